Source: an optimization exercise on an open RTL-to-GDS flow (aim: small area and a short achievable clock period). Production flows keep margins and buffers that such runs may drop. RTL that was checked went through simulation tests only; none was proved equivalent to the original. Order is by start time. A run may have started before the one above it ended, and the first run may already hold edits. Not every run is shown, and edits may drop behaviour that the tests do not exercise. The RTL of runs 1, 2, 4 to 7 and 29 was laid out without a check of its function. Power figures rest on the tool's default switching activity, not on a simulated workload.

$ cat flow/constraint.sdc
create_clock -name core_clock -period 3.5 [get_ports {clk}]
set_input_delay 0.7000 -clock core_clock [delete_from_list [all_inputs] [get_ports {clk}]]
set_output_delay 0.7000 -clock core_clock [all_outputs]
set_load 0.01 [all_outputs]
$ cat flow/design.v
package wallace_pkg;
	localparam int OPERAND_W = 32;
	localparam int PRODUCT_W = 2 * OPERAND_W;
	localparam int NUM_PP = OPERAND_W;
	localparam int CSA_LEVELS = 8;
	localparam int ADD_STAGES = 2;
	localparam int LATENCY = 1 + CSA_LEVELS + ADD_STAGES;
	typedef logic [OPERAND_W-1:0] operand_t;
	typedef logic [PRODUCT_W-1:0] product_t;
endpackage
module wallace_mul (
	input  logic                  clk,
	input  logic                  rst_n,
	input  logic                  in_valid,
	input  logic [31:0]           a,
	input  logic [31:0]           b,
	output logic [63:0]           product,
	output logic                  out_valid
);
	logic one1;
	logic two2;
	logic ro3;
	logic rt4;
	logic rn5;
	logic one6;
	logic two7;
	logic ro8;
	logic rt9;
	logic rn10;
	logic one11;
	logic two12;
	logic ro13;
	logic rt14;
	logic rn15;
	logic one16;
	logic two17;
	logic ro18;
	logic rt19;
	logic rn20;
	logic one21;
	logic two22;
	logic ro23;
	logic rt24;
	logic rn25;
	logic one26;
	logic two27;
	logic ro28;
	logic rt29;
	logic rn30;
	logic one31;
	logic two32;
	logic ro33;
	logic rt34;
	logic rn35;
	logic one36;
	logic two37;
	logic ro38;
	logic rt39;
	logic rn40;
	logic one41;
	logic two42;
	logic ro43;
	logic rt44;
	logic rn45;
	logic one46;
	logic two47;
	logic ro48;
	logic rt49;
	logic rn50;
	logic one51;
	logic two52;
	logic ro53;
	logic rt54;
	logic rn55;
	logic one56;
	logic two57;
	logic ro58;
	logic rt59;
	logic rn60;
	logic one61;
	logic two62;
	logic ro63;
	logic rt64;
	logic rn65;
	logic one66;
	logic two67;
	logic ro68;
	logic rt69;
	logic rn70;
	logic one71;
	logic two72;
	logic ro73;
	logic rt74;
	logic rn75;
	logic one76;
	logic two77;
	logic ro78;
	logic rt79;
	logic rn80;
	logic rb81;
	logic ra82;
	logic ra83;
	logic ra84;
	logic ra85;
	logic ra86;
	logic ra87;
	logic ra88;
	logic ra89;
	logic ra90;
	logic ra91;
	logic ra92;
	logic ra93;
	logic ra94;
	logic ra95;
	logic ra96;
	logic ra97;
	logic ra98;
	logic ra99;
	logic ra100;
	logic ra101;
	logic ra102;
	logic ra103;
	logic ra104;
	logic ra105;
	logic ra106;
	logic ra107;
	logic ra108;
	logic ra109;
	logic ra110;
	logic ra111;
	logic ra112;
	logic ra113;
	logic pp114;
	logic pp115;
	logic pp116;
	logic pp117;
	logic pp118;
	logic pp119;
	logic pp120;
	logic pp121;
	logic pp122;
	logic pp123;
	logic pp124;
	logic pp125;
	logic pp126;
	logic pp127;
	logic pp128;
	logic pp129;
	logic pp130;
	logic pp131;
	logic pp132;
	logic pp133;
	logic pp134;
	logic pp135;
	logic pp136;
	logic pp137;
	logic pp138;
	logic pp139;
	logic pp140;
	logic pp141;
	logic pp142;
	logic pp143;
	logic pp144;
	logic pp145;
	logic pp146;
	logic ns147;
	logic pp148;
	logic pp149;
	logic pp150;
	logic pp151;
	logic pp152;
	logic pp153;
	logic pp154;
	logic pp155;
	logic pp156;
	logic pp157;
	logic pp158;
	logic pp159;
	logic pp160;
	logic pp161;
	logic pp162;
	logic pp163;
	logic pp164;
	logic pp165;
	logic pp166;
	logic pp167;
	logic pp168;
	logic pp169;
	logic pp170;
	logic pp171;
	logic pp172;
	logic pp173;
	logic pp174;
	logic pp175;
	logic pp176;
	logic pp177;
	logic pp178;
	logic pp179;
	logic pp180;
	logic ns181;
	logic pp182;
	logic pp183;
	logic pp184;
	logic pp185;
	logic pp186;
	logic pp187;
	logic pp188;
	logic pp189;
	logic pp190;
	logic pp191;
	logic pp192;
	logic pp193;
	logic pp194;
	logic pp195;
	logic pp196;
	logic pp197;
	logic pp198;
	logic pp199;
	logic pp200;
	logic pp201;
	logic pp202;
	logic pp203;
	logic pp204;
	logic pp205;
	logic pp206;
	logic pp207;
	logic pp208;
	logic pp209;
	logic pp210;
	logic pp211;
	logic pp212;
	logic pp213;
	logic pp214;
	logic ns215;
	logic pp216;
	logic pp217;
	logic pp218;
	logic pp219;
	logic pp220;
	logic pp221;
	logic pp222;
	logic pp223;
	logic pp224;
	logic pp225;
	logic pp226;
	logic pp227;
	logic pp228;
	logic pp229;
	logic pp230;
	logic pp231;
	logic pp232;
	logic pp233;
	logic pp234;
	logic pp235;
	logic pp236;
	logic pp237;
	logic pp238;
	logic pp239;
	logic pp240;
	logic pp241;
	logic pp242;
	logic pp243;
	logic pp244;
	logic pp245;
	logic pp246;
	logic pp247;
	logic pp248;
	logic ns249;
	logic pp250;
	logic pp251;
	logic pp252;
	logic pp253;
	logic pp254;
	logic pp255;
	logic pp256;
	logic pp257;
	logic pp258;
	logic pp259;
	logic pp260;
	logic pp261;
	logic pp262;
	logic pp263;
	logic pp264;
	logic pp265;
	logic pp266;
	logic pp267;
	logic pp268;
	logic pp269;
	logic pp270;
	logic pp271;
	logic pp272;
	logic pp273;
	logic pp274;
	logic pp275;
	logic pp276;
	logic pp277;
	logic pp278;
	logic pp279;
	logic pp280;
	logic pp281;
	logic pp282;
	logic ns283;
	logic pp284;
	logic pp285;
	logic pp286;
	logic pp287;
	logic pp288;
	logic pp289;
	logic pp290;
	logic pp291;
	logic pp292;
	logic pp293;
	logic pp294;
	logic pp295;
	logic pp296;
	logic pp297;
	logic pp298;
	logic pp299;
	logic pp300;
	logic pp301;
	logic pp302;
	logic pp303;
	logic pp304;
	logic pp305;
	logic pp306;
	logic pp307;
	logic pp308;
	logic pp309;
	logic pp310;
	logic pp311;
	logic pp312;
	logic pp313;
	logic pp314;
	logic pp315;
	logic pp316;
	logic ns317;
	logic pp318;
	logic pp319;
	logic pp320;
	logic pp321;
	logic pp322;
	logic pp323;
	logic pp324;
	logic pp325;
	logic pp326;
	logic pp327;
	logic pp328;
	logic pp329;
	logic pp330;
	logic pp331;
	logic pp332;
	logic pp333;
	logic pp334;
	logic pp335;
	logic pp336;
	logic pp337;
	logic pp338;
	logic pp339;
	logic pp340;
	logic pp341;
	logic pp342;
	logic pp343;
	logic pp344;
	logic pp345;
	logic pp346;
	logic pp347;
	logic pp348;
	logic pp349;
	logic pp350;
	logic ns351;
	logic pp352;
	logic pp353;
	logic pp354;
	logic pp355;
	logic pp356;
	logic pp357;
	logic pp358;
	logic pp359;
	logic pp360;
	logic pp361;
	logic pp362;
	logic pp363;
	logic pp364;
	logic pp365;
	logic pp366;
	logic pp367;
	logic pp368;
	logic pp369;
	logic pp370;
	logic pp371;
	logic pp372;
	logic pp373;
	logic pp374;
	logic pp375;
	logic pp376;
	logic pp377;
	logic pp378;
	logic pp379;
	logic pp380;
	logic pp381;
	logic pp382;
	logic pp383;
	logic pp384;
	logic ns385;
	logic pp386;
	logic pp387;
	logic pp388;
	logic pp389;
	logic pp390;
	logic pp391;
	logic pp392;
	logic pp393;
	logic pp394;
	logic pp395;
	logic pp396;
	logic pp397;
	logic pp398;
	logic pp399;
	logic pp400;
	logic pp401;
	logic pp402;
	logic pp403;
	logic pp404;
	logic pp405;
	logic pp406;
	logic pp407;
	logic pp408;
	logic pp409;
	logic pp410;
	logic pp411;
	logic pp412;
	logic pp413;
	logic pp414;
	logic pp415;
	logic pp416;
	logic pp417;
	logic pp418;
	logic ns419;
	logic pp420;
	logic pp421;
	logic pp422;
	logic pp423;
	logic pp424;
	logic pp425;
	logic pp426;
	logic pp427;
	logic pp428;
	logic pp429;
	logic pp430;
	logic pp431;
	logic pp432;
	logic pp433;
	logic pp434;
	logic pp435;
	logic pp436;
	logic pp437;
	logic pp438;
	logic pp439;
	logic pp440;
	logic pp441;
	logic pp442;
	logic pp443;
	logic pp444;
	logic pp445;
	logic pp446;
	logic pp447;
	logic pp448;
	logic pp449;
	logic pp450;
	logic pp451;
	logic pp452;
	logic ns453;
	logic pp454;
	logic pp455;
	logic pp456;
	logic pp457;
	logic pp458;
	logic pp459;
	logic pp460;
	logic pp461;
	logic pp462;
	logic pp463;
	logic pp464;
	logic pp465;
	logic pp466;
	logic pp467;
	logic pp468;
	logic pp469;
	logic pp470;
	logic pp471;
	logic pp472;
	logic pp473;
	logic pp474;
	logic pp475;
	logic pp476;
	logic pp477;
	logic pp478;
	logic pp479;
	logic pp480;
	logic pp481;
	logic pp482;
	logic pp483;
	logic pp484;
	logic pp485;
	logic pp486;
	logic ns487;
	logic pp488;
	logic pp489;
	logic pp490;
	logic pp491;
	logic pp492;
	logic pp493;
	logic pp494;
	logic pp495;
	logic pp496;
	logic pp497;
	logic pp498;
	logic pp499;
	logic pp500;
	logic pp501;
	logic pp502;
	logic pp503;
	logic pp504;
	logic pp505;
	logic pp506;
	logic pp507;
	logic pp508;
	logic pp509;
	logic pp510;
	logic pp511;
	logic pp512;
	logic pp513;
	logic pp514;
	logic pp515;
	logic pp516;
	logic pp517;
	logic pp518;
	logic pp519;
	logic pp520;
	logic ns521;
	logic pp522;
	logic pp523;
	logic pp524;
	logic pp525;
	logic pp526;
	logic pp527;
	logic pp528;
	logic pp529;
	logic pp530;
	logic pp531;
	logic pp532;
	logic pp533;
	logic pp534;
	logic pp535;
	logic pp536;
	logic pp537;
	logic pp538;
	logic pp539;
	logic pp540;
	logic pp541;
	logic pp542;
	logic pp543;
	logic pp544;
	logic pp545;
	logic pp546;
	logic pp547;
	logic pp548;
	logic pp549;
	logic pp550;
	logic pp551;
	logic pp552;
	logic pp553;
	logic pp554;
	logic ns555;
	logic pp556;
	logic pp557;
	logic pp558;
	logic pp559;
	logic pp560;
	logic pp561;
	logic pp562;
	logic pp563;
	logic pp564;
	logic pp565;
	logic pp566;
	logic pp567;
	logic pp568;
	logic pp569;
	logic pp570;
	logic pp571;
	logic pp572;
	logic pp573;
	logic pp574;
	logic pp575;
	logic pp576;
	logic pp577;
	logic pp578;
	logic pp579;
	logic pp580;
	logic pp581;
	logic pp582;
	logic pp583;
	logic pp584;
	logic pp585;
	logic pp586;
	logic pp587;
	logic pp588;
	logic ns589;
	logic pp590;
	logic pp591;
	logic pp592;
	logic pp593;
	logic pp594;
	logic pp595;
	logic pp596;
	logic pp597;
	logic pp598;
	logic pp599;
	logic pp600;
	logic pp601;
	logic pp602;
	logic pp603;
	logic pp604;
	logic pp605;
	logic pp606;
	logic pp607;
	logic pp608;
	logic pp609;
	logic pp610;
	logic pp611;
	logic pp612;
	logic pp613;
	logic pp614;
	logic pp615;
	logic pp616;
	logic pp617;
	logic pp618;
	logic pp619;
	logic pp620;
	logic pp621;
	logic pp622;
	logic ns623;
	logic pp624;
	logic pp625;
	logic pp626;
	logic pp627;
	logic pp628;
	logic pp629;
	logic pp630;
	logic pp631;
	logic pp632;
	logic pp633;
	logic pp634;
	logic pp635;
	logic pp636;
	logic pp637;
	logic pp638;
	logic pp639;
	logic pp640;
	logic pp641;
	logic pp642;
	logic pp643;
	logic pp644;
	logic pp645;
	logic pp646;
	logic pp647;
	logic pp648;
	logic pp649;
	logic pp650;
	logic pp651;
	logic pp652;
	logic pp653;
	logic pp654;
	logic pp655;
	logic pp656;
	logic ns657;
	logic pp658;
	logic pp659;
	logic pp660;
	logic pp661;
	logic pp662;
	logic pp663;
	logic pp664;
	logic pp665;
	logic pp666;
	logic pp667;
	logic pp668;
	logic pp669;
	logic pp670;
	logic pp671;
	logic pp672;
	logic pp673;
	logic pp674;
	logic pp675;
	logic pp676;
	logic pp677;
	logic pp678;
	logic pp679;
	logic pp680;
	logic pp681;
	logic pp682;
	logic pp683;
	logic pp684;
	logic pp685;
	logic pp686;
	logic pp687;
	logic pp688;
	logic pp689;
	logic s690;
	logic c691;
	logic s692;
	logic c693;
	logic s694;
	logic c695;
	logic s696;
	logic c697;
	logic s698;
	logic c699;
	logic s700;
	logic c701;
	logic s702;
	logic c703;
	logic s704;
	logic c705;
	logic s706;
	logic c707;
	logic s708;
	logic c709;
	logic s710;
	logic c711;
	logic s712;
	logic c713;
	logic s714;
	logic c715;
	logic s716;
	logic c717;
	logic s718;
	logic c719;
	logic s720;
	logic c721;
	logic s722;
	logic c723;
	logic s724;
	logic c725;
	logic s726;
	logic c727;
	logic s728;
	logic c729;
	logic s730;
	logic c731;
	logic s732;
	logic c733;
	logic s734;
	logic c735;
	logic s736;
	logic c737;
	logic s738;
	logic c739;
	logic s740;
	logic c741;
	logic s742;
	logic c743;
	logic s744;
	logic c745;
	logic s746;
	logic c747;
	logic s748;
	logic c749;
	logic s750;
	logic c751;
	logic s752;
	logic c753;
	logic s754;
	logic c755;
	logic s756;
	logic c757;
	logic s758;
	logic c759;
	logic s760;
	logic c761;
	logic s762;
	logic c763;
	logic s764;
	logic c765;
	logic s766;
	logic c767;
	logic s768;
	logic c769;
	logic s770;
	logic c771;
	logic s772;
	logic c773;
	logic s774;
	logic c775;
	logic s776;
	logic c777;
	logic s778;
	logic c779;
	logic s780;
	logic c781;
	logic s782;
	logic c783;
	logic s784;
	logic c785;
	logic s786;
	logic c787;
	logic s788;
	logic c789;
	logic s790;
	logic c791;
	logic s792;
	logic c793;
	logic s794;
	logic c795;
	logic s796;
	logic c797;
	logic s798;
	logic c799;
	logic s800;
	logic c801;
	logic s802;
	logic c803;
	logic s804;
	logic c805;
	logic s806;
	logic c807;
	logic s808;
	logic c809;
	logic s810;
	logic c811;
	logic s812;
	logic c813;
	logic s814;
	logic c815;
	logic s816;
	logic c817;
	logic s818;
	logic c819;
	logic s820;
	logic c821;
	logic s822;
	logic c823;
	logic s824;
	logic c825;
	logic s826;
	logic c827;
	logic s828;
	logic c829;
	logic s830;
	logic c831;
	logic s832;
	logic c833;
	logic s834;
	logic c835;
	logic s836;
	logic c837;
	logic s838;
	logic c839;
	logic s840;
	logic c841;
	logic s842;
	logic c843;
	logic s844;
	logic c845;
	logic s846;
	logic c847;
	logic s848;
	logic c849;
	logic s850;
	logic c851;
	logic s852;
	logic c853;
	logic s854;
	logic c855;
	logic s856;
	logic c857;
	logic s858;
	logic c859;
	logic s860;
	logic c861;
	logic s862;
	logic c863;
	logic s864;
	logic c865;
	logic s866;
	logic c867;
	logic s868;
	logic c869;
	logic s870;
	logic c871;
	logic s872;
	logic c873;
	logic s874;
	logic c875;
	logic s876;
	logic c877;
	logic s878;
	logic c879;
	logic s880;
	logic c881;
	logic s882;
	logic c883;
	logic s884;
	logic c885;
	logic s886;
	logic c887;
	logic s888;
	logic c889;
	logic s890;
	logic c891;
	logic s892;
	logic c893;
	logic s894;
	logic c895;
	logic s896;
	logic c897;
	logic s898;
	logic c899;
	logic s900;
	logic c901;
	logic s902;
	logic c903;
	logic s904;
	logic c905;
	logic s906;
	logic c907;
	logic s908;
	logic c909;
	logic s910;
	logic c911;
	logic s912;
	logic c913;
	logic s914;
	logic c915;
	logic s916;
	logic c917;
	logic s918;
	logic c919;
	logic s920;
	logic c921;
	logic s922;
	logic c923;
	logic s924;
	logic c925;
	logic s926;
	logic c927;
	logic s928;
	logic c929;
	logic s930;
	logic c931;
	logic s932;
	logic c933;
	logic s934;
	logic c935;
	logic s936;
	logic c937;
	logic s938;
	logic c939;
	logic s940;
	logic c941;
	logic s942;
	logic c943;
	logic s944;
	logic c945;
	logic s946;
	logic c947;
	logic s948;
	logic c949;
	logic s950;
	logic c951;
	logic s952;
	logic c953;
	logic s954;
	logic c955;
	logic s956;
	logic c957;
	logic s958;
	logic c959;
	logic s960;
	logic c961;
	logic s962;
	logic c963;
	logic s964;
	logic c965;
	logic s966;
	logic c967;
	logic s968;
	logic c969;
	logic s970;
	logic c971;
	logic s972;
	logic c973;
	logic s974;
	logic c975;
	logic s976;
	logic c977;
	logic s978;
	logic c979;
	logic s980;
	logic c981;
	logic s982;
	logic c983;
	logic s984;
	logic c985;
	logic s986;
	logic c987;
	logic s988;
	logic c989;
	logic s990;
	logic c991;
	logic s992;
	logic c993;
	logic s994;
	logic c995;
	logic s996;
	logic c997;
	logic s998;
	logic c999;
	logic s1000;
	logic c1001;
	logic s1002;
	logic c1003;
	logic s1004;
	logic c1005;
	logic s1006;
	logic c1007;
	logic s1008;
	logic c1009;
	logic s1010;
	logic c1011;
	logic s1012;
	logic c1013;
	logic s1014;
	logic c1015;
	logic s1016;
	logic c1017;
	logic s1018;
	logic c1019;
	logic s1020;
	logic c1021;
	logic s1022;
	logic c1023;
	logic s1024;
	logic c1025;
	logic s1026;
	logic c1027;
	logic s1028;
	logic c1029;
	logic s1030;
	logic c1031;
	logic s1032;
	logic c1033;
	logic s1034;
	logic c1035;
	logic s1036;
	logic c1037;
	logic s1038;
	logic c1039;
	logic s1040;
	logic c1041;
	logic s1042;
	logic c1043;
	logic s1044;
	logic c1045;
	logic s1046;
	logic c1047;
	logic s1048;
	logic c1049;
	logic s1050;
	logic c1051;
	logic s1052;
	logic c1053;
	logic s1054;
	logic c1055;
	logic s1056;
	logic c1057;
	logic s1058;
	logic c1059;
	logic s1060;
	logic c1061;
	logic s1062;
	logic c1063;
	logic s1064;
	logic c1065;
	logic s1066;
	logic c1067;
	logic s1068;
	logic c1069;
	logic s1070;
	logic c1071;
	logic s1072;
	logic c1073;
	logic s1074;
	logic c1075;
	logic s1076;
	logic c1077;
	logic s1078;
	logic c1079;
	logic s1080;
	logic c1081;
	logic s1082;
	logic c1083;
	logic s1084;
	logic c1085;
	logic s1086;
	logic c1087;
	logic s1088;
	logic c1089;
	logic s1090;
	logic c1091;
	logic s1092;
	logic c1093;
	logic s1094;
	logic c1095;
	logic s1096;
	logic c1097;
	logic s1098;
	logic c1099;
	logic s1100;
	logic c1101;
	logic s1102;
	logic c1103;
	logic s1104;
	logic c1105;
	logic s1106;
	logic c1107;
	logic s1108;
	logic c1109;
	logic s1110;
	logic c1111;
	logic s1112;
	logic c1113;
	logic s1114;
	logic c1115;
	logic s1116;
	logic c1117;
	logic s1118;
	logic c1119;
	logic s1120;
	logic c1121;
	logic s1122;
	logic c1123;
	logic s1124;
	logic c1125;
	logic s1126;
	logic c1127;
	logic s1128;
	logic c1129;
	logic s1130;
	logic c1131;
	logic s1132;
	logic c1133;
	logic s1134;
	logic c1135;
	logic s1136;
	logic c1137;
	logic s1138;
	logic c1139;
	logic s1140;
	logic c1141;
	logic s1142;
	logic c1143;
	logic s1144;
	logic c1145;
	logic s1146;
	logic c1147;
	logic s1148;
	logic c1149;
	logic s1150;
	logic c1151;
	logic s1152;
	logic c1153;
	logic s1154;
	logic c1155;
	logic s1156;
	logic c1157;
	logic s1158;
	logic c1159;
	logic s1160;
	logic c1161;
	logic s1162;
	logic c1163;
	logic s1164;
	logic c1165;
	logic s1166;
	logic c1167;
	logic s1168;
	logic c1169;
	logic s1170;
	logic c1171;
	logic s1172;
	logic c1173;
	logic s1174;
	logic c1175;
	logic s1176;
	logic c1177;
	logic s1178;
	logic c1179;
	logic s1180;
	logic c1181;
	logic s1182;
	logic c1183;
	logic s1184;
	logic c1185;
	logic s1186;
	logic c1187;
	logic s1188;
	logic c1189;
	logic s1190;
	logic c1191;
	logic s1192;
	logic c1193;
	logic s1194;
	logic c1195;
	logic s1196;
	logic c1197;
	logic s1198;
	logic c1199;
	logic s1200;
	logic c1201;
	logic s1202;
	logic c1203;
	logic s1204;
	logic c1205;
	logic s1206;
	logic c1207;
	logic s1208;
	logic c1209;
	logic s1210;
	logic c1211;
	logic s1212;
	logic c1213;
	logic s1214;
	logic c1215;
	logic s1216;
	logic c1217;
	logic s1218;
	logic c1219;
	logic s1220;
	logic c1221;
	logic s1222;
	logic c1223;
	logic s1224;
	logic c1225;
	logic s1226;
	logic c1227;
	logic s1228;
	logic c1229;
	logic s1230;
	logic c1231;
	logic s1232;
	logic c1233;
	logic s1234;
	logic c1235;
	logic s1236;
	logic c1237;
	logic s1238;
	logic c1239;
	logic s1240;
	logic c1241;
	logic s1242;
	logic c1243;
	logic s1244;
	logic c1245;
	logic s1246;
	logic c1247;
	logic s1248;
	logic c1249;
	logic s1250;
	logic c1251;
	logic s1252;
	logic c1253;
	logic s1254;
	logic c1255;
	logic s1256;
	logic c1257;
	logic s1258;
	logic c1259;
	logic s1260;
	logic c1261;
	logic s1262;
	logic c1263;
	logic s1264;
	logic c1265;
	logic s1266;
	logic c1267;
	logic s1268;
	logic c1269;
	logic s1270;
	logic c1271;
	logic s1272;
	logic c1273;
	logic s1274;
	logic c1275;
	logic s1276;
	logic c1277;
	logic s1278;
	logic c1279;
	logic s1280;
	logic c1281;
	logic s1282;
	logic c1283;
	logic s1284;
	logic c1285;
	logic s1286;
	logic c1287;
	logic s1288;
	logic c1289;
	logic s1290;
	logic c1291;
	logic s1292;
	logic c1293;
	logic s1294;
	logic c1295;
	logic s1296;
	logic c1297;
	logic s1298;
	logic c1299;
	logic s1300;
	logic c1301;
	logic s1302;
	logic c1303;
	logic s1304;
	logic c1305;
	logic s1306;
	logic c1307;
	logic s1308;
	logic c1309;
	logic s1310;
	logic c1311;
	logic s1312;
	logic c1313;
	logic s1314;
	logic c1315;
	logic s1316;
	logic c1317;
	logic s1318;
	logic c1319;
	logic s1320;
	logic c1321;
	logic s1322;
	logic c1323;
	logic s1324;
	logic c1325;
	logic s1326;
	logic c1327;
	logic s1328;
	logic c1329;
	logic s1330;
	logic c1331;
	logic s1332;
	logic c1333;
	logic s1334;
	logic c1335;
	logic s1336;
	logic c1337;
	logic s1338;
	logic c1339;
	logic s1340;
	logic c1341;
	logic s1342;
	logic c1343;
	logic s1344;
	logic c1345;
	logic s1346;
	logic c1347;
	logic s1348;
	logic c1349;
	logic s1350;
	logic c1351;
	logic s1352;
	logic c1353;
	logic s1354;
	logic c1355;
	logic s1356;
	logic c1357;
	logic s1358;
	logic c1359;
	logic s1360;
	logic c1361;
	logic s1362;
	logic c1363;
	logic s1364;
	logic c1365;
	logic s1366;
	logic c1367;
	logic s1368;
	logic c1369;
	logic s1370;
	logic c1371;
	logic s1372;
	logic c1373;
	logic s1374;
	logic c1375;
	logic s1376;
	logic c1377;
	logic s1378;
	logic c1379;
	logic s1380;
	logic c1381;
	logic s1382;
	logic c1383;
	logic s1384;
	logic c1385;
	logic s1386;
	logic c1387;
	logic s1388;
	logic c1389;
	logic s1390;
	logic c1391;
	logic s1392;
	logic c1393;
	logic s1394;
	logic c1395;
	logic s1396;
	logic c1397;
	logic s1398;
	logic c1399;
	logic s1400;
	logic c1401;
	logic s1402;
	logic c1403;
	logic s1404;
	logic c1405;
	logic s1406;
	logic c1407;
	logic s1408;
	logic c1409;
	logic s1410;
	logic c1411;
	logic s1412;
	logic c1413;
	logic s1414;
	logic c1415;
	logic s1416;
	logic c1417;
	logic s1418;
	logic c1419;
	logic s1420;
	logic c1421;
	logic s1422;
	logic c1423;
	logic s1424;
	logic c1425;
	logic s1426;
	logic c1427;
	logic s1428;
	logic c1429;
	logic s1430;
	logic c1431;
	logic s1432;
	logic c1433;
	logic s1434;
	logic c1435;
	logic s1436;
	logic c1437;
	logic s1438;
	logic c1439;
	logic s1440;
	logic c1441;
	logic r1442;
	logic r1443;
	logic r1444;
	logic r1445;
	logic r1446;
	logic r1447;
	logic r1448;
	logic r1449;
	logic r1450;
	logic r1451;
	logic r1452;
	logic r1453;
	logic r1454;
	logic r1455;
	logic r1456;
	logic r1457;
	logic r1458;
	logic r1459;
	logic r1460;
	logic r1461;
	logic r1462;
	logic r1463;
	logic r1464;
	logic r1465;
	logic r1466;
	logic r1467;
	logic r1468;
	logic r1469;
	logic r1470;
	logic r1471;
	logic r1472;
	logic r1473;
	logic r1474;
	logic r1475;
	logic r1476;
	logic r1477;
	logic r1478;
	logic r1479;
	logic r1480;
	logic r1481;
	logic r1482;
	logic r1483;
	logic r1484;
	logic r1485;
	logic r1486;
	logic r1487;
	logic r1488;
	logic r1489;
	logic r1490;
	logic r1491;
	logic r1492;
	logic r1493;
	logic r1494;
	logic r1495;
	logic r1496;
	logic r1497;
	logic r1498;
	logic r1499;
	logic r1500;
	logic r1501;
	logic r1502;
	logic r1503;
	logic r1504;
	logic r1505;
	logic r1506;
	logic r1507;
	logic r1508;
	logic r1509;
	logic r1510;
	logic r1511;
	logic r1512;
	logic r1513;
	logic r1514;
	logic r1515;
	logic r1516;
	logic r1517;
	logic r1518;
	logic r1519;
	logic r1520;
	logic r1521;
	logic r1522;
	logic r1523;
	logic r1524;
	logic r1525;
	logic r1526;
	logic r1527;
	logic r1528;
	logic r1529;
	logic r1530;
	logic r1531;
	logic r1532;
	logic r1533;
	logic r1534;
	logic r1535;
	logic r1536;
	logic r1537;
	logic r1538;
	logic r1539;
	logic r1540;
	logic r1541;
	logic r1542;
	logic r1543;
	logic r1544;
	logic r1545;
	logic r1546;
	logic r1547;
	logic r1548;
	logic r1549;
	logic r1550;
	logic r1551;
	logic r1552;
	logic r1553;
	logic r1554;
	logic r1555;
	logic r1556;
	logic r1557;
	logic r1558;
	logic r1559;
	logic r1560;
	logic r1561;
	logic r1562;
	logic r1563;
	logic r1564;
	logic r1565;
	logic r1566;
	logic r1567;
	logic r1568;
	logic r1569;
	logic r1570;
	logic r1571;
	logic r1572;
	logic r1573;
	logic r1574;
	logic r1575;
	logic r1576;
	logic r1577;
	logic r1578;
	logic r1579;
	logic r1580;
	logic r1581;
	logic r1582;
	logic r1583;
	logic r1584;
	logic r1585;
	logic r1586;
	logic r1587;
	logic r1588;
	logic r1589;
	logic r1590;
	logic r1591;
	logic r1592;
	logic r1593;
	logic r1594;
	logic r1595;
	logic r1596;
	logic r1597;
	logic r1598;
	logic r1599;
	logic r1600;
	logic r1601;
	logic r1602;
	logic r1603;
	logic r1604;
	logic r1605;
	logic r1606;
	logic r1607;
	logic r1608;
	logic r1609;
	logic r1610;
	logic r1611;
	logic r1612;
	logic r1613;
	logic r1614;
	logic r1615;
	logic r1616;
	logic r1617;
	logic r1618;
	logic r1619;
	logic r1620;
	logic r1621;
	logic r1622;
	logic r1623;
	logic r1624;
	logic r1625;
	logic r1626;
	logic r1627;
	logic r1628;
	logic r1629;
	logic r1630;
	logic r1631;
	logic r1632;
	logic r1633;
	logic r1634;
	logic r1635;
	logic r1636;
	logic r1637;
	logic r1638;
	logic r1639;
	logic r1640;
	logic r1641;
	logic r1642;
	logic r1643;
	logic r1644;
	logic r1645;
	logic r1646;
	logic r1647;
	logic r1648;
	logic r1649;
	logic r1650;
	logic r1651;
	logic r1652;
	logic r1653;
	logic r1654;
	logic r1655;
	logic r1656;
	logic r1657;
	logic r1658;
	logic r1659;
	logic r1660;
	logic r1661;
	logic r1662;
	logic r1663;
	logic r1664;
	logic r1665;
	logic r1666;
	logic r1667;
	logic r1668;
	logic r1669;
	logic r1670;
	logic r1671;
	logic r1672;
	logic r1673;
	logic s1674;
	logic c1675;
	logic s1676;
	logic c1677;
	logic s1678;
	logic c1679;
	logic s1680;
	logic c1681;
	logic s1682;
	logic c1683;
	logic s1684;
	logic c1685;
	logic s1686;
	logic c1687;
	logic s1688;
	logic c1689;
	logic s1690;
	logic c1691;
	logic s1692;
	logic c1693;
	logic s1694;
	logic c1695;
	logic s1696;
	logic c1697;
	logic s1698;
	logic c1699;
	logic s1700;
	logic c1701;
	logic s1702;
	logic c1703;
	logic s1704;
	logic c1705;
	logic s1706;
	logic c1707;
	logic s1708;
	logic c1709;
	logic s1710;
	logic c1711;
	logic s1712;
	logic c1713;
	logic s1714;
	logic c1715;
	logic s1716;
	logic c1717;
	logic s1718;
	logic c1719;
	logic s1720;
	logic c1721;
	logic s1722;
	logic c1723;
	logic s1724;
	logic c1725;
	logic s1726;
	logic c1727;
	logic s1728;
	logic c1729;
	logic s1730;
	logic c1731;
	logic s1732;
	logic c1733;
	logic s1734;
	logic c1735;
	logic s1736;
	logic c1737;
	logic s1738;
	logic c1739;
	logic s1740;
	logic c1741;
	logic s1742;
	logic c1743;
	logic s1744;
	logic c1745;
	logic s1746;
	logic c1747;
	logic s1748;
	logic c1749;
	logic s1750;
	logic c1751;
	logic s1752;
	logic c1753;
	logic s1754;
	logic c1755;
	logic s1756;
	logic c1757;
	logic s1758;
	logic c1759;
	logic s1760;
	logic c1761;
	logic s1762;
	logic c1763;
	logic s1764;
	logic c1765;
	logic s1766;
	logic c1767;
	logic s1768;
	logic c1769;
	logic s1770;
	logic c1771;
	logic s1772;
	logic c1773;
	logic s1774;
	logic c1775;
	logic s1776;
	logic c1777;
	logic s1778;
	logic c1779;
	logic s1780;
	logic c1781;
	logic s1782;
	logic c1783;
	logic s1784;
	logic c1785;
	logic s1786;
	logic c1787;
	logic s1788;
	logic c1789;
	logic s1790;
	logic c1791;
	logic s1792;
	logic c1793;
	logic s1794;
	logic c1795;
	logic s1796;
	logic c1797;
	logic s1798;
	logic c1799;
	logic s1800;
	logic c1801;
	logic s1802;
	logic c1803;
	logic s1804;
	logic c1805;
	logic s1806;
	logic c1807;
	logic s1808;
	logic c1809;
	logic s1810;
	logic c1811;
	logic s1812;
	logic c1813;
	logic s1814;
	logic c1815;
	logic s1816;
	logic c1817;
	logic s1818;
	logic c1819;
	logic s1820;
	logic c1821;
	logic s1822;
	logic c1823;
	logic s1824;
	logic c1825;
	logic s1826;
	logic c1827;
	logic s1828;
	logic c1829;
	logic s1830;
	logic c1831;
	logic s1832;
	logic c1833;
	logic s1834;
	logic c1835;
	logic s1836;
	logic c1837;
	logic s1838;
	logic c1839;
	logic s1840;
	logic c1841;
	logic s1842;
	logic c1843;
	logic s1844;
	logic c1845;
	logic s1846;
	logic c1847;
	logic s1848;
	logic c1849;
	logic s1850;
	logic c1851;
	logic s1852;
	logic c1853;
	logic s1854;
	logic c1855;
	logic s1856;
	logic c1857;
	logic s1858;
	logic c1859;
	logic s1860;
	logic c1861;
	logic s1862;
	logic c1863;
	logic s1864;
	logic c1865;
	logic s1866;
	logic c1867;
	logic s1868;
	logic c1869;
	logic s1870;
	logic c1871;
	logic s1872;
	logic c1873;
	logic s1874;
	logic c1875;
	logic s1876;
	logic c1877;
	logic s1878;
	logic c1879;
	logic s1880;
	logic c1881;
	logic s1882;
	logic c1883;
	logic s1884;
	logic c1885;
	logic s1886;
	logic c1887;
	logic s1888;
	logic c1889;
	logic s1890;
	logic c1891;
	logic s1892;
	logic c1893;
	logic s1894;
	logic c1895;
	logic s1896;
	logic c1897;
	logic s1898;
	logic c1899;
	logic s1900;
	logic c1901;
	logic s1902;
	logic c1903;
	logic s1904;
	logic c1905;
	logic s1906;
	logic c1907;
	logic s1908;
	logic c1909;
	logic s1910;
	logic c1911;
	logic s1912;
	logic c1913;
	logic s1914;
	logic c1915;
	logic s1916;
	logic c1917;
	logic s1918;
	logic c1919;
	logic s1920;
	logic c1921;
	logic s1922;
	logic c1923;
	logic s1924;
	logic c1925;
	logic s1926;
	logic c1927;
	logic s1928;
	logic c1929;
	logic s1930;
	logic c1931;
	logic s1932;
	logic c1933;
	logic s1934;
	logic c1935;
	logic s1936;
	logic c1937;
	logic s1938;
	logic c1939;
	logic s1940;
	logic c1941;
	logic s1942;
	logic c1943;
	logic s1944;
	logic c1945;
	logic s1946;
	logic c1947;
	logic s1948;
	logic c1949;
	logic s1950;
	logic c1951;
	logic s1952;
	logic c1953;
	logic s1954;
	logic c1955;
	logic s1956;
	logic c1957;
	logic s1958;
	logic c1959;
	logic s1960;
	logic c1961;
	logic s1962;
	logic c1963;
	logic s1964;
	logic c1965;
	logic s1966;
	logic c1967;
	logic s1968;
	logic c1969;
	logic rx1970;
	logic rx1971;
	logic rx1972;
	logic rx1973;
	logic rx1974;
	logic rx1975;
	logic rx1976;
	logic rx1977;
	logic rx1978;
	logic rx1979;
	logic rx1980;
	logic rx1981;
	logic rx1982;
	logic rx1983;
	logic rx1984;
	logic rx1985;
	logic rx1986;
	logic rx1987;
	logic rx1988;
	logic rx1989;
	logic rx1990;
	logic rx1991;
	logic rx1992;
	logic rx1993;
	logic rx1994;
	logic rx1995;
	logic rx1996;
	logic rx1997;
	logic rx1998;
	logic rx1999;
	logic rx2000;
	logic rx2001;
	logic rx2002;
	logic rx2003;
	logic rx2004;
	logic rx2005;
	logic rx2006;
	logic rx2007;
	logic rx2008;
	logic rx2009;
	logic rx2010;
	logic rx2011;
	logic rx2012;
	logic rx2013;
	logic rx2014;
	logic rx2015;
	logic rx2016;
	logic rx2017;
	logic rx2018;
	logic rx2019;
	logic rx2020;
	logic rx2021;
	logic rx2022;
	logic rx2023;
	logic rx2024;
	logic rx2025;
	logic rx2026;
	logic rx2027;
	logic rx2028;
	logic rx2029;
	logic rx2030;
	logic rx2031;
	logic rx2032;
	logic rx2033;
	logic ry2034;
	logic ry2035;
	logic ry2036;
	logic ry2037;
	logic ry2038;
	logic ry2039;
	logic ry2040;
	logic ry2041;
	logic ry2042;
	logic ry2043;
	logic ry2044;
	logic ry2045;
	logic ry2046;
	logic ry2047;
	logic ry2048;
	logic ry2049;
	logic ry2050;
	logic ry2051;
	logic ry2052;
	logic ry2053;
	logic ry2054;
	logic ry2055;
	logic ry2056;
	logic ry2057;
	logic ry2058;
	logic ry2059;
	logic ry2060;
	logic ry2061;
	logic ry2062;
	logic ry2063;
	logic ry2064;
	logic ry2065;
	logic ry2066;
	logic ry2067;
	logic ry2068;
	logic ry2069;
	logic ry2070;
	logic ry2071;
	logic ry2072;
	logic ry2073;
	logic ry2074;
	logic ry2075;
	logic ry2076;
	logic ry2077;
	logic ry2078;
	logic ry2079;
	logic ry2080;
	logic ry2081;
	logic ry2082;
	logic ry2083;
	logic ry2084;
	logic ry2085;
	logic ry2086;
	logic ry2087;
	logic ry2088;
	logic ry2089;
	logic ry2090;
	logic ry2091;
	logic ry2092;
	logic ry2093;
	logic ry2094;
	logic ry2095;
	logic ry2096;
	logic [63:0] prod_d;
	logic [3:0] vld;
	assign one1 = b[0] ^ 1'b0;
	assign two2 = (b[1] & ~b[0] & ~1'b0) | (~b[1] & b[0] & 1'b0);
	assign one6 = b[2] ^ b[1];
	assign two7 = (b[3] & ~b[2] & ~b[1]) | (~b[3] & b[2] & b[1]);
	assign one11 = b[4] ^ b[3];
	assign two12 = (b[5] & ~b[4] & ~b[3]) | (~b[5] & b[4] & b[3]);
	assign one16 = b[6] ^ b[5];
	assign two17 = (b[7] & ~b[6] & ~b[5]) | (~b[7] & b[6] & b[5]);
	assign one21 = b[8] ^ b[7];
	assign two22 = (b[9] & ~b[8] & ~b[7]) | (~b[9] & b[8] & b[7]);
	assign one26 = b[10] ^ b[9];
	assign two27 = (b[11] & ~b[10] & ~b[9]) | (~b[11] & b[10] & b[9]);
	assign one31 = b[12] ^ b[11];
	assign two32 = (b[13] & ~b[12] & ~b[11]) | (~b[13] & b[12] & b[11]);
	assign one36 = b[14] ^ b[13];
	assign two37 = (b[15] & ~b[14] & ~b[13]) | (~b[15] & b[14] & b[13]);
	assign one41 = b[16] ^ b[15];
	assign two42 = (b[17] & ~b[16] & ~b[15]) | (~b[17] & b[16] & b[15]);
	assign one46 = b[18] ^ b[17];
	assign two47 = (b[19] & ~b[18] & ~b[17]) | (~b[19] & b[18] & b[17]);
	assign one51 = b[20] ^ b[19];
	assign two52 = (b[21] & ~b[20] & ~b[19]) | (~b[21] & b[20] & b[19]);
	assign one56 = b[22] ^ b[21];
	assign two57 = (b[23] & ~b[22] & ~b[21]) | (~b[23] & b[22] & b[21]);
	assign one61 = b[24] ^ b[23];
	assign two62 = (b[25] & ~b[24] & ~b[23]) | (~b[25] & b[24] & b[23]);
	assign one66 = b[26] ^ b[25];
	assign two67 = (b[27] & ~b[26] & ~b[25]) | (~b[27] & b[26] & b[25]);
	assign one71 = b[28] ^ b[27];
	assign two72 = (b[29] & ~b[28] & ~b[27]) | (~b[29] & b[28] & b[27]);
	assign one76 = b[30] ^ b[29];
	assign two77 = (b[31] & ~b[30] & ~b[29]) | (~b[31] & b[30] & b[29]);
	assign pp114 = ((ra82 & ro3)) ^ rn5;
	assign pp115 = ((ra83 & ro3) | (ra82 & rt4)) ^ rn5;
	assign pp116 = ((ra84 & ro3) | (ra83 & rt4)) ^ rn5;
	assign pp117 = ((ra85 & ro3) | (ra84 & rt4)) ^ rn5;
	assign pp118 = ((ra86 & ro3) | (ra85 & rt4)) ^ rn5;
	assign pp119 = ((ra87 & ro3) | (ra86 & rt4)) ^ rn5;
	assign pp120 = ((ra88 & ro3) | (ra87 & rt4)) ^ rn5;
	assign pp121 = ((ra89 & ro3) | (ra88 & rt4)) ^ rn5;
	assign pp122 = ((ra90 & ro3) | (ra89 & rt4)) ^ rn5;
	assign pp123 = ((ra91 & ro3) | (ra90 & rt4)) ^ rn5;
	assign pp124 = ((ra92 & ro3) | (ra91 & rt4)) ^ rn5;
	assign pp125 = ((ra93 & ro3) | (ra92 & rt4)) ^ rn5;
	assign pp126 = ((ra94 & ro3) | (ra93 & rt4)) ^ rn5;
	assign pp127 = ((ra95 & ro3) | (ra94 & rt4)) ^ rn5;
	assign pp128 = ((ra96 & ro3) | (ra95 & rt4)) ^ rn5;
	assign pp129 = ((ra97 & ro3) | (ra96 & rt4)) ^ rn5;
	assign pp130 = ((ra98 & ro3) | (ra97 & rt4)) ^ rn5;
	assign pp131 = ((ra99 & ro3) | (ra98 & rt4)) ^ rn5;
	assign pp132 = ((ra100 & ro3) | (ra99 & rt4)) ^ rn5;
	assign pp133 = ((ra101 & ro3) | (ra100 & rt4)) ^ rn5;
	assign pp134 = ((ra102 & ro3) | (ra101 & rt4)) ^ rn5;
	assign pp135 = ((ra103 & ro3) | (ra102 & rt4)) ^ rn5;
	assign pp136 = ((ra104 & ro3) | (ra103 & rt4)) ^ rn5;
	assign pp137 = ((ra105 & ro3) | (ra104 & rt4)) ^ rn5;
	assign pp138 = ((ra106 & ro3) | (ra105 & rt4)) ^ rn5;
	assign pp139 = ((ra107 & ro3) | (ra106 & rt4)) ^ rn5;
	assign pp140 = ((ra108 & ro3) | (ra107 & rt4)) ^ rn5;
	assign pp141 = ((ra109 & ro3) | (ra108 & rt4)) ^ rn5;
	assign pp142 = ((ra110 & ro3) | (ra109 & rt4)) ^ rn5;
	assign pp143 = ((ra111 & ro3) | (ra110 & rt4)) ^ rn5;
	assign pp144 = ((ra112 & ro3) | (ra111 & rt4)) ^ rn5;
	assign pp145 = ((ra113 & ro3) | (ra112 & rt4)) ^ rn5;
	assign pp146 = ((ra113 & rt4)) ^ rn5;
	assign ns147 = ~rn5;
	assign pp148 = ((ra82 & ro8)) ^ rn10;
	assign pp149 = ((ra83 & ro8) | (ra82 & rt9)) ^ rn10;
	assign pp150 = ((ra84 & ro8) | (ra83 & rt9)) ^ rn10;
	assign pp151 = ((ra85 & ro8) | (ra84 & rt9)) ^ rn10;
	assign pp152 = ((ra86 & ro8) | (ra85 & rt9)) ^ rn10;
	assign pp153 = ((ra87 & ro8) | (ra86 & rt9)) ^ rn10;
	assign pp154 = ((ra88 & ro8) | (ra87 & rt9)) ^ rn10;
	assign pp155 = ((ra89 & ro8) | (ra88 & rt9)) ^ rn10;
	assign pp156 = ((ra90 & ro8) | (ra89 & rt9)) ^ rn10;
	assign pp157 = ((ra91 & ro8) | (ra90 & rt9)) ^ rn10;
	assign pp158 = ((ra92 & ro8) | (ra91 & rt9)) ^ rn10;
	assign pp159 = ((ra93 & ro8) | (ra92 & rt9)) ^ rn10;
	assign pp160 = ((ra94 & ro8) | (ra93 & rt9)) ^ rn10;
	assign pp161 = ((ra95 & ro8) | (ra94 & rt9)) ^ rn10;
	assign pp162 = ((ra96 & ro8) | (ra95 & rt9)) ^ rn10;
	assign pp163 = ((ra97 & ro8) | (ra96 & rt9)) ^ rn10;
	assign pp164 = ((ra98 & ro8) | (ra97 & rt9)) ^ rn10;
	assign pp165 = ((ra99 & ro8) | (ra98 & rt9)) ^ rn10;
	assign pp166 = ((ra100 & ro8) | (ra99 & rt9)) ^ rn10;
	assign pp167 = ((ra101 & ro8) | (ra100 & rt9)) ^ rn10;
	assign pp168 = ((ra102 & ro8) | (ra101 & rt9)) ^ rn10;
	assign pp169 = ((ra103 & ro8) | (ra102 & rt9)) ^ rn10;
	assign pp170 = ((ra104 & ro8) | (ra103 & rt9)) ^ rn10;
	assign pp171 = ((ra105 & ro8) | (ra104 & rt9)) ^ rn10;
	assign pp172 = ((ra106 & ro8) | (ra105 & rt9)) ^ rn10;
	assign pp173 = ((ra107 & ro8) | (ra106 & rt9)) ^ rn10;
	assign pp174 = ((ra108 & ro8) | (ra107 & rt9)) ^ rn10;
	assign pp175 = ((ra109 & ro8) | (ra108 & rt9)) ^ rn10;
	assign pp176 = ((ra110 & ro8) | (ra109 & rt9)) ^ rn10;
	assign pp177 = ((ra111 & ro8) | (ra110 & rt9)) ^ rn10;
	assign pp178 = ((ra112 & ro8) | (ra111 & rt9)) ^ rn10;
	assign pp179 = ((ra113 & ro8) | (ra112 & rt9)) ^ rn10;
	assign pp180 = ((ra113 & rt9)) ^ rn10;
	assign ns181 = ~rn10;
	assign pp182 = ((ra82 & ro13)) ^ rn15;
	assign pp183 = ((ra83 & ro13) | (ra82 & rt14)) ^ rn15;
	assign pp184 = ((ra84 & ro13) | (ra83 & rt14)) ^ rn15;
	assign pp185 = ((ra85 & ro13) | (ra84 & rt14)) ^ rn15;
	assign pp186 = ((ra86 & ro13) | (ra85 & rt14)) ^ rn15;
	assign pp187 = ((ra87 & ro13) | (ra86 & rt14)) ^ rn15;
	assign pp188 = ((ra88 & ro13) | (ra87 & rt14)) ^ rn15;
	assign pp189 = ((ra89 & ro13) | (ra88 & rt14)) ^ rn15;
	assign pp190 = ((ra90 & ro13) | (ra89 & rt14)) ^ rn15;
	assign pp191 = ((ra91 & ro13) | (ra90 & rt14)) ^ rn15;
	assign pp192 = ((ra92 & ro13) | (ra91 & rt14)) ^ rn15;
	assign pp193 = ((ra93 & ro13) | (ra92 & rt14)) ^ rn15;
	assign pp194 = ((ra94 & ro13) | (ra93 & rt14)) ^ rn15;
	assign pp195 = ((ra95 & ro13) | (ra94 & rt14)) ^ rn15;
	assign pp196 = ((ra96 & ro13) | (ra95 & rt14)) ^ rn15;
	assign pp197 = ((ra97 & ro13) | (ra96 & rt14)) ^ rn15;
	assign pp198 = ((ra98 & ro13) | (ra97 & rt14)) ^ rn15;
	assign pp199 = ((ra99 & ro13) | (ra98 & rt14)) ^ rn15;
	assign pp200 = ((ra100 & ro13) | (ra99 & rt14)) ^ rn15;
	assign pp201 = ((ra101 & ro13) | (ra100 & rt14)) ^ rn15;
	assign pp202 = ((ra102 & ro13) | (ra101 & rt14)) ^ rn15;
	assign pp203 = ((ra103 & ro13) | (ra102 & rt14)) ^ rn15;
	assign pp204 = ((ra104 & ro13) | (ra103 & rt14)) ^ rn15;
	assign pp205 = ((ra105 & ro13) | (ra104 & rt14)) ^ rn15;
	assign pp206 = ((ra106 & ro13) | (ra105 & rt14)) ^ rn15;
	assign pp207 = ((ra107 & ro13) | (ra106 & rt14)) ^ rn15;
	assign pp208 = ((ra108 & ro13) | (ra107 & rt14)) ^ rn15;
	assign pp209 = ((ra109 & ro13) | (ra108 & rt14)) ^ rn15;
	assign pp210 = ((ra110 & ro13) | (ra109 & rt14)) ^ rn15;
	assign pp211 = ((ra111 & ro13) | (ra110 & rt14)) ^ rn15;
	assign pp212 = ((ra112 & ro13) | (ra111 & rt14)) ^ rn15;
	assign pp213 = ((ra113 & ro13) | (ra112 & rt14)) ^ rn15;
	assign pp214 = ((ra113 & rt14)) ^ rn15;
	assign ns215 = ~rn15;
	assign pp216 = ((ra82 & ro18)) ^ rn20;
	assign pp217 = ((ra83 & ro18) | (ra82 & rt19)) ^ rn20;
	assign pp218 = ((ra84 & ro18) | (ra83 & rt19)) ^ rn20;
	assign pp219 = ((ra85 & ro18) | (ra84 & rt19)) ^ rn20;
	assign pp220 = ((ra86 & ro18) | (ra85 & rt19)) ^ rn20;
	assign pp221 = ((ra87 & ro18) | (ra86 & rt19)) ^ rn20;
	assign pp222 = ((ra88 & ro18) | (ra87 & rt19)) ^ rn20;
	assign pp223 = ((ra89 & ro18) | (ra88 & rt19)) ^ rn20;
	assign pp224 = ((ra90 & ro18) | (ra89 & rt19)) ^ rn20;
	assign pp225 = ((ra91 & ro18) | (ra90 & rt19)) ^ rn20;
	assign pp226 = ((ra92 & ro18) | (ra91 & rt19)) ^ rn20;
	assign pp227 = ((ra93 & ro18) | (ra92 & rt19)) ^ rn20;
	assign pp228 = ((ra94 & ro18) | (ra93 & rt19)) ^ rn20;
	assign pp229 = ((ra95 & ro18) | (ra94 & rt19)) ^ rn20;
	assign pp230 = ((ra96 & ro18) | (ra95 & rt19)) ^ rn20;
	assign pp231 = ((ra97 & ro18) | (ra96 & rt19)) ^ rn20;
	assign pp232 = ((ra98 & ro18) | (ra97 & rt19)) ^ rn20;
	assign pp233 = ((ra99 & ro18) | (ra98 & rt19)) ^ rn20;
	assign pp234 = ((ra100 & ro18) | (ra99 & rt19)) ^ rn20;
	assign pp235 = ((ra101 & ro18) | (ra100 & rt19)) ^ rn20;
	assign pp236 = ((ra102 & ro18) | (ra101 & rt19)) ^ rn20;
	assign pp237 = ((ra103 & ro18) | (ra102 & rt19)) ^ rn20;
	assign pp238 = ((ra104 & ro18) | (ra103 & rt19)) ^ rn20;
	assign pp239 = ((ra105 & ro18) | (ra104 & rt19)) ^ rn20;
	assign pp240 = ((ra106 & ro18) | (ra105 & rt19)) ^ rn20;
	assign pp241 = ((ra107 & ro18) | (ra106 & rt19)) ^ rn20;
	assign pp242 = ((ra108 & ro18) | (ra107 & rt19)) ^ rn20;
	assign pp243 = ((ra109 & ro18) | (ra108 & rt19)) ^ rn20;
	assign pp244 = ((ra110 & ro18) | (ra109 & rt19)) ^ rn20;
	assign pp245 = ((ra111 & ro18) | (ra110 & rt19)) ^ rn20;
	assign pp246 = ((ra112 & ro18) | (ra111 & rt19)) ^ rn20;
	assign pp247 = ((ra113 & ro18) | (ra112 & rt19)) ^ rn20;
	assign pp248 = ((ra113 & rt19)) ^ rn20;
	assign ns249 = ~rn20;
	assign pp250 = ((ra82 & ro23)) ^ rn25;
	assign pp251 = ((ra83 & ro23) | (ra82 & rt24)) ^ rn25;
	assign pp252 = ((ra84 & ro23) | (ra83 & rt24)) ^ rn25;
	assign pp253 = ((ra85 & ro23) | (ra84 & rt24)) ^ rn25;
	assign pp254 = ((ra86 & ro23) | (ra85 & rt24)) ^ rn25;
	assign pp255 = ((ra87 & ro23) | (ra86 & rt24)) ^ rn25;
	assign pp256 = ((ra88 & ro23) | (ra87 & rt24)) ^ rn25;
	assign pp257 = ((ra89 & ro23) | (ra88 & rt24)) ^ rn25;
	assign pp258 = ((ra90 & ro23) | (ra89 & rt24)) ^ rn25;
	assign pp259 = ((ra91 & ro23) | (ra90 & rt24)) ^ rn25;
	assign pp260 = ((ra92 & ro23) | (ra91 & rt24)) ^ rn25;
	assign pp261 = ((ra93 & ro23) | (ra92 & rt24)) ^ rn25;
	assign pp262 = ((ra94 & ro23) | (ra93 & rt24)) ^ rn25;
	assign pp263 = ((ra95 & ro23) | (ra94 & rt24)) ^ rn25;
	assign pp264 = ((ra96 & ro23) | (ra95 & rt24)) ^ rn25;
	assign pp265 = ((ra97 & ro23) | (ra96 & rt24)) ^ rn25;
	assign pp266 = ((ra98 & ro23) | (ra97 & rt24)) ^ rn25;
	assign pp267 = ((ra99 & ro23) | (ra98 & rt24)) ^ rn25;
	assign pp268 = ((ra100 & ro23) | (ra99 & rt24)) ^ rn25;
	assign pp269 = ((ra101 & ro23) | (ra100 & rt24)) ^ rn25;
	assign pp270 = ((ra102 & ro23) | (ra101 & rt24)) ^ rn25;
	assign pp271 = ((ra103 & ro23) | (ra102 & rt24)) ^ rn25;
	assign pp272 = ((ra104 & ro23) | (ra103 & rt24)) ^ rn25;
	assign pp273 = ((ra105 & ro23) | (ra104 & rt24)) ^ rn25;
	assign pp274 = ((ra106 & ro23) | (ra105 & rt24)) ^ rn25;
	assign pp275 = ((ra107 & ro23) | (ra106 & rt24)) ^ rn25;
	assign pp276 = ((ra108 & ro23) | (ra107 & rt24)) ^ rn25;
	assign pp277 = ((ra109 & ro23) | (ra108 & rt24)) ^ rn25;
	assign pp278 = ((ra110 & ro23) | (ra109 & rt24)) ^ rn25;
	assign pp279 = ((ra111 & ro23) | (ra110 & rt24)) ^ rn25;
	assign pp280 = ((ra112 & ro23) | (ra111 & rt24)) ^ rn25;
	assign pp281 = ((ra113 & ro23) | (ra112 & rt24)) ^ rn25;
	assign pp282 = ((ra113 & rt24)) ^ rn25;
	assign ns283 = ~rn25;
	assign pp284 = ((ra82 & ro28)) ^ rn30;
	assign pp285 = ((ra83 & ro28) | (ra82 & rt29)) ^ rn30;
	assign pp286 = ((ra84 & ro28) | (ra83 & rt29)) ^ rn30;
	assign pp287 = ((ra85 & ro28) | (ra84 & rt29)) ^ rn30;
	assign pp288 = ((ra86 & ro28) | (ra85 & rt29)) ^ rn30;
	assign pp289 = ((ra87 & ro28) | (ra86 & rt29)) ^ rn30;
	assign pp290 = ((ra88 & ro28) | (ra87 & rt29)) ^ rn30;
	assign pp291 = ((ra89 & ro28) | (ra88 & rt29)) ^ rn30;
	assign pp292 = ((ra90 & ro28) | (ra89 & rt29)) ^ rn30;
	assign pp293 = ((ra91 & ro28) | (ra90 & rt29)) ^ rn30;
	assign pp294 = ((ra92 & ro28) | (ra91 & rt29)) ^ rn30;
	assign pp295 = ((ra93 & ro28) | (ra92 & rt29)) ^ rn30;
	assign pp296 = ((ra94 & ro28) | (ra93 & rt29)) ^ rn30;
	assign pp297 = ((ra95 & ro28) | (ra94 & rt29)) ^ rn30;
	assign pp298 = ((ra96 & ro28) | (ra95 & rt29)) ^ rn30;
	assign pp299 = ((ra97 & ro28) | (ra96 & rt29)) ^ rn30;
	assign pp300 = ((ra98 & ro28) | (ra97 & rt29)) ^ rn30;
	assign pp301 = ((ra99 & ro28) | (ra98 & rt29)) ^ rn30;
	assign pp302 = ((ra100 & ro28) | (ra99 & rt29)) ^ rn30;
	assign pp303 = ((ra101 & ro28) | (ra100 & rt29)) ^ rn30;
	assign pp304 = ((ra102 & ro28) | (ra101 & rt29)) ^ rn30;
	assign pp305 = ((ra103 & ro28) | (ra102 & rt29)) ^ rn30;
	assign pp306 = ((ra104 & ro28) | (ra103 & rt29)) ^ rn30;
	assign pp307 = ((ra105 & ro28) | (ra104 & rt29)) ^ rn30;
	assign pp308 = ((ra106 & ro28) | (ra105 & rt29)) ^ rn30;
	assign pp309 = ((ra107 & ro28) | (ra106 & rt29)) ^ rn30;
	assign pp310 = ((ra108 & ro28) | (ra107 & rt29)) ^ rn30;
	assign pp311 = ((ra109 & ro28) | (ra108 & rt29)) ^ rn30;
	assign pp312 = ((ra110 & ro28) | (ra109 & rt29)) ^ rn30;
	assign pp313 = ((ra111 & ro28) | (ra110 & rt29)) ^ rn30;
	assign pp314 = ((ra112 & ro28) | (ra111 & rt29)) ^ rn30;
	assign pp315 = ((ra113 & ro28) | (ra112 & rt29)) ^ rn30;
	assign pp316 = ((ra113 & rt29)) ^ rn30;
	assign ns317 = ~rn30;
	assign pp318 = ((ra82 & ro33)) ^ rn35;
	assign pp319 = ((ra83 & ro33) | (ra82 & rt34)) ^ rn35;
	assign pp320 = ((ra84 & ro33) | (ra83 & rt34)) ^ rn35;
	assign pp321 = ((ra85 & ro33) | (ra84 & rt34)) ^ rn35;
	assign pp322 = ((ra86 & ro33) | (ra85 & rt34)) ^ rn35;
	assign pp323 = ((ra87 & ro33) | (ra86 & rt34)) ^ rn35;
	assign pp324 = ((ra88 & ro33) | (ra87 & rt34)) ^ rn35;
	assign pp325 = ((ra89 & ro33) | (ra88 & rt34)) ^ rn35;
	assign pp326 = ((ra90 & ro33) | (ra89 & rt34)) ^ rn35;
	assign pp327 = ((ra91 & ro33) | (ra90 & rt34)) ^ rn35;
	assign pp328 = ((ra92 & ro33) | (ra91 & rt34)) ^ rn35;
	assign pp329 = ((ra93 & ro33) | (ra92 & rt34)) ^ rn35;
	assign pp330 = ((ra94 & ro33) | (ra93 & rt34)) ^ rn35;
	assign pp331 = ((ra95 & ro33) | (ra94 & rt34)) ^ rn35;
	assign pp332 = ((ra96 & ro33) | (ra95 & rt34)) ^ rn35;
	assign pp333 = ((ra97 & ro33) | (ra96 & rt34)) ^ rn35;
	assign pp334 = ((ra98 & ro33) | (ra97 & rt34)) ^ rn35;
	assign pp335 = ((ra99 & ro33) | (ra98 & rt34)) ^ rn35;
	assign pp336 = ((ra100 & ro33) | (ra99 & rt34)) ^ rn35;
	assign pp337 = ((ra101 & ro33) | (ra100 & rt34)) ^ rn35;
	assign pp338 = ((ra102 & ro33) | (ra101 & rt34)) ^ rn35;
	assign pp339 = ((ra103 & ro33) | (ra102 & rt34)) ^ rn35;
	assign pp340 = ((ra104 & ro33) | (ra103 & rt34)) ^ rn35;
	assign pp341 = ((ra105 & ro33) | (ra104 & rt34)) ^ rn35;
	assign pp342 = ((ra106 & ro33) | (ra105 & rt34)) ^ rn35;
	assign pp343 = ((ra107 & ro33) | (ra106 & rt34)) ^ rn35;
	assign pp344 = ((ra108 & ro33) | (ra107 & rt34)) ^ rn35;
	assign pp345 = ((ra109 & ro33) | (ra108 & rt34)) ^ rn35;
	assign pp346 = ((ra110 & ro33) | (ra109 & rt34)) ^ rn35;
	assign pp347 = ((ra111 & ro33) | (ra110 & rt34)) ^ rn35;
	assign pp348 = ((ra112 & ro33) | (ra111 & rt34)) ^ rn35;
	assign pp349 = ((ra113 & ro33) | (ra112 & rt34)) ^ rn35;
	assign pp350 = ((ra113 & rt34)) ^ rn35;
	assign ns351 = ~rn35;
	assign pp352 = ((ra82 & ro38)) ^ rn40;
	assign pp353 = ((ra83 & ro38) | (ra82 & rt39)) ^ rn40;
	assign pp354 = ((ra84 & ro38) | (ra83 & rt39)) ^ rn40;
	assign pp355 = ((ra85 & ro38) | (ra84 & rt39)) ^ rn40;
	assign pp356 = ((ra86 & ro38) | (ra85 & rt39)) ^ rn40;
	assign pp357 = ((ra87 & ro38) | (ra86 & rt39)) ^ rn40;
	assign pp358 = ((ra88 & ro38) | (ra87 & rt39)) ^ rn40;
	assign pp359 = ((ra89 & ro38) | (ra88 & rt39)) ^ rn40;
	assign pp360 = ((ra90 & ro38) | (ra89 & rt39)) ^ rn40;
	assign pp361 = ((ra91 & ro38) | (ra90 & rt39)) ^ rn40;
	assign pp362 = ((ra92 & ro38) | (ra91 & rt39)) ^ rn40;
	assign pp363 = ((ra93 & ro38) | (ra92 & rt39)) ^ rn40;
	assign pp364 = ((ra94 & ro38) | (ra93 & rt39)) ^ rn40;
	assign pp365 = ((ra95 & ro38) | (ra94 & rt39)) ^ rn40;
	assign pp366 = ((ra96 & ro38) | (ra95 & rt39)) ^ rn40;
	assign pp367 = ((ra97 & ro38) | (ra96 & rt39)) ^ rn40;
	assign pp368 = ((ra98 & ro38) | (ra97 & rt39)) ^ rn40;
	assign pp369 = ((ra99 & ro38) | (ra98 & rt39)) ^ rn40;
	assign pp370 = ((ra100 & ro38) | (ra99 & rt39)) ^ rn40;
	assign pp371 = ((ra101 & ro38) | (ra100 & rt39)) ^ rn40;
	assign pp372 = ((ra102 & ro38) | (ra101 & rt39)) ^ rn40;
	assign pp373 = ((ra103 & ro38) | (ra102 & rt39)) ^ rn40;
	assign pp374 = ((ra104 & ro38) | (ra103 & rt39)) ^ rn40;
	assign pp375 = ((ra105 & ro38) | (ra104 & rt39)) ^ rn40;
	assign pp376 = ((ra106 & ro38) | (ra105 & rt39)) ^ rn40;
	assign pp377 = ((ra107 & ro38) | (ra106 & rt39)) ^ rn40;
	assign pp378 = ((ra108 & ro38) | (ra107 & rt39)) ^ rn40;
	assign pp379 = ((ra109 & ro38) | (ra108 & rt39)) ^ rn40;
	assign pp380 = ((ra110 & ro38) | (ra109 & rt39)) ^ rn40;
	assign pp381 = ((ra111 & ro38) | (ra110 & rt39)) ^ rn40;
	assign pp382 = ((ra112 & ro38) | (ra111 & rt39)) ^ rn40;
	assign pp383 = ((ra113 & ro38) | (ra112 & rt39)) ^ rn40;
	assign pp384 = ((ra113 & rt39)) ^ rn40;
	assign ns385 = ~rn40;
	assign pp386 = ((ra82 & ro43)) ^ rn45;
	assign pp387 = ((ra83 & ro43) | (ra82 & rt44)) ^ rn45;
	assign pp388 = ((ra84 & ro43) | (ra83 & rt44)) ^ rn45;
	assign pp389 = ((ra85 & ro43) | (ra84 & rt44)) ^ rn45;
	assign pp390 = ((ra86 & ro43) | (ra85 & rt44)) ^ rn45;
	assign pp391 = ((ra87 & ro43) | (ra86 & rt44)) ^ rn45;
	assign pp392 = ((ra88 & ro43) | (ra87 & rt44)) ^ rn45;
	assign pp393 = ((ra89 & ro43) | (ra88 & rt44)) ^ rn45;
	assign pp394 = ((ra90 & ro43) | (ra89 & rt44)) ^ rn45;
	assign pp395 = ((ra91 & ro43) | (ra90 & rt44)) ^ rn45;
	assign pp396 = ((ra92 & ro43) | (ra91 & rt44)) ^ rn45;
	assign pp397 = ((ra93 & ro43) | (ra92 & rt44)) ^ rn45;
	assign pp398 = ((ra94 & ro43) | (ra93 & rt44)) ^ rn45;
	assign pp399 = ((ra95 & ro43) | (ra94 & rt44)) ^ rn45;
	assign pp400 = ((ra96 & ro43) | (ra95 & rt44)) ^ rn45;
	assign pp401 = ((ra97 & ro43) | (ra96 & rt44)) ^ rn45;
	assign pp402 = ((ra98 & ro43) | (ra97 & rt44)) ^ rn45;
	assign pp403 = ((ra99 & ro43) | (ra98 & rt44)) ^ rn45;
	assign pp404 = ((ra100 & ro43) | (ra99 & rt44)) ^ rn45;
	assign pp405 = ((ra101 & ro43) | (ra100 & rt44)) ^ rn45;
	assign pp406 = ((ra102 & ro43) | (ra101 & rt44)) ^ rn45;
	assign pp407 = ((ra103 & ro43) | (ra102 & rt44)) ^ rn45;
	assign pp408 = ((ra104 & ro43) | (ra103 & rt44)) ^ rn45;
	assign pp409 = ((ra105 & ro43) | (ra104 & rt44)) ^ rn45;
	assign pp410 = ((ra106 & ro43) | (ra105 & rt44)) ^ rn45;
	assign pp411 = ((ra107 & ro43) | (ra106 & rt44)) ^ rn45;
	assign pp412 = ((ra108 & ro43) | (ra107 & rt44)) ^ rn45;
	assign pp413 = ((ra109 & ro43) | (ra108 & rt44)) ^ rn45;
	assign pp414 = ((ra110 & ro43) | (ra109 & rt44)) ^ rn45;
	assign pp415 = ((ra111 & ro43) | (ra110 & rt44)) ^ rn45;
	assign pp416 = ((ra112 & ro43) | (ra111 & rt44)) ^ rn45;
	assign pp417 = ((ra113 & ro43) | (ra112 & rt44)) ^ rn45;
	assign pp418 = ((ra113 & rt44)) ^ rn45;
	assign ns419 = ~rn45;
	assign pp420 = ((ra82 & ro48)) ^ rn50;
	assign pp421 = ((ra83 & ro48) | (ra82 & rt49)) ^ rn50;
	assign pp422 = ((ra84 & ro48) | (ra83 & rt49)) ^ rn50;
	assign pp423 = ((ra85 & ro48) | (ra84 & rt49)) ^ rn50;
	assign pp424 = ((ra86 & ro48) | (ra85 & rt49)) ^ rn50;
	assign pp425 = ((ra87 & ro48) | (ra86 & rt49)) ^ rn50;
	assign pp426 = ((ra88 & ro48) | (ra87 & rt49)) ^ rn50;
	assign pp427 = ((ra89 & ro48) | (ra88 & rt49)) ^ rn50;
	assign pp428 = ((ra90 & ro48) | (ra89 & rt49)) ^ rn50;
	assign pp429 = ((ra91 & ro48) | (ra90 & rt49)) ^ rn50;
	assign pp430 = ((ra92 & ro48) | (ra91 & rt49)) ^ rn50;
	assign pp431 = ((ra93 & ro48) | (ra92 & rt49)) ^ rn50;
	assign pp432 = ((ra94 & ro48) | (ra93 & rt49)) ^ rn50;
	assign pp433 = ((ra95 & ro48) | (ra94 & rt49)) ^ rn50;
	assign pp434 = ((ra96 & ro48) | (ra95 & rt49)) ^ rn50;
	assign pp435 = ((ra97 & ro48) | (ra96 & rt49)) ^ rn50;
	assign pp436 = ((ra98 & ro48) | (ra97 & rt49)) ^ rn50;
	assign pp437 = ((ra99 & ro48) | (ra98 & rt49)) ^ rn50;
	assign pp438 = ((ra100 & ro48) | (ra99 & rt49)) ^ rn50;
	assign pp439 = ((ra101 & ro48) | (ra100 & rt49)) ^ rn50;
	assign pp440 = ((ra102 & ro48) | (ra101 & rt49)) ^ rn50;
	assign pp441 = ((ra103 & ro48) | (ra102 & rt49)) ^ rn50;
	assign pp442 = ((ra104 & ro48) | (ra103 & rt49)) ^ rn50;
	assign pp443 = ((ra105 & ro48) | (ra104 & rt49)) ^ rn50;
	assign pp444 = ((ra106 & ro48) | (ra105 & rt49)) ^ rn50;
	assign pp445 = ((ra107 & ro48) | (ra106 & rt49)) ^ rn50;
	assign pp446 = ((ra108 & ro48) | (ra107 & rt49)) ^ rn50;
	assign pp447 = ((ra109 & ro48) | (ra108 & rt49)) ^ rn50;
	assign pp448 = ((ra110 & ro48) | (ra109 & rt49)) ^ rn50;
	assign pp449 = ((ra111 & ro48) | (ra110 & rt49)) ^ rn50;
	assign pp450 = ((ra112 & ro48) | (ra111 & rt49)) ^ rn50;
	assign pp451 = ((ra113 & ro48) | (ra112 & rt49)) ^ rn50;
	assign pp452 = ((ra113 & rt49)) ^ rn50;
	assign ns453 = ~rn50;
	assign pp454 = ((ra82 & ro53)) ^ rn55;
	assign pp455 = ((ra83 & ro53) | (ra82 & rt54)) ^ rn55;
	assign pp456 = ((ra84 & ro53) | (ra83 & rt54)) ^ rn55;
	assign pp457 = ((ra85 & ro53) | (ra84 & rt54)) ^ rn55;
	assign pp458 = ((ra86 & ro53) | (ra85 & rt54)) ^ rn55;
	assign pp459 = ((ra87 & ro53) | (ra86 & rt54)) ^ rn55;
	assign pp460 = ((ra88 & ro53) | (ra87 & rt54)) ^ rn55;
	assign pp461 = ((ra89 & ro53) | (ra88 & rt54)) ^ rn55;
	assign pp462 = ((ra90 & ro53) | (ra89 & rt54)) ^ rn55;
	assign pp463 = ((ra91 & ro53) | (ra90 & rt54)) ^ rn55;
	assign pp464 = ((ra92 & ro53) | (ra91 & rt54)) ^ rn55;
	assign pp465 = ((ra93 & ro53) | (ra92 & rt54)) ^ rn55;
	assign pp466 = ((ra94 & ro53) | (ra93 & rt54)) ^ rn55;
	assign pp467 = ((ra95 & ro53) | (ra94 & rt54)) ^ rn55;
	assign pp468 = ((ra96 & ro53) | (ra95 & rt54)) ^ rn55;
	assign pp469 = ((ra97 & ro53) | (ra96 & rt54)) ^ rn55;
	assign pp470 = ((ra98 & ro53) | (ra97 & rt54)) ^ rn55;
	assign pp471 = ((ra99 & ro53) | (ra98 & rt54)) ^ rn55;
	assign pp472 = ((ra100 & ro53) | (ra99 & rt54)) ^ rn55;
	assign pp473 = ((ra101 & ro53) | (ra100 & rt54)) ^ rn55;
	assign pp474 = ((ra102 & ro53) | (ra101 & rt54)) ^ rn55;
	assign pp475 = ((ra103 & ro53) | (ra102 & rt54)) ^ rn55;
	assign pp476 = ((ra104 & ro53) | (ra103 & rt54)) ^ rn55;
	assign pp477 = ((ra105 & ro53) | (ra104 & rt54)) ^ rn55;
	assign pp478 = ((ra106 & ro53) | (ra105 & rt54)) ^ rn55;
	assign pp479 = ((ra107 & ro53) | (ra106 & rt54)) ^ rn55;
	assign pp480 = ((ra108 & ro53) | (ra107 & rt54)) ^ rn55;
	assign pp481 = ((ra109 & ro53) | (ra108 & rt54)) ^ rn55;
	assign pp482 = ((ra110 & ro53) | (ra109 & rt54)) ^ rn55;
	assign pp483 = ((ra111 & ro53) | (ra110 & rt54)) ^ rn55;
	assign pp484 = ((ra112 & ro53) | (ra111 & rt54)) ^ rn55;
	assign pp485 = ((ra113 & ro53) | (ra112 & rt54)) ^ rn55;
	assign pp486 = ((ra113 & rt54)) ^ rn55;
	assign ns487 = ~rn55;
	assign pp488 = ((ra82 & ro58)) ^ rn60;
	assign pp489 = ((ra83 & ro58) | (ra82 & rt59)) ^ rn60;
	assign pp490 = ((ra84 & ro58) | (ra83 & rt59)) ^ rn60;
	assign pp491 = ((ra85 & ro58) | (ra84 & rt59)) ^ rn60;
	assign pp492 = ((ra86 & ro58) | (ra85 & rt59)) ^ rn60;
	assign pp493 = ((ra87 & ro58) | (ra86 & rt59)) ^ rn60;
	assign pp494 = ((ra88 & ro58) | (ra87 & rt59)) ^ rn60;
	assign pp495 = ((ra89 & ro58) | (ra88 & rt59)) ^ rn60;
	assign pp496 = ((ra90 & ro58) | (ra89 & rt59)) ^ rn60;
	assign pp497 = ((ra91 & ro58) | (ra90 & rt59)) ^ rn60;
	assign pp498 = ((ra92 & ro58) | (ra91 & rt59)) ^ rn60;
	assign pp499 = ((ra93 & ro58) | (ra92 & rt59)) ^ rn60;
	assign pp500 = ((ra94 & ro58) | (ra93 & rt59)) ^ rn60;
	assign pp501 = ((ra95 & ro58) | (ra94 & rt59)) ^ rn60;
	assign pp502 = ((ra96 & ro58) | (ra95 & rt59)) ^ rn60;
	assign pp503 = ((ra97 & ro58) | (ra96 & rt59)) ^ rn60;
	assign pp504 = ((ra98 & ro58) | (ra97 & rt59)) ^ rn60;
	assign pp505 = ((ra99 & ro58) | (ra98 & rt59)) ^ rn60;
	assign pp506 = ((ra100 & ro58) | (ra99 & rt59)) ^ rn60;
	assign pp507 = ((ra101 & ro58) | (ra100 & rt59)) ^ rn60;
	assign pp508 = ((ra102 & ro58) | (ra101 & rt59)) ^ rn60;
	assign pp509 = ((ra103 & ro58) | (ra102 & rt59)) ^ rn60;
	assign pp510 = ((ra104 & ro58) | (ra103 & rt59)) ^ rn60;
	assign pp511 = ((ra105 & ro58) | (ra104 & rt59)) ^ rn60;
	assign pp512 = ((ra106 & ro58) | (ra105 & rt59)) ^ rn60;
	assign pp513 = ((ra107 & ro58) | (ra106 & rt59)) ^ rn60;
	assign pp514 = ((ra108 & ro58) | (ra107 & rt59)) ^ rn60;
	assign pp515 = ((ra109 & ro58) | (ra108 & rt59)) ^ rn60;
	assign pp516 = ((ra110 & ro58) | (ra109 & rt59)) ^ rn60;
	assign pp517 = ((ra111 & ro58) | (ra110 & rt59)) ^ rn60;
	assign pp518 = ((ra112 & ro58) | (ra111 & rt59)) ^ rn60;
	assign pp519 = ((ra113 & ro58) | (ra112 & rt59)) ^ rn60;
	assign pp520 = ((ra113 & rt59)) ^ rn60;
	assign ns521 = ~rn60;
	assign pp522 = ((ra82 & ro63)) ^ rn65;
	assign pp523 = ((ra83 & ro63) | (ra82 & rt64)) ^ rn65;
	assign pp524 = ((ra84 & ro63) | (ra83 & rt64)) ^ rn65;
	assign pp525 = ((ra85 & ro63) | (ra84 & rt64)) ^ rn65;
	assign pp526 = ((ra86 & ro63) | (ra85 & rt64)) ^ rn65;
	assign pp527 = ((ra87 & ro63) | (ra86 & rt64)) ^ rn65;
	assign pp528 = ((ra88 & ro63) | (ra87 & rt64)) ^ rn65;
	assign pp529 = ((ra89 & ro63) | (ra88 & rt64)) ^ rn65;
	assign pp530 = ((ra90 & ro63) | (ra89 & rt64)) ^ rn65;
	assign pp531 = ((ra91 & ro63) | (ra90 & rt64)) ^ rn65;
	assign pp532 = ((ra92 & ro63) | (ra91 & rt64)) ^ rn65;
	assign pp533 = ((ra93 & ro63) | (ra92 & rt64)) ^ rn65;
	assign pp534 = ((ra94 & ro63) | (ra93 & rt64)) ^ rn65;
	assign pp535 = ((ra95 & ro63) | (ra94 & rt64)) ^ rn65;
	assign pp536 = ((ra96 & ro63) | (ra95 & rt64)) ^ rn65;
	assign pp537 = ((ra97 & ro63) | (ra96 & rt64)) ^ rn65;
	assign pp538 = ((ra98 & ro63) | (ra97 & rt64)) ^ rn65;
	assign pp539 = ((ra99 & ro63) | (ra98 & rt64)) ^ rn65;
	assign pp540 = ((ra100 & ro63) | (ra99 & rt64)) ^ rn65;
	assign pp541 = ((ra101 & ro63) | (ra100 & rt64)) ^ rn65;
	assign pp542 = ((ra102 & ro63) | (ra101 & rt64)) ^ rn65;
	assign pp543 = ((ra103 & ro63) | (ra102 & rt64)) ^ rn65;
	assign pp544 = ((ra104 & ro63) | (ra103 & rt64)) ^ rn65;
	assign pp545 = ((ra105 & ro63) | (ra104 & rt64)) ^ rn65;
	assign pp546 = ((ra106 & ro63) | (ra105 & rt64)) ^ rn65;
	assign pp547 = ((ra107 & ro63) | (ra106 & rt64)) ^ rn65;
	assign pp548 = ((ra108 & ro63) | (ra107 & rt64)) ^ rn65;
	assign pp549 = ((ra109 & ro63) | (ra108 & rt64)) ^ rn65;
	assign pp550 = ((ra110 & ro63) | (ra109 & rt64)) ^ rn65;
	assign pp551 = ((ra111 & ro63) | (ra110 & rt64)) ^ rn65;
	assign pp552 = ((ra112 & ro63) | (ra111 & rt64)) ^ rn65;
	assign pp553 = ((ra113 & ro63) | (ra112 & rt64)) ^ rn65;
	assign pp554 = ((ra113 & rt64)) ^ rn65;
	assign ns555 = ~rn65;
	assign pp556 = ((ra82 & ro68)) ^ rn70;
	assign pp557 = ((ra83 & ro68) | (ra82 & rt69)) ^ rn70;
	assign pp558 = ((ra84 & ro68) | (ra83 & rt69)) ^ rn70;
	assign pp559 = ((ra85 & ro68) | (ra84 & rt69)) ^ rn70;
	assign pp560 = ((ra86 & ro68) | (ra85 & rt69)) ^ rn70;
	assign pp561 = ((ra87 & ro68) | (ra86 & rt69)) ^ rn70;
	assign pp562 = ((ra88 & ro68) | (ra87 & rt69)) ^ rn70;
	assign pp563 = ((ra89 & ro68) | (ra88 & rt69)) ^ rn70;
	assign pp564 = ((ra90 & ro68) | (ra89 & rt69)) ^ rn70;
	assign pp565 = ((ra91 & ro68) | (ra90 & rt69)) ^ rn70;
	assign pp566 = ((ra92 & ro68) | (ra91 & rt69)) ^ rn70;
	assign pp567 = ((ra93 & ro68) | (ra92 & rt69)) ^ rn70;
	assign pp568 = ((ra94 & ro68) | (ra93 & rt69)) ^ rn70;
	assign pp569 = ((ra95 & ro68) | (ra94 & rt69)) ^ rn70;
	assign pp570 = ((ra96 & ro68) | (ra95 & rt69)) ^ rn70;
	assign pp571 = ((ra97 & ro68) | (ra96 & rt69)) ^ rn70;
	assign pp572 = ((ra98 & ro68) | (ra97 & rt69)) ^ rn70;
	assign pp573 = ((ra99 & ro68) | (ra98 & rt69)) ^ rn70;
	assign pp574 = ((ra100 & ro68) | (ra99 & rt69)) ^ rn70;
	assign pp575 = ((ra101 & ro68) | (ra100 & rt69)) ^ rn70;
	assign pp576 = ((ra102 & ro68) | (ra101 & rt69)) ^ rn70;
	assign pp577 = ((ra103 & ro68) | (ra102 & rt69)) ^ rn70;
	assign pp578 = ((ra104 & ro68) | (ra103 & rt69)) ^ rn70;
	assign pp579 = ((ra105 & ro68) | (ra104 & rt69)) ^ rn70;
	assign pp580 = ((ra106 & ro68) | (ra105 & rt69)) ^ rn70;
	assign pp581 = ((ra107 & ro68) | (ra106 & rt69)) ^ rn70;
	assign pp582 = ((ra108 & ro68) | (ra107 & rt69)) ^ rn70;
	assign pp583 = ((ra109 & ro68) | (ra108 & rt69)) ^ rn70;
	assign pp584 = ((ra110 & ro68) | (ra109 & rt69)) ^ rn70;
	assign pp585 = ((ra111 & ro68) | (ra110 & rt69)) ^ rn70;
	assign pp586 = ((ra112 & ro68) | (ra111 & rt69)) ^ rn70;
	assign pp587 = ((ra113 & ro68) | (ra112 & rt69)) ^ rn70;
	assign pp588 = ((ra113 & rt69)) ^ rn70;
	assign ns589 = ~rn70;
	assign pp590 = ((ra82 & ro73)) ^ rn75;
	assign pp591 = ((ra83 & ro73) | (ra82 & rt74)) ^ rn75;
	assign pp592 = ((ra84 & ro73) | (ra83 & rt74)) ^ rn75;
	assign pp593 = ((ra85 & ro73) | (ra84 & rt74)) ^ rn75;
	assign pp594 = ((ra86 & ro73) | (ra85 & rt74)) ^ rn75;
	assign pp595 = ((ra87 & ro73) | (ra86 & rt74)) ^ rn75;
	assign pp596 = ((ra88 & ro73) | (ra87 & rt74)) ^ rn75;
	assign pp597 = ((ra89 & ro73) | (ra88 & rt74)) ^ rn75;
	assign pp598 = ((ra90 & ro73) | (ra89 & rt74)) ^ rn75;
	assign pp599 = ((ra91 & ro73) | (ra90 & rt74)) ^ rn75;
	assign pp600 = ((ra92 & ro73) | (ra91 & rt74)) ^ rn75;
	assign pp601 = ((ra93 & ro73) | (ra92 & rt74)) ^ rn75;
	assign pp602 = ((ra94 & ro73) | (ra93 & rt74)) ^ rn75;
	assign pp603 = ((ra95 & ro73) | (ra94 & rt74)) ^ rn75;
	assign pp604 = ((ra96 & ro73) | (ra95 & rt74)) ^ rn75;
	assign pp605 = ((ra97 & ro73) | (ra96 & rt74)) ^ rn75;
	assign pp606 = ((ra98 & ro73) | (ra97 & rt74)) ^ rn75;
	assign pp607 = ((ra99 & ro73) | (ra98 & rt74)) ^ rn75;
	assign pp608 = ((ra100 & ro73) | (ra99 & rt74)) ^ rn75;
	assign pp609 = ((ra101 & ro73) | (ra100 & rt74)) ^ rn75;
	assign pp610 = ((ra102 & ro73) | (ra101 & rt74)) ^ rn75;
	assign pp611 = ((ra103 & ro73) | (ra102 & rt74)) ^ rn75;
	assign pp612 = ((ra104 & ro73) | (ra103 & rt74)) ^ rn75;
	assign pp613 = ((ra105 & ro73) | (ra104 & rt74)) ^ rn75;
	assign pp614 = ((ra106 & ro73) | (ra105 & rt74)) ^ rn75;
	assign pp615 = ((ra107 & ro73) | (ra106 & rt74)) ^ rn75;
	assign pp616 = ((ra108 & ro73) | (ra107 & rt74)) ^ rn75;
	assign pp617 = ((ra109 & ro73) | (ra108 & rt74)) ^ rn75;
	assign pp618 = ((ra110 & ro73) | (ra109 & rt74)) ^ rn75;
	assign pp619 = ((ra111 & ro73) | (ra110 & rt74)) ^ rn75;
	assign pp620 = ((ra112 & ro73) | (ra111 & rt74)) ^ rn75;
	assign pp621 = ((ra113 & ro73) | (ra112 & rt74)) ^ rn75;
	assign pp622 = ((ra113 & rt74)) ^ rn75;
	assign ns623 = ~rn75;
	assign pp624 = ((ra82 & ro78)) ^ rn80;
	assign pp625 = ((ra83 & ro78) | (ra82 & rt79)) ^ rn80;
	assign pp626 = ((ra84 & ro78) | (ra83 & rt79)) ^ rn80;
	assign pp627 = ((ra85 & ro78) | (ra84 & rt79)) ^ rn80;
	assign pp628 = ((ra86 & ro78) | (ra85 & rt79)) ^ rn80;
	assign pp629 = ((ra87 & ro78) | (ra86 & rt79)) ^ rn80;
	assign pp630 = ((ra88 & ro78) | (ra87 & rt79)) ^ rn80;
	assign pp631 = ((ra89 & ro78) | (ra88 & rt79)) ^ rn80;
	assign pp632 = ((ra90 & ro78) | (ra89 & rt79)) ^ rn80;
	assign pp633 = ((ra91 & ro78) | (ra90 & rt79)) ^ rn80;
	assign pp634 = ((ra92 & ro78) | (ra91 & rt79)) ^ rn80;
	assign pp635 = ((ra93 & ro78) | (ra92 & rt79)) ^ rn80;
	assign pp636 = ((ra94 & ro78) | (ra93 & rt79)) ^ rn80;
	assign pp637 = ((ra95 & ro78) | (ra94 & rt79)) ^ rn80;
	assign pp638 = ((ra96 & ro78) | (ra95 & rt79)) ^ rn80;
	assign pp639 = ((ra97 & ro78) | (ra96 & rt79)) ^ rn80;
	assign pp640 = ((ra98 & ro78) | (ra97 & rt79)) ^ rn80;
	assign pp641 = ((ra99 & ro78) | (ra98 & rt79)) ^ rn80;
	assign pp642 = ((ra100 & ro78) | (ra99 & rt79)) ^ rn80;
	assign pp643 = ((ra101 & ro78) | (ra100 & rt79)) ^ rn80;
	assign pp644 = ((ra102 & ro78) | (ra101 & rt79)) ^ rn80;
	assign pp645 = ((ra103 & ro78) | (ra102 & rt79)) ^ rn80;
	assign pp646 = ((ra104 & ro78) | (ra103 & rt79)) ^ rn80;
	assign pp647 = ((ra105 & ro78) | (ra104 & rt79)) ^ rn80;
	assign pp648 = ((ra106 & ro78) | (ra105 & rt79)) ^ rn80;
	assign pp649 = ((ra107 & ro78) | (ra106 & rt79)) ^ rn80;
	assign pp650 = ((ra108 & ro78) | (ra107 & rt79)) ^ rn80;
	assign pp651 = ((ra109 & ro78) | (ra108 & rt79)) ^ rn80;
	assign pp652 = ((ra110 & ro78) | (ra109 & rt79)) ^ rn80;
	assign pp653 = ((ra111 & ro78) | (ra110 & rt79)) ^ rn80;
	assign pp654 = ((ra112 & ro78) | (ra111 & rt79)) ^ rn80;
	assign pp655 = ((ra113 & ro78) | (ra112 & rt79)) ^ rn80;
	assign pp656 = ((ra113 & rt79)) ^ rn80;
	assign ns657 = ~rn80;
	assign pp658 = ra82 & rb81;
	assign pp659 = ra83 & rb81;
	assign pp660 = ra84 & rb81;
	assign pp661 = ra85 & rb81;
	assign pp662 = ra86 & rb81;
	assign pp663 = ra87 & rb81;
	assign pp664 = ra88 & rb81;
	assign pp665 = ra89 & rb81;
	assign pp666 = ra90 & rb81;
	assign pp667 = ra91 & rb81;
	assign pp668 = ra92 & rb81;
	assign pp669 = ra93 & rb81;
	assign pp670 = ra94 & rb81;
	assign pp671 = ra95 & rb81;
	assign pp672 = ra96 & rb81;
	assign pp673 = ra97 & rb81;
	assign pp674 = ra98 & rb81;
	assign pp675 = ra99 & rb81;
	assign pp676 = ra100 & rb81;
	assign pp677 = ra101 & rb81;
	assign pp678 = ra102 & rb81;
	assign pp679 = ra103 & rb81;
	assign pp680 = ra104 & rb81;
	assign pp681 = ra105 & rb81;
	assign pp682 = ra106 & rb81;
	assign pp683 = ra107 & rb81;
	assign pp684 = ra108 & rb81;
	assign pp685 = ra109 & rb81;
	assign pp686 = ra110 & rb81;
	assign pp687 = ra111 & rb81;
	assign pp688 = ra112 & rb81;
	assign pp689 = ra113 & rb81;
	assign s690 = rn15 ^ pp118 ^ pp150;
	assign c691 = (rn15 & pp118) | (rn15 & pp150) | (pp118 & pp150);
	assign s692 = pp119 ^ pp151 ^ pp183;
	assign c693 = (pp119 & pp151) | (pp119 & pp183) | (pp151 & pp183);
	assign s694 = rn20 ^ pp120 ^ pp152;
	assign c695 = (rn20 & pp120) | (rn20 & pp152) | (pp120 & pp152);
	assign s696 = pp184 ^ pp216 ^ c693;
	assign c697 = (pp184 & pp216) | (pp184 & c693) | (pp216 & c693);
	assign s698 = pp121 ^ pp153 ^ pp185;
	assign c699 = (pp121 & pp153) | (pp121 & pp185) | (pp153 & pp185);
	assign s700 = pp217 ^ c695 ^ s698;
	assign c701 = (pp217 & c695) | (pp217 & s698) | (c695 & s698);
	assign s702 = rn25 ^ pp122 ^ pp154;
	assign c703 = (rn25 & pp122) | (rn25 & pp154) | (pp122 & pp154);
	assign s704 = pp186 ^ pp218 ^ pp250;
	assign c705 = (pp186 & pp218) | (pp186 & pp250) | (pp218 & pp250);
	assign s706 = c699 ^ s702 ^ s704;
	assign c707 = (c699 & s702) | (c699 & s704) | (s702 & s704);
	assign s708 = pp123 ^ pp155 ^ pp187;
	assign c709 = (pp123 & pp155) | (pp123 & pp187) | (pp155 & pp187);
	assign s710 = pp219 ^ pp251 ^ c703;
	assign c711 = (pp219 & pp251) | (pp219 & c703) | (pp251 & c703);
	assign s712 = c705 ^ s708 ^ s710;
	assign c713 = (c705 & s708) | (c705 & s710) | (s708 & s710);
	assign s714 = rn30 ^ pp124 ^ pp156;
	assign c715 = (rn30 & pp124) | (rn30 & pp156) | (pp124 & pp156);
	assign s716 = pp188 ^ pp220 ^ pp252;
	assign c717 = (pp188 & pp220) | (pp188 & pp252) | (pp220 & pp252);
	assign s718 = pp284 ^ c709 ^ s714;
	assign c719 = (pp284 & c709) | (pp284 & s714) | (c709 & s714);
	assign s720 = s716 ^ c711 ^ s718;
	assign c721 = (s716 & c711) | (s716 & s718) | (c711 & s718);
	assign s722 = pp125 ^ pp157 ^ pp189;
	assign c723 = (pp125 & pp157) | (pp125 & pp189) | (pp157 & pp189);
	assign s724 = pp221 ^ pp253 ^ pp285;
	assign c725 = (pp221 & pp253) | (pp221 & pp285) | (pp253 & pp285);
	assign s726 = c715 ^ c717 ^ s722;
	assign c727 = (c715 & c717) | (c715 & s722) | (c717 & s722);
	assign s728 = s724 ^ c719 ^ s726;
	assign c729 = (s724 & c719) | (s724 & s726) | (c719 & s726);
	assign s730 = rn35 ^ pp126 ^ pp158;
	assign c731 = (rn35 & pp126) | (rn35 & pp158) | (pp126 & pp158);
	assign s732 = pp190 ^ pp222 ^ pp254;
	assign c733 = (pp190 & pp222) | (pp190 & pp254) | (pp222 & pp254);
	assign s734 = pp286 ^ pp318 ^ c723;
	assign c735 = (pp286 & pp318) | (pp286 & c723) | (pp318 & c723);
	assign s736 = c725 ^ s730 ^ s732;
	assign c737 = (c725 & s730) | (c725 & s732) | (s730 & s732);
	assign s738 = s734 ^ c727 ^ s736;
	assign c739 = (s734 & c727) | (s734 & s736) | (c727 & s736);
	assign s740 = pp127 ^ pp159 ^ pp191;
	assign c741 = (pp127 & pp159) | (pp127 & pp191) | (pp159 & pp191);
	assign s742 = pp223 ^ pp255 ^ pp287;
	assign c743 = (pp223 & pp255) | (pp223 & pp287) | (pp255 & pp287);
	assign s744 = pp319 ^ c731 ^ c733;
	assign c745 = (pp319 & c731) | (pp319 & c733) | (c731 & c733);
	assign s746 = s740 ^ s742 ^ c735;
	assign c747 = (s740 & s742) | (s740 & c735) | (s742 & c735);
	assign s748 = rn40 ^ pp128 ^ pp160;
	assign c749 = (rn40 & pp128) | (rn40 & pp160) | (pp128 & pp160);
	assign s750 = pp192 ^ pp224 ^ pp256;
	assign c751 = (pp192 & pp224) | (pp192 & pp256) | (pp224 & pp256);
	assign s752 = pp288 ^ pp320 ^ pp352;
	assign c753 = (pp288 & pp320) | (pp288 & pp352) | (pp320 & pp352);
	assign s754 = c741 ^ c743 ^ s748;
	assign c755 = (c741 & c743) | (c741 & s748) | (c743 & s748);
	assign s756 = s750 ^ s752 ^ c745;
	assign c757 = (s750 & s752) | (s750 & c745) | (s752 & c745);
	assign s758 = pp129 ^ pp161 ^ pp193;
	assign c759 = (pp129 & pp161) | (pp129 & pp193) | (pp161 & pp193);
	assign s760 = pp225 ^ pp257 ^ pp289;
	assign c761 = (pp225 & pp257) | (pp225 & pp289) | (pp257 & pp289);
	assign s762 = pp321 ^ pp353 ^ c749;
	assign c763 = (pp321 & pp353) | (pp321 & c749) | (pp353 & c749);
	assign s764 = c751 ^ c753 ^ s758;
	assign c765 = (c751 & c753) | (c751 & s758) | (c753 & s758);
	assign s766 = s760 ^ s762 ^ c755;
	assign c767 = (s760 & s762) | (s760 & c755) | (s762 & c755);
	assign s768 = rn45 ^ pp130 ^ pp162;
	assign c769 = (rn45 & pp130) | (rn45 & pp162) | (pp130 & pp162);
	assign s770 = pp194 ^ pp226 ^ pp258;
	assign c771 = (pp194 & pp226) | (pp194 & pp258) | (pp226 & pp258);
	assign s772 = pp290 ^ pp322 ^ pp354;
	assign c773 = (pp290 & pp322) | (pp290 & pp354) | (pp322 & pp354);
	assign s774 = pp386 ^ c759 ^ c761;
	assign c775 = (pp386 & c759) | (pp386 & c761) | (c759 & c761);
	assign s776 = s768 ^ s770 ^ s772;
	assign c777 = (s768 & s770) | (s768 & s772) | (s770 & s772);
	assign s778 = c763 ^ s774 ^ c765;
	assign c779 = (c763 & s774) | (c763 & c765) | (s774 & c765);
	assign s780 = pp131 ^ pp163 ^ pp195;
	assign c781 = (pp131 & pp163) | (pp131 & pp195) | (pp163 & pp195);
	assign s782 = pp227 ^ pp259 ^ pp291;
	assign c783 = (pp227 & pp259) | (pp227 & pp291) | (pp259 & pp291);
	assign s784 = pp323 ^ pp355 ^ pp387;
	assign c785 = (pp323 & pp355) | (pp323 & pp387) | (pp355 & pp387);
	assign s786 = c769 ^ c771 ^ c773;
	assign c787 = (c769 & c771) | (c769 & c773) | (c771 & c773);
	assign s788 = s780 ^ s782 ^ s784;
	assign c789 = (s780 & s782) | (s780 & s784) | (s782 & s784);
	assign s790 = c775 ^ c777 ^ s786;
	assign c791 = (c775 & c777) | (c775 & s786) | (c777 & s786);
	assign s792 = rn50 ^ pp132 ^ pp164;
	assign c793 = (rn50 & pp132) | (rn50 & pp164) | (pp132 & pp164);
	assign s794 = pp196 ^ pp228 ^ pp260;
	assign c795 = (pp196 & pp228) | (pp196 & pp260) | (pp228 & pp260);
	assign s796 = pp292 ^ pp324 ^ pp356;
	assign c797 = (pp292 & pp324) | (pp292 & pp356) | (pp324 & pp356);
	assign s798 = pp388 ^ pp420 ^ c781;
	assign c799 = (pp388 & pp420) | (pp388 & c781) | (pp420 & c781);
	assign s800 = c783 ^ c785 ^ s792;
	assign c801 = (c783 & c785) | (c783 & s792) | (c785 & s792);
	assign s802 = s794 ^ s796 ^ c787;
	assign c803 = (s794 & s796) | (s794 & c787) | (s796 & c787);
	assign s804 = s798 ^ c789 ^ s800;
	assign c805 = (s798 & c789) | (s798 & s800) | (c789 & s800);
	assign s806 = pp133 ^ pp165 ^ pp197;
	assign c807 = (pp133 & pp165) | (pp133 & pp197) | (pp165 & pp197);
	assign s808 = pp229 ^ pp261 ^ pp293;
	assign c809 = (pp229 & pp261) | (pp229 & pp293) | (pp261 & pp293);
	assign s810 = pp325 ^ pp357 ^ pp389;
	assign c811 = (pp325 & pp357) | (pp325 & pp389) | (pp357 & pp389);
	assign s812 = pp421 ^ c793 ^ c795;
	assign c813 = (pp421 & c793) | (pp421 & c795) | (c793 & c795);
	assign s814 = c797 ^ s806 ^ s808;
	assign c815 = (c797 & s806) | (c797 & s808) | (s806 & s808);
	assign s816 = s810 ^ c799 ^ c801;
	assign c817 = (s810 & c799) | (s810 & c801) | (c799 & c801);
	assign s818 = rn55 ^ pp134 ^ pp166;
	assign c819 = (rn55 & pp134) | (rn55 & pp166) | (pp134 & pp166);
	assign s820 = pp198 ^ pp230 ^ pp262;
	assign c821 = (pp198 & pp230) | (pp198 & pp262) | (pp230 & pp262);
	assign s822 = pp294 ^ pp326 ^ pp358;
	assign c823 = (pp294 & pp326) | (pp294 & pp358) | (pp326 & pp358);
	assign s824 = pp390 ^ pp422 ^ pp454;
	assign c825 = (pp390 & pp422) | (pp390 & pp454) | (pp422 & pp454);
	assign s826 = c807 ^ c809 ^ c811;
	assign c827 = (c807 & c809) | (c807 & c811) | (c809 & c811);
	assign s828 = s818 ^ s820 ^ s822;
	assign c829 = (s818 & s820) | (s818 & s822) | (s820 & s822);
	assign s830 = s824 ^ c813 ^ c815;
	assign c831 = (s824 & c813) | (s824 & c815) | (c813 & c815);
	assign s832 = pp135 ^ pp167 ^ pp199;
	assign c833 = (pp135 & pp167) | (pp135 & pp199) | (pp167 & pp199);
	assign s834 = pp231 ^ pp263 ^ pp295;
	assign c835 = (pp231 & pp263) | (pp231 & pp295) | (pp263 & pp295);
	assign s836 = pp327 ^ pp359 ^ pp391;
	assign c837 = (pp327 & pp359) | (pp327 & pp391) | (pp359 & pp391);
	assign s838 = pp423 ^ pp455 ^ c819;
	assign c839 = (pp423 & pp455) | (pp423 & c819) | (pp455 & c819);
	assign s840 = c821 ^ c823 ^ c825;
	assign c841 = (c821 & c823) | (c821 & c825) | (c823 & c825);
	assign s842 = s832 ^ s834 ^ s836;
	assign c843 = (s832 & s834) | (s832 & s836) | (s834 & s836);
	assign s844 = c827 ^ s838 ^ c829;
	assign c845 = (c827 & s838) | (c827 & c829) | (s838 & c829);
	assign s846 = rn60 ^ pp136 ^ pp168;
	assign c847 = (rn60 & pp136) | (rn60 & pp168) | (pp136 & pp168);
	assign s848 = pp200 ^ pp232 ^ pp264;
	assign c849 = (pp200 & pp232) | (pp200 & pp264) | (pp232 & pp264);
	assign s850 = pp296 ^ pp328 ^ pp360;
	assign c851 = (pp296 & pp328) | (pp296 & pp360) | (pp328 & pp360);
	assign s852 = pp392 ^ pp424 ^ pp456;
	assign c853 = (pp392 & pp424) | (pp392 & pp456) | (pp424 & pp456);
	assign s854 = pp488 ^ c833 ^ c835;
	assign c855 = (pp488 & c833) | (pp488 & c835) | (c833 & c835);
	assign s856 = c837 ^ s846 ^ s848;
	assign c857 = (c837 & s846) | (c837 & s848) | (s846 & s848);
	assign s858 = s850 ^ s852 ^ c839;
	assign c859 = (s850 & s852) | (s850 & c839) | (s852 & c839);
	assign s860 = c841 ^ s854 ^ c843;
	assign c861 = (c841 & s854) | (c841 & c843) | (s854 & c843);
	assign s862 = pp137 ^ pp169 ^ pp201;
	assign c863 = (pp137 & pp169) | (pp137 & pp201) | (pp169 & pp201);
	assign s864 = pp233 ^ pp265 ^ pp297;
	assign c865 = (pp233 & pp265) | (pp233 & pp297) | (pp265 & pp297);
	assign s866 = pp329 ^ pp361 ^ pp393;
	assign c867 = (pp329 & pp361) | (pp329 & pp393) | (pp361 & pp393);
	assign s868 = pp425 ^ pp457 ^ pp489;
	assign c869 = (pp425 & pp457) | (pp425 & pp489) | (pp457 & pp489);
	assign s870 = c847 ^ c849 ^ c851;
	assign c871 = (c847 & c849) | (c847 & c851) | (c849 & c851);
	assign s872 = c853 ^ s862 ^ s864;
	assign c873 = (c853 & s862) | (c853 & s864) | (s862 & s864);
	assign s874 = s866 ^ s868 ^ c855;
	assign c875 = (s866 & s868) | (s866 & c855) | (s868 & c855);
	assign s876 = c857 ^ s870 ^ s872;
	assign c877 = (c857 & s870) | (c857 & s872) | (s870 & s872);
	assign s878 = rn65 ^ pp138 ^ pp170;
	assign c879 = (rn65 & pp138) | (rn65 & pp170) | (pp138 & pp170);
	assign s880 = pp202 ^ pp234 ^ pp266;
	assign c881 = (pp202 & pp234) | (pp202 & pp266) | (pp234 & pp266);
	assign s882 = pp298 ^ pp330 ^ pp362;
	assign c883 = (pp298 & pp330) | (pp298 & pp362) | (pp330 & pp362);
	assign s884 = pp394 ^ pp426 ^ pp458;
	assign c885 = (pp394 & pp426) | (pp394 & pp458) | (pp426 & pp458);
	assign s886 = pp490 ^ pp522 ^ c863;
	assign c887 = (pp490 & pp522) | (pp490 & c863) | (pp522 & c863);
	assign s888 = c865 ^ c867 ^ c869;
	assign c889 = (c865 & c867) | (c865 & c869) | (c867 & c869);
	assign s890 = s878 ^ s880 ^ s882;
	assign c891 = (s878 & s880) | (s878 & s882) | (s880 & s882);
	assign s892 = s884 ^ c871 ^ s886;
	assign c893 = (s884 & c871) | (s884 & s886) | (c871 & s886);
	assign s894 = c873 ^ s888 ^ s890;
	assign c895 = (c873 & s888) | (c873 & s890) | (s888 & s890);
	assign s896 = pp139 ^ pp171 ^ pp203;
	assign c897 = (pp139 & pp171) | (pp139 & pp203) | (pp171 & pp203);
	assign s898 = pp235 ^ pp267 ^ pp299;
	assign c899 = (pp235 & pp267) | (pp235 & pp299) | (pp267 & pp299);
	assign s900 = pp331 ^ pp363 ^ pp395;
	assign c901 = (pp331 & pp363) | (pp331 & pp395) | (pp363 & pp395);
	assign s902 = pp427 ^ pp459 ^ pp491;
	assign c903 = (pp427 & pp459) | (pp427 & pp491) | (pp459 & pp491);
	assign s904 = pp523 ^ c879 ^ c881;
	assign c905 = (pp523 & c879) | (pp523 & c881) | (c879 & c881);
	assign s906 = c883 ^ c885 ^ s896;
	assign c907 = (c883 & c885) | (c883 & s896) | (c885 & s896);
	assign s908 = s898 ^ s900 ^ s902;
	assign c909 = (s898 & s900) | (s898 & s902) | (s900 & s902);
	assign s910 = c887 ^ c889 ^ s904;
	assign c911 = (c887 & c889) | (c887 & s904) | (c889 & s904);
	assign s912 = c891 ^ s906 ^ s908;
	assign c913 = (c891 & s906) | (c891 & s908) | (s906 & s908);
	assign s914 = rn70 ^ pp140 ^ pp172;
	assign c915 = (rn70 & pp140) | (rn70 & pp172) | (pp140 & pp172);
	assign s916 = pp204 ^ pp236 ^ pp268;
	assign c917 = (pp204 & pp236) | (pp204 & pp268) | (pp236 & pp268);
	assign s918 = pp300 ^ pp332 ^ pp364;
	assign c919 = (pp300 & pp332) | (pp300 & pp364) | (pp332 & pp364);
	assign s920 = pp396 ^ pp428 ^ pp460;
	assign c921 = (pp396 & pp428) | (pp396 & pp460) | (pp428 & pp460);
	assign s922 = pp492 ^ pp524 ^ pp556;
	assign c923 = (pp492 & pp524) | (pp492 & pp556) | (pp524 & pp556);
	assign s924 = c897 ^ c899 ^ c901;
	assign c925 = (c897 & c899) | (c897 & c901) | (c899 & c901);
	assign s926 = c903 ^ s914 ^ s916;
	assign c927 = (c903 & s914) | (c903 & s916) | (s914 & s916);
	assign s928 = s918 ^ s920 ^ s922;
	assign c929 = (s918 & s920) | (s918 & s922) | (s920 & s922);
	assign s930 = c905 ^ c907 ^ c909;
	assign c931 = (c905 & c907) | (c905 & c909) | (c907 & c909);
	assign s932 = s924 ^ s926 ^ s928;
	assign c933 = (s924 & s926) | (s924 & s928) | (s926 & s928);
	assign s934 = pp141 ^ pp173 ^ pp205;
	assign c935 = (pp141 & pp173) | (pp141 & pp205) | (pp173 & pp205);
	assign s936 = pp237 ^ pp269 ^ pp301;
	assign c937 = (pp237 & pp269) | (pp237 & pp301) | (pp269 & pp301);
	assign s938 = pp333 ^ pp365 ^ pp397;
	assign c939 = (pp333 & pp365) | (pp333 & pp397) | (pp365 & pp397);
	assign s940 = pp429 ^ pp461 ^ pp493;
	assign c941 = (pp429 & pp461) | (pp429 & pp493) | (pp461 & pp493);
	assign s942 = pp525 ^ pp557 ^ c915;
	assign c943 = (pp525 & pp557) | (pp525 & c915) | (pp557 & c915);
	assign s944 = c917 ^ c919 ^ c921;
	assign c945 = (c917 & c919) | (c917 & c921) | (c919 & c921);
	assign s946 = c923 ^ s934 ^ s936;
	assign c947 = (c923 & s934) | (c923 & s936) | (s934 & s936);
	assign s948 = s938 ^ s940 ^ c925;
	assign c949 = (s938 & s940) | (s938 & c925) | (s940 & c925);
	assign s950 = s942 ^ c927 ^ c929;
	assign c951 = (s942 & c927) | (s942 & c929) | (c927 & c929);
	assign s952 = rn75 ^ pp142 ^ pp174;
	assign c953 = (rn75 & pp142) | (rn75 & pp174) | (pp142 & pp174);
	assign s954 = pp206 ^ pp238 ^ pp270;
	assign c955 = (pp206 & pp238) | (pp206 & pp270) | (pp238 & pp270);
	assign s956 = pp302 ^ pp334 ^ pp366;
	assign c957 = (pp302 & pp334) | (pp302 & pp366) | (pp334 & pp366);
	assign s958 = pp398 ^ pp430 ^ pp462;
	assign c959 = (pp398 & pp430) | (pp398 & pp462) | (pp430 & pp462);
	assign s960 = pp494 ^ pp526 ^ pp558;
	assign c961 = (pp494 & pp526) | (pp494 & pp558) | (pp526 & pp558);
	assign s962 = pp590 ^ c935 ^ c937;
	assign c963 = (pp590 & c935) | (pp590 & c937) | (c935 & c937);
	assign s964 = c939 ^ c941 ^ s952;
	assign c965 = (c939 & c941) | (c939 & s952) | (c941 & s952);
	assign s966 = s954 ^ s956 ^ s958;
	assign c967 = (s954 & s956) | (s954 & s958) | (s956 & s958);
	assign s968 = s960 ^ c943 ^ c945;
	assign c969 = (s960 & c943) | (s960 & c945) | (c943 & c945);
	assign s970 = s962 ^ c947 ^ s964;
	assign c971 = (s962 & c947) | (s962 & s964) | (c947 & s964);
	assign s972 = pp143 ^ pp175 ^ pp207;
	assign c973 = (pp143 & pp175) | (pp143 & pp207) | (pp175 & pp207);
	assign s974 = pp239 ^ pp271 ^ pp303;
	assign c975 = (pp239 & pp271) | (pp239 & pp303) | (pp271 & pp303);
	assign s976 = pp335 ^ pp367 ^ pp399;
	assign c977 = (pp335 & pp367) | (pp335 & pp399) | (pp367 & pp399);
	assign s978 = pp431 ^ pp463 ^ pp495;
	assign c979 = (pp431 & pp463) | (pp431 & pp495) | (pp463 & pp495);
	assign s980 = pp527 ^ pp559 ^ pp591;
	assign c981 = (pp527 & pp559) | (pp527 & pp591) | (pp559 & pp591);
	assign s982 = c953 ^ c955 ^ c957;
	assign c983 = (c953 & c955) | (c953 & c957) | (c955 & c957);
	assign s984 = c959 ^ c961 ^ s972;
	assign c985 = (c959 & c961) | (c959 & s972) | (c961 & s972);
	assign s986 = s974 ^ s976 ^ s978;
	assign c987 = (s974 & s976) | (s974 & s978) | (s976 & s978);
	assign s988 = s980 ^ c963 ^ c965;
	assign c989 = (s980 & c963) | (s980 & c965) | (c963 & c965);
	assign s990 = c967 ^ s982 ^ s984;
	assign c991 = (c967 & s982) | (c967 & s984) | (s982 & s984);
	assign s992 = rn80 ^ pp144 ^ pp176;
	assign c993 = (rn80 & pp144) | (rn80 & pp176) | (pp144 & pp176);
	assign s994 = pp208 ^ pp240 ^ pp272;
	assign c995 = (pp208 & pp240) | (pp208 & pp272) | (pp240 & pp272);
	assign s996 = pp304 ^ pp336 ^ pp368;
	assign c997 = (pp304 & pp336) | (pp304 & pp368) | (pp336 & pp368);
	assign s998 = pp400 ^ pp432 ^ pp464;
	assign c999 = (pp400 & pp432) | (pp400 & pp464) | (pp432 & pp464);
	assign s1000 = pp496 ^ pp528 ^ pp560;
	assign c1001 = (pp496 & pp528) | (pp496 & pp560) | (pp528 & pp560);
	assign s1002 = pp592 ^ pp624 ^ c973;
	assign c1003 = (pp592 & pp624) | (pp592 & c973) | (pp624 & c973);
	assign s1004 = c975 ^ c977 ^ c979;
	assign c1005 = (c975 & c977) | (c975 & c979) | (c977 & c979);
	assign s1006 = c981 ^ s992 ^ s994;
	assign c1007 = (c981 & s992) | (c981 & s994) | (s992 & s994);
	assign s1008 = s996 ^ s998 ^ s1000;
	assign c1009 = (s996 & s998) | (s996 & s1000) | (s998 & s1000);
	assign s1010 = c983 ^ s1002 ^ c985;
	assign c1011 = (c983 & s1002) | (c983 & c985) | (s1002 & c985);
	assign s1012 = c987 ^ s1004 ^ s1006;
	assign c1013 = (c987 & s1004) | (c987 & s1006) | (s1004 & s1006);
	assign s1014 = pp145 ^ pp177 ^ pp209;
	assign c1015 = (pp145 & pp177) | (pp145 & pp209) | (pp177 & pp209);
	assign s1016 = pp241 ^ pp273 ^ pp305;
	assign c1017 = (pp241 & pp273) | (pp241 & pp305) | (pp273 & pp305);
	assign s1018 = pp337 ^ pp369 ^ pp401;
	assign c1019 = (pp337 & pp369) | (pp337 & pp401) | (pp369 & pp401);
	assign s1020 = pp433 ^ pp465 ^ pp497;
	assign c1021 = (pp433 & pp465) | (pp433 & pp497) | (pp465 & pp497);
	assign s1022 = pp529 ^ pp561 ^ pp593;
	assign c1023 = (pp529 & pp561) | (pp529 & pp593) | (pp561 & pp593);
	assign s1024 = pp625 ^ c993 ^ c995;
	assign c1025 = (pp625 & c993) | (pp625 & c995) | (c993 & c995);
	assign s1026 = c997 ^ c999 ^ c1001;
	assign c1027 = (c997 & c999) | (c997 & c1001) | (c999 & c1001);
	assign s1028 = s1014 ^ s1016 ^ s1018;
	assign c1029 = (s1014 & s1016) | (s1014 & s1018) | (s1016 & s1018);
	assign s1030 = s1020 ^ s1022 ^ c1003;
	assign c1031 = (s1020 & s1022) | (s1020 & c1003) | (s1022 & c1003);
	assign s1032 = c1005 ^ s1024 ^ c1007;
	assign c1033 = (c1005 & s1024) | (c1005 & c1007) | (s1024 & c1007);
	assign s1034 = c1009 ^ s1026 ^ s1028;
	assign c1035 = (c1009 & s1026) | (c1009 & s1028) | (s1026 & s1028);
	assign s1036 = pp658 ^ pp146 ^ pp178;
	assign c1037 = (pp658 & pp146) | (pp658 & pp178) | (pp146 & pp178);
	assign s1038 = pp210 ^ pp242 ^ pp274;
	assign c1039 = (pp210 & pp242) | (pp210 & pp274) | (pp242 & pp274);
	assign s1040 = pp306 ^ pp338 ^ pp370;
	assign c1041 = (pp306 & pp338) | (pp306 & pp370) | (pp338 & pp370);
	assign s1042 = pp402 ^ pp434 ^ pp466;
	assign c1043 = (pp402 & pp434) | (pp402 & pp466) | (pp434 & pp466);
	assign s1044 = pp498 ^ pp530 ^ pp562;
	assign c1045 = (pp498 & pp530) | (pp498 & pp562) | (pp530 & pp562);
	assign s1046 = pp594 ^ pp626 ^ c1015;
	assign c1047 = (pp594 & pp626) | (pp594 & c1015) | (pp626 & c1015);
	assign s1048 = c1017 ^ c1019 ^ c1021;
	assign c1049 = (c1017 & c1019) | (c1017 & c1021) | (c1019 & c1021);
	assign s1050 = c1023 ^ s1036 ^ s1038;
	assign c1051 = (c1023 & s1036) | (c1023 & s1038) | (s1036 & s1038);
	assign s1052 = s1040 ^ s1042 ^ s1044;
	assign c1053 = (s1040 & s1042) | (s1040 & s1044) | (s1042 & s1044);
	assign s1054 = c1025 ^ c1027 ^ s1046;
	assign c1055 = (c1025 & c1027) | (c1025 & s1046) | (c1027 & s1046);
	assign s1056 = c1029 ^ s1048 ^ s1050;
	assign c1057 = (c1029 & s1048) | (c1029 & s1050) | (s1048 & s1050);
	assign s1058 = rn5 ^ pp659 ^ pp179;
	assign c1059 = (rn5 & pp659) | (rn5 & pp179) | (pp659 & pp179);
	assign s1060 = pp211 ^ pp243 ^ pp275;
	assign c1061 = (pp211 & pp243) | (pp211 & pp275) | (pp243 & pp275);
	assign s1062 = pp307 ^ pp339 ^ pp371;
	assign c1063 = (pp307 & pp339) | (pp307 & pp371) | (pp339 & pp371);
	assign s1064 = pp403 ^ pp435 ^ pp467;
	assign c1065 = (pp403 & pp435) | (pp403 & pp467) | (pp435 & pp467);
	assign s1066 = pp499 ^ pp531 ^ pp563;
	assign c1067 = (pp499 & pp531) | (pp499 & pp563) | (pp531 & pp563);
	assign s1068 = pp595 ^ pp627 ^ c1037;
	assign c1069 = (pp595 & pp627) | (pp595 & c1037) | (pp627 & c1037);
	assign s1070 = c1039 ^ c1041 ^ c1043;
	assign c1071 = (c1039 & c1041) | (c1039 & c1043) | (c1041 & c1043);
	assign s1072 = c1045 ^ s1058 ^ s1060;
	assign c1073 = (c1045 & s1058) | (c1045 & s1060) | (s1058 & s1060);
	assign s1074 = s1062 ^ s1064 ^ s1066;
	assign c1075 = (s1062 & s1064) | (s1062 & s1066) | (s1064 & s1066);
	assign s1076 = c1047 ^ c1049 ^ s1068;
	assign c1077 = (c1047 & c1049) | (c1047 & s1068) | (c1049 & s1068);
	assign s1078 = c1051 ^ c1053 ^ s1070;
	assign c1079 = (c1051 & c1053) | (c1051 & s1070) | (c1053 & s1070);
	assign s1080 = rn5 ^ pp660 ^ pp180;
	assign c1081 = (rn5 & pp660) | (rn5 & pp180) | (pp660 & pp180);
	assign s1082 = pp212 ^ pp244 ^ pp276;
	assign c1083 = (pp212 & pp244) | (pp212 & pp276) | (pp244 & pp276);
	assign s1084 = pp308 ^ pp340 ^ pp372;
	assign c1085 = (pp308 & pp340) | (pp308 & pp372) | (pp340 & pp372);
	assign s1086 = pp404 ^ pp436 ^ pp468;
	assign c1087 = (pp404 & pp436) | (pp404 & pp468) | (pp436 & pp468);
	assign s1088 = pp500 ^ pp532 ^ pp564;
	assign c1089 = (pp500 & pp532) | (pp500 & pp564) | (pp532 & pp564);
	assign s1090 = pp596 ^ pp628 ^ c1059;
	assign c1091 = (pp596 & pp628) | (pp596 & c1059) | (pp628 & c1059);
	assign s1092 = c1061 ^ c1063 ^ c1065;
	assign c1093 = (c1061 & c1063) | (c1061 & c1065) | (c1063 & c1065);
	assign s1094 = c1067 ^ s1080 ^ s1082;
	assign c1095 = (c1067 & s1080) | (c1067 & s1082) | (s1080 & s1082);
	assign s1096 = s1084 ^ s1086 ^ s1088;
	assign c1097 = (s1084 & s1086) | (s1084 & s1088) | (s1086 & s1088);
	assign s1098 = c1069 ^ c1071 ^ s1090;
	assign c1099 = (c1069 & c1071) | (c1069 & s1090) | (c1071 & s1090);
	assign s1100 = c1073 ^ c1075 ^ s1092;
	assign c1101 = (c1073 & c1075) | (c1073 & s1092) | (c1075 & s1092);
	assign s1102 = ns147 ^ ns181 ^ pp661;
	assign c1103 = (ns147 & ns181) | (ns147 & pp661) | (ns181 & pp661);
	assign s1104 = pp213 ^ pp245 ^ pp277;
	assign c1105 = (pp213 & pp245) | (pp213 & pp277) | (pp245 & pp277);
	assign s1106 = pp309 ^ pp341 ^ pp373;
	assign c1107 = (pp309 & pp341) | (pp309 & pp373) | (pp341 & pp373);
	assign s1108 = pp405 ^ pp437 ^ pp469;
	assign c1109 = (pp405 & pp437) | (pp405 & pp469) | (pp437 & pp469);
	assign s1110 = pp501 ^ pp533 ^ pp565;
	assign c1111 = (pp501 & pp533) | (pp501 & pp565) | (pp533 & pp565);
	assign s1112 = pp597 ^ pp629 ^ s1102;
	assign c1113 = (pp597 & pp629) | (pp597 & s1102) | (pp629 & s1102);
	assign s1114 = c1081 ^ c1083 ^ c1085;
	assign c1115 = (c1081 & c1083) | (c1081 & c1085) | (c1083 & c1085);
	assign s1116 = c1087 ^ c1089 ^ s1104;
	assign c1117 = (c1087 & c1089) | (c1087 & s1104) | (c1089 & s1104);
	assign s1118 = s1106 ^ s1108 ^ s1110;
	assign c1119 = (s1106 & s1108) | (s1106 & s1110) | (s1108 & s1110);
	assign s1120 = s1112 ^ c1091 ^ c1093;
	assign c1121 = (s1112 & c1091) | (s1112 & c1093) | (c1091 & c1093);
	assign s1122 = c1095 ^ c1097 ^ s1114;
	assign c1123 = (c1095 & c1097) | (c1095 & s1114) | (c1097 & s1114);
	assign s1124 = 1'b1 ^ pp662 ^ pp214;
	assign c1125 = (1'b1 & pp662) | (1'b1 & pp214) | (pp662 & pp214);
	assign s1126 = pp246 ^ pp278 ^ pp310;
	assign c1127 = (pp246 & pp278) | (pp246 & pp310) | (pp278 & pp310);
	assign s1128 = pp342 ^ pp374 ^ pp406;
	assign c1129 = (pp342 & pp374) | (pp342 & pp406) | (pp374 & pp406);
	assign s1130 = pp438 ^ pp470 ^ pp502;
	assign c1131 = (pp438 & pp470) | (pp438 & pp502) | (pp470 & pp502);
	assign s1132 = pp534 ^ pp566 ^ pp598;
	assign c1133 = (pp534 & pp566) | (pp534 & pp598) | (pp566 & pp598);
	assign s1134 = pp630 ^ c1103 ^ c1105;
	assign c1135 = (pp630 & c1103) | (pp630 & c1105) | (c1103 & c1105);
	assign s1136 = c1107 ^ c1109 ^ c1111;
	assign c1137 = (c1107 & c1109) | (c1107 & c1111) | (c1109 & c1111);
	assign s1138 = s1124 ^ s1126 ^ s1128;
	assign c1139 = (s1124 & s1126) | (s1124 & s1128) | (s1126 & s1128);
	assign s1140 = s1130 ^ s1132 ^ c1113;
	assign c1141 = (s1130 & s1132) | (s1130 & c1113) | (s1132 & c1113);
	assign s1142 = c1115 ^ s1134 ^ c1117;
	assign c1143 = (c1115 & s1134) | (c1115 & c1117) | (s1134 & c1117);
	assign s1144 = c1119 ^ s1136 ^ s1138;
	assign c1145 = (c1119 & s1136) | (c1119 & s1138) | (s1136 & s1138);
	assign s1146 = ns215 ^ pp663 ^ pp247;
	assign c1147 = (ns215 & pp663) | (ns215 & pp247) | (pp663 & pp247);
	assign s1148 = pp279 ^ pp311 ^ pp343;
	assign c1149 = (pp279 & pp311) | (pp279 & pp343) | (pp311 & pp343);
	assign s1150 = pp375 ^ pp407 ^ pp439;
	assign c1151 = (pp375 & pp407) | (pp375 & pp439) | (pp407 & pp439);
	assign s1152 = pp471 ^ pp503 ^ pp535;
	assign c1153 = (pp471 & pp503) | (pp471 & pp535) | (pp503 & pp535);
	assign s1154 = pp567 ^ pp599 ^ pp631;
	assign c1155 = (pp567 & pp599) | (pp567 & pp631) | (pp599 & pp631);
	assign s1156 = c1125 ^ c1127 ^ c1129;
	assign c1157 = (c1125 & c1127) | (c1125 & c1129) | (c1127 & c1129);
	assign s1158 = c1131 ^ c1133 ^ s1146;
	assign c1159 = (c1131 & c1133) | (c1131 & s1146) | (c1133 & s1146);
	assign s1160 = s1148 ^ s1150 ^ s1152;
	assign c1161 = (s1148 & s1150) | (s1148 & s1152) | (s1150 & s1152);
	assign s1162 = s1154 ^ c1135 ^ c1137;
	assign c1163 = (s1154 & c1135) | (s1154 & c1137) | (c1135 & c1137);
	assign s1164 = c1139 ^ s1156 ^ s1158;
	assign c1165 = (c1139 & s1156) | (c1139 & s1158) | (s1156 & s1158);
	assign s1166 = 1'b1 ^ pp664 ^ pp248;
	assign c1167 = (1'b1 & pp664) | (1'b1 & pp248) | (pp664 & pp248);
	assign s1168 = pp280 ^ pp312 ^ pp344;
	assign c1169 = (pp280 & pp312) | (pp280 & pp344) | (pp312 & pp344);
	assign s1170 = pp376 ^ pp408 ^ pp440;
	assign c1171 = (pp376 & pp408) | (pp376 & pp440) | (pp408 & pp440);
	assign s1172 = pp472 ^ pp504 ^ pp536;
	assign c1173 = (pp472 & pp504) | (pp472 & pp536) | (pp504 & pp536);
	assign s1174 = pp568 ^ pp600 ^ pp632;
	assign c1175 = (pp568 & pp600) | (pp568 & pp632) | (pp600 & pp632);
	assign s1176 = c1147 ^ c1149 ^ c1151;
	assign c1177 = (c1147 & c1149) | (c1147 & c1151) | (c1149 & c1151);
	assign s1178 = c1153 ^ c1155 ^ s1166;
	assign c1179 = (c1153 & c1155) | (c1153 & s1166) | (c1155 & s1166);
	assign s1180 = s1168 ^ s1170 ^ s1172;
	assign c1181 = (s1168 & s1170) | (s1168 & s1172) | (s1170 & s1172);
	assign s1182 = s1174 ^ c1157 ^ c1159;
	assign c1183 = (s1174 & c1157) | (s1174 & c1159) | (c1157 & c1159);
	assign s1184 = c1161 ^ s1176 ^ s1178;
	assign c1185 = (c1161 & s1176) | (c1161 & s1178) | (s1176 & s1178);
	assign s1186 = ns249 ^ pp665 ^ pp281;
	assign c1187 = (ns249 & pp665) | (ns249 & pp281) | (pp665 & pp281);
	assign s1188 = pp313 ^ pp345 ^ pp377;
	assign c1189 = (pp313 & pp345) | (pp313 & pp377) | (pp345 & pp377);
	assign s1190 = pp409 ^ pp441 ^ pp473;
	assign c1191 = (pp409 & pp441) | (pp409 & pp473) | (pp441 & pp473);
	assign s1192 = pp505 ^ pp537 ^ pp569;
	assign c1193 = (pp505 & pp537) | (pp505 & pp569) | (pp537 & pp569);
	assign s1194 = pp601 ^ pp633 ^ c1167;
	assign c1195 = (pp601 & pp633) | (pp601 & c1167) | (pp633 & c1167);
	assign s1196 = c1169 ^ c1171 ^ c1173;
	assign c1197 = (c1169 & c1171) | (c1169 & c1173) | (c1171 & c1173);
	assign s1198 = c1175 ^ s1186 ^ s1188;
	assign c1199 = (c1175 & s1186) | (c1175 & s1188) | (s1186 & s1188);
	assign s1200 = s1190 ^ s1192 ^ c1177;
	assign c1201 = (s1190 & s1192) | (s1190 & c1177) | (s1192 & c1177);
	assign s1202 = c1179 ^ s1194 ^ c1181;
	assign c1203 = (c1179 & s1194) | (c1179 & c1181) | (s1194 & c1181);
	assign s1204 = 1'b1 ^ pp666 ^ pp282;
	assign c1205 = (1'b1 & pp666) | (1'b1 & pp282) | (pp666 & pp282);
	assign s1206 = pp314 ^ pp346 ^ pp378;
	assign c1207 = (pp314 & pp346) | (pp314 & pp378) | (pp346 & pp378);
	assign s1208 = pp410 ^ pp442 ^ pp474;
	assign c1209 = (pp410 & pp442) | (pp410 & pp474) | (pp442 & pp474);
	assign s1210 = pp506 ^ pp538 ^ pp570;
	assign c1211 = (pp506 & pp538) | (pp506 & pp570) | (pp538 & pp570);
	assign s1212 = pp602 ^ pp634 ^ c1187;
	assign c1213 = (pp602 & pp634) | (pp602 & c1187) | (pp634 & c1187);
	assign s1214 = c1189 ^ c1191 ^ c1193;
	assign c1215 = (c1189 & c1191) | (c1189 & c1193) | (c1191 & c1193);
	assign s1216 = s1204 ^ s1206 ^ s1208;
	assign c1217 = (s1204 & s1206) | (s1204 & s1208) | (s1206 & s1208);
	assign s1218 = s1210 ^ c1195 ^ c1197;
	assign c1219 = (s1210 & c1195) | (s1210 & c1197) | (c1195 & c1197);
	assign s1220 = s1212 ^ c1199 ^ s1214;
	assign c1221 = (s1212 & c1199) | (s1212 & s1214) | (c1199 & s1214);
	assign s1222 = ns283 ^ pp667 ^ pp315;
	assign c1223 = (ns283 & pp667) | (ns283 & pp315) | (pp667 & pp315);
	assign s1224 = pp347 ^ pp379 ^ pp411;
	assign c1225 = (pp347 & pp379) | (pp347 & pp411) | (pp379 & pp411);
	assign s1226 = pp443 ^ pp475 ^ pp507;
	assign c1227 = (pp443 & pp475) | (pp443 & pp507) | (pp475 & pp507);
	assign s1228 = pp539 ^ pp571 ^ pp603;
	assign c1229 = (pp539 & pp571) | (pp539 & pp603) | (pp571 & pp603);
	assign s1230 = pp635 ^ c1205 ^ c1207;
	assign c1231 = (pp635 & c1205) | (pp635 & c1207) | (c1205 & c1207);
	assign s1232 = c1209 ^ c1211 ^ s1222;
	assign c1233 = (c1209 & c1211) | (c1209 & s1222) | (c1211 & s1222);
	assign s1234 = s1224 ^ s1226 ^ s1228;
	assign c1235 = (s1224 & s1226) | (s1224 & s1228) | (s1226 & s1228);
	assign s1236 = c1213 ^ c1215 ^ s1230;
	assign c1237 = (c1213 & c1215) | (c1213 & s1230) | (c1215 & s1230);
	assign s1238 = c1217 ^ s1232 ^ s1234;
	assign c1239 = (c1217 & s1232) | (c1217 & s1234) | (s1232 & s1234);
	assign s1240 = 1'b1 ^ pp668 ^ pp316;
	assign c1241 = (1'b1 & pp668) | (1'b1 & pp316) | (pp668 & pp316);
	assign s1242 = pp348 ^ pp380 ^ pp412;
	assign c1243 = (pp348 & pp380) | (pp348 & pp412) | (pp380 & pp412);
	assign s1244 = pp444 ^ pp476 ^ pp508;
	assign c1245 = (pp444 & pp476) | (pp444 & pp508) | (pp476 & pp508);
	assign s1246 = pp540 ^ pp572 ^ pp604;
	assign c1247 = (pp540 & pp572) | (pp540 & pp604) | (pp572 & pp604);
	assign s1248 = pp636 ^ c1223 ^ c1225;
	assign c1249 = (pp636 & c1223) | (pp636 & c1225) | (c1223 & c1225);
	assign s1250 = c1227 ^ c1229 ^ s1240;
	assign c1251 = (c1227 & c1229) | (c1227 & s1240) | (c1229 & s1240);
	assign s1252 = s1242 ^ s1244 ^ s1246;
	assign c1253 = (s1242 & s1244) | (s1242 & s1246) | (s1244 & s1246);
	assign s1254 = c1231 ^ c1233 ^ s1248;
	assign c1255 = (c1231 & c1233) | (c1231 & s1248) | (c1233 & s1248);
	assign s1256 = c1235 ^ s1250 ^ s1252;
	assign c1257 = (c1235 & s1250) | (c1235 & s1252) | (s1250 & s1252);
	assign s1258 = ns317 ^ pp669 ^ pp349;
	assign c1259 = (ns317 & pp669) | (ns317 & pp349) | (pp669 & pp349);
	assign s1260 = pp381 ^ pp413 ^ pp445;
	assign c1261 = (pp381 & pp413) | (pp381 & pp445) | (pp413 & pp445);
	assign s1262 = pp477 ^ pp509 ^ pp541;
	assign c1263 = (pp477 & pp509) | (pp477 & pp541) | (pp509 & pp541);
	assign s1264 = pp573 ^ pp605 ^ pp637;
	assign c1265 = (pp573 & pp605) | (pp573 & pp637) | (pp605 & pp637);
	assign s1266 = c1241 ^ c1243 ^ c1245;
	assign c1267 = (c1241 & c1243) | (c1241 & c1245) | (c1243 & c1245);
	assign s1268 = c1247 ^ s1258 ^ s1260;
	assign c1269 = (c1247 & s1258) | (c1247 & s1260) | (s1258 & s1260);
	assign s1270 = s1262 ^ s1264 ^ c1249;
	assign c1271 = (s1262 & s1264) | (s1262 & c1249) | (s1264 & c1249);
	assign s1272 = c1251 ^ c1253 ^ s1266;
	assign c1273 = (c1251 & c1253) | (c1251 & s1266) | (c1253 & s1266);
	assign s1274 = 1'b1 ^ pp670 ^ pp350;
	assign c1275 = (1'b1 & pp670) | (1'b1 & pp350) | (pp670 & pp350);
	assign s1276 = pp382 ^ pp414 ^ pp446;
	assign c1277 = (pp382 & pp414) | (pp382 & pp446) | (pp414 & pp446);
	assign s1278 = pp478 ^ pp510 ^ pp542;
	assign c1279 = (pp478 & pp510) | (pp478 & pp542) | (pp510 & pp542);
	assign s1280 = pp574 ^ pp606 ^ pp638;
	assign c1281 = (pp574 & pp606) | (pp574 & pp638) | (pp606 & pp638);
	assign s1282 = c1259 ^ c1261 ^ c1263;
	assign c1283 = (c1259 & c1261) | (c1259 & c1263) | (c1261 & c1263);
	assign s1284 = c1265 ^ s1274 ^ s1276;
	assign c1285 = (c1265 & s1274) | (c1265 & s1276) | (s1274 & s1276);
	assign s1286 = s1278 ^ s1280 ^ c1267;
	assign c1287 = (s1278 & s1280) | (s1278 & c1267) | (s1280 & c1267);
	assign s1288 = c1269 ^ s1282 ^ s1284;
	assign c1289 = (c1269 & s1282) | (c1269 & s1284) | (s1282 & s1284);
	assign s1290 = ns351 ^ pp671 ^ pp383;
	assign c1291 = (ns351 & pp671) | (ns351 & pp383) | (pp671 & pp383);
	assign s1292 = pp415 ^ pp447 ^ pp479;
	assign c1293 = (pp415 & pp447) | (pp415 & pp479) | (pp447 & pp479);
	assign s1294 = pp511 ^ pp543 ^ pp575;
	assign c1295 = (pp511 & pp543) | (pp511 & pp575) | (pp543 & pp575);
	assign s1296 = pp607 ^ pp639 ^ c1275;
	assign c1297 = (pp607 & pp639) | (pp607 & c1275) | (pp639 & c1275);
	assign s1298 = c1277 ^ c1279 ^ c1281;
	assign c1299 = (c1277 & c1279) | (c1277 & c1281) | (c1279 & c1281);
	assign s1300 = s1290 ^ s1292 ^ s1294;
	assign c1301 = (s1290 & s1292) | (s1290 & s1294) | (s1292 & s1294);
	assign s1302 = c1283 ^ s1296 ^ c1285;
	assign c1303 = (c1283 & s1296) | (c1283 & c1285) | (s1296 & c1285);
	assign s1304 = 1'b1 ^ pp672 ^ pp384;
	assign c1305 = (1'b1 & pp672) | (1'b1 & pp384) | (pp672 & pp384);
	assign s1306 = pp416 ^ pp448 ^ pp480;
	assign c1307 = (pp416 & pp448) | (pp416 & pp480) | (pp448 & pp480);
	assign s1308 = pp512 ^ pp544 ^ pp576;
	assign c1309 = (pp512 & pp544) | (pp512 & pp576) | (pp544 & pp576);
	assign s1310 = pp608 ^ pp640 ^ c1291;
	assign c1311 = (pp608 & pp640) | (pp608 & c1291) | (pp640 & c1291);
	assign s1312 = c1293 ^ c1295 ^ s1304;
	assign c1313 = (c1293 & c1295) | (c1293 & s1304) | (c1295 & s1304);
	assign s1314 = s1306 ^ s1308 ^ c1297;
	assign c1315 = (s1306 & s1308) | (s1306 & c1297) | (s1308 & c1297);
	assign s1316 = c1299 ^ s1310 ^ c1301;
	assign c1317 = (c1299 & s1310) | (c1299 & c1301) | (s1310 & c1301);
	assign s1318 = ns385 ^ pp673 ^ pp417;
	assign c1319 = (ns385 & pp673) | (ns385 & pp417) | (pp673 & pp417);
	assign s1320 = pp449 ^ pp481 ^ pp513;
	assign c1321 = (pp449 & pp481) | (pp449 & pp513) | (pp481 & pp513);
	assign s1322 = pp545 ^ pp577 ^ pp609;
	assign c1323 = (pp545 & pp577) | (pp545 & pp609) | (pp577 & pp609);
	assign s1324 = pp641 ^ c1305 ^ c1307;
	assign c1325 = (pp641 & c1305) | (pp641 & c1307) | (c1305 & c1307);
	assign s1326 = c1309 ^ s1318 ^ s1320;
	assign c1327 = (c1309 & s1318) | (c1309 & s1320) | (s1318 & s1320);
	assign s1328 = s1322 ^ c1311 ^ c1313;
	assign c1329 = (s1322 & c1311) | (s1322 & c1313) | (c1311 & c1313);
	assign s1330 = 1'b1 ^ pp674 ^ pp418;
	assign c1331 = (1'b1 & pp674) | (1'b1 & pp418) | (pp674 & pp418);
	assign s1332 = pp450 ^ pp482 ^ pp514;
	assign c1333 = (pp450 & pp482) | (pp450 & pp514) | (pp482 & pp514);
	assign s1334 = pp546 ^ pp578 ^ pp610;
	assign c1335 = (pp546 & pp578) | (pp546 & pp610) | (pp578 & pp610);
	assign s1336 = pp642 ^ c1319 ^ c1321;
	assign c1337 = (pp642 & c1319) | (pp642 & c1321) | (c1319 & c1321);
	assign s1338 = c1323 ^ s1330 ^ s1332;
	assign c1339 = (c1323 & s1330) | (c1323 & s1332) | (s1330 & s1332);
	assign s1340 = s1334 ^ c1325 ^ s1336;
	assign c1341 = (s1334 & c1325) | (s1334 & s1336) | (c1325 & s1336);
	assign s1342 = ns419 ^ pp675 ^ pp451;
	assign c1343 = (ns419 & pp675) | (ns419 & pp451) | (pp675 & pp451);
	assign s1344 = pp483 ^ pp515 ^ pp547;
	assign c1345 = (pp483 & pp515) | (pp483 & pp547) | (pp515 & pp547);
	assign s1346 = pp579 ^ pp611 ^ pp643;
	assign c1347 = (pp579 & pp611) | (pp579 & pp643) | (pp611 & pp643);
	assign s1348 = c1331 ^ c1333 ^ c1335;
	assign c1349 = (c1331 & c1333) | (c1331 & c1335) | (c1333 & c1335);
	assign s1350 = s1342 ^ s1344 ^ s1346;
	assign c1351 = (s1342 & s1344) | (s1342 & s1346) | (s1344 & s1346);
	assign s1352 = c1337 ^ c1339 ^ s1348;
	assign c1353 = (c1337 & c1339) | (c1337 & s1348) | (c1339 & s1348);
	assign s1354 = 1'b1 ^ pp676 ^ pp452;
	assign c1355 = (1'b1 & pp676) | (1'b1 & pp452) | (pp676 & pp452);
	assign s1356 = pp484 ^ pp516 ^ pp548;
	assign c1357 = (pp484 & pp516) | (pp484 & pp548) | (pp516 & pp548);
	assign s1358 = pp580 ^ pp612 ^ pp644;
	assign c1359 = (pp580 & pp612) | (pp580 & pp644) | (pp612 & pp644);
	assign s1360 = c1343 ^ c1345 ^ c1347;
	assign c1361 = (c1343 & c1345) | (c1343 & c1347) | (c1345 & c1347);
	assign s1362 = s1354 ^ s1356 ^ s1358;
	assign c1363 = (s1354 & s1356) | (s1354 & s1358) | (s1356 & s1358);
	assign s1364 = c1349 ^ c1351 ^ s1360;
	assign c1365 = (c1349 & c1351) | (c1349 & s1360) | (c1351 & s1360);
	assign s1366 = ns453 ^ pp677 ^ pp485;
	assign c1367 = (ns453 & pp677) | (ns453 & pp485) | (pp677 & pp485);
	assign s1368 = pp517 ^ pp549 ^ pp581;
	assign c1369 = (pp517 & pp549) | (pp517 & pp581) | (pp549 & pp581);
	assign s1370 = pp613 ^ pp645 ^ c1355;
	assign c1371 = (pp613 & pp645) | (pp613 & c1355) | (pp645 & c1355);
	assign s1372 = c1357 ^ c1359 ^ s1366;
	assign c1373 = (c1357 & c1359) | (c1357 & s1366) | (c1359 & s1366);
	assign s1374 = s1368 ^ c1361 ^ s1370;
	assign c1375 = (s1368 & c1361) | (s1368 & s1370) | (c1361 & s1370);
	assign s1376 = 1'b1 ^ pp678 ^ pp486;
	assign c1377 = (1'b1 & pp678) | (1'b1 & pp486) | (pp678 & pp486);
	assign s1378 = pp518 ^ pp550 ^ pp582;
	assign c1379 = (pp518 & pp550) | (pp518 & pp582) | (pp550 & pp582);
	assign s1380 = pp614 ^ pp646 ^ c1367;
	assign c1381 = (pp614 & pp646) | (pp614 & c1367) | (pp646 & c1367);
	assign s1382 = c1369 ^ s1376 ^ s1378;
	assign c1383 = (c1369 & s1376) | (c1369 & s1378) | (s1376 & s1378);
	assign s1384 = c1371 ^ c1373 ^ s1380;
	assign c1385 = (c1371 & c1373) | (c1371 & s1380) | (c1373 & s1380);
	assign s1386 = ns487 ^ pp679 ^ pp519;
	assign c1387 = (ns487 & pp679) | (ns487 & pp519) | (pp679 & pp519);
	assign s1388 = pp551 ^ pp583 ^ pp615;
	assign c1389 = (pp551 & pp583) | (pp551 & pp615) | (pp583 & pp615);
	assign s1390 = pp647 ^ c1377 ^ c1379;
	assign c1391 = (pp647 & c1377) | (pp647 & c1379) | (c1377 & c1379);
	assign s1392 = s1386 ^ s1388 ^ c1381;
	assign c1393 = (s1386 & s1388) | (s1386 & c1381) | (s1388 & c1381);
	assign s1394 = 1'b1 ^ pp680 ^ pp520;
	assign c1395 = (1'b1 & pp680) | (1'b1 & pp520) | (pp680 & pp520);
	assign s1396 = pp552 ^ pp584 ^ pp616;
	assign c1397 = (pp552 & pp584) | (pp552 & pp616) | (pp584 & pp616);
	assign s1398 = pp648 ^ c1387 ^ c1389;
	assign c1399 = (pp648 & c1387) | (pp648 & c1389) | (c1387 & c1389);
	assign s1400 = s1394 ^ s1396 ^ c1391;
	assign c1401 = (s1394 & s1396) | (s1394 & c1391) | (s1396 & c1391);
	assign s1402 = ns521 ^ pp681 ^ pp553;
	assign c1403 = (ns521 & pp681) | (ns521 & pp553) | (pp681 & pp553);
	assign s1404 = pp585 ^ pp617 ^ pp649;
	assign c1405 = (pp585 & pp617) | (pp585 & pp649) | (pp617 & pp649);
	assign s1406 = c1395 ^ c1397 ^ s1402;
	assign c1407 = (c1395 & c1397) | (c1395 & s1402) | (c1397 & s1402);
	assign s1408 = s1404 ^ c1399 ^ s1406;
	assign c1409 = (s1404 & c1399) | (s1404 & s1406) | (c1399 & s1406);
	assign s1410 = 1'b1 ^ pp682 ^ pp554;
	assign c1411 = (1'b1 & pp682) | (1'b1 & pp554) | (pp682 & pp554);
	assign s1412 = pp586 ^ pp618 ^ pp650;
	assign c1413 = (pp586 & pp618) | (pp586 & pp650) | (pp618 & pp650);
	assign s1414 = c1403 ^ c1405 ^ s1410;
	assign c1415 = (c1403 & c1405) | (c1403 & s1410) | (c1405 & s1410);
	assign s1416 = s1412 ^ c1407 ^ s1414;
	assign c1417 = (s1412 & c1407) | (s1412 & s1414) | (c1407 & s1414);
	assign s1418 = ns555 ^ pp683 ^ pp587;
	assign c1419 = (ns555 & pp683) | (ns555 & pp587) | (pp683 & pp587);
	assign s1420 = pp619 ^ pp651 ^ c1411;
	assign c1421 = (pp619 & pp651) | (pp619 & c1411) | (pp651 & c1411);
	assign s1422 = c1413 ^ s1418 ^ c1415;
	assign c1423 = (c1413 & s1418) | (c1413 & c1415) | (s1418 & c1415);
	assign s1424 = 1'b1 ^ pp684 ^ pp588;
	assign c1425 = (1'b1 & pp684) | (1'b1 & pp588) | (pp684 & pp588);
	assign s1426 = pp620 ^ pp652 ^ c1419;
	assign c1427 = (pp620 & pp652) | (pp620 & c1419) | (pp652 & c1419);
	assign s1428 = s1424 ^ c1421 ^ s1426;
	assign c1429 = (s1424 & c1421) | (s1424 & s1426) | (c1421 & s1426);
	assign s1430 = ns589 ^ pp685 ^ pp621;
	assign c1431 = (ns589 & pp685) | (ns589 & pp621) | (pp685 & pp621);
	assign s1432 = pp653 ^ c1425 ^ s1430;
	assign c1433 = (pp653 & c1425) | (pp653 & s1430) | (c1425 & s1430);
	assign s1434 = 1'b1 ^ pp686 ^ pp622;
	assign c1435 = (1'b1 & pp686) | (1'b1 & pp622) | (pp686 & pp622);
	assign s1436 = pp654 ^ c1431 ^ s1434;
	assign c1437 = (pp654 & c1431) | (pp654 & s1434) | (c1431 & s1434);
	assign s1438 = ns623 ^ pp687 ^ pp655;
	assign c1439 = (ns623 & pp687) | (ns623 & pp655) | (pp687 & pp655);
	assign s1440 = 1'b1 ^ pp688 ^ pp656;
	assign c1441 = (1'b1 & pp688) | (1'b1 & pp656) | (pp688 & pp656);
	assign s1674 = r1468 ^ r1469 ^ r1470;
	assign c1675 = (r1468 & r1469) | (r1468 & r1470) | (r1469 & r1470);
	assign s1676 = r1472 ^ r1473 ^ r1474;
	assign c1677 = (r1472 & r1473) | (r1472 & r1474) | (r1473 & r1474);
	assign s1678 = r1475 ^ r1476 ^ r1477;
	assign c1679 = (r1475 & r1476) | (r1475 & r1477) | (r1476 & r1477);
	assign s1680 = r1478 ^ r1479 ^ r1480;
	assign c1681 = (r1478 & r1479) | (r1478 & r1480) | (r1479 & r1480);
	assign s1682 = r1481 ^ r1482 ^ r1483;
	assign c1683 = (r1481 & r1482) | (r1481 & r1483) | (r1482 & r1483);
	assign s1684 = r1484 ^ r1485 ^ r1486;
	assign c1685 = (r1484 & r1485) | (r1484 & r1486) | (r1485 & r1486);
	assign s1686 = r1487 ^ r1488 ^ r1489;
	assign c1687 = (r1487 & r1488) | (r1487 & r1489) | (r1488 & r1489);
	assign s1688 = r1490 ^ r1491 ^ c1685;
	assign c1689 = (r1490 & r1491) | (r1490 & c1685) | (r1491 & c1685);
	assign s1690 = r1492 ^ r1493 ^ r1494;
	assign c1691 = (r1492 & r1493) | (r1492 & r1494) | (r1493 & r1494);
	assign s1692 = r1495 ^ c1687 ^ s1690;
	assign c1693 = (r1495 & c1687) | (r1495 & s1690) | (c1687 & s1690);
	assign s1694 = r1496 ^ r1497 ^ r1498;
	assign c1695 = (r1496 & r1497) | (r1496 & r1498) | (r1497 & r1498);
	assign s1696 = r1499 ^ c1691 ^ s1694;
	assign c1697 = (r1499 & c1691) | (r1499 & s1694) | (c1691 & s1694);
	assign s1698 = r1500 ^ r1501 ^ r1502;
	assign c1699 = (r1500 & r1501) | (r1500 & r1502) | (r1501 & r1502);
	assign s1700 = r1503 ^ c1695 ^ s1698;
	assign c1701 = (r1503 & c1695) | (r1503 & s1698) | (c1695 & s1698);
	assign s1702 = r1504 ^ r1505 ^ r1506;
	assign c1703 = (r1504 & r1505) | (r1504 & r1506) | (r1505 & r1506);
	assign s1704 = r1507 ^ c1699 ^ s1702;
	assign c1705 = (r1507 & c1699) | (r1507 & s1702) | (c1699 & s1702);
	assign s1706 = r1508 ^ r1509 ^ r1510;
	assign c1707 = (r1508 & r1509) | (r1508 & r1510) | (r1509 & r1510);
	assign s1708 = r1511 ^ c1703 ^ s1706;
	assign c1709 = (r1511 & c1703) | (r1511 & s1706) | (c1703 & s1706);
	assign s1710 = r1512 ^ r1513 ^ r1514;
	assign c1711 = (r1512 & r1513) | (r1512 & r1514) | (r1513 & r1514);
	assign s1712 = r1515 ^ c1707 ^ s1710;
	assign c1713 = (r1515 & c1707) | (r1515 & s1710) | (c1707 & s1710);
	assign s1714 = r1516 ^ r1517 ^ r1518;
	assign c1715 = (r1516 & r1517) | (r1516 & r1518) | (r1517 & r1518);
	assign s1716 = r1519 ^ c1711 ^ s1714;
	assign c1717 = (r1519 & c1711) | (r1519 & s1714) | (c1711 & s1714);
	assign s1718 = r1520 ^ r1521 ^ r1522;
	assign c1719 = (r1520 & r1521) | (r1520 & r1522) | (r1521 & r1522);
	assign s1720 = r1523 ^ r1524 ^ r1525;
	assign c1721 = (r1523 & r1524) | (r1523 & r1525) | (r1524 & r1525);
	assign s1722 = c1715 ^ s1718 ^ s1720;
	assign c1723 = (c1715 & s1718) | (c1715 & s1720) | (s1718 & s1720);
	assign s1724 = r1526 ^ r1527 ^ r1528;
	assign c1725 = (r1526 & r1527) | (r1526 & r1528) | (r1527 & r1528);
	assign s1726 = r1529 ^ r1530 ^ c1719;
	assign c1727 = (r1529 & r1530) | (r1529 & c1719) | (r1530 & c1719);
	assign s1728 = c1721 ^ s1724 ^ s1726;
	assign c1729 = (c1721 & s1724) | (c1721 & s1726) | (s1724 & s1726);
	assign s1730 = r1531 ^ r1532 ^ r1533;
	assign c1731 = (r1531 & r1532) | (r1531 & r1533) | (r1532 & r1533);
	assign s1732 = r1534 ^ r1535 ^ c1725;
	assign c1733 = (r1534 & r1535) | (r1534 & c1725) | (r1535 & c1725);
	assign s1734 = s1730 ^ c1727 ^ s1732;
	assign c1735 = (s1730 & c1727) | (s1730 & s1732) | (c1727 & s1732);
	assign s1736 = r1536 ^ r1537 ^ r1538;
	assign c1737 = (r1536 & r1537) | (r1536 & r1538) | (r1537 & r1538);
	assign s1738 = r1539 ^ r1540 ^ c1731;
	assign c1739 = (r1539 & r1540) | (r1539 & c1731) | (r1540 & c1731);
	assign s1740 = s1736 ^ c1733 ^ s1738;
	assign c1741 = (s1736 & c1733) | (s1736 & s1738) | (c1733 & s1738);
	assign s1742 = r1541 ^ r1542 ^ r1543;
	assign c1743 = (r1541 & r1542) | (r1541 & r1543) | (r1542 & r1543);
	assign s1744 = r1544 ^ r1545 ^ c1737;
	assign c1745 = (r1544 & r1545) | (r1544 & c1737) | (r1545 & c1737);
	assign s1746 = s1742 ^ c1739 ^ s1744;
	assign c1747 = (s1742 & c1739) | (s1742 & s1744) | (c1739 & s1744);
	assign s1748 = r1546 ^ r1547 ^ r1548;
	assign c1749 = (r1546 & r1547) | (r1546 & r1548) | (r1547 & r1548);
	assign s1750 = r1549 ^ r1550 ^ r1551;
	assign c1751 = (r1549 & r1550) | (r1549 & r1551) | (r1550 & r1551);
	assign s1752 = c1743 ^ s1748 ^ s1750;
	assign c1753 = (c1743 & s1748) | (c1743 & s1750) | (s1748 & s1750);
	assign s1754 = r1552 ^ r1553 ^ r1554;
	assign c1755 = (r1552 & r1553) | (r1552 & r1554) | (r1553 & r1554);
	assign s1756 = r1555 ^ r1556 ^ r1557;
	assign c1757 = (r1555 & r1556) | (r1555 & r1557) | (r1556 & r1557);
	assign s1758 = c1749 ^ c1751 ^ s1754;
	assign c1759 = (c1749 & c1751) | (c1749 & s1754) | (c1751 & s1754);
	assign s1760 = r1558 ^ r1559 ^ r1560;
	assign c1761 = (r1558 & r1559) | (r1558 & r1560) | (r1559 & r1560);
	assign s1762 = r1561 ^ r1562 ^ r1563;
	assign c1763 = (r1561 & r1562) | (r1561 & r1563) | (r1562 & r1563);
	assign s1764 = c1755 ^ c1757 ^ s1760;
	assign c1765 = (c1755 & c1757) | (c1755 & s1760) | (c1757 & s1760);
	assign s1766 = r1564 ^ r1565 ^ r1566;
	assign c1767 = (r1564 & r1565) | (r1564 & r1566) | (r1565 & r1566);
	assign s1768 = r1567 ^ r1568 ^ r1569;
	assign c1769 = (r1567 & r1568) | (r1567 & r1569) | (r1568 & r1569);
	assign s1770 = c1761 ^ c1763 ^ s1766;
	assign c1771 = (c1761 & c1763) | (c1761 & s1766) | (c1763 & s1766);
	assign s1772 = r1570 ^ r1571 ^ r1572;
	assign c1773 = (r1570 & r1571) | (r1570 & r1572) | (r1571 & r1572);
	assign s1774 = r1573 ^ r1574 ^ c1767;
	assign c1775 = (r1573 & r1574) | (r1573 & c1767) | (r1574 & c1767);
	assign s1776 = c1769 ^ s1772 ^ s1774;
	assign c1777 = (c1769 & s1772) | (c1769 & s1774) | (s1772 & s1774);
	assign s1778 = r1575 ^ r1576 ^ r1577;
	assign c1779 = (r1575 & r1576) | (r1575 & r1577) | (r1576 & r1577);
	assign s1780 = r1578 ^ r1579 ^ r1580;
	assign c1781 = (r1578 & r1579) | (r1578 & r1580) | (r1579 & r1580);
	assign s1782 = c1773 ^ s1778 ^ s1780;
	assign c1783 = (c1773 & s1778) | (c1773 & s1780) | (s1778 & s1780);
	assign s1784 = r1581 ^ r1582 ^ r1583;
	assign c1785 = (r1581 & r1582) | (r1581 & r1583) | (r1582 & r1583);
	assign s1786 = r1584 ^ r1585 ^ c1779;
	assign c1787 = (r1584 & r1585) | (r1584 & c1779) | (r1585 & c1779);
	assign s1788 = c1781 ^ s1784 ^ s1786;
	assign c1789 = (c1781 & s1784) | (c1781 & s1786) | (s1784 & s1786);
	assign s1790 = r1586 ^ r1587 ^ r1588;
	assign c1791 = (r1586 & r1587) | (r1586 & r1588) | (r1587 & r1588);
	assign s1792 = r1589 ^ r1590 ^ r1591;
	assign c1793 = (r1589 & r1590) | (r1589 & r1591) | (r1590 & r1591);
	assign s1794 = c1785 ^ s1790 ^ s1792;
	assign c1795 = (c1785 & s1790) | (c1785 & s1792) | (s1790 & s1792);
	assign s1796 = r1592 ^ r1593 ^ r1594;
	assign c1797 = (r1592 & r1593) | (r1592 & r1594) | (r1593 & r1594);
	assign s1798 = r1595 ^ r1596 ^ c1791;
	assign c1799 = (r1595 & r1596) | (r1595 & c1791) | (r1596 & c1791);
	assign s1800 = c1793 ^ s1796 ^ s1798;
	assign c1801 = (c1793 & s1796) | (c1793 & s1798) | (s1796 & s1798);
	assign s1802 = r1597 ^ r1598 ^ r1599;
	assign c1803 = (r1597 & r1598) | (r1597 & r1599) | (r1598 & r1599);
	assign s1804 = r1600 ^ c1797 ^ s1802;
	assign c1805 = (r1600 & c1797) | (r1600 & s1802) | (c1797 & s1802);
	assign s1806 = r1601 ^ r1602 ^ r1603;
	assign c1807 = (r1601 & r1602) | (r1601 & r1603) | (r1602 & r1603);
	assign s1808 = r1604 ^ c1803 ^ s1806;
	assign c1809 = (r1604 & c1803) | (r1604 & s1806) | (c1803 & s1806);
	assign s1810 = r1605 ^ r1606 ^ r1607;
	assign c1811 = (r1605 & r1606) | (r1605 & r1607) | (r1606 & r1607);
	assign s1812 = r1608 ^ r1609 ^ c1807;
	assign c1813 = (r1608 & r1609) | (r1608 & c1807) | (r1609 & c1807);
	assign s1814 = r1610 ^ r1611 ^ r1612;
	assign c1815 = (r1610 & r1611) | (r1610 & r1612) | (r1611 & r1612);
	assign s1816 = r1613 ^ c1811 ^ s1814;
	assign c1817 = (r1613 & c1811) | (r1613 & s1814) | (c1811 & s1814);
	assign s1818 = r1614 ^ r1615 ^ r1616;
	assign c1819 = (r1614 & r1615) | (r1614 & r1616) | (r1615 & r1616);
	assign s1820 = r1617 ^ r1618 ^ c1815;
	assign c1821 = (r1617 & r1618) | (r1617 & c1815) | (r1618 & c1815);
	assign s1822 = r1619 ^ r1620 ^ r1621;
	assign c1823 = (r1619 & r1620) | (r1619 & r1621) | (r1620 & r1621);
	assign s1824 = r1622 ^ c1819 ^ s1822;
	assign c1825 = (r1622 & c1819) | (r1622 & s1822) | (c1819 & s1822);
	assign s1826 = r1623 ^ r1624 ^ r1625;
	assign c1827 = (r1623 & r1624) | (r1623 & r1625) | (r1624 & r1625);
	assign s1828 = r1626 ^ r1627 ^ c1823;
	assign c1829 = (r1626 & r1627) | (r1626 & c1823) | (r1627 & c1823);
	assign s1830 = r1628 ^ r1629 ^ r1630;
	assign c1831 = (r1628 & r1629) | (r1628 & r1630) | (r1629 & r1630);
	assign s1832 = r1631 ^ c1827 ^ s1830;
	assign c1833 = (r1631 & c1827) | (r1631 & s1830) | (c1827 & s1830);
	assign s1834 = r1632 ^ r1633 ^ r1634;
	assign c1835 = (r1632 & r1633) | (r1632 & r1634) | (r1633 & r1634);
	assign s1836 = r1635 ^ r1636 ^ r1637;
	assign c1837 = (r1635 & r1636) | (r1635 & r1637) | (r1636 & r1637);
	assign s1838 = r1638 ^ r1639 ^ r1640;
	assign c1839 = (r1638 & r1639) | (r1638 & r1640) | (r1639 & r1640);
	assign s1840 = r1642 ^ r1643 ^ r1644;
	assign c1841 = (r1642 & r1643) | (r1642 & r1644) | (r1643 & r1644);
	assign s1842 = r1645 ^ r1646 ^ r1647;
	assign c1843 = (r1645 & r1646) | (r1645 & r1647) | (r1646 & r1647);
	assign s1844 = r1649 ^ r1650 ^ r1651;
	assign c1845 = (r1649 & r1650) | (r1649 & r1651) | (r1650 & r1651);
	assign s1846 = r1445 ^ r1446;
	assign c1847 = r1445 & r1446;
	assign s1848 = r1448 ^ r1449;
	assign c1849 = r1448 & r1449;
	assign s1850 = r1450 ^ r1451;
	assign c1851 = r1450 & r1451;
	assign s1852 = r1452 ^ r1453;
	assign c1853 = r1452 & r1453;
	assign s1854 = r1454 ^ r1455;
	assign c1855 = r1454 & r1455;
	assign s1856 = r1456 ^ r1457;
	assign c1857 = r1456 & r1457;
	assign s1858 = r1458 ^ r1459;
	assign c1859 = r1458 & r1459;
	assign s1860 = r1460 ^ r1461;
	assign c1861 = r1460 & r1461;
	assign s1862 = r1462 ^ r1463;
	assign c1863 = r1462 & r1463;
	assign s1864 = r1464 ^ r1465;
	assign c1865 = r1464 & r1465;
	assign s1866 = r1466 ^ r1467;
	assign c1867 = r1466 & r1467;
	assign s1868 = r1471 ^ s1674;
	assign c1869 = r1471 & s1674;
	assign s1870 = c1675 ^ s1676;
	assign c1871 = c1675 & s1676;
	assign s1872 = c1677 ^ s1678;
	assign c1873 = c1677 & s1678;
	assign s1874 = c1679 ^ s1680;
	assign c1875 = c1679 & s1680;
	assign s1876 = c1681 ^ s1682;
	assign c1877 = c1681 & s1682;
	assign s1878 = c1683 ^ s1684;
	assign c1879 = c1683 & s1684;
	assign s1880 = s1686 ^ s1688;
	assign c1881 = s1686 & s1688;
	assign s1882 = c1689 ^ s1692;
	assign c1883 = c1689 & s1692;
	assign s1884 = c1693 ^ s1696;
	assign c1885 = c1693 & s1696;
	assign s1886 = c1697 ^ s1700;
	assign c1887 = c1697 & s1700;
	assign s1888 = c1701 ^ s1704;
	assign c1889 = c1701 & s1704;
	assign s1890 = c1705 ^ s1708;
	assign c1891 = c1705 & s1708;
	assign s1892 = c1709 ^ s1712;
	assign c1893 = c1709 & s1712;
	assign s1894 = c1713 ^ s1716;
	assign c1895 = c1713 & s1716;
	assign s1896 = c1717 ^ s1722;
	assign c1897 = c1717 & s1722;
	assign s1898 = c1723 ^ s1728;
	assign c1899 = c1723 & s1728;
	assign s1900 = c1729 ^ s1734;
	assign c1901 = c1729 & s1734;
	assign s1902 = c1735 ^ s1740;
	assign c1903 = c1735 & s1740;
	assign s1904 = c1741 ^ s1746;
	assign c1905 = c1741 & s1746;
	assign s1906 = c1745 ^ s1752 ^ c1747;
	assign c1907 = (c1745 & s1752) | (c1745 & c1747) | (s1752 & c1747);
	assign s1908 = s1756 ^ c1753 ^ s1758;
	assign c1909 = (s1756 & c1753) | (s1756 & s1758) | (c1753 & s1758);
	assign s1910 = s1762 ^ c1759 ^ s1764;
	assign c1911 = (s1762 & c1759) | (s1762 & s1764) | (c1759 & s1764);
	assign s1912 = s1768 ^ c1765 ^ s1770;
	assign c1913 = (s1768 & c1765) | (s1768 & s1770) | (c1765 & s1770);
	assign s1914 = c1771 ^ s1776;
	assign c1915 = c1771 & s1776;
	assign s1916 = c1775 ^ s1782 ^ c1777;
	assign c1917 = (c1775 & s1782) | (c1775 & c1777) | (s1782 & c1777);
	assign s1918 = c1783 ^ s1788;
	assign c1919 = c1783 & s1788;
	assign s1920 = c1787 ^ s1794 ^ c1789;
	assign c1921 = (c1787 & s1794) | (c1787 & c1789) | (s1794 & c1789);
	assign s1922 = c1795 ^ s1800;
	assign c1923 = c1795 & s1800;
	assign s1924 = c1799 ^ s1804 ^ c1801;
	assign c1925 = (c1799 & s1804) | (c1799 & c1801) | (s1804 & c1801);
	assign s1926 = c1805 ^ s1808;
	assign c1927 = c1805 & s1808;
	assign s1928 = s1810 ^ s1812 ^ c1809;
	assign c1929 = (s1810 & s1812) | (s1810 & c1809) | (s1812 & c1809);
	assign s1930 = c1813 ^ s1816;
	assign c1931 = c1813 & s1816;
	assign s1932 = s1818 ^ s1820 ^ c1817;
	assign c1933 = (s1818 & s1820) | (s1818 & c1817) | (s1820 & c1817);
	assign s1934 = c1821 ^ s1824;
	assign c1935 = c1821 & s1824;
	assign s1936 = s1826 ^ s1828 ^ c1825;
	assign c1937 = (s1826 & s1828) | (s1826 & c1825) | (s1828 & c1825);
	assign s1938 = c1829 ^ s1832;
	assign c1939 = c1829 & s1832;
	assign s1940 = c1831 ^ s1834 ^ c1833;
	assign c1941 = (c1831 & s1834) | (c1831 & c1833) | (s1834 & c1833);
	assign s1942 = c1835 ^ s1836;
	assign c1943 = c1835 & s1836;
	assign s1944 = r1641 ^ c1837 ^ s1838;
	assign c1945 = (r1641 & c1837) | (r1641 & s1838) | (c1837 & s1838);
	assign s1946 = c1839 ^ s1840;
	assign c1947 = c1839 & s1840;
	assign s1948 = r1648 ^ c1841 ^ s1842;
	assign c1949 = (r1648 & c1841) | (r1648 & s1842) | (c1841 & s1842);
	assign s1950 = c1843 ^ s1844;
	assign c1951 = c1843 & s1844;
	assign s1952 = r1652 ^ r1653 ^ c1845;
	assign c1953 = (r1652 & r1653) | (r1652 & c1845) | (r1653 & c1845);
	assign s1954 = r1654 ^ r1655;
	assign c1955 = r1654 & r1655;
	assign s1956 = r1656 ^ r1657 ^ r1658;
	assign c1957 = (r1656 & r1657) | (r1656 & r1658) | (r1657 & r1658);
	assign s1958 = r1659 ^ r1660;
	assign c1959 = r1659 & r1660;
	assign s1960 = r1661 ^ r1662 ^ r1663;
	assign c1961 = (r1661 & r1662) | (r1661 & r1663) | (r1662 & r1663);
	assign s1962 = r1664 ^ r1665;
	assign c1963 = r1664 & r1665;
	assign s1964 = r1666 ^ r1667 ^ r1668;
	assign c1965 = (r1666 & r1667) | (r1666 & r1668) | (r1667 & r1668);
	assign s1966 = r1669 ^ r1670;
	assign c1967 = r1669 & r1670;
	assign s1968 = r1671 ^ r1672 ^ r1673;
	assign c1969 = (r1671 & r1672) | (r1671 & r1673) | (r1672 & r1673);
	assign prod_d = {rx2033, rx2032, rx2031, rx2030, rx2029, rx2028, rx2027, rx2026, rx2025, rx2024, rx2023, rx2022, rx2021, rx2020, rx2019, rx2018, rx2017, rx2016, rx2015, rx2014, rx2013, rx2012, rx2011, rx2010, rx2009, rx2008, rx2007, rx2006, rx2005, rx2004, rx2003, rx2002, rx2001, rx2000, rx1999, rx1998, rx1997, rx1996, rx1995, rx1994, rx1993, rx1992, rx1991, rx1990, rx1989, rx1988, rx1987, rx1986, rx1985, rx1984, rx1983, rx1982, rx1981, rx1980, rx1979, rx1978, rx1977, rx1976, rx1975, rx1974, rx1973, rx1972, rx1971, rx1970} + {ry2096, ry2095, ry2094, ry2093, ry2092, ry2091, ry2090, ry2089, ry2088, ry2087, ry2086, ry2085, ry2084, ry2083, ry2082, ry2081, ry2080, ry2079, ry2078, ry2077, ry2076, ry2075, ry2074, ry2073, ry2072, ry2071, ry2070, ry2069, ry2068, ry2067, ry2066, ry2065, ry2064, ry2063, ry2062, ry2061, ry2060, ry2059, ry2058, ry2057, ry2056, ry2055, ry2054, ry2053, ry2052, ry2051, ry2050, ry2049, ry2048, ry2047, ry2046, ry2045, ry2044, ry2043, ry2042, ry2041, ry2040, ry2039, ry2038, ry2037, ry2036, ry2035, 1'b0, ry2034};
	always_ff @(posedge clk or negedge rst_n) begin
		if (!rst_n) vld <= '0;
		else vld <= {vld[2:0], in_valid};
	end
	assign out_valid = vld[3];
	always_ff @(posedge clk) begin
		ro3 <= one1;
		rt4 <= two2;
		rn5 <= b[1];
		ro8 <= one6;
		rt9 <= two7;
		rn10 <= b[3];
		ro13 <= one11;
		rt14 <= two12;
		rn15 <= b[5];
		ro18 <= one16;
		rt19 <= two17;
		rn20 <= b[7];
		ro23 <= one21;
		rt24 <= two22;
		rn25 <= b[9];
		ro28 <= one26;
		rt29 <= two27;
		rn30 <= b[11];
		ro33 <= one31;
		rt34 <= two32;
		rn35 <= b[13];
		ro38 <= one36;
		rt39 <= two37;
		rn40 <= b[15];
		ro43 <= one41;
		rt44 <= two42;
		rn45 <= b[17];
		ro48 <= one46;
		rt49 <= two47;
		rn50 <= b[19];
		ro53 <= one51;
		rt54 <= two52;
		rn55 <= b[21];
		ro58 <= one56;
		rt59 <= two57;
		rn60 <= b[23];
		ro63 <= one61;
		rt64 <= two62;
		rn65 <= b[25];
		ro68 <= one66;
		rt69 <= two67;
		rn70 <= b[27];
		ro73 <= one71;
		rt74 <= two72;
		rn75 <= b[29];
		ro78 <= one76;
		rt79 <= two77;
		rn80 <= b[31];
		rb81 <= b[31];
		ra82 <= a[0];
		ra83 <= a[1];
		ra84 <= a[2];
		ra85 <= a[3];
		ra86 <= a[4];
		ra87 <= a[5];
		ra88 <= a[6];
		ra89 <= a[7];
		ra90 <= a[8];
		ra91 <= a[9];
		ra92 <= a[10];
		ra93 <= a[11];
		ra94 <= a[12];
		ra95 <= a[13];
		ra96 <= a[14];
		ra97 <= a[15];
		ra98 <= a[16];
		ra99 <= a[17];
		ra100 <= a[18];
		ra101 <= a[19];
		ra102 <= a[20];
		ra103 <= a[21];
		ra104 <= a[22];
		ra105 <= a[23];
		ra106 <= a[24];
		ra107 <= a[25];
		ra108 <= a[26];
		ra109 <= a[27];
		ra110 <= a[28];
		ra111 <= a[29];
		ra112 <= a[30];
		ra113 <= a[31];
		r1442 <= rn5;
		r1443 <= pp114;
		r1444 <= pp115;
		r1445 <= rn10;
		r1446 <= pp116;
		r1447 <= pp148;
		r1448 <= pp117;
		r1449 <= pp149;
		r1450 <= pp182;
		r1451 <= s690;
		r1452 <= c691;
		r1453 <= s692;
		r1454 <= s694;
		r1455 <= s696;
		r1456 <= c697;
		r1457 <= s700;
		r1458 <= c701;
		r1459 <= s706;
		r1460 <= c707;
		r1461 <= s712;
		r1462 <= c713;
		r1463 <= s720;
		r1464 <= c721;
		r1465 <= s728;
		r1466 <= c729;
		r1467 <= s738;
		r1468 <= s744;
		r1469 <= c737;
		r1470 <= s746;
		r1471 <= c739;
		r1472 <= s754;
		r1473 <= c747;
		r1474 <= s756;
		r1475 <= s764;
		r1476 <= c757;
		r1477 <= s766;
		r1478 <= s776;
		r1479 <= c767;
		r1480 <= s778;
		r1481 <= s788;
		r1482 <= c779;
		r1483 <= s790;
		r1484 <= s802;
		r1485 <= c791;
		r1486 <= s804;
		r1487 <= s812;
		r1488 <= s814;
		r1489 <= c803;
		r1490 <= c805;
		r1491 <= s816;
		r1492 <= s826;
		r1493 <= s828;
		r1494 <= c817;
		r1495 <= s830;
		r1496 <= s840;
		r1497 <= s842;
		r1498 <= c831;
		r1499 <= s844;
		r1500 <= s856;
		r1501 <= s858;
		r1502 <= c845;
		r1503 <= s860;
		r1504 <= c859;
		r1505 <= s874;
		r1506 <= c861;
		r1507 <= s876;
		r1508 <= c875;
		r1509 <= s892;
		r1510 <= c877;
		r1511 <= s894;
		r1512 <= c893;
		r1513 <= s910;
		r1514 <= c895;
		r1515 <= s912;
		r1516 <= c911;
		r1517 <= s930;
		r1518 <= c913;
		r1519 <= s932;
		r1520 <= s944;
		r1521 <= s946;
		r1522 <= s948;
		r1523 <= c931;
		r1524 <= s950;
		r1525 <= c933;
		r1526 <= s966;
		r1527 <= c949;
		r1528 <= s968;
		r1529 <= c951;
		r1530 <= s970;
		r1531 <= s986;
		r1532 <= c969;
		r1533 <= c971;
		r1534 <= s988;
		r1535 <= s990;
		r1536 <= s1008;
		r1537 <= c989;
		r1538 <= c991;
		r1539 <= s1010;
		r1540 <= s1012;
		r1541 <= s1030;
		r1542 <= c1011;
		r1543 <= c1013;
		r1544 <= s1032;
		r1545 <= s1034;
		r1546 <= s1052;
		r1547 <= c1031;
		r1548 <= c1033;
		r1549 <= s1054;
		r1550 <= c1035;
		r1551 <= s1056;
		r1552 <= s1072;
		r1553 <= s1074;
		r1554 <= c1055;
		r1555 <= s1076;
		r1556 <= c1057;
		r1557 <= s1078;
		r1558 <= s1094;
		r1559 <= s1096;
		r1560 <= c1077;
		r1561 <= c1079;
		r1562 <= s1098;
		r1563 <= s1100;
		r1564 <= s1116;
		r1565 <= s1118;
		r1566 <= c1099;
		r1567 <= s1120;
		r1568 <= c1101;
		r1569 <= s1122;
		r1570 <= s1140;
		r1571 <= c1121;
		r1572 <= c1123;
		r1573 <= s1142;
		r1574 <= s1144;
		r1575 <= s1160;
		r1576 <= c1141;
		r1577 <= s1162;
		r1578 <= c1143;
		r1579 <= c1145;
		r1580 <= s1164;
		r1581 <= s1180;
		r1582 <= c1163;
		r1583 <= c1165;
		r1584 <= s1182;
		r1585 <= s1184;
		r1586 <= s1196;
		r1587 <= s1198;
		r1588 <= c1183;
		r1589 <= s1200;
		r1590 <= c1185;
		r1591 <= s1202;
		r1592 <= s1216;
		r1593 <= c1201;
		r1594 <= s1218;
		r1595 <= c1203;
		r1596 <= s1220;
		r1597 <= c1219;
		r1598 <= c1221;
		r1599 <= s1236;
		r1600 <= s1238;
		r1601 <= c1237;
		r1602 <= s1254;
		r1603 <= c1239;
		r1604 <= s1256;
		r1605 <= s1268;
		r1606 <= s1270;
		r1607 <= c1255;
		r1608 <= s1272;
		r1609 <= c1257;
		r1610 <= c1271;
		r1611 <= s1286;
		r1612 <= c1273;
		r1613 <= s1288;
		r1614 <= s1298;
		r1615 <= s1300;
		r1616 <= c1287;
		r1617 <= c1289;
		r1618 <= s1302;
		r1619 <= s1312;
		r1620 <= s1314;
		r1621 <= c1303;
		r1622 <= s1316;
		r1623 <= s1324;
		r1624 <= s1326;
		r1625 <= c1315;
		r1626 <= c1317;
		r1627 <= s1328;
		r1628 <= c1327;
		r1629 <= s1338;
		r1630 <= c1329;
		r1631 <= s1340;
		r1632 <= s1350;
		r1633 <= c1341;
		r1634 <= s1352;
		r1635 <= s1362;
		r1636 <= c1353;
		r1637 <= s1364;
		r1638 <= c1363;
		r1639 <= s1372;
		r1640 <= c1365;
		r1641 <= s1374;
		r1642 <= s1382;
		r1643 <= c1375;
		r1644 <= s1384;
		r1645 <= s1390;
		r1646 <= c1383;
		r1647 <= c1385;
		r1648 <= s1392;
		r1649 <= s1398;
		r1650 <= c1393;
		r1651 <= s1400;
		r1652 <= c1401;
		r1653 <= s1408;
		r1654 <= c1409;
		r1655 <= s1416;
		r1656 <= s1420;
		r1657 <= c1417;
		r1658 <= s1422;
		r1659 <= c1423;
		r1660 <= s1428;
		r1661 <= c1427;
		r1662 <= c1429;
		r1663 <= s1432;
		r1664 <= c1433;
		r1665 <= s1436;
		r1666 <= c1435;
		r1667 <= c1437;
		r1668 <= s1438;
		r1669 <= c1439;
		r1670 <= s1440;
		r1671 <= ns657;
		r1672 <= pp689;
		r1673 <= c1441;
		rx1970 <= r1442;
		rx1971 <= r1444;
		rx1972 <= r1447;
		rx1973 <= c1847;
		rx1974 <= c1849;
		rx1975 <= c1851;
		rx1976 <= c1853;
		rx1977 <= c1855;
		rx1978 <= c1857;
		rx1979 <= c1859;
		rx1980 <= c1861;
		rx1981 <= c1863;
		rx1982 <= c1865;
		rx1983 <= c1867;
		rx1984 <= c1869;
		rx1985 <= c1871;
		rx1986 <= c1873;
		rx1987 <= c1875;
		rx1988 <= c1877;
		rx1989 <= c1879;
		rx1990 <= c1881;
		rx1991 <= c1883;
		rx1992 <= c1885;
		rx1993 <= c1887;
		rx1994 <= c1889;
		rx1995 <= c1891;
		rx1996 <= c1893;
		rx1997 <= c1895;
		rx1998 <= c1897;
		rx1999 <= c1899;
		rx2000 <= c1901;
		rx2001 <= c1903;
		rx2002 <= c1905;
		rx2003 <= c1907;
		rx2004 <= c1909;
		rx2005 <= c1911;
		rx2006 <= c1913;
		rx2007 <= c1915;
		rx2008 <= c1917;
		rx2009 <= c1919;
		rx2010 <= c1921;
		rx2011 <= c1923;
		rx2012 <= c1925;
		rx2013 <= c1927;
		rx2014 <= c1929;
		rx2015 <= c1931;
		rx2016 <= c1933;
		rx2017 <= c1935;
		rx2018 <= c1937;
		rx2019 <= c1939;
		rx2020 <= c1941;
		rx2021 <= c1943;
		rx2022 <= c1945;
		rx2023 <= c1947;
		rx2024 <= c1949;
		rx2025 <= c1951;
		rx2026 <= c1953;
		rx2027 <= c1955;
		rx2028 <= c1957;
		rx2029 <= c1959;
		rx2030 <= c1961;
		rx2031 <= c1963;
		rx2032 <= c1965;
		rx2033 <= c1967;
		ry2034 <= r1443;
		ry2035 <= s1846;
		ry2036 <= s1848;
		ry2037 <= s1850;
		ry2038 <= s1852;
		ry2039 <= s1854;
		ry2040 <= s1856;
		ry2041 <= s1858;
		ry2042 <= s1860;
		ry2043 <= s1862;
		ry2044 <= s1864;
		ry2045 <= s1866;
		ry2046 <= s1868;
		ry2047 <= s1870;
		ry2048 <= s1872;
		ry2049 <= s1874;
		ry2050 <= s1876;
		ry2051 <= s1878;
		ry2052 <= s1880;
		ry2053 <= s1882;
		ry2054 <= s1884;
		ry2055 <= s1886;
		ry2056 <= s1888;
		ry2057 <= s1890;
		ry2058 <= s1892;
		ry2059 <= s1894;
		ry2060 <= s1896;
		ry2061 <= s1898;
		ry2062 <= s1900;
		ry2063 <= s1902;
		ry2064 <= s1904;
		ry2065 <= s1906;
		ry2066 <= s1908;
		ry2067 <= s1910;
		ry2068 <= s1912;
		ry2069 <= s1914;
		ry2070 <= s1916;
		ry2071 <= s1918;
		ry2072 <= s1920;
		ry2073 <= s1922;
		ry2074 <= s1924;
		ry2075 <= s1926;
		ry2076 <= s1928;
		ry2077 <= s1930;
		ry2078 <= s1932;
		ry2079 <= s1934;
		ry2080 <= s1936;
		ry2081 <= s1938;
		ry2082 <= s1940;
		ry2083 <= s1942;
		ry2084 <= s1944;
		ry2085 <= s1946;
		ry2086 <= s1948;
		ry2087 <= s1950;
		ry2088 <= s1952;
		ry2089 <= s1954;
		ry2090 <= s1956;
		ry2091 <= s1958;
		ry2092 <= s1960;
		ry2093 <= s1962;
		ry2094 <= s1964;
		ry2095 <= s1966;
		ry2096 <= s1968;
		product <= prod_d;
	end
endmodule
$ cat flow/flow/fapol.py
#!/usr/bin/env python3
"""Remove inverters around full-adder cells in a mapped sky130hd netlist.

A full adder is self-dual: FA(~a,~b,~c) = (~cout, ~sum).  Yosys's extract_fa often
picks the complemented form and leaves inverters between adder cells.  This script
chooses, for every fa cell, whether to use it complemented, so as to need as few
inverters as possible, and swaps xor2/xnor2 (xor3/xnor3) drivers whose every load
wants the other polarity.  Registers and ports are untouched.

Usage: fapol.py IN.v OUT.v
"""
import re, sys, random
from collections import defaultdict

src = open(sys.argv[1]).read()
m = re.search(r'\bmodule\s+(\S+)\s*\((.*?)\);', src, re.S)
ports = set(p.strip() for p in m.group(2).split(','))
body_start = src.index(';', m.end() - 1) + 1
endm = src.rindex('endmodule')

inst_re = re.compile(r'^\s*(sky130_fd_sc_hd__\w+)\s+(\S+)\s*\((.*?)\);\s*$', re.S | re.M)
pin_re = re.compile(r'\.(\w+)\(\s*([^()]*?)\s*\)')
OUTPINS = {'X', 'Y', 'Q', 'Q_N', 'SUM', 'COUT', 'HI', 'LO', 'GCLK'}

cells = []          # [type, name, [(pin, net)]]
first = None
last = None
for mm in inst_re.finditer(src, body_start, endm):
    if first is None:
        first = mm.start()
    last = mm.end()
    cells.append([mm.group(1), mm.group(2), pin_re.findall(mm.group(3))])
header = src[:first]
# anything between instances other than whitespace would be lost: check
rest = inst_re.sub('', src[first:last])
assert rest.strip() == '', rest.strip()[:200]
trailer = src[last:]


def base(t):
    return re.sub(r'_\d+$', '', t.replace('sky130_fd_sc_hd__', ''))


def portnet(n):
    return n.split('[')[0].lstrip('\\').strip() in ports or n in ports


driver = {}
for i, (t, name, pins) in enumerate(cells):
    for p, n in pins:
        if p in OUTPINS:
            driver[n] = (i, p)

removable = set()
for i, (t, name, pins) in enumerate(cells):
    if base(t) in ('inv', 'clkinv'):
        d = dict(pins)
        if not portnet(d['Y']) and not portnet(d['A']):
            removable.add(i)


def root(n):
    q = 0
    while n in driver and driver[n][0] in removable:
        n = dict(cells[driver[n][0]][2])['A']
        q ^= 1
    return n, q


isfa = [base(t) == 'fa' for t, _, _ in cells]
x = [0] * len(cells)
fixed = set()
# sinks per root: list of (cell, pin index, parity)
sinks = defaultdict(list)
port_roots = set()
for i, (t, name, pins) in enumerate(cells):
    if i in removable:
        continue
    for k, (p, n) in enumerate(pins):
        if p in OUTPINS:
            continue
        r, q = root(n)
        sinks[r].append((i, k, q))
# ports that are outputs read a net; keep the polarity of their drivers
for n in list(driver):
    if portnet(n):
        r, q = root(n)
        port_roots.add(r)
        if driver[r][0] is not None:
            fixed.add(driver[r][0])
swappable = {'xor2': 'xnor2', 'xnor2': 'xor2', 'xor3': 'xnor3', 'xnor3': 'xor3'}
swap = [0] * len(cells)


def drv_flip(r):
    d = driver.get(r)
    if d is None:
        return 0
    return x[d[0]]


def need(r):
    """(needs true, needs complement) at root r, physical."""
    nt = nc = 0
    dx = drv_flip(r)
    for (i, k, q) in sinks[r]:
        if q ^ x[i] ^ dx:
            nc = 1
        else:
            nt = 1
    return nt, nc


def cost_root(r):
    nt, nc = need(r)
    if not nc:
        return 0
    d = driver.get(r)
    if d is not None and not nt and base(cells[d[0]][0]) in swappable and r not in port_roots:
        return 0.001  # swap the driver instead of adding an inverter
    return 1


def roots_of(i):
    rs = set()
    for p, n in cells[i][2]:
        if p in OUTPINS:
            rs.add(n)
        else:
            rs.add(root(n)[0])
    return rs


fa_idx = [i for i in range(len(cells)) if isfa[i] and i not in fixed and i not in removable]
rofs = {i: roots_of(i) for i in fa_idx}
total0 = sum(cost_root(r) for r in sinks)
random.seed(1)
for it in range(20):
    changed = 0
    order = list(fa_idx)
    random.shuffle(order)
    for i in order:
        rs = rofs[i]
        before = sum(cost_root(r) for r in rs)
        x[i] ^= 1
        after = sum(cost_root(r) for r in rs)
        if after < before - 1e-9:
            changed += 1
        else:
            x[i] ^= 1
    if not changed:
        break
total1 = sum(cost_root(r) for r in sinks)

# ---------------------------------------------------------------- rewrite
out_cells = []
new_wires = []
inv_net = {}
ninv = 0
nswap = 0
for r in sinks:
    nt, nc = need(r)
    if not nc:
        continue
    d = driver.get(r)
    if d is not None and not nt and base(cells[d[0]][0]) in swappable and r not in port_roots:
        swap[d[0]] = 1
        nswap += 1
        continue
    nm = '_fapol_n%d_' % len(inv_net)
    inv_net[r] = nm
    new_wires.append(nm)
for i, (t, name, pins) in enumerate(cells):
    if i in removable:
        continue
    if swap[i]:
        b = base(t)
        t = t.replace('__' + b + '_', '__' + swappable[b] + '_')
        ren = {'xnor2': {'Y': 'X'}, 'xor2': {'X': 'Y'}}.get(b, {})
        pins = [(ren.get(p, p), n) for p, n in pins]
    newpins = []
    for p, n in pins:
        if p not in OUTPINS:
            r, q = root(n)
            dx = drv_flip(r)
            if q ^ x[i] ^ dx:
                if r in inv_net:
                    n = inv_net[r]
                else:
                    n = r   # driver was swapped
            else:
                n = r
        newpins.append((p, n))
    if x[i]:
        # complemented adder: swap nothing, the polarity is carried by its nets
        pass
    out_cells.append((t, name, newpins))
for r, nm in inv_net.items():
    ninv += 1
    out_cells.append(('sky130_fd_sc_hd__inv_1', '_fapol_i%d_' % ninv, [('A', r), ('Y', nm)]))

# nets whose sinks and drivers all vanished stay declared; harmless
hdr = header.rstrip() + '\n' + ''.join('  wire %s;\n' % w for w in new_wires)
o = [hdr]
for t, name, pins in out_cells:
    o.append('  %s %s (\n%s\n  );\n' % (t, name, ',\n'.join('    .%s(%s)' % (p, n + (' ' if n.startswith('\\') else '')) for p, n in pins)))
o.append(trailer)
open(sys.argv[2], 'w').write(''.join(o))
print('fapol: inverters removable %d, adders %d flipped %d, inverters after %d, xor swaps %d (cost %.0f -> %.0f)'
      % (len(removable), len(fa_idx), sum(x), ninv, nswap, total0, total1), file=sys.stderr)
$ cat flow/flow/run.sh
#!/bin/bash
# Standard layout, with one netlist step between synthesis and floorplan:
# fapol.py removes the inverters Yosys leaves around its full-adder cells
# (a full adder is self-dual, so it can work on complemented nets instead).
set -euo pipefail
W=$PWD
R=$W/orfs/results/$FLOW_PLATFORM/wallace_mul/base
bash standard.sh $R/1_2_yosys.v > $W/synth.log 2>&1
cp $R/1_2_yosys.v $W/1_2_yosys.std.v
python3 $W/flow/fapol.py $W/1_2_yosys.std.v $R/1_2_yosys.v > $W/fapol.log 2>&1
bash standard.sh > $W/layout.log 2>&1
$ cat flow/config.mk
export PLATFORM = sky130hd
export DESIGN_NAME = wallace_mul
export DESIGN_NICKNAME = wallace_mul
export VERILOG_FILES = /design/flow/design.v
export SDC_FILE = /design/flow/constraint.sdc
export NUM_CORES = 4
export LEC_CHECK = 0
export CAP_MARGIN = 20
export CORE_MARGIN = 2
export CORE_UTILIZATION = 40
export SLEW_MARGIN = 20
$ cat flow/standard.sh
#!/bin/bash
# synth_recipe.tcl (not shown) runs the flow's synth.tcl, then flattens the netlist and writes it again
# the make line also repeats each setting of config.mk as NAME=value (left out here)
make -C /OpenROAD-flow-scripts/flow DESIGN_CONFIG=/design/flow/config.mk WORK_HOME=/design/flow/orfs CLKGATE_MAP_FILE= SYNTH_SCRIPT=/design/flow/synth_recipe.tcl "${@:-finish}"
==> metrics.log, run 1 <==
[metrics] outcome: finished clean
[metrics] Hold WS: 0.266 ns
[metrics] Via density: between 5 and 6
[metrics] Lkg Pwr: 15.5 nW
[metrics] max-slew violation count: 0
[metrics] clk slew on worst S/H paths: roughly 0.060 ns
[metrics] Area growth syn-to-layout: 15.7%
[metrics] slew at the pin with the worst max-slew slack: 0.839 ns
[metrics] share of layout cells above drive strength 1: slightly above 8%
[metrics] detailed-routing iteration count for the pre-antenna-repair pass: 7
[metrics] Post-DP HPWL: 76.4 mm
[metrics] Inserted Diodes: 0
[metrics] clock period minus final worst setup slack: about 3.3 ns
[metrics] maximum buffer depth of the clock tree: 3
[metrics] combinational fraction of design power: 57.9%
[metrics] top library cells by usage in the layout, fill and taps aside: dfxtp_1 (499), a22oi_1 (496), fa_1 (465)
[metrics] number of setup violations in the final report: 0
[metrics] met2 Track Usage GR: 37.1%
[metrics] routed wirelength normalized by instance count: around 26 um
[metrics] Worst setup EP type: flip-flop
[metrics] TritonCTS buffer count: 55
[metrics] Worst-Skew Late Latency: 0.65 ns
[metrics] clock tree from TritonCTS: built
[metrics] overall die height: 297 um
[metrics] met3 routing resource usage after global routing: 8.86%
[metrics] Min-Delay Path Class: input pin to asynchronous set/reset pin
[metrics] overall power of the completed layout: 38.5 mW
[metrics] via count of the first global-routing pass: 26,067
[metrics] maximum fanout count along the critical path: 3
[metrics] Worst Reg2Reg Path Length in Cells: 12
[metrics] critical path class: flip-flop to flip-flop
[metrics] launching element of the worst setup path: rx1970
[metrics] Overall Global Routing Usage: 25.5%
[metrics] post-detailed-route DRC marker count: 0
[metrics] power density normalized to cell area: 970 nW/um^2
[metrics] final non-filler cell total: 4,322
[metrics] Max rail drop VDD: 522 uV
[metrics] max FFs per register: 64
[metrics] number of max-capacitance violations reported: 0
[metrics] Initial Util: 40.3%
[metrics] CTS H-tree depth: 2
[metrics] launching point of the worst reg2reg path: rx1970
[metrics] switching share of total power: 42.5%
[metrics] I/O pin total: ~130
[metrics] Placement Rows: 107
[metrics] reg2reg end: product[58]
[metrics] top register by number of flip-flops: product
[metrics] count of port buffers added during placement: 131
[metrics] overall die width: 297 um
[metrics] highest achievable clock rate: 305 MHz
[metrics] Tcrit/Tclk final: 93.5%
[metrics] NumNets Final: 3,785
[metrics] data required time of the worst path: just over 4 ns
[metrics] wire length of the first global-routing pass: approximately 170 mm
[metrics] Switching Power: 16.4 mW
[metrics] gr busiest metal: met2
[metrics] sequential fraction of design power: 26.0%
[metrics] final-layout fill cell count: 7,816
[metrics] hold-fix buffers at CTS: 0
[metrics] remaining max-slew budget at the tightest pin: 44.0%
[metrics] placed cell count: 4,218
[metrics] total number of vias: 24,755
[metrics] met1 usage in global routing: between 30% and 40%
[metrics] Clock power frac: 16.1%
[metrics] top flop regs: product: 64 flops, vld: 4 flops
[metrics] antenna violations before repair: 7
[metrics] TritonCTS sink count: a little over 500
[metrics] Post-Synthesis Net Count: 3,754
[metrics] Iter 0 DRT Violations: 2,697
[metrics] Yosys warning total: 1
[metrics] number of antenna-violating nets in the routed design: 0
[metrics] area used by multi-input combinational logic: between 20,000 and 25,000 sq um
[metrics] Avg Cell Area, Syn: 11.1 sq um
[metrics] total grt overflow: 0
[metrics] critical path startpoint category: flip-flop
[metrics] final hold vios: 0
[metrics] netlist area before placement: 34,300 sq um
[metrics] root buffer cell: clkbuf_16
[metrics] setup skew after layout: 0.0307 ns
[metrics] sum of negative setup slack: 0 ns
[metrics] final estimated routing congestion in global placement: around 0.91
[metrics] area used by sequential logic in the layout: 10,200 sq um
[metrics] internal power consumption: 22.1 mW
[metrics] Critical Path AT: ~3.8 ns
[metrics] worst reg2reg setup slack: 0.23 ns
[metrics] most common cell after layout, fill and taps aside: dfxtp_1
[metrics] total wirelength of the detailed-routed design: between 100 and 150 mm
[metrics] Die Area: 88,200 sq um
[metrics] cells after synthesis: ~3,100
[metrics] Core Area: 85,100 sq um
[metrics] maximum number of pins on one net before global-route repair: 36
==> layout make-up <==
type	instances	area share (%)
repair buffers	275	7.88
inverters	106	1.00
clock buffers	70	3.88
flip-flops and latches	507	25.6
well taps	1144	3.60
clock inverters	33	1.09
multi-input cells	2187	56.9
==> power groups by stage <==
stage                     sequential (mW)  clock, mW  combinational (mW)
final                                10.0       6.22                22.3
after global routing                 10.3       6.58                24.7
after detailed placement             10.2          0                21.8
after global placement               10.1          0                21.6
after floorplan                      9.99          0                13.2
after CTS                            10.1       6.36                22.0
==> what timing repair did <==
item / in CTS / in global routing
endpoints found under the setup margin: 0 / 4
gates resized for setup: 0 / 1
setup buffers: 0 / 1
==> through the flow <==
| step | worst slack (ns) | area, sq um | util [%] |
|---|---|---|---|
| detailed placement | 0.246 | 37700 | 44.3 |
| floorplan | 0.204 | 34300 | - |
| finish | 0.226 | 39700 | 46.6 |
| global route | -0.00398 | 39700 | 46.6 |
| global placement | 0.252 | 37700 | 44.3 |
| CTS | 0.245 | 39700 | 46.6 |
==> how the worst max path moves through the flow <==
stage / cells past startpoint / slack [ns] / end
2_1_floorplan: 8 / 0.20 / r1530
3_3_place_gp: 12 / 0.25 / product[58]
3_5_place_dp: 12 / 0.25 / product[54]
4_1_cts: 12 / 0.24 / product[58]
5_1_grt: 12 / -0.004 / product[58]
6_report: 12 / 0.23 / product[58]
==> layer usage <==
| layer | vias to the layer above | share of wire, % |
|---|---|---|
| met3 | 390 | 13 |
| met2 | 1617 | 42 |
| met5 | - | 0.060 |
| met1 | 12194 | 41 |
| li1 | 10544 | - |
| met4 | 10 | 4.4 |
==> critical path: stages, from the launching register on <==
cell and delay, ns:
dfxtp_1 0.30, ha_1 0.22, ha_1 0.21, a21oi_1 0.20, nor2_1 0.10, o211ai_1 0.34
o211ai_1 0.32, a41o_1 0.34, a21oi_1 0.22, o21ai_0 0.22, or2_2 0.36, a21o_1 0.19
a211oi_1 0.19
==> run 2: too many edits to list; what changed since run 1 <==
flow/design.v: 4223 -> 5589 lines; modules unchanged: 0
  wallace_mul: edited, 4213 -> 5579 lines, shown in part
==> module wallace_mul, changes in run 2, first 105 of 1386 lines <==
@@ -2106,3 +2106,683 @@
 	logic [63:0] prod_d;
-	logic [3:0] vld;
+	logic [31:0] k1x, k1y, k1p, k1g;
+	logic k1g0_1;
+	logic k1p0_1;
+	logic k1g0_2;
+	logic k1p0_2;
+	logic k1g0_3;
+	logic k1p0_3;
+	logic k1g0_4;
+	logic k1p0_4;
+	logic k1g0_5;
+	logic k1p0_5;
+	logic k1g0_6;
+	logic k1p0_6;
+	logic k1g0_7;
+	logic k1p0_7;
+	logic k1g0_8;
+	logic k1p0_8;
+	logic k1g0_9;
+	logic k1p0_9;
+	logic k1g0_10;
+	logic k1p0_10;
+	logic k1g0_11;
+	logic k1p0_11;
+	logic k1g0_12;
+	logic k1p0_12;
+	logic k1g0_13;
+	logic k1p0_13;
+	logic k1g0_14;
+	logic k1p0_14;
+	logic k1g0_15;
+	logic k1p0_15;
+	logic k1g0_16;
+	logic k1p0_16;
+	logic k1g0_17;
+	logic k1p0_17;
+	logic k1g0_18;
+	logic k1p0_18;
+	logic k1g0_19;
+	logic k1p0_19;
+	logic k1g0_20;
+	logic k1p0_20;
+	logic k1g0_21;
+	logic k1p0_21;
+	logic k1g0_22;
+	logic k1p0_22;
+	logic k1g0_23;
+	logic k1p0_23;
+	logic k1g0_24;
+	logic k1p0_24;
+	logic k1g0_25;
+	logic k1p0_25;
+	logic k1g0_26;
+	logic k1p0_26;
+	logic k1g0_27;
+	logic k1p0_27;
+	logic k1g0_28;
+	logic k1p0_28;
+	logic k1g0_29;
+	logic k1p0_29;
+	logic k1g0_30;
+	logic k1p0_30;
+	logic k1g0_31;
+	logic k1p0_31;
+	logic k1g1_2;
+	logic k1p1_2;
+	logic k1g1_3;
+	logic k1p1_3;
+	logic k1g1_4;
+	logic k1p1_4;
+	logic k1g1_5;
+	logic k1p1_5;
+	logic k1g1_6;
+	logic k1p1_6;
+	logic k1g1_7;
+	logic k1p1_7;
+	logic k1g1_8;
+	logic k1p1_8;
+	logic k1g1_9;
+	logic k1p1_9;
+	logic k1g1_10;
+	logic k1p1_10;
+	logic k1g1_11;
+	logic k1p1_11;
+	logic k1g1_12;
+	logic k1p1_12;
+	logic k1g1_13;
+	logic k1p1_13;
+	logic k1g1_14;
+	logic k1p1_14;
+	logic k1g1_15;
+	logic k1p1_15;
+	logic k1g1_16;
+	logic k1p1_16;
+	logic k1g1_17;
+	logic k1p1_17;
+	logic k1g1_18;
+	logic k1p1_18;
+	logic k1g1_19;
+	logic k1p1_19;
+	logic k1g1_20;
+	logic k1p1_20;
+	logic k1g1_21;
--- a/flow/flow/run.sh
+++ b/flow/flow/run.sh
@@ -3,4 +3,7 @@
 # fapol.py removes the inverters Yosys leaves around its full-adder cells
-# (a full adder is self-dual, so it can work on complemented nets instead).
+# (a full adder is self-dual, so it can work on complemented nets instead),
+# and the port buffers are buf_4 cells.
 set -euo pipefail
+# Port buffers: a plain buffer, not the delay cell buffer_ports picks by default
+export BUFFER_PORTS_ARGS="-buffer_cell sky130_fd_sc_hd__buf_4"
 W=$PWD
--- a/flow/config.mk
+++ b/flow/config.mk
@@ -10,2 +10,3 @@
 export CORE_UTILIZATION = 40
+export SETUP_SLACK_MARGIN = 0.8
 export SLEW_MARGIN = 20
==> run 2 against run 1 <==
  * Clock power rose by 22%
  * Largest power group unchanged
  * Maximum frequency rose by 18%
  * Non-clock buffer count rose by 45
==> metrics.log, run 2 <==
[metrics] Critical Path Slowest Stage Cell: fa_1
[metrics] Post-Synthesis Net Count: 3,819 (+1.7%)
[metrics] critical path startpoint category: flip-flop
[metrics] critical path class: flip-flop to flip-flop
[metrics] maximum fanout count along the critical path: 5 (+2)
[metrics] clock tree from TritonCTS: built
[metrics] Worst setup EP type: flip-flop
[metrics] final estimated routing congestion in global placement: 0.890 (-2.5%)
[metrics] slew at the pin with the worst max-slew slack: 0.591 ns (-0.249 ns)
[metrics] maximum buffer depth of the clock tree: 3 (unchanged)
[metrics] number of antenna-violating nets in the routed design: 0 (unchanged)
[metrics] largest incremental delay on the critical path: 0.64 ns (+0.28 ns)
[metrics] remaining max-slew budget at the tightest pin: 60.6% (+17 points)
[metrics] Min-Delay Path Class: input pin to flip-flop
[metrics] outcome: finished clean
[metrics] family of cells with the greatest summed delay on the critical path: adder cells
[metrics] setup slack at placement: 0.464 ns (+0.218 ns)
[metrics] Area growth syn-to-layout: 19.1%
[metrics] final-layout fill cell count: 8,102 (+3.7%)
[metrics] CTS H-tree depth: 3 (+1)
[metrics] Iter 0 DRT Violations: 3,431 (+27%)
[metrics] TritonCTS buffer count: 71 (+29%)
[metrics] routed wirelength normalized by instance count: 27.1 um (+3.4%)
[metrics] clk slew on worst S/H paths: 0.06 ns (about the same)
[metrics] number of setup violations in the final report: 0 (unchanged)
[metrics] wire length of the first global-routing pass: 167 mm (-1.6%)
[metrics] met2 Track Usage GR: 36.3% (-0.81 points)
[metrics] final hold vios: 0 (unchanged)
[metrics] power density normalized to cell area: 914 nW/um^2 (-5.7%)
[metrics] total wirelength of the detailed-routed design: 122 mm (+7.3%)
[metrics] area used by multi-input combinational logic: 22,600 sq um (about the same)
[metrics] total grt overflow: 0 (unchanged)
[metrics] sum of negative setup slack: 0 ns (unchanged)
[metrics] count of port buffers added during placement: 131 (unchanged)
[metrics] Core Area: 89,700 sq um (+5.4%)
[metrics] Placement Rows: 110 (+2.8%)
[metrics] maximum number of pins on one net before global-route repair: 50 (+39%)
[metrics] via count of the first global-routing pass: 26,620 (+2.1%)
[metrics] most common cell after layout, fill and taps aside: dfxtp_1
[metrics] share of layout cells above drive strength 1: 16.2% (+7.9 points)
[metrics] cells after synthesis: 3,165 (+2.1%)
[metrics] overall power of the completed layout: 39.3 mW (+2.0%)
[metrics] met1 usage in global routing: 31.1% (-3.3 points)
[metrics] Avg Cell Area, Syn: 11.4 sq um (+3.1%)
[metrics] cells along the critical path: buf_12, a22oi_1, xnor2_1, fa_1, fa_1, fa_1
[metrics] setup skew after layout: 0.0318 ns (+0.00116 ns)
[metrics] antenna violations before repair: 1 (-6)
[metrics] overall die height: 304 um (+2.5%)
[metrics] final setup slack of the worst path: 0.735 ns (+0.509 ns)
[metrics] Via density: 5.85 (+2.2%)
[metrics] met3 routing resource usage after global routing: 7.04% (-1.8 points)
[metrics] CP dominant cell by count: fa_1
[metrics] launching element of the worst setup path: ra94
[metrics] Die Area: 92,700 sq um (+5.1%)
[metrics] top register by number of flip-flops: product
[metrics] area used by sequential logic in the layout: 12,200 sq um (+20%)
[metrics] DP Area: 39,000 sq um (+3.3%)
[metrics] root buffer cell: clkbuf_16
[metrics] Worst-Skew Late Latency: 0.65 ns (about the same)
[metrics] TritonCTS sink count: 605 (+19%)
[metrics] top flop regs: product: 64 flops, vld: 5 flops
[metrics] launching point of the worst reg2reg path: ra94
[metrics] Max rail drop VDD: 433 uV (-17%)
[metrics] Tcrit/Tclk final: 79.0% (-15 points)
[metrics] Inserted Diodes: 0 (unchanged)
[metrics] Initial Util: 40.2% (-0.068 points)
[metrics] Yosys warning total: 1 (unchanged)
[metrics] max FFs per register: 64 (unchanged)
[metrics] highest achievable clock rate: 362 MHz (+18%)
[metrics] Post-DP HPWL: 72.6 mm (-5.0%)
[metrics] post-detailed-route DRC marker count: 0 (unchanged)
[metrics] Lkg Pwr: 17.1 nW (+10%)
[metrics] clock period minus final worst setup slack: 2.77 ns (-0.509 ns)
[metrics] total number of vias: 26,270 (+6.1%)
[metrics] I/O pin total: 132 (unchanged)
[metrics] unrepaired setup endpoints after global routing: true
[metrics] top library cells by usage in the layout, fill and taps aside: dfxtp_1 (564), a22oi_1 (484), fa_1 (458)
[metrics] gr busiest metal: met2
[metrics] netlist area before placement: 36,100 sq um (+5.2%)
[metrics] CP Buf/Inv Count: 1 (+1)
[metrics] number of max-capacitance violations reported: 0 (unchanged)
[metrics] NumNets Final: 3,911 (+3.3%)
[metrics] Critical Path AT: 3.26 ns (-0.57 ns)
[metrics] overall die width: 304 um (+2.5%)
[metrics] detailed-routing iteration count for the pre-antenna-repair pass: 10 (+3)
[metrics] design area: 43,000 sq um (+8.2%)
[metrics] start point of the worst hold path: a[28]
[metrics] data required time of the worst path: 4.00 ns (-0.06 ns)
[metrics] max-slew violation count: 0 (unchanged)
[metrics] Overall Global Routing Usage: 23.9% (-1.6 points)
## run 2: repair_timing
item | 4_1_cts | 5_1_grt
setup buffers | 17 | 21
hold buffers | 1 | 0
gates resized for setup | 38 | 113
pin swaps | 1 | 23
setup endpoints to repair | 137 | 72
gates cloned | 1 | 28
endpoints found under the hold margin | 5 | 0
## run 2: through the flow
step,std cells,hold WS (ns),util [%]
2_1_floorplan,3165,0.310,-
6_report,4487,0.158,47.9
4_1_cts,4438,0.134,46.5
3_3_place_gp,4292,0.310,43.5
5_1_grt,4487,0.144,47.9
3_5_place_dp,4292,0.312,43.5
## run 2: power breakdown
| group | switching (mW) | leakage, nW | internal [mW] |
|---|---|---|---|
| combinational | 10.9 | 10.8 | 8.84 |
| sequential | 1.47 | 5.12 | 10.5 |
| clock | 3.09 | 1.17 | 4.49 |
| total | 15.5 | 17.1 | 23.8 |
## run 2: area by class of cell
type	count	area share [%]
Clock buffer	93	4.70
Clock inverter	34	0.931
Tap cell	1176	3.42
Inverter	105	0.984
Multi-Input combinational cell	2154	52.6
Timing Repair Buffer	320	8.89
Sequential cell	605	28.5
## run 2: worst paths after layout
check | slack (ns) | depth (start not counted) | end
max | 0.73 | 6 | r1511
min | 0.16 | 1 | ra110
max reg2reg | 0.73 | 6 | r1511
min reg2reg | 0.32 | 0 | rx2136
max in group asynchronous | 3.00 | 2 | vld[0]
min in group asynchronous | 0.40 | 2 | vld[2]
## run 2: routing by layer
metal	vias up	wire [um]
li1	10852	-
met1	12842	45300
met2	2044	51500
met3	532	16900
met4	0	7940
met5	-	0
## Run 3: large edit since run 2, in outline
flow/design.v: 5589 -> 5640 lines; modules unchanged: 0
  wallace_mul: edited, 5579 -> 5630 lines, shown in part
==> module wallace_mul, changes in run 3, first 102 of 1675 lines <==
@@ -2106,3 +2106,3 @@
 	logic [63:0] prod_d;
-	logic [31:0] k1x, k1y, k1p, k1g;
+	logic [63:0] k1x, k1y, k1p, k1g;
 	logic k1g0_1;
@@ -2169,2 +2169,66 @@
 	logic k1p0_31;
+	logic k1g0_32;
+	logic k1p0_32;
+	logic k1g0_33;
+	logic k1p0_33;
+	logic k1g0_34;
+	logic k1p0_34;
+	logic k1g0_35;
+	logic k1p0_35;
+	logic k1g0_36;
+	logic k1p0_36;
+	logic k1g0_37;
+	logic k1p0_37;
+	logic k1g0_38;
+	logic k1p0_38;
+	logic k1g0_39;
+	logic k1p0_39;
+	logic k1g0_40;
+	logic k1p0_40;
+	logic k1g0_41;
+	logic k1p0_41;
+	logic k1g0_42;
+	logic k1p0_42;
+	logic k1g0_43;
+	logic k1p0_43;
+	logic k1g0_44;
+	logic k1p0_44;
+	logic k1g0_45;
+	logic k1p0_45;
+	logic k1g0_46;
+	logic k1p0_46;
+	logic k1g0_47;
+	logic k1p0_47;
+	logic k1g0_48;
+	logic k1p0_48;
+	logic k1g0_49;
+	logic k1p0_49;
+	logic k1g0_50;
+	logic k1p0_50;
+	logic k1g0_51;
+	logic k1p0_51;
+	logic k1g0_52;
+	logic k1p0_52;
+	logic k1g0_53;
+	logic k1p0_53;
+	logic k1g0_54;
+	logic k1p0_54;
+	logic k1g0_55;
+	logic k1p0_55;
+	logic k1g0_56;
+	logic k1p0_56;
+	logic k1g0_57;
+	logic k1p0_57;
+	logic k1g0_58;
+	logic k1p0_58;
+	logic k1g0_59;
+	logic k1p0_59;
+	logic k1g0_60;
+	logic k1p0_60;
+	logic k1g0_61;
+	logic k1p0_61;
+	logic k1g0_62;
+	logic k1p0_62;
+	logic k1g0_63;
+	logic k1p0_63;
 	logic k1g1_2;
@@ -2229,2 +2293,66 @@
 	logic k1p1_31;
+	logic k1g1_32;
+	logic k1p1_32;
+	logic k1g1_33;
+	logic k1p1_33;
+	logic k1g1_34;
+	logic k1p1_34;
+	logic k1g1_35;
+	logic k1p1_35;
+	logic k1g1_36;
+	logic k1p1_36;
+	logic k1g1_37;
+	logic k1p1_37;
+	logic k1g1_38;
+	logic k1p1_38;
+	logic k1g1_39;
+	logic k1p1_39;
+	logic k1g1_40;
+	logic k1p1_40;
+	logic k1g1_41;
+	logic k1p1_41;
+	logic k1g1_42;
+	logic k1p1_42;
+	logic k1g1_43;
+	logic k1p1_43;
+	logic k1g1_44;
+	logic k1p1_44;
+	logic k1g1_45;
+	logic k1p1_45;
--- a/flow/config.mk
+++ b/flow/config.mk
@@ -10,3 +10,2 @@
 export CORE_UTILIZATION = 40
-export SETUP_SLACK_MARGIN = 0.8
 export SLEW_MARGIN = 20
==> run 3 against run 2 <==
  * Still clean on timing, DRC and antenna
  * Via count fell by 5.8%
  * Global-route usage rose by 0.99 points
  * Area after synthesis fell by 4.4%
  * First-iteration DRC count fell by 14%
==> metrics.log, run 3 <==
[metrics] outcome: finished clean
[metrics] design area: 39,400 sq um (-8.3%)
[metrics] most common cell after layout, fill and taps aside: dfxtp_1
[metrics] cells after synthesis: 3,141 (-0.76%)
[metrics] total number of vias: 24,758 (-5.8%)
[metrics] sink of the worst hold path: ra104
[metrics] netlist area before placement: 34,500 sq um (-4.4%)
[metrics] final setup slack of the worst path: 0.315 ns (-0.420 ns)
[metrics] CTS H-tree depth: 2 (-1)
[metrics] routed wirelength normalized by instance count: 25.5 um (-5.9%)
[metrics] Overall Global Routing Usage: 24.9% (+0.99 points)
[metrics] root buffer cell: clkbuf_16
[metrics] clock period minus final worst setup slack: 3.18 ns (+0.420 ns)
[metrics] TritonCTS buffer count: 59 (-17%)
[metrics] I/O pin total: 132 (unchanged)
[metrics] Via density: 5.70 (-2.7%)
[metrics] remaining max-slew budget at the tightest pin: 46.0% (-15 points)
[metrics] final estimated routing congestion in global placement: 0.904 (+1.6%)
[metrics] max-slew violation count: 0 (unchanged)
[metrics] depth of the worst hold-timing path: 1 (unchanged)
[metrics] maximum buffer depth of the clock tree: 3 (unchanged)
[metrics] Area growth syn-to-layout: 14.2%
[metrics] CP dominant cell by count: nor3_2
[metrics] wire length of the first global-routing pass: 168 mm (+0.44%)
[metrics] Worst Reg2Reg Path Length in Cells: 10 (+4)
[metrics] number of max-capacitance violations reported: 0 (unchanged)
[metrics] count of port buffers added during placement: 131 (unchanged)
[metrics] post-detailed-route DRC marker count: 0 (unchanged)
[metrics] combinational fraction of design power: 56.7% (+6.4 points)
[metrics] Die Area: 88,700 sq um (-4.3%)
[metrics] Hold WS: 0.143 ns (-0.0145 ns)
[metrics] area used by sequential logic in the layout: 10,200 sq um (-17%)
[metrics] total wirelength of the detailed-routed design: 111 mm (-8.9%)
[metrics] via count of the first global-routing pass: 25,970 (-2.4%)
[metrics] worst reg2reg setup slack: 0.32 ns (-0.42 ns)
[metrics] DP Area: 37,300 sq um (-4.3%)
[metrics] family of cells with the greatest summed delay on the critical path: compound AO/OA/AOI/OAI gates
[metrics] largest incremental delay on the critical path: 0.54 ns (-0.10 ns)
[metrics] sequential fraction of design power: 26.1% (-4.3 points)
[metrics] CP Buf/Inv Count: 1 (unchanged)
[metrics] number of resized instances in the post-cts repair step: 0 (-100%)
[metrics] setup skew after layout: 0.0347 ns (+0.00284 ns)
[metrics] number of setup violations in the final report: 0 (unchanged)
[metrics] slew at the pin with the worst max-slew slack: 0.810 ns (+0.219 ns)
[metrics] clk slew on worst S/H paths: 0.07 ns (about the same)
[metrics] highest achievable clock rate: 314 MHz (-13%)
[metrics] Critical Path Slowest Stage Cell: a211oi_2
[metrics] sum of negative setup slack: 0 ns (unchanged)
[metrics] Yosys warning total: 1 (unchanged)
[metrics] detailed-routing iteration count for the pre-antenna-repair pass: 7 (-3)
[metrics] antenna violations before repair: 5 (+4)
[metrics] Min-Delay Path Class: input pin to flip-flop
[metrics] setup slack at placement: 0.266 ns (-0.198 ns)
[metrics] critical path class: flip-flop to flip-flop
[metrics] internal power consumption: 22.0 mW (-7.5%)
[metrics] Max rail drop VDD: 521 uV (+20%)
[metrics] top library cells by usage in the layout, fill and taps aside: dfxtp_1 (499), a22oi_1 (497), fa_1 (465)
[metrics] maximum number of pins on one net before global-route repair: 47 (-6.0%)
[metrics] Clock power frac: 17.1% (-2.2 points)
[metrics] launching point of the worst reg2reg path: rx2007
[metrics] overall die height: 298 um (-2.2%)
[metrics] Post-DP HPWL: 74.5 mm (+2.6%)
[metrics] Post-Synthesis Net Count: 3,794 (-0.65%)
[metrics] Iter 0 DRT Violations: 2,935 (-14%)
[metrics] data required time of the worst path: 4.03 ns (+0.03 ns)
[metrics] overall die width: 298 um (-2.2%)
[metrics] number of antenna-violating nets in the routed design: 0 (unchanged)
[metrics] unrepaired setup endpoints after global routing: false
[metrics] area used by multi-input combinational logic: 22,800 sq um (+0.72%)
[metrics] reg2reg end: product[60]
[metrics] maximum fanout count along the critical path: 8 (+3)
[metrics] Initial Util: 40.4% (+0.19 points)
[metrics] cells along the critical path: ha_1, nand4_1, nor3_2, o2111ai_1, a211oi_2, nor3_2, buf_4, o31ai_4, a31oi_2, o311ai_2
[metrics] Placement Rows: 107 (-2.7%)
[metrics] Core Area: 85,400 sq um (-4.8%)
[metrics] total grt overflow: 0 (unchanged)
[metrics] Switching Power: 16.5 mW (+6.4%)
[metrics] switching share of total power: 42.8% (+3.4 points)
[metrics] Avg Cell Area, Syn: 11.0 sq um (-3.6%)
[metrics] Worst-Skew Late Latency: 0.65 ns (about the same)
[metrics] critical path depth: 10 (+4)
[metrics] final hold vios: 0 (unchanged)
[metrics] final-layout fill cell count: 7,915 (-2.3%)
[metrics] max FFs per register: 64 (unchanged)
[metrics] Worst setup EP type: flip-flop
[metrics] placed cell count: 4,231 (-1.4%)
[metrics] power density normalized to cell area: 976 nW/um^2 (+6.8%)
[metrics] NumNets Final: 3,802 (-2.8%)
[metrics] start point of the worst hold path: a[22]
[metrics] share of layout cells above drive strength 1: 12.2% (-4.0 points)
[metrics] clock tree from TritonCTS: built
[metrics] Tcrit/Tclk final: 91.0% (+12 points)
[metrics] top register by number of flip-flops: product
[metrics] Critical Path AT: 3.71 ns (+0.45 ns)
[metrics] Lkg Pwr: 15.5 nW (-9.6%)
[metrics] final non-filler cell total: 4,345 (-3.2%)
[metrics] TritonCTS sink count: 507 (-16%)
[metrics] critical path startpoint category: flip-flop
[metrics] top flop regs: product: 64 flops, vld: 4 flops
[run 3: layer usage]
layer	routed length, um	up-vias	GRT usage [%]
li1	-	10660	-
met1	46700	12144	34.9
met2	44500	1691	34.8
met3	16200	261	9.97
met4	3390	2	7.96
met5	67	-	0
[run 3: metrics by stage]
| stage | total power, mW | util, % |
|---|---|---|
| floorplan | 23.6 | - |
| detailed placement | 31.6 | 43.7 |
| global route | 41.8 | 46.2 |
| CTS | 38.5 | 46.2 |
| global placement | 31.3 | 43.7 |
| finish | 38.5 | 46.2 |
[run 3: final cells by class]
cell class | instances | area share [%]
clock buffers | 72 | 4.07
multi-input cells | 2229 | 57.8
flip-flops and latches | 507 | 25.8
well taps | 1144 | 3.63
inverters | 100 | 0.952
repair buffers | 252 | 6.48
clock inverters | 37 | 1.28
diodes | 4 | 0.0254
[run 3: worst max path at each step]
| stage | start | to |
|---|---|---|
| 2_1_floorplan | rn5 | r1530 |
| 3_3_place_gp | rx2007 | product[60] |
| 3_5_place_dp | rx2007 | product[60] |
| 4_1_cts | rx2007 | product[60] |
| 5_1_grt | rx2007 | product[60] |
| 6_report | rx2007 | product[60] |
[run 3: power groups by stage]
stage	clock network, mW	registers [mW]	logic [mW]
floorplan	0	9.99	13.6
global route	7.03	10.3	24.5
detailed placement	0	10.2	21.4
global placement	0	10.1	21.2
finish	6.60	10.1	21.9
CTS	6.78	10.1	21.6
[run 3: repair_timing]
action	CTS	global route
hold buffers	1	0
endpoints found under the hold margin	4	0
setup buffers	0	0
setup endpoints to repair	0	0
--- run 4: outline of the changes from run 3 ---
flow/design.v: 5640 -> 5843 lines; modules unchanged: 0
  wallace_mul: edited, 5630 -> 5833 lines, shown in part
==> module wallace_mul as of run 4, first 122 of 5833 lines <==
module wallace_mul (
	input  logic                  clk,
	input  logic                  rst_n,
	input  logic                  in_valid,
	input  logic [31:0]           a,
	input  logic [31:0]           b,
	output logic [63:0]           product,
	output logic                  out_valid
);
	logic one1;
	logic two2;
	logic ro3;
	logic rt4;
	logic rn5;
	logic one6;
	logic two7;
	logic ro8;
	logic rt9;
	logic rn10;
	logic one11;
	logic two12;
	logic ro13;
	logic rt14;
	logic rn15;
	logic one16;
	logic two17;
	logic ro18;
	logic rt19;
	logic rn20;
	logic one21;
	logic two22;
	logic ro23;
	logic rt24;
	logic rn25;
	logic one26;
	logic two27;
	logic ro28;
	logic rt29;
	logic rn30;
	logic one31;
	logic two32;
	logic ro33;
	logic rt34;
	logic rn35;
	logic one36;
	logic two37;
	logic ro38;
	logic rt39;
	logic rn40;
	logic one41;
	logic two42;
	logic ro43;
	logic rt44;
	logic rn45;
	logic one46;
	logic two47;
	logic ro48;
	logic rt49;
	logic rn50;
	logic one51;
	logic two52;
	logic ro53;
	logic rt54;
	logic rn55;
	logic one56;
	logic two57;
	logic ro58;
	logic rt59;
	logic rn60;
	logic one61;
	logic two62;
	logic ro63;
	logic rt64;
	logic rn65;
	logic one66;
	logic two67;
	logic ro68;
	logic rt69;
	logic rn70;
	logic one71;
	logic two72;
	logic ro73;
	logic rt74;
	logic rn75;
	logic one76;
	logic two77;
	logic ro78;
	logic rt79;
	logic rn80;
	logic rb81;
	logic ra82;
	logic ra83;
	logic ra84;
	logic ra85;
	logic ra86;
	logic ra87;
	logic ra88;
	logic ra89;
	logic ra90;
	logic ra91;
	logic ra92;
	logic ra93;
	logic ra94;
	logic ra95;
	logic ra96;
	logic ra97;
	logic ra98;
	logic ra99;
	logic ra100;
	logic ra101;
	logic ra102;
	logic ra103;
	logic ra104;
	logic ra105;
	logic ra106;
	logic ra107;
	logic ra108;
	logic ra109;
	logic ra110;
	logic ra111;
	logic ra112;
	logic ra113;
--- a/flow/config.mk
+++ b/flow/config.mk
@@ -10,2 +10,3 @@
 export CORE_UTILIZATION = 40
+export SETUP_SLACK_MARGIN = 1.1
 export SLEW_MARGIN = 20
==> run 4 against run 3 <==
  * Non-clock buffer count is 45 higher
  * Sequential cell count is 194 higher
  * Design area is 10% higher
  * Critical path depth is 1 higher
  * Worst setup slack better by 0.40 ns
  * Total power is 11% higher
  * Final cell count is 3.6% higher
  * First-iteration DRC count is 7.1% lower
  * Clock power is 28% higher
  * Die area is 7.4% higher
  * Critical endpoint is now rl2224
==> metrics.log, run 4 <==
[metrics] Hold WS: 0.125 ns (-0.0180 ns)
[metrics] root buffer cell: clkbuf_16
[metrics] setup slack at placement: 0.523 ns (+0.257 ns)
[metrics] top flop regs: product: 64 flops, vld: 5 flops
[metrics] NumNets Final: 3,854 (+1.4%)
[metrics] Yosys warning total: 1 (unchanged)
[metrics] Iter 0 DRT Violations: 2,727 (-7.1%)
[metrics] slew at the pin with the worst max-slew slack: 0.801 ns (-0.00850 ns)
[metrics] maximum buffer depth of the clock tree: 3 (unchanged)
[metrics] highest achievable clock rate: 359 MHz (+14%)
[metrics] Initial Util: 40.4% (about the same)
[metrics] maximum number of pins on one net before global-route repair: 41 (-13%)
[metrics] power density normalized to cell area: 981 nW/um^2 (+0.42%)
[metrics] total number of vias: 24,788 (+0.12%)
[metrics] maximum fanout count along the critical path: 3 (-5)
[metrics] total wirelength of the detailed-routed design: 110 mm (-0.61%)
[metrics] TritonCTS sink count: 701 (+38%)
[metrics] Area growth syn-to-layout: 17.3%
[metrics] sum of negative setup slack: 0 ns (unchanged)
[metrics] unrepaired setup endpoints after global routing: true
[metrics] Lkg Pwr: 17.2 nW (+11%)
[metrics] critical path startpoint category: flip-flop
[metrics] clk slew on worst S/H paths: 0.06 ns (about the same)
[metrics] CTS H-tree depth: 3 (+1)
[metrics] routed wirelength normalized by instance count: 24.5 um (-4.1%)
[metrics] cells after synthesis: 3,104 (-1.2%)
[metrics] Die Area: 95,300 sq um (+7.4%)
[metrics] antenna violations before repair: 0 (-5)
[metrics] setup skew after layout: 0.0323 ns (-0.00238 ns)
[metrics] I/O pin total: 132 (unchanged)
[metrics] top register by number of flip-flops: product
[metrics] number of antenna-violating nets in the routed design: 0 (unchanged)
[metrics] Min-Delay Path Class: input pin to flip-flop
[metrics] design area: 43,600 sq um (+10%)
[metrics] clock period minus final worst setup slack: 2.79 ns (-0.398 ns)
[metrics] share of layout cells above drive strength 1: 16.1% (+3.9 points)
[metrics] Core Area: 91,800 sq um (+7.5%)
[metrics] Max rail drop VDD: 519 uV (-0.28%)
[metrics] Worst-Skew Late Latency: 0.68 ns (+0.03 ns)
[metrics] top library cells by usage in the layout, fill and taps aside: dfxtp_1 (675), a22oi_1 (497), fa_1 (466)
[metrics] post-detailed-route DRC marker count: 0 (unchanged)
[metrics] number of setup violations in the final report: 0 (unchanged)
[metrics] final hold vios: 0 (unchanged)
[metrics] Tcrit/Tclk final: 79.6% (-11 points)
[metrics] Via density: 5.51 (-3.3%)
[metrics] Critical Path AT: 3.38 ns (-0.33 ns)
[metrics] Post-Synthesis Net Count: 3,758 (-0.95%)
[metrics] final estimated routing congestion in global placement: 0.870 (-3.8%)
[metrics] outcome: finished clean
[metrics] wire length of the first global-routing pass: 166 mm (-1.2%)
[metrics] via count of the first global-routing pass: 25,837 (-0.51%)
[metrics] DP Area: 39,800 sq um (+6.6%)
[metrics] data required time of the worst path: 4.09 ns (+0.06 ns)
[metrics] final setup slack of the worst path: 0.713 ns (+0.398 ns)
[metrics] Overall Global Routing Usage: 23.4% (-1.5 points)
[metrics] detailed-routing iteration count for the pre-antenna-repair pass: 6 (-1)
[metrics] number of max-capacitance violations reported: 0 (unchanged)
[metrics] Avg Cell Area, Syn: 12.0 sq um (+8.8%)
[metrics] max FFs per register: 64 (unchanged)
[metrics] critical path class: flip-flop to flip-flop
[metrics] TritonCTS buffer count: 80 (+36%)
[metrics] Worst setup EP type: flip-flop
[metrics] core occupancy in the finished layout: 47.4% (+1.3 points)
[metrics] total grt overflow: 0 (unchanged)
[metrics] netlist area before placement: 37,100 sq um (+7.5%)
[metrics] Post-DP HPWL: 72.4 mm (-2.8%)
[metrics] Placement Rows: 111 (+3.7%)
[metrics] overall die height: 309 um (+3.6%)
[metrics] clock tree from TritonCTS: built
[metrics] overall die width: 309 um (+3.6%)
[metrics] count of port buffers added during placement: 131 (unchanged)
[metrics] most common cell after layout, fill and taps aside: dfxtp_1
[metrics] max-slew violation count: 0 (unchanged)
[metrics] remaining max-slew budget at the tightest pin: 46.5% (+0.55 points)
-- run 4: cell count changes in the layout (fill, tap and decap cells not counted), moves of 25 or more --
cell and change:
buf_6 +46, nand2_1 -44, buf_4 +34, o21ai_0 -32, dfxtp_1 +176, a21oi_1 -38
inv_1 -29, ha_1 -25, buf_12 -37
-- run 4: timing repair --
item,in CTS,in global routing
hold buffers,1,0
setup buffers,24,22
setup endpoints to repair,106,107
pin swaps,39,47
endpoints found under the hold margin,5,0
gates resized for setup,70,86
-- run 4: power breakdown --
group	internal [mW]	switching, mW	total, mW
logic	9.80	11.0	20.8
registers	11.9	1.58	13.5
clock network	4.91	3.51	8.42
-- run 4: layer usage --
metal | vias to the layer above | GRT usage (%) | part of all wire, %
li1 | 10593 | - | -
met1 | 12539 | 30.9 | 40
met2 | 1392 | 36.1 | 46
met3 | 264 | 6.38 | 11
met4 | 0 | 9.77 | 3.9
met5 | - | 0 | 0
-- run 4: area by class of cell --
cell class | instances | area (sq um)
Antenna cell | 1 | 2.50
Clock buffer | 103 | 2190
Clock inverter | 36 | 470
Fill cell | 8206 | 48200
Inverter | 74 | 289
Multi-Input combinational cell | 2046 | 22300
Sequential cell | 701 | 14100
Tap cell | 1243 | 1560
Timing Repair Buffer | 297 | 2620
-- run 4: worst max-delay path, cell delays in order, from the launching register on --
cell	delay [ns]
dfxtp_2	0.33
ha_4	0.24
ha_4	0.27
and4_4	0.23
o31ai_4	0.10
a2111oi_4	0.42
nor3_4	0.11
o31a_1	0.35
o21ai_4	0.22
nand4b_1	0.12
a31oi_1	0.18
xor2_1	0.15
-- run 4: worst paths after layout --
kind | slack (ns) | depth (start not counted) | to | startpoint
setup / recovery | 0.71 | 11 | rl2224 | r1926
hold / removal | 0.13 | 1 | ra88 | a[6]
setup reg to reg | 0.71 | 11 | rl2224 | r1926
hold reg to reg | 0.32 | 0 | r1933 | r1298
max in group asynchronous | 3.01 | 2 | vld[0] | rst_n
min in group asynchronous | 0.39 | 2 | vld[4] | rst_n
-- run 4: per-stage QoR --
step	power (mW)	cells
detailed placement	32.9	4314
global placement	32.5	4314
floorplan	25.8	3104
global route	46.4	4500
finish	42.7	4501
CTS	42.5	4478
## Run 5: large edit since run 4, in outline
flow/design.v: 5843 -> 5689 lines; modules unchanged: 0
  wallace_mul: edited, 5833 -> 5679 lines, shown in part
==> module wallace_mul as of run 5, first 122 of 5679 lines <==
module wallace_mul (
	input  logic                  clk,
	input  logic                  rst_n,
	input  logic                  in_valid,
	input  logic [31:0]           a,
	input  logic [31:0]           b,
	output logic [63:0]           product,
	output logic                  out_valid
);
	logic one1;
	logic two2;
	logic ro3;
	logic rt4;
	logic rn5;
	logic one6;
	logic two7;
	logic ro8;
	logic rt9;
	logic rn10;
	logic one11;
	logic two12;
	logic ro13;
	logic rt14;
	logic rn15;
	logic one16;
	logic two17;
	logic ro18;
	logic rt19;
	logic rn20;
	logic one21;
	logic two22;
	logic ro23;
	logic rt24;
	logic rn25;
	logic one26;
	logic two27;
	logic ro28;
	logic rt29;
	logic rn30;
	logic one31;
	logic two32;
	logic ro33;
	logic rt34;
	logic rn35;
	logic one36;
	logic two37;
	logic ro38;
	logic rt39;
	logic rn40;
	logic one41;
	logic two42;
	logic ro43;
	logic rt44;
	logic rn45;
	logic one46;
	logic two47;
	logic ro48;
	logic rt49;
	logic rn50;
	logic one51;
	logic two52;
	logic ro53;
	logic rt54;
	logic rn55;
	logic one56;
	logic two57;
	logic ro58;
	logic rt59;
	logic rn60;
	logic one61;
	logic two62;
	logic ro63;
	logic rt64;
	logic rn65;
	logic one66;
	logic two67;
	logic ro68;
	logic rt69;
	logic rn70;
	logic one71;
	logic two72;
	logic ro73;
	logic rt74;
	logic rn75;
	logic one76;
	logic two77;
	logic ro78;
	logic rt79;
	logic rn80;
	logic rb81;
	logic ra82;
	logic ra83;
	logic ra84;
	logic ra85;
	logic ra86;
	logic ra87;
	logic ra88;
	logic ra89;
	logic ra90;
	logic ra91;
	logic ra92;
	logic ra93;
	logic ra94;
	logic ra95;
	logic ra96;
	logic ra97;
	logic ra98;
	logic ra99;
	logic ra100;
	logic ra101;
	logic ra102;
	logic ra103;
	logic ra104;
	logic ra105;
	logic ra106;
	logic ra107;
	logic ra108;
	logic ra109;
	logic ra110;
	logic ra111;
	logic ra112;
	logic ra113;
--- a/flow/config.mk
+++ b/flow/config.mk
@@ -10,3 +10,3 @@
 export CORE_UTILIZATION = 40
-export SETUP_SLACK_MARGIN = 1.1
+export SETUP_SLACK_MARGIN = 0.8
 export SLEW_MARGIN = 20
==> run 5 against run 4 <==
  * Routed wire length is 8.6% higher
  * Clock skew rose by 0.012 ns
  * Core utilization rose by 1.4 points
  * Register-to-register slack better by 0.07 ns
  * First-iteration DRC count is 40% higher
  * Sequential share of layout area down 3.2 points
  * Maximum frequency increased by 2.7%
  * Largest cell class unchanged
  * Largest power group unchanged
==> metrics.log, run 5 <==
[metrics] Area growth syn-to-layout: 20.9%
[metrics] top library cells by usage in the layout, fill and taps aside: dfxtp_1 (582), a22oi_1 (476), fa_1 (448)
[metrics] CTS H-tree depth: 3 (unchanged)
[metrics] data required time of the worst path: 4.01 ns (-0.08 ns)
[metrics] remaining max-slew budget at the tightest pin: 67.5% (+21 points)
[metrics] antenna violations before repair: 9 (+9)
[metrics] reg2reg end: r1535
[metrics] overall die height: 303 um (-1.7%)
[metrics] Worst-Skew Late Latency: 0.66 ns (-0.02 ns)
[metrics] sink of the worst hold path: ra112
[metrics] NumNets Final: 3,842 (-0.31%)
[metrics] depth of the worst hold-timing path: 1 (unchanged)
[metrics] Placement Rows: 109 (-1.8%)
[metrics] I/O pin total: 132 (unchanged)
[metrics] clock tree from TritonCTS: built
[metrics] count of port buffers added during placement: 131 (unchanged)
[metrics] Tcrit/Tclk final: 77.5% (-2.1 points)
[metrics] max FFs per register: 64 (unchanged)
[metrics] maximum number of pins on one net before global-route repair: 50 (+22%)
[metrics] final non-filler cell total: 4,413 (-2.0%)
[metrics] sum of negative setup slack: 0 ns (unchanged)
[metrics] placed cell count: 4,203 (-2.6%)
[metrics] Via density: 5.83 (+5.8%)
[metrics] number of max-capacitance violations reported: 0 (unchanged)
[metrics] highest achievable clock rate: 369 MHz (+2.7%)
[metrics] Worst setup EP type: flip-flop
[metrics] outcome: finished clean
[metrics] CP dominant cell by count: fa_1
[metrics] power density normalized to cell area: 893 nW/um^2 (-9.0%)
[metrics] share of layout cells above drive strength 1: 18.1% (+2.0 points)
[metrics] cells along the critical path: buf_12, a22oi_2, xor2_2, fa_1, fa_1, fa_1
[metrics] critical path startpoint category: flip-flop
[metrics] maximum fanout count along the critical path: 17 (+14)
[metrics] final estimated routing congestion in global placement: 0.884 (+1.7%)
[metrics] Iter 0 DRT Violations: 3,816 (+40%)
[metrics] total wirelength of the detailed-routed design: 120 mm (+8.6%)
[metrics] Max rail drop VDD: 575 uV (+11%)
[metrics] slew at the pin with the worst max-slew slack: 0.482 ns (-0.319 ns)
[metrics] wire length of the first global-routing pass: 163 mm (-1.8%)
[metrics] TritonCTS sink count: 624 (-11%)
[metrics] clk slew on worst S/H paths: 0.06 ns (about the same)
[metrics] root buffer cell: clkbuf_16
[metrics] Core Area: 88,600 sq um (-3.4%)
[metrics] number of setup violations in the final report: 0 (unchanged)
[metrics] Post-Synthesis Net Count: 3,731 (-0.72%)
[metrics] unrepaired setup endpoints after global routing: true
[metrics] total number of vias: 25,724 (+3.8%)
[metrics] worst reg2reg setup slack: 0.79 ns (+0.07 ns)
[metrics] maximum buffer depth of the clock tree: 3 (unchanged)
[metrics] setup skew after layout: 0.0444 ns (+0.0121 ns)
[metrics] top flop regs: product: 64 flops, vld: 5 flops
[metrics] start point of the worst hold path: a[30]
[metrics] detailed-routing iteration count for the pre-antenna-repair pass: 9 (+3)
[metrics] Initial Util: 40.4% (about the same)
[metrics] number of antenna-violating nets in the routed design: 0 (unchanged)
[metrics] Critical Path Slowest Stage Cell: fa_1
[metrics] max-slew violation count: 0 (unchanged)
[metrics] largest incremental delay on the critical path: 0.51 ns (+0.09 ns)
[metrics] clock period minus final worst setup slack: 2.71 ns (-0.0733 ns)
[metrics] Worst Reg2Reg Path Length in Cells: 6 (-5)
[metrics] Yosys warning total: 1 (unchanged)
[metrics] final hold vios: 0 (unchanged)
[metrics] most common cell after layout, fill and taps aside: dfxtp_1
[metrics] post-detailed-route DRC marker count: 0 (unchanged)
[metrics] Overall Global Routing Usage: 23.7% (+0.33 points)
[metrics] cells after synthesis: 3,077 (-0.87%)
[metrics] Critical Path AT: 3.22 ns (-0.16 ns)
[metrics] overall die width: 303 um (-1.7%)
[metrics] Min-Delay Path Class: input pin to flip-flop
[metrics] routed wirelength normalized by instance count: 27.1 um (+11%)
[metrics] TritonCTS buffer count: 70 (-13%)
[metrics] critical path class: flip-flop to flip-flop
[metrics] Post-DP HPWL: 70.1 mm (-3.2%)
[metrics] launching point of the worst reg2reg path: ra110
[metrics] netlist area before placement: 35,800 sq um (-3.5%)
[metrics] top register by number of flip-flops: product
[metrics] total grt overflow: 0 (unchanged)
[metrics] Avg Cell Area, Syn: 11.6 sq um (-2.6%)
[metrics] Lkg Pwr: 17.2 nW (+0.46%)
[metrics] Die Area: 92,000 sq um (-3.4%)
[metrics] via count of the first global-routing pass: 25,816 (-0.081%)
## run 5: critical path: cells and delay by family, from the launching register on
family	cells	cell delay [ns]
buf+inv	1	0.17
fa+ha+maj	3	1.48
compound gates	1	0.25
flops	1	0.36
xor+xnor	1	0.29
## run 5: final cells by class
cell class                 instances  area, sq um
clock inverter                    40          508
antenna                            5         12.5
sequential                       624        12600
inverter                          97          390
clock buffer                      87         1930
tap                             1165         1460
multi-input combinational       2066        22400
timing repair buffer             329         4040
fill                            7883        45300
## run 5: how the worst max path moves through the flow
stage | from | end | slack, ns | cells after the start
CTS | r1849 | rl2144 | 0.78 | 10
detailed placement | r1849 | rl2143 | 0.47 | 10
finish | ra110 | r1535 | 0.79 | 6
global route | r1850 | rl2144 | 0.72 | 10
global placement | r1849 | rl2143 | 0.50 | 10
floorplan | rn15 | r1535 | 0.77 | 7
## run 5: where the power goes
group          switching (mW)  internal [mW]
logic                    10.1           8.63
clock network            3.14           4.57
registers                1.50           10.8
## run 5: through the flow
stage                     hold slack (ns)  instance area (sq um)  setup WS [ns]  util (%)  total power [mW]
final                               0.145                  43300          0.786      48.9              38.7
after global routing                0.126                  43300          0.721      48.9              41.9
after CTS                           0.113                  41700          0.781      47.0              38.3
after detailed placement            0.312                  38800          0.473      43.8              30.1
after global placement              0.311                  38800          0.500      43.8              29.7
after floorplan                     0.310                  36000          0.766         -              23.8
## run 5: what timing repair did
action | CTS | global route
gates cloned | 0 | 32
setup endpoints to repair | 139 | 82
endpoints found under the hold margin | 5 | 0
pin swaps | 24 | 74
setup buffers | 18 | 27
resized for setup | 55 | 154
hold buffers | 1 | 0
## run 5: per-layer routing
layer	track usage (%)	up-vias	wire length (um)	part of all wire [%]
met5	0	-	80	0.067
met4	10.2	6	7530	6.3
met3	7.25	512	17100	14
met2	35.3	2004	49900	42
met1	31.9	12649	45000	38
li1	-	10553	-	-
==> run 6: changes to the inputs <==
--- a/flow/config.mk
+++ b/flow/config.mk
@@ -9,3 +9,4 @@
 export CORE_MARGIN = 2
-export CORE_UTILIZATION = 40
+export CORE_UTILIZATION = 55
+export CTS_BUF_LIST = sky130_fd_sc_hd__clkbuf_8
 export SETUP_SLACK_MARGIN = 0.8
==> run 6 against run 5 <==
  * Critical path type unchanged
  * Clock power decreased by 11%
  * Sequential cell count unchanged
  * Maximum frequency decreased by 0.75%
==> metrics.log, run 6 <==
[metrics] number of max-capacitance violations reported: 0 (unchanged)
[metrics] start point of the worst hold path: a[9]
[metrics] Lkg Pwr: 17.3 nW (+0.28%)
[metrics] sum of negative setup slack: 0 ns (unchanged)
[metrics] Max rail drop VDD: 480 uV (-16%)
[metrics] Core Area: 64,500 sq um (-27%)
[metrics] switching share of total power: 38.3% (+0.27 points)
[metrics] Critical Path Slowest Stage Cell: fa_1
[metrics] setup skew after layout: 0.0647 ns (+0.0203 ns)
[metrics] detailed-routing iteration count for the pre-antenna-repair pass: 6 (-3)
[metrics] maximum buffer depth of the clock tree: 3 (unchanged)
[metrics] Post-Synthesis Net Count: 3,731 (unchanged)
[metrics] NumNets Final: 3,865 (+0.60%)
[metrics] maximum fanout count along the critical path: 18 (+1)
[metrics] maximum number of pins on one net before global-route repair: 34 (-32%)
[metrics] TritonCTS buffer count: 99 (+41%)
[metrics] cells after synthesis: 3,077 (unchanged)
[metrics] reg2reg end: r1604
[metrics] CTS H-tree depth: 3 (unchanged)
[metrics] Via density: 6.30 (+8.2%)
[metrics] number of antenna-violating nets in the routed design: 0 (unchanged)
[metrics] CP Buf/Inv Count: 3 (+2)
[metrics] Area growth syn-to-layout: 19.1%
[metrics] total wirelength of the detailed-routed design: 116 mm (-2.7%)
[metrics] Initial Util: 55.6% (+15 points)
[metrics] internal power consumption: 23.4 mW (-2.5%)
[metrics] combinational fraction of design power: 49.8% (+1.4 points)
[metrics] Min-Delay Path Class: input pin to flip-flop
[metrics] root buffer cell: clkbuf_8
[metrics] most common cell after layout, fill and taps aside: dfxtp_1
[metrics] clk slew on worst S/H paths: 0.08 ns (+0.02 ns)
[metrics] outcome: finished clean
[metrics] number of setup violations in the final report: 0 (unchanged)
[metrics] remaining max-slew budget at the tightest pin: 64.2% (-3.4 points)
[metrics] Switching Power: 14.5 mW (-1.3%)
[metrics] top flop regs: product: 64 flops, vld: 5 flops
[metrics] launching point of the worst reg2reg path: ra100
[metrics] Worst-Skew Late Latency: 0.77 ns (+0.11 ns)
[metrics] unrepaired setup endpoints after global routing: true
[metrics] max-slew violation count: 0 (unchanged)
[metrics] overall power of the completed layout: 37.9 mW (-2.0%)
[metrics] Die Area: 67,200 sq um (-27%)
[metrics] cells along the critical path: buf_6, a22oi_1, xnor2_1, fa_1, inv_1, fa_2, inv_1, fa_1
[metrics] share of layout cells above drive strength 1: 19.4% (+1.3 points)
[metrics] power density normalized to cell area: 888 nW/um^2 (-0.56%)
[metrics] sequential fraction of design power: 32.2% (+0.5 points)
[metrics] Clock power frac: 18.0% (-1.9 points)
[metrics] Post-DP HPWL: 69.5 mm (-0.80%)
[metrics] core occupancy in the finished layout: 66.2% (+17 points)
[metrics] Yosys warning total: 1 (unchanged)
[metrics] Tcrit/Tclk final: 78.1% (+0.59 points)
[metrics] TritonCTS sink count: 624 (unchanged)
[metrics] final-layout fill cell count: 5,015 (-36%)
[metrics] max FFs per register: 64 (unchanged)
[metrics] final non-filler cell total: 4,148 (-6.0%)
[metrics] total grt overflow: 0 (unchanged)
[metrics] final hold vios: 0 (unchanged)
[metrics] overall die height: 259 um (-15%)
[metrics] design area: 42,700 sq um (-1.5%)
[metrics] Avg Cell Area, Syn: 11.6 sq um (unchanged)
[metrics] I/O pin total: 132 (unchanged)
[metrics] antenna violations before repair: 2 (-7)
[metrics] family of cells with the greatest summed delay on the critical path: adder cells
[metrics] DP Area: 38,300 sq um (-1.4%)
[metrics] clock tree from TritonCTS: built
[metrics] highest achievable clock rate: 366 MHz (-0.75%)
[metrics] Iter 0 DRT Violations: 3,540 (-7.2%)
[metrics] largest incremental delay on the critical path: 0.55 ns (+0.04 ns)
[metrics] sink of the worst hold path: ra91
[metrics] total number of vias: 26,151 (+1.7%)
[metrics] Placement Rows: 93 (-15%)
[metrics] Critical Path AT: 3.32 ns (+0.10 ns)
[metrics] final estimated routing congestion in global placement: 0.932 (+5.4%)
[metrics] overall die width: 259 um (-15%)
[metrics] top library cells by usage in the layout, fill and taps aside: dfxtp_1 (574), a22oi_1 (470), fa_1 (444)
[metrics] clock period minus final worst setup slack: 2.73 ns (+0.0206 ns)
[metrics] placed cell count: 3,907 (-7.0%)
[metrics] slew at the pin with the worst max-slew slack: 0.538 ns (+0.0557 ns)
[metrics] top register by number of flip-flops: product
[metrics] count of port buffers added during placement: 131 (unchanged)
[metrics] post-detailed-route DRC marker count: 0 (unchanged)
[metrics] wire length of the first global-routing pass: 163 mm (about the same)
[metrics] Overall Global Routing Usage: 32.1% (+8.4 points)
[metrics] Worst Reg2Reg Path Length in Cells: 8 (+2)
[metrics] data required time of the worst path: 4.09 ns (+0.08 ns)
[metrics] routed wirelength normalized by instance count: 28.1 um (+3.6%)
[metrics] netlist area before placement: 35,800 sq um (unchanged)
[metrics] depth of the worst hold-timing path: 1 (unchanged)
[metrics] critical path startpoint category: flip-flop
[metrics] critical path class: flip-flop to flip-flop
[metrics] via count of the first global-routing pass: 27,151 (+5.2%)
[metrics] Worst setup EP type: flip-flop
[metrics] worst reg2reg setup slack: 0.77 ns (-0.02 ns)
[run 6: final cells by class]
class,count,area [sq um],area share [%]
Antenna cell,2,5.00,0.0117
Tap cell,855,1070,2.51
Sequential cell,624,12600,29.6
Timing Repair Buffer,323,3840,9.00
Clock inverter,60,569,1.33
Multi-Input combinational cell,2066,22500,52.7
Inverter,97,383,0.897
Clock buffer,121,1670,3.90
[run 6: timing repair]
| item | in CTS | in global routing |
|---|---|---|
| pin swaps | 25 | 91 |
| cloned | 3 | 28 |
| setup buffers | 15 | 11 |
| setup endpoints to repair | 150 | 94 |
| endpoints found under the hold margin | 5 | 0 |
| gates resized for setup | 100 | 183 |
| hold buffers | 1 | 0 |
[run 6: how the worst max path moves through the flow]
stage | start | endpoint | slack (ns) | cells after the start
final | ra100 | r1604 | 0.77 | 8
after global placement | r1849 | rl2143 | 0.42 | 10
after detailed placement | r1849 | rl2143 | 0.29 | 10
after global routing | r1864 | rl2144 | 0.68 | 10
after CTS | r1850 | rl2144 | 0.73 | 10
after floorplan | rn15 | r1535 | 0.77 | 7
[run 6: stage by stage]
step           hold slack [ns]  worst slack, ns
3_3_place_gp             0.311            0.420
2_1_floorplan            0.310            0.766
3_5_place_dp             0.312            0.291
6_report                0.0383            0.766
4_1_cts                0.00102            0.735
5_1_grt                0.00738            0.677
[run 6: routing by layer]
metal  vias up  GRT usage (%)  share of wire (%)
met5         -              0              0.042
met4         2           15.5                6.7
met3       623           9.60                 15
met2      2047           47.3                 41
met1     12863           43.5                 38
li1      10616              -                  -
[run 6: power by group through the flow]
stage,Sequential [mW],Clock [mW],Combinational (mW)
after global routing,12.6,7.35,21.1
after global placement,12.3,0,17.3
final,12.2,6.83,18.9
after CTS,12.2,7.00,18.1
after floorplan,12.1,0,11.7
after detailed placement,12.3,0,17.6
==> run 7: changes to the inputs <==
--- a/flow/config.mk
+++ b/flow/config.mk
@@ -7,6 +7,6 @@
 export LEC_CHECK = 0
+export ABC_AREA = 1
 export CAP_MARGIN = 20
 export CORE_MARGIN = 2
-export CORE_UTILIZATION = 55
-export CTS_BUF_LIST = sky130_fd_sc_hd__clkbuf_8
+export CORE_UTILIZATION = 40
 export SETUP_SLACK_MARGIN = 0.8
==> run 7 against run 6 <==
  * Still clean
  * Worst setup slack got worse by 0.057 ns
  * Clock power rose by 11%
  * Routed wire length rose by 9.3%
  * Design area rose by 5.8%
  * First-iteration DRC count rose by 8.6%
  * Core utilization fell by 17 points
  * Total power rose by 7.2%
==> metrics.log, run 7 <==
[metrics] outcome: finished clean
[metrics] Iter 0 DRT Violations: 3,846 (+8.6%)
[metrics] Die Area: 95,300 sq um (+42%)
[metrics] number of max-capacitance violations reported: 0 (unchanged)
[metrics] power density normalized to cell area: 900 nW/um^2 (+1.3%)
[metrics] Via density: 5.62 (-11%)
[metrics] cells after synthesis: 3,650 (+19%)
[metrics] Lkg Pwr: 19.5 nW (+13%)
[metrics] post-detailed-route DRC marker count: 0 (unchanged)
[metrics] worst reg2reg setup slack: 0.71 ns (-0.06 ns)
[metrics] total wirelength of the detailed-routed design: 127 mm (+9.3%)
[metrics] overall die height: 309 um (+19%)
[metrics] maximum buffer depth of the clock tree: 3 (unchanged)
[metrics] TritonCTS buffer count: 70 (-29%)
[metrics] Post-Synthesis Net Count: 4,304 (+15%)
[metrics] final estimated routing congestion in global placement: 0.938 (+0.58%)
[metrics] count of port buffers added during placement: 131 (unchanged)
[metrics] Avg Cell Area, Syn: 10.2 sq um (-13%)
[metrics] top library cells by usage in the layout, fill and taps aside: dfxtp_1 (584), nand2_1 (465), o22ai_1 (413)
[metrics] antenna violations before repair: 5 (+3)
[metrics] Hold WS: 0.128 ns (+0.0898 ns)
[metrics] Initial Util: 40.5% (-15 points)
[metrics] final-layout fill cell count: 8,199 (+63%)
[metrics] Worst setup EP type: flip-flop
[metrics] highest achievable clock rate: 358 MHz (-2.0%)
[metrics] setup slack at placement: 0.395 ns (+0.104 ns)
[metrics] detailed-routing iteration count for the pre-antenna-repair pass: 7 (+1)
[metrics] Placement Rows: 111 (+19%)
[metrics] remaining max-slew budget at the tightest pin: 61.3% (-2.9 points)
[metrics] number of setup violations in the final report: 0 (unchanged)
[metrics] NumNets Final: 4,470 (+16%)
[metrics] CTS H-tree depth: 3 (unchanged)
[metrics] critical path class: flip-flop to flip-flop
[metrics] via count of the first global-routing pass: 28,011 (+3.2%)
[metrics] share of layout cells above drive strength 1: 19.8% (+0.43 points)
[metrics] final setup slack of the worst path: 0.709 ns (-0.0565 ns)
[metrics] netlist area before placement: 37,100 sq um (+3.6%)
[metrics] routed wirelength normalized by instance count: 24.9 um (-11%)
[metrics] top register by number of flip-flops: product
[metrics] Max rail drop VDD: 447 uV (-6.8%)
[metrics] clk slew on worst S/H paths: 0.06 ns (-0.02 ns)
[metrics] Min-Delay Path Class: input pin to flip-flop
[metrics] final hold vios: 0 (unchanged)
[metrics] sum of negative setup slack: 0 ns (unchanged)
[metrics] TritonCTS sink count: 624 (unchanged)
[metrics] overall die width: 309 um (+19%)
[metrics] max-slew violation count: 0 (unchanged)
[metrics] clock period minus final worst setup slack: 2.79 ns (+0.0565 ns)
[metrics] top flop regs: product: 64 flops, vld: 5 flops
[metrics] root buffer cell: clkbuf_16
[metrics] most common cell after layout, fill and taps aside: dfxtp_1
[metrics] maximum fanout count along the critical path: 8 (-10)
[metrics] wire length of the first global-routing pass: 179 mm (+10%)
[metrics] maximum number of pins on one net before global-route repair: 50 (+47%)
[metrics] slew at the pin with the worst max-slew slack: 0.577 ns (+0.0393 ns)
[metrics] total grt overflow: 0 (unchanged)
[metrics] Overall Global Routing Usage: 25.3% (-6.8 points)
[metrics] Worst-Skew Late Latency: 0.68 ns (-0.09 ns)
[metrics] I/O pin total: 132 (unchanged)
[metrics] number of antenna-violating nets in the routed design: 0 (unchanged)
[metrics] Area growth syn-to-layout: 21.6%
[metrics] unrepaired setup endpoints after global routing: true
[metrics] data required time of the worst path: 4.03 ns (-0.06 ns)
[metrics] Critical Path AT: 3.32 ns (about the same)
[metrics] total number of vias: 28,729 (+9.9%)
[metrics] Core Area: 91,800 sq um (+42%)
[metrics] max FFs per register: 64 (unchanged)
[metrics] critical path startpoint category: flip-flop
[metrics] Post-DP HPWL: 84.9 mm (+22%)
[metrics] clock tree from TritonCTS: built
[metrics] setup skew after layout: 0.0438 ns (-0.0209 ns)
[metrics] Tcrit/Tclk final: 79.7% (+1.6 points)
[metrics] Yosys warning total: 1 (unchanged)
-- run 7: cell types whose count changed in the layout (fill, tap and decap cells not counted), sizes merged, moves of 32 or more --
cell	previous run	this run
a22oi	496	0
o22ai	0	496
nand2	112	488
inv	128	355
xnor2	395	218
xor2	204	342
nor2	45	104
nand3	11	66
clkbuf	150	102
buf	290	322
-- run 7: final timing paths --
path	from	to	cells past startpoint
setup / recovery	ra89	r1515	8
hold / removal	a[7]	ra89	1
setup reg to reg	ra89	r1515	8
hold reg to reg	rl2125	product[9]	0
max in group asynchronous	rst_n	vld[4]	2
min in group asynchronous	rst_n	vld[3]	2
-- run 7: timing repair --
| action | CTS | global route |
|---|---|---|
| endpoints found under the setup margin | 142 | 94 |
| pin swaps | 56 | 102 |
| cloned | 0 | 19 |
| resized for setup | 157 | 220 |
| hold endpoints to repair | 5 | 0 |
| setup buffers | 30 | 19 |
| hold buffers | 1 | 0 |
-- run 7: area by class of cell --
class                   count  area [sq um]  share of cell area (%)
diodes                      1          2.50                 0.00554
clock buffers              84          1860                    4.13
clock inverters            42           543                    1.20
inverters                 362          1430                    3.17
multi-input cells        2417         23300                    51.6
flip-flops and latches    624         12600                    27.9
well taps                1243          1560                    3.44
repair buffers            341          3870                    8.57
-- run 7: worst max-delay path, cell delays in order (launching register included) --
cell        delay [ns]
dfxtp_4           0.38
clkinvlp_4        0.13
buf_12            0.17
buf_12            0.16
o22ai_4           0.10
xor2_1            0.21
fa_1              0.50
fa_2              0.57
fa_1              0.41
-- run 7: power breakdown --
group          switching, mW  internal, mW  total, mW
combinational           12.5          8.35       20.9
sequential              1.44          10.7       12.2
clock                   3.20          4.42       7.61
-- run 7: per-layer routing --
layer,up-vias,GRT usage (%),wire (um)
met1,13783,33.4,48300
met2,2164,36.8,52100
li1,12129,-,-
met4,10,12.5,8030
met3,643,9.11,18800
met5,-,0,145
-- run 7: per-stage QoR --
| stage | cells | total power [mW] | instance area (sq um) | utilization, % |
|---|---|---|---|---|
| detailed placement | 4918 | 32.4 | 40200 | 43.8 |
| global placement | 4918 | 32.1 | 40200 | 43.8 |
| floorplan | 3650 | 25.0 | 37200 | - |
| global route | 5114 | 43.8 | 45200 | 49.2 |
| CTS | 5075 | 40.4 | 43500 | 47.4 |
| finish | 5114 | 40.6 | 45200 | 49.2 |
## Run 8: large edit since run 7, in outline
flow/design.v: 5689 -> 5832 lines; modules unchanged: 0
  wallace_mul: edited, 5679 -> 5822 lines, shown in part
==> module wallace_mul as of run 8, first 122 of 5822 lines <==
module wallace_mul (
	input  logic                  clk,
	input  logic                  rst_n,
	input  logic                  in_valid,
	input  logic [31:0]           a,
	input  logic [31:0]           b,
	output logic [63:0]           product,
	output logic                  out_valid
);
	logic one1;
	logic two2;
	logic ro3;
	logic rt4;
	logic rn5;
	logic one6;
	logic two7;
	logic ro8;
	logic rt9;
	logic rn10;
	logic one11;
	logic two12;
	logic ro13;
	logic rt14;
	logic rn15;
	logic one16;
	logic two17;
	logic ro18;
	logic rt19;
	logic rn20;
	logic one21;
	logic two22;
	logic ro23;
	logic rt24;
	logic rn25;
	logic one26;
	logic two27;
	logic ro28;
	logic rt29;
	logic rn30;
	logic one31;
	logic two32;
	logic ro33;
	logic rt34;
	logic rn35;
	logic one36;
	logic two37;
	logic ro38;
	logic rt39;
	logic rn40;
	logic one41;
	logic two42;
	logic ro43;
	logic rt44;
	logic rn45;
	logic one46;
	logic two47;
	logic ro48;
	logic rt49;
	logic rn50;
	logic one51;
	logic two52;
	logic ro53;
	logic rt54;
	logic rn55;
	logic one56;
	logic two57;
	logic ro58;
	logic rt59;
	logic rn60;
	logic one61;
	logic two62;
	logic ro63;
	logic rt64;
	logic rn65;
	logic one66;
	logic two67;
	logic ro68;
	logic rt69;
	logic rn70;
	logic one71;
	logic two72;
	logic ro73;
	logic rt74;
	logic rn75;
	logic one76;
	logic two77;
	logic ro78;
	logic rt79;
	logic rn80;
	logic rb81;
	logic ra82;
	logic ra83;
	logic ra84;
	logic ra85;
	logic ra86;
	logic ra87;
	logic ra88;
	logic ra89;
	logic ra90;
	logic ra91;
	logic ra92;
	logic ra93;
	logic ra94;
	logic ra95;
	logic ra96;
	logic ra97;
	logic ra98;
	logic ra99;
	logic ra100;
	logic ra101;
	logic ra102;
	logic ra103;
	logic ra104;
	logic ra105;
	logic ra106;
	logic ra107;
	logic ra108;
	logic ra109;
	logic ra110;
	logic ra111;
	logic ra112;
	logic ra113;
--- a/flow/config.mk
+++ b/flow/config.mk
@@ -11,3 +11,3 @@
 export CORE_UTILIZATION = 40
-export SETUP_SLACK_MARGIN = 0.8
+export SETUP_SLACK_MARGIN = 1.3
 export SLEW_MARGIN = 20
==> run 8 against run 7 <==
  * Still clean
  * Clock skew is 0.012 ns higher
  * Sequential power is 4% lower
  * Maximum frequency rose by 12%
  * Core utilization up 4.7 points
  * Synthesized cell count up 8.0%
  * Design area rose by 12%
  * Hold slack better by 0.020 ns
  * Clock power fell by 2.9%
  * Area after synthesis is 2.0% higher
  * Critical path depth down 2
  * Sequential share of layout area is 3.7 points lower
  * Critical endpoint is now r1388
==> metrics.log, run 8 <==
[metrics] final setup slack of the worst path: 1.00 ns (+0.295 ns)
[metrics] final hold vios: 0 (unchanged)
[metrics] total wirelength of the detailed-routed design: 146 mm (+14%)
[metrics] Core Area: 93,600 sq um (+2.0%)
[metrics] clk slew on worst S/H paths: 0.06 ns (about the same)
[metrics] final-layout fill cell count: 7,937 (-3.2%)
[metrics] Worst Reg2Reg Path Length in Cells: 6 (-2)
[metrics] Iter 0 DRT Violations: 3,546 (-7.8%)
[metrics] final non-filler cell total: 5,507 (+7.7%)
[metrics] slew at the pin with the worst max-slew slack: 0.714 ns (+0.137 ns)
[metrics] Post-DP HPWL: 93.9 mm (+11%)
[metrics] worst reg2reg setup slack: 1.00 ns (+0.30 ns)
[metrics] number of setup violations in the final report: 0 (unchanged)
[metrics] total grt overflow: 0 (unchanged)
[metrics] Tcrit/Tclk final: 71.3% (-8.4 points)
[metrics] maximum fanout count along the critical path: 6 (-2)
[metrics] TritonCTS sink count: 603 (-3.4%)
[metrics] Via density: 5.65 (+0.59%)
[metrics] Post-Synthesis Net Count: 4,596 (+6.8%)
[metrics] Area growth syn-to-layout: 33.2%
[metrics] Overall Global Routing Usage: 27.8% (+2.4 points)
[metrics] detailed-routing iteration count for the pre-antenna-repair pass: 8 (+1)
[metrics] placed cell count: 5,204 (+5.8%)
[metrics] Worst-Skew Late Latency: 0.66 ns (-0.02 ns)
[metrics] remaining max-slew budget at the tightest pin: 52.4% (-8.9 points)
[metrics] final estimated routing congestion in global placement: 0.962 (+2.6%)
[metrics] top register by number of flip-flops: product
[metrics] maximum buffer depth of the clock tree: 3 (unchanged)
[metrics] CTS H-tree depth: 3 (unchanged)
[metrics] CP dominant cell by count: fa_1
[metrics] Initial Util: 40.5% (about the same)
[metrics] overall die width: 312 um (+0.98%)
[metrics] outcome: finished clean
[metrics] post-detailed-route DRC marker count: 0 (unchanged)
[metrics] start point of the worst hold path: a[9]
[metrics] count of port buffers added during placement: 131 (unchanged)
[metrics] top flop regs: product: 64 flops, vld: 4 flops
[metrics] sink of the worst hold path: ra91
[metrics] netlist area before placement: 37,900 sq um (+2.0%)
[metrics] depth of the worst hold-timing path: 1 (unchanged)
[metrics] setup skew after layout: 0.0555 ns (+0.0117 ns)
[metrics] power density normalized to cell area: 1150 nW/um^2 (+28%)
[metrics] Avg Cell Area, Syn: 9.61 sq um (-5.6%)
[metrics] largest incremental delay on the critical path: 0.50 ns (-0.07 ns)
[metrics] NumNets Final: 4,848 (+8.5%)
[metrics] TritonCTS buffer count: 70 (unchanged)
[metrics] design area: 50,500 sq um (+12%)
[metrics] Max rail drop VDD: 756 uV (+69%)
[metrics] critical path class: flip-flop to flip-flop
[metrics] total number of vias: 31,118 (+8.3%)
[metrics] wire length of the first global-routing pass: 201 mm (+12%)
[metrics] overall die height: 312 um (+0.98%)
[metrics] launching point of the worst reg2reg path: ra85
[metrics] unrepaired setup endpoints after global routing: true
[metrics] clock period minus final worst setup slack: 2.50 ns (-0.295 ns)
[metrics] DP Area: 40,500 sq um (+0.79%)
[metrics] Critical Path AT: 2.96 ns (-0.36 ns)
[metrics] Die Area: 97,200 sq um (+2.0%)
[metrics] Placement Rows: 112 (+0.90%)
[metrics] via count of the first global-routing pass: 30,833 (+10%)
[metrics] max FFs per register: 64 (unchanged)
[metrics] highest achievable clock rate: 401 MHz (+12%)
[metrics] data required time of the worst path: 3.97 ns (-0.06 ns)
[metrics] antenna violations before repair: 7 (+2)
[metrics] reg2reg end: r1388
[metrics] root buffer cell: clkbuf_16
[metrics] number of antenna-violating nets in the routed design: 0 (unchanged)
[metrics] routed wirelength normalized by instance count: 26.4 um (+6.2%)
[metrics] Yosys warning total: 1 (unchanged)
[metrics] share of layout cells above drive strength 1: 34.8% (+15 points)
[metrics] critical path startpoint category: flip-flop
[metrics] clock tree from TritonCTS: built
[metrics] sum of negative setup slack: 0 ns (unchanged)
[metrics] Lkg Pwr: 21.5 nW (+11%)
[metrics] max-slew violation count: 0 (unchanged)
[metrics] I/O pin total: 132 (unchanged)
[metrics] Critical Path Slowest Stage Cell: fa_1
[metrics] cells along the critical path: clkinvlp_4, buf_4, o22ai_1, xor2_1, fa_1, fa_1
[metrics] most common cell after layout, fill and taps aside: dfxtp_1
[metrics] Worst setup EP type: flip-flop
[metrics] setup slack at placement: 0.789 ns (+0.394 ns)
[metrics] number of max-capacitance violations reported: 0 (unchanged)
[metrics] cells after synthesis: 3,943 (+8.0%)
[metrics] top library cells by usage in the layout, fill and taps aside: dfxtp_1 (555), nand2_1 (509), inv_1 (371)
[metrics] Hold WS: 0.148 ns (+0.0202 ns)
[metrics] Min-Delay Path Class: input pin to flip-flop
[metrics] maximum number of pins on one net before global-route repair: 33 (-34%)
run 8: metrics by stage:
step | power [mW] | utilization (%)
5_1_grt | 61.7 | 53.9
3_3_place_gp | 40.9 | 43.3
6_report | 58.1 | 53.9
2_1_floorplan | 29.3 | -
4_1_cts | 52.9 | 49.7
3_5_place_dp | 41.2 | 43.3
run 8: final cells by class:
type                            count  area [sq um]  share of cell area (%)
Timing Repair Buffer              428          4890                    9.69
Antenna cell                        5          12.5                  0.0248
Sequential cell                   603         12200                    24.1
Tap cell                         1254          1570                    3.11
Clock inverter                     36           352                   0.696
Multi-Input combinational cell   2621         27600                    54.7
Clock buffer                       89          1950                    3.87
Inverter                          471          1930                    3.82
run 8: per-layer routing:
metal  global-route usage [%]  up-vias  routed length (um)
met5                        0        -                  41
li1                         -    13060                   -
met3                     10.2      772               20000
met4                     13.8        6               11100
met1                     35.3    14996               54200
met2                     41.5     2284               60300
run 8: worst max path at each step:
stage | slack [ns] | depth (start not counted) | start | end
after floorplan | 1.30 | 5 | rn70 | r1420
after global placement | 0.82 | 6 | ra107 | r1412
after detailed placement | 0.79 | 6 | ro68 | r1444
after CTS | 1.14 | 4 | r1477 | r2010
after global routing | 0.99 | 6 | ra85 | r1388
final | 1.00 | 6 | ra85 | r1388
run 8: critical path: cells and delay by family (launching register included):
kind,cells,cell delay [ns]
DFF,1,0.36
buffers and inverters,2,0.61
AOI/OAI and AO/OA,1,0.20
xor gates and xnor gates,1,0.20
adders and majority gates,2,0.96
run 8: where the power goes:
group	switching, mW	leakage [nW]	internal (mW)
Combinational	23.4	15.3	15.6
Clock	3.11	1.13	4.28
Sequential	1.46	5.11	10.2
run 8: repair_timing:
action	in CTS	in global routing
hold buffers	1	0
endpoints found under the hold margin	4	0
pin swaps	172	273
gates resized for setup	612	685
cloned	7	21
setup endpoints to repair	288	231
setup buffers	103	41
==> run 9: changes to the inputs <==
--- a/flow/config.mk
+++ b/flow/config.mk
@@ -11,3 +11,3 @@
 export CORE_UTILIZATION = 40
-export SETUP_SLACK_MARGIN = 1.3
+export SETUP_SLACK_MARGIN = 1.1
 export SLEW_MARGIN = 20
==> run 9 against run 8 <==
  * Still clean
  * Via count is 6.4% lower
  * Combinational power decreased by 16%
  * Register-to-register slack better by 0.07 ns
  * Core utilization is 6.7 points lower
  * Non-clock buffer count down 156
  * Total power is 10% lower
  * Sequential share of layout area increased by 3.3 points
  * Clock skew shrank 0.027 ns
  * Worst setup slack better by 0.067 ns
  * Maximum frequency is 2.7% higher
  * Final cell count decreased by 2.8%
  * Critical path type unchanged
==> metrics.log, run 9 <==
[metrics] max FFs per register: 64 (unchanged)
[metrics] Critical Path AT: 2.95 ns (about the same)
[metrics] maximum number of pins on one net before global-route repair: 34 (+3.0%)
[metrics] highest achievable clock rate: 412 MHz (+2.7%)
[metrics] power density normalized to cell area: 1180 nW/um^2 (+2.4%)
[metrics] Initial Util: 40.5% (unchanged)
[metrics] combinational fraction of design power: 62.6% (-4.6 points)
[metrics] Avg Cell Area, Syn: 9.61 sq um (unchanged)
[metrics] number of setup violations in the final report: 0 (unchanged)
[metrics] slew at the pin with the worst max-slew slack: 0.941 ns (+0.227 ns)
[metrics] top flop regs: product: 64 flops, vld: 4 flops
[metrics] Min-Delay Path Class: input pin to flip-flop
[metrics] Yosys warning total: 1 (unchanged)
[metrics] critical path class: flip-flop to flip-flop
[metrics] outcome: finished clean
[metrics] Post-DP HPWL: 92.8 mm (-1.2%)
[metrics] wire length of the first global-routing pass: 196 mm (-2.4%)
[metrics] overall die height: 312 um (unchanged)
[metrics] routed wirelength normalized by instance count: 24.9 um (-5.9%)
[metrics] via count of the first global-routing pass: 29,829 (-3.3%)
[metrics] TritonCTS buffer count: 71 (+1.4%)
[metrics] I/O pin total: 132 (unchanged)
[metrics] netlist area before placement: 37,900 sq um (unchanged)
[metrics] design area: 44,200 sq um (-13%)
[metrics] Worst setup EP type: flip-flop
[metrics] Tcrit/Tclk final: 69.4% (-1.9 points)
[metrics] largest incremental delay on the critical path: 0.68 ns (+0.18 ns)
[metrics] cells along the critical path: inv_1, xnor2_1, fa_1, fa_1
[metrics] total grt overflow: 0 (unchanged)
[metrics] top register by number of flip-flops: product
[metrics] detailed-routing iteration count for the pre-antenna-repair pass: 6 (-2)
[metrics] sequential fraction of design power: 22.4% (+2.3 points)
[metrics] maximum fanout count along the critical path: 10 (+4)
[metrics] Die Area: 97,200 sq um (unchanged)
[metrics] number of antenna-violating nets in the routed design: 0 (unchanged)
[metrics] final non-filler cell total: 5,351 (-2.8%)
[metrics] unrepaired setup endpoints after global routing: true
[metrics] Placement Rows: 112 (unchanged)
[metrics] NumNets Final: 4,693 (-3.2%)
[metrics] data required time of the worst path: 4.02 ns (+0.05 ns)
[metrics] setup skew after layout: 0.0288 ns (-0.0267 ns)
[metrics] number of max-capacitance violations reported: 0 (unchanged)
[metrics] clk slew on worst S/H paths: 0.07 ns (about the same)
[metrics] Iter 0 DRT Violations: 2,921 (-18%)
[metrics] Post-Synthesis Net Count: 4,596 (unchanged)
[metrics] count of port buffers added during placement: 131 (unchanged)
[metrics] Clock power frac: 15.0% (+2.3 points)
[metrics] maximum buffer depth of the clock tree: 3 (unchanged)
[metrics] max-slew violation count: 0 (unchanged)
[metrics] CP dominant cell by count: fa_1
[metrics] Lkg Pwr: 19.7 nW (-8.5%)
[metrics] clock tree from TritonCTS: built
[metrics] post-detailed-route DRC marker count: 0 (unchanged)
[metrics] TritonCTS sink count: 603 (unchanged)
[metrics] Max rail drop VDD: 746 uV (-1.4%)
[metrics] remaining max-slew budget at the tightest pin: 37.2% (-15 points)
[metrics] top library cells by usage in the layout, fill and taps aside: nand2_1 (640), dfxtp_1 (585), o22ai_1 (495)
[metrics] overall die width: 312 um (unchanged)
[metrics] Area growth syn-to-layout: 16.6%
[metrics] Critical Path Slowest Stage Cell: inv_1
[metrics] Worst-Skew Late Latency: 0.65 ns (about the same)
[metrics] CP Buf/Inv Count: 1 (-1)
[metrics] clock period minus final worst setup slack: 2.43 ns (-0.0667 ns)
[metrics] sum of negative setup slack: 0 ns (unchanged)
[metrics] most common cell after layout, fill and taps aside: nand2_1
[metrics] Via density: 5.45 (-3.6%)
[metrics] CTS H-tree depth: 3 (unchanged)
[metrics] final estimated routing congestion in global placement: 0.922 (-4.1%)
[metrics] Switching Power: 24.8 mW (-11%)
[metrics] cells after synthesis: 3,943 (unchanged)
[metrics] Hold WS: 0.157 ns (+0.00905 ns)
[metrics] internal power consumption: 27.2 mW (-9.5%)
[metrics] overall power of the completed layout: 52.0 mW (-10%)
[metrics] antenna violations before repair: 9 (+2)
[metrics] critical path startpoint category: flip-flop
[metrics] total wirelength of the detailed-routed design: 133 mm (-8.5%)
[metrics] DP Area: 40,400 sq um (-0.28%)
[metrics] total number of vias: 29,141 (-6.4%)
[metrics] Overall Global Routing Usage: 27.1% (-0.72 points)
[metrics] root buffer cell: clkbuf_16
[metrics] final setup slack of the worst path: 1.07 ns (+0.0667 ns)
[metrics] Core Area: 93,600 sq um (unchanged)
[metrics] setup slack at placement: 0.858 ns (+0.0696 ns)
[metrics] switching share of total power: 47.7% (-0.53 points)
[metrics] share of layout cells above drive strength 1: 15.1% (-20 points)
[metrics] family of cells with the greatest summed delay on the critical path: adder cells
[metrics] final hold vios: 0 (unchanged)
[metrics] placed cell count: 5,184 (-0.38%)
[metrics] core occupancy in the finished layout: 47.2% (-6.7 points)
-- run 9: power groups by stage --
| stage | Combinational [mW] | Sequential [mW] | Clock [mW] |
|---|---|---|---|
| 6_report | 32.6 | 11.7 | 7.79 |
| 3_5_place_dp | 29.5 | 11.8 | 0 |
| 3_3_place_gp | 29.3 | 11.8 | 0 |
| 4_1_cts | 29.9 | 11.7 | 7.94 |
| 2_1_floorplan | 17.7 | 11.5 | 0 |
| 5_1_grt | 36.0 | 11.9 | 8.21 |
-- run 9: layout make-up --
cell class	count	area [sq um]
fillers	8821	49400
multi-input cells	2621	23700
flip-flops and latches	603	12100
repair buffers	272	2490
clock buffers	92	1960
inverters	471	1830
well taps	1254	1570
clock inverters	36	479
diodes	2	5.00
-- run 9: timing repair --
item	CTS	global route
setup buffers	21	15
resized for setup	50	199
endpoints found under the setup margin	190	130
hold buffers	1	0
pin swaps	0	36
hold endpoints to repair	4	0
-- run 9: worst paths after layout --
check                      cells after the start  slack, ns  startpoint     end
max                                            4       1.07        rn35   r1429
min                                            1       0.16       a[18]   ra100
max reg2reg                                    4       1.07        rn35   r1429
min reg2reg                                    0       0.32       r1292   r1927
max in group asynchronous                      2       3.01       rst_n  vld[0]
min in group asynchronous                      2       0.39       rst_n  vld[2]
-- run 9: per-layer routing --
| layer | GRT usage (%) | vias to the layer above | share of wire [%] |
|---|---|---|---|
| li1 | - | 12756 | - |
| met1 | 35.3 | 14066 | 40 |
| met2 | 40.8 | 1887 | 43 |
| met3 | 9.17 | 426 | 12 |
| met4 | 11.7 | 6 | 4.9 |
| met5 | 0 | - | 0.026 |
-- run 9: worst reg2reg max path: cells and delay by family (launching register included) --
family                     cells  cell delay [ns]
buffers and inverters          1             0.68
adders and majority gates      2             1.10
DFF                            1             0.31
xor gates and xnor gates       1             0.21
==> run 10: too many edits to list; what changed since run 9 <==
flow/design.v: 5832 -> 5670 lines; modules unchanged: 0
  wallace_mul: edited, 5822 -> 5660 lines, shown in part
==> module wallace_mul, changes in run 10, first 124 of 7188 lines <==
@@ -11,113 +11,113 @@
 	logic two2;
-	logic ro3;
-	logic rt4;
-	logic rn5;
-	logic one6;
-	logic two7;
-	logic ro8;
-	logic rt9;
-	logic rn10;
+	logic one3;
+	logic two4;
+	logic one5;
+	logic two6;
+	logic one7;
+	logic two8;
+	logic one9;
+	logic two10;
 	logic one11;
 	logic two12;
-	logic ro13;
-	logic rt14;
-	logic rn15;
-	logic one16;
-	logic two17;
-	logic ro18;
-	logic rt19;
-	logic rn20;
+	logic one13;
+	logic two14;
+	logic one15;
+	logic two16;
+	logic one17;
+	logic two18;
+	logic one19;
+	logic two20;
 	logic one21;
 	logic two22;
-	logic ro23;
-	logic rt24;
-	logic rn25;
-	logic one26;
-	logic two27;
-	logic ro28;
-	logic rt29;
-	logic rn30;
+	logic one23;
+	logic two24;
+	logic one25;
+	logic two26;
+	logic one27;
+	logic two28;
+	logic one29;
+	logic two30;
 	logic one31;
 	logic two32;
-	logic ro33;
-	logic rt34;
-	logic rn35;
-	logic one36;
-	logic two37;
-	logic ro38;
-	logic rt39;
-	logic rn40;
-	logic one41;
-	logic two42;
-	logic ro43;
-	logic rt44;
-	logic rn45;
-	logic one46;
-	logic two47;
-	logic ro48;
-	logic rt49;
-	logic rn50;
-	logic one51;
-	logic two52;
-	logic ro53;
-	logic rt54;
-	logic rn55;
-	logic one56;
-	logic two57;
-	logic ro58;
-	logic rt59;
-	logic rn60;
-	logic one61;
-	logic two62;
-	logic ro63;
-	logic rt64;
-	logic rn65;
-	logic one66;
-	logic two67;
-	logic ro68;
-	logic rt69;
-	logic rn70;
-	logic one71;
-	logic two72;
-	logic ro73;
-	logic rt74;
-	logic rn75;
-	logic one76;
-	logic two77;
-	logic ro78;
-	logic rt79;
-	logic rn80;
-	logic rb81;
-	logic ra82;
-	logic ra83;
-	logic ra84;
-	logic ra85;
-	logic ra86;
-	logic ra87;
-	logic ra88;
-	logic ra89;
-	logic ra90;
-	logic ra91;
-	logic ra92;
-	logic ra93;
-	logic ra94;
-	logic ra95;
-	logic ra96;
-	logic ra97;
-	logic ra98;
-	logic ra99;
-	logic ra100;
==> run 10 against run 9 <==
  * Maximum frequency increased by 0.40%
  * Count of clock-buffer cells in the layout fell by 18
  * Synthesized cell count fell by 1.1%
  * Sequential share of layout area decreased by 3.9 points
  * Die area down 3.6%
  * Sequential cell count down 81
  * First-iteration DRC count shrank 2.4%
  * Core utilization grew 2.1 points
  * Design area increased by 0.58%
  * Highest routed layer unchanged
==> metrics.log, run 10 <==
[metrics] Detail Route met2 WL: 56.1 mm (-1.7%)
[metrics] maximum number of pins on one net before global-route repair: 33 (-2.9%)
[metrics] overall power of the completed layout: 49.4 mW (-5.1%)
[metrics] overall die height: 306 um (-1.8%)
[metrics] Core Area: 90,100 sq um (-3.7%)
[metrics] Iter 0 DRT Violations: 2,850 (-2.4%)
[metrics] cells after synthesis: 3,899 (-1.1%)
[metrics] top library cells by usage in the layout, fill and taps aside: nand2_1 (610), dfxtp_1 (516), inv_1 (444)
[metrics] final estimated routing congestion in global placement: 0.964 (+4.5%)
[metrics] total grt overflow: 0 (unchanged)
[metrics] Worst setup EP type: flip-flop
[metrics] I/O pin total: 132 (unchanged)
[metrics] Via density: 5.45 (about the same)
[metrics] clock period minus final worst setup slack: 2.42 ns (-0.00958 ns)
[metrics] Post-DP HPWL: 92.9 mm (+0.19%)
[metrics] root buffer cell: clkbuf_16
[metrics] number of max-capacitance violations reported: 0 (unchanged)
[metrics] Worst Reg2Reg Path Length in Cells: 4 (unchanged)
[metrics] Avg Cell Area, Syn: 9.36 sq um (-2.6%)
[metrics] total number of vias: 28,439 (-2.4%)
[metrics] placed cell count: 5,083 (-1.9%)
[metrics] reg2reg end: r1929
[metrics] Initial Util: 40.5% (about the same)
[metrics] outcome: finished clean
[metrics] remaining max-slew budget at the tightest pin: 63.1% (+26 points)
[metrics] Routed met3 length: 14.8 mm (-10%)
[metrics] Max rail drop VDD: 630 uV (-15%)
[metrics] netlist area before placement: 36,500 sq um (-3.7%)
[metrics] top register by number of flip-flops: product
[metrics] highest achievable clock rate: 413 MHz (+0.40%)
[metrics] Yosys warning total: 1 (unchanged)
[metrics] Post-Synthesis Net Count: 4,552 (-0.96%)
[metrics] unrepaired setup endpoints after global routing: true
[metrics] core occupancy in the finished layout: 49.3% (+2.1 points)
[metrics] most common cell after layout, fill and taps aside: nand2_1
[metrics] number of setup violations in the final report: 0 (unchanged)
[metrics] wire length the detailed router placed on met1: 51.7 mm (-2.7%)
[metrics] worst reg2reg setup slack: 1.11 ns (+0.04 ns)
[metrics] depth of the worst hold-timing path: 1 (unchanged)
[metrics] critical path startpoint category: input pin
[metrics] NumNets Final: 4,646 (-1.0%)
[metrics] maximum fanout count along the critical path: 10 (unchanged)
[metrics] overall die width: 306 um (-1.8%)
[metrics] wire length of the first global-routing pass: 190 mm (-3.0%)
[metrics] share of layout cells above drive strength 1: 23.9% (+8.8 points)
[metrics] final hold vios: 0 (unchanged)
[metrics] top flop regs: product: 64 flops, vld: 3 flops
[metrics] Die Area: 93,700 sq um (-3.6%)
[metrics] Worst-Skew Late Latency: 0.65 ns (about the same)
[metrics] post-detailed-route DRC marker count: 0 (unchanged)
[metrics] TritonCTS buffer count: 57 (-20%)
[metrics] maximum buffer depth of the clock tree: 3 (unchanged)
[metrics] DR top layer: met5
[metrics] via count of the first global-routing pass: 28,992 (-2.8%)
[metrics] final-layout fill cell count: 8,191 (-7.1%)
[metrics] number of antenna-violating nets in the routed design: 0 (unchanged)
[metrics] max FFs per register: 64 (unchanged)
[metrics] slew at the pin with the worst max-slew slack: 0.552 ns (-0.389 ns)
[metrics] CTS H-tree depth: 2 (-1)
[metrics] launching point of the worst reg2reg path: r1396
[metrics] sum of negative setup slack: 0 ns (unchanged)
[metrics] start point of the worst hold path: in_valid
[metrics] Min-Delay Path Class: input pin to flip-flop
[metrics] power density normalized to cell area: 1110 nW/um^2 (-5.6%)
[metrics] routed wirelength normalized by instance count: 24.8 um (-0.55%)
[metrics] final non-filler cell total: 5,219 (-2.5%)
[metrics] count of port buffers added during placement: 131 (unchanged)
[metrics] TritonCTS sink count: 522 (-13%)
[metrics] detailed-routing iteration count for the pre-antenna-repair pass: 5 (-1)
[metrics] data required time of the worst path: 4.09 ns (+0.07 ns)
[metrics] clock tree from TritonCTS: built
[metrics] setup skew after layout: 0.0253 ns (-0.00345 ns)
[metrics] area used by sequential logic in the layout: 10,500 sq um (-14%)
[metrics] Lkg Pwr: 19.4 nW (-1.6%)
[metrics] setup slack at placement: 0.247 ns (-0.611 ns)
[metrics] Placement Rows: 110 (-1.8%)
[metrics] Critical Path AT: 3.01 ns (+0.06 ns)
[metrics] sink of the worst hold path: vld[0]
[metrics] Area growth syn-to-layout: 21.7%
[metrics] critical path class: input pin to flip-flop
[metrics] clk slew on worst S/H paths: 0.07 ns (about the same)
[metrics] max-slew violation count: 0 (unchanged)
[metrics] Overall Global Routing Usage: 27.4% (+0.32 points)
[metrics] antenna violations before repair: 6 (-3)
[metrics] final setup slack of the worst path: 1.08 ns (+0.00958 ns)
[metrics] area used by multi-input combinational logic: 25,500 sq um (+7.4%)
[metrics] total wirelength of the detailed-routed design: 129 mm (-3.0%)
[metrics] Tcrit/Tclk final: 69.1% (-0.27 points)
run 10: through the flow:
stage | hold slack, ns | cell area [sq um]
4_1_cts | 0.122 | 43500
5_1_grt | 0.138 | 44400
3_5_place_dp | 0.312 | 41200
2_1_floorplan | 0.310 | 38800
3_3_place_gp | 0.311 | 41200
6_report | 0.167 | 44400
run 10: how the worst max path moves through the flow:
stage | from | endpoint | slack, ns | cells past startpoint
2_1_floorplan | b[3] | r1286 | 0.84 | 10
3_3_place_gp | b[29] | r1496 | 0.22 | 9
3_5_place_dp | b[29] | r1496 | 0.25 | 9
4_1_cts | r1915 | product[56] | 1.03 | 11
5_1_grt | r1932 | product[63] | 1.02 | 12
6_report | a[9] | r1379 | 1.08 | 7
run 10: layer usage:
metal,global-route usage [%],vias to the layer above
li1,-,12584
met4,12.4,4
met3,7.69,368
met2,41.8,1620
met1,36.1,13863
met5,0,-
run 10: area by class of cell:
class                   count  share of cell area [%]
clock buffers              74                    3.56
flip-flops and latches    522                    23.6
diodes                      3                  0.0169
inverters                 483                    4.16
clock inverters            32                   0.918
well taps                1176                    3.31
repair buffers            291                    7.09
multi-input cells        2638                    57.4
run 10: power breakdown:
part           switching (mW)  internal, mW  leakage (nW)  total, mW
logic                    19.6          12.7          14.0       32.3
clock network            2.65          3.72         0.958       6.38
registers                1.49          9.20          4.41       10.7
run 10: what timing repair did:
action | CTS | global route
pin swaps | 1 | 55
setup endpoints to repair | 91 | 97
hold buffers | 1 | 0
resized for setup | 63 | 186
cloned | 2 | 2
setup buffers | 5 | 17
endpoints found under the hold margin | 3 | 0
run 10: worst max-delay path, cell delays in order:
cell and delay [ns]:
buf_4 0.10, clkinvlp_4 0.38, buf_12 0.31, o22ai_1 0.23, xnor2_1 0.21, fa_2 0.50
fa_2 0.56
==> run 11: changes to the inputs <==
--- a/flow/config.mk
+++ b/flow/config.mk
@@ -11,3 +11,3 @@
 export CORE_UTILIZATION = 40
-export SETUP_SLACK_MARGIN = 1.1
+export SETUP_SLACK_MARGIN = 0.95
 export SLEW_MARGIN = 20
==> run 11 against run 10 <==
  * Count of clock-buffer cells in the layout is 6 higher
  * Core utilization is 2.1 points lower
  * Clock skew is 0.0049 ns lower
  * Clock power is 0.6% lower
  * Register-to-register slack worse by 0.12 ns
  * Critical path depth is 1 higher
  * Sequential share of layout area is 1.0 points higher
  * Critical path type unchanged
  * Highest routed layer unchanged
==> metrics.log, run 11 <==
[metrics] wire length the detailed router placed on met1: 50.8 mm (-1.6%)
[metrics] routed wirelength normalized by instance count: 25.2 um (+1.6%)
[metrics] placed cell count: 5,067 (-0.31%)
[metrics] Initial Util: 40.5% (unchanged)
[metrics] Clock power frac: 13.4% (+0.5 points)
[metrics] top register by number of flip-flops: product
[metrics] wire length of the first global-routing pass: 192 mm (+0.96%)
[metrics] post-detailed-route DRC marker count: 0 (unchanged)
[metrics] detailed-routing iteration count for the pre-antenna-repair pass: 6 (+1)
[metrics] Avg Cell Area, Syn: 9.36 sq um (unchanged)
[metrics] combinational fraction of design power: 64.0% (-1.4 points)
[metrics] NumNets Final: 4,605 (-0.88%)
[metrics] critical path startpoint category: input pin
[metrics] Detail Route met2 WL: 56.0 mm (-0.27%)
[metrics] I/O pin total: 132 (unchanged)
[metrics] worst reg2reg setup slack: 0.99 ns (-0.12 ns)
[metrics] cells along the critical path: buf_4, nor2_4, a21oi_4, buf_12, o22ai_2, xnor2_1, fa_1, fa_1
[metrics] Tcrit/Tclk final: 72.6% (+3.5 points)
[metrics] share of layout cells above drive strength 1: 15.5% (-8.4 points)
[metrics] Iter 0 DRT Violations: 2,954 (+3.6%)
[metrics] launching point of the worst reg2reg path: r1397
[metrics] final setup slack of the worst path: 0.959 ns (-0.122 ns)
[metrics] TritonCTS buffer count: 56 (-1.8%)
[metrics] Post-DP HPWL: 91.1 mm (-1.9%)
[metrics] Overall Global Routing Usage: 27.6% (+0.24 points)
[metrics] maximum number of pins on one net before global-route repair: 33 (unchanged)
[metrics] highest achievable clock rate: 394 MHz (-4.8%)
[metrics] Critical Path Slowest Stage Cell: fa_1
[metrics] design area: 42,600 sq um (-4.2%)
[metrics] DR top layer: met5
[metrics] CP dominant cell by count: fa_1
[metrics] maximum fanout count along the critical path: 19 (+9)
[metrics] total grt overflow: 0 (unchanged)
[metrics] Post-Synthesis Net Count: 4,552 (unchanged)
[metrics] unrepaired setup endpoints after global routing: true
[metrics] Yosys warning total: 1 (unchanged)
[metrics] Hold WS: 0.163 ns (-0.00452 ns)
[metrics] Switching Power: 22.9 mW (-3.7%)
[metrics] max FFs per register: 64 (unchanged)
[metrics] Worst Reg2Reg Path Length in Cells: 4 (unchanged)
[metrics] top library cells by usage in the layout, fill and taps aside: nand2_1 (650), dfxtp_1 (519), inv_1 (464)
[metrics] Lkg Pwr: 18.9 nW (-2.3%)
[metrics] slew at the pin with the worst max-slew slack: 0.575 ns (+0.0227 ns)
[metrics] DP Area: 40,400 sq um (-1.9%)
[metrics] internal power consumption: 24.4 mW (-4.9%)
[metrics] CTS H-tree depth: 2 (unchanged)
[metrics] netlist area before placement: 36,500 sq um (unchanged)
[metrics] via count of the first global-routing pass: 29,261 (+0.93%)
[metrics] overall power of the completed layout: 47.2 mW (-4.4%)
[metrics] antenna violations before repair: 4 (-2)
[metrics] data required time of the worst path: 3.97 ns (-0.12 ns)
[metrics] power density normalized to cell area: 1110 nW/um^2 (-0.20%)
[metrics] Placement Rows: 110 (unchanged)
[metrics] Inserted Diodes: 0 (-3)
[metrics] critical path class: input pin to flip-flop
[metrics] Min-Delay Path Class: input pin to flip-flop
[metrics] overall die height: 306 um (unchanged)
[metrics] Core Area: 90,100 sq um (unchanged)
[metrics] Max rail drop VDD: 747 uV (+18%)
[metrics] clk slew on worst S/H paths: 0.06 ns (about the same)
[metrics] setup slack at placement: 0.188 ns (-0.0591 ns)
[metrics] number of antenna-violating nets in the routed design: 0 (unchanged)
[metrics] termination of the worst setup path: r1333
[metrics] final non-filler cell total: 5,170 (-0.94%)
[metrics] setup skew after layout: 0.0204 ns (-0.00491 ns)
[metrics] sum of negative setup slack: 0 ns (unchanged)
[metrics] switching share of total power: 48.5% (+0.31 points)
[metrics] sequential fraction of design power: 22.6% (+0.9 points)
[metrics] Critical Path AT: 3.01 ns (about the same)
[metrics] remaining max-slew budget at the tightest pin: 61.7% (-1.4 points)
[metrics] number of setup violations in the final report: 0 (unchanged)
[metrics] cells after synthesis: 3,899 (unchanged)
[metrics] top flop regs: product: 64 flops, vld: 3 flops
[metrics] clock tree from TritonCTS: built
[metrics] total wirelength of the detailed-routed design: 130 mm (+0.66%)
[metrics] maximum buffer depth of the clock tree: 3 (unchanged)
[metrics] number of max-capacitance violations reported: 0 (unchanged)
[metrics] max-slew violation count: 0 (unchanged)
[metrics] Area growth syn-to-layout: 16.7%
[metrics] outcome: finished clean
[metrics] root buffer cell: clkbuf_16
[metrics] most common cell after layout, fill and taps aside: nand2_1
[metrics] Via density: 5.50 (+0.89%)
[metrics] overall die width: 306 um (unchanged)
[metrics] final hold vios: 0 (unchanged)
[metrics] core occupancy in the finished layout: 47.2% (-2.1 points)
[metrics] clock period minus final worst setup slack: 2.54 ns (+0.122 ns)
[metrics] Worst-Skew Late Latency: 0.65 ns (about the same)
[metrics] final estimated routing congestion in global placement: 0.969 (+0.56%)
[metrics] TritonCTS sink count: 522 (unchanged)
[metrics] count of port buffers added during placement: 131 (unchanged)
[metrics] launching element of the worst setup path: b[1]
[metrics] Worst setup EP type: flip-flop
[metrics] largest incremental delay on the critical path: 0.56 ns (about the same)
[metrics] total number of vias: 28,423 (-0.056%)
[metrics] reg2reg end: r1929
[metrics] Routed met3 length: 16.0 mm (+8.4%)
[metrics] Die Area: 93,700 sq um (unchanged)
[run 11: routing by layer]
layer,vias up,GRT usage (%)
met5,-,0
met4,4,13.2
met3,467,9.08
met2,1777,41.9
met1,13706,35.5
li1,12469,-
[run 11: worst min path at each step]
stage          cells after the start      from  slack (ns)     end
2_1_floorplan                      0     r1207        0.31   r1842
3_3_place_gp                       0     r1208        0.31   r1843
3_5_place_dp                       0     r1209        0.31   r1844
4_1_cts                            1  in_valid        0.13  vld[0]
5_1_grt                            1  in_valid        0.14  vld[0]
6_report                           1  in_valid        0.16  vld[0]
[run 11: repair_timing]
action	4_1_cts	5_1_grt
setup buffers	0	2
hold buffers	1	0
setup endpoints to repair	17	43
endpoints found under the hold margin	3	0
pin swaps	0	5
resized for setup	8	45
[run 11: worst max-delay path, delay by kind of cell]
kind,cells,cell delay (ns)
AOI/OAI and AO/OA,2,0.40
xor gates and xnor gates,1,0.17
adders and majority gates,2,1.11
and+or+nand+nor,1,0.09
buffers and inverters,2,0.51
[run 11: layout make-up]
| cell class | instances | area [sq um] |
|---|---|---|
| inverters | 483 | 1820 |
| multi-input cells | 2638 | 24200 |
| clock buffers | 80 | 1660 |
| fillers | 8370 | 47600 |
| clock inverters | 20 | 304 |
| well taps | 1176 | 1470 |
| flip-flops and latches | 522 | 10500 |
| repair buffers | 251 | 2700 |
[run 11: power by group through the flow]
| stage | clock network (mW) | logic (mW) | registers [mW] |
|---|---|---|---|
| after floorplan | 0 | 17.9 | 10.5 |
| after global placement | 0 | 28.4 | 10.7 |
| after detailed placement | 0 | 28.8 | 10.8 |
| after CTS | 6.43 | 29.0 | 10.7 |
| after global routing | 6.65 | 33.5 | 10.9 |
| final | 6.34 | 30.3 | 10.7 |
==> run 12: changes to the inputs <==
==> flow/design.v: back to that of run 8 <==
--- a/flow/config.mk
+++ b/flow/config.mk
@@ -8,6 +8,6 @@
 export ABC_AREA = 1
-export CAP_MARGIN = 20
+export CAP_MARGIN = 5
 export CORE_MARGIN = 2
 export CORE_UTILIZATION = 40
-export SETUP_SLACK_MARGIN = 0.95
-export SLEW_MARGIN = 20
+export SETUP_SLACK_MARGIN = 1.1
+export SLEW_MARGIN = 5
==> run 12 against run 11 <==
  * Total power is 10% higher
  * Clock power is 23% higher
  * Combinational power grew 7.6%
  * Sequential power up 9%
  * Sequential cell count increased by 81
  * Non-clock buffer count increased by 21
==> metrics.log, run 12 <==
[metrics] max FFs per register: 64 (unchanged)
[metrics] remaining max-slew budget at the tightest pin: 37.2% (-24 points)
[metrics] Overall Global Routing Usage: 27.1% (-0.57 points)
[metrics] CTS H-tree depth: 3 (+1)
[metrics] TritonCTS sink count: 603 (+16%)
[metrics] slew at the pin with the worst max-slew slack: 0.941 ns (+0.366 ns)
[metrics] clk slew on worst S/H paths: 0.07 ns (about the same)
[metrics] Area growth syn-to-layout: 16.6% (about the same)
[metrics] routed wirelength normalized by instance count: 24.9 um (-1.0%)
[metrics] overall die width: 312 um (+1.9%)
[metrics] Yosys warning total: 1 (unchanged)
[metrics] setup skew after layout: 0.0288 ns (+0.00837 ns)
[metrics] via count of the first global-routing pass: 29,829 (+1.9%)
[metrics] total grt overflow: 0 (unchanged)
[metrics] data required time of the worst path: 4.02 ns (+0.05 ns)
[metrics] Min-Delay Path Class: input pin to flip-flop
[metrics] top flop regs: product: 64 flops, vld: 4 flops
[metrics] core occupancy in the finished layout: 47.2% (about the same)
[metrics] final setup slack of the worst path: 1.07 ns (+0.112 ns)
[metrics] antenna violations before repair: 9 (+5)
[metrics] clock tree from TritonCTS: built
[metrics] I/O pin total: 132 (unchanged)
[metrics] most common cell after layout, fill and taps aside: nand2_1
[metrics] setup slack at placement: 0.858 ns (+0.670 ns)
[metrics] netlist area before placement: 37,900 sq um (+3.8%)
[metrics] reg2reg end: r1429
[metrics] Lkg Pwr: 19.7 nW (+4.0%)
[metrics] Post-DP HPWL: 92.8 mm (+1.8%)
[metrics] cells after synthesis: 3,943 (+1.1%)
[metrics] final-layout fill cell count: 8,821 (+5.4%)
[metrics] power density normalized to cell area: 1180 nW/um^2 (+6.2%)
[metrics] max-slew violation count: 0 (unchanged)
[metrics] TritonCTS buffer count: 71 (+27%)
[metrics] Initial Util: 40.5% (about the same)
[metrics] Iter 0 DRT Violations: 2,921 (-1.1%)
[metrics] clock period minus final worst setup slack: 2.43 ns (-0.112 ns)
[metrics] launching element of the worst setup path: rn35
[metrics] worst reg2reg setup slack: 1.07 ns (+0.08 ns)
[metrics] launching point of the worst reg2reg path: rn35
[metrics] number of setup violations in the final report: 0 (unchanged)
[metrics] outcome: finished clean
[metrics] Avg Cell Area, Syn: 9.61 sq um (+2.7%)
[metrics] Die Area: 97,200 sq um (+3.8%)
[metrics] total number of vias: 29,141 (+2.5%)
[metrics] number of max-capacitance violations reported: 0 (unchanged)
[metrics] final hold vios: 0 (unchanged)
[metrics] final estimated routing congestion in global placement: 0.922 (-4.8%)
[metrics] total wirelength of the detailed-routed design: 133 mm (+2.4%)
[metrics] number of antenna-violating nets in the routed design: 0 (unchanged)
[metrics] Tcrit/Tclk final: 69.4% (-3.2 points)
[metrics] post-detailed-route DRC marker count: 0 (unchanged)
[metrics] termination of the worst setup path: r1429
[metrics] critical path class: flip-flop to flip-flop
[metrics] root buffer cell: clkbuf_16
[metrics] sum of negative setup slack: 0 ns (unchanged)
[metrics] count of port buffers added during placement: 131 (unchanged)
[metrics] share of layout cells above drive strength 1: 15.1% (-0.46 points)
[metrics] Hold WS: 0.157 ns (-0.00543 ns)
[metrics] maximum number of pins on one net before global-route repair: 34 (+3.0%)
[metrics] Worst setup EP type: flip-flop
[metrics] Max rail drop VDD: 746 uV (-0.21%)
[metrics] Worst Reg2Reg Path Length in Cells: 4 (unchanged)
[metrics] Core Area: 93,600 sq um (+3.8%)
[metrics] unrepaired setup endpoints after global routing: true
[metrics] Critical Path AT: 2.95 ns (-0.06 ns)
[metrics] top register by number of flip-flops: product
[metrics] top library cells by usage in the layout, fill and taps aside: nand2_1 (640), dfxtp_1 (585), o22ai_1 (495)
[metrics] Worst-Skew Late Latency: 0.65 ns (about the same)
[metrics] Via density: 5.45 (-0.94%)
[metrics] Placement Rows: 112 (+1.8%)
[metrics] NumNets Final: 4,693 (+1.9%)
[metrics] detailed-routing iteration count for the pre-antenna-repair pass: 6 (unchanged)
[metrics] maximum fanout count along the critical path: 10 (-9)
[metrics] highest achievable clock rate: 412 MHz (+4.6%)
[metrics] Post-Synthesis Net Count: 4,596 (+0.97%)
[metrics] critical path startpoint category: flip-flop
[metrics] maximum buffer depth of the clock tree: 3 (unchanged)
[metrics] wire length of the first global-routing pass: 196 mm (+2.1%)
[metrics] overall die height: 312 um (+1.9%)
run 12: final cells by class:
| type | instances | area, sq um | area share [%] |
|---|---|---|---|
| clock inverters | 36 | 479 | 1.08 |
| clock buffers | 92 | 1960 | 4.43 |
| inverters | 471 | 1830 | 4.14 |
| repair buffers | 272 | 2490 | 5.64 |
| well taps | 1254 | 1570 | 3.55 |
| multi-input cells | 2621 | 23700 | 53.7 |
| flip-flops and latches | 603 | 12100 | 27.4 |
| diodes | 2 | 5.00 | 0.0113 |
run 12: worst min-delay path by stage:
stage,from,endpoint,slack [ns],cells after the start
floorplan,r1288,r1923,0.31,0
global placement,r1594,r2066,0.31,0
detailed placement,r1288,r1923,0.31,0
CTS,a[24],ra106,0.13,1
global route,a[27],ra109,0.14,1
finish,a[18],ra100,0.16,1
run 12: power by group:
| group | internal, mW | switching (mW) |
|---|---|---|
| registers | 10.2 | 1.46 |
| logic | 12.4 | 20.2 |
| clock network | 4.60 | 3.20 |
| total | 27.2 | 24.8 |
run 12: repair_timing:
item,in CTS,in global routing
pin swaps,0,36
setup buffers,21,15
resized for setup,50,199
endpoints found under the hold margin,4,0
hold buffers,1,0
endpoints found under the setup margin,190,130
run 12: through the flow:
| step | instances | instance area, sq um | power, mW |
|---|---|---|---|
| 2_1_floorplan | 3943 | 37900 | 29.3 |
| 3_3_place_gp | 5184 | 40400 | 41.0 |
| 3_5_place_dp | 5184 | 40400 | 41.3 |
| 4_1_cts | 5334 | 43300 | 49.5 |
| 5_1_grt | 5349 | 44200 | 56.1 |
| 6_report | 5351 | 44200 | 52.0 |
run 12: critical path, cell delays in order, from the launching register on:
cell	delay [ns]
dfxtp_1	0.31
inv_1	0.68
xnor2_1	0.21
fa_1	0.67
fa_1	0.43
run 12: per-layer routing:
layer  share of wire, %  vias to the layer above  track usage [%]
met3                 12                      426             9.17
met2                 43                     1887             40.8
li1                   -                    12756                -
met4                4.9                        6             11.7
met5              0.026                        -                0
met1                 40                    14066             35.3
==> run 13: changes to the inputs <==
--- a/flow/config.mk
+++ b/flow/config.mk
@@ -8,6 +8,7 @@
 export ABC_AREA = 1
-export CAP_MARGIN = 5
+export CAP_MARGIN = 20
 export CORE_MARGIN = 2
-export CORE_UTILIZATION = 40
+export CORE_UTILIZATION = 50
+export PLACE_DENSITY = 0.7
 export SETUP_SLACK_MARGIN = 1.1
-export SLEW_MARGIN = 5
+export SLEW_MARGIN = 20
==> run 13 against run 12 <==
  * Clock skew grew 0.0050 ns
  * Routed wire length shrank 4.7%
  * Combinational power shrank 2%
  * Area after synthesis is the same
  * Critical path depth is the same
  * Sequential power is essentially flat
  * Count of clock-buffer cells in the layout shrank 1
  * Design area shrank 0.55%
  * Critical endpoint is now r1549
==> metrics.log, run 13 <==
[metrics] clock tree from TritonCTS: built
[metrics] outcome: finished clean
[metrics] DP Area: 40,000 sq um (-1.0%)
[metrics] Max rail drop VDD: 579 uV (-22%)
[metrics] Worst Reg2Reg Path Length in Cells: 4 (unchanged)
[metrics] maximum buffer depth of the clock tree: 3 (unchanged)
[metrics] Die Area: 78,000 sq um (-20%)
[metrics] post-detailed-route DRC marker count: 0 (unchanged)
[metrics] Detail Route met2 WL: 53.9 mm (-5.6%)
[metrics] netlist area before placement: 37,900 sq um (unchanged)
[metrics] Min-Delay Path Class: input pin to flip-flop
[metrics] Yosys warning total: 1 (unchanged)
[metrics] final setup slack of the worst path: 1.08 ns (+0.00718 ns)
[metrics] Lkg Pwr: 19.7 nW (+0.20%)
[metrics] most common cell after layout, fill and taps aside: nand2_1
[metrics] max FFs per register: 64 (unchanged)
[metrics] I/O pin total: 132 (unchanged)
[metrics] number of antenna-violating nets in the routed design: 0 (unchanged)
[metrics] Iter 0 DRT Violations: 3,911 (+34%)
[metrics] Post-Synthesis Net Count: 4,596 (unchanged)
[metrics] critical path class: flip-flop to flip-flop
[metrics] Worst setup EP type: flip-flop
[metrics] total wirelength of the detailed-routed design: 127 mm (-4.7%)
[metrics] Hold WS: 0.164 ns (+0.00684 ns)
[metrics] power density normalized to cell area: 1170 nW/um^2 (-0.78%)
[metrics] top flop regs: product: 64 flops, vld: 4 flops
[metrics] cells after synthesis: 3,943 (unchanged)
[metrics] maximum fanout count along the critical path: 16 (+6)
[metrics] design area: 43,900 sq um (-0.55%)
[metrics] number of max-capacitance violations reported: 0 (unchanged)
[metrics] maximum number of pins on one net before global-route repair: 39 (+15%)
[metrics] overall die height: 279 um (-10%)
[metrics] DR top layer: met5
[metrics] final estimated routing congestion in global placement: 0.963 (+4.4%)
[metrics] top register by number of flip-flops: product
[metrics] sum of negative setup slack: 0 ns (unchanged)
[metrics] clk slew on worst S/H paths: 0.06 ns (about the same)
[metrics] setup skew after layout: 0.0338 ns (+0.00500 ns)
[metrics] critical path startpoint category: flip-flop
[metrics] Overall Global Routing Usage: 32.3% (+5.3 points)
[metrics] Routed met3 length: 18.7 mm (+14%)
[metrics] via count of the first global-routing pass: 30,450 (+2.1%)
[metrics] slew at the pin with the worst max-slew slack: 0.834 ns (-0.107 ns)
[metrics] max-slew violation count: 0 (unchanged)
[metrics] Initial Util: 50.7% (+10 points)
[metrics] Area growth syn-to-layout: 15.9%
[metrics] Tcrit/Tclk final: 69.2% (-0.21 points)
[metrics] number of setup violations in the final report: 0 (unchanged)
[metrics] clock period minus final worst setup slack: 2.42 ns (-0.00718 ns)
[metrics] data required time of the worst path: 3.99 ns (-0.03 ns)
[metrics] share of layout cells above drive strength 1: 15.2% (+0.12 points)
[metrics] detailed-routing iteration count for the pre-antenna-repair pass: 6 (unchanged)
[metrics] TritonCTS buffer count: 68 (-4.2%)
[metrics] depth of the worst hold-timing path: 1 (unchanged)
[metrics] TritonCTS sink count: 603 (unchanged)
[metrics] area used by multi-input combinational logic: 23,600 sq um (-0.42%)
[metrics] wire length of the first global-routing pass: 188 mm (-3.9%)
[metrics] count of port buffers added during placement: 131 (unchanged)
[metrics] Via density: 5.88 (+7.9%)
[metrics] total grt overflow: 0 (unchanged)
[metrics] final-layout fill cell count: 6,255 (-29%)
[metrics] routed wirelength normalized by instance count: 25.0 um (+0.44%)
[metrics] NumNets Final: 4,709 (+0.34%)
[metrics] area used by sequential logic in the layout: 12,100 sq um (about the same)
[metrics] unrepaired setup endpoints after global routing: true
[metrics] setup slack at placement: 0.850 ns (-0.00828 ns)
[metrics] root buffer cell: clkbuf_16
[metrics] CTS H-tree depth: 3 (unchanged)
[metrics] overall die width: 279 um (-10%)
[metrics] highest achievable clock rate: 413 MHz (+0.30%)
[metrics] Critical Path AT: 2.92 ns (-0.03 ns)
[metrics] Worst-Skew Late Latency: 0.64 ns (about the same)
[metrics] remaining max-slew budget at the tightest pin: 44.4% (+7.1 points)
[metrics] antenna violations before repair: 6 (-3)
[metrics] Post-DP HPWL: 87.1 mm (-6.1%)
[metrics] final hold vios: 0 (unchanged)
[metrics] top library cells by usage in the layout, fill and taps aside: nand2_1 (650), dfxtp_1 (582), o22ai_1 (490)
[metrics] Core Area: 74,700 sq um (-20%)
[metrics] Avg Cell Area, Syn: 9.61 sq um (unchanged)
[metrics] total number of vias: 29,855 (+2.5%)
[metrics] wire length the detailed router placed on met1: 46.3 mm (-13%)
[metrics] Placement Rows: 100 (-11%)
run 13: routing by layer:
| layer | track usage, % | up-vias |
|---|---|---|
| li1 | - | 12776 |
| met2 | 47.6 | 2285 |
| met3 | 12.9 | 602 |
| met4 | 18.0 | 10 |
| met1 | 40.4 | 14182 |
| met5 | 0 | - |
run 13: repair_timing:
action	in CTS	in global routing
hold endpoints to repair	4	0
resized for setup	46	185
hold buffers	1	0
setup buffers	39	12
pin swaps	0	21
setup endpoints to repair	160	139
run 13: critical path, stage by stage, from the launching register on:
cell	delay (ns)
dfxtp_2	0.67
inv_1	0.41
xnor2_1	0.31
fa_1	0.46
fa_1	0.43
run 13: power by group:
group / switching [mW] / leakage [nW] / total [mW] / internal (mW)
clock network: 3.11 / 1.20 / 7.83 / 4.72
logic: 19.7 / 13.4 / 31.8 / 12.2
registers: 1.50 / 5.10 / 11.7 / 10.2
total: 24.3 / 19.7 / 51.3 / 27.1
run 13: final timing paths:
kind,start,endpoint,slack (ns)
max reg2reg,rb81,r1549,1.08
min in group asynchronous,rst_n,vld[1],0.42
min reg2reg,r1302,r1937,0.32
max in group asynchronous,rst_n,vld[2],2.98
max,rb81,r1549,1.08
min,a[13],ra95,0.16
run 13: area by class of cell:
type / instances / share of cell area [%]
Timing Repair Buffer: 291 / 6.10
Tap cell: 969 / 2.76
Multi-Input combinational cell: 2621 / 53.8
Clock buffer: 91 / 4.37
Antenna cell: 2 / 0.0114
Sequential cell: 603 / 27.6
Inverter: 471 / 4.22
Clock inverter: 31 / 1.18
run 13: metrics by stage:
| step | util (%) | total power, mW | cells |
|---|---|---|---|
| after floorplan | - | 29.3 | 3943 |
| after global placement | 53.5 | 40.0 | 4903 |
| after detailed placement | 53.5 | 40.5 | 4903 |
| after CTS | 57.6 | 48.8 | 5065 |
| after global routing | 58.8 | 54.8 | 5077 |
| final | 58.8 | 51.3 | 5079 |
==> run 14: changes to the inputs <==
==> flow/flow/run.sh (replaced) <==
#!/bin/bash
# Standard layout with three changes:
# - if flow/abc.script exists, synthesis maps with it instead of ORFS's ABC script
#   (a copy of ORFS's scripts folder with only that file replaced; ABC maps the
#   combinational logic only, so registers and their names are the standard ones);
# - between synthesis and floorplan, fapol.py removes the inverters Yosys leaves
#   around its full-adder cells (a full adder is self-dual, so it can work on
#   complemented nets instead);
# - the port buffers are a plain buffer cell (PORT_BUF), not the delay cell
#   buffer_ports picks by default.
set -euo pipefail
W=$PWD
PORT_BUF=$(cat $W/flow/port_buf.txt 2>/dev/null || echo sky130_fd_sc_hd__buf_4)
export BUFFER_PORTS_ARGS="-buffer_cell $PORT_BUF"
if [[ -f $W/flow/abc.script ]]; then
  rm -rf $W/scripts_local
  cp -r $FLOW_HOME/scripts $W/scripts_local
  cp $W/flow/abc.script $W/scripts_local/abc_speed.script
  cp $W/flow/abc.script $W/scripts_local/abc_area.script
  export SCRIPTS_DIR=$W/scripts_local
fi
R=$W/orfs/results/$FLOW_PLATFORM/wallace_mul/base
bash standard.sh $R/1_2_yosys.v > $W/synth.log 2>&1
cp $R/1_2_yosys.v $W/1_2_yosys.std.v
python3 $W/flow/fapol.py $W/1_2_yosys.std.v $R/1_2_yosys.v > $W/fapol.log 2>&1
bash standard.sh > $W/layout.log 2>&1
==> flow/flow/abc.script (new file) <==
strash
dch
map -B 0.5
topo
stime -c
buffer -c
upsize -c
dnsize -c
--- a/flow/config.mk
+++ b/flow/config.mk
@@ -7,7 +7,5 @@
 export LEC_CHECK = 0
-export ABC_AREA = 1
 export CAP_MARGIN = 20
 export CORE_MARGIN = 2
-export CORE_UTILIZATION = 50
-export PLACE_DENSITY = 0.7
+export CORE_UTILIZATION = 40
 export SETUP_SLACK_MARGIN = 1.1
==> run 14 against run 13 <==
  * Clock power barely moved
  * Register-to-register slack hardly changed
  * Combinational power grew 5%
  * First-iteration DRC count fell by 21%
  * Largest cell class unchanged
  * Largest power group unchanged
==> metrics.log, run 14 <==
[metrics] setup slack at placement: 0.802 ns (-0.0480 ns)
[metrics] most common cell after layout, fill and taps aside: dfxtp_1
[metrics] NumNets Final: 4,515 (-4.1%)
[metrics] antenna violations before repair: 10 (+4)
[metrics] total wirelength of the detailed-routed design: 132 mm (+3.6%)
[metrics] remaining max-slew budget at the tightest pin: 45.9% (+1.5 points)
[metrics] maximum fanout count along the critical path: 21 (+5)
[metrics] TritonCTS buffer count: 72 (+5.9%)
[metrics] Core Area: 93,200 sq um (+25%)
[metrics] share of layout cells above drive strength 1: 19.3% (+4.1 points)
[metrics] launching element of the worst setup path: ro63
[metrics] CTS H-tree depth: 3 (unchanged)
[metrics] Initial Util: 40.3% (-10 points)
[metrics] final hold vios: 0 (unchanged)
[metrics] final estimated routing congestion in global placement: 0.945 (-1.9%)
[metrics] CP dominant cell by count: fa_1
[metrics] wire length of the first global-routing pass: 193 mm (+2.5%)
[metrics] Critical Path Slowest Stage Cell: fa_1
[metrics] max FFs per register: 64 (unchanged)
[metrics] critical path class: flip-flop to flip-flop
[metrics] Overall Global Routing Usage: 27.3% (-5.0 points)
[metrics] Worst Reg2Reg Path Length in Cells: 6 (+2)
[metrics] total number of vias: 28,644 (-4.1%)
[metrics] TritonCTS sink count: 603 (unchanged)
[metrics] netlist area before placement: 37,500 sq um (-0.98%)
[metrics] total grt overflow: 0 (unchanged)
[metrics] max-slew violation count: 0 (unchanged)
[metrics] clock tree from TritonCTS: built
[metrics] final-layout fill cell count: 8,516 (+36%)
[metrics] overall die width: 310 um (+11%)
[metrics] Die Area: 96,300 sq um (+23%)
[metrics] Worst setup EP type: flip-flop
[metrics] start point of the worst hold path: a[5]
[metrics] clock period minus final worst setup slack: 2.42 ns (-0.00660 ns)
[metrics] count of port buffers added during placement: 131 (unchanged)
[metrics] cells along the critical path: inv_1, buf_4, o22ai_1, xnor2_1, fa_1, fa_1
[metrics] final non-filler cell total: 5,169 (+1.8%)
[metrics] Max rail drop VDD: 711 uV (+23%)
[metrics] maximum number of pins on one net before global-route repair: 33 (-15%)
[metrics] Via density: 5.54 (-5.7%)
[metrics] area used by sequential logic in the layout: 12,100 sq um (about the same)
[metrics] family of cells with the greatest summed delay on the critical path: adder cells
[metrics] cells after synthesis: 3,729 (-5.4%)
[metrics] Critical Path AT: 2.93 ns (about the same)
[metrics] Placement Rows: 112 (+12%)
[metrics] top register by number of flip-flops: product
[metrics] power density normalized to cell area: 1190 nW/um^2 (+1.7%)
[metrics] maximum buffer depth of the clock tree: 3 (unchanged)
[metrics] unrepaired setup endpoints after global routing: true
[metrics] top library cells by usage in the layout, fill and taps aside: dfxtp_1 (582), o22ai_1 (482), fa_1 (455)
[metrics] detailed-routing iteration count for the pre-antenna-repair pass: 6 (unchanged)
[metrics] Lkg Pwr: 18.9 nW (-4.4%)
[metrics] Avg Cell Area, Syn: 10.1 sq um (+4.7%)
[metrics] number of antenna-violating nets in the routed design: 0 (unchanged)
[metrics] number of setup violations in the final report: 0 (unchanged)
[metrics] setup skew after layout: 0.0270 ns (-0.00685 ns)
[metrics] routed wirelength normalized by instance count: 25.5 um (+1.8%)
[metrics] Yosys warning total: 1 (unchanged)
[metrics] overall die height: 310 um (+11%)
[metrics] clk slew on worst S/H paths: 0.06 ns (about the same)
[metrics] I/O pin total: 132 (unchanged)
[metrics] slew at the pin with the worst max-slew slack: 0.810 ns (-0.0232 ns)
[metrics] placed cell count: 4,981 (+1.6%)
[metrics] highest achievable clock rate: 414 MHz (+0.27%)
[metrics] launching point of the worst reg2reg path: ro63
[metrics] largest incremental delay on the critical path: 0.73 ns (+0.06 ns)
[metrics] data required time of the worst path: 4.01 ns (+0.02 ns)
[metrics] worst reg2reg setup slack: 1.08 ns (about the same)
[metrics] termination of the worst setup path: r1428
[metrics] Post-DP HPWL: 93.2 mm (+7.0%)
[metrics] final setup slack of the worst path: 1.08 ns (+0.00660 ns)
[metrics] critical path startpoint category: flip-flop
[metrics] reg2reg end: r1428
[metrics] via count of the first global-routing pass: 29,305 (-3.8%)
[metrics] top flop regs: product: 64 flops, vld: 4 flops
[metrics] Post-Synthesis Net Count: 4,382 (-4.7%)
[metrics] Min-Delay Path Class: input pin to flip-flop
[metrics] number of max-capacitance violations reported: 0 (unchanged)
[metrics] critical path depth: 6 (+2)
[metrics] CP Buf/Inv Count: 2 (+1)
[metrics] post-detailed-route DRC marker count: 0 (unchanged)
[metrics] sum of negative setup slack: 0 ns (unchanged)
[metrics] Area growth syn-to-layout: 18.9%
[metrics] Worst-Skew Late Latency: 0.63 ns (about the same)
[metrics] outcome: finished clean
[metrics] Tcrit/Tclk final: 69.0% (-0.19 points)
[metrics] Iter 0 DRT Violations: 3,083 (-21%)
[metrics] root buffer cell: clkbuf_16
[metrics] area used by multi-input combinational logic: 24,200 sq um (+2.6%)
==> run 14: what timing repair did <==
action                     in CTS  in global routing
hold endpoints to repair        4                  0
setup buffers                  40                 19
pin swaps                       4                 58
setup endpoints to repair     203                123
resized for setup             117                234
gates cloned                    0                  1
hold buffers                    1                  0
==> run 14: worst min path at each step <==
stage	to	slack, ns	depth (start not counted)
floorplan	r1923	0.31	0
global placement	r2056	0.31	0
detailed placement	r1929	0.31	0
CTS	ra83	0.15	1
global route	ra87	0.16	1
finish	ra87	0.17	1
==> run 14: per-layer routing <==
| metal | vias up | part of all wire, % | track usage (%) |
|---|---|---|---|
| met4 | 8 | 5.1 | 12.6 |
| met5 | - | 0.041 | 0 |
| met2 | 1863 | 42 | 40.3 |
| met3 | 395 | 13 | 10.1 |
| li1 | 12427 | - | - |
| met1 | 13951 | 39 | 35.5 |
==> run 14: through the flow <==
stage | utilization [%] | hold slack [ns] | power, mW | cell area, sq um
global placement | 43.0 | 0.311 | 41.0 | 40100
floorplan | - | 0.310 | 29.4 | 37500
CTS | 46.7 | 0.147 | 50.3 | 43500
global route | 47.9 | 0.164 | 56.8 | 44600
detailed placement | 43.0 | 0.312 | 41.2 | 40100
finish | 47.9 | 0.174 | 53.0 | 44600
==> run 14: area by class of cell <==
type                       instances  share of cell area [%]
multi-input combinational       2536                    54.3
antenna                            2                  0.0112
clock buffer                      99                    4.61
clock inverter                    26                   0.895
timing repair buffer             310                    6.43
inverter                         339                    3.03
tap                             1254                    3.52
sequential                       603                    27.2
==> run 14: report_power, final <==
part	internal, mW	leakage, nW	switching, mW
sequential	10.2	5.10	1.48
clock	4.78	1.20	3.07
combinational	13.0	12.6	20.4
==> run 15: changes to the inputs <==
==> flow/flow/abc.script (replaced) <==
strash
dch
map -a
topo
stime -c
buffer -c
upsize -c
dnsize -c
==> run 15 against run 14 <==
  * Still clean
  * Sequential cell count unchanged
  * Sequential share of layout area is 0.66 points lower
  * Hold slack lost 0.010 ns
  * Register-to-register slack worse by 0.17 ns
  * Worst setup slack lost 0.17 ns
  * Critical path depth rose by 6
  * Clock skew up 0.0099 ns
  * Core utilization up 3.1 points
  * Combinational power up 13%
  * Via count down 2.9%
  * First-iteration DRC count down 10%
  * Synthesized cell count is 6.2% lower
==> metrics.log, run 15 <==
[metrics] antenna violations before repair: 4 (-6)
[metrics] Post-DP HPWL: 89.5 mm (-4.0%)
[metrics] Hold WS: 0.163 ns (-0.0104 ns)
[metrics] number of antenna-violating nets in the routed design: 0 (unchanged)
[metrics] critical path class: flip-flop to flip-flop
[metrics] overall power of the completed layout: 57.6 mW (+8.8%)
[metrics] clock period minus final worst setup slack: 2.58 ns (+0.168 ns)
[metrics] top library cells by usage in the layout, fill and taps aside: dfxtp_1 (549), o22ai_1 (472), fa_1 (447)
[metrics] cells after synthesis: 3,497 (-6.2%)
[metrics] count of port buffers added during placement: 131 (unchanged)
[metrics] Worst setup EP type: flip-flop
[metrics] Critical Path AT: 3.14 ns (+0.21 ns)
[metrics] Iter 0 DRT Violations: 2,761 (-10%)
[metrics] total grt overflow: 0 (unchanged)
[metrics] CTS H-tree depth: 3 (unchanged)
[metrics] via count of the first global-routing pass: 29,204 (-0.34%)
[metrics] Lkg Pwr: 18.1 nW (-4.0%)
[metrics] Initial Util: 40.4% (+0.095 points)
[metrics] NumNets Final: 4,346 (-3.7%)
[metrics] Max rail drop VDD: 630 uV (-11%)
[metrics] Via density: 5.65 (+1.9%)
[metrics] root buffer cell: clkbuf_16
[metrics] overall die height: 305 um (-1.6%)
[metrics] clk slew on worst S/H paths: 0.07 ns (about the same)
[metrics] family of cells with the greatest summed delay on the critical path: adder cells
[metrics] remaining max-slew budget at the tightest pin: 39.1% (-6.8 points)
[metrics] number of setup violations in the final report: 0 (unchanged)
[metrics] detailed-routing iteration count for the pre-antenna-repair pass: 6 (unchanged)
[metrics] critical path startpoint category: flip-flop
[metrics] slew at the pin with the worst max-slew slack: 0.912 ns (+0.101 ns)
[metrics] sum of negative setup slack: 0 ns (unchanged)
[metrics] max FFs per register: 64 (unchanged)
[metrics] core occupancy in the finished layout: 50.9% (+3.1 points)
[metrics] CP Buf/Inv Count: 3 (+1)
[metrics] final setup slack of the worst path: 0.917 ns (-0.168 ns)
[metrics] Area growth syn-to-layout: 26.2%
[metrics] total wirelength of the detailed-routed design: 131 mm (-0.16%)
[metrics] final hold vios: 0 (unchanged)
[metrics] share of layout cells above drive strength 1: 28.4% (+9.1 points)
[metrics] setup slack at placement: 0.288 ns (-0.514 ns)
[metrics] overall die width: 305 um (-1.6%)
[metrics] final estimated routing congestion in global placement: 0.949 (+0.48%)
[metrics] Tcrit/Tclk final: 73.8% (+4.8 points)
[metrics] Critical Path Slowest Stage Cell: fa_2
[metrics] maximum fanout count along the critical path: 3 (-86%)
[metrics] Avg Cell Area, Syn: 10.4 sq um (+3.2%)
[metrics] Die Area: 93,200 sq um (-3.1%)
[metrics] netlist area before placement: 36,300 sq um (-3.2%)
[metrics] CP dominant cell by count: inv_2
[metrics] TritonCTS buffer count: 70 (-2.8%)
[metrics] highest achievable clock rate: 387 MHz (-6.5%)
[metrics] maximum buffer depth of the clock tree: 3 (unchanged)
[metrics] Min-Delay Path Class: input pin to flip-flop
[metrics] power density normalized to cell area: 1260 nW/um^2 (+5.8%)
[metrics] I/O pin total: 132 (unchanged)
[metrics] setup skew after layout: 0.0368 ns (+0.00988 ns)
[metrics] TritonCTS sink count: 603 (unchanged)
[metrics] Yosys warning total: 1 (unchanged)
[metrics] routed wirelength normalized by instance count: 26.7 um (+4.8%)
[metrics] Core Area: 90,000 sq um (-3.4%)
[metrics] top flop regs: product: 64 flops, vld: 4 flops
[metrics] clock tree from TritonCTS: built
[metrics] top register by number of flip-flops: product
[metrics] Post-Synthesis Net Count: 4,150 (-5.3%)
[metrics] largest incremental delay on the critical path: 0.50 ns (-0.23 ns)
[metrics] maximum number of pins on one net before global-route repair: 54 (+64%)
[metrics] wire length of the first global-routing pass: 191 mm (-1.1%)
[metrics] cells along the critical path: fa_2, ha_4, inv_4, nor2_4, inv_2, nor2_1, inv_2, o21ai_4, a21oi_4, nor3b_4, a21oi_2, xor2_1
[metrics] outcome: finished clean
[metrics] Worst-Skew Late Latency: 0.64 ns (about the same)
[metrics] post-detailed-route DRC marker count: 0 (unchanged)
[metrics] unrepaired setup endpoints after global routing: true
[metrics] number of max-capacitance violations reported: 0 (unchanged)
[metrics] most common cell after layout, fill and taps aside: dfxtp_1
[metrics] data required time of the worst path: 4.06 ns (+0.05 ns)
[metrics] Overall Global Routing Usage: 27.7% (+0.35 points)
[metrics] total number of vias: 27,822 (-2.9%)
[metrics] max-slew violation count: 0 (unchanged)
[metrics] Placement Rows: 110 (-1.8%)
run 15: final cells by class:
cell class / count / area [sq um]
Antenna cell: 1 / 2.50
Clock buffer: 94 / 2000
Clock inverter: 33 / 469
Fill cell: 8007 / 44200
Inverter: 302 / 1240
Multi-Input combinational cell: 2341 / 25000
Sequential cell: 603 / 12200
Tap cell: 1176 / 1470
Timing Repair Buffer: 375 / 3480
run 15: path summary, 6_finish.rpt:
kind | end | from | cells past startpoint | slack, ns
max in group asynchronous | vld[3] | rst_n | 2 | 3.00
min in group asynchronous | vld[1] | rst_n | 2 | 0.41
min | ra109 | a[27] | 1 | 0.16
min reg2reg | r1923 | r1288 | 0 | 0.31
max | product[50] | r2013 | 12 | 0.92
max reg2reg | product[50] | r2013 | 12 | 0.92
run 15: worst reg2reg max path, cell delays in order (launching register included):
cell	delay, ns
dfxtp_2	0.33
fa_2	0.50
ha_4	0.31
inv_4	0.05
nor2_4	0.14
inv_2	0.06
nor2_1	0.11
inv_2	0.09
o21ai_4	0.20
a21oi_4	0.09
nor3b_4	0.17
a21oi_2	0.21
xor2_1	0.24
run 15: per-layer routing:
layer	vias up	GRT usage (%)	part of all wire (%)
met3	444	11.1	13
met4	4	12.7	5.2
li1	11922	-	-
met1	13668	35.0	39
met2	1784	41.4	43
met5	-	0	0.018
run 15: timing repair:
item                                    4_1_cts  5_1_grt
resized for setup                           452      381
endpoints found under the hold margin         4        0
cloned                                        0        1
setup buffers                                72       52
endpoints found under the setup margin      211      123
hold buffers                                  1        0
pin swaps                                    96      116
run 15: per-stage QoR:
stage          instance area [sq um]  instances
4_1_cts                        44000       4871
6_report                       45900       4925
2_1_floorplan                  36300       3497
3_3_place_gp                   38900       4671
5_1_grt                        45800       4924
3_5_place_dp                   38900       4671
run 15: power breakdown:
group          switching [mW]  internal (mW)  total [mW]  leakage [nW]
logic                    22.4           15.4        37.9          11.8
clock network            3.11           4.79        7.90          1.21
registers                1.59           10.3        11.9          5.10
==> run 16: changes to the inputs <==
==> flow/flow/port_buf.txt (new file) <==
sky130_fd_sc_hd__buf_1
--- a/flow/config.mk
+++ b/flow/config.mk
@@ -7,2 +7,3 @@
 export LEC_CHECK = 0
+export ABC_AREA = 1
 export CAP_MARGIN = 20
@@ -10,2 +11,3 @@
 export CORE_UTILIZATION = 40
+export CTS_BUF_LIST = sky130_fd_sc_hd__clkbuf_8
 export SETUP_SLACK_MARGIN = 1.1
removed: flow/flow/abc.script
==> run 16 against run 15 <==
  * Synthesized cell count grew 13%
  * First-iteration DRC count grew 8.1%
  * Maximum frequency grew 6.7%
  * Clock skew grew 0.023 ns
  * Highest routed layer unchanged
==> metrics.log, run 16 <==
[metrics] total number of vias: 29,774 (+7.0%)
[metrics] NumNets Final: 4,797 (+10%)
[metrics] DP Area: 39,900 sq um (+2.5%)
[metrics] overall die width: 312 um (+2.1%)
[metrics] met2 Track Usage GR: 39.3% (-2.1 points)
[metrics] Iter 0 DRT Violations: 2,986 (+8.1%)
[metrics] sum of negative setup slack: 0 ns (unchanged)
[metrics] I/O pin total: 132 (unchanged)
[metrics] critical path class: flip-flop to flip-flop
[metrics] max FFs per register: 64 (unchanged)
[metrics] post-detailed-route DRC marker count: 0 (unchanged)
[metrics] Initial Util: 40.5% (+0.12 points)
[metrics] family of cells with the greatest summed delay on the critical path: adder cells
[metrics] overall die height: 312 um (+2.1%)
[metrics] CP dominant cell by count: fa_1
[metrics] Area growth syn-to-layout: 16.8%
[metrics] Worst-Skew Late Latency: 0.77 ns (+0.13 ns)
[metrics] critical path startpoint category: flip-flop
[metrics] Avg Cell Area, Syn: 9.61 sq um (-7.5%)
[metrics] number of antenna-violating nets in the routed design: 0 (unchanged)
[metrics] number of max-capacitance violations reported: 0 (unchanged)
[metrics] setup skew after layout: 0.0594 ns (+0.0226 ns)
[metrics] met3 routing resource usage after global routing: 9.54% (-1.6 points)
[metrics] Yosys warning total: 1 (unchanged)
[metrics] slew at the pin with the worst max-slew slack: 0.728 ns (-0.184 ns)
[metrics] Core Area: 93,600 sq um (+4.0%)
[metrics] Critical Path Slowest Stage Cell: fa_1
[metrics] root buffer cell: clkbuf_8
[metrics] design area: 44,200 sq um (-3.5%)
[metrics] CP Buf/Inv Count: 2 (-1)
[metrics] final estimated routing congestion in global placement: 0.973 (+2.6%)
[metrics] Overall Global Routing Usage: 27.1% (-0.54 points)
[metrics] routed wirelength normalized by instance count: 24.6 um (-7.8%)
[metrics] TritonCTS sink count: 603 (unchanged)
[metrics] Post-DP HPWL: 93.6 mm (+4.7%)
[metrics] antenna violations before repair: 10 (+6)
[metrics] highest achievable clock rate: 413 MHz (+6.7%)
[metrics] number of setup violations in the final report: 0 (unchanged)
[metrics] netlist area before placement: 37,900 sq um (+4.3%)
[metrics] Min-Delay Path Class: input pin to flip-flop
[metrics] final hold vios: 0 (unchanged)
[metrics] count of port buffers added during placement: 131 (unchanged)
[metrics] total grt overflow: 0 (unchanged)
[metrics] Placement Rows: 112 (+1.8%)
[metrics] most common cell after layout, fill and taps aside: nand2_1
[metrics] Critical Path AT: 3.01 ns (-0.13 ns)
[metrics] TritonCTS buffer count: 102 (+46%)
[metrics] maximum buffer depth of the clock tree: 3 (unchanged)
[metrics] Die Area: 97,200 sq um (+4.3%)
[metrics] unrepaired setup endpoints after global routing: true
[metrics] top register by number of flip-flops: product
[metrics] clock period minus final worst setup slack: 2.42 ns (-0.162 ns)
[metrics] Max rail drop VDD: 752 uV (+19%)
[metrics] cells along the critical path: inv_1, buf_4, o22ai_1, xnor2_1, fa_1, fa_1
[metrics] CTS H-tree depth: 3 (unchanged)
[metrics] data required time of the worst path: 4.09 ns (+0.03 ns)
[metrics] Worst setup EP type: flip-flop
[metrics] detailed-routing iteration count for the pre-antenna-repair pass: 8 (+2)
[metrics] clock tree from TritonCTS: built
[metrics] remaining max-slew budget at the tightest pin: 51.4% (+12 points)
[metrics] top flop regs: product: 64 flops, vld: 4 flops
[metrics] Via density: 5.44 (-3.7%)
[metrics] Post-Synthesis Net Count: 4,596 (+11%)
[metrics] share of layout cells above drive strength 1: 14.3% (-14 points)
[metrics] clk slew on worst S/H paths: 0.06 ns (about the same)
[metrics] met1 usage in global routing: 35.2% (+0.12 points)
[metrics] Lkg Pwr: 19.6 nW (+8.3%)
[metrics] maximum fanout count along the critical path: 31 (+28)
[metrics] maximum number of pins on one net before global-route repair: 39 (-28%)
[metrics] cells after synthesis: 3,943 (+13%)
[metrics] max-slew violation count: 0 (unchanged)
[metrics] gr busiest metal: met2
[metrics] outcome: finished clean
[metrics] total wirelength of the detailed-routed design: 135 mm (+2.5%)
[metrics] power density normalized to cell area: 1150 nW/um^2 (-8.3%)
[metrics] largest incremental delay on the critical path: 0.54 ns (+0.04 ns)
[metrics] wire length of the first global-routing pass: 196 mm (+2.7%)
[metrics] top library cells by usage in the layout, fill and taps aside: nand2_1 (631), dfxtp_1 (579), o22ai_1 (488)
[metrics] Tcrit/Tclk final: 69.2% (-4.6 points)
[metrics] via count of the first global-routing pass: 30,011 (+2.8%)
run 16: routing by layer:
layer	vias to the layer above	part of all wire [%]	wire (um)
met5	-	0.053	72
met4	10	6.1	8160
met3	500	13	17700
met2	1971	42	56000
met1	14336	39	52700
li1	12957	-	-
run 16: path summary, 6_finish.rpt:
check / startpoint / end / slack, ns / cells after the start
setup reg to reg: rt4 / r1405 / 1.08 / 6
hold / removal: a[4] / ra86 / 0.04 / 1
min in group asynchronous: rst_n / vld[0] / 0.33 / 2
setup / recovery: rt4 / r1405 / 1.08 / 6
max in group asynchronous: rst_n / vld[3] / 2.99 / 2
hold reg to reg: r1595 / r2067 / 0.32 / 0
run 16: what timing repair did:
action,CTS,global route
gates resized for setup,77,205
hold endpoints to repair,20,0
cloned,0,4
hold buffers,17,0
setup endpoints to repair,206,136
setup buffers,37,44
pin swaps,1,46
run 16: power breakdown:
group,switching [mW],internal [mW],total [mW]
Combinational,20.4,12.2,32.5
Sequential,1.48,10.2,11.7
Clock,3.02,3.80,6.82
run 16: cell type report:
| type | count | area (sq um) |
|---|---|---|
| fill | 8874 | 49400 |
| multi-input combinational | 2621 | 23800 |
| sequential | 603 | 12100 |
| timing repair buffer | 345 | 2740 |
| inverter | 471 | 1870 |
| clock buffer | 121 | 1670 |
| tap | 1254 | 1570 |
| clock inverter | 56 | 504 |
| antenna | 3 | 7.51 |
run 16: metrics by stage:
stage | worst slack [ns] | instances | hold slack, ns | util (%) | total power [mW]
2_1_floorplan | 1.19 | 3943 | 0.310 | - | 29.3
3_3_place_gp | 0.812 | 5192 | 0.310 | 42.7 | 40.7
3_5_place_dp | 0.804 | 5192 | 0.312 | 42.7 | 40.9
4_1_cts | 1.05 | 5423 | 0.00187 | 45.9 | 48.4
5_1_grt | 1.01 | 5472 | 0.0365 | 47.3 | 54.9
6_report | 1.08 | 5474 | 0.0422 | 47.3 | 51.0
==> run 17: changes to the inputs <==
==> flow/design.v: back to that of run 10 <==
--- a/flow/flow/fapol.py
+++ b/flow/flow/fapol.py
@@ -157,2 +157,3 @@
 new_wires = []
+need_new = set()
 inv_net = {}
@@ -172,4 +173,20 @@
     new_wires.append(nm)
+# an inverter of the root that a sink already used, and that still has a sink
+# needing the complement, is kept as it was (it keeps Yosys's fanout split)
+kept = set()
 for i, (t, name, pins) in enumerate(cells):
     if i in removable:
+        continue
+    for p, n in pins:
+        if p in OUTPINS:
+            continue
+        r, q = root(n)
+        if q == 1 and q ^ x[i] ^ drv_flip(r) and n in driver and driver[n][0] in removable \
+                and dict(cells[driver[n][0]][2])['A'] == r and r in inv_net:
+            kept.add(driver[n][0])
+for i, (t, name, pins) in enumerate(cells):
+    if i in removable and i not in kept:
+        continue
+    if i in kept:
+        out_cells.append((t, name, pins))
         continue
@@ -186,4 +203,7 @@
             if q ^ x[i] ^ dx:
-                if r in inv_net:
+                if q == 1 and n in driver and driver[n][0] in kept:
+                    used_new_inv = False
+                elif r in inv_net:
                     n = inv_net[r]
+                    need_new.add(r)
                 else:
@@ -198,2 +218,5 @@
 for r, nm in inv_net.items():
+    if r not in need_new:
+        new_wires.remove(nm)
+        continue
     ninv += 1
@@ -208,3 +231,3 @@
 open(sys.argv[2], 'w').write(''.join(o))
-print('fapol: inverters removable %d, adders %d flipped %d, inverters after %d, xor swaps %d (cost %.0f -> %.0f)'
-      % (len(removable), len(fa_idx), sum(x), ninv, nswap, total0, total1), file=sys.stderr)
+print('fapol: inverters removable %d, adders %d flipped %d, inverters kept %d, new %d, xor swaps %d (cost %.0f -> %.0f)'
+      % (len(removable), len(fa_idx), sum(x), len(kept), ninv, nswap, total0, total1), file=sys.stderr)
==> run 17 against run 16 <==
  * Final cell count fell by 3.5%
  * Combinational power fell by 2%
  * Worst setup slack improved by 0.014 ns
  * Critical path type unchanged
  * Still clean on timing, DRC and antenna
  * Largest power group unchanged
==> metrics.log, run 17 <==
[metrics] NumNets Final: 4,681 (-2.4%)
[metrics] sum of negative setup slack: 0 ns (unchanged)
[metrics] clock tree from TritonCTS: built
[metrics] max FFs per register: 64 (unchanged)
[metrics] Critical Path AT: 3.05 ns (+0.04 ns)
[metrics] slew at the pin with the worst max-slew slack: 0.719 ns (-0.00940 ns)
[metrics] total wirelength of the detailed-routed design: 130 mm (-3.5%)
[metrics] critical path class: flip-flop to flip-flop
[metrics] outcome: finished clean
[metrics] via count of the first global-routing pass: 29,034 (-3.3%)
[metrics] root buffer cell: clkbuf_8
[metrics] placed cell count: 5,094 (-1.9%)
[metrics] number of max-capacitance violations reported: 0 (unchanged)
[metrics] Worst setup EP type: flip-flop
[metrics] internal power consumption: 25.0 mW (-4.5%)
[metrics] TritonCTS buffer count: 90 (-12%)
[metrics] CTS H-tree depth: 3 (unchanged)
[metrics] final setup slack of the worst path: 1.09 ns (+0.0140 ns)
[metrics] unrepaired setup endpoints after global routing: true
[metrics] Yosys warning total: 1 (unchanged)
[metrics] I/O pin total: 132 (unchanged)
[metrics] TritonCTS sink count: 522 (-13%)
[metrics] clock period minus final worst setup slack: 2.41 ns (-0.0140 ns)
[metrics] overall die width: 306 um (-1.8%)
[metrics] share of layout cells above drive strength 1: 22.5% (+8.2 points)
[metrics] final hold vios: 0 (unchanged)
[metrics] Placement Rows: 110 (-1.8%)
[metrics] cells after synthesis: 3,899 (-1.1%)
[metrics] highest achievable clock rate: 415 MHz (+0.58%)
[metrics] Post-DP HPWL: 91.3 mm (-2.5%)
[metrics] max-slew violation count: 0 (unchanged)
[metrics] final-layout fill cell count: 8,208 (-7.5%)
[metrics] netlist area before placement: 36,500 sq um (-3.7%)
[metrics] Critical Path Slowest Stage Cell: fa_2
[metrics] most common cell after layout, fill and taps aside: nand2_1
[metrics] final non-filler cell total: 5,282 (-3.5%)
[metrics] family of cells with the greatest summed delay on the critical path: adder cells
[metrics] Avg Cell Area, Syn: 9.36 sq um (-2.6%)
[metrics] Core Area: 90,100 sq um (-3.7%)
[metrics] remaining max-slew budget at the tightest pin: 51.7% (+0.34 points)
[metrics] Lkg Pwr: 19.1 nW (-2.8%)
[metrics] core occupancy in the finished layout: 48.8% (+1.5 points)
[metrics] post-detailed-route DRC marker count: 0 (unchanged)
[metrics] number of setup violations in the final report: 0 (unchanged)
[metrics] sequential fraction of design power: 21.9% (-1.0 points)
[metrics] Min-Delay Path Class: input pin to flip-flop
[metrics] maximum fanout count along the critical path: 4 (-87%)
[metrics] antenna violations before repair: 12 (+2)
[metrics] Via density: 5.43 (-0.11%)
[metrics] Max rail drop VDD: 702 uV (-6.6%)
[metrics] Tcrit/Tclk final: 68.8% (-0.40 points)
[metrics] power density normalized to cell area: 1110 nW/um^2 (-3.7%)
[metrics] cells along the critical path: fa_2, ha_4, nand2_4, nor2_1, nand2_1, inv_1, nand2_1, nor2_2, nand2_2, nand3_1, nand2_1, nand2_1
[metrics] number of antenna-violating nets in the routed design: 0 (unchanged)
[metrics] final estimated routing congestion in global placement: 0.906 (-6.9%)
[metrics] data required time of the worst path: 4.15 ns (+0.06 ns)
[metrics] Switching Power: 23.8 mW (-4.1%)
[metrics] count of port buffers added during placement: 131 (unchanged)
[metrics] Post-Synthesis Net Count: 4,552 (-0.96%)
[metrics] CP dominant cell by count: nand2_1
[metrics] top library cells by usage in the layout, fill and taps aside: nand2_1 (621), dfxtp_1 (516), inv_1 (459)
[metrics] maximum buffer depth of the clock tree: 3 (unchanged)
[metrics] critical path startpoint category: flip-flop
[metrics] top register by number of flip-flops: product
[metrics] Worst-Skew Late Latency: 0.77 ns (about the same)
[metrics] setup skew after layout: 0.0863 ns (+0.0268 ns)
[metrics] Die Area: 93,700 sq um (-3.6%)
[metrics] total number of vias: 28,698 (-3.6%)
[metrics] largest incremental delay on the critical path: 0.56 ns (+0.02 ns)
[metrics] combinational fraction of design power: 65.4% (+1.6 points)
[metrics] Clock power frac: 12.7% (-0.7 points)
[metrics] switching share of total power: 48.8% (+0.11 points)
[metrics] maximum number of pins on one net before global-route repair: 33 (-15%)
[metrics] clk slew on worst S/H paths: 0.06 ns (about the same)
[metrics] top flop regs: product: 64 flops, vld: 3 flops
[metrics] Initial Util: 40.5% (about the same)
[metrics] overall die height: 306 um (-1.8%)
[metrics] detailed-routing iteration count for the pre-antenna-repair pass: 5 (-3)
[metrics] CP Buf/Inv Count: 1 (-1)
[metrics] setup slack at placement: 0.272 ns (-0.532 ns)
[metrics] Overall Global Routing Usage: 27.4% (+0.29 points)
[metrics] wire length of the first global-routing pass: 189 mm (-3.5%)
[metrics] total grt overflow: 0 (unchanged)
[metrics] routed wirelength normalized by instance count: 24.6 um (about the same)
[metrics] Hold WS: 0.0964 ns (+0.0541 ns)
[metrics] worst reg2reg setup slack: 1.09 ns (about the same)
[metrics] Iter 0 DRT Violations: 2,798 (-6.3%)
[metrics] Area growth syn-to-layout: 20.5%
==> run 17: cell types whose count changed in the layout (fill, tap and decap cells not counted), moves of 32 or more <==
cell	previous run	this run
xnor2_1	159	240
fa_1	458	317
buf_4	121	89
xor2_1	398	313
o22ai_1	488	327
dfxtp_1	579	516
buf_12	28	67
o22ai_2	8	167
nor2_2	21	62
fa_2	7	148
==> run 17: metal layers <==
metal | wire length, um | GRT usage, % | vias to the layer above
met5 | 57 | 0 | -
li1 | - | - | 12645
met4 | 6590 | 13.3 | 10
met1 | 52000 | 35.6 | 14010
met2 | 57000 | 42.2 | 1636
met3 | 14300 | 7.70 | 397
==> run 17: timing repair <==
action / CTS / global route
hold endpoints to repair: 3 / 0
hold buffers: 1 / 0
pin swaps: 1 / 33
endpoints found under the setup margin: 30 / 69
gates resized for setup: 40 / 173
cloned: 0 / 1
setup buffers: 0 / 16
==> run 17: power by group through the flow <==
stage	clock network, mW	logic [mW]	registers (mW)
after floorplan	0	18.2	10.5
after global placement	0	28.2	10.7
after detailed placement	0	28.5	10.8
after CTS	6.33	29.2	10.7
after global routing	6.58	35.3	10.9
final	6.21	31.9	10.7
==> run 17: worst reg2reg max path: stages, from the launching register on <==
cell	delay, ns
dfxtp_2	0.33
fa_2	0.56
ha_4	0.36
nand2_4	0.09
nor2_1	0.13
nand2_1	0.14
inv_1	0.12
nand2_1	0.09
nor2_2	0.13
nand2_2	0.10
nand3_1	0.09
nand2_1	0.06
nand2_1	0.08
==> run 17: cell type report <==
cell class	instances	area, sq um	share of cell area [%]
Inverter	483	1830	4.15
Clock inverter	54	470	1.07
Multi-Input combinational cell	2638	25600	58.1
Clock buffer	113	1560	3.54
Tap cell	1176	1470	3.35
Sequential cell	522	10500	23.8
Antenna cell	3	7.51	0.0171
Timing Repair Buffer	293	2610	5.94
==> run 17: path summary, 6_finish.rpt <==
path / start / end / cells after the start
min reg2reg: r1514 / r1986 / 0
max reg2reg: r1935 / product[56] / 12
min: in_valid / vld[0] / 1
min in group asynchronous: rst_n / vld[2] / 2
max: r1935 / product[56] / 12
max in group asynchronous: rst_n / vld[1] / 2
==> run 17: stage by stage <==
stage / instance area [sq um] / power, mW
after floorplan: 38900 / 28.7
after global placement: 41000 / 38.9
after detailed placement: 41000 / 39.3
after CTS: 43200 / 46.2
after global routing: 44000 / 52.8
final: 44000 / 48.8
==> run 18: changes to the inputs <==
--- a/flow/config.mk
+++ b/flow/config.mk
@@ -12,3 +12,3 @@
 export CTS_BUF_LIST = sky130_fd_sc_hd__clkbuf_8
-export SETUP_SLACK_MARGIN = 1.1
+export SETUP_SLACK_MARGIN = 1.2
 export SLEW_MARGIN = 20
==> run 18 against run 17 <==
  * Highest routed layer unchanged
  * Critical endpoint is now r1401
  * Clock power fell by 4.2%
  * Largest power group unchanged
  * Die area did not move
  * Total power rose by 3.6%
  * Via count rose by 1.2%
  * Critical path type is now input pin to flip-flop
==> metrics.log, run 18 <==
[metrics] detailed-routing iteration count for the pre-antenna-repair pass: 6 (+1)
[metrics] Lkg Pwr: 19.4 nW (+1.9%)
[metrics] Via density: 5.47 (+0.68%)
[metrics] worst reg2reg setup slack: 1.18 ns (+0.09 ns)
[metrics] most common cell after layout, fill and taps aside: nand2_1
[metrics] CTS H-tree depth: 3 (unchanged)
[metrics] total grt overflow: 0 (unchanged)
[metrics] wire length of the first global-routing pass: 191 mm (+1.0%)
[metrics] cells along the critical path: buf_1, buf_12, buf_8, a21oi_4, buf_12, clkbuf_16, buf_4, nor2_1, xnor2_1, ha_1, inv_1, fa_2
[metrics] Tcrit/Tclk final: 67.2% (-1.6 points)
[metrics] number of setup violations in the final report: 0 (unchanged)
[metrics] root buffer cell: clkbuf_8
[metrics] critical path class: input pin to flip-flop
[metrics] number of max-capacitance violations reported: 0 (unchanged)
[metrics] TritonCTS sink count: 522 (unchanged)
[metrics] share of layout cells above drive strength 1: 27.6% (+5.1 points)
[metrics] post-detailed-route DRC marker count: 0 (unchanged)
[metrics] depth of the worst hold-timing path: 3 (+2)
[metrics] Core Area: 90,100 sq um (unchanged)
[metrics] total number of vias: 29,052 (+1.2%)
[metrics] Post-DP HPWL: 92.3 mm (+1.2%)
[metrics] Initial Util: 40.5% (unchanged)
[metrics] Worst setup EP type: flip-flop
[metrics] number of antenna-violating nets in the routed design: 0 (unchanged)
[metrics] start point of the worst hold path: b[0]
[metrics] top library cells by usage in the layout, fill and taps aside: nand2_1 (562), dfxtp_1 (510), inv_1 (436)
[metrics] clock period minus final worst setup slack: 2.35 ns (-0.0551 ns)
[metrics] Worst Reg2Reg Path Length in Cells: 12 (unchanged)
[metrics] max-slew violation count: 0 (unchanged)
[metrics] final non-filler cell total: 5,311 (+0.55%)
[metrics] final-layout fill cell count: 8,207 (-0.012%)
[metrics] total wirelength of the detailed-routed design: 133 mm (+2.1%)
[metrics] sink of the worst hold path: r1208
[metrics] setup slack at placement: 0.329 ns (+0.0573 ns)
[metrics] maximum number of pins on one net before global-route repair: 33 (unchanged)
[metrics] placed cell count: 5,098 (+0.079%)
[metrics] antenna violations before repair: 9 (-3)
[metrics] clk slew on worst S/H paths: 0.07 ns (about the same)
[metrics] overall power of the completed layout: 50.6 mW (+3.6%)
[metrics] launching point of the worst reg2reg path: r1931
[metrics] final estimated routing congestion in global placement: 0.915 (+1.0%)
[metrics] CP dominant cell by count: buf_12
[metrics] Critical Path Slowest Stage Cell: fa_2
[metrics] Worst-Skew Late Latency: 0.75 ns (-0.02 ns)
[metrics] max FFs per register: 64 (unchanged)
[metrics] Area growth syn-to-layout: 23.8%
[metrics] Min-Delay Path Class: input pin to flip-flop
[metrics] netlist area before placement: 36,500 sq um (unchanged)
[metrics] critical path depth: 12 (unchanged)
[metrics] overall die height: 306 um (unchanged)
[metrics] Avg Cell Area, Syn: 9.36 sq um (unchanged)
[metrics] remaining max-slew budget at the tightest pin: 55.9% (+4.2 points)
[metrics] data required time of the worst path: 4.12 ns (-0.03 ns)
[metrics] highest achievable clock rate: 425 MHz (+2.3%)
[metrics] setup skew after layout: 0.0371 ns (-0.0492 ns)
[metrics] Post-Synthesis Net Count: 4,552 (unchanged)
[metrics] reg2reg end: product[56]
[metrics] overall die width: 306 um (unchanged)
[metrics] area used by sequential logic in the layout: 10,500 sq um (about the same)
[metrics] area used by multi-input combinational logic: 26,300 sq um (+3.0%)
[metrics] clock tree from TritonCTS: built
[metrics] maximum fanout count along the critical path: 8 (+4)
[metrics] Placement Rows: 110 (unchanged)
[metrics] Critical Path AT: 2.97 ns (-0.08 ns)
[metrics] top register by number of flip-flops: product
[metrics] Overall Global Routing Usage: 27.6% (+0.14 points)
[metrics] Iter 0 DRT Violations: 2,795 (-0.11%)
[metrics] top flop regs: product: 64 flops, vld: 3 flops
[metrics] unrepaired setup endpoints after global routing: true
[metrics] routed wirelength normalized by instance count: 25.0 um (+1.6%)
[metrics] NumNets Final: 4,713 (+0.68%)
[metrics] power density normalized to cell area: 1120 nW/um^2 (+0.85%)
[metrics] outcome: finished clean
[metrics] cells after synthesis: 3,899 (unchanged)
[metrics] via count of the first global-routing pass: 29,250 (+0.74%)
[metrics] largest incremental delay on the critical path: 0.44 ns (-0.12 ns)
[metrics] CP Buf/Inv Count: 7 (+6)
[metrics] final hold vios: 0 (unchanged)
[metrics] sum of negative setup slack: 0 ns (unchanged)
[metrics] TritonCTS buffer count: 88 (-2.2%)
[metrics] critical path startpoint category: input pin
[metrics] family of cells with the greatest summed delay on the critical path: buffers and inverters
[metrics] final setup slack of the worst path: 1.15 ns (+0.0551 ns)
[metrics] count of port buffers added during placement: 131 (unchanged)
[metrics] Yosys warning total: 1 (unchanged)
[metrics] Max rail drop VDD: 611 uV (-13%)
[metrics] slew at the pin with the worst max-slew slack: 0.659 ns (-0.0594 ns)
[metrics] I/O pin total: 132 (unchanged)
[metrics] maximum buffer depth of the clock tree: 3 (unchanged)
[metrics] Die Area: 93,700 sq um (unchanged)
==> run 18: tightest hold or removal path: stages <==
cell	delay, ns
buf_1	0.09
nand2_1	0.07
xor2_1	0.06
==> run 18: power breakdown <==
part,switching [mW],leakage (nW),internal (mW)
sequential,1.46,4.41,9.21
combinational,20.7,13.9,13.3
clock,2.71,1.08,3.24
total,24.9,19.4,25.8
==> run 18: worst max path at each step <==
stage                from     endpoint  slack [ns]
floorplan            b[3]        r1286        0.83
global placement    b[16]        r1258        0.35
detailed placement  b[17]        r1325        0.33
CTS                 r1880  product[56]        1.12
global route        r1960  product[61]        1.06
finish               b[7]        r1401        1.15
==> run 18: routing by layer <==
layer / wire length, um / track usage [%]
met1: 52600 / 35.9
met2: 57400 / 41.6
met3: 14800 / 7.68
met4: 7910 / 14.8
met5: 41 / 0
==> run 18: repair_timing <==
action / in CTS / in global routing
endpoints found under the setup margin: 63 / 130
hold buffers: 2 / 0
setup buffers: 9 / 25
pin swaps: 19 / 103
hold endpoints to repair: 4 / 0
cloned: 0 / 12
resized for setup: 112 / 321
==> run 18: cell type report <==
cell class              instances  share of cell area, %
diodes                          3                 0.0166
inverters                     483                   4.07
clock buffers                 107                   3.26
repair buffers                327                   6.95
multi-input cells            2638                   58.3
flip-flops and latches        522                   23.2
clock inverters                55                  0.986
well taps                    1176                   3.26
==> run 18: stage by stage <==
step	util (%)	hold slack [ns]	cell area, sq um
final	50.1	0.210	45200
after global routing	50.1	0.239	45200
after CTS	48.3	0.185	43600
after detailed placement	45.5	0.312	41100
after global placement	45.5	0.310	41100
after floorplan	-	0.310	39000
==> run 19: changes to the inputs <==
==> flow/flow/abc.script (new file) <==
strash
dch
map -B 0.9
topo
stime -c
--- a/flow/flow/fapol.py
+++ b/flow/flow/fapol.py
@@ -157,3 +157,2 @@
 new_wires = []
-need_new = set()
 inv_net = {}
@@ -173,20 +172,4 @@
     new_wires.append(nm)
-# an inverter of the root that a sink already used, and that still has a sink
-# needing the complement, is kept as it was (it keeps Yosys's fanout split)
-kept = set()
 for i, (t, name, pins) in enumerate(cells):
     if i in removable:
-        continue
-    for p, n in pins:
-        if p in OUTPINS:
-            continue
-        r, q = root(n)
-        if q == 1 and q ^ x[i] ^ drv_flip(r) and n in driver and driver[n][0] in removable \
-                and dict(cells[driver[n][0]][2])['A'] == r and r in inv_net:
-            kept.add(driver[n][0])
-for i, (t, name, pins) in enumerate(cells):
-    if i in removable and i not in kept:
-        continue
-    if i in kept:
-        out_cells.append((t, name, pins))
         continue
@@ -203,7 +186,4 @@
             if q ^ x[i] ^ dx:
-                if q == 1 and n in driver and driver[n][0] in kept:
-                    used_new_inv = False
-                elif r in inv_net:
+                if r in inv_net:
                     n = inv_net[r]
-                    need_new.add(r)
                 else:
@@ -218,5 +198,2 @@
 for r, nm in inv_net.items():
-    if r not in need_new:
-        new_wires.remove(nm)
-        continue
     ninv += 1
@@ -231,3 +208,3 @@
 open(sys.argv[2], 'w').write(''.join(o))
-print('fapol: inverters removable %d, adders %d flipped %d, inverters kept %d, new %d, xor swaps %d (cost %.0f -> %.0f)'
-      % (len(removable), len(fa_idx), sum(x), len(kept), ninv, nswap, total0, total1), file=sys.stderr)
+print('fapol: inverters removable %d, adders %d flipped %d, inverters after %d, xor swaps %d (cost %.0f -> %.0f)'
+      % (len(removable), len(fa_idx), sum(x), ninv, nswap, total0, total1), file=sys.stderr)
--- a/flow/config.mk
+++ b/flow/config.mk
@@ -7,3 +7,2 @@
 export LEC_CHECK = 0
-export ABC_AREA = 1
 export CAP_MARGIN = 20
@@ -12,3 +11,3 @@
 export CTS_BUF_LIST = sky130_fd_sc_hd__clkbuf_8
-export SETUP_SLACK_MARGIN = 1.2
+export SETUP_SLACK_MARGIN = 1.1
 export SLEW_MARGIN = 20
==> run 19 against run 18 <==
  * Routed wire length decreased by 1.2%
  * Count of clock-buffer cells in the layout grew 2
  * Die area is 3.8% lower
  * Core utilization is 0.16 points higher
  * Final cell count decreased by 0.77%
  * Worst setup slack worse by 0.080 ns
  * First-iteration DRC count increased by 2.4%
  * Non-clock buffer count shrank 18
  * Sequential cell count did not move
  * Maximum frequency fell by 3.3%
==> metrics.log, run 19 <==
[metrics] Worst setup EP type: flip-flop
[metrics] most common cell after layout, fill and taps aside: nand2_1
[metrics] Worst-Skew Late Latency: 0.72 ns (-0.03 ns)
[metrics] Tcrit/Tclk final: 69.5% (+2.3 points)
[metrics] Via density: 5.50 (+0.50%)
[metrics] overall die height: 300 um (-1.9%)
[metrics] Lkg Pwr: 19.0 nW (-2.1%)
[metrics] critical path startpoint category: input pin
[metrics] antenna violations before repair: 5 (-4)
[metrics] TritonCTS buffer count: 88 (unchanged)
[metrics] critical path class: input pin to flip-flop
[metrics] Placement Rows: 108 (-1.8%)
[metrics] detailed-routing iteration count for the pre-antenna-repair pass: 5 (-1)
[metrics] outcome: finished clean
[metrics] Yosys warning total: 1 (unchanged)
[metrics] Iter 0 DRT Violations: 2,861 (+2.4%)
[metrics] setup slack at placement: 0.0275 ns (-0.302 ns)
[metrics] highest achievable clock rate: 411 MHz (-3.3%)
[metrics] number of max-capacitance violations reported: 0 (unchanged)
[metrics] Overall Global Routing Usage: 28.6% (+1.0 points)
[metrics] I/O pin total: 132 (unchanged)
[metrics] largest incremental delay on the critical path: 0.52 ns (+0.08 ns)
[metrics] Min-Delay Path Class: input pin to flip-flop
[metrics] Max rail drop VDD: 790 uV (+29%)
[metrics] cells after synthesis: 3,643 (-6.6%)
[metrics] count of port buffers added during placement: 131 (unchanged)
[metrics] CTS H-tree depth: 3 (unchanged)
[metrics] final setup slack of the worst path: 1.07 ns (-0.0799 ns)
[metrics] routed wirelength normalized by instance count: 24.9 um (-0.46%)
[metrics] setup skew after layout: 0.0325 ns (-0.00460 ns)
[metrics] Critical Path Slowest Stage Cell: fa_1
[metrics] Critical Path AT: 3.00 ns (+0.03 ns)
[metrics] launching point of the worst reg2reg path: r1397
[metrics] number of setup violations in the final report: 0 (unchanged)
[metrics] netlist area before placement: 35,100 sq um (-3.9%)
[metrics] remaining max-slew budget at the tightest pin: 50.4% (-5.5 points)
[metrics] number of antenna-violating nets in the routed design: 0 (unchanged)
[metrics] TritonCTS sink count: 522 (unchanged)
[metrics] max-slew violation count: 0 (unchanged)
[metrics] Post-Synthesis Net Count: 4,296 (-5.6%)
[metrics] Core Area: 86,900 sq um (-3.6%)
[metrics] post-detailed-route DRC marker count: 0 (unchanged)
[metrics] sum of negative setup slack: 0 ns (unchanged)
[metrics] family of cells with the greatest summed delay on the critical path: adder cells
[metrics] total grt overflow: 0 (unchanged)
[metrics] overall die width: 300 um (-1.9%)
[metrics] Area growth syn-to-layout: 24.6%
[metrics] slew at the pin with the worst max-slew slack: 0.745 ns (+0.0851 ns)
[metrics] Post-DP HPWL: 90.8 mm (-1.7%)
[metrics] power density normalized to cell area: 1110 nW/um^2 (-1.3%)
[metrics] total number of vias: 28,972 (-0.28%)
[metrics] Die Area: 90,100 sq um (-3.8%)
[metrics] cells along the critical path: buf_2, buf_6, nor2_2, a21oi_4, buf_6, o22ai_2, xor2_1, fa_1, fa_1
[metrics] data required time of the worst path: 4.07 ns (-0.05 ns)
[metrics] NumNets Final: 4,696 (-0.36%)
[metrics] clk slew on worst S/H paths: 0.06 ns (about the same)
[metrics] top library cells by usage in the layout, fill and taps aside: nand2_1 (634), dfxtp_1 (519), fa_1 (427)
[metrics] total wirelength of the detailed-routed design: 131 mm (-1.2%)
[metrics] max FFs per register: 64 (unchanged)
[metrics] start point of the worst hold path: in_valid
[metrics] CP Buf/Inv Count: 3 (-4)
[metrics] via count of the first global-routing pass: 29,347 (+0.33%)
[metrics] final-layout fill cell count: 7,964 (-3.0%)
[metrics] clock tree from TritonCTS: built
[metrics] root buffer cell: clkbuf_8
[metrics] maximum fanout count along the critical path: 16 (+8)
[metrics] Avg Cell Area, Syn: 9.63 sq um (+2.9%)
[metrics] maximum number of pins on one net before global-route repair: 62 (+88%)
[metrics] top register by number of flip-flops: product
[metrics] final estimated routing congestion in global placement: 0.939 (+2.5%)
[metrics] unrepaired setup endpoints after global routing: true
[metrics] wire length of the first global-routing pass: 190 mm (-0.37%)
[metrics] share of layout cells above drive strength 1: 19.6% (-8.0 points)
[metrics] final hold vios: 0 (unchanged)
[metrics] launching element of the worst setup path: b[9]
[metrics] Initial Util: 40.4% (-0.12 points)
[metrics] clock period minus final worst setup slack: 2.43 ns (+0.0799 ns)
[metrics] maximum buffer depth of the clock tree: 3 (unchanged)
[metrics] top flop regs: product: 64 flops, vld: 3 flops
[run 19: cell count changes in the layout (fill, tap and decap cells not counted), moves of 27 or more]
| cell | change |
|---|---|
| nand2_4 | -28 |
| inv_2 | -48 |
| o22ai_1 | +46 |
| nand2_1 | +72 |
| clkinv_2 | +27 |
| fa_1 | +142 |
| fa_2 | -142 |
| o22ai_2 | -43 |
| nand2_2 | -56 |
[run 19: cell type report]
class | count | area [sq um] | area share [%]
multi-input combinational | 2639 | 25200 | 57.6
sequential | 522 | 10500 | 24.0
timing repair buffer | 309 | 2760 | 6.31
inverter | 483 | 1980 | 4.52
clock buffer | 109 | 1500 | 3.43
tap | 1155 | 1450 | 3.31
clock inverter | 49 | 355 | 0.813
antenna | 4 | 10.0 | 0.0229
[run 19: final timing paths]
| check | end | slack [ns] | depth (start not counted) |
|---|---|---|---|
| worst max-delay path | r1302 | 1.07 | 9 |
| worst min-delay path | vld[0] | 0.09 | 1 |
| worst min register to register | r1860 | 0.32 | 0 |
| min in group asynchronous | vld[0] | 0.32 | 2 |
| max in group asynchronous | vld[1] | 3.03 | 2 |
| worst max register to register | r1929 | 1.12 | 4 |
[run 19: what timing repair did]
action | 4_1_cts | 5_1_grt
endpoints found under the setup margin | 152 | 116
setup buffers | 4 | 29
hold buffers | 1 | 0
resized for setup | 89 | 193
pin swaps | 4 | 40
gates cloned | 4 | 5
hold endpoints to repair | 3 | 0
[run 19: stage by stage]
| stage | instance area [sq um] | std cells | total power [mW] | hold slack [ns] | utilization [%] |
|---|---|---|---|---|---|
| after floorplan | 36600 | 3643 | 27.8 | 0.310 | - |
| after global placement | 40100 | 5065 | 38.8 | 0.311 | 46.2 |
| after detailed placement | 40100 | 5065 | 39.1 | 0.312 | 46.2 |
| after CTS | 42500 | 5232 | 46.0 | 0.0270 | 48.9 |
| after global routing | 43700 | 5267 | 52.2 | 0.0436 | 50.3 |
| final | 43700 | 5270 | 48.3 | 0.0863 | 50.3 |
[run 19: where the power goes]
group	leakage, nW	internal [mW]	switching, mW
Clock	1.04	3.13	2.66
Combinational	13.6	12.2	19.6
Sequential	4.41	9.20	1.49
Total	19.0	24.5	23.8
[run 19: metal layers]
metal	part of all wire, %	track usage, %	wire [um]
met5	0.050	0	66
met4	5.0	12.7	6520
met3	12	8.84	15900
met2	43	43.7	56700
met1	40	37.4	51900
==> run 20: changes to the inputs <==
==> flow/flow/abc.script (replaced) <==
strash
dch
map -B 0.9
topo
stime -c
upsize -c
dnsize -c
==> run 20 against run 19 <==
  * Core utilization increased by 0.22 points
  * Sequential cell count unchanged
  * Combinational power decreased by 2%
  * Worst setup slack got worse by 0.0066 ns
  * Largest cell class unchanged
  * Highest routed layer unchanged
  * Clock power increased by 2%
==> metrics.log, run 20 <==
[metrics] Tcrit/Tclk final: 69.7% (+0.19 points)
[metrics] total wirelength of the detailed-routed design: 132 mm (+0.33%)
[metrics] critical path startpoint category: flip-flop
[metrics] unrepaired setup endpoints after global routing: true
[metrics] final setup slack of the worst path: 1.06 ns (-0.00656 ns)
[metrics] data required time of the worst path: 4.04 ns (-0.03 ns)
[metrics] number of antenna-violating nets in the routed design: 0 (unchanged)
[metrics] cells after synthesis: 3,643 (unchanged)
[metrics] Max rail drop VDD: 637 uV (-19%)
[metrics] setup skew after layout: 0.0522 ns (+0.0197 ns)
[metrics] Clock power frac: 12.3% (+0.3 points)
[metrics] post-detailed-route DRC marker count: 0 (unchanged)
[metrics] max FFs per register: 64 (unchanged)
[metrics] maximum fanout count along the critical path: 1 (-15)
[metrics] CTS H-tree depth: 3 (unchanged)
[metrics] internal power consumption: 24.4 mW (-0.34%)
[metrics] root buffer cell: clkbuf_8
[metrics] Lkg Pwr: 19.2 nW (+0.83%)
[metrics] Post-DP HPWL: 91.8 mm (+1.1%)
[metrics] count of port buffers added during placement: 131 (unchanged)
[metrics] total grt overflow: 0 (unchanged)
[metrics] Critical Path AT: 2.98 ns (-0.02 ns)
[metrics] Initial Util: 40.4% (about the same)
[metrics] final hold vios: 0 (unchanged)
[metrics] Via density: 5.44 (-1.1%)
[metrics] top register by number of flip-flops: product
[metrics] Hold WS: 0.121 ns (+0.0351 ns)
[metrics] critical path class: flip-flop to flip-flop
[metrics] Iter 0 DRT Violations: 3,106 (+8.6%)
[metrics] Die Area: 90,100 sq um (about the same)
[metrics] top flop regs: product: 64 flops, vld: 3 flops
[metrics] clock period minus final worst setup slack: 2.44 ns (+0.00656 ns)
[metrics] Critical Path Slowest Stage Cell: fa_1
[metrics] cells along the critical path: fa_1, fa_1, fa_1, fa_1
[metrics] overall die width: 300 um (about the same)
[metrics] maximum number of pins on one net before global-route repair: 40 (-35%)
[metrics] overall power of the completed layout: 47.8 mW (-1.0%)
[metrics] Placement Rows: 108 (unchanged)
[metrics] Avg Cell Area, Syn: 9.63 sq um (about the same)
[metrics] overall die height: 300 um (about the same)
[metrics] largest incremental delay on the critical path: 0.52 ns (about the same)
[metrics] CP Buf/Inv Count: 0 (-3)
[metrics] Overall Global Routing Usage: 28.1% (-0.48 points)
[metrics] total number of vias: 28,838 (-0.46%)
[metrics] number of setup violations in the final report: 0 (unchanged)
[metrics] most common cell after layout, fill and taps aside: nand2_1
[metrics] routed wirelength normalized by instance count: 24.8 um (-0.28%)
[metrics] switching share of total power: 48.9% (-0.34 points)
[metrics] max-slew violation count: 0 (unchanged)
[metrics] netlist area before placement: 35,100 sq um (about the same)
[metrics] outcome: finished clean
[metrics] family of cells with the greatest summed delay on the critical path: adder cells
[metrics] setup slack at placement: 0.142 ns (+0.114 ns)
[metrics] TritonCTS sink count: 522 (unchanged)
[metrics] TritonCTS buffer count: 89 (+1.1%)
[metrics] share of layout cells above drive strength 1: 19.1% (-0.58 points)
[metrics] final estimated routing congestion in global placement: 0.953 (+1.5%)
[metrics] power density normalized to cell area: 1090 nW/um^2 (-1.5%)
[metrics] sequential fraction of design power: 22.2% (about the same)
[metrics] Yosys warning total: 1 (unchanged)
[metrics] remaining max-slew budget at the tightest pin: 54.4% (+4.1 points)
[metrics] via count of the first global-routing pass: 28,956 (-1.3%)
[metrics] highest achievable clock rate: 410 MHz (-0.27%)
[metrics] sum of negative setup slack: 0 ns (unchanged)
[metrics] Post-Synthesis Net Count: 4,296 (unchanged)
[metrics] top library cells by usage in the layout, fill and taps aside: nand2_1 (644), dfxtp_1 (518), inv_1 (431)
[metrics] Area growth syn-to-layout: 25.0%
[metrics] maximum buffer depth of the clock tree: 3 (unchanged)
[metrics] clock tree from TritonCTS: built
[metrics] combinational fraction of design power: 65.5% (-0.4 points)
[metrics] I/O pin total: 132 (unchanged)
[metrics] clk slew on worst S/H paths: 0.06 ns (about the same)
[metrics] antenna violations before repair: 7 (+2)
[metrics] Worst setup EP type: flip-flop
[metrics] detailed-routing iteration count for the pre-antenna-repair pass: 5 (unchanged)
[metrics] Min-Delay Path Class: input pin to flip-flop
[metrics] wire length of the first global-routing pass: 187 mm (-1.8%)
[metrics] slew at the pin with the worst max-slew slack: 0.681 ns (-0.0636 ns)
[metrics] Worst-Skew Late Latency: 0.74 ns (+0.02 ns)
[metrics] number of max-capacitance violations reported: 0 (unchanged)
[metrics] Switching Power: 23.4 mW (-1.7%)
[metrics] CP dominant cell by count: fa_1
[metrics] Core Area: 86,900 sq um (unchanged)
[metrics] NumNets Final: 4,737 (+0.87%)
==> run 20: final timing paths <==
kind,start,end,slack [ns],cells past startpoint
setup / recovery,r1380,r1924,1.06,4
hold / removal,in_valid,vld[0],0.12,1
setup reg to reg,r1380,r1924,1.06,4
hold reg to reg,r1207,r1842,0.32,0
max in group asynchronous,rst_n,vld[2],3.01,2
min in group asynchronous,rst_n,vld[0],0.33,2
==> run 20: power groups by stage <==
stage	Clock [mW]	Sequential [mW]	Combinational (mW)
floorplan	0	10.5	17.3
global placement	0	10.7	28.3
detailed placement	0	10.7	28.4
CTS	6.00	10.6	29.5
global route	6.28	10.9	34.6
finish	5.90	10.6	31.3
==> run 20: layout make-up <==
type | instances | area [sq um]
fillers | 8032 | 43000
multi-input cells | 2638 | 24900
flip-flops and latches | 522 | 10500
repair buffers | 350 | 3250
inverters | 483 | 1960
clock buffers | 105 | 1450
well taps | 1155 | 1450
clock inverters | 48 | 433
diodes | 1 | 2.50
==> run 20: what timing repair did <==
action / 4_1_cts / 5_1_grt
pin swaps: 1 / 44
gates resized for setup: 72 / 174
gates cloned: 0 / 14
setup buffers: 3 / 41
hold endpoints to repair: 3 / 0
hold buffers: 1 / 0
endpoints found under the setup margin: 111 / 127
==> run 20: layer usage <==
layer | vias to the layer above | part of all wire, % | GRT usage (%)
met5 | - | 0.043 | 0
met3 | 432 | 12 | 8.56
met4 | 10 | 5.1 | 13.0
met2 | 1831 | 43 | 42.6
met1 | 13811 | 39 | 36.9
li1 | 12754 | - | -
==> run 20: stage by stage <==
step | std cells | util, % | area (sq um)
floorplan | 3643 | - | 36500
global route | 5302 | 50.5 | 43900
detailed placement | 5089 | 46.3 | 40200
finish | 5302 | 50.5 | 43900
CTS | 5246 | 48.9 | 42500
global placement | 5089 | 46.3 | 40200
==> run 21: changes to the inputs <==
--- a/flow/config.mk
+++ b/flow/config.mk
@@ -7,2 +7,3 @@
 export LEC_CHECK = 0
+export ABC_AREA = 1
 export CAP_MARGIN = 20
removed: flow/flow/abc.script
==> run 21 against run 20 <==
  * Still clean on timing, DRC and antenna
  * Global-route usage shrank 0.83 points
  * Critical path type is now input pin to flip-flop
  * Combinational power is essentially flat
  * Largest power group unchanged
  * Routed wire length shrank 2.2%
  * Largest cell class unchanged
  * Sequential cell count is the same
  * Clock skew shrank 0.019 ns
  * Via count shrank 0.56%
  * Final cell count shrank 0.87%
==> metrics.log, run 21 <==
[metrics] Worst setup EP type: flip-flop
[metrics] launching element of the worst setup path: b[1]
[metrics] Iter 0 DRT Violations: 2,383 (-23%)
[metrics] Placement Rows: 110 (+1.9%)
[metrics] reg2reg end: r1929
[metrics] Clock power frac: 11.7% (-0.6 points)
[metrics] critical path depth: 7 (+3)
[metrics] CTS H-tree depth: 3 (unchanged)
[metrics] Lkg Pwr: 18.9 nW (-1.7%)
[metrics] internal power consumption: 24.2 mW (-1.2%)
[metrics] max FFs per register: 64 (unchanged)
[metrics] sum of negative setup slack: 0 ns (unchanged)
[metrics] CP Buf/Inv Count: 4 (+4)
[metrics] critical path class: input pin to flip-flop
[metrics] family of cells with the greatest summed delay on the critical path: buffers and inverters
[metrics] maximum number of pins on one net before global-route repair: 41 (+2.5%)
[metrics] I/O pin total: 132 (unchanged)
[metrics] power density normalized to cell area: 1090 nW/um^2 (+0.33%)
[metrics] max-slew violation count: 0 (unchanged)
[metrics] root buffer cell: clkbuf_8
[metrics] netlist area before placement: 36,500 sq um (+4.0%)
[metrics] maximum fanout count along the critical path: 9 (+8)
[metrics] Initial Util: 40.5% (+0.084 points)
[metrics] final setup slack of the worst path: 1.12 ns (+0.0603 ns)
[metrics] Critical Path Slowest Stage Cell: fa_2
[metrics] antenna violations before repair: 9 (+2)
[metrics] overall die height: 306 um (+1.9%)
[metrics] largest incremental delay on the critical path: 0.58 ns (+0.06 ns)
[metrics] final-layout fill cell count: 8,277 (+3.1%)
[metrics] Area growth syn-to-layout: 19.0%
[metrics] setup slack at placement: 0.126 ns (-0.0163 ns)
[metrics] Post-Synthesis Net Count: 4,552 (+6.0%)
[metrics] top register by number of flip-flops: product
[metrics] Yosys warning total: 1 (unchanged)
[metrics] area used by multi-input combinational logic: 25,300 sq um (+1.8%)
[metrics] total number of vias: 28,676 (-0.56%)
[metrics] TritonCTS sink count: 522 (unchanged)
[metrics] TritonCTS buffer count: 90 (+1.1%)
[metrics] number of setup violations in the final report: 0 (unchanged)
[metrics] termination of the worst setup path: r1324
[metrics] maximum buffer depth of the clock tree: 3 (unchanged)
[metrics] clock period minus final worst setup slack: 2.38 ns (-0.0602 ns)
[metrics] Avg Cell Area, Syn: 9.36 sq um (-2.9%)
[metrics] via count of the first global-routing pass: 29,106 (+0.52%)
[metrics] count of port buffers added during placement: 131 (unchanged)
[metrics] highest achievable clock rate: 421 MHz (+2.5%)
[metrics] combinational fraction of design power: 65.8% (+0.3 points)
[metrics] slew at the pin with the worst max-slew slack: 0.775 ns (+0.0943 ns)
[metrics] Die Area: 93,700 sq um (+3.9%)
[metrics] number of antenna-violating nets in the routed design: 0 (unchanged)
[metrics] wire length of the first global-routing pass: 189 mm (+1.4%)
[metrics] data required time of the worst path: 4.16 ns (+0.12 ns)
[metrics] detailed-routing iteration count for the pre-antenna-repair pass: 7 (+2)
[metrics] area used by sequential logic in the layout: 10,500 sq um (about the same)
[metrics] Worst-Skew Late Latency: 0.73 ns (about the same)
[metrics] clock tree from TritonCTS: built
[metrics] number of max-capacitance violations reported: 0 (unchanged)
[metrics] Core Area: 90,100 sq um (+3.8%)
[metrics] clk slew on worst S/H paths: 0.06 ns (about the same)
[metrics] Min-Delay Path Class: input pin to flip-flop
[metrics] outcome: finished clean
[metrics] Overall Global Routing Usage: 27.3% (-0.83 points)
[metrics] total grt overflow: 0 (unchanged)
[metrics] critical path startpoint category: input pin
[metrics] share of layout cells above drive strength 1: 20.2% (+1.1 points)
[metrics] overall die width: 306 um (+1.9%)
[metrics] cells along the critical path: clkbuf_2, buf_4, inv_1, buf_4, xnor2_1, fa_1, fa_2
[metrics] routed wirelength normalized by instance count: 24.5 um (-1.4%)
[metrics] Tcrit/Tclk final: 67.9% (-1.7 points)
[metrics] final hold vios: 0 (unchanged)
[metrics] worst reg2reg setup slack: 1.13 ns (+0.07 ns)
[metrics] CP dominant cell by count: buf_4
[metrics] remaining max-slew budget at the tightest pin: 48.1% (-6.3 points)
[metrics] post-detailed-route DRC marker count: 0 (unchanged)
[metrics] Max rail drop VDD: 538 uV (-15%)
[metrics] sequential fraction of design power: 22.4% (+0.2 points)
[metrics] Worst Reg2Reg Path Length in Cells: 4 (unchanged)
[metrics] Switching Power: 23.3 mW (-0.31%)
[metrics] launching point of the worst reg2reg path: r1396
[metrics] Via density: 5.46 (+0.31%)
[metrics] Post-DP HPWL: 90.0 mm (-2.0%)
[metrics] top flop regs: product: 64 flops, vld: 3 flops
[metrics] setup skew after layout: 0.0327 ns (-0.0195 ns)
[metrics] NumNets Final: 4,663 (-1.6%)
[metrics] most common cell after layout, fill and taps aside: nand2_1
[metrics] Critical Path AT: 3.04 ns (+0.06 ns)
[metrics] total wirelength of the detailed-routed design: 129 mm (-2.2%)
[metrics] top library cells by usage in the layout, fill and taps aside: nand2_1 (619), dfxtp_1 (516), inv_1 (486)
[metrics] switching share of total power: 49.1% (+0.22 points)
[metrics] cells after synthesis: 3,899 (+7.0%)
[metrics] final estimated routing congestion in global placement: 0.943 (-1.0%)
[metrics] unrepaired setup endpoints after global routing: true
==> run 21: cell types whose count changed in the layout (fill, tap and decap cells not counted), moves of 13 or more <==
cell and change:
nand2_2 +22, o22ai_1 -25, fa_1 -96, fa_2 +96
o22ai_2 +24, buf_4 -69, nor2_2 +16, clkinv_2 -33
inv_1 +55, nand2_1 -25, nor2_1 -13, inv_2 +17
==> run 21: worst min path at each step <==
stage | startpoint | depth (start not counted) | endpoint | slack, ns
after floorplan | r1207 | 0 | r1842 | 0.31
after global placement | r1207 | 0 | r1842 | 0.31
after detailed placement | r1214 | 0 | r1849 | 0.31
after CTS | in_valid | 1 | vld[0] | 0.05
after global routing | in_valid | 1 | vld[0] | 0.07
final | in_valid | 1 | vld[0] | 0.10
==> run 21: stage by stage <==
step / utilization [%] / total power [mW] / area, sq um / hold slack (ns) / std cells
global placement: 45.2 / 38.6 / 40700 / 0.310 / 5078
finish: 48.1 / 47.4 / 43400 / 0.101 / 5256
global route: 48.1 / 51.4 / 43400 / 0.0735 / 5249
CTS: 47.4 / 45.4 / 42700 / 0.0468 / 5233
floorplan: - / 28.6 / 38800 / 0.310 / 3899
detailed placement: 45.2 / 39.1 / 40700 / 0.312 / 5078
==> run 21: area by class of cell <==
class	instances	area share, %
Inverter	483	4.21
Clock buffer	107	3.39
Antenna cell	8	0.0461
Tap cell	1176	3.39
Sequential cell	522	24.1
Timing Repair Buffer	275	5.79
Multi-Input combinational cell	2638	58.4
Clock inverter	47	0.686
==> run 21: metal layers <==
metal | global-route usage, % | wire length, um
met4 | 12.6 | 6610
met1 | 34.5 | 50500
met2 | 42.6 | 56700
met5 | 0 | 13
met3 | 8.65 | 14700
==> run 21: what timing repair did <==
item	4_1_cts	5_1_grt
cloned	0	1
setup buffers	0	14
pin swaps	2	31
endpoints found under the hold margin	3	0
hold buffers	1	0
resized for setup	46	141
endpoints found under the setup margin	51	98
==> run 21: power by group through the flow <==
stage	logic [mW]	registers [mW]	clock network, mW
5_1_grt	34.5	10.9	5.94
6_report	31.2	10.6	5.57
2_1_floorplan	18.1	10.5	0
3_5_place_dp	28.3	10.8	0
3_3_place_gp	27.9	10.7	0
4_1_cts	29.0	10.6	5.69
==> run 22: changes to the inputs <==
--- a/flow/config.mk
+++ b/flow/config.mk
@@ -10,4 +10,5 @@
 export CORE_MARGIN = 2
-export CORE_UTILIZATION = 40
+export CORE_UTILIZATION = 62
 export CTS_BUF_LIST = sky130_fd_sc_hd__clkbuf_8
+export PLACE_DENSITY = 0.72
 export SETUP_SLACK_MARGIN = 1.1
==> run 22 against run 21 <==
  * Sequential cell count unchanged
  * Die area decreased by 35%
  * Worst setup slack got worse by 0.012 ns
  * Critical path type unchanged
  * Critical endpoint is now r1303
  * Largest power group unchanged
==> metrics.log, run 22 <==
[metrics] final non-filler cell total: 4,849 (-7.7%)
[metrics] wire length of the first global-routing pass: 184 mm (-2.9%)
[metrics] root buffer cell: clkbuf_8
[metrics] total number of vias: 29,494 (+2.9%)
[metrics] overall die width: 247 um (-19%)
[metrics] top flop regs: product: 64 flops, vld: 3 flops
[metrics] Worst setup EP type: flip-flop
[metrics] Critical Path AT: 2.97 ns (-0.07 ns)
[metrics] Die Area: 60,800 sq um (-35%)
[metrics] family of cells with the greatest summed delay on the critical path: adder cells
[metrics] Post-Synthesis Net Count: 4,552 (unchanged)
[metrics] maximum fanout count along the critical path: 16 (+7)
[metrics] Avg Cell Area, Syn: 9.36 sq um (unchanged)
[metrics] antenna violations before repair: 6 (-3)
[metrics] Critical Path Slowest Stage Cell: fa_1
[metrics] Post-DP HPWL: 84.1 mm (-6.5%)
[metrics] maximum buffer depth of the clock tree: 3 (unchanged)
[metrics] number of antenna-violating nets in the routed design: 0 (unchanged)
[metrics] critical path startpoint category: input pin
[metrics] number of max-capacitance violations reported: 0 (unchanged)
[metrics] Via density: 6.08 (+11%)
[metrics] TritonCTS buffer count: 87 (-3.3%)
[metrics] Placement Rows: 88 (-20%)
[metrics] I/O pin total: 132 (unchanged)
[metrics] max FFs per register: 64 (unchanged)
[metrics] via count of the first global-routing pass: 30,457 (+4.6%)
[metrics] final hold vios: 0 (unchanged)
[metrics] clk slew on worst S/H paths: 0.06 ns (about the same)
[metrics] clock period minus final worst setup slack: 2.39 ns (+0.0119 ns)
[metrics] post-detailed-route DRC marker count: 0 (unchanged)
[metrics] count of port buffers added during placement: 131 (unchanged)
[metrics] total grt overflow: 0 (unchanged)
[metrics] cells after synthesis: 3,899 (unchanged)
[metrics] TritonCTS sink count: 522 (unchanged)
[metrics] Area growth syn-to-layout: 18.5%
[metrics] Max rail drop VDD: 865 uV (+61%)
[metrics] highest achievable clock rate: 418 MHz (-0.50%)
[metrics] total wirelength of the detailed-routed design: 124 mm (-3.4%)
[metrics] max-slew violation count: 0 (unchanged)
[metrics] data required time of the worst path: 4.08 ns (-0.08 ns)
[metrics] most common cell after layout, fill and taps aside: nand2_1
[metrics] top library cells by usage in the layout, fill and taps aside: nand2_1 (619), dfxtp_1 (518), inv_1 (468)
[metrics] setup skew after layout: 0.0495 ns (+0.0168 ns)
[metrics] final estimated routing congestion in global placement: 0.976 (+3.5%)
[metrics] Iter 0 DRT Violations: 3,345 (+40%)
[metrics] Core Area: 57,900 sq um (-36%)
[metrics] NumNets Final: 4,664 (+0.021%)
[metrics] number of setup violations in the final report: 0 (unchanged)
[metrics] largest incremental delay on the critical path: 0.55 ns (-0.03 ns)
[metrics] Overall Global Routing Usage: 41.1% (+14 points)
[metrics] critical path class: input pin to flip-flop
[metrics] routed wirelength normalized by instance count: 25.6 um (+4.7%)
[metrics] share of layout cells above drive strength 1: 20.8% (+0.66 points)
[metrics] detailed-routing iteration count for the pre-antenna-repair pass: 6 (-1)
[metrics] slew at the pin with the worst max-slew slack: 0.960 ns (+0.184 ns)
[metrics] clock tree from TritonCTS: built
[metrics] Tcrit/Tclk final: 68.3% (+0.34 points)
[metrics] Yosys warning total: 1 (unchanged)
[metrics] maximum number of pins on one net before global-route repair: 61 (+49%)
[metrics] power density normalized to cell area: 1130 nW/um^2 (+3.6%)
[metrics] unrepaired setup endpoints after global routing: true
[metrics] sum of negative setup slack: 0 ns (unchanged)
[metrics] placed cell count: 4,660 (-8.2%)
[metrics] final-layout fill cell count: 4,114 (-50%)
[metrics] cells along the critical path: buf_2, buf_8, a21oi_4, clkbuf_16, o22ai_2, xor2_1, fa_1, fa_2
[metrics] outcome: finished clean
[metrics] CP Buf/Inv Count: 3 (-1)
[metrics] remaining max-slew budget at the tightest pin: 35.9% (-12 points)
[metrics] Min-Delay Path Class: input pin to flip-flop
[metrics] netlist area before placement: 36,500 sq um (unchanged)
[metrics] Lkg Pwr: 19.0 nW (+0.72%)
[metrics] Worst-Skew Late Latency: 0.72 ns (about the same)
[metrics] overall die height: 247 um (-19%)
[metrics] CTS H-tree depth: 3 (unchanged)
[metrics] overall power of the completed layout: 48.9 mW (+3.1%)
[metrics] top register by number of flip-flops: product
[metrics] Initial Util: 63.0% (+23 points)
run 22: final cells by class:
class / count / area, sq um / share of cell area, %
diodes: 1 / 2.50 / 0.00579
clock buffers: 110 / 1510 / 3.50
clock inverters: 51 / 568 / 1.31
inverters: 483 / 1830 / 4.24
multi-input cells: 2638 / 25300 / 58.6
flip-flops and latches: 522 / 10500 / 24.2
well taps: 765 / 957 / 2.21
repair buffers: 279 / 2570 / 5.94
run 22: worst paths after layout:
check,startpoint,end,slack [ns],cells after the start
setup / recovery,b[5],r1303,1.11,8
max in group asynchronous,rst_n,vld[0],3.01,2
setup reg to reg,r1932,product[63],1.14,13
hold / removal,in_valid,vld[0],0.10,1
hold reg to reg,r1213,r1848,0.32,0
min in group asynchronous,rst_n,vld[2],0.33,2
run 22: worst register-to-register path, cell delays in order, from the launching register on:
cell     delay [ns]
dfxtp_2        0.32
fa_2           0.68
ha_4           0.25
buf_6          0.13
nand2_4        0.09
inv_4          0.05
nand2_2        0.06
nand2_2        0.07
a21oi_2        0.15
nand2_1        0.12
a21oi_2        0.17
nand2_1        0.07
nand2_1        0.05
nand2_1        0.04
run 22: layer usage:
metal / track usage, % / vias to the layer above / part of all wire [%]
met5: 0 / - / 0.040
met1: 51.5 / 14131 / 37
met4: 23.4 / 8 / 6.7
met2: 62.5 / 2137 / 44
met3: 13.6 / 596 / 13
li1: - / 12622 / -
run 22: power by group:
part	internal (mW)	switching, mW
combinational	12.2	19.6
clock	3.70	2.74
sequential	9.20	1.48
total	25.1	23.8
run 22: timing repair:
action / 4_1_cts / 5_1_grt
hold endpoints to repair: 3 / 0
hold buffers: 1 / 0
endpoints found under the setup margin: 54 / 97
gates cloned: 0 / 3
pin swaps: 1 / 37
gates resized for setup: 33 / 157
setup buffers: 0 / 23
run 22: metrics by stage:
| step | cell area, sq um | setup WS (ns) | hold WS (ns) | utilization [%] |
|---|---|---|---|---|
| after CTS | 42400 | 1.07 | 0.0604 | 73.2 |
| after global placement | 40100 | 0.242 | 0.310 | 69.3 |
| after floorplan | 38800 | 0.837 | 0.310 | - |
| after detailed placement | 40100 | 0.221 | 0.312 | 69.3 |
| after global routing | 43200 | 0.987 | 0.101 | 74.7 |
| final | 43200 | 1.11 | 0.100 | 74.7 |
==> run 23: changes to the inputs <==
--- a/flow/config.mk
+++ b/flow/config.mk
@@ -10,6 +10,5 @@
 export CORE_MARGIN = 2
-export CORE_UTILIZATION = 62
+export CORE_UTILIZATION = 55
 export CTS_BUF_LIST = sky130_fd_sc_hd__clkbuf_8
-export PLACE_DENSITY = 0.72
-export SETUP_SLACK_MARGIN = 1.1
+export SETUP_SLACK_MARGIN = 1.05
 export SLEW_MARGIN = 20
==> run 23 against run 22 <==
  * Sequential power about the same
  * Core utilization decreased by 9.3 points
  * Die area increased by 13%
  * Still clean
  * Critical path depth increased by 2
  * Via count about the same
  * Global-route usage decreased by 2.6 points
  * Clock power decreased by 11%
  * Total power decreased by 1.7%
  * Final cell count increased by 2.0%
  * Design area decreased by 0.58%
  * First-iteration DRC count decreased by 6.3%
  * Maximum frequency decreased by 2.3%
==> metrics.log, run 23 <==
[metrics] outcome: finished clean
[metrics] clk slew on worst S/H paths: 0.06 ns (about the same)
[metrics] maximum buffer depth of the clock tree: 3 (unchanged)
[metrics] Clock power frac: 11.8% (-1.4 points)
[metrics] final setup slack of the worst path: 1.05 ns (-0.0561 ns)
[metrics] total number of vias: 29,491 (-0.010%)
[metrics] Die Area: 68,400 sq um (+13%)
[metrics] placed cell count: 4,770 (+2.4%)
[metrics] number of max-capacitance violations reported: 0 (unchanged)
[metrics] top library cells by usage in the layout, fill and taps aside: nand2_1 (620), dfxtp_1 (518), inv_1 (479)
[metrics] switching share of total power: 49.6% (+0.96 points)
[metrics] clock tree from TritonCTS: built
[metrics] most common cell after layout, fill and taps aside: nand2_1
[metrics] Yosys warning total: 1 (unchanged)
[metrics] power density normalized to cell area: 1120 nW/um^2 (-1.1%)
[metrics] largest incremental delay on the critical path: 0.51 ns (-0.04 ns)
[metrics] Post-DP HPWL: 90.9 mm (+8.1%)
[metrics] Critical Path AT: 2.98 ns (about the same)
[metrics] Critical Path Slowest Stage Cell: fa_1
[metrics] Min-Delay Path Class: input pin to flip-flop
[metrics] share of layout cells above drive strength 1: 19.3% (-1.5 points)
[metrics] max-slew violation count: 0 (unchanged)
[metrics] maximum number of pins on one net before global-route repair: 49 (-20%)
[metrics] family of cells with the greatest summed delay on the critical path: adder cells
[metrics] overall die height: 262 um (+6.1%)
[metrics] number of antenna-violating nets in the routed design: 0 (unchanged)
[metrics] top flop regs: product: 64 flops, vld: 3 flops
[metrics] I/O pin total: 132 (unchanged)
[metrics] Switching Power: 23.8 mW (+0.24%)
[metrics] remaining max-slew budget at the tightest pin: 51.8% (+16 points)
[metrics] post-detailed-route DRC marker count: 0 (unchanged)
[metrics] final hold vios: 0 (unchanged)
[metrics] setup skew after layout: 0.0517 ns (+0.00216 ns)
[metrics] Lkg Pwr: 18.9 nW (-0.42%)
[metrics] CP dominant cell by count: fa_1
[metrics] final non-filler cell total: 4,944 (+2.0%)
[metrics] count of port buffers added during placement: 131 (unchanged)
[metrics] Worst setup EP type: flip-flop
[metrics] number of setup violations in the final report: 0 (unchanged)
[metrics] total grt overflow: 0 (unchanged)
[metrics] Area growth syn-to-layout: 17.8%
[metrics] final estimated routing congestion in global placement: 0.948 (-2.9%)
[metrics] overall power of the completed layout: 48.1 mW (-1.7%)
[metrics] Overall Global Routing Usage: 38.5% (-2.6 points)
[metrics] Iter 0 DRT Violations: 3,135 (-6.3%)
[metrics] sum of negative setup slack: 0 ns (unchanged)
[metrics] TritonCTS sink count: 522 (unchanged)
[metrics] CTS H-tree depth: 3 (unchanged)
[metrics] combinational fraction of design power: 65.9% (+0.9 points)
[metrics] total wirelength of the detailed-routed design: 132 mm (+6.3%)
[metrics] data required time of the worst path: 4.03 ns (-0.05 ns)
[metrics] Initial Util: 55.5% (-7.5 points)
[metrics] cells after synthesis: 3,899 (unchanged)
[metrics] Worst-Skew Late Latency: 0.72 ns (about the same)
[metrics] via count of the first global-routing pass: 30,483 (+0.085%)
[metrics] DR top layer: met5
[metrics] Routed met3 length: 16.3 mm (+2.8%)
[metrics] cells along the critical path: clkbuf_2, nand2_2, inv_1, nor2_1, inv_2, buf_4, o22ai_1, xnor2_1, fa_1, fa_1
[metrics] wire length of the first global-routing pass: 192 mm (+4.5%)
[metrics] clock period minus final worst setup slack: 2.45 ns (+0.0561 ns)
[metrics] NumNets Final: 4,669 (+0.11%)
[metrics] netlist area before placement: 36,500 sq um (unchanged)
[metrics] Tcrit/Tclk final: 69.9% (+1.6 points)
[metrics] Hold WS: 0.138 ns (+0.0377 ns)
[metrics] detailed-routing iteration count for the pre-antenna-repair pass: 6 (unchanged)
[metrics] Via density: 5.97 (-1.9%)
[metrics] sequential fraction of design power: 22.2% (+0.4 points)
[metrics] Max rail drop VDD: 802 uV (-7.3%)
[metrics] internal power consumption: 24.3 mW (-3.5%)
[metrics] CP Buf/Inv Count: 4 (+1)
[metrics] critical path class: input pin to flip-flop
[metrics] highest achievable clock rate: 409 MHz (-2.3%)
[metrics] Post-Synthesis Net Count: 4,552 (unchanged)
[metrics] final-layout fill cell count: 5,391 (+31%)
[metrics] Core Area: 65,700 sq um (+14%)
[metrics] unrepaired setup endpoints after global routing: true
[metrics] overall die width: 262 um (+6.1%)
[metrics] antenna violations before repair: 7 (+1)
[metrics] setup slack at placement: 0.232 ns (+0.0108 ns)
[metrics] max FFs per register: 64 (unchanged)
[metrics] TritonCTS buffer count: 90 (+3.4%)
[metrics] routed wirelength normalized by instance count: 26.7 um (+4.2%)
[metrics] root buffer cell: clkbuf_8
[metrics] Avg Cell Area, Syn: 9.36 sq um (unchanged)
[metrics] slew at the pin with the worst max-slew slack: 0.723 ns (-0.237 ns)
[metrics] critical path startpoint category: input pin
[metrics] maximum fanout count along the critical path: 9 (-7)
[metrics] wire length the detailed router placed on met1: 50.1 mm (+9.6%)
[metrics] Placement Rows: 94 (+6.8%)
[metrics] top register by number of flip-flops: product
[metrics] Detail Route met2 WL: 57.5 mm (+6.0%)
run 23: power by group through the flow:
| stage | Combinational [mW] | Sequential, mW | Clock (mW) |
|---|---|---|---|
| final | 31.7 | 10.7 | 5.70 |
| after global placement | 28.3 | 10.7 | 0 |
| after CTS | 29.7 | 10.7 | 5.75 |
| after detailed placement | 28.8 | 10.8 | 0 |
| after global routing | 34.9 | 10.9 | 6.02 |
| after floorplan | 18.1 | 10.5 | 0 |
run 23: worst paths after layout:
kind	from	to	slack [ns]	cells past startpoint
setup / recovery	b[29]	r1496	1.05	10
hold / removal	in_valid	vld[0]	0.14	1
setup reg to reg	r1950	product[55]	1.09	11
hold reg to reg	r1515	r1987	0.32	0
max in group asynchronous	rst_n	vld[2]	2.98	2
min in group asynchronous	rst_n	vld[0]	0.37	2
run 23: metrics by stage:
| step | instance area [sq um] | utilization, % |
|---|---|---|
| 2_1_floorplan | 38600 | - |
| 3_3_place_gp | 40200 | 61.2 |
| 3_5_place_dp | 40200 | 61.2 |
| 4_1_cts | 42300 | 64.3 |
| 5_1_grt | 43000 | 65.4 |
| 6_report | 43000 | 65.4 |
run 23: layout make-up:
type                       count  area (sq um)  area share (%)
clock inverter                46           332           0.771
multi-input combinational   2638         25100            58.4
antenna                        3          7.51          0.0175
tap                          864          1080            2.52
timing repair buffer         281          2710            6.29
clock buffer                 107          1470            3.43
sequential                   522         10500            24.4
inverter                     483          1820            4.24
run 23: repair_timing:
action                                 CTS  global route
hold buffers                             1             0
cloned                                   0             5
resized for setup                       45           132
pin swaps                                4            37
setup buffers                            1            11
endpoints found under the hold margin    3             0
setup endpoints to repair               36            86
run 23: metal layers:
| layer | vias up | track usage [%] |
|---|---|---|
| met5 | - | 0 |
| met4 | 4 | 21.0 |
| met3 | 532 | 12.0 |
| met2 | 2007 | 58.7 |
| met1 | 14332 | 49.1 |
| li1 | 12616 | - |
==> run 24: changes to the inputs <==
--- a/flow/config.mk
+++ b/flow/config.mk
@@ -12,3 +12,3 @@
 export CTS_BUF_LIST = sky130_fd_sc_hd__clkbuf_8
-export SETUP_SLACK_MARGIN = 1.05
+export SETUP_SLACK_MARGIN = 1.15
 export SLEW_MARGIN = 20
==> run 24 against run 23 <==
  * Core utilization increased by 2.0 points
  * Still clean on timing, DRC and antenna
  * Synthesized cell count unchanged
  * Area after synthesis unchanged
  * Count of clock-buffer cells in the layout increased by 7
==> metrics.log, run 24 <==
[metrics] Critical Path AT: 2.97 ns (about the same)
[metrics] Hold WS: 0.105 ns (-0.0335 ns)
[metrics] slew at the pin with the worst max-slew slack: 0.756 ns (+0.0336 ns)
[metrics] number of max-capacitance violations reported: 0 (unchanged)
[metrics] max-slew violation count: 0 (unchanged)
[metrics] via count of the first global-routing pass: 30,467 (-0.052%)
[metrics] I/O pin total: 132 (unchanged)
[metrics] final hold vios: 0 (unchanged)
[metrics] Worst setup EP type: flip-flop
[metrics] Via density: 5.97 (about the same)
[metrics] antenna violations before repair: 7 (unchanged)
[metrics] Iter 0 DRT Violations: 3,103 (-1.0%)
[metrics] maximum number of pins on one net before global-route repair: 33 (-33%)
[metrics] final estimated routing congestion in global placement: 0.980 (+3.4%)
[metrics] routed wirelength normalized by instance count: 26.9 um (+0.59%)
[metrics] remaining max-slew budget at the tightest pin: 49.5% (-2.2 points)
[metrics] total wirelength of the detailed-routed design: 134 mm (+1.3%)
[metrics] placed cell count: 4,764 (-0.13%)
[metrics] outcome: finished clean
[metrics] final non-filler cell total: 4,981 (+0.75%)
[metrics] netlist area before placement: 36,500 sq um (unchanged)
[metrics] clock tree from TritonCTS: built
[metrics] core occupancy in the finished layout: 67.4% (+2.0 points)
[metrics] maximum fanout count along the critical path: 8 (-1)
[metrics] clk slew on worst S/H paths: 0.07 ns (about the same)
[metrics] Placement Rows: 94 (unchanged)
[metrics] number of setup violations in the final report: 0 (unchanged)
[metrics] Yosys warning total: 1 (unchanged)
[metrics] final-layout fill cell count: 5,221 (-3.2%)
[metrics] root buffer cell: clkbuf_8
[metrics] Avg Cell Area, Syn: 9.36 sq um (unchanged)
[metrics] overall die width: 262 um (unchanged)
[metrics] top flop regs: product: 64 flops, vld: 3 flops
[metrics] TritonCTS buffer count: 92 (+2.2%)
[metrics] CTS H-tree depth: 3 (unchanged)
[metrics] NumNets Final: 4,692 (+0.49%)
[metrics] Tcrit/Tclk final: 68.4% (-1.5 points)
[metrics] wire length of the first global-routing pass: 193 mm (+0.42%)
[metrics] TritonCTS sink count: 522 (unchanged)
[metrics] cells after synthesis: 3,899 (unchanged)
[metrics] Initial Util: 55.5% (unchanged)
[metrics] share of layout cells above drive strength 1: 24.3% (+5.0 points)
[metrics] Lkg Pwr: 19.3 nW (+2.0%)
[metrics] Core Area: 65,700 sq um (unchanged)
[metrics] highest achievable clock rate: 418 MHz (+2.2%)
[metrics] critical path class: input pin to flip-flop
[metrics] sum of negative setup slack: 0 ns (unchanged)
[metrics] max FFs per register: 64 (unchanged)
[metrics] total number of vias: 29,728 (+0.80%)
[metrics] critical path startpoint category: input pin
[metrics] unrepaired setup endpoints after global routing: true
[metrics] Worst-Skew Late Latency: 0.72 ns (about the same)
[metrics] count of port buffers added during placement: 131 (unchanged)
[metrics] detailed-routing iteration count for the pre-antenna-repair pass: 6 (unchanged)
[metrics] Post-Synthesis Net Count: 4,552 (unchanged)
[metrics] power density normalized to cell area: 1150 nW/um^2 (+3.2%)
[metrics] Area growth syn-to-layout: 21.4%
[metrics] Overall Global Routing Usage: 38.6% (+0.066 points)
[metrics] post-detailed-route DRC marker count: 0 (unchanged)
[metrics] Post-DP HPWL: 90.4 mm (-0.57%)
[metrics] overall power of the completed layout: 51.1 mW (+6.3%)
[metrics] most common cell after layout, fill and taps aside: nand2_1
[metrics] Min-Delay Path Class: input pin to flip-flop
[metrics] top register by number of flip-flops: product
[metrics] overall die height: 262 um (unchanged)
[metrics] number of antenna-violating nets in the routed design: 0 (unchanged)
[metrics] data required time of the worst path: 4.08 ns (+0.05 ns)
[metrics] Max rail drop VDD: 703 uV (-12%)
[metrics] Die Area: 68,400 sq um (unchanged)
[metrics] clock period minus final worst setup slack: 2.39 ns (-0.0533 ns)
[metrics] top library cells by usage in the layout, fill and taps aside: nand2_1 (582), dfxtp_1 (514), inv_1 (461)
[metrics] total grt overflow: 0 (unchanged)
[metrics] maximum buffer depth of the clock tree: 3 (unchanged)
[metrics] setup skew after layout: 0.0441 ns (-0.00763 ns)
==> run 24: path summary, 6_finish.rpt <==
path | startpoint | end | slack [ns] | depth (start not counted)
min in group asynchronous | rst_n | vld[1] | 0.34 | 2
setup reg to reg | r1398 | r1929 | 1.13 | 4
setup / recovery | b[3] | r1224 | 1.11 | 9
hold reg to reg | r1211 | r1846 | 0.32 | 0
max in group asynchronous | rst_n | vld[2] | 3.01 | 2
hold / removal | in_valid | vld[0] | 0.10 | 1
==> run 24: final cells by class <==
type,count,area (sq um),area share [%]
diodes,5,12.5,0.0283
inverters,483,1830,4.13
multi-input cells,2638,25900,58.6
clock buffers,114,1570,3.54
well taps,864,1080,2.44
repair buffers,302,2910,6.57
flip-flops and latches,522,10500,23.6
clock inverters,53,474,1.07
==> run 24: critical path, cell delays in order <==
cell       delay (ns)
clkbuf_4         0.18
buf_6            0.16
nor2_2           0.06
a21oi_4          0.28
clkbuf_16        0.26
o22ai_2          0.08
xor2_1           0.19
fa_2             0.62
fa_2             0.43
==> run 24: through the flow <==
step                      worst slack (ns)  area, sq um
after global routing                  1.07        44300
after detailed placement             0.317        40400
after CTS                             1.12        42900
after floorplan                      0.837        38900
final                                 1.11        44300
after global placement               0.363        40400
==> run 24: power breakdown <==
part           internal, mW  switching [mW]
logic                  13.2            21.0
clock network          3.49            2.82
registers              9.20            1.46
total                  25.9            25.2
==> run 24: timing repair <==
item,4_1_cts,5_1_grt
resized for setup,84,249
hold buffers,1,0
gates cloned,3,7
hold endpoints to repair,3,0
setup buffers,7,27
setup endpoints to repair,51,118
pin swaps,12,61
==> run 24: layer usage <==
layer	wire, um	global-route usage, %
met3	16100	11.8
met4	7380	19.2
met2	59200	59.8
met5	23	0
met1	51100	49.1
==> run 25: changes to the inputs <==
--- a/flow/config.mk
+++ b/flow/config.mk
@@ -10,5 +10,6 @@
 export CORE_MARGIN = 2
-export CORE_UTILIZATION = 55
+export CORE_UTILIZATION = 40
 export CTS_BUF_LIST = sky130_fd_sc_hd__clkbuf_8
-export SETUP_SLACK_MARGIN = 1.15
+export SETUP_SLACK_MARGIN = 1.1
 export SLEW_MARGIN = 20
+export TNS_END_PERCENT = 10
==> run 25 against run 24 <==
  * Still clean on timing, DRC and antenna
  * Clock power is 13% lower
  * Critical endpoint is now r1481
  * Sequential cell count stayed put
  * Highest routed layer unchanged
  * Routed wire length is 4.1% lower
==> metrics.log, run 25 <==
[metrics] wire length of the first global-routing pass: 189 mm (-1.9%)
[metrics] antenna violations before repair: 7 (unchanged)
[metrics] clock period minus final worst setup slack: 2.45 ns (+0.0523 ns)
[metrics] count of port buffers added during placement: 131 (unchanged)
[metrics] max FFs per register: 64 (unchanged)
[metrics] unrepaired setup endpoints after global routing: true
[metrics] Post-DP HPWL: 89.5 mm (-1.0%)
[metrics] overall power of the completed layout: 48.1 mW (-6.0%)
[metrics] data required time of the worst path: 4.06 ns (-0.02 ns)
[metrics] max-slew violation count: 0 (unchanged)
[metrics] Iter 0 DRT Violations: 2,839 (-8.5%)
[metrics] Lkg Pwr: 18.8 nW (-2.6%)
[metrics] Area growth syn-to-layout: 16.3%
[metrics] critical path startpoint category: input pin
[metrics] cells after synthesis: 3,899 (unchanged)
[metrics] CTS H-tree depth: 3 (unchanged)
[metrics] family of cells with the greatest summed delay on the critical path: adder cells
[metrics] total grt overflow: 0 (unchanged)
[metrics] NumNets Final: 4,670 (-0.47%)
[metrics] Critical Path Slowest Stage Cell: fa_1
[metrics] clock tree from TritonCTS: built
[metrics] maximum buffer depth of the clock tree: 3 (unchanged)
[metrics] TritonCTS buffer count: 90 (-2.2%)
[metrics] top library cells by usage in the layout, fill and taps aside: nand2_1 (621), dfxtp_1 (515), inv_1 (493)
[metrics] netlist area before placement: 36,500 sq um (unchanged)
[metrics] maximum fanout count along the critical path: 16 (+8)
[metrics] total wirelength of the detailed-routed design: 128 mm (-4.1%)
[metrics] final estimated routing congestion in global placement: 0.958 (-2.3%)
[metrics] slew at the pin with the worst max-slew slack: 0.631 ns (-0.126 ns)
[metrics] post-detailed-route DRC marker count: 0 (unchanged)
[metrics] outcome: finished clean
[metrics] Initial Util: 40.5% (-15 points)
[metrics] Core Area: 90,100 sq um (+37%)
[metrics] I/O pin total: 132 (unchanged)
[metrics] sum of negative setup slack: 0 ns (unchanged)
[metrics] Tcrit/Tclk final: 69.9% (+1.5 points)
[metrics] maximum number of pins on one net before global-route repair: 33 (unchanged)
[metrics] gr busiest metal: met2
[metrics] Post-Synthesis Net Count: 4,552 (unchanged)
[metrics] Placement Rows: 110 (+17%)
[metrics] number of max-capacitance violations reported: 0 (unchanged)
[metrics] total number of vias: 28,732 (-3.4%)
[metrics] clk slew on worst S/H paths: 0.06 ns (about the same)
[metrics] met1 usage in global routing: 34.2% (-15 points)
[metrics] Yosys warning total: 1 (unchanged)
[metrics] power density normalized to cell area: 1130 nW/um^2 (-1.9%)
[metrics] root buffer cell: clkbuf_8
[metrics] CP Buf/Inv Count: 4 (+1)
[metrics] number of antenna-violating nets in the routed design: 0 (unchanged)
[metrics] Hold WS: 0.118 ns (+0.0137 ns)
[metrics] critical path class: input pin to flip-flop
[metrics] top register by number of flip-flops: product
[metrics] detailed-routing iteration count for the pre-antenna-repair pass: 8 (+2)
[metrics] Avg Cell Area, Syn: 9.36 sq um (unchanged)
[metrics] TritonCTS sink count: 522 (unchanged)
[metrics] top flop regs: product: 64 flops, vld: 3 flops
[metrics] remaining max-slew budget at the tightest pin: 57.8% (+8.3 points)
[metrics] Worst setup EP type: flip-flop
[metrics] Critical Path AT: 3.01 ns (+0.04 ns)
[metrics] Worst-Skew Late Latency: 0.71 ns (about the same)
[metrics] largest incremental delay on the critical path: 0.49 ns (-0.13 ns)
[metrics] cells along the critical path: buf_2, buf_6, buf_6, nor2_1, a21oi_4, bufbuf_16, o22ai_1, xor2_1, fa_1, fa_1
[metrics] final hold vios: 0 (unchanged)
[metrics] via count of the first global-routing pass: 29,423 (-3.4%)
[metrics] Min-Delay Path Class: input pin to flip-flop
[metrics] highest achievable clock rate: 409 MHz (-2.1%)
[metrics] number of setup violations in the final report: 0 (unchanged)
[metrics] overall die width: 306 um (+17%)
[metrics] Overall Global Routing Usage: 27.2% (-11 points)
[metrics] Max rail drop VDD: 568 uV (-19%)
[metrics] met2 Track Usage GR: 41.8% (-18 points)
[metrics] Die Area: 93,700 sq um (+37%)
[metrics] most common cell after layout, fill and taps aside: nand2_1
[metrics] share of layout cells above drive strength 1: 14.9% (-9.5 points)
[metrics] Via density: 5.46 (-8.5%)
[metrics] routed wirelength normalized by instance count: 24.4 um (-9.2%)
[metrics] overall die height: 306 um (+17%)
[metrics] met3 routing resource usage after global routing: 8.45% (-3.3 points)
[metrics] setup skew after layout: 0.0359 ns (-0.00815 ns)
## run 25: cell types whose count changed in the layout (fill, tap and decap cells not counted), sizes merged
cell,before,now
clkinv,19,13
diode,5,3
inv,506,516
buf,281,267
clkbuf,132,117
bufinv,7,3
bufbuf,2,1
## run 25: where the power goes
group | internal, mW | switching (mW)
Clock | 2.93 | 2.58
Sequential | 9.20 | 1.43
Combinational | 12.2 | 19.7
Total | 24.4 | 23.7
## run 25: final timing paths
check	from	to	slack (ns)	cells after the start
worst max-delay path	b[27]	r1481	1.05	10
worst min-delay path	in_valid	vld[0]	0.12	1
worst max register to register	r1945	product[56]	1.10	11
worst min register to register	r1509	r1981	0.32	0
max in group asynchronous	rst_n	vld[1]	3.00	2
min in group asynchronous	rst_n	vld[0]	0.35	2
## run 25: worst reg2reg max path: stages (launching register included)
cell and delay [ns]:
dfxtp_1 0.32, fa_2 0.54, ha_4 0.36, nand2_1 0.14, nor2_2 0.16, nand2_1 0.14
inv_1 0.10, nand2_1 0.07, nor2_1 0.15, nand2_2 0.12, nand4_1 0.09, nand2_1 0.09
## run 25: metal layers
metal / vias up / part of all wire [%]
met4: 8 / 6.2
met5: - / 0.038
li1: 12628 / -
met2: 1811 / 43
met3: 502 / 12
met1: 13783 / 38
## run 25: timing repair
item                                   in CTS  in global routing
endpoints found under the hold margin       3                  0
pin swaps                                   0                 41
hold buffers                                1                  0
resized for setup                          38                155
setup buffers                               1                 17
gates cloned                                1                  1
setup endpoints to repair                  42                 89
## run 25: area by class of cell
cell class	count	area, sq um
clock inverter	53	322
timing repair buffer	282	2480
antenna	3	7.51
sequential	522	10500
fill	8384	47700
inverter	483	1820
clock buffer	104	1430
multi-input combinational	2638	24400
tap	1176	1470
## run 25: stage by stage
stage / setup WS [ns] / cell area [sq um] / util [%] / cells
floorplan: 0.836 / 37700 / - / 3899
global placement: 0.246 / 39700 / 44.0 / 5080
detailed placement: 0.233 / 39700 / 44.0 / 5080
CTS: 1.03 / 41600 / 46.2 / 5240
global route: 1.02 / 42400 / 47.1 / 5260
finish: 1.05 / 42400 / 47.1 / 5261
==> run 26: changes to the inputs <==
--- a/flow/config.mk
+++ b/flow/config.mk
@@ -12,3 +12,3 @@
 export CTS_BUF_LIST = sky130_fd_sc_hd__clkbuf_8
-export SETUP_SLACK_MARGIN = 1.1
+export SETUP_SLACK_MARGIN = 1.2
 export SLEW_MARGIN = 20
==> run 26 against run 25 <==
  * Still clean
  * Critical path depth fell by 6
  * Count of clock-buffer cells in the layout is 2 higher
  * Die area unchanged
  * Sequential share of layout area decreased by 0.57 points
  * Clock skew rose by 0.023 ns
  * Sequential cell count is the same
  * Global-route usage rose by 0.45 points
  * Clock power is 4.5% higher
  * Critical path type is now flip-flop to flip-flop
  * Critical endpoint is now r1929
  * Highest routed layer unchanged
==> metrics.log, run 26 <==
[metrics] sequential fraction of design power: 22.0% (about the same)
[metrics] critical path class: flip-flop to flip-flop
[metrics] Initial Util: 40.5% (unchanged)
[metrics] wire length of the first global-routing pass: 192 mm (+1.3%)
[metrics] setup slack at placement: 0.155 ns (-0.0780 ns)
[metrics] sum of negative setup slack: 0 ns (unchanged)
[metrics] share of layout cells above drive strength 1: 17.1% (+2.3 points)
[metrics] TritonCTS buffer count: 86 (-4.4%)
[metrics] combinational fraction of design power: 66.1% (-0.3 points)
[metrics] Iter 0 DRT Violations: 3,521 (+24%)
[metrics] overall die width: 306 um (unchanged)
[metrics] clk slew on worst S/H paths: 0.06 ns (about the same)
[metrics] max FFs per register: 64 (unchanged)
[metrics] Worst setup EP type: flip-flop
[metrics] Overall Global Routing Usage: 27.7% (+0.45 points)
[metrics] CTS H-tree depth: 3 (unchanged)
[metrics] Critical Path AT: 2.99 ns (-0.02 ns)
[metrics] Hold WS: 0.0896 ns (-0.0286 ns)
[metrics] switching share of total power: 49.2% (-0.10 points)
[metrics] number of max-capacitance violations reported: 0 (unchanged)
[metrics] remaining max-slew budget at the tightest pin: 46.7% (-11 points)
[metrics] number of antenna-violating nets in the routed design: 0 (unchanged)
[metrics] final setup slack of the worst path: 1.07 ns (+0.0121 ns)
[metrics] depth of the worst hold-timing path: 1 (unchanged)
[metrics] highest achievable clock rate: 411 MHz (+0.50%)
[metrics] post-detailed-route DRC marker count: 0 (unchanged)
[metrics] Post-DP HPWL: 89.3 mm (-0.17%)
[metrics] Worst-Skew Late Latency: 0.74 ns (+0.03 ns)
[metrics] Yosys warning total: 1 (unchanged)
[metrics] number of setup violations in the final report: 0 (unchanged)
[metrics] top flop regs: product: 64 flops, vld: 3 flops
[metrics] maximum number of pins on one net before global-route repair: 35 (+6.1%)
[metrics] I/O pin total: 132 (unchanged)
[metrics] Core Area: 90,100 sq um (unchanged)
[metrics] NumNets Final: 4,693 (+0.49%)
[metrics] Avg Cell Area, Syn: 9.36 sq um (unchanged)
[metrics] setup skew after layout: 0.0587 ns (+0.0228 ns)
[metrics] final hold vios: 0 (unchanged)
[metrics] sink of the worst hold path: vld[0]
[metrics] Area growth syn-to-layout: 19.1%
[metrics] overall die height: 306 um (unchanged)
[metrics] outcome: finished clean
[metrics] slew at the pin with the worst max-slew slack: 0.796 ns (+0.166 ns)
[metrics] internal power consumption: 24.6 mW (+1.1%)
[metrics] top register by number of flip-flops: product
[metrics] clock period minus final worst setup slack: 2.43 ns (-0.0121 ns)
[metrics] Placement Rows: 110 (unchanged)
[metrics] Tcrit/Tclk final: 69.5% (-0.35 points)
[metrics] design area: 43,500 sq um (+2.4%)
[metrics] max-slew violation count: 0 (unchanged)
[metrics] Worst Reg2Reg Path Length in Cells: 4 (-7)
[metrics] routed wirelength normalized by instance count: 25.5 um (+4.6%)
[metrics] overall power of the completed layout: 48.5 mW (+0.87%)
[metrics] cells after synthesis: 3,899 (unchanged)
[metrics] total grt overflow: 0 (unchanged)
[metrics] Die Area: 93,700 sq um (unchanged)
[metrics] TritonCTS sink count: 522 (unchanged)
[metrics] unrepaired setup endpoints after global routing: true
[metrics] worst reg2reg setup slack: 1.07 ns (-0.03 ns)
[metrics] Switching Power: 23.8 mW (+0.66%)
[metrics] maximum buffer depth of the clock tree: 3 (unchanged)
[metrics] detailed-routing iteration count for the pre-antenna-repair pass: 8 (unchanged)
[metrics] via count of the first global-routing pass: 29,687 (+0.90%)
[metrics] antenna violations before repair: 9 (+2)
[metrics] netlist area before placement: 36,500 sq um (unchanged)
[metrics] top library cells by usage in the layout, fill and taps aside: nand2_1 (613), dfxtp_1 (516), inv_1 (484)
[metrics] DP Area: 39,700 sq um (about the same)
[metrics] final estimated routing congestion in global placement: 0.949 (-0.89%)
[metrics] power density normalized to cell area: 1120 nW/um^2 (-1.5%)
[metrics] start point of the worst hold path: in_valid
[metrics] clock tree from TritonCTS: built
[metrics] data required time of the worst path: 4.05 ns (about the same)
[metrics] reg2reg end: r1929
[metrics] total number of vias: 29,398 (+2.3%)
[metrics] Lkg Pwr: 19.2 nW (+2.1%)
[metrics] maximum fanout count along the critical path: 2 (-14)
[metrics] critical path startpoint category: flip-flop
[metrics] Via density: 5.56 (+1.8%)
[metrics] root buffer cell: clkbuf_8
[metrics] Min-Delay Path Class: input pin to flip-flop
[metrics] Post-Synthesis Net Count: 4,552 (unchanged)
[metrics] most common cell after layout, fill and taps aside: nand2_1
[metrics] Max rail drop VDD: 608 uV (+7.1%)
[metrics] count of port buffers added during placement: 131 (unchanged)
[metrics] launching point of the worst reg2reg path: r1396
[metrics] total wirelength of the detailed-routed design: 135 mm (+5.1%)
[metrics] Clock power frac: 11.9% (+0.4 points)
run 26: how the worst max path moves through the flow:
stage,start,end,slack (ns)
2_1_floorplan,b[13],r1348,0.84
3_3_place_gp,b[19],r1378,0.19
6_report,r1396,r1929,1.07
5_1_grt,r1931,product[56],1.04
4_1_cts,r1396,r1929,1.07
3_5_place_dp,b[19],r1310,0.16
run 26: power groups by stage:
stage / logic, mW / clock network, mW / registers [mW]
2_1_floorplan: 17.9 / 0 / 10.5
3_3_place_gp: 27.7 / 0 / 10.7
3_5_place_dp: 28.1 / 0 / 10.8
4_1_cts: 29.6 / 5.82 / 10.7
5_1_grt: 35.2 / 6.07 / 10.9
6_report: 32.0 / 5.75 / 10.7
run 26: timing repair:
action,CTS,global route
setup endpoints to repair,143,222
endpoints found under the hold margin,3,0
setup buffers,4,28
cloned,0,15
hold buffers,1,0
resized for setup,95,225
pin swaps,14,47
run 26: final cells by class:
class	count	area, sq um
tap	1176	1470
fill	8262	46700
inverter	483	1830
multi-input combinational	2638	24800
clock inverter	48	362
sequential	522	10500
antenna	5	12.5
clock buffer	106	1460
timing repair buffer	309	3100
run 26: critical path, stage by stage (launching register included):
cell and delay [ns]:
dfxtp_1 0.33, fa_1 0.45, fa_2 0.37, fa_2 0.58, fa_2 0.53
run 26: per-layer routing:
metal	vias up	global-route usage, %	wire length, um
met5	-	0	38
met1	14123	35.3	51500
met4	6	15.2	7880
li1	12698	-	-
met3	487	8.20	17300
met2	2084	42.1	58000
run 26: stage by stage:
stage                     cells  util (%)
after floorplan            3899         -
after global placement     5080      44.0
after detailed placement   5080      44.0
after CTS                  5239      46.6
after global routing       5283      48.2
final                      5287      48.2
==> run 27: changes to the inputs <==
--- a/flow/config.mk
+++ b/flow/config.mk
@@ -12,4 +12,4 @@
 export CTS_BUF_LIST = sky130_fd_sc_hd__clkbuf_8
-export SETUP_SLACK_MARGIN = 1.2
+export SETUP_SLACK_MARGIN = 1.35
 export SLEW_MARGIN = 20
-export TNS_END_PERCENT = 10
+export TNS_END_PERCENT = 5
==> run 27 against run 26 <==
  * Still clean on timing, DRC and antenna
  * First-iteration DRC count shrank 0.28%
  * Synthesized cell count is the same
  * Die area is the same
  * Core utilization grew 1.0 points
  * Final cell count grew 0.78%
  * Via count grew 1.2%
  * Clock power grew 3.7%
  * Non-clock buffer count grew 33
  * Combinational power grew 3%
  * Global-route usage shrank 0.27 points
  * Clock skew grew 0.0036 ns
  * Highest routed layer unchanged
==> metrics.log, run 27 <==
[metrics] outcome: finished clean
[metrics] number of setup violations in the final report: 0 (unchanged)
[metrics] remaining max-slew budget at the tightest pin: 53.1% (+6.4 points)
[metrics] final hold vios: 0 (unchanged)
[metrics] clock period minus final worst setup slack: 2.40 ns (-0.0285 ns)
[metrics] Lkg Pwr: 19.6 nW (+2.0%)
[metrics] Yosys warning total: 1 (unchanged)
[metrics] number of antenna-violating nets in the routed design: 0 (unchanged)
[metrics] highest achievable clock rate: 416 MHz (+1.2%)
[metrics] CP dominant cell by count: fa_1
[metrics] Max rail drop VDD: 561 uV (-7.8%)
[metrics] routed wirelength normalized by instance count: 25.7 um (+0.74%)
[metrics] TritonCTS buffer count: 91 (+5.8%)
[metrics] maximum fanout count along the critical path: 1 (-1)
[metrics] Detail Route met2 WL: 58.8 mm (+1.4%)
[metrics] maximum number of pins on one net before global-route repair: 38 (+8.6%)
[metrics] top register by number of flip-flops: product
[metrics] Tcrit/Tclk final: 68.7% (-0.81 points)
[metrics] Avg Cell Area, Syn: 9.36 sq um (unchanged)
[metrics] NumNets Final: 4,731 (+0.81%)
[metrics] I/O pin total: 132 (unchanged)
[metrics] cells along the critical path: fa_1, fa_1, fa_1, fa_2
[metrics] post-detailed-route DRC marker count: 0 (unchanged)
[metrics] antenna violations before repair: 8 (-1)
[metrics] max-slew violation count: 0 (unchanged)
[metrics] maximum buffer depth of the clock tree: 3 (unchanged)
[metrics] final estimated routing congestion in global placement: 0.952 (+0.33%)
[metrics] placed cell count: 5,085 (+0.098%)
[metrics] wire length the detailed router placed on met1: 51.4 mm (-0.18%)
[metrics] slew at the pin with the worst max-slew slack: 0.702 ns (-0.0943 ns)
[metrics] share of layout cells above drive strength 1: 19.5% (+2.4 points)
[metrics] clk slew on worst S/H paths: 0.07 ns (about the same)
[metrics] setup skew after layout: 0.0624 ns (+0.00363 ns)
[metrics] Iter 0 DRT Violations: 3,511 (-0.28%)
[metrics] Critical Path AT: 3.02 ns (+0.03 ns)
[metrics] most common cell after layout, fill and taps aside: nand2_1
[metrics] Core Area: 90,100 sq um (unchanged)
[metrics] worst reg2reg setup slack: 1.10 ns (+0.03 ns)
[metrics] top library cells by usage in the layout, fill and taps aside: nand2_1 (578), dfxtp_1 (512), inv_1 (466)
[metrics] Worst setup EP type: flip-flop
[metrics] launching element of the worst setup path: r1397
[metrics] launching point of the worst reg2reg path: r1397
[metrics] Post-Synthesis Net Count: 4,552 (unchanged)
[metrics] Worst Reg2Reg Path Length in Cells: 4 (unchanged)
[metrics] Routed met3 length: 18.2 mm (+5.3%)
[metrics] critical path class: flip-flop to flip-flop
[metrics] termination of the worst setup path: r1929
[metrics] largest incremental delay on the critical path: 0.65 ns (+0.07 ns)
[metrics] Worst-Skew Late Latency: 0.76 ns (+0.02 ns)
[metrics] count of port buffers added during placement: 131 (unchanged)
[metrics] CTS H-tree depth: 3 (unchanged)
[metrics] via count of the first global-routing pass: 29,408 (-0.94%)
[metrics] top flop regs: product: 64 flops, vld: 3 flops
[metrics] Initial Util: 40.5% (unchanged)
[metrics] Via density: 5.58 (+0.40%)
[metrics] max FFs per register: 64 (unchanged)
[metrics] Critical Path Slowest Stage Cell: fa_2
[metrics] detailed-routing iteration count for the pre-antenna-repair pass: 8 (unchanged)
[metrics] clock tree from TritonCTS: built
[metrics] overall die height: 306 um (unchanged)
[metrics] Area growth syn-to-layout: 21.7%
[metrics] total wirelength of the detailed-routed design: 137 mm (+1.5%)
[metrics] data required time of the worst path: 4.12 ns (+0.07 ns)
[metrics] reg2reg end: r1929
[metrics] unrepaired setup endpoints after global routing: true
[metrics] Min-Delay Path Class: input pin to flip-flop
[metrics] root buffer cell: clkbuf_8
[metrics] number of max-capacitance violations reported: 0 (unchanged)
[metrics] critical path startpoint category: flip-flop
[metrics] Post-DP HPWL: 91.1 mm (+2.0%)
[metrics] overall die width: 306 um (unchanged)
[metrics] final-layout fill cell count: 8,253 (-0.11%)
[metrics] Die Area: 93,700 sq um (unchanged)
[metrics] final non-filler cell total: 5,328 (+0.78%)
[metrics] total grt overflow: 0 (unchanged)
[metrics] TritonCTS sink count: 522 (unchanged)
[metrics] DR top layer: met5
[metrics] total number of vias: 29,745 (+1.2%)
[metrics] Overall Global Routing Usage: 27.4% (-0.27 points)
[metrics] power density normalized to cell area: 1120 nW/um^2 (+0.32%)
[metrics] wire length of the first global-routing pass: 191 mm (-0.47%)
[metrics] Placement Rows: 110 (unchanged)
[metrics] sum of negative setup slack: 0 ns (unchanged)
[metrics] netlist area before placement: 36,500 sq um (unchanged)
[metrics] cells after synthesis: 3,899 (unchanged)
run 27: per-stage QoR:
| step | worst slack, ns | power, mW | hold slack [ns] | cell area, sq um | util (%) |
|---|---|---|---|---|---|
| floorplan | 0.836 | 28.4 | 0.310 | 37600 | - |
| global placement | 0.230 | 38.5 | 0.310 | 39700 | 44.0 |
| detailed placement | 0.191 | 39.0 | 0.312 | 39700 | 44.0 |
| CTS | 1.15 | 47.4 | 0.0322 | 42300 | 46.9 |
| global route | 1.04 | 53.6 | 0.0821 | 44400 | 49.2 |
| finish | 1.10 | 49.7 | 0.0974 | 44400 | 49.3 |
run 27: final cells by class:
cell class	instances	area [sq um]	area share, %
inverter	483	1850	4.18
sequential	522	10500	23.6
antenna	3	7.51	0.0169
timing repair buffer	342	3650	8.23
tap	1176	1470	3.31
clock inverter	51	382	0.859
clock buffer	113	1560	3.50
multi-input combinational	2638	25000	56.3
run 27: worst min path at each step:
stage | start | endpoint | slack [ns] | depth (start not counted)
6_report | in_valid | vld[0] | 0.1 | 1
5_1_grt | in_valid | vld[0] | 0.08 | 1
4_1_cts | in_valid | vld[0] | 0.03 | 1
3_5_place_dp | r1211 | r1846 | 0.31 | 0
3_3_place_gp | r1211 | r1846 | 0.31 | 0
2_1_floorplan | r1207 | r1842 | 0.31 | 0
run 27: repair_timing:
| item | CTS | global route |
|---|---|---|
| endpoints found under the hold margin | 3 | 0 |
| setup endpoints to repair | 264 | 294 |
| setup buffers | 6 | 43 |
| hold buffers | 1 | 0 |
| cloned | 0 | 26 |
| pin swaps | 29 | 84 |
| resized for setup | 158 | 285 |
run 27: worst max-delay path, delay by kind of cell, from the launching register on:
kind                     cells  cell delay (ns)
flip-flops                   1             0.36
adder cells (fa/ha/maj)      4             1.92
run 27: power breakdown:
part / internal, mW / leakage [nW] / switching [mW] / total, mW
clock network: 3.23 / 1.08 / 2.73 / 5.96
registers: 9.20 / 4.41 / 1.51 / 10.7
logic: 12.8 / 14.1 / 20.2 / 33.0
total: 25.2 / 19.6 / 24.5 / 49.7
run 27: routing by layer:
layer	vias up	track usage, %
li1	12774	-
met1	14306	35.4
met2	2099	41.9
met3	560	8.44
met4	6	13.0
met5	-	0
==> run 28: changes to the inputs <==
--- a/flow/config.mk
+++ b/flow/config.mk
@@ -12,3 +12,3 @@
 export CTS_BUF_LIST = sky130_fd_sc_hd__clkbuf_8
-export SETUP_SLACK_MARGIN = 1.35
+export SETUP_SLACK_MARGIN = 1.25
 export SLEW_MARGIN = 20
==> run 28 against run 27 <==
  * Hold slack worse by 0.012 ns
  * First-iteration DRC count is 13% lower
  * Clock power is 1% higher
  * Clock skew is 0.0055 ns lower
  * Design area is 0.95% lower
  * Combinational power hardly changed
  * Sequential cell count stayed put
  * Critical path type unchanged
  * Highest routed layer unchanged
==> metrics.log, run 28 <==
[metrics] TritonCTS sink count: 522 (unchanged)
[metrics] final estimated routing congestion in global placement: 0.967 (+1.5%)
[metrics] setup skew after layout: 0.0569 ns (-0.00552 ns)
[metrics] design area: 44,000 sq um (-0.95%)
[metrics] top library cells by usage in the layout, fill and taps aside: nand2_1 (577), dfxtp_1 (514), inv_1 (474)
[metrics] switching share of total power: 48.7% (-0.48 points)
[metrics] post-detailed-route DRC marker count: 0 (unchanged)
[metrics] Post-Synthesis Net Count: 4,552 (unchanged)
[metrics] Switching Power: 24.3 mW (-0.53%)
[metrics] maximum fanout count along the critical path: 4 (+3)
[metrics] routed wirelength normalized by instance count: 24.8 um (-3.3%)
[metrics] netlist area before placement: 36,500 sq um (unchanged)
[metrics] Via density: 5.50 (-1.5%)
[metrics] overall die width: 306 um (unchanged)
[metrics] Min-Delay Path Class: input pin to flip-flop
[metrics] clk slew on worst S/H paths: 0.06 ns (about the same)
[metrics] Worst-Skew Late Latency: 0.75 ns (about the same)
[metrics] NumNets Final: 4,711 (-0.42%)
[metrics] highest achievable clock rate: 427 MHz (+2.7%)
[metrics] Overall Global Routing Usage: 27.1% (-0.35 points)
[metrics] Initial Util: 40.5% (unchanged)
[metrics] remaining max-slew budget at the tightest pin: 55.2% (+2.1 points)
[metrics] Core Area: 90,100 sq um (unchanged)
[metrics] Placement Rows: 110 (unchanged)
[metrics] top register by number of flip-flops: product
[metrics] final hold vios: 0 (unchanged)
[metrics] total grt overflow: 0 (unchanged)
[metrics] sequential fraction of design power: 21.4% (-0.2 points)
[metrics] clock tree from TritonCTS: built
[metrics] internal power consumption: 25.6 mW (+1.4%)
[metrics] Max rail drop VDD: 688 uV (+23%)
[metrics] total number of vias: 29,172 (-1.9%)
[metrics] wire length of the first global-routing pass: 189 mm (-1.2%)
[metrics] DP Area: 39,600 sq um (-0.30%)
[metrics] max-slew violation count: 0 (unchanged)
[metrics] data required time of the worst path: 4.09 ns (-0.03 ns)
[metrics] CTS H-tree depth: 3 (unchanged)
[metrics] Lkg Pwr: 19.3 nW (-1.5%)
[metrics] count of port buffers added during placement: 131 (unchanged)
[metrics] cells after synthesis: 3,899 (unchanged)
[metrics] critical path class: flip-flop to flip-flop
[metrics] maximum number of pins on one net before global-route repair: 34 (-11%)
[metrics] overall power of the completed layout: 49.9 mW (+0.46%)
[metrics] Worst Reg2Reg Path Length in Cells: 11 (+7)
[metrics] depth of the worst hold-timing path: 1 (unchanged)
[metrics] root buffer cell: clkbuf_8
[metrics] maximum buffer depth of the clock tree: 3 (unchanged)
[metrics] via count of the first global-routing pass: 29,642 (+0.80%)
[metrics] I/O pin total: 132 (unchanged)
[metrics] detailed-routing iteration count for the pre-antenna-repair pass: 6 (-2)
[metrics] Clock power frac: 12.1% (about the same)
[metrics] sum of negative setup slack: 0 ns (unchanged)
[metrics] TritonCTS buffer count: 86 (-5.5%)
[metrics] Iter 0 DRT Violations: 3,044 (-13%)
[metrics] share of layout cells above drive strength 1: 19.5% (-0.032 points)
[metrics] unrepaired setup endpoints after global routing: true
[metrics] antenna violations before repair: 13 (+5)
[metrics] Yosys warning total: 1 (unchanged)
[metrics] top flop regs: product: 64 flops, vld: 3 flops
[metrics] Area growth syn-to-layout: 20.5%
[metrics] max FFs per register: 64 (unchanged)
[metrics] most common cell after layout, fill and taps aside: nand2_1
[metrics] outcome: finished clean
[metrics] critical path startpoint category: flip-flop
[metrics] clock period minus final worst setup slack: 2.34 ns (-0.0623 ns)
[metrics] Tcrit/Tclk final: 66.9% (-1.8 points)
[metrics] Avg Cell Area, Syn: 9.36 sq um (unchanged)
[metrics] Post-DP HPWL: 89.0 mm (-2.2%)
[metrics] overall die height: 306 um (unchanged)
[metrics] number of antenna-violating nets in the routed design: 0 (unchanged)
[metrics] slew at the pin with the worst max-slew slack: 0.669 ns (-0.0327 ns)
[metrics] number of max-capacitance violations reported: 0 (unchanged)
[metrics] power density normalized to cell area: 1130 nW/um^2 (+1.4%)
[metrics] combinational fraction of design power: 66.6% (+0.2 points)
[metrics] total wirelength of the detailed-routed design: 132 mm (-3.7%)
[metrics] Critical Path AT: 2.93 ns (-0.09 ns)
[metrics] Worst setup EP type: flip-flop
[metrics] Die Area: 93,700 sq um (unchanged)
[metrics] number of setup violations in the final report: 0 (unchanged)
run 28: final cells by class:
class,instances,area [sq um]
antenna,4,10.0
clock buffer,114,1570
clock inverter,41,362
fill,8222,46200
inverter,483,1850
multi-input combinational,2638,25100
sequential,522,10500
tap,1176,1470
timing repair buffer,327,3110
run 28: power by group through the flow:
stage | Sequential, mW | Clock (mW) | Combinational (mW)
after global routing | 10.9 | 6.36 | 36.7
after global placement | 10.7 | 0 | 27.6
after CTS | 10.6 | 6.11 | 30.1
final | 10.7 | 6.02 | 33.2
after detailed placement | 10.8 | 0 | 28.0
after floorplan | 10.5 | 0 | 17.9
run 28: final timing paths:
| kind | start | to | slack (ns) |
|---|---|---|---|
| setup / recovery | r1945 | product[56] | 1.16 |
| hold / removal | in_valid | vld[0] | 0.09 |
| setup reg to reg | r1945 | product[56] | 1.16 |
| hold reg to reg | r1512 | r1984 | 0.32 |
| max in group asynchronous | rst_n | vld[2] | 3.03 |
| min in group asynchronous | rst_n | vld[0] | 0.32 |
run 28: stage by stage:
stage          instances  setup slack (ns)  util, %  hold WS (ns)
3_5_place_dp        5082             0.253     43.9         0.312
3_3_place_gp        5082             0.249     43.9         0.310
2_1_floorplan       3899             0.836        -         0.310
5_1_grt             5302              1.13     48.8        0.0523
6_report            5305              1.16     48.8        0.0859
4_1_cts             5246              1.16     46.8        0.0269
run 28: metal layers:
metal / GRT usage [%] / up-vias / share of wire [%] / routed length, um
met5: 0 / - / 0.033 / 44
met4: 13.0 / 8 / 6.1 / 8090
met3: 7.91 / 553 / 12 / 15800
met2: 42.3 / 1927 / 43 / 57200
met1: 34.4 / 13974 / 38 / 50500
li1: - / 12710 / - / -
run 28: timing repair:
action,4_1_cts,5_1_grt
pin swaps,21,103
endpoints found under the setup margin,214,250
hold buffers,1,0
gates resized for setup,132,313
gates cloned,0,13
setup buffers,8,42
hold endpoints to repair,3,0
run 28: worst max-delay path, cell delays in order (launching register included):
cell and delay (ns):
dfxtp_1 0.33, fa_2 0.56, ha_4 0.35, nand2_2 0.10, nor2_2 0.17, nand2_1 0.14
inv_1 0.11, nand2_2 0.06, inv_1 0.06, nand2_1 0.10, nand4_1 0.12, nand2_1 0.10
==> run 29: too many edits to list; what changed since run 28 <==
flow/design.v: 5670 -> 4253 lines; modules unchanged: 0
  wallace_mul: edited, 5660 -> 4243 lines, shown in part
==> module wallace_mul, changes in run 29, first 105 of 1425 lines <==
@@ -2121,709 +2121,2 @@
 	logic [63:0] prod_d;
-	logic [63:0] k1x, k1y, k1p, k1g;
-	logic k1g0_1;
-	logic k1p0_1;
-	logic k1g0_2;
-	logic k1p0_2;
-	logic k1g0_3;
-	logic k1p0_3;
-	logic k1g0_4;
-	logic k1p0_4;
-	logic k1g0_5;
-	logic k1p0_5;
-	logic k1g0_6;
-	logic k1p0_6;
-	logic k1g0_7;
-	logic k1p0_7;
-	logic k1g0_8;
-	logic k1p0_8;
-	logic k1g0_9;
-	logic k1p0_9;
-	logic k1g0_10;
-	logic k1p0_10;
-	logic k1g0_11;
-	logic k1p0_11;
-	logic k1g0_12;
-	logic k1p0_12;
-	logic k1g0_13;
-	logic k1p0_13;
-	logic k1g0_14;
-	logic k1p0_14;
-	logic k1g0_15;
-	logic k1p0_15;
-	logic k1g0_16;
-	logic k1p0_16;
-	logic k1g0_17;
-	logic k1p0_17;
-	logic k1g0_18;
-	logic k1p0_18;
-	logic k1g0_19;
-	logic k1p0_19;
-	logic k1g0_20;
-	logic k1p0_20;
-	logic k1g0_21;
-	logic k1p0_21;
-	logic k1g0_22;
-	logic k1p0_22;
-	logic k1g0_23;
-	logic k1p0_23;
-	logic k1g0_24;
-	logic k1p0_24;
-	logic k1g0_25;
-	logic k1p0_25;
-	logic k1g0_26;
-	logic k1p0_26;
-	logic k1g0_27;
-	logic k1p0_27;
-	logic k1g0_28;
-	logic k1p0_28;
-	logic k1g0_29;
-	logic k1p0_29;
-	logic k1g0_30;
-	logic k1p0_30;
-	logic k1g0_31;
-	logic k1p0_31;
-	logic k1g0_32;
-	logic k1p0_32;
-	logic k1g0_33;
-	logic k1p0_33;
-	logic k1g0_34;
-	logic k1p0_34;
-	logic k1g0_35;
-	logic k1p0_35;
-	logic k1g0_36;
-	logic k1p0_36;
-	logic k1g0_37;
-	logic k1p0_37;
-	logic k1g0_38;
-	logic k1p0_38;
-	logic k1g0_39;
-	logic k1p0_39;
-	logic k1g0_40;
-	logic k1p0_40;
-	logic k1g0_41;
-	logic k1p0_41;
-	logic k1g0_42;
-	logic k1p0_42;
-	logic k1g0_43;
-	logic k1p0_43;
-	logic k1g0_44;
-	logic k1p0_44;
-	logic k1g0_45;
-	logic k1p0_45;
-	logic k1g0_46;
-	logic k1p0_46;
-	logic k1g0_47;
-	logic k1p0_47;
-	logic k1g0_48;
-	logic k1p0_48;
-	logic k1g0_49;
-	logic k1p0_49;
-	logic k1g0_50;
-	logic k1p0_50;
-	logic k1g0_51;
-	logic k1p0_51;
==> run 29 against run 28 <==
  * The layout now fails its checks (antenna rules)
  * Area after synthesis shrank 0.54%
  * Maximum frequency shrank 2.9%
  * Core utilization shrank 0.61 points
  * Final cell count is the same
  * Critical path depth shrank 3
  * Largest cell class unchanged
  * Non-clock buffer count shrank 11
  * Routed wire length grew 0.57%
  * Clock skew shrank 0.021 ns
  * Largest power group unchanged
  * Sequential share of layout area grew 0.34 points
==> metrics.log, run 29 <==
[metrics] top flop regs: product: 64 flops, vld: 3 flops
[metrics] Via density: 5.52 (+0.34%)
[metrics] critical path class: input pin to flip-flop
[metrics] Area growth syn-to-layout: 19.5%
[metrics] root buffer cell: clkbuf_8
[metrics] via count of the first global-routing pass: 29,464 (-0.60%)
[metrics] Worst-Skew Late Latency: 0.75 ns (about the same)
[metrics] Overall Global Routing Usage: 27.7% (+0.62 points)
[metrics] antenna violations before repair: 8 (-5)
[metrics] setup skew after layout: 0.0363 ns (-0.0206 ns)
[metrics] netlist area before placement: 36,300 sq um (-0.54%)
[metrics] count of port buffers added during placement: 131 (unchanged)
[metrics] NumNets Final: 4,702 (-0.19%)
[metrics] overall power of the completed layout: 48.8 mW (-2.2%)
[metrics] final-layout fill cell count: 8,395 (+2.1%)
[metrics] number of setup violations in the final report: 0 (unchanged)
[metrics] clk slew on worst S/H paths: 0.06 ns (about the same)
[metrics] number of antenna-violating nets in the routed design: 1 (+1)
[metrics] total grt overflow: 0 (unchanged)
[metrics] TritonCTS sink count: 522 (unchanged)
[metrics] top register by number of flip-flops: product
[metrics] start point of the worst hold path: in_valid
[metrics] wire length the detailed router placed on met1: 49.8 mm (-1.5%)
[metrics] I/O pin total: 132 (unchanged)
[metrics] outcome: finished with violations
[metrics] Die Area: 93,200 sq um (-0.53%)
[metrics] Post-Synthesis Net Count: 4,551 (-0.022%)
[metrics] CTS H-tree depth: 3 (unchanged)
[metrics] total wirelength of the detailed-routed design: 132 mm (+0.57%)
[metrics] critical path startpoint category: input pin
[metrics] data required time of the worst path: 4.10 ns (about the same)
[metrics] setup slack at placement: 0.194 ns (-0.0586 ns)
[metrics] Tcrit/Tclk final: 68.9% (+2.0 points)
[metrics] share of layout cells above drive strength 1: 16.6% (-2.9 points)
[metrics] final estimated routing congestion in global placement: 0.984 (+1.8%)
[metrics] number of max-capacitance violations reported: 0 (unchanged)
[metrics] DP Area: 39,400 sq um (-0.36%)
[metrics] DR top layer: met5
[metrics] Critical Path Slowest Stage Cell: fa_1
[metrics] max FFs per register: 64 (unchanged)
[metrics] highest achievable clock rate: 415 MHz (-2.9%)
[metrics] Worst setup EP type: flip-flop
[metrics] family of cells with the greatest summed delay on the critical path: buffers and inverters
[metrics] Max rail drop VDD: 804 uV (+17%)
[metrics] wire length of the first global-routing pass: 192 mm (+1.5%)
[metrics] Post-DP HPWL: 90.7 mm (+1.9%)
[metrics] violated checks: antenna rules
[metrics] routed wirelength normalized by instance count: 25.0 um (+0.57%)
[metrics] largest incremental delay on the critical path: 0.57 ns (about the same)
[metrics] most common cell after layout, fill and taps aside: nand2_1
[metrics] Placement Rows: 110 (unchanged)
[metrics] Avg Cell Area, Syn: 9.31 sq um (-0.51%)
[metrics] Yosys warning total: 1 (unchanged)
[metrics] remaining max-slew budget at the tightest pin: 51.0% (-4.2 points)
[metrics] power density normalized to cell area: 1130 nW/um^2 (-0.81%)
[metrics] Critical Path AT: 3.01 ns (+0.08 ns)
[metrics] launching point of the worst reg2reg path: r1380
[metrics] Routed met3 length: 17.8 mm (+13%)
[metrics] cells after synthesis: 3,898 (-0.026%)
[metrics] Lkg Pwr: 18.9 nW (-1.8%)
[metrics] clock tree from TritonCTS: built
[metrics] final hold vios: 0 (unchanged)
[metrics] maximum buffer depth of the clock tree: 3 (unchanged)
[metrics] detailed-routing iteration count for the pre-antenna-repair pass: 9 (+3)
[metrics] design area: 43,400 sq um (-1.4%)
[metrics] Initial Util: 40.3% (-0.16 points)
[metrics] maximum fanout count along the critical path: 21 (+17)
[metrics] Hold WS: 0.0775 ns (-0.00840 ns)
[metrics] max-slew violation count: 0 (unchanged)
[metrics] Iter 0 DRT Violations: 3,300 (+8.4%)
[metrics] Core Area: 90,000 sq um (-0.15%)
[metrics] launching element of the worst setup path: b[13]
[metrics] final setup slack of the worst path: 1.09 ns (-0.0697 ns)
[metrics] core occupancy in the finished layout: 48.2% (-0.61 points)
[metrics] TritonCTS buffer count: 90 (+4.7%)
[metrics] total number of vias: 29,272 (+0.34%)
[metrics] cells along the critical path: buf_2, buf_4, inv_1, buf_12, xor2_1, fa_1, inv_1, fa_1
[metrics] slew at the pin with the worst max-slew slack: 0.734 ns (+0.0650 ns)
[metrics] unrepaired setup endpoints after global routing: true
[metrics] final non-filler cell total: 5,305 (unchanged)
[metrics] post-detailed-route DRC marker count: 0 (unchanged)
[metrics] top library cells by usage in the layout, fill and taps aside: nand2_1 (601), dfxtp_1 (515), inv_1 (477)
[metrics] overall die width: 305 um (-0.27%)
[metrics] overall die height: 305 um (-0.27%)
[metrics] Detail Route met2 WL: 56.6 mm (-0.96%)
[metrics] placed cell count: 5,078 (-0.079%)
[metrics] sum of negative setup slack: 0 ns (unchanged)
[metrics] Min-Delay Path Class: input pin to flip-flop
[metrics] maximum number of pins on one net before global-route repair: 42 (+24%)
[metrics] clock period minus final worst setup slack: 2.41 ns (+0.0697 ns)
[metrics] CP Buf/Inv Count: 5 (+3)
run 29: path summary, 6_finish.rpt:
check / slack (ns) / end / depth (start not counted)
max: 1.09 / r1436 / 8
min: 0.08 / vld[0] / 1
min in group asynchronous: 0.31 / vld[0] / 2
max in group asynchronous: 3.05 / vld[2] / 2
min reg2reg: 0.29 / r1843 / 0
max reg2reg: 1.11 / r1924 / 4
run 29: timing repair:
item / CTS / global route
pin swaps: 32 / 68
setup buffers: 10 / 33
cloned: 0 / 11
setup endpoints to repair: 216 / 250
endpoints found under the hold margin: 3 / 0
hold buffers: 1 / 0
gates resized for setup: 147 / 154
run 29: power breakdown:
part	internal (mW)	switching, mW
combinational	12.3	19.9
clock	3.31	2.72
sequential	9.19	1.43
run 29: cell type report:
type / count / area [sq um] / area share [%]
flip-flops and latches: 522 / 10500 / 24.1
clock buffers: 113 / 1560 / 3.59
repair buffers: 316 / 3060 / 7.06
diodes: 12 / 30.0 / 0.0693
inverters: 474 / 1790 / 4.14
multi-input cells: 2645 / 24600 / 56.7
clock inverters: 47 / 404 / 0.932
well taps: 1176 / 1470 / 3.39
run 29: layer usage:
layer | up-vias | GRT usage (%)
met2 | 1976 | 42.4
met3 | 515 | 9.78
met5 | - | 0
li1 | 12753 | -
met4 | 4 | 13.7
met1 | 14024 | 34.7
run 29: worst register-to-register path, stage by stage (launching register included):
cell and delay [ns]:
dfxtp_1 0.32, fa_1 0.45, fa_1 0.41, fa_1 0.52, fa_1 0.50
==> run 30: changes to the inputs <==
==> flow/design.v: back to that of run 10 <==
--- a/flow/config.mk
+++ b/flow/config.mk
@@ -12,4 +12,4 @@
 export CTS_BUF_LIST = sky130_fd_sc_hd__clkbuf_8
-export SETUP_SLACK_MARGIN = 1.25
+export SETUP_SLACK_MARGIN = 1.2
 export SLEW_MARGIN = 20
-export TNS_END_PERCENT = 5
+export TNS_END_PERCENT = 2
==> run 30 against run 29 <==
  * Now clean on timing, DRC and antenna
  * Core utilization is essentially flat
  * Maximum frequency about the same
  * Routed wire length down 0.93%
  * Non-clock buffer count up 7
  * Clock skew grew 0.025 ns
  * Via count down 0.22%
  * Register-to-register slack lost 0.02 ns
  * Total power up 1.7%
  * Hold slack improved by 0.021 ns
  * Critical endpoint is now r1274
  * Largest cell class unchanged
==> metrics.log, run 30 <==
[metrics] largest incremental delay on the critical path: 0.50 ns (-0.07 ns)
[metrics] antenna violations before repair: 7 (-1)
[metrics] clock period minus final worst setup slack: 2.41 ns (-0.000120 ns)
[metrics] Yosys warning total: 1 (unchanged)
[metrics] maximum fanout count along the critical path: 11 (-48%)
[metrics] number of setup violations in the final report: 0 (unchanged)
[metrics] total grt overflow: 0 (unchanged)
[metrics] share of layout cells above drive strength 1: 17.1% (+0.44 points)
[metrics] Core Area: 90,100 sq um (+0.15%)
[metrics] launching element of the worst setup path: b[5]
[metrics] outcome: finished clean
[metrics] number of antenna-violating nets in the routed design: 0 (-1)
[metrics] Avg Cell Area, Syn: 9.36 sq um (+0.52%)
[metrics] Worst Reg2Reg Path Length in Cells: 4 (unchanged)
[metrics] netlist area before placement: 36,500 sq um (+0.54%)
[metrics] clock tree from TritonCTS: built
[metrics] Iter 0 DRT Violations: 3,117 (-5.5%)
[metrics] top register by number of flip-flops: product
[metrics] Worst setup EP type: flip-flop
[metrics] Max rail drop VDD: 573 uV (-29%)
[metrics] final setup slack of the worst path: 1.09 ns (+0.000120 ns)
[metrics] max-slew violation count: 0 (unchanged)
[metrics] final non-filler cell total: 5,308 (+0.057%)
[metrics] Lkg Pwr: 19.2 nW (+1.2%)
[metrics] termination of the worst setup path: r1274
[metrics] Post-Synthesis Net Count: 4,552 (+0.022%)
[metrics] slew at the pin with the worst max-slew slack: 0.663 ns (-0.0717 ns)
[metrics] sum of negative setup slack: 0 ns (unchanged)
[metrics] setup slack at placement: 0.204 ns (+0.00936 ns)
[metrics] worst reg2reg setup slack: 1.09 ns (-0.02 ns)
[metrics] cells after synthesis: 3,899 (+0.026%)
[metrics] wire length of the first global-routing pass: 189 mm (-1.4%)
[metrics] Die Area: 93,700 sq um (+0.53%)
[metrics] CTS H-tree depth: 3 (unchanged)
[metrics] Critical Path Slowest Stage Cell: fa_1
[metrics] setup skew after layout: 0.0610 ns (+0.0247 ns)
[metrics] overall die height: 306 um (+0.27%)
[metrics] placed cell count: 5,084 (+0.12%)
[metrics] via count of the first global-routing pass: 29,606 (+0.48%)
[metrics] Tcrit/Tclk final: 68.9% (about the same)
[metrics] routed wirelength normalized by instance count: 24.7 um (-0.98%)
[metrics] I/O pin total: 132 (unchanged)
[metrics] top library cells by usage in the layout, fill and taps aside: nand2_1 (596), dfxtp_1 (516), inv_1 (475)
[metrics] NumNets Final: 4,712 (+0.21%)
[metrics] total wirelength of the detailed-routed design: 131 mm (-0.93%)
[metrics] Overall Global Routing Usage: 27.1% (-0.62 points)
[metrics] root buffer cell: clkbuf_8
[metrics] final hold vios: 0 (unchanged)
[metrics] unrepaired setup endpoints after global routing: true
[metrics] Area growth syn-to-layout: 19.0%
[metrics] final estimated routing congestion in global placement: 0.956 (-2.8%)
[metrics] top flop regs: product: 64 flops, vld: 3 flops
[metrics] Hold WS: 0.0984 ns (+0.0209 ns)
[metrics] CP Buf/Inv Count: 3 (-2)
[metrics] Post-DP HPWL: 89.7 mm (-1.1%)
[metrics] critical path class: input pin to flip-flop
[metrics] most common cell after layout, fill and taps aside: nand2_1
[metrics] core occupancy in the finished layout: 48.2% (about the same)
[metrics] maximum buffer depth of the clock tree: 3 (unchanged)
[metrics] TritonCTS buffer count: 91 (+1.1%)
[metrics] family of cells with the greatest summed delay on the critical path: adder cells
[metrics] critical path startpoint category: input pin
[metrics] TritonCTS sink count: 522 (unchanged)
[metrics] detailed-routing iteration count for the pre-antenna-repair pass: 8 (-1)
[metrics] critical path depth: 9 (+1)
[metrics] count of port buffers added during placement: 131 (unchanged)
[metrics] clk slew on worst S/H paths: 0.07 ns (about the same)
[metrics] highest achievable clock rate: 415 MHz (about the same)
[metrics] overall die width: 306 um (+0.27%)
[metrics] number of max-capacitance violations reported: 0 (unchanged)
[metrics] post-detailed-route DRC marker count: 0 (unchanged)
[metrics] Critical Path AT: 3.01 ns (about the same)
[metrics] Worst-Skew Late Latency: 0.75 ns (about the same)
[metrics] Placement Rows: 110 (unchanged)
[metrics] remaining max-slew budget at the tightest pin: 55.8% (+4.8 points)
[metrics] Initial Util: 40.5% (+0.16 points)
[metrics] Min-Delay Path Class: input pin to flip-flop
[metrics] Via density: 5.50 (-0.27%)
[metrics] reg2reg end: r1929
[metrics] total number of vias: 29,209 (-0.22%)
[metrics] cells along the critical path: clkbuf_4, buf_4, nor2_2, a21oi_4, buf_4, o22ai_1, xnor2_1, fa_1, fa_1
[metrics] max FFs per register: 64 (unchanged)
[metrics] data required time of the worst path: 4.10 ns (about the same)
[metrics] power density normalized to cell area: 1140 nW/um^2 (+1.5%)
[metrics] launching point of the worst reg2reg path: r1396
[metrics] maximum number of pins on one net before global-route repair: 33 (-21%)
run 30: cell types whose count changed in the layout (fill, tap and decap cells not counted), moves of 9 or more:
cell,change
nor2_1,+9
xor2_1,+15
a21oi_1,-23
nand2_2,+16
buf_4,+15
run 30: layer usage:
metal	global-route usage, %	routed length, um
met1	33.7	49300
met2	41.5	57200
met3	8.93	16600
met4	14.8	7980
met5	0	21
run 30: worst min path at each step:
stage / start / end / slack (ns) / cells past startpoint
global placement: r1514 / r1986 / 0.31 / 0
detailed placement: r1511 / r1983 / 0.31 / 0
global route: in_valid / vld[0] / 0.06 / 1
floorplan: r1207 / r1842 / 0.31 / 0
finish: in_valid / vld[0] / 0.1 / 1
CTS: in_valid / vld[0] / 0.02 / 1
run 30: worst register-to-register path, stage by stage (launching register included):
cell	delay [ns]
dfxtp_1	0.32
fa_1	0.43
fa_1	0.41
fa_1	0.47
fa_2	0.66
run 30: what timing repair did:
action	CTS	global route
endpoints found under the hold margin	3	0
gates cloned	0	11
resized for setup	91	215
hold buffers	1	0
endpoints found under the setup margin	148	242
pin swaps	14	70
setup buffers	11	35
run 30: per-stage QoR:
step | area [sq um] | power, mW
2_1_floorplan | 37300 | 28.3
3_3_place_gp | 39500 | 38.6
3_5_place_dp | 39500 | 39.1
4_1_cts | 42100 | 46.9
5_1_grt | 43400 | 53.5
6_report | 43400 | 49.6
run 30: power by group:
part,total (mW),internal [mW],switching [mW]
combinational,32.7,12.7,20.1
sequential,10.7,9.20,1.45
clock,6.25,3.53,2.73
total,49.6,25.4,24.2
run 30: area by class of cell:
| type | instances | area, sq um |
|---|---|---|
| Antenna cell | 5 | 12.5 |
| Multi-Input combinational cell | 2638 | 24500 |
| Tap cell | 1176 | 1470 |
| Fill cell | 8243 | 46700 |
| Clock buffer | 120 | 1650 |
| Clock inverter | 41 | 390 |
| Sequential cell | 522 | 10500 |
| Timing Repair Buffer | 323 | 3070 |
| Inverter | 483 | 1830 |
==> run 31: changes to the inputs <==
--- a/flow/config.mk
+++ b/flow/config.mk
@@ -12,4 +12,4 @@
 export CTS_BUF_LIST = sky130_fd_sc_hd__clkbuf_8
-export SETUP_SLACK_MARGIN = 1.2
+export SETUP_SLACK_MARGIN = 1.3
 export SLEW_MARGIN = 20
-export TNS_END_PERCENT = 2
+export TNS_END_PERCENT = 1
==> run 31 against run 30 <==
  * Count of clock-buffer cells in the layout down 4
  * Largest cell class unchanged
  * Highest routed layer unchanged
  * Area after synthesis unchanged
  * Design area fell by 1.3%
  * Clock skew fell by 0.029 ns
  * First-iteration DRC count is 14% lower
==> metrics.log, run 31 <==
[metrics] outcome: finished clean
[metrics] met2 Track Usage GR: 41.9% (+0.39 points)
[metrics] TritonCTS buffer count: 90 (-1.1%)
[metrics] Clock power frac: 12.3% (-0.3 points)
[metrics] maximum fanout count along the critical path: 1 (-10)
[metrics] remaining max-slew budget at the tightest pin: 51.4% (-4.4 points)
[metrics] switching share of total power: 49.0% (+0.13 points)
[metrics] data required time of the worst path: 4.08 ns (-0.02 ns)
[metrics] met1 usage in global routing: 34.2% (+0.54 points)
[metrics] routed wirelength normalized by instance count: 24.1 um (-2.3%)
[metrics] Area growth syn-to-layout: 17.5%
[metrics] antenna violations before repair: 11 (+4)
[metrics] Lkg Pwr: 18.9 nW (-1.3%)
[metrics] number of antenna-violating nets in the routed design: 0 (unchanged)
[metrics] TritonCTS sink count: 522 (unchanged)
[metrics] Yosys warning total: 1 (unchanged)
[metrics] maximum number of pins on one net before global-route repair: 39 (+18%)
[metrics] final hold vios: 0 (unchanged)
[metrics] Max rail drop VDD: 665 uV (+16%)
[metrics] unrepaired setup endpoints after global routing: true
[metrics] top register by number of flip-flops: product
[metrics] Iter 0 DRT Violations: 2,690 (-14%)
[metrics] design area: 42,900 sq um (-1.3%)
[metrics] number of setup violations in the final report: 0 (unchanged)
[metrics] Via density: 5.45 (-0.91%)
[metrics] gr busiest metal: met2
[metrics] final estimated routing congestion in global placement: 0.928 (-3.0%)
[metrics] critical path startpoint category: flip-flop
[metrics] post-detailed-route DRC marker count: 0 (unchanged)
[metrics] total grt overflow: 0 (unchanged)
[metrics] overall die height: 306 um (unchanged)
[metrics] wire length of the first global-routing pass: 188 mm (-0.30%)
[metrics] power density normalized to cell area: 1150 nW/um^2 (+0.31%)
[metrics] sum of negative setup slack: 0 ns (unchanged)
[metrics] top flop regs: product: 64 flops, vld: 3 flops
[metrics] detailed-routing iteration count for the pre-antenna-repair pass: 5 (-3)
[metrics] Worst-Skew Late Latency: 0.71 ns (-0.04 ns)
[metrics] Die Area: 93,700 sq um (unchanged)
[metrics] area used by multi-input combinational logic: 24,400 sq um (-0.58%)
[metrics] maximum buffer depth of the clock tree: 3 (unchanged)
[metrics] netlist area before placement: 36,500 sq um (unchanged)
[metrics] Switching Power: 24.1 mW (-0.72%)
[metrics] Critical Path AT: 2.96 ns (-0.05 ns)
[metrics] sequential fraction of design power: 21.6% (about the same)
[metrics] Placement Rows: 110 (unchanged)
[metrics] Post-DP HPWL: 88.7 mm (-1.1%)
[metrics] total wirelength of the detailed-routed design: 128 mm (-2.8%)
[metrics] max FFs per register: 64 (unchanged)
[metrics] Overall Global Routing Usage: 27.1% (about the same)
[metrics] most common cell after layout, fill and taps aside: nand2_1
[metrics] clk slew on worst S/H paths: 0.07 ns (about the same)
[metrics] NumNets Final: 4,688 (-0.51%)
[metrics] max-slew violation count: 0 (unchanged)
[metrics] critical path class: flip-flop to flip-flop
[metrics] root buffer cell: clkbuf_8
[metrics] clock period minus final worst setup slack: 2.37 ns (-0.0373 ns)
[metrics] Min-Delay Path Class: input pin to flip-flop
[metrics] count of port buffers added during placement: 131 (unchanged)
[metrics] I/O pin total: 132 (unchanged)
[metrics] Core Area: 90,100 sq um (unchanged)
[metrics] Post-Synthesis Net Count: 4,552 (unchanged)
[metrics] Hold WS: 0.116 ns (+0.0178 ns)
[metrics] Avg Cell Area, Syn: 9.36 sq um (unchanged)
[metrics] DP Area: 39,500 sq um (about the same)
[metrics] area used by sequential logic in the layout: 10,500 sq um (about the same)
[metrics] core occupancy in the finished layout: 47.6% (-0.62 points)
[metrics] share of layout cells above drive strength 1: 16.2% (-0.86 points)
[metrics] setup skew after layout: 0.0316 ns (-0.0294 ns)
[metrics] Tcrit/Tclk final: 67.8% (-1.1 points)
[metrics] combinational fraction of design power: 66.1% (+0.2 points)
[metrics] overall die width: 306 um (unchanged)
[metrics] total number of vias: 28,812 (-1.4%)
[metrics] top library cells by usage in the layout, fill and taps aside: nand2_1 (601), dfxtp_1 (517), inv_1 (476)
[metrics] highest achievable clock rate: 421 MHz (+1.6%)
[metrics] cells after synthesis: 3,899 (unchanged)
[metrics] CTS H-tree depth: 3 (unchanged)
[metrics] clock tree from TritonCTS: built
[metrics] final-layout fill cell count: 8,408 (+2.0%)
[metrics] Worst setup EP type: flip-flop
[metrics] slew at the pin with the worst max-slew slack: 0.728 ns (+0.0656 ns)
[metrics] via count of the first global-routing pass: 29,385 (-0.75%)
[metrics] Initial Util: 40.5% (unchanged)
[metrics] number of max-capacitance violations reported: 0 (unchanged)
[metrics] met3 routing resource usage after global routing: 8.08% (-0.85 points)
[metrics] internal power consumption: 25.1 mW (-1.2%)
[run 31: changes by cell type in the layout (fill, tap and decap cells not counted), sizes merged]
| cell | change |
|---|---|
| diode | -2 |
| clkbuf | -18 |
| bufinv | -1 |
| inv | +6 |
| buf | -11 |
| bufbuf | +2 |
[run 31: power by group through the flow]
stage,clock network [mW],logic [mW],registers (mW)
floorplan,0,17.8,10.5
global placement,0,27.7,10.7
detailed placement,0,28.0,10.8
CTS,6.15,29.9,10.6
global route,6.43,35.9,10.9
finish,6.05,32.5,10.6
[run 31: per-stage QoR]
step / power [mW] / cells / setup slack, ns
after floorplan: 28.3 / 3899 / 0.832
after global routing: 53.2 / 5284 / 1.08
after CTS: 46.7 / 5270 / 1.19
after global placement: 38.4 / 5085 / 0.235
after detailed placement: 38.7 / 5085 / 0.217
final: 49.2 / 5284 / 1.13
[run 31: repair_timing]
item	4_1_cts	5_1_grt
hold buffers	1	0
pin swaps	31	49
setup buffers	20	10
endpoints found under the hold margin	3	0
cloned	2	1
gates resized for setup	120	147
setup endpoints to repair	194	270
[run 31: area by class of cell]
class | count | area share [%]
Antenna cell | 3 | 0.0175
Inverter | 483 | 4.26
Clock buffer | 116 | 3.72
Multi-Input combinational cell | 2638 | 56.9
Timing Repair Buffer | 300 | 6.38
Sequential cell | 522 | 24.4
Tap cell | 1176 | 3.43
Clock inverter | 46 | 0.870
[run 31: worst paths after layout]
path,from,endpoint,slack (ns),cells after the start
min in group asynchronous,rst_n,vld[2],0.34,2
setup / recovery,r1311,r1901,1.13,4
hold reg to reg,r1223,r1858,0.32,0
max in group asynchronous,rst_n,vld[1],3.01,2
setup reg to reg,r1311,r1901,1.13,4
hold / removal,in_valid,vld[0],0.12,1
[run 31: critical path: stages, from the launching register on]
cell and delay (ns):
dfxtp_1 0.32, fa_1 0.51, fa_1 0.47, fa_1 0.53, fa_1 0.41
[run 31: per-layer routing]
metal	part of all wire, %	wire [um]
met1	39	50000
met2	43	55500
met3	11	14400
met4	6.0	7680
met5	0.061	78
==> run 32: changes to the inputs <==
--- a/flow/config.mk
+++ b/flow/config.mk
@@ -12,3 +12,3 @@
 export CTS_BUF_LIST = sky130_fd_sc_hd__clkbuf_8
-export SETUP_SLACK_MARGIN = 1.3
+export SETUP_SLACK_MARGIN = 1.45
 export SLEW_MARGIN = 20
==> run 32 against run 31 <==
  * Hold slack got worse by 0.016 ns
  * Global-route usage fell by 0.43 points
  * Non-clock buffer count fell by 3
  * Largest cell class unchanged
  * Sequential cell count did not move
  * First-iteration DRC count rose by 1.2%
  * Maximum frequency fell by 1.9%
  * Routed wire length fell by 0.91%
  * Combinational power barely moved
  * Critical endpoint is now r1464
  * Count of clock-buffer cells in the layout fell by 8
  * Critical path depth rose by 7
  * Total power fell by 0.97%
==> metrics.log, run 32 <==
[metrics] outcome: finished clean
[metrics] total wirelength of the detailed-routed design: 126 mm (-0.91%)
[metrics] data required time of the worst path: 4.08 ns (about the same)
[metrics] number of antenna-violating nets in the routed design: 0 (unchanged)
[metrics] worst reg2reg setup slack: 1.11 ns (-0.02 ns)
[metrics] highest achievable clock rate: 413 MHz (-1.9%)
[metrics] top flop regs: product: 64 flops, vld: 3 flops
[metrics] final estimated routing congestion in global placement: 0.972 (+4.7%)
[metrics] Placement Rows: 110 (unchanged)
[metrics] reg2reg end: product[56]
[metrics] most common cell after layout, fill and taps aside: nand2_1
[metrics] via count of the first global-routing pass: 29,170 (-0.73%)
[metrics] Critical Path AT: 3.00 ns (+0.04 ns)
[metrics] Iter 0 DRT Violations: 2,723 (+1.2%)
[metrics] I/O pin total: 132 (unchanged)
[metrics] sum of negative setup slack: 0 ns (unchanged)
[metrics] top library cells by usage in the layout, fill and taps aside: nand2_1 (604), dfxtp_1 (514), inv_1 (484)
[metrics] Die Area: 93,700 sq um (unchanged)
[metrics] Yosys warning total: 1 (unchanged)
[metrics] setup skew after layout: 0.0442 ns (+0.0126 ns)
[metrics] Lkg Pwr: 18.8 nW (-0.56%)
[metrics] detailed-routing iteration count for the pre-antenna-repair pass: 5 (unchanged)
[metrics] antenna violations before repair: 10 (-1)
[metrics] Worst-Skew Late Latency: 0.73 ns (+0.02 ns)
[metrics] max-slew violation count: 0 (unchanged)
[metrics] Post-DP HPWL: 90.0 mm (+1.4%)
[metrics] TritonCTS buffer count: 88 (-2.2%)
[metrics] count of port buffers added during placement: 131 (unchanged)
[metrics] unrepaired setup endpoints after global routing: true
[metrics] power density normalized to cell area: 1140 nW/um^2 (-0.74%)
[metrics] Max rail drop VDD: 630 uV (-5.3%)
[metrics] Via density: 5.40 (-0.93%)
[metrics] critical path startpoint category: input pin
[metrics] NumNets Final: 4,683 (-0.11%)
[metrics] number of setup violations in the final report: 0 (unchanged)
[metrics] post-detailed-route DRC marker count: 0 (unchanged)
[metrics] overall die height: 306 um (unchanged)
[metrics] remaining max-slew budget at the tightest pin: 47.8% (-3.6 points)
[metrics] clock tree from TritonCTS: built
[metrics] number of max-capacitance violations reported: 0 (unchanged)
[metrics] top register by number of flip-flops: product
[metrics] Avg Cell Area, Syn: 9.36 sq um (unchanged)
[metrics] CTS H-tree depth: 3 (unchanged)
[metrics] Hold WS: 0.0999 ns (-0.0163 ns)
[metrics] overall die width: 306 um (unchanged)
[metrics] netlist area before placement: 36,500 sq um (unchanged)
[metrics] share of layout cells above drive strength 1: 16.1% (-0.090 points)
[metrics] Worst setup EP type: flip-flop
[metrics] Initial Util: 40.5% (unchanged)
[metrics] Overall Global Routing Usage: 26.6% (-0.43 points)
[metrics] maximum fanout count along the critical path: 26 (+25)
[metrics] TritonCTS sink count: 522 (unchanged)
[metrics] routed wirelength normalized by instance count: 23.9 um (-0.83%)
[metrics] Core Area: 90,100 sq um (unchanged)
[metrics] final hold vios: 0 (unchanged)
[metrics] maximum buffer depth of the clock tree: 3 (unchanged)
[metrics] max FFs per register: 64 (unchanged)
[metrics] total number of vias: 28,523 (-1.0%)
[metrics] Worst Reg2Reg Path Length in Cells: 14 (+10)
[metrics] Area growth syn-to-layout: 17.2%
[metrics] Post-Synthesis Net Count: 4,552 (unchanged)
[metrics] maximum number of pins on one net before global-route repair: 33 (-15%)
[metrics] clk slew on worst S/H paths: 0.06 ns (about the same)
[metrics] launching point of the worst reg2reg path: r1930
[metrics] termination of the worst setup path: r1464
[metrics] core occupancy in the finished layout: 47.4% (-0.11 points)
[metrics] Tcrit/Tclk final: 69.2% (+1.3 points)
[metrics] slew at the pin with the worst max-slew slack: 0.781 ns (+0.0525 ns)
[metrics] total grt overflow: 0 (unchanged)
[metrics] launching element of the worst setup path: b[21]
[metrics] root buffer cell: clkbuf_8
[metrics] Min-Delay Path Class: input pin to flip-flop
[metrics] critical path class: input pin to flip-flop
[metrics] clock period minus final worst setup slack: 2.42 ns (+0.0466 ns)
[metrics] wire length of the first global-routing pass: 186 mm (-1.4%)
[metrics] cells after synthesis: 3,899 (unchanged)
[run 32: worst min path at each step]
stage | startpoint | endpoint | slack, ns | cells past startpoint
after floorplan | r1207 | r1842 | 0.31 | 0
after global placement | r1208 | r1843 | 0.31 | 0
after detailed placement | r1220 | r1855 | 0.31 | 0
after CTS | in_valid | vld[0] | 0.05 | 1
after global routing | in_valid | vld[0] | 0.08 | 1
final | in_valid | vld[0] | 0.1 | 1
[run 32: worst max-delay path, cell delays in order]
cell      delay, ns
clkbuf_2       0.19
nor2_2         0.19
nor2_1         0.09
buf_4          0.14
inv_1          0.14
buf_12         0.21
o22ai_1        0.11
xor2_1         0.18
fa_1           0.55
inv_1          0.05
fa_1           0.43
[run 32: cell type report]
| type | instances | area, sq um |
|---|---|---|
| diodes | 7 | 17.5 |
| clock buffers | 108 | 1490 |
| clock inverters | 49 | 377 |
| fillers | 8346 | 47400 |
| inverters | 483 | 1820 |
| multi-input cells | 2638 | 24500 |
| flip-flops and latches | 522 | 10500 |
| well taps | 1176 | 1470 |
| repair buffers | 297 | 2640 |
[run 32: report_power, final]
part	internal, mW	switching [mW]
logic	12.5	19.7
registers	9.20	1.42
clock network	3.11	2.66
[run 32: stage by stage]
| stage | worst slack [ns] | area [sq um] | instances | total power, mW |
|---|---|---|---|---|
| 2_1_floorplan | 0.832 | 37300 | 3899 | 28.3 |
| 3_3_place_gp | 0.314 | 39600 | 5093 | 38.5 |
| 3_5_place_dp | 0.290 | 39600 | 5093 | 38.8 |
| 4_1_cts | 1.16 | 42000 | 5257 | 46.4 |
| 5_1_grt | 1.02 | 42800 | 5275 | 52.7 |
| 6_report | 1.08 | 42800 | 5280 | 48.7 |
[run 32: what timing repair did]
| item | in CTS | in global routing |
|---|---|---|
| pin swaps | 24 | 36 |
| hold endpoints to repair | 3 | 0 |
| resized for setup | 102 | 153 |
| gates cloned | 0 | 3 |
| setup buffers | 6 | 13 |
| hold buffers | 1 | 0 |
| endpoints found under the setup margin | 290 | 306 |
[run 32: per-layer routing]
layer	vias up	share of wire (%)	global-route usage, %	wire length, um
met1	13772	39	33.5	49200
li1	12670	-	-	-
met2	1671	44	41.2	55600
met4	4	5.7	14.0	7190
met3	406	11	8.18	14400
met5	-	0.017	0	21

-- afterwards: timing with drivers on the ports --
Ports are ideal in the flow. The routed layouts listed here were re-timed in OpenROAD. Step 1 (the two cells are an assumption about what drives the block):
set clk [get_ports {clk}]
set_driving_cell -lib_cell sky130_fd_sc_hd__clkbuf_16 $clk
set_driving_cell -lib_cell sky130_fd_sc_hd__buf_2 [delete_from_list [all_inputs] $clk]
Step 2 moves the port delays by t, midway between the first and last clock arrival at a register: inputs arrive t later, outputs are due t later. That takes back most of the time a late clock gives input paths. a / b / c = no drivers / after step 1 / after step 2; a / b = the first two.
run | t, ns | setup slack, ns | worst setup path at the end
run 1 | 0.696 | 0.226 / 0.226 / 0.226 | register to register
run 2 | 0.697 | 0.735 / 0.735 / 0.735 | register to register
run 3 | 0.699 | 0.315 / 0.315 / 0.315 | register to register
run 4 | 0.736 | 0.713 / 0.713 / 0.713 | register to register
run 5 | 0.710 | 0.786 / 0.786 / 0.786 | register to register
run 6 | 0.802 | 0.766 / 0.766 / 0.766 | register to register
run 7 | 0.717 | 0.709 / 0.709 / 0.709 | register to register
run 8 | 0.702 | 1.004 / 1.004 / 1.004 | register to register
run 9 | 0.706 | 1.071 / 1.071 / 1.071 | register to register
run 10 | 0.709 | 1.081 / 1.098 / 0.389 | input to register
run 11 | 0.708 | 0.959 / 0.938 / 0.230 | input to register
run 12 | 0.706 | 1.071 / 1.071 / 1.071 | register to register
run 13 | 0.686 | 1.078 / 1.078 / 1.078 | register to register
run 14 | 0.689 | 1.085 / 1.085 / 1.085 | register to register
run 15 | 0.699 | 0.917 / 0.917 / 0.917 | register to register
run 16 | 0.808 | 1.079 / 1.079 / 1.079 | register to register
run 17 | 0.800 | 1.093 / 1.093 / 0.295 | input to register
run 18 | 0.790 | 1.148 / 1.161 / 0.370 | input to register
run 19 | 0.772 | 1.068 / 1.048 / 0.276 | input to register
run 20 | 0.778 | 1.062 / 1.062 / 0.293 | input to register
run 21 | 0.776 | 1.122 / 1.081 / 0.305 | input to register
run 22 | 0.754 | 1.110 / 1.140 / 0.395 | input to register
run 23 | 0.762 | 1.054 / 1.090 / 0.328 | input to register
run 24 | 0.770 | 1.107 / 1.122 / 0.352 | input to register
run 25 | 0.762 | 1.055 / 1.088 / 0.326 | input to register
run 26 | 0.778 | 1.067 / 1.067 / 0.449 | input to register
run 27 | 0.789 | 1.096 / 1.096 / 0.381 | input to register
run 28 | 0.791 | 1.158 / 1.158 / 0.390 | input to register
run 29 | 0.784 | 1.088 / 1.049 / 0.265 | input to register
run 30 | 0.784 | 1.088 / 1.069 / 0.285 | input to register
run 31 | 0.764 | 1.125 / 1.088 / 0.323 | input to register
run 32 | 0.775 | 1.079 / 1.062 / 0.287 | input to register
The setup slack of run 29, which loses most, moves by -0.039 ns with the drivers and by -0.823 ns with both steps.
